Background: an optimization exercise with open tools, aiming at small area, a short achievable clock period and few clock cycles per item. Do not read the settings as production practice. RTL that was checked went through simulation tests only; none was proved equivalent to the original. Order is by start time. A run may have started before the one above it ended, and the first run may already hold edits. Not every run is shown, and edits may drop behaviour that the tests do not exercise. No functional check of the RTL was part of runs 2, 4 to 10, 19 to 21 and 26 to 29. No driver is modelled on the clock port, so clocking that relies on it looks cheaper here than on a real chip.

### flow/design.v
`timescale 1ns/10ps
module givens_cordic #(
   parameter int data_w = 13
) (
   input  logic                     clk,
   input  logic                     rst_n,
   input  logic                     start,
   input  logic                     mode,
   input  logic signed [data_w-1:0] op_x,
   input  logic signed [data_w-1:0] op_y,
   output logic signed [data_w-1:0] res_x,
   output logic signed [data_w-1:0] res_y,
   output logic                     done
);
   localparam int num_iter       = 8;
   localparam int iter_per_cycle = 2;
   localparam int                     k_w     = 11;
   localparam int                     k_frac  = 10;
   localparam logic signed [k_w-1:0]  k_scale = 11'sd622;
   localparam logic mode_vector = 1'b0;
   localparam int       ext_w     = data_w + 2;
   localparam int       iter_w    = $clog2(num_iter);
   localparam logic [iter_w-1:0] last_iter = iter_w'(num_iter - iter_per_cycle);
   logic                          busy_q;
   logic [iter_w-1:0]             iter_q;
   logic [num_iter-1:0]           dir_q;
   logic                          mode_q;
   logic signed [ext_w-1:0]       x_q;
   logic signed [ext_w-1:0]       y_q;
   logic signed [ext_w-1:0]       x_s [iter_per_cycle+1];
   logic signed [ext_w-1:0]       y_s [iter_per_cycle+1];
   logic [iter_per_cycle-1:0]     d_s;
   logic [iter_w-1:0]             sh  [iter_per_cycle];
   logic signed [ext_w+k_w-1:0]   prod_x;
   logic signed [ext_w+k_w-1:0]   prod_y;
   always_comb begin
      x_s[0] = x_q;
      y_s[0] = y_q;
      for (int k = 0; k < iter_per_cycle; k++) begin
         sh[k] = iter_q + iter_w'(k);
         if (mode_q == mode_vector) begin
            d_s[k] = (x_s[k][ext_w-1] == y_s[k][ext_w-1]);
         end else begin
            d_s[k] = dir_q[sh[k]];
         end
         if (d_s[k]) begin
            x_s[k+1] = x_s[k] + (y_s[k] >>> sh[k]);
            y_s[k+1] = y_s[k] - (x_s[k] >>> sh[k]);
         end else begin
            x_s[k+1] = x_s[k] - (y_s[k] >>> sh[k]);
            y_s[k+1] = y_s[k] + (x_s[k] >>> sh[k]);
         end
      end
   end
   always_ff @(posedge clk or negedge rst_n) begin
      if (!rst_n) begin
         busy_q <= 1'b0;
         iter_q <= '0;
         dir_q  <= '0;
         mode_q <= mode_vector;
      end else if (start) begin
         busy_q <= 1'b1;
         iter_q <= '0;
         mode_q <= mode;
      end else if (busy_q) begin
         iter_q <= iter_q + iter_w'(iter_per_cycle);
         if (done) begin
            busy_q <= 1'b0;
         end
         if (mode_q == mode_vector) begin
            for (int k = 0; k < iter_per_cycle; k++) begin
               dir_q[sh[k]] <= d_s[k];
            end
         end
      end
   end
   always_ff @(posedge clk) begin
      if (start) begin
         x_q <= ext_w'(op_x);
         y_q <= ext_w'(op_y);
      end else if (busy_q) begin
         x_q <= x_s[iter_per_cycle];
         y_q <= y_s[iter_per_cycle];
      end
   end
   assign prod_x = x_s[iter_per_cycle] * k_scale;
   assign prod_y = y_s[iter_per_cycle] * k_scale;
   assign done  = busy_q && (iter_q == last_iter);
   assign res_x = data_w'(prod_x >>> k_frac);
   assign res_y = data_w'(prod_y >>> k_frac);
endmodule
`timescale 1ns/10ps
module matrix_store #(
   parameter int data_w = 13
) (
   input  logic                       clk,
   input  logic                       rst_n,
   input  logic                       load_en,
   input  logic [2:0]                 load_row,
   input  logic [4*data_w-1:0]        in,
   input  logic [2:0]                 row_hi,
   input  logic [2:0]                 row_lo,
   input  logic [1:0]                 col,
   input  logic                       wr_en,
   output logic signed [data_w-1:0]   op_x,
   output logic signed [data_w-1:0]   op_y,
   input  logic signed [data_w-1:0]   res_x,
   input  logic signed [data_w-1:0]   res_y,
   input  logic [2:0]                 rd_row,
   input  logic                       out_valid,
   output logic [4*data_w-1:0]        out
);
   localparam int num_rows = 8;
   localparam int num_cols = 4;
   logic signed [data_w-1:0] mat_q [num_rows*num_cols];
   always_ff @(posedge clk or negedge rst_n) begin
      if (!rst_n) begin
         for (int i = 0; i < num_rows*num_cols; i++) begin
            mat_q[i] <= '0;
         end
      end else if (load_en) begin
         for (int c = 0; c < num_cols; c++) begin
            mat_q[{load_row, c[1:0]}] <= in[c*data_w +: data_w];
         end
      end else if (wr_en) begin
         mat_q[{row_hi, col}] <= res_x;
         mat_q[{row_lo, col}] <= res_y;
      end
   end
   assign op_x = mat_q[{row_hi, col}];
   assign op_y = mat_q[{row_lo, col}];
   always_comb begin
      for (int c = 0; c < num_cols; c++) begin
         out[c*data_w +: data_w] = out_valid ? mat_q[{rd_row, c[1:0]}] : '0;
      end
   end
endmodule
`timescale 1ns/10ps
module qr_sequencer (
   input  logic       clk,
   input  logic       rst_n,
   input  logic       valid,
   output logic       start,
   output logic       mode,
   input  logic       done,
   output logic       load_en,
   output logic [2:0] load_row,
   output logic [2:0] row_hi,
   output logic [2:0] row_lo,
   output logic [1:0] col,
   output logic       wr_en,
   output logic [2:0] rd_row,
   output logic       out_valid
);
   localparam int num_rows = 8;
   localparam int num_cols = 4;
   localparam logic [1:0] st_idle = 2'd0;
   localparam logic [1:0] st_load = 2'd1;
   localparam logic [1:0] st_calc = 2'd2;
   localparam logic [1:0] st_out  = 2'd3;
   localparam logic mode_vector = 1'b0;
   localparam logic mode_rotate = 1'b1;
   localparam logic [2:0] last_row   = 3'(num_rows - 1);
   localparam logic [1:0] last_col   = 2'(num_cols - 1);
   localparam logic [1:0] last_pivot = 2'(num_cols - 2);
   logic [1:0] state_q;
   logic [2:0] beat_q;
   logic [2:0] out_cnt_q;
   logic [1:0] c_q;
   logic [2:0] r_q;
   logic [1:0] j_q;
   logic       start_q;
   logic       last_beat;
   logic       at_last_col;
   logic       at_last_pair;
   logic       last_op;
   assign load_en   = valid && (state_q == st_idle || state_q == st_load);
   assign last_beat = load_en && (beat_q == '0);
   assign at_last_col  = (j_q == last_col);
   assign at_last_pair = (r_q == {1'b0, c_q} + 3'd1);
   assign last_op      = at_last_col && at_last_pair && (c_q == last_pivot);
   always_ff @(posedge clk or negedge rst_n) begin
      if (!rst_n) begin
         state_q <= st_idle;
      end else begin
         case (state_q)
            st_idle: if (load_en) state_q <= st_load;
            st_load: if (last_beat) state_q <= st_calc;
            st_calc: if (done && last_op) state_q <= st_out;
            st_out:  if (out_cnt_q == '0) state_q <= st_idle;
            default: state_q <= st_idle;
         endcase
      end
   end
   always_ff @(posedge clk or negedge rst_n) begin
      if (!rst_n) begin
         beat_q    <= last_row;
         out_cnt_q <= last_row;
      end else begin
         if (load_en) begin
            beat_q <= (beat_q == '0) ? last_row : beat_q - 3'd1;
         end
         if (state_q == st_out) begin
            out_cnt_q <= (out_cnt_q == '0) ? last_row : out_cnt_q - 3'd1;
         end
      end
   end
   always_ff @(posedge clk or negedge rst_n) begin
      if (!rst_n) begin
         c_q <= '0;
         r_q <= last_row;
         j_q <= '0;
      end else if (done) begin
         if (!at_last_col) begin
            j_q <= j_q + 2'd1;
         end else if (!at_last_pair) begin
            r_q <= r_q - 3'd1;
            j_q <= c_q;
         end else if (c_q != last_pivot) begin
            c_q <= c_q + 2'd1;
            r_q <= last_row;
            j_q <= c_q + 2'd1;
         end else begin
            c_q <= '0;
            r_q <= last_row;
            j_q <= '0;
         end
      end
   end
   always_ff @(posedge clk or negedge rst_n) begin
      if (!rst_n) begin
         start_q <= 1'b0;
      end else begin
         start_q <= last_beat || (done && !last_op);
      end
   end
   assign start = start_q;
   assign mode  = (j_q == c_q) ? mode_vector : mode_rotate;
   assign row_hi    = r_q - 3'd1;
   assign row_lo    = r_q;
   assign col       = j_q;
   assign wr_en     = done && (state_q == st_calc);
   assign load_row  = beat_q;
   assign rd_row    = out_cnt_q;
   assign out_valid = (state_q == st_out);
endmodule
`timescale 1ns/10ps
module qr_cordic_top #(
   parameter int data_w = 13
) (
   input  logic                clk,
   input  logic                rst_n,
   input  logic                valid,
   input  logic [4*data_w-1:0] in,
   output logic                out_valid,
   output logic [4*data_w-1:0] out
);
   logic       load_en;
   logic [2:0] load_row;
   logic [2:0] row_hi;
   logic [2:0] row_lo;
   logic [1:0] col;
   logic       wr_en;
   logic [2:0] rd_row;
   logic                     gv_start;
   logic                     gv_mode;
   logic signed [data_w-1:0] gv_op_x;
   logic signed [data_w-1:0] gv_op_y;
   logic signed [data_w-1:0] gv_res_x;
   logic signed [data_w-1:0] gv_res_y;
   logic                     gv_done;
   qr_sequencer qr_sequencer_i (
      .clk       (clk),
      .rst_n     (rst_n),
      .valid     (valid),
      .start     (gv_start),
      .mode      (gv_mode),
      .done      (gv_done),
      .load_en   (load_en),
      .load_row  (load_row),
      .row_hi    (row_hi),
      .row_lo    (row_lo),
      .col       (col),
      .wr_en     (wr_en),
      .rd_row    (rd_row),
      .out_valid (out_valid)
   );
   matrix_store #(.data_w(data_w)) matrix_store_i (
      .clk       (clk),
      .rst_n     (rst_n),
      .load_en   (load_en),
      .load_row  (load_row),
      .in        (in),
      .row_hi    (row_hi),
      .row_lo    (row_lo),
      .col       (col),
      .wr_en     (wr_en),
      .op_x      (gv_op_x),
      .op_y      (gv_op_y),
      .res_x     (gv_res_x),
      .res_y     (gv_res_y),
      .rd_row    (rd_row),
      .out_valid (out_valid),
      .out       (out)
   );
   givens_cordic #(.data_w(data_w)) givens_cordic_i (
      .clk   (clk),
      .rst_n (rst_n),
      .start (gv_start),
      .mode  (gv_mode),
      .op_x  (gv_op_x),
      .op_y  (gv_op_y),
      .res_x (gv_res_x),
      .res_y (gv_res_y),
      .done  (gv_done)
   );
endmodule
### flow/run.sh
#!/bin/bash
# synth_recipe.tcl (not shown) runs the flow's synth.tcl, then flattens the netlist and writes it again
# the make line also repeats each setting of config.mk as NAME=value (left out here)
make -C /OpenROAD-flow-scripts/flow DESIGN_CONFIG=/design/flow/config.mk WORK_HOME=/design/flow/orfs CLKGATE_MAP_FILE= SYNTH_SCRIPT=/design/flow/synth_recipe.tcl finish
### flow/config.mk
export PLATFORM = sky130hd
export DESIGN_NAME = qr_cordic_top
export DESIGN_NICKNAME = qr_cordic_top
export VERILOG_FILES = /design/flow/design.v
export SDC_FILE = /design/flow/constraint.sdc
export NUM_CORES = 4
export LEC_CHECK = 0
export CAP_MARGIN = 20
export CORE_MARGIN = 2
export CORE_UTILIZATION = 30
export SLEW_MARGIN = 20
### flow/constraint.sdc
create_clock -name core_clock -period 12.5 [get_ports {clk}]
set_input_delay 2.5000 -clock core_clock [delete_from_list [all_inputs] [get_ports {clk}]]
set_output_delay 2.5000 -clock core_clock [all_outputs]
set_load 0.01 [all_outputs]
==> out/metrics.csv, run 1 <==
stage,metric,value,unit
timing,setup_violations,0,
drt,route.detailed.drc,0,
synth,ys_seq_area_frac,0.2698,
final_layout,design_area,0.05130,mm2
final_layout,num-nets-final,5941,
critical_path,cp-end-kind,register,
synth,async_flop_share,0.9367,
floorplan,coreArea,0.1477,mm2
floorplan,fp.dieW,389.4,um
final_layout,drive_gt1_frac,0.1238,
placement,hpwl,186.7,mm
drt,routed_via_density,6.600,
final_layout,syn_to_final_growth,15.11,%
synth,synth_edf_count,30,
clock_tree,cts_buffers,59,
grt,grt_pass1_wl,369.6,mm
clock_tree,clkLatencyLatePin,0.72,ns
critical_path,crit_slowest_cell,buf_4,
clock_tree,clock-root-buffer,clkbuf_16,
grt,use_met1,0.4293,
critical_path,cp.required,13.08,ns
grt,grt_pass1_vias,45848,
drt,drt_iter0_markers,8150,
timing,setup-tns-final,0,ns
synth,ys_warn_count,7,
timing,finalCritPeriodShare,0.9690,
placement,dp.cells,7410,
synth,synthesis.instances,5576,
final_layout,final_cells,7559,
synth,netlist_top_cells_area,"dfrtp_1, ha_1, nand2_1, nor2_1, fa_1",
floorplan,rows,141,
final_layout,final_common_cell,nand2_1,
grt,track_usage,0.3408,
synth,synth_cell_types,105,
critical_path,arrival,12.69,ns
placement,portBuffers,107,
drt,firstDrtPassIters,11,
timing,tightest_slew,1.276,ns
timing,max-slew-margin-rel,0.1496,
synth,synth_area,0.04457,mm2
synth,synth_top_area_cell,dfrtp_1,
synth,synth_fp_nets,5952,
critical_path,timing.critical_path.mode_cell,ha_1,
grt,busiest_layer,met2,
timing,fmax,82.56,MHz
drt,routedWlPerCell,35.73,um
final_layout,final_cell_mix,"nand2_1, nor2_1, dfrtp_1",
clock_tree,cts.path.max_buffers,3,
timing,hold_viol,0,
synth,synth_seq_cells,474,
drt,vias,49890,
grt,grt_start_max_net_pins,131,
grt,gr-usage-met2,0.4817,
placement,placed_area,0.04839,mm2
clock_tree,cts_tree,built,
grt,gr-total-overflow,0,
clock_tree,cts_max_level,2,
grt,use_met3,0.1234,
critical_path,max_stage_delay,0.71,ns
clock_tree,clk_pin_slew,0.06,ns
critical_path,r2r-start,givens_cordic_i.iter_q[1],
floorplan,dieArea,0.1517,mm2
synth,synth_top_area_frac,0.2442,
timing,drv_slew,0,
min_path,hold_class,register to register,
timing,skew,0.03819,ns
critical_path,critPathMaxFanout,43,
synth,syn_area_per_cell,7.993,um2
floorplan,num_io_pins,108,
critical_path,timing.critical_path.from,givens_cordic_i.iter_q[1],
floorplan,initial_utilization,0.3018,
synth,ys.flop_type,dfrtp_1,
min_path,min_from,givens_cordic_i.dir_q[5],
critical_path,start_kind,register,
placement,gp_congestion,1.044,
status,status,timing/DRC/antenna clean,
flow_run,drv_cap,0,
critical_path,critPathKind,register to register,
drt,ant_nets,0,
clock_tree,cts_sinks,474,
timing,finalCriticalPeriod,12.11,ns
drt,drt_wl_total,270.1,mm
grt,antenna_found_initial,17,
floorplan,die_y,389.4,um
[final timing paths]
kind	endpoint	slack (ns)	cells past startpoint
worst max-delay path	matrix_store_i.mat_q[10][12]	0.39	44
worst min-delay path	givens_cordic_i.dir_q[5]	0.50	1
worst max register to register	matrix_store_i.mat_q[10][12]	0.39	44
worst min register to register	givens_cordic_i.dir_q[5]	0.50	1
min in group asynchronous	matrix_store_i.mat_q[19][4]	1.78	1
max in group asynchronous	givens_cordic_i.iter_q[1]	8.31	3
[layout make-up]
type                            instances  area, um2
Fill cell                           15241      96360
Multi-Input combinational cell       4362      30050
Sequential cell                       474      12030
Timing Repair Buffer                  413       3667
Tap cell                             1930       2415
Clock buffer                           76       1610
Inverter                              255      957.2
Clock inverter                         35      529.3
Antenna cell                           14      35.03
[cell usage after synthesis, types with 112 or more instances]
master and n:
a211oi_1 200, a21oi_1 407, a221oi_1 144, a22o_1 112
a22oi_1 175, clkbuf_1 387, dfrtp_1 435, ha_1 213
inv_1 250, nand2_1 700, nor2_1 632, o21ai_0 415
o31ai_1 229
[flip-flops by register name, indices dropped and copies added, names as in the netlist]
name / flops
matrix_store_i.mat_q: 416
givens_cordic_i.x_q: 15
givens_cordic_i.y_q: 15
givens_cordic_i.dir_q: 8
qr_sequencer_i.beat_q: 3
qr_sequencer_i.out_cnt_q: 3
qr_sequencer_i.r_q: 3
givens_cordic_i.iter_q: 2
qr_sequencer_i.c_q: 2
qr_sequencer_i.j_q: 2
qr_sequencer_i.state_q: 2
givens_cordic_i.busy_q: 1
givens_cordic_i.mode_q: 1
qr_sequencer_i.start_q: 1
[metal layers]
layer,vias up,share of wire
li1,20499,-
met1,24215,0.38
met2,3979,0.40
met3,1185,0.13
met4,12,0.089
met5,-,0.00040
[critical path: cells and delay by family, from the launching register on]
family	cells	cell delay, ns
simple gates	13	2.91
fa+ha+maj	8	3.19
flops	1	0.49
compound gates	11	1.42
xor+xnor	3	1.18
buf+inv	6	1.43
mux	3	1.34
[logic make-up (layout without fill, tap and decap cells)]
kind of cell,after synthesis,in the layout,synth area share
AOI/OAI and AO/OA,2072,2072,0.3148
xor gates and xnor gates,143,143,0.02861
adders and majority gates,321,321,0.1083
DFF,474,474,0.2698
and+or+nand+nor,1658,1659,0.1577
buffers and inverters,741,779,0.07563
other,0,14,0
muxes,167,167,0.04517
[metrics by stage]
step,hold slack (ns),setup WS (ns),util
after detailed placement,0.4838,-0.3023,0.3277
after floorplan,0.4437,0.009032,-
after global routing,0.5105,-0.1279,0.3472
after CTS,0.5014,0.02462,0.3423
final,0.5040,0.3879,0.3474
after global placement,0.4815,-0.3737,0.3276
[what timing repair did]
| item | CTS | global route |
|---|---|---|
| setup buffers | 0 | 16 |
| pin swaps | 0 | 33 |
| gates cloned | 0 | 7 |
| hold buffers | 0 | 0 |
| gates resized for setup | 4 | 64 |
| setup endpoints to repair | 32 | 257 |
| hold endpoints to repair | 0 | 0 |
Testbench counts, summed over its fixed seeds: cycles 28,416, matrices 96.
Power of run 1 is not shown: the default activity estimate is doubtful for this run.
==> inputs of run 2 (changes only) <==
==> flow/design.v (replaced) <==
`timescale 1ns/10ps
module givens_cordic #(
   parameter int data_w = 13
) (
   input  logic                     clk,
   input  logic                     rst_n,
   input  logic                     start,
   input  logic                     mode,      
   input  logic [1:0]               pass,
   input  logic [4:0]               addr_hi,   
   input  logic [4:0]               addr_lo,   
   input  logic signed [data_w-1:0] op_x,
   input  logic signed [data_w-1:0] op_y,
   output logic                     done,
   output logic [4:0]               wr_hi,
   output logic [4:0]               wr_lo,
   output logic signed [data_w-1:0] res_x,
   output logic signed [data_w-1:0] res_y
);
   localparam int num_iter  = 8;
   localparam int ext_w     = data_w + 2;
   localparam int num_pass  = 3;
   localparam logic mode_vector = 1'b0;
   logic                    v_q    [1:num_iter];
   logic                    m_q    [1:num_iter];
   logic [1:0]              p_q    [1:num_iter];
   logic [4:0]              ah_q   [1:num_iter];
   logic [4:0]              al_q   [1:num_iter];
   logic signed [ext_w-1:0] x_q    [1:num_iter];
   logic signed [ext_w-1:0] y_q    [1:num_iter];
   logic [num_iter-1:0]     dir_q  [num_pass];
   logic                    v_s    [0:num_iter];
   logic                    m_s    [0:num_iter];
   logic [1:0]              p_s    [0:num_iter];
   logic [4:0]              ah_s   [0:num_iter];
   logic [4:0]              al_s   [0:num_iter];
   logic signed [ext_w-1:0] x_s    [0:num_iter];
   logic signed [ext_w-1:0] y_s    [0:num_iter];
   logic signed [ext_w-1:0] nx_s   [0:num_iter-1];
   logic signed [ext_w-1:0] ny_s   [0:num_iter-1];
   logic                    d_s    [0:num_iter-1];
   always_comb begin
      v_s[0]  = start;
      m_s[0]  = mode;
      p_s[0]  = pass;
      ah_s[0] = addr_hi;
      al_s[0] = addr_lo;
      x_s[0]  = ext_w'(op_x);
      y_s[0]  = ext_w'(op_y);
      for (int s = 1; s <= num_iter; s++) begin
         v_s[s]  = v_q[s];
         m_s[s]  = m_q[s];
         p_s[s]  = p_q[s];
         ah_s[s] = ah_q[s];
         al_s[s] = al_q[s];
         x_s[s]  = x_q[s];
         y_s[s]  = y_q[s];
      end
      for (int s = 0; s < num_iter; s++) begin
         if (m_s[s] == mode_vector) begin
            d_s[s] = (x_s[s][ext_w-1] == y_s[s][ext_w-1]);
         end else begin
            d_s[s] = dir_q[p_s[s]][s];
         end
         if (d_s[s]) begin
            nx_s[s] = x_s[s] + (y_s[s] >>> s);
            ny_s[s] = y_s[s] - (x_s[s] >>> s);
         end else begin
            nx_s[s] = x_s[s] - (y_s[s] >>> s);
            ny_s[s] = y_s[s] + (x_s[s] >>> s);
         end
      end
   end
   always_ff @(posedge clk or negedge rst_n) begin
      if (!rst_n) begin
         for (int s = 1; s <= num_iter; s++) begin
            v_q[s] <= 1'b0;
         end
      end else begin
         for (int s = 1; s <= num_iter; s++) begin
            v_q[s] <= v_s[s-1];
         end
      end
   end
   always_ff @(posedge clk) begin
      for (int s = 1; s <= num_iter; s++) begin
         m_q[s]  <= m_s[s-1];
         p_q[s]  <= p_s[s-1];
         ah_q[s] <= ah_s[s-1];
         al_q[s] <= al_s[s-1];
         x_q[s]  <= nx_s[s-1];
         y_q[s]  <= ny_s[s-1];
      end
      for (int s = 0; s < num_iter; s++) begin
         if (v_s[s] && m_s[s] == mode_vector) begin
            dir_q[p_s[s]][s] <= d_s[s];
         end
      end
   end
   logic signed [data_w+9:0] prod_x;
   logic signed [data_w+9:0] prod_y;
   assign prod_x = (data_w+10)'(x_s[num_iter]) * (data_w+10)'(622);
   assign prod_y = (data_w+10)'(y_s[num_iter]) * (data_w+10)'(622);
   assign done  = v_s[num_iter];
   assign wr_hi = ah_s[num_iter];
   assign wr_lo = al_s[num_iter];
   assign res_x = prod_x[data_w+9:10];
   assign res_y = prod_y[data_w+9:10];
endmodule
`timescale 1ns/10ps
module matrix_store #(
   parameter int data_w = 13
) (
   input  logic                       clk,
   input  logic                       rst_n,
   input  logic                       load_en,
   input  logic [2:0]                 load_row,
   input  logic [4*data_w-1:0]        in,
   input  logic [4:0]                 rd_hi,
   input  logic [4:0]                 rd_lo,
   output logic signed [data_w-1:0]   op_x,
   output logic signed [data_w-1:0]   op_y,
   input  logic                       wr_en,
   input  logic [4:0]                 wr_hi,
   input  logic [4:0]                 wr_lo,
   input  logic signed [data_w-1:0]   res_x,
   input  logic signed [data_w-1:0]   res_y,
   input  logic                       out_load,
   input  logic [2:0]                 out_row,
   output logic [4*data_w-1:0]        out
);
   localparam int num_rows = 8;
   localparam int num_cols = 4;
   logic signed [data_w-1:0] mat_q [num_rows*num_cols];
   logic [4*data_w-1:0]      out_q;
   always_ff @(posedge clk) begin
      for (int i = 0; i < num_rows*num_cols; i++) begin
         if (load_en && i[4:2] == load_row) begin
            mat_q[i] <= in[i[1:0]*data_w +: data_w];
         end else if (wr_en && i[4:0] == wr_hi) begin
            mat_q[i] <= res_x;
         end else if (wr_en && i[4:0] == wr_lo) begin
            mat_q[i] <= res_y;
         end
      end
   end
   assign op_x = mat_q[rd_hi];
   assign op_y = mat_q[rd_lo];
   always_ff @(posedge clk or negedge rst_n) begin
      if (!rst_n) begin
         out_q <= '0;
      end else begin
         for (int c = 0; c < num_cols; c++) begin
            out_q[c*data_w +: data_w] <= out_load ? mat_q[{out_row, c[1:0]}] : '0;
         end
      end
   end
   assign out = out_q;
endmodule
`timescale 1ns/10ps
module qr_sequencer (
   input  logic       clk,
   input  logic       rst_n,
   input  logic       valid,
   output logic       load_en,
   output logic [2:0] load_row,
   output logic       start,
   output logic       mode,
   output logic [1:0] pass,
   output logic [4:0] addr_hi,
   output logic [4:0] addr_lo,
   output logic       out_load,
   output logic [2:0] out_row,
   output logic       out_valid
);
   localparam logic mode_vector = 1'b0;
   localparam logic mode_rotate = 1'b1;
   localparam logic [3:0] last_round = 4'd9;
   localparam logic [3:0] last_phase = 4'd8;
   localparam logic [3:0] out_first  = 4'd6;
   localparam logic [3:0] out_last   = 4'd13;
   localparam logic [3:0] tail_last  = 4'd14;
   logic       loading_q;    
   logic [3:0] beats_q;      
   logic       calc_q;       
   logic [3:0] round_q;      
   logic [3:0] phase_q;      
   logic       tail_q;       
   logic [3:0] tail_cnt_q;
   logic       out_valid_q;
   logic       round_ok;
   logic       issue;
   logic       last_issue;
   assign load_en  = valid && loading_q;
   assign load_row = 3'(4'd7 - beats_q);
   assign round_ok   = (beats_q > round_q) || (beats_q == 4'd8);
   assign issue      = calc_q && (phase_q != '0 || round_ok);
   assign last_issue = issue && (round_q == last_round) && (phase_q == last_phase);
   always_ff @(posedge clk or negedge rst_n) begin
      if (!rst_n) begin
         loading_q   <= 1'b1;
         beats_q     <= '0;
         calc_q      <= 1'b0;
         round_q     <= 4'd1;
         phase_q     <= '0;
         tail_q      <= 1'b0;
         tail_cnt_q  <= '0;
         out_valid_q <= 1'b0;
      end else begin
         if (load_en) begin
            beats_q <= beats_q + 4'd1;
            calc_q  <= 1'b1;
            if (beats_q == 4'd7) begin
               loading_q <= 1'b0;
            end
         end
         if (issue) begin
            if (phase_q == last_phase) begin
               phase_q <= '0;
               round_q <= round_q + 4'd1;
            end else begin
               phase_q <= phase_q + 4'd1;
            end
         end
         if (last_issue) begin
            calc_q     <= 1'b0;
            tail_q     <= 1'b1;
            tail_cnt_q <= 4'd1;
         end
         if (tail_q) begin
            tail_cnt_q <= tail_cnt_q + 4'd1;
            if (tail_cnt_q == tail_last) begin
               tail_q    <= 1'b0;
               loading_q <= 1'b1;
               beats_q   <= '0;
               round_q   <= 4'd1;
            end
         end
         out_valid_q <= out_load;
      end
   end
   assign out_load  = tail_q && (tail_cnt_q >= out_first) && (tail_cnt_q <= out_last);
   assign out_row   = 3'(out_last - tail_cnt_q);
   assign out_valid = out_valid_q;
   logic [1:0] c_ph;
   logic [1:0] j_ph;
   always_comb begin
      case (phase_q)
         4'd0:    begin c_ph = 2'd0; j_ph = 2'd0; end
         4'd1:    begin c_ph = 2'd0; j_ph = 2'd1; end
         4'd2:    begin c_ph = 2'd1; j_ph = 2'd1; end
         4'd3:    begin c_ph = 2'd0; j_ph = 2'd2; end
         4'd4:    begin c_ph = 2'd1; j_ph = 2'd2; end
         4'd5:    begin c_ph = 2'd2; j_ph = 2'd2; end
         4'd6:    begin c_ph = 2'd0; j_ph = 2'd3; end
         4'd7:    begin c_ph = 2'd1; j_ph = 2'd3; end
         default: begin c_ph = 2'd2; j_ph = 2'd3; end
      endcase
   end
   logic [3:0] k_op;
   logic [2:0] row_lo;
   assign k_op   = round_q - {2'b00, c_ph, 1'b0};
   assign row_lo = 3'(4'd8 - k_op);
   logic       start_q;
   logic       mode_q;
   logic [1:0] pass_q;
   logic [4:0] addr_hi_q;
   logic [4:0] addr_lo_q;
   always_ff @(posedge clk or negedge rst_n) begin
      if (!rst_n) begin
         start_q <= 1'b0;
      end else begin
         start_q <= issue && (k_op >= 4'd1) && (k_op <= 4'd7 - {2'b00, c_ph});
      end
   end
   always_ff @(posedge clk) begin
      mode_q    <= (c_ph == j_ph) ? mode_vector : mode_rotate;
      pass_q    <= c_ph;
      addr_hi_q <= {row_lo - 3'd1, j_ph};
      addr_lo_q <= {row_lo, j_ph};
   end
   assign start   = start_q;
   assign mode    = mode_q;
   assign pass    = pass_q;
   assign addr_hi = addr_hi_q;
   assign addr_lo = addr_lo_q;
endmodule
`timescale 1ns/10ps
module qr_cordic_top #(
   parameter int data_w = 13
) (
   input  logic                clk,
   input  logic                rst_n,
   input  logic                valid,
   input  logic [4*data_w-1:0] in,
   output logic                out_valid,
   output logic [4*data_w-1:0] out
);
   logic       load_en;
   logic [2:0] load_row;
   logic       out_load;
   logic [2:0] out_row;
   logic                     gv_start;
   logic                     gv_mode;
   logic [1:0]               gv_pass;
   logic [4:0]               gv_addr_hi;
   logic [4:0]               gv_addr_lo;
   logic signed [data_w-1:0] gv_op_x;
   logic signed [data_w-1:0] gv_op_y;
   logic                     gv_done;
   logic [4:0]               gv_wr_hi;
   logic [4:0]               gv_wr_lo;
   logic signed [data_w-1:0] gv_res_x;
   logic signed [data_w-1:0] gv_res_y;
   qr_sequencer qr_sequencer_i (
      .clk       (clk),
      .rst_n     (rst_n),
      .valid     (valid),
      .load_en   (load_en),
      .load_row  (load_row),
      .start     (gv_start),
      .mode      (gv_mode),
      .pass      (gv_pass),
      .addr_hi   (gv_addr_hi),
      .addr_lo   (gv_addr_lo),
      .out_load  (out_load),
      .out_row   (out_row),
      .out_valid (out_valid)
   );
   matrix_store #(.data_w(data_w)) matrix_store_i (
      .clk      (clk),
      .rst_n    (rst_n),
      .load_en  (load_en),
      .load_row (load_row),
      .in       (in),
      .rd_hi    (gv_addr_hi),
      .rd_lo    (gv_addr_lo),
      .op_x     (gv_op_x),
      .op_y     (gv_op_y),
      .wr_en    (gv_done),
      .wr_hi    (gv_wr_hi),
      .wr_lo    (gv_wr_lo),
      .res_x    (gv_res_x),
      .res_y    (gv_res_y),
      .out_load (out_load),
      .out_row  (out_row),
      .out      (out)
   );
   givens_cordic #(.data_w(data_w)) givens_cordic_i (
      .clk     (clk),
      .rst_n   (rst_n),
      .start   (gv_start),
      .mode    (gv_mode),
      .pass    (gv_pass),
      .addr_hi (gv_addr_hi),
      .addr_lo (gv_addr_lo),
      .op_x    (gv_op_x),
      .op_y    (gv_op_y),
      .done    (gv_done),
      .wr_hi   (gv_wr_hi),
      .wr_lo   (gv_wr_lo),
      .res_x   (gv_res_x),
      .res_y   (gv_res_y)
   );
endmodule
--- a/flow/config.mk
+++ b/flow/config.mk
@@ -5,6 +5,7 @@
 export SDC_FILE = /design/flow/constraint.sdc
 export NUM_CORES = 4
 export LEC_CHECK = 0
+export ABC_CLOCK_PERIOD_IN_PS = 3500
 export CAP_MARGIN = 20
 export CORE_MARGIN = 2
 export CORE_UTILIZATION = 30
==> run 2 against run 1 <==
Effect of this change:
- routed wire length rose by 9.0%
- area after synthesis rose by 34%
- count of clock-buffer cells in the layout is 50 higher
- sequential share of layout area increased by 8.9 points
==> out/metrics.csv, run 2 <==
stage,metric,value,unit,change
status,status,timing/DRC/antenna clean,,unchanged
flow_run,drv_cap,0,,unchanged
grt,antenna_found_initial,19,,was 17
clock_tree,clkLatencyLatePin,0.84,ns,was 0.72 ns
synth,synthesis.instances,6738,,"was 5,576"
clock_tree,cts.repair.resized,0,,was 4
timing,fmax,168.0,MHz,was 82.56 MHz
synth,ys_warn_count,21,,was 7
drt,firstDrtPassIters,12,,was 11
clock_tree,cts_sinks,854,,was 474
critical_path,arrival,6.46,ns,was 12.69 ns
synth,ys_seq_area_frac,0.3667,,was 0.2698
critical_path,start_kind,register,,unchanged
clock_tree,cts_max_level,3,,was 2
floorplan,coreArea,0.1976,mm2,was 0.1477 mm2
critical_path,max_stage_delay,0.55,ns,was 0.71 ns
grt,track_usage,0.2798,,was 0.3408
timing,grt_setup_unrepaired,false,,
placement,dp.cells,9210,,"was 7,410"
grt,grt_pass1_vias,54417,,"was 45,848"
floorplan,rows,163,,was 141
placement,placed_area,0.06424,mm2,was 0.04839 mm2
drt,route.detailed.drc,0,,unchanged
floorplan,initial_utilization,0.3023,,was 0.3018
timing,setup-tns-final,0,ns,unchanged
timing,finalCritPeriodShare,0.4762,,was 0.9690
synth,synth_fp_nets,7312,,"was 5,952"
clock_tree,post-cts-setup-buffer-count,0,,unchanged
final_layout,reg.largest.list,"matrix_store_i.mat_q (416), givens_cordic_i.x_q (119), givens_cordic_i.y_q (118)",,"was matrix_store_i.mat_q (416), givens_cordic_i.x_q (15), givens_cordic_i.y_q (15)"
drt,routedWlPerCell,31.28,um,was 35.73 um
floorplan,dieArea,0.2027,mm2,was 0.1517 mm2
synth,synth_edf_count,440,,was 30
floorplan,fp.dieW,450.2,um,was 389.4 um
drt,drt_wl_total,294.5,mm,was 270.1 mm
critical_path,cp-end-kind,register,,unchanged
synth,synth_area,0.05974,mm2,was 0.04457 mm2
timing,skew,0.09736,ns,was 0.03819 ns
min_path,hold_class,register to register,,unchanged
critical_path,crit_slowest_cell,fa_1,,was buf_4
final_layout,drive_gt1_frac,0.08712,,was 0.1238
placement,hpwl,213.0,mm,was 186.7 mm
synth,ys.flop_type,edfxtp_1,,was dfrtp_1
final_layout,num-nets-final,7247,,"was 5,941"
floorplan,die_y,450.2,um,was 389.4 um
grt,grt_pass1_wl,410.7,mm,was 369.6 mm
critical_path,cp.required,13.01,ns,was 13.08 ns
timing,drv_slew,0,,unchanged
drt,routed_via_density,6.185,,was 6.600
synth,syn_area_per_cell,8.866,um2,was 7.993 um2
final_layout,largest_reg_flops,416,,unchanged
critical_path,critPathKind,register to register,,unchanged
clock_tree,cts_hold_buffers,0,,unchanged
final_layout,n_fill_cell,20103,,"was 15,241"
critical_path,critPathBufInv,5,,was 6
floorplan,num_io_pins,108,,unchanged
clock_tree,cts_buffers,101,,was 59
drt,drt_iter0_markers,9486,,"was 8,150"
timing,setup_violations,0,,unchanged
synth,synth_cell_types,95,,was 105
timing,hold_viol,0,,unchanged
timing,tightest_slew,1.116,ns,was 1.276 ns
synth,ys_top_cells_by_count,"nand2_1, nor2_1, a21oi_1",,"was nand2_1, nor2_1, dfrtp_1"
final_layout,final_cells,9415,,"was 7,559"
synth,synth_top_area_cell,edfxtp_1,,was dfrtp_1
final_layout,top_register,matrix_store_i.mat_q,,unchanged
synth,synth_seq_cells,854,,was 474
critical_path,crit_chain,ha_1 > inv_1 > fa_1 > fa_1 > inv_1 > fa_1 > inv_1 > fa_1 > inv_1 > ha_1 > nand3_1 > nand2_2 > o31a_2 > o41ai_2 > o21ai_1 > a211o_1 > o221ai_2 > buf_4 > o221ai_1,,
final_layout,final_common_cell,nand2_1,,unchanged
clock_tree,cts_tree,built,,unchanged
synth,synth_top_area_frac,0.2212,,was 0.2442
clock_tree,clock-root-buffer,clkbuf_16,,unchanged
drt,vias,58228,,"was 49,890"
synth,netlist_top_cells_area,"edfxtp_1, dfxtp_1, ha_1, fa_1, nand2_1",,"was dfrtp_1, ha_1, nand2_1, nor2_1, fa_1"
synth,synth_most_common_cell,nand2_1,,unchanged
final_layout,design_area,0.06774,mm2,was 0.05130 mm2
placement,gp_congestion,1.124,,was 1.044
critical_path,cp_top_family,adder cells,,unchanged
drt,ant_nets,0,,unchanged
grt,gr-total-overflow,0,,unchanged
clock_tree,clk_pin_slew,0.06,ns,about the same
placement,portBuffers,107,,unchanged
final_layout,final_cell_mix,"nand2_1, a21oi_1, nor2_1",,"was nand2_1, nor2_1, dfrtp_1"
grt,grt_start_max_net_pins,65,,was 131
final_layout,syn_to_final_growth,13.40,%,was 15.11%
clock_tree,cts.path.max_buffers,3,,unchanged
timing,max-slew-margin-rel,0.2520,,was 0.1496
critical_path,critPathMaxFanout,32,,was 43
timing,finalCriticalPeriod,5.953,ns,was 12.11 ns
synth,async_flop_share,0.09485,,was 0.9367
run 2: cell types whose count changed after synthesis, moves of 165 or more:
cell and change:
nand3_1 +313, o31ai_1 -207, dfxtp_1 +333, edfxtp_1 +410, dfrtp_1 -356, inv_1 +165, ha_1 +182
run 2: worst reg2reg max path, delay by kind of cell, from the launching register on:
kind                       cells  cell delay, ns
AOI/OAI and AO/OA              6            1.62
adders and majority gates      6            2.77
buffers and inverters          5            0.68
DFF                            1            0.34
and+or+nand+nor                2            0.27
run 2: path summary, 6_finish.rpt:
path	startpoint	cells past startpoint	slack (ns)	endpoint
worst max-delay path	givens_cordic_i.x_q[8][7]	19	6.55	matrix_store_i.mat_q[11][8]
worst min-delay path	givens_cordic_i.ah_q[7][1]	0	0.32	givens_cordic_i.ah_q[8][1]
worst max register to register	givens_cordic_i.x_q[8][7]	19	6.55	matrix_store_i.mat_q[11][8]
worst min register to register	givens_cordic_i.ah_q[7][1]	0	0.32	givens_cordic_i.ah_q[8][1]
max in group asynchronous	rst_n	2	9.63	matrix_store_i.out_q[46]
min in group asynchronous	rst_n	1	1.60	matrix_store_i.out_q[27]
run 2: cell type report:
| class | instances | area, um2 | share of cell area |
|---|---|---|---|
| multi-input combinational | 4987 | 34870 | 0.5147 |
| sequential | 854 | 21910 | 0.3234 |
| tap | 2640 | 3303 | 0.04876 |
| clock buffer | 126 | 2864 | 0.04228 |
| timing repair buffer | 310 | 2592 | 0.03827 |
| inverter | 419 | 1573 | 0.02322 |
| clock inverter | 65 | 601.8 | 0.008884 |
| antenna | 14 | 35.03 | 0.0005171 |
run 2: stage by stage:
stage,setup WS [ns],util,hold slack [ns]
after floorplan,7.346,-,0.3096
after global placement,6.502,0.3251,0.3101
after detailed placement,6.513,0.3251,0.3121
after CTS,6.474,0.3426,0.3216
after global routing,6.251,0.3426,0.3308
final,6.547,0.3428,0.3196
run 2: metal layers:
layer  vias up  wire length [um]  global-route usage
li1      24632                 -                   -
met1     27700            109800              0.3381
met5         -               233            0.002604
met2      4542            120400              0.4043
met3      1342             40380              0.1205
met4        12             23730              0.1795
run 2: cell families (layout without fill, tap and decap cells):
logic type	Yosys count	count (layout)	synth area share
fa+ha+maj	519	519	0.1243
flops	854	854	0.3667
xor+xnor	363	363	0.05334
mux	121	121	0.02092
compound gates	1938	1938	0.2208
simple gates	2046	2046	0.1561
buf+inv	897	920	0.05787
other cells	0	14	0
Power of run 2 is not shown: the default activity estimate is doubtful for this run.
==> inputs of run 3 (changes only) <==
--- a/flow/design.v
+++ b/flow/design.v
@@ -7,13 +7,13 @@
    input  logic                     start,
    input  logic                     mode,      
    input  logic [1:0]               pass,
-   input  logic [4:0]               addr_hi,   
-   input  logic [4:0]               addr_lo,   
+   input  logic [2:0]               row,       
+   input  logic [1:0]               col,
    input  logic signed [data_w-1:0] op_x,
    input  logic signed [data_w-1:0] op_y,
    output logic                     done,
-   output logic [4:0]               wr_hi,
-   output logic [4:0]               wr_lo,
+   output logic [2:0]               wr_row,
+   output logic [1:0]               wr_col,
    output logic signed [data_w-1:0] res_x,
    output logic signed [data_w-1:0] res_y
 );
@@ -24,16 +24,16 @@
    logic                    v_q    [1:num_iter];
    logic                    m_q    [1:num_iter];
    logic [1:0]              p_q    [1:num_iter];
-   logic [4:0]              ah_q   [1:num_iter];
-   logic [4:0]              al_q   [1:num_iter];
+   logic [2:0]              r_q    [1:num_iter];
+   logic [1:0]              c_q    [1:num_iter];
    logic signed [ext_w-1:0] x_q    [1:num_iter];
    logic signed [ext_w-1:0] y_q    [1:num_iter];
    logic [num_iter-1:0]     dir_q  [num_pass];
    logic                    v_s    [0:num_iter];
    logic                    m_s    [0:num_iter];
    logic [1:0]              p_s    [0:num_iter];
-   logic [4:0]              ah_s   [0:num_iter];
-   logic [4:0]              al_s   [0:num_iter];
+   logic [2:0]              r_s    [0:num_iter];
+   logic [1:0]              c_s    [0:num_iter];
    logic signed [ext_w-1:0] x_s    [0:num_iter];
    logic signed [ext_w-1:0] y_s    [0:num_iter];
    logic signed [ext_w-1:0] nx_s   [0:num_iter-1];
@@ -43,16 +43,16 @@
       v_s[0]  = start;
       m_s[0]  = mode;
       p_s[0]  = pass;
-      ah_s[0] = addr_hi;
-      al_s[0] = addr_lo;
+      r_s[0]  = row;
+      c_s[0]  = col;
       x_s[0]  = ext_w'(op_x);
       y_s[0]  = ext_w'(op_y);
       for (int s = 1; s <= num_iter; s++) begin
          v_s[s]  = v_q[s];
          m_s[s]  = m_q[s];
          p_s[s]  = p_q[s];
-         ah_s[s] = ah_q[s];
-         al_s[s] = al_q[s];
+         r_s[s]  = r_q[s];
+         c_s[s]  = c_q[s];
          x_s[s]  = x_q[s];
          y_s[s]  = y_q[s];
       end
@@ -86,8 +86,8 @@
       for (int s = 1; s <= num_iter; s++) begin
          m_q[s]  <= m_s[s-1];
          p_q[s]  <= p_s[s-1];
-         ah_q[s] <= ah_s[s-1];
-         al_q[s] <= al_s[s-1];
+         r_q[s]  <= r_s[s-1];
+         c_q[s]  <= c_s[s-1];
          x_q[s]  <= nx_s[s-1];
          y_q[s]  <= ny_s[s-1];
       end
@@ -97,15 +97,19 @@
          end
       end
    end
-   logic signed [data_w+9:0] prod_x;
-   logic signed [data_w+9:0] prod_y;
-   assign prod_x = (data_w+10)'(x_s[num_iter]) * (data_w+10)'(622);
-   assign prod_y = (data_w+10)'(y_s[num_iter]) * (data_w+10)'(622);
+   logic [data_w+8:0] ext_x;
+   logic [data_w+8:0] ext_y;
+   logic [data_w+8:0] prod_x;
+   logic [data_w+8:0] prod_y;
+   assign ext_x  = (data_w+9)'(x_s[num_iter]);
+   assign ext_y  = (data_w+9)'(y_s[num_iter]);
+   assign prod_x = (ext_x << 8) + (ext_x << 6) - (ext_x << 3) - ext_x;
+   assign prod_y = (ext_y << 8) + (ext_y << 6) - (ext_y << 3) - ext_y;
    assign done  = v_s[num_iter];
-   assign wr_hi = ah_s[num_iter];
-   assign wr_lo = al_s[num_iter];
-   assign res_x = prod_x[data_w+9:10];
-   assign res_y = prod_y[data_w+9:10];
+   assign wr_row = r_s[num_iter];
+   assign wr_col = c_s[num_iter];
+   assign res_x  = prod_x[data_w+8:9];
+   assign res_y  = prod_y[data_w+8:9];
 endmodule
 `timescale 1ns/10ps
 module matrix_store #(
@@ -116,13 +120,13 @@
    input  logic                       load_en,
    input  logic [2:0]                 load_row,
    input  logic [4*data_w-1:0]        in,
-   input  logic [4:0]                 rd_hi,
-   input  logic [4:0]                 rd_lo,
+   input  logic [2:0]                 rd_row,    
+   input  logic [1:0]                 rd_col,
    output logic signed [data_w-1:0]   op_x,
    output logic signed [data_w-1:0]   op_y,
    input  logic                       wr_en,
-   input  logic [4:0]                 wr_hi,
-   input  logic [4:0]                 wr_lo,
+   input  logic [2:0]                 wr_row,
+   input  logic [1:0]                 wr_col,
    input  logic signed [data_w-1:0]   res_x,
    input  logic signed [data_w-1:0]   res_y,
    input  logic                       out_load,
@@ -133,19 +137,23 @@
    localparam int num_cols = 4;
    logic signed [data_w-1:0] mat_q [num_rows*num_cols];
    logic [4*data_w-1:0]      out_q;
+   logic signed [data_w-1:0] res_even;
+   logic signed [data_w-1:0] res_odd;
+   logic [2:0]               wr_row_hi;
+   assign res_even  = wr_row[0] ? res_x : res_y;
+   assign res_odd   = wr_row[0] ? res_y : res_x;
+   assign wr_row_hi = wr_row - 3'd1;
    always_ff @(posedge clk) begin
       for (int i = 0; i < num_rows*num_cols; i++) begin
          if (load_en && i[4:2] == load_row) begin
             mat_q[i] <= in[i[1:0]*data_w +: data_w];
-         end else if (wr_en && i[4:0] == wr_hi) begin
-            mat_q[i] <= res_x;
-         end else if (wr_en && i[4:0] == wr_lo) begin
-            mat_q[i] <= res_y;
+         end else if (wr_en && i[1:0] == wr_col && (i[4:2] == wr_row || i[4:2] == wr_row_hi)) begin
+            mat_q[i] <= i[2] ? res_odd : res_even;
          end
       end
    end
-   assign op_x = mat_q[rd_hi];
-   assign op_y = mat_q[rd_lo];
+   assign op_x = mat_q[{rd_row - 3'd1, rd_col}];
+   assign op_y = mat_q[{rd_row, rd_col}];
    always_ff @(posedge clk or negedge rst_n) begin
       if (!rst_n) begin
          out_q <= '0;
@@ -167,8 +175,8 @@
    output logic       start,
    output logic       mode,
    output logic [1:0] pass,
-   output logic [4:0] addr_hi,
-   output logic [4:0] addr_lo,
+   output logic [2:0] row,
+   output logic [1:0] col,
    output logic       out_load,
    output logic [2:0] out_row,
    output logic       out_valid
@@ -264,8 +272,8 @@
    logic       start_q;
    logic       mode_q;
    logic [1:0] pass_q;
-   logic [4:0] addr_hi_q;
-   logic [4:0] addr_lo_q;
+   logic [2:0] row_q;
+   logic [1:0] col_q;
    always_ff @(posedge clk or negedge rst_n) begin
       if (!rst_n) begin
          start_q <= 1'b0;
@@ -276,14 +284,14 @@
    always_ff @(posedge clk) begin
       mode_q    <= (c_ph == j_ph) ? mode_vector : mode_rotate;
       pass_q    <= c_ph;
-      addr_hi_q <= {row_lo - 3'd1, j_ph};
-      addr_lo_q <= {row_lo, j_ph};
+      row_q     <= row_lo;
+      col_q     <= j_ph;
    end
    assign start   = start_q;
    assign mode    = mode_q;
    assign pass    = pass_q;
-   assign addr_hi = addr_hi_q;
-   assign addr_lo = addr_lo_q;
+   assign row     = row_q;
+   assign col     = col_q;
 endmodule
 `timescale 1ns/10ps
 module qr_cordic_top #(
@@ -303,13 +311,13 @@
    logic                     gv_start;
    logic                     gv_mode;
    logic [1:0]               gv_pass;
-   logic [4:0]               gv_addr_hi;
-   logic [4:0]               gv_addr_lo;
+   logic [2:0]               gv_row;
+   logic [1:0]               gv_col;
    logic signed [data_w-1:0] gv_op_x;
    logic signed [data_w-1:0] gv_op_y;
    logic                     gv_done;
-   logic [4:0]               gv_wr_hi;
-   logic [4:0]               gv_wr_lo;
+   logic [2:0]               gv_wr_row;
+   logic [1:0]               gv_wr_col;
    logic signed [data_w-1:0] gv_res_x;
    logic signed [data_w-1:0] gv_res_y;
    qr_sequencer qr_sequencer_i (
@@ -321,8 +329,8 @@
       .start     (gv_start),
       .mode      (gv_mode),
       .pass      (gv_pass),
-      .addr_hi   (gv_addr_hi),
-      .addr_lo   (gv_addr_lo),
+      .row       (gv_row),
+      .col       (gv_col),
       .out_load  (out_load),
       .out_row   (out_row),
       .out_valid (out_valid)
@@ -333,13 +341,13 @@
       .load_en  (load_en),
       .load_row (load_row),
       .in       (in),
-      .rd_hi    (gv_addr_hi),
-      .rd_lo    (gv_addr_lo),
+      .rd_row   (gv_row),
+      .rd_col   (gv_col),
       .op_x     (gv_op_x),
       .op_y     (gv_op_y),
       .wr_en    (gv_done),
-      .wr_hi    (gv_wr_hi),
-      .wr_lo    (gv_wr_lo),
+      .wr_row   (gv_wr_row),
+      .wr_col   (gv_wr_col),
       .res_x    (gv_res_x),
       .res_y    (gv_res_y),
       .out_load (out_load),
@@ -352,13 +360,13 @@
       .start   (gv_start),
       .mode    (gv_mode),
       .pass    (gv_pass),
-      .addr_hi (gv_addr_hi),
-      .addr_lo (gv_addr_lo),
+      .row     (gv_row),
+      .col     (gv_col),
       .op_x    (gv_op_x),
       .op_y    (gv_op_y),
       .done    (gv_done),
-      .wr_hi   (gv_wr_hi),
-      .wr_lo   (gv_wr_lo),
+      .wr_row  (gv_wr_row),
+      .wr_col  (gv_wr_col),
       .res_x   (gv_res_x),
       .res_y   (gv_res_y)
    );
==> run 3 against run 2 <==
Effect of this change:
- critical endpoint is now matrix_store_i.mat_q[16][9]
- final area fell by 11%
- sequential share of layout area rose by 3.1 points
- routed wire length fell by 26%
- highest routed layer unchanged
- hold slack got worse by 0.044 ns
- fmax rose by 7.6%
- clock skew fell by 0.026 ns
- setup slack improved by 0.42 ns
- register-to-register slack improved by 0.42 ns
- global-route usage fell by 4.7 points
- count of clock-buffer cells in the layout fell by 1
- area after synthesis fell by 11%
- via count fell by 17%
==> out/metrics.csv, run 3 <==
stage,metric,value,unit,change
status,status,timing/DRC/antenna clean,,unchanged
timing,finalCriticalPeriod,5.533,ns,was 5.953 ns
grt,grt_pass1_wl,313.8,mm,was 410.7 mm
critical_path,crit_slowest_cell,nand3_1,,was fa_1
drt,vias,48134,,"was 58,228"
critical_path,crit_chain,inv_1 > fa_1 > fa_1 > inv_1 > ha_1 > nand4_1 > or2_2 > a21oi_1 > o21a_1 > o31ai_1 > nand3_1 > a31oi_1,,was ha_1 > inv_1 > fa_1 > fa_1 > inv_1 > fa_1 > inv_1 > fa_1 > inv_1 > ha_1 > nand3_1 > nand2_2 > o31a_2 > o41ai_2 > o21ai_1 > a211o_1 > o221ai_2 > buf_4 > o221ai_1
timing,setup-tns-final,0,ns,unchanged
timing,drv_slew,0,,unchanged
critical_path,r2r-start,givens_cordic_i.y_q[8][5],,was givens_cordic_i.x_q[8][7]
clock_tree,clkLatencyLatePin,0.75,ns,was 0.84 ns
clock_tree,cts_sinks,827,,was 854
synth,synth_cell_types,93,,was 95
critical_path,critPathMaxFanout,16,,was 32
grt,track_usage,0.2327,,was 0.2798
min_path,hold_class,register to register,,unchanged
critical_path,start_kind,register,,unchanged
grt,grt_pass1_vias,45999,,"was 54,417"
timing,finalCritPeriodShare,0.4426,,was 0.4762
final_layout,num-nets-final,6152,,"was 7,247"
critical_path,cp_top_family,compound AO/OA/AOI/OAI gates,,was adder cells
timing,skew,0.07100,ns,was 0.09736 ns
placement,gp_congestion,0.9995,,was 1.124
final_layout,final_common_cell,nor2_1,,was nand2_1
synth,ys_warn_count,21,,unchanged
timing,max-slew-margin-rel,0.1923,,was 0.2520
clock_tree,cts_tree,built,,unchanged
synth,synthesis.instances,5770,,"was 6,738"
clock_tree,cts.repair.resized,0,,unchanged
clock_tree,cts_max_level,3,,unchanged
clock_tree,cts_hold_buffers,0,,unchanged
drt,drt_iter0_markers,6736,,"was 9,486"
drt,drt_wl_total,217.7,mm,was 294.5 mm
timing,grt_setup_unrepaired,false,,unchanged
critical_path,max_stage_delay,0.97,ns,was 0.55 ns
floorplan,die_y,426.0,um,was 450.2 um
synth,synth_most_common_cell,nor2_1,,was nand2_1
synth,ys_top_cells_by_count,"nor2_1, edfxtp_1, a21oi_1",,"was nand2_1, nor2_1, a21oi_1"
synth,synth_area,0.05342,mm2,was 0.05974 mm2
synth,synth_edf_count,440,,unchanged
floorplan,num_io_pins,108,,unchanged
drt,routed_via_density,5.926,,was 6.185
synth,synth_top_area_frac,0.2473,,was 0.2212
clock_tree,cts_buffers,93,,was 101
grt,antenna_found_initial,16,,was 19
floorplan,dieArea,0.1815,mm2,was 0.2027 mm2
clock_tree,cts.path.max_buffers,3,,unchanged
drt,routedWlPerCell,26.81,um,was 31.28 um
synth,synth_seq_cells,827,,was 854
synth,ys.flop_type,edfxtp_1,,unchanged
synth,async_flop_share,0.09794,,was 0.09485
synth,synth_fp_nets,6225,,"was 7,312"
floorplan,rows,154,,was 163
placement,portBuffers,107,,unchanged
timing,hold_viol,0,,unchanged
timing,fmax,180.7,MHz,was 168.0 MHz
critical_path,crit_cells,12,,was 19
critical_path,cp-end-kind,register,,unchanged
final_layout,reg.largest.list,"matrix_store_i.mat_q (416), givens_cordic_i.y_q (119), givens_cordic_i.x_q (118)",,"was matrix_store_i.mat_q (416), givens_cordic_i.x_q (119), givens_cordic_i.y_q (118)"
critical_path,critPathBufInv,2,,was 5
final_layout,drive_gt1_frac,0.08361,,was 0.08712
min_path,min_from,givens_cordic_i.r_q[6][2],,was givens_cordic_i.ah_q[7][1]
grt,grt_start_max_net_pins,83,,was 65
critical_path,rr_worst_depth,12,,was 19
final_layout,top_register,matrix_store_i.mat_q,,unchanged
clock_tree,clk_pin_slew,0.06,ns,about the same
placement,hpwl,152.2,mm,was 213.0 mm
critical_path,critPathKind,register to register,,unchanged
grt,gr-total-overflow,0,,unchanged
timing,tightest_slew,1.207,ns,was 1.116 ns
floorplan,initial_utilization,0.3027,,was 0.3023
synth,ys_seq_area_frac,0.4000,,was 0.3667
final_layout,final_cell_mix,"nor2_1, edfxtp_1, a21oi_1",,"was nand2_1, a21oi_1, nor2_1"
synth,syn_area_per_cell,9.258,um2,was 8.866 um2
clock_tree,clock-root-buffer,clkbuf_16,,unchanged
synth,synth_top_area_cell,edfxtp_1,,unchanged
final_layout,n_fill_cell,17937,,"was 20,103"
critical_path,arrival,6.01,ns,was 6.46 ns
critical_path,timing.rr.end,matrix_store_i.mat_q[16][9],,was matrix_store_i.mat_q[11][8]
drt,ant_nets,0,,unchanged
min_path,worst_hold_path.endpoint,givens_cordic_i.r_q[7][2],,was givens_cordic_i.ah_q[8][1]
final_layout,syn_to_final_growth,12.87,%,was 13.40%
critical_path,cp.required,12.97,ns,was 13.01 ns
synth,netlist_top_cells_area,"edfxtp_1, dfxtp_1, ha_1, a22oi_1, nor2_1",,"was edfxtp_1, dfxtp_1, ha_1, fa_1, nand2_1"
floorplan,coreArea,0.1765,mm2,was 0.1976 mm2
flow_run,drv_cap,0,,unchanged
final_layout,largest_reg_flops,416,,unchanged
clock_tree,post-cts-setup-buffer-count,0,,unchanged
drt,firstDrtPassIters,10,,was 12
drt,route.detailed.drc,0,,unchanged
min_path,hold_path_depth,0,,unchanged
critical_path,rrSetupSlack,6.97,ns,was 6.55 ns
timing,setup_violations,0,,unchanged
floorplan,fp.dieW,426.0,um,was 450.2 um
-- run 3: cell count changes in the layout (fill, tap and decap cells not counted), moves of 60 or more --
cell / delta
mux2_2: +83
o21a_1: +78
inv_1: -180
a22o_1: -70
a31oi_1: +80
fa_1: -60
a221oi_1: -67
o221ai_1: -94
nor2_1: +161
a22oi_1: +132
nand2_1: -255
nand3_1: -284
buf_4: -119
-- run 3: routing by layer --
layer  share of wire  GRT usage
met1            0.38     0.2891
met2            0.42     0.3461
met3            0.13    0.07338
met4           0.081     0.1522
met5        0.000060          0
-- run 3: layout make-up --
| type | instances | area, um2 | area share |
|---|---|---|---|
| diodes | 5 | 12.51 | 0.0002075 |
| clock inverters | 50 | 454.2 | 0.007533 |
| flip-flops and latches | 827 | 21370 | 0.3544 |
| multi-input cells | 4340 | 30140 | 0.4999 |
| inverters | 238 | 893.4 | 0.01482 |
| clock buffers | 125 | 2668 | 0.04424 |
| well taps | 2340 | 2928 | 0.04856 |
| repair buffers | 197 | 1832 | 0.03038 |
-- run 3: worst max-delay path by stage --
stage	start	to	slack, ns
after global placement	valid	matrix_store_i.mat_q[13][5]	7.04
after global routing	givens_cordic_i.x_q[8][3]	matrix_store_i.mat_q[14][8]	6.83
after floorplan	valid	matrix_store_i.mat_q[0][0]	7.99
final	givens_cordic_i.y_q[8][5]	matrix_store_i.mat_q[16][9]	6.97
after CTS	givens_cordic_i.x_q[8][2]	matrix_store_i.mat_q[26][5]	7.18
after detailed placement	valid	matrix_store_i.mat_q[13][5]	6.96
-- run 3: logic make-up (layout without fill, tap and decap cells) --
| group | after synthesis | count (layout) | synth area share |
|---|---|---|---|
| AND/OR/NAND/NOR | 1622 | 1622 | 0.1392 |
| AO/OA/AOI/OAI | 1821 | 1821 | 0.2254 |
| multiplexers | 163 | 163 | 0.03368 |
| XOR/XNOR | 334 | 334 | 0.05476 |
| flip-flops | 827 | 827 | 0.4000 |
| adder cells (fa/ha/maj) | 400 | 400 | 0.1027 |
| other | 0 | 5 | 0 |
| buffers and inverters | 603 | 610 | 0.04422 |
-- run 3: through the flow --
step / instances / util / hold slack (ns) / worst slack (ns) / instance area, um2
4_1_cts: 8113 / 0.3409 / 0.2991 / 7.178 / 60170
3_3_place_gp: 7936 / 0.3228 / 0.3112 / 7.037 / 56980
2_1_floorplan: 5770 / - / 0.3096 / 7.992 / 53420
3_5_place_dp: 7938 / 0.3232 / 0.3121 / 6.965 / 57050
5_1_grt: 8120 / 0.3416 / 0.3109 / 6.830 / 60290
6_report: 8122 / 0.3416 / 0.2755 / 6.967 / 60300
Testbench counts for the RTL of run 3, summed over its fixed seeds: cycles 9,312, matrices 96.
Power of run 3 is not shown: the default activity estimate is doubtful for this run.
==> inputs of run 4 (changes only) <==
--- a/flow/design.v
+++ b/flow/design.v
@@ -7,6 +7,8 @@
    input  logic                     start,
    input  logic                     mode,      
    input  logic [1:0]               pass,
+   input  logic                     nxt_mode,
+   input  logic [1:0]               nxt_pass,
    input  logic [2:0]               row,       
    input  logic [1:0]               col,
    input  logic signed [data_w-1:0] op_x,
@@ -29,6 +31,9 @@
    logic signed [ext_w-1:0] x_q    [1:num_iter];
    logic signed [ext_w-1:0] y_q    [1:num_iter];
    logic [num_iter-1:0]     dir_q  [num_pass];
+   logic                    rot_d_q [0:num_iter-1];
+   logic                    rot_d_s [0:num_iter-1];
+   logic                    vec_d_s [0:num_iter-1];
    logic                    v_s    [0:num_iter];
    logic                    m_s    [0:num_iter];
    logic [1:0]              p_s    [0:num_iter];
@@ -57,11 +62,8 @@
          y_s[s]  = y_q[s];
       end
       for (int s = 0; s < num_iter; s++) begin
-         if (m_s[s] == mode_vector) begin
-            d_s[s] = (x_s[s][ext_w-1] == y_s[s][ext_w-1]);
-         end else begin
-            d_s[s] = dir_q[p_s[s]][s];
-         end
+         vec_d_s[s] = (x_s[s][ext_w-1] == y_s[s][ext_w-1]);
+         d_s[s]     = (m_s[s] == mode_vector) ? vec_d_s[s] : rot_d_q[s];
          if (d_s[s]) begin
             nx_s[s] = x_s[s] + (y_s[s] >>> s);
             ny_s[s] = y_s[s] - (x_s[s] >>> s);
@@ -82,7 +84,18 @@
          end
       end
    end
+   always_comb begin
+      rot_d_s[0] = (v_s[0] && m_s[0] == mode_vector && p_s[0] == nxt_pass)
+                   ? vec_d_s[0] : dir_q[nxt_pass][0];
+      for (int s = 1; s < num_iter; s++) begin
+         rot_d_s[s] = (v_s[s] && m_s[s] == mode_vector && p_s[s] == p_s[s-1])
+                      ? vec_d_s[s] : dir_q[p_s[s-1]][s];
+      end
+   end
    always_ff @(posedge clk) begin
+      for (int s = 0; s < num_iter; s++) begin
+         rot_d_q[s] <= rot_d_s[s];
+      end
       for (int s = 1; s <= num_iter; s++) begin
          m_q[s]  <= m_s[s-1];
          p_q[s]  <= p_s[s-1];
@@ -175,6 +188,8 @@
    output logic       start,
    output logic       mode,
    output logic [1:0] pass,
+   output logic       nxt_mode,
+   output logic [1:0] nxt_pass,
    output logic [2:0] row,
    output logic [1:0] col,
    output logic       out_load,
@@ -287,6 +302,8 @@
       row_q     <= row_lo;
       col_q     <= j_ph;
    end
+   assign nxt_mode = (c_ph == j_ph) ? mode_vector : mode_rotate;
+   assign nxt_pass = c_ph;
    assign start   = start_q;
    assign mode    = mode_q;
    assign pass    = pass_q;
@@ -311,6 +328,8 @@
    logic                     gv_start;
    logic                     gv_mode;
    logic [1:0]               gv_pass;
+   logic                     gv_nxt_mode;
+   logic [1:0]               gv_nxt_pass;
    logic [2:0]               gv_row;
    logic [1:0]               gv_col;
    logic signed [data_w-1:0] gv_op_x;
@@ -329,6 +348,8 @@
       .start     (gv_start),
       .mode      (gv_mode),
       .pass      (gv_pass),
+      .nxt_mode  (gv_nxt_mode),
+      .nxt_pass  (gv_nxt_pass),
       .row       (gv_row),
       .col       (gv_col),
       .out_load  (out_load),
@@ -360,6 +381,8 @@
       .start   (gv_start),
       .mode    (gv_mode),
       .pass    (gv_pass),
+      .nxt_mode (gv_nxt_mode),
+      .nxt_pass (gv_nxt_pass),
       .row     (gv_row),
       .col     (gv_col),
       .op_x    (gv_op_x),
==> flow/flow/run.sh (new file) <==
#!/bin/bash
# Standard layout (standard.sh, standard synthesis unchanged), with
# timing repair asked to leave a setup margin so that the layout is pushed
# below the design's clock period. Each step's output goes to its own log.
set -euo pipefail
bash standard.sh SETUP_SLACK_MARGIN=8.5 synth > log_synth.txt 2>&1
bash standard.sh SETUP_SLACK_MARGIN=8.5 floorplan > log_floorplan.txt 2>&1
bash standard.sh SETUP_SLACK_MARGIN=8.5 place > log_place.txt 2>&1
bash standard.sh SETUP_SLACK_MARGIN=8.5 cts > log_cts.txt 2>&1
bash standard.sh SETUP_SLACK_MARGIN=8.5 finish > log_finish.txt 2>&1
==> flow/standard.sh (new file) <==
#!/bin/bash
# synth_recipe.tcl (not shown) runs the flow's synth.tcl, then flattens the netlist and writes it again
# the make line also repeats each setting of config.mk as NAME=value (left out here)
make -C /OpenROAD-flow-scripts/flow DESIGN_CONFIG=/design/flow/config.mk WORK_HOME=/design/flow/orfs CLKGATE_MAP_FILE= SYNTH_SCRIPT=/design/flow/synth_recipe.tcl "${@:-finish}"
removed: flow/run.sh
==> run 4 against run 3 <==
Effect of this change:
- critical endpoint is now givens_cordic_i.x_q[1][10]
- final area up 6.1%
- fmax up 28%
- routed wire length up 2.8%
- first-iteration DRC count down 2.9%
- critical path depth up 7
- sequential share of layout area down 1.7 points
==> out/metrics.csv, run 4 <==
stage,metric,value,unit,change
floorplan,dieArea,0.1792,mm2,was 0.1815 mm2
grt,grt_start_max_net_pins,74,,was 83
timing,fmax,231.8,MHz,was 180.7 MHz
timing,finalCritPeriodShare,0.3451,,was 0.4426
floorplan,rows,153,,was 154
timing,setup_violations,0,,unchanged
synth,syn_area_per_cell,9.553,um2,was 9.258 um2
drt,vias,47561,,"was 48,134"
drt,firstDrtPassIters,10,,unchanged
critical_path,critPathKind,register to register,,unchanged
critical_path,start_kind,register,,unchanged
synth,synth_fp_nets,5979,,"was 6,225"
timing,drv_slew,0,,unchanged
synth,synth_seq_cells,835,,was 827
critical_path,timing.rr.end,givens_cordic_i.x_q[1][10],,was matrix_store_i.mat_q[16][9]
synth,synth_cell_types,83,,was 93
flow_run,drv_cap,0,,unchanged
final_layout,num-nets-final,6115,,"was 6,152"
drt,routedWlPerCell,27.73,um,was 26.81 um
placement,hpwl,145.7,mm,was 152.2 mm
critical_path,timing.critical_path.from,qr_sequencer_i.row_q[2],,was givens_cordic_i.y_q[8][5]
critical_path,critPathMaxFanout,26,,was 16
synth,synthesis.instances,5523,,"was 5,770"
placement,gp_congestion,0.9609,,was 0.9995
critical_path,arrival,4.93,ns,was 6.01 ns
floorplan,num_io_pins,108,,unchanged
synth,synth_most_common_cell,nor2_1,,unchanged
grt,gr-total-overflow,0,,unchanged
synth,synth_area,0.05276,mm2,was 0.05342 mm2
critical_path,max_stage_delay,0.54,ns,was 0.97 ns
floorplan,die_y,423.4,um,was 426.0 um
synth,synth_adder_area_share,0.1042,,was 0.1027
synth,ys_seq_area_frac,0.4080,,was 0.4000
timing,hold_viol,0,,unchanged
synth,ys_top_cells_by_count,"nor2_1, a21oi_1, edfxtp_1",,"was nor2_1, edfxtp_1, a21oi_1"
synth,synth_top_area_cell,edfxtp_1,,unchanged
timing,grt_setup_unrepaired,true,,was false
clock_tree,cts_tree,built,,unchanged
synth,synthSimpleGateAreaFrac,0.1176,,was 0.1392
clock_tree,cts_sinks,835,,was 827
synth,synth_compound_area_frac,0.2286,,was 0.2254
critical_path,timing.critical_path.mode_cell,nor2_2,,
drt,routed_via_density,5.890,,was 5.926
final_layout,reg.largest.list,"matrix_store_i.mat_q (416), givens_cordic_i.y_q (119), givens_cordic_i.x_q (118)",,unchanged
floorplan,coreArea,0.1744,mm2,was 0.1765 mm2
final_layout,top_register,matrix_store_i.mat_q,,unchanged
synth,async_flop_share,0.09701,,was 0.09794
critical_path,rr_worst_depth,19,,was 12
status,status,timing/DRC/antenna clean,,unchanged
floorplan,initial_utilization,0.3025,,was 0.3027
drt,route.detailed.drc,0,,unchanged
synth,ys_warn_count,24,,was 21
timing,tightest_slew,1.217,ns,was 1.207 ns
synth,synth_top_area_frac,0.2504,,was 0.2473
synth,synth_mux_area_frac,0.03322,,was 0.03368
critical_path,cp-end-kind,register,,unchanged
synth,ys.flop_type,edfxtp_1,,unchanged
critical_path,rrSetupSlack,8.19,ns,was 6.97 ns
clock_tree,cts.path.max_buffers,3,,unchanged
placement,portBuffers,107,,unchanged
timing,setup-tns-final,0,ns,unchanged
clock_tree,cts_max_level,3,,unchanged
clock_tree,clk_pin_slew,0.07,ns,was 0.06 ns
min_path,hold_class,register to register,,unchanged
grt,grt_pass1_vias,44953,,"was 45,999"
timing,finalCriticalPeriod,4.314,ns,was 5.533 ns
final_layout,final_cell_mix,"nor2_1, edfxtp_1, a21oi_1",,unchanged
drt,drt_iter0_markers,6539,,"was 6,736"
critical_path,crit_chain,nand2b_4 > buf_4 > nor2_2 > buf_6 > a22o_1 > a221oi_1 > or4b_1 > or4_4 > o21a_4 > ha_4 > inv_4 > a21oi_4 > nor2_2 > a211oi_4 > buf_4 > nor2_2 > o21ai_1 > a22o_1 > xnor2_1,,was inv_1 > fa_1 > fa_1 > inv_1 > ha_1 > nand4_1 > or2_2 > a21oi_1 > o21a_1 > o31ai_1 > nand3_1 > a31oi_1
critical_path,crit_end,givens_cordic_i.x_q[1][10],,was matrix_store_i.mat_q[16][9]
critical_path,crit_slowest_cell,or4_4,,was nand3_1
grt,track_usage,0.2343,,was 0.2327
critical_path,cp.required,13.12,ns,was 12.97 ns
final_layout,final_common_cell,nor2_1,,unchanged
final_layout,syn_to_final_growth,21.21,%,was 12.87%
synth,synth_comb_area_leader,compound AO/OA/AOI/OAI gates,,unchanged
clock_tree,clock-root-buffer,clkbuf_16,,unchanged
timing,skew,0.08337,ns,was 0.07100 ns
final_layout,drive_gt1_frac,0.1631,,was 0.08361
drt,drt_wl_total,223.9,mm,was 217.7 mm
clock_tree,cts_hold_buffers,0,,unchanged
timing,max-slew-margin-rel,0.1858,,was 0.1923
critical_path,r2r-start,qr_sequencer_i.row_q[2],,was givens_cordic_i.y_q[8][5]
grt,antenna_found_initial,15,,was 16
drt,ant_nets,0,,unchanged
clock_tree,clkLatencyLatePin,0.75,ns,about the same
clock_tree,cts_buffers,89,,was 93
synth,synth_edf_count,440,,unchanged
synth,synthXorXnorAreaFrac,0.06398,,was 0.05476
floorplan,fp.dieW,423.4,um,was 426.0 um
final_layout,largest_reg_flops,416,,unchanged
grt,grt_pass1_wl,311.4,mm,was 313.8 mm
synth,netlist_top_cells_area,"edfxtp_1, dfxtp_1, ha_1, a21oi_1, a22oi_1",,"was edfxtp_1, dfxtp_1, ha_1, a22oi_1, nor2_1"
-- run 4: cell types whose count changed after synthesis, moves of 39 or more --
cell,change
nor2_1,-147
a221o_1,+39
a22oi_1,-114
nand2_1,-43
a31oi_1,-72
o21ai_0,-94
a22o_1,+101
inv_1,+41
o21a_1,+59
-- run 4: logic make-up (layout without fill, tap and decap cells) --
kind of cell | Yosys count | after routing
AO/OA/AOI/OAI | 1762 | 1762
XOR/XNOR | 383 | 383
adder cells (fa/ha/maj) | 401 | 401
buffers and inverters | 618 | 825
flip-flops | 835 | 835
multiplexers | 160 | 160
other | 0 | 16
AND/OR/NAND/NOR | 1364 | 1368
-- run 4: worst min-delay path by stage --
| stage | start | end | cells after the start |
|---|---|---|---|
| after detailed placement | givens_cordic_i.c_q[2][0] | givens_cordic_i.c_q[3][0] | 0 |
| after global routing | givens_cordic_i.c_q[7][1] | givens_cordic_i.c_q[8][1] | 0 |
| after CTS | givens_cordic_i.c_q[2][0] | givens_cordic_i.c_q[3][0] | 0 |
| after floorplan | givens_cordic_i.c_q[1][0] | givens_cordic_i.c_q[2][0] | 0 |
| after global placement | givens_cordic_i.c_q[2][0] | givens_cordic_i.c_q[3][0] | 0 |
| final | givens_cordic_i.c_q[7][1] | givens_cordic_i.c_q[8][1] | 0 |
-- run 4: what timing repair did --
| item | CTS | global route |
|---|---|---|
| gates resized for setup | 335 | 259 |
| cloned | 13 | 10 |
| pin swaps | 61 | 129 |
| setup endpoints to repair | 878 | 567 |
| setup buffers | 65 | 98 |
| endpoints found under the hold margin | 0 | 0 |
-- run 4: per-layer routing --
metal	track usage	vias to the layer above	wire length [um]
li1	-	20731	-
met1	0.2889	22585	84370
met2	0.3612	3206	95720
met3	0.07191	1033	25860
met4	0.1345	6	17810
met5	0	-	185
-- run 4: area by class of cell --
cell class	count	area (um2)
antenna	16	40.04
clock buffer	117	2476
clock inverter	49	558.0
fill	17143	110400
inverter	278	1091
multi-input combinational	4074	31000
sequential	835	21610
tap	2325	2909
timing repair buffer	378	4258
timing repair inverter	3	15.01
-- run 4: critical path: cells and delay by family (launching register included) --
family	cells	cell delay [ns]
fa+ha+maj	1	0.30
flops	1	0.40
xor+xnor	1	0.12
compound gates	7	1.39
simple gates	6	1.37
buf+inv	4	0.61
-- run 4: metrics by stage --
| stage | hold WS, ns | utilization | std cells | area, um2 | setup slack [ns] |
|---|---|---|---|---|---|
| after global routing | 0.3313 | 0.3665 | 8059 | 63920 | 8.088 |
| final | 0.3265 | 0.3667 | 8075 | 63960 | 8.186 |
| after floorplan | 0.3096 | - | 5523 | 52860 | 8.416 |
| after CTS | 0.3269 | 0.3537 | 7950 | 61680 | 8.213 |
| after detailed placement | 0.3121 | 0.3244 | 7706 | 56570 | 6.933 |
| after global placement | 0.3109 | 0.3244 | 7706 | 56570 | 7.005 |
Power of run 4 is not shown: the default activity estimate is doubtful for this run.
==> inputs of run 5 (changes only) <==
--- a/flow/design.v
+++ b/flow/design.v
@@ -4,6 +4,8 @@
 ) (
    input  logic                     clk,
    input  logic                     rst_n,
+   input  logic signed [data_w-1:0] op_x,
+   input  logic signed [data_w-1:0] op_y,
    input  logic                     start,
    input  logic                     mode,      
    input  logic [1:0]               pass,
@@ -11,8 +13,6 @@
    input  logic [1:0]               nxt_pass,
    input  logic [2:0]               row,       
    input  logic [1:0]               col,
-   input  logic signed [data_w-1:0] op_x,
-   input  logic signed [data_w-1:0] op_y,
    output logic                     done,
    output logic [2:0]               wr_row,
    output logic [1:0]               wr_col,
@@ -30,6 +30,12 @@
    logic [1:0]              c_q    [1:num_iter];
    logic signed [ext_w-1:0] x_q    [1:num_iter];
    logic signed [ext_w-1:0] y_q    [1:num_iter];
+   logic signed [data_w-1:0] x0_q;
+   logic signed [data_w-1:0] y0_q;
+   always_ff @(posedge clk) begin
+      x0_q <= op_x;
+      y0_q <= op_y;
+   end
    logic [num_iter-1:0]     dir_q  [num_pass];
    logic                    rot_d_q [0:num_iter-1];
    logic                    rot_d_s [0:num_iter-1];
@@ -50,8 +56,8 @@
       p_s[0]  = pass;
       r_s[0]  = row;
       c_s[0]  = col;
-      x_s[0]  = ext_w'(op_x);
-      y_s[0]  = ext_w'(op_y);
+      x_s[0]  = ext_w'(x0_q);
+      y_s[0]  = ext_w'(y0_q);
       for (int s = 1; s <= num_iter; s++) begin
          v_s[s]  = v_q[s];
          m_s[s]  = m_q[s];
@@ -130,7 +136,7 @@
 ) (
    input  logic                       clk,
    input  logic                       rst_n,
-   input  logic                       load_en,
+   input  logic                       load_wr,
    input  logic [2:0]                 load_row,
    input  logic [4*data_w-1:0]        in,
    input  logic [2:0]                 rd_row,    
@@ -158,21 +164,43 @@
    assign wr_row_hi = wr_row - 3'd1;
    always_ff @(posedge clk) begin
       for (int i = 0; i < num_rows*num_cols; i++) begin
-         if (load_en && i[4:2] == load_row) begin
+         if (load_wr && i[4:2] == load_row) begin
             mat_q[i] <= in[i[1:0]*data_w +: data_w];
          end else if (wr_en && i[1:0] == wr_col && (i[4:2] == wr_row || i[4:2] == wr_row_hi)) begin
             mat_q[i] <= i[2] ? res_odd : res_even;
          end
       end
    end
-   assign op_x = mat_q[{rd_row - 3'd1, rd_col}];
-   assign op_y = mat_q[{rd_row, rd_col}];
+   logic [1:0]               rd_even;
+   logic [1:0]               rd_odd;
+   logic signed [data_w-1:0] even_c [num_cols];
+   logic signed [data_w-1:0] odd_c  [num_cols];
+   logic signed [data_w-1:0] even_q;
+   logic signed [data_w-1:0] odd_q;
+   assign rd_even = out_load ? out_row[2:1] : rd_row[2:1];
+   assign rd_odd  = out_load ? out_row[2:1]
+                  : rd_row[0] ? rd_row[2:1] : rd_row[2:1] - 2'd1;
+   always_comb begin
+      for (int c = 0; c < num_cols; c++) begin
+         even_c[c] = mat_q[{rd_even, 1'b0, c[1:0]}];
+         odd_c[c]  = mat_q[{rd_odd, 1'b1, c[1:0]}];
+      end
+   end
+   assign even_q = even_c[rd_col];
+   assign odd_q  = odd_c[rd_col];
+   assign op_x   = rd_row[0] ? even_q : odd_q;
+   assign op_y   = (wr_en && wr_row_hi == rd_row && wr_col == rd_col) ? res_x
+                 : rd_row[0] ? odd_q : even_q;
    always_ff @(posedge clk or negedge rst_n) begin
       if (!rst_n) begin
          out_q <= '0;
       end else begin
          for (int c = 0; c < num_cols; c++) begin
-            out_q[c*data_w +: data_w] <= out_load ? mat_q[{out_row, c[1:0]}] : '0;
+            out_q[c*data_w +: data_w] <= !out_load ? '0
+                                       : out_row[0] ? odd_c[c] : even_c[c];
+         end
+         if (out_load && wr_en && wr_col == 2'd3 && wr_row == out_row) begin
+            out_q[3*data_w +: data_w] <= res_y;
          end
       end
    end
@@ -183,13 +211,15 @@
    input  logic       clk,
    input  logic       rst_n,
    input  logic       valid,
-   output logic       load_en,
+   output logic       load_wr,
    output logic [2:0] load_row,
    output logic       start,
    output logic       mode,
    output logic [1:0] pass,
    output logic       nxt_mode,
    output logic [1:0] nxt_pass,
+   output logic [2:0] rd_row,
+   output logic [1:0] rd_col,
    output logic [2:0] row,
    output logic [1:0] col,
    output logic       out_load,
@@ -214,9 +244,12 @@
    logic       round_ok;
    logic       issue;
    logic       last_issue;
+   logic       load_en;
    assign load_en  = valid && loading_q;
+   assign load_wr  = loading_q;
    assign load_row = 3'(4'd7 - beats_q);
-   assign round_ok   = (beats_q > round_q) || (beats_q == 4'd8);
+   assign round_ok   = (beats_q > round_q) || (beats_q == 4'd8)
+                    || (round_q == 4'd1 && beats_q == 4'd1 && load_en);
    assign issue      = calc_q && (phase_q != '0 || round_ok);
    assign last_issue = issue && (round_q == last_round) && (phase_q == last_phase);
    always_ff @(posedge clk or negedge rst_n) begin
@@ -284,31 +317,44 @@
    logic [2:0] row_lo;
    assign k_op   = round_q - {2'b00, c_ph, 1'b0};
    assign row_lo = 3'(4'd8 - k_op);
-   logic       start_q;
-   logic       mode_q;
-   logic [1:0] pass_q;
-   logic [2:0] row_q;
-   logic [1:0] col_q;
+   logic       a_start_q;
+   logic       a_mode_q;
+   logic [1:0] a_pass_q;
+   logic [2:0] a_row_q;
+   logic [1:0] a_col_q;
+   logic       b_start_q;
+   logic       b_mode_q;
+   logic [1:0] b_pass_q;
+   logic [2:0] b_row_q;
+   logic [1:0] b_col_q;
    always_ff @(posedge clk or negedge rst_n) begin
       if (!rst_n) begin
-         start_q <= 1'b0;
+         a_start_q <= 1'b0;
+         b_start_q <= 1'b0;
       end else begin
-         start_q <= issue && (k_op >= 4'd1) && (k_op <= 4'd7 - {2'b00, c_ph});
+         a_start_q <= issue && (k_op >= 4'd1) && (k_op <= 4'd7 - {2'b00, c_ph});
+         b_start_q <= a_start_q;
       end
    end
    always_ff @(posedge clk) begin
-      mode_q    <= (c_ph == j_ph) ? mode_vector : mode_rotate;
-      pass_q    <= c_ph;
-      row_q     <= row_lo;
-      col_q     <= j_ph;
-   end
-   assign nxt_mode = (c_ph == j_ph) ? mode_vector : mode_rotate;
-   assign nxt_pass = c_ph;
-   assign start   = start_q;
-   assign mode    = mode_q;
-   assign pass    = pass_q;
-   assign row     = row_q;
-   assign col     = col_q;
+      a_mode_q <= (c_ph == j_ph) ? mode_vector : mode_rotate;
+      a_pass_q <= c_ph;
+      a_row_q  <= row_lo;
+      a_col_q  <= j_ph;
+      b_mode_q <= a_mode_q;
+      b_pass_q <= a_pass_q;
+      b_row_q  <= a_row_q;
+      b_col_q  <= a_col_q;
+   end
+   assign rd_row   = a_row_q;
+   assign rd_col   = a_col_q;
+   assign nxt_mode = a_mode_q;
+   assign nxt_pass = a_pass_q;
+   assign start    = b_start_q;
+   assign mode     = b_mode_q;
+   assign pass     = b_pass_q;
+   assign row      = b_row_q;
+   assign col      = b_col_q;
 endmodule
 `timescale 1ns/10ps
 module qr_cordic_top #(
@@ -321,7 +367,7 @@
    output logic                out_valid,
    output logic [4*data_w-1:0] out
 );
-   logic       load_en;
+   logic       load_wr;
    logic [2:0] load_row;
    logic       out_load;
    logic [2:0] out_row;
@@ -330,6 +376,8 @@
    logic [1:0]               gv_pass;
    logic                     gv_nxt_mode;
    logic [1:0]               gv_nxt_pass;
+   logic [2:0]               gv_rd_row;
+   logic [1:0]               gv_rd_col;
    logic [2:0]               gv_row;
    logic [1:0]               gv_col;
    logic signed [data_w-1:0] gv_op_x;
@@ -343,13 +391,15 @@
       .clk       (clk),
       .rst_n     (rst_n),
       .valid     (valid),
-      .load_en   (load_en),
+      .load_wr   (load_wr),
       .load_row  (load_row),
       .start     (gv_start),
       .mode      (gv_mode),
       .pass      (gv_pass),
       .nxt_mode  (gv_nxt_mode),
       .nxt_pass  (gv_nxt_pass),
+      .rd_row    (gv_rd_row),
+      .rd_col    (gv_rd_col),
       .row       (gv_row),
       .col       (gv_col),
       .out_load  (out_load),
@@ -359,11 +409,11 @@
    matrix_store #(.data_w(data_w)) matrix_store_i (
       .clk      (clk),
       .rst_n    (rst_n),
-      .load_en  (load_en),
+      .load_wr  (load_wr),
       .load_row (load_row),
       .in       (in),
-      .rd_row   (gv_row),
-      .rd_col   (gv_col),
+      .rd_row   (gv_rd_row),
+      .rd_col   (gv_rd_col),
       .op_x     (gv_op_x),
       .op_y     (gv_op_y),
       .wr_en    (gv_done),
==> flow/flow/run.sh (replaced) <==
#!/bin/bash
# Standard layout (standard.sh, standard synthesis unchanged), with
# timing repair asked to leave a setup margin so that the layout is pushed
# below the design's clock period. Each step's output goes to its own log.
set -euo pipefail
M=SETUP_SLACK_MARGIN=8.7
for step in synth floorplan place cts finish; do
  bash standard.sh $M $step > log_$step.txt 2>&1
done
==> flow/config.mk (replaced) <==
export PLATFORM = sky130hd
export DESIGN_NAME = qr_cordic_top
export DESIGN_NICKNAME = qr_cordic_top
export VERILOG_FILES = /design/flow/design.v
export SDC_FILE = /design/flow/constraint.sdc
export NUM_CORES = 4
export LEC_CHECK = 0
export CAP_MARGIN = 30
export CORE_MARGIN = 2
export CORE_UTILIZATION = 30
export SLEW_MARGIN = 30
==> run 5 against run 4 <==
Effect of this change:
- clock skew shrank 0.054 ns
- synthesized cell count shrank 5.0%
- non-clock buffer count shrank 75
- critical path depth shrank 5
- final cell count shrank 5.1%
- core utilization shrank 0.12 points
- final area shrank 3.1%
- global-route usage shrank 3.4 points
- flip-flop and latch count grew 35
- fmax grew 3.8%
- hold slack lost 0.0054 ns
- via count shrank 12%
- highest routed layer is now met4
==> out/metrics.csv, run 5 <==
stage,metric,value,unit,change
status,status,timing/DRC/antenna clean,,unchanged
grt,gr-total-overflow,0,,unchanged
synth,async_flop_share,0.09425,,was 0.09701
placement,dp.cells,7353,,"was 7,706"
placement,portBuffers,107,,unchanged
clock_tree,cts_max_level,3,,unchanged
synth,synthesis.instances,5245,,"was 5,523"
final_layout,drive_gt1_frac,0.1684,,was 0.1631
timing,tightest_slew,1.129,ns,was 1.217 ns
synth,synth_most_common_cell,nor2_1,,unchanged
critical_path,cp-end-kind,register,,unchanged
placement,hpwl,121.6,mm,was 145.7 mm
floorplan,die_y,417.1,um,was 423.4 um
synth,ys.flop_type,edfxtp_1,,unchanged
critical_path,critPathKind,register to register,,unchanged
critical_path,critPathMaxFanout,4,,was 26
final_layout,largest_reg_flops,416,,unchanged
placement,gp_congestion,0.9196,,was 0.9609
floorplan,num_io_pins,108,,unchanged
synth,ys_seq_area_frac,0.4342,,was 0.4080
floorplan,rows,151,,was 153
drt,ant_nets,0,,unchanged
final_layout,final_cells,7667,,"was 8,075"
clock_tree,cts_tree,built,,unchanged
final_layout,multi_input_area,0.02927,mm2,was 0.03100 mm2
floorplan,initial_utilization,0.3021,,was 0.3025
grt,track_usage,0.2003,,was 0.2343
synth,synth_top_area_cell,edfxtp_1,,unchanged
min_path,hold_class,register to register,,unchanged
synth,netlist_top_cells_area,"edfxtp_1, dfxtp_1, ha_1, nor2_1, xnor2_1",,"was edfxtp_1, dfxtp_1, ha_1, a21oi_1, a22oi_1"
clock_tree,clkLatencyLatePin,0.73,ns,was 0.75 ns
timing,finalCriticalPeriod,4.155,ns,was 4.314 ns
synth,synth_cell_types,88,,was 83
floorplan,fp.dieW,417.1,um,was 423.4 um
final_layout,reg.largest.list,"matrix_store_i.mat_q (416), givens_cordic_i.y_q (119), givens_cordic_i.x_q (118)",,unchanged
critical_path,timing.critical_path.mode_cell,inv_2,,was nor2_2
final_layout,num-nets-final,5824,,"was 6,115"
synth,synth_fp_nets,5705,,"was 5,979"
critical_path,max_stage_delay,0.58,ns,was 0.54 ns
clock_tree,clk_pin_slew,0.06,ns,was 0.07 ns
floorplan,coreArea,0.1695,mm2,was 0.1744 mm2
floorplan,dieArea,0.1740,mm2,was 0.1792 mm2
critical_path,r2r-start,givens_cordic_i.x_q[8][0],,was qr_sequencer_i.row_q[2]
synth,synth_seq_cells,870,,was 835
critical_path,crit_chain,inv_2 > fa_2 > inv_2 > fa_1 > ha_4 > and3_4 > or4_4 > a211oi_4 > buf_6 > o21ai_4 > and4b_2 > o31ai_4 > o211ai_1 > o21a_1,,was nand2b_4 > buf_4 > nor2_2 > buf_6 > a22o_1 > a221oi_1 > or4b_1 > or4_4 > o21a_4 > ha_4 > inv_4 > a21oi_4 > nor2_2 > a211oi_4 > buf_4 > nor2_2 > o21ai_1 > a22o_1 > xnor2_1
critical_path,critPathBufInv,3,,was 4
clock_tree,cts_buffers,89,,unchanged
drt,firstDrtPassIters,9,,was 10
critical_path,crit_end,matrix_store_i.mat_q[20][11],,was givens_cordic_i.x_q[1][10]
critical_path,crit_cells,14,,was 19
timing,setup-tns-final,0,ns,unchanged
final_layout,design_area,0.06195,mm2,was 0.06396 mm2
final_layout,final_common_cell,nor2_1,,unchanged
grt,grt_pass1_wl,261.3,mm,was 311.4 mm
timing,finalCritPeriodShare,0.3324,,was 0.3451
timing,hold_viol,0,,unchanged
timing,fmax,240.7,MHz,was 231.8 MHz
placement,placed_area,0.05516,mm2,was 0.05657 mm2
final_layout,syn_to_final_growth,20.98,%,was 21.21%
synth,synth_edf_count,440,,unchanged
final_layout,seq_area,0.02233,mm2,was 0.02161 mm2
flow_run,drv_cap,0,,unchanged
final_layout,n_fill_cell,16526,,"was 17,143"
timing,grt_setup_unrepaired,true,,unchanged
clock_tree,clock-root-buffer,clkbuf_16,,unchanged
critical_path,timing.rr.end,matrix_store_i.mat_q[20][11],,was givens_cordic_i.x_q[1][10]
synth,synth_top_area_frac,0.2580,,was 0.2504
critical_path,crit_slowest_cell,fa_2,,was or4_4
grt,antenna_found_initial,10,,was 15
drt,drt_wl_total,181.4,mm,was 223.9 mm
drt,vias,41714,,"was 47,561"
critical_path,timing.critical_path.from,givens_cordic_i.x_q[8][0],,was qr_sequencer_i.row_q[2]
synth,ys_top_cells_by_count,"nor2_1, edfxtp_1, a21oi_1",,"was nor2_1, a21oi_1, edfxtp_1"
synth,ys_warn_count,26,,was 24
critical_path,cp.required,12.97,ns,was 13.12 ns
critical_path,cp_top_family,adder cells,,was compound AO/OA/AOI/OAI gates
final_layout,final_core_util,0.3656,,was 0.3667
synth,syn_area_per_cell,9.763,um2,was 9.553 um2
timing,setup_violations,0,,unchanged
timing,drv_slew,0,,unchanged
clock_tree,cts_sinks,870,,was 835
final_layout,final_cell_mix,"nor2_1, edfxtp_1, ha_1",,"was nor2_1, edfxtp_1, a21oi_1"
critical_path,rr_worst_depth,14,,was 19
drt,routed_via_density,5.441,,was 5.890
critical_path,start_kind,register,,unchanged
timing,max-slew-margin-rel,0.2466,,was 0.1858
critical_path,arrival,4.63,ns,was 4.93 ns
drt,drt_iter0_markers,4105,,"was 6,539"
synth,synth_area,0.05121,mm2,was 0.05276 mm2
grt,grt_pass1_vias,40303,,"was 44,953"
clock_tree,cts.path.max_buffers,3,,unchanged
grt,grt_start_max_net_pins,57,,was 74
drt,route.detailed.drc,0,,unchanged
drt,routedWlPerCell,23.66,um,was 27.73 um
final_layout,top_register,matrix_store_i.mat_q,,unchanged
timing,skew,0.02986,ns,was 0.08337 ns
critical_path,rrSetupSlack,8.34,ns,was 8.19 ns
## run 5: final cells by class
cell class / count / share of cell area
Clock buffer: 129 / 0.04229
Multi-Input combinational cell: 3822 / 0.4724
Antenna cell: 10 / 0.0004039
Inverter: 275 / 0.01749
Timing Repair Buffer: 303 / 0.05463
Clock inverter: 37 / 0.007170
Sequential cell: 870 / 0.3605
Timing Repair inverter: 3 / 0.0003030
Tap cell: 2218 / 0.04480
## run 5: kinds of logic after synthesis
kind of cell             share of synthesized area
AO/OA/AOI/OAI                               0.1735
XOR/XNOR                                   0.06808
adder cells (fa/ha/maj)                     0.1083
buffers and inverters                      0.04266
flip-flops                                  0.4342
multiplexers                               0.04848
AND/OR/NAND/NOR                             0.1248
## run 5: per-stage QoR
step | setup WS, ns | hold WS [ns]
3_5_place_dp | 7.441 | 0.3121
5_1_grt | 8.239 | 0.3285
2_1_floorplan | 8.600 | 0.3096
3_3_place_gp | 7.412 | 0.3101
6_report | 8.345 | 0.3210
4_1_cts | 8.354 | 0.3243
## run 5: worst min-delay path by stage
stage                                          from                         to  depth (start not counted)
after floorplan           qr_sequencer_i.b_col_q[0]  givens_cordic_i.c_q[1][0]                          0
after global placement    givens_cordic_i.c_q[5][0]  givens_cordic_i.c_q[6][0]                          0
after detailed placement  givens_cordic_i.r_q[7][2]  givens_cordic_i.r_q[8][2]                          0
after CTS                 givens_cordic_i.r_q[1][1]  givens_cordic_i.r_q[2][1]                          0
after global routing      givens_cordic_i.r_q[4][1]  givens_cordic_i.r_q[5][1]                          0
final                     givens_cordic_i.r_q[1][1]  givens_cordic_i.r_q[2][1]                          0
## run 5: what timing repair did
| item | in CTS | in global routing |
|---|---|---|
| cloned | 16 | 4 |
| resized for setup | 633 | 205 |
| pin swaps | 131 | 144 |
| setup buffers | 61 | 53 |
| hold buffers | 0 | 0 |
| setup endpoints to repair | 587 | 486 |
## run 5: per-layer routing
metal,global-route usage,part of all wire,vias up
li1,-,-,19058
met1,0.2440,0.39,20003
met2,0.3133,0.45,2070
met3,0.04675,0.092,583
met4,0.1379,0.077,0
met5,0,0,-
Power of run 5 is not shown: the default activity estimate is doubtful for this run.
==> inputs of run 6 (changes only) <==
--- a/flow/config.mk
+++ b/flow/config.mk
@@ -7,5 +7,7 @@
 export LEC_CHECK = 0
 export CAP_MARGIN = 30
 export CORE_MARGIN = 2
-export CORE_UTILIZATION = 30
+export CORE_UTILIZATION = 50
+export CTS_CLUSTER_DIAMETER = 60
+export CTS_CLUSTER_SIZE = 30
 export SLEW_MARGIN = 30
==> run 6 against run 5 <==
Effect of this change:
- still clean on timing, DRC and antenna
- first-iteration DRC count up 9.1%
- area after synthesis unchanged
- core utilization up 23 points
- count of clock-buffer cells in the layout down 43
- critical path depth down 1
- setup slack worse by 0.039 ns
- fmax down 0.94%
- via count up 1.3%
- final area down 1.9%
- clock skew up 0.026 ns
- global-route usage up 14 points
- register-to-register slack worse by 0.04 ns
==> out/metrics.csv, run 6 <==
stage,metric,value,unit,change
clock_tree,cts_max_level,3,,unchanged
grt,grt_pass1_vias,39222,,"was 40,303"
placement,portBuffers,107,,unchanged
synth,synth_edf_count,440,,unchanged
critical_path,timing.critical_path.from,givens_cordic_i.x_q[8][0],,unchanged
drt,ant_nets,0,,unchanged
drt,routed_via_density,6.215,,was 5.441
synth,synthesis.instances,5245,,unchanged
critical_path,cp-end-kind,register,,unchanged
critical_path,rr_worst_depth,13,,was 14
timing,grt_setup_unrepaired,true,,unchanged
final_layout,seq_area,0.02235,mm2,was 0.02233 mm2
timing,setup_violations,0,,unchanged
timing,finalCriticalPeriod,4.195,ns,was 4.155 ns
timing,hold_slack,0.3202,ns,was 0.3210 ns
status,status,timing/DRC/antenna clean,,unchanged
grt,grt_start_max_net_pins,73,,was 57
synth,synth_seq_cells,870,,unchanged
critical_path,timing.rr.end,matrix_store_i.mat_q[31][7],,was matrix_store_i.mat_q[20][11]
clock_tree,cts_hold_buffers,0,,unchanged
grt,track_usage,0.3374,,was 0.2003
final_layout,final_common_cell,nor2_1,,unchanged
final_layout,n_fill_cell,8626,,"was 16,526"
placement,post-place-ws,6.896,ns,was 7.441 ns
min_path,hold_class,register to register,,unchanged
synth,synth_fp_nets,5705,,unchanged
synth,ys.flop_type,edfxtp_1,,unchanged
clock_tree,cts_tree,built,,unchanged
critical_path,critPathMaxFanout,4,,unchanged
final_layout,top_register,matrix_store_i.mat_q,,unchanged
critical_path,cp.required,12.95,ns,was 12.97 ns
synth,synth_cell_types,88,,unchanged
final_layout,syn_to_final_growth,18.72,%,was 20.98%
placement,dp.cells,6512,,"was 7,353"
drt,drt_wl_total,182.7,mm,was 181.4 mm
synth,syn_area_per_cell,9.763,um2,unchanged
timing,setup-tns-final,0,ns,unchanged
clock_tree,clkLatencyLatePin,0.71,ns,was 0.73 ns
drt,vias,42257,,"was 41,714"
critical_path,critPathKind,register to register,,unchanged
critical_path,max_stage_delay,0.55,ns,was 0.58 ns
synth,netlist_top_cells_area,"edfxtp_1, dfxtp_1, ha_1, nor2_1, xnor2_1",,unchanged
clock_tree,cts.path.max_buffers,3,,unchanged
timing,fmax,238.4,MHz,was 240.7 MHz
floorplan,dieArea,0.1050,mm2,was 0.1740 mm2
critical_path,r2r-start,givens_cordic_i.x_q[8][0],,unchanged
synth,synth_top_area_cell,edfxtp_1,,unchanged
clock_tree,clk_pin_slew,0.09,ns,was 0.06 ns
drt,route.detailed.drc,0,,unchanged
synth,async_flop_share,0.09425,,unchanged
clock_tree,cts_buffers,79,,was 89
final_layout,reg.largest.list,"matrix_store_i.mat_q (416), givens_cordic_i.y_q (119), givens_cordic_i.x_q (118)",,unchanged
timing,layout_setup_ws,8.305,ns,was 8.345 ns
synth,ys_top_cells_by_count,"nor2_1, edfxtp_1, a21oi_1",,unchanged
timing,max-slew-margin-rel,0.2489,,was 0.2466
floorplan,rows,117,,was 151
final_layout,final_cell_mix,"nor2_1, edfxtp_1, ha_1",,unchanged
synth,ys_warn_count,26,,unchanged
floorplan,fp.dieW,324.0,um,was 417.1 um
flow_run,drv_cap,0,,unchanged
critical_path,crit_chain,inv_4 > fa_1 > inv_2 > fa_1 > ha_4 > and3_4 > or4_4 > a211oi_4 > o21ai_2 > xnor2_2 > mux2i_1 > nor2_1 > nor2_1,,was inv_2 > fa_2 > inv_2 > fa_1 > ha_4 > and3_4 > or4_4 > a211oi_4 > buf_6 > o21ai_4 > and4b_2 > o31ai_4 > o211ai_1 > o21a_1
synth,ys_seq_area_frac,0.4342,,unchanged
grt,antenna_found_initial,8,,was 10
final_layout,multi_input_area,0.02918,mm2,was 0.02927 mm2
clock_tree,cts_sinks,870,,unchanged
floorplan,coreArea,0.1017,mm2,was 0.1695 mm2
final_layout,drive_gt1_frac,0.1712,,was 0.1684
timing,hold_viol,0,,unchanged
final_layout,largest_reg_flops,416,,unchanged
timing,finalCritPeriodShare,0.3356,,was 0.3324
placement,gp_congestion,0.9512,,was 0.9196
critical_path,crit_slowest_cell,fa_1,,was fa_2
grt,gr-total-overflow,0,,unchanged
grt,grt_pass1_wl,260.0,mm,was 261.3 mm
timing,skew,0.05623,ns,was 0.02986 ns
floorplan,num_io_pins,108,,unchanged
final_layout,num-nets-final,5819,,"was 5,824"
drt,firstDrtPassIters,8,,was 9
critical_path,crit_end,matrix_store_i.mat_q[31][7],,was matrix_store_i.mat_q[20][11]
clock_tree,clock-root-buffer,clkbuf_16,,unchanged
synth,synth_top_area_frac,0.2580,,unchanged
critical_path,rrSetupSlack,8.31,ns,was 8.34 ns
synth,synth_area,0.05121,mm2,unchanged
drt,drt_iter0_markers,4479,,"was 4,105"
placement,hpwl,122.0,mm,was 121.6 mm
floorplan,initial_utilization,0.5033,,was 0.3021
timing,tightest_slew,1.124,ns,was 1.129 ns
critical_path,start_kind,register,,unchanged
critical_path,arrival,4.64,ns,was 4.63 ns
synth,synth_most_common_cell,nor2_1,,unchanged
final_layout,final_cells,6799,,"was 7,667"
drt,routedWlPerCell,26.87,um,was 23.66 um
floorplan,die_y,324.0,um,was 417.1 um
timing,drv_slew,0,,unchanged
[run 6: cell types whose count changed in the layout (fill, tap and decap cells not counted), sizes merged, moves of 2 or more]
cell    delta
mux2       -2
inv       +25
diode      -5
clkinv     +2
clkbuf    -43
bufinv     -3
buf        +8
[run 6: through the flow]
step	instance area, um2	util
after floorplan	51310	-
after global placement	53860	0.5294
after detailed placement	54210	0.5329
after CTS	59250	0.5824
after global routing	60780	0.5974
final	60790	0.5975
[run 6: worst min path at each step]
stage	depth (start not counted)	to	slack, ns	start
2_1_floorplan	0	givens_cordic_i.c_q[1][0]	0.31	qr_sequencer_i.b_col_q[0]
3_3_place_gp	0	givens_cordic_i.c_q[2][0]	0.31	givens_cordic_i.c_q[1][0]
3_5_place_dp	0	givens_cordic_i.c_q[5][0]	0.31	givens_cordic_i.c_q[4][0]
4_1_cts	0	givens_cordic_i.c_q[2][1]	0.32	givens_cordic_i.c_q[1][1]
5_1_grt	0	givens_cordic_i.c_q[2][1]	0.31	givens_cordic_i.c_q[1][1]
6_report	0	givens_cordic_i.c_q[2][1]	0.32	givens_cordic_i.c_q[1][1]
[run 6: repair_timing]
action / 4_1_cts / 5_1_grt
setup buffers: 74 / 35
pin swaps: 106 / 144
cloned: 12 / 5
gates resized for setup: 618 / 243
endpoints found under the setup margin: 566 / 488
[run 6: critical path: cells and delay by family (launching register included)]
kind / cells / cell delay [ns]
AND/OR/NAND/NOR: 4 / 1.01
multiplexers: 1 / 0.29
adder cells (fa/ha/maj): 3 / 1.28
buffers and inverters: 2 / 0.09
AO/OA/AOI/OAI: 2 / 0.47
flip-flops: 1 / 0.36
XOR/XNOR: 1 / 0.46
[run 6: cell type report]
type,instances,area share
repair inverters,2,0.0001647
repair buffers,312,0.05773
clock buffers,86,0.03382
well taps,1368,0.02816
inverters,275,0.01822
flip-flops and latches,870,0.3676
multi-input cells,3819,0.4801
diodes,5,0.0002058
clock inverters,62,0.01402
[run 6: logic make-up after synthesis]
family | after synthesis | share of synthesized area
buf+inv | 558 | 0.04266
flops | 870 | 0.4342
simple gates | 1441 | 0.1248
mux | 226 | 0.04848
compound gates | 1347 | 0.1735
fa+ha+maj | 405 | 0.1083
xor+xnor | 398 | 0.06808
[run 6: routing by layer]
layer  routed length [um]  vias up  track usage
met2                76750     2364       0.4991
met1                71260    20277       0.4382
met3                21790      560      0.09752
met4                12820        6       0.2013
met5                   43        -            0
li1                     -    19050            -
Power of run 6 is not shown: the default activity estimate is doubtful for this run.
==> inputs of run 7 (changes only) <==
--- a/flow/design.v
+++ b/flow/design.v
@@ -37,9 +37,9 @@
       y0_q <= op_y;
    end
    logic [num_iter-1:0]     dir_q  [num_pass];
-   logic                    rot_d_q [0:num_iter-1];
+   logic                    d_q     [0:num_iter-1];
+   logic                    d_nxt   [0:num_iter-1];
    logic                    rot_d_s [0:num_iter-1];
-   logic                    vec_d_s [0:num_iter-1];
    logic                    v_s    [0:num_iter];
    logic                    m_s    [0:num_iter];
    logic [1:0]              p_s    [0:num_iter];
@@ -68,8 +68,7 @@
          y_s[s]  = y_q[s];
       end
       for (int s = 0; s < num_iter; s++) begin
-         vec_d_s[s] = (x_s[s][ext_w-1] == y_s[s][ext_w-1]);
-         d_s[s]     = (m_s[s] == mode_vector) ? vec_d_s[s] : rot_d_q[s];
+         d_s[s] = d_q[s];
          if (d_s[s]) begin
             nx_s[s] = x_s[s] + (y_s[s] >>> s);
             ny_s[s] = y_s[s] - (x_s[s] >>> s);
@@ -92,15 +91,19 @@
    end
    always_comb begin
       rot_d_s[0] = (v_s[0] && m_s[0] == mode_vector && p_s[0] == nxt_pass)
-                   ? vec_d_s[0] : dir_q[nxt_pass][0];
+                   ? d_q[0] : dir_q[nxt_pass][0];
+      d_nxt[0]   = (nxt_mode == mode_vector) ? (op_x[data_w-1] == op_y[data_w-1])
+                                             : rot_d_s[0];
       for (int s = 1; s < num_iter; s++) begin
          rot_d_s[s] = (v_s[s] && m_s[s] == mode_vector && p_s[s] == p_s[s-1])
-                      ? vec_d_s[s] : dir_q[p_s[s-1]][s];
+                      ? d_q[s] : dir_q[p_s[s-1]][s];
+         d_nxt[s]   = (m_s[s-1] == mode_vector)
+                      ? (nx_s[s-1][ext_w-1] == ny_s[s-1][ext_w-1]) : rot_d_s[s];
       end
    end
    always_ff @(posedge clk) begin
       for (int s = 0; s < num_iter; s++) begin
-         rot_d_q[s] <= rot_d_s[s];
+         d_q[s] <= d_nxt[s];
       end
       for (int s = 1; s <= num_iter; s++) begin
          m_q[s]  <= m_s[s-1];
==> flow/flow/run.sh (replaced) <==
#!/bin/bash
# Standard layout (standard.sh, standard synthesis unchanged) with two
# changes to how it is made: timing repair is asked to leave a setup margin,
# so that the layout is pushed below the design's clock period, and the
# buffer on every input and output port is a plain buffer rather than the
# delay cell the resizer picks by default. Each step's output goes to its own
# log file here.
set -euo pipefail
ARGS=("SETUP_SLACK_MARGIN=8.8" "BUFFER_PORTS_ARGS=-buffer_cell sky130_fd_sc_hd__buf_4")
for step in synth floorplan place cts finish; do
  bash standard.sh "${ARGS[@]}" $step > log_$step.txt 2>&1
done
--- a/flow/config.mk
+++ b/flow/config.mk
@@ -7,7 +7,5 @@
 export LEC_CHECK = 0
 export CAP_MARGIN = 30
 export CORE_MARGIN = 2
-export CORE_UTILIZATION = 50
-export CTS_CLUSTER_DIAMETER = 60
-export CTS_CLUSTER_SIZE = 30
+export CORE_UTILIZATION = 30
 export SLEW_MARGIN = 30
==> run 7 against run 6 <==
Effect of this change:
- still clean on timing, DRC and antenna
- die area is 67% higher
- final cell count rose by 14%
- flip-flop and latch count stayed put
- count of clock-buffer cells in the layout is 47 higher
- global-route usage shrank 15 points
- non-clock buffer count fell by 7
- register-to-register slack gained 0.11 ns
- first-iteration DRC count decreased by 6.4%
- core utilization decreased by 23 points
- clock skew grew 0.012 ns
- highest routed layer unchanged
==> out/metrics.csv, run 7 <==
stage,metric,value,unit,change
clock_tree,clk_pin_slew,0.06,ns,was 0.09 ns
grt,track_usage,0.1881,,was 0.3374
critical_path,start_kind,register,,unchanged
status,status,timing/DRC/antenna clean,,unchanged
floorplan,fp.dieW,418.5,um,was 324.0 um
floorplan,initial_utilization,0.3011,,was 0.5033
synth,ys_warn_count,26,,unchanged
timing,finalCriticalPeriod,4.089,ns,was 4.195 ns
clock_tree,cts_sinks,870,,unchanged
clock_tree,cts_max_level,3,,unchanged
synth,syn_area_per_cell,9.727,um2,was 9.763 um2
grt,grt_pass1_vias,40121,,"was 39,222"
drt,vias,41502,,"was 42,257"
placement,hpwl,112.5,mm,was 122.0 mm
final_layout,final_cells,7747,,"was 6,799"
floorplan,dieArea,0.1751,mm2,was 0.1050 mm2
synth,synth_top_area_cell,edfxtp_1,,unchanged
synth,ys_top_cells_by_count,"nor2_1, nand2_1, edfxtp_1",,"was nor2_1, edfxtp_1, a21oi_1"
timing,skew,0.06826,ns,was 0.05623 ns
drt,ant_nets,0,,unchanged
drt,drt_wl_total,171.0,mm,was 182.7 mm
grt,grt_pass1_wl,250.6,mm,was 260.0 mm
drt,wl_met2,78.20,mm,was 76.75 mm
critical_path,rrSetupSlack,8.41,ns,was 8.31 ns
synth,synth_cell_types,80,,was 88
final_layout,final_cell_mix,"nor2_1, nand2_1, edfxtp_1",,"was nor2_1, edfxtp_1, ha_1"
drt,highest_layer,met5,,unchanged
final_layout,num-nets-final,5891,,"was 5,819"
timing,tightest_slew,1.136,ns,was 1.124 ns
timing,hold_viol,0,,unchanged
synth,ys_seq_area_frac,0.4330,,was 0.4342
floorplan,coreArea,0.1712,mm2,was 0.1017 mm2
grt,gr-total-overflow,0,,unchanged
drt,met1_length,68.17,mm,was 71.26 mm
final_layout,top_register,matrix_store_i.mat_q,,unchanged
timing,finalCritPeriodShare,0.3271,,was 0.3356
critical_path,rr_worst_depth,18,,was 13
timing,setup-tns-final,0,ns,unchanged
drt,routedWlPerCell,22.07,um,was 26.87 um
synth,synthesis.instances,5298,,"was 5,245"
final_layout,syn_to_final_growth,21.76,%,was 18.72%
timing,max-slew-margin-rel,0.2401,,was 0.2489
drt,route.detailed.drc,0,,unchanged
timing,drv_slew,0,,unchanged
critical_path,cp-end-kind,register,,unchanged
final_layout,reg.largest.list,"matrix_store_i.mat_q (416), givens_cordic_i.y_q (119), givens_cordic_i.x_q (118)",,unchanged
placement,portBuffers,107,,unchanged
drt,dr_wl_met3,13.94,mm,was 21.79 mm
min_path,worst_hold_path.endpoint,givens_cordic_i.c_q[8][0],,was givens_cordic_i.c_q[2][1]
synth,synth_fp_nets,5756,,"was 5,705"
clock_tree,clock-root-buffer,clkbuf_16,,unchanged
synth,async_flop_share,0.09425,,unchanged
clock_tree,cts.path.max_buffers,3,,unchanged
critical_path,cp.required,13.08,ns,was 12.95 ns
placement,gp_congestion,0.8765,,was 0.9512
clock_tree,cts_tree,built,,unchanged
synth,synth_edf_count,448,,was 440
clock_tree,cts_buffers,90,,was 79
timing,layout_setup_ws,8.411,ns,was 8.305 ns
timing,fmax,244.5,MHz,was 238.4 MHz
critical_path,critPathKind,register to register,,unchanged
min_path,min_from,givens_cordic_i.c_q[7][0],,was givens_cordic_i.c_q[1][1]
floorplan,rows,152,,was 117
critical_path,arrival,4.67,ns,was 4.64 ns
final_layout,largest_reg_flops,416,,unchanged
placement,dp.cells,7436,,"was 6,512"
grt,antenna_found_initial,12,,was 8
final_layout,final_common_cell,nor2_1,,unchanged
synth,synth_most_common_cell,nor2_1,,unchanged
synth,netlist_top_cells_area,"edfxtp_1, dfxtp_1, ha_1, nor2_1, xnor2_1",,unchanged
synth,synth_seq_cells,870,,unchanged
flow_run,drv_cap,0,,unchanged
synth,synth_top_area_frac,0.2610,,was 0.2580
timing,grt_setup_unrepaired,true,,unchanged
placement,post-place-ws,7.213,ns,was 6.896 ns
timing,setup_violations,0,,unchanged
floorplan,num_io_pins,108,,unchanged
min_path,hold_class,register to register,,unchanged
drt,drt_iter0_markers,4193,,"was 4,479"
synth,synth_area,0.05153,mm2,was 0.05121 mm2
drt,routed_via_density,5.357,,was 6.215
clock_tree,clkLatencyLatePin,0.76,ns,was 0.71 ns
critical_path,timing.rr.end,matrix_store_i.mat_q[30][11],,was matrix_store_i.mat_q[31][7]
synth,ys.flop_type,edfxtp_1,,unchanged
drt,firstDrtPassIters,6,,was 8
floorplan,die_y,418.5,um,was 324.0 um
grt,grt_start_max_net_pins,69,,was 73
critical_path,critPathMaxFanout,8,,was 4
critical_path,r2r-start,givens_cordic_i.y_q[8][7],,was givens_cordic_i.x_q[8][0]
min_path,hold_path_depth,0,,unchanged
final_layout,drive_gt1_frac,0.1997,,was 0.1712
-- run 7: changes by cell type after synthesis, sizes merged, moves of 35 or more --
cell | before | now
a21oi | 349 | 252
and2 | 16 | 106
nand2 | 338 | 496
mux2 | 94 | 134
nand3 | 87 | 124
a211oi | 13 | 117
a221oi | 63 | 2
o21ai | 278 | 200
o21a | 147 | 68
a31oi | 55 | 146
a22oi | 37 | 2
xor2 | 167 | 126
-- run 7: logic make-up (layout without fill, tap and decap cells) --
| kind of cell | after synthesis | count (layout) | synth area share |
|---|---|---|---|
| buf+inv | 544 | 750 | 0.04006 |
| other cells | 0 | 5 | 0 |
| compound gates | 1075 | 1076 | 0.1352 |
| mux | 298 | 302 | 0.06873 |
| fa+ha+maj | 403 | 403 | 0.1072 |
| xor+xnor | 373 | 373 | 0.06366 |
| flops | 870 | 870 | 0.4330 |
| simple gates | 1735 | 1735 | 0.1522 |
-- run 7: worst max-delay path by stage --
stage	startpoint	to	slack, ns	depth (start not counted)
after global routing	givens_cordic_i.y_q[8][7]	matrix_store_i.mat_q[30][11]	8.33	18
after global placement	qr_sequencer_i.tail_cnt_q[0]	givens_cordic_i.d_q[0]	7.28	14
final	givens_cordic_i.y_q[8][7]	matrix_store_i.mat_q[30][11]	8.41	18
after CTS	givens_cordic_i.y_q[8][7]	matrix_store_i.mat_q[28][12]	8.52	16
after detailed placement	qr_sequencer_i.tail_cnt_q[0]	givens_cordic_i.d_q[0]	7.21	14
after floorplan	givens_cordic_i.y_q[8][2]	matrix_store_i.mat_q[24][7]	8.69	13
-- run 7: layout make-up --
| cell class | count | area, um2 |
|---|---|---|
| diodes | 5 | 12.51 |
| clock buffers | 133 | 2723 |
| clock inverters | 35 | 425.4 |
| fillers | 16848 | 108400 |
| inverters | 277 | 1044 |
| multi-input cells | 3889 | 30040 |
| flip-flops and latches | 870 | 22400 |
| well taps | 2233 | 2794 |
| repair buffers | 305 | 3312 |
-- run 7: critical path, cell delays in order, from the launching register on --
cell,delay (ns)
dfxtp_4,0.37
inv_4,0.04
fa_1,0.46
fa_1,0.51
inv_2,0.05
ha_4,0.23
a21o_1,0.18
a21o_1,0.15
a21o_1,0.17
a21o_1,0.20
buf_6,0.13
a21oi_4,0.17
mux2i_2,0.34
o311ai_4,0.16
buf_6,0.17
buf_6,0.12
mux2i_4,0.17
buf_6,0.17
mux2_4,0.15
-- run 7: timing repair --
| item | CTS | global route |
|---|---|---|
| setup buffers | 83 | 33 |
| gates cloned | 13 | 6 |
| gates resized for setup | 356 | 313 |
| pin swaps | 64 | 103 |
| endpoints found under the setup margin | 565 | 645 |
| hold buffers | 0 | 0 |
-- run 7: layer usage --
layer  up-vias  track usage
li1      19128            -
met1     20138       0.2379
met2      1807       0.3035
met3       423      0.03180
met4         6       0.1059
met5         -            0
-- run 7: per-stage QoR --
stage | hold WS (ns) | instance area, um2 | utilization
detailed placement | 0.3121 | 55260 | 0.3228
floorplan | 0.3096 | 51770 | -
global placement | 0.3102 | 55080 | 0.3218
CTS | 0.3251 | 61000 | 0.3564
finish | 0.3218 | 62750 | 0.3666
global route | 0.3327 | 62750 | 0.3666
Power of run 7 is left out: the tool's default activity adds up to more than one toggle a clock period on the data nets, which glitch-free logic cannot reach.
==> inputs of run 8 (changes only) <==
--- a/flow/design.v
+++ b/flow/design.v
@@ -159,17 +159,37 @@
    localparam int num_cols = 4;
    logic signed [data_w-1:0] mat_q [num_rows*num_cols];
    logic [4*data_w-1:0]      out_q;
+   logic                     rq_en_q;
+   logic [2:0]               rq_row_q;
+   logic [1:0]               rq_col_q;
+   logic signed [data_w-1:0] rq_x_q;
+   logic signed [data_w-1:0] rq_y_q;
+   always_ff @(posedge clk or negedge rst_n) begin
+      if (!rst_n) begin
+         rq_en_q <= 1'b0;
+      end else begin
+         rq_en_q <= wr_en;
+      end
+   end
+   always_ff @(posedge clk) begin
+      rq_row_q <= wr_row;
+      rq_col_q <= wr_col;
+      rq_x_q   <= res_x;
+      rq_y_q   <= res_y;
+   end
    logic signed [data_w-1:0] res_even;
    logic signed [data_w-1:0] res_odd;
+   logic [2:0]               rq_row_hi;
    logic [2:0]               wr_row_hi;
-   assign res_even  = wr_row[0] ? res_x : res_y;
-   assign res_odd   = wr_row[0] ? res_y : res_x;
+   assign res_even  = rq_row_q[0] ? rq_x_q : rq_y_q;
+   assign res_odd   = rq_row_q[0] ? rq_y_q : rq_x_q;
+   assign rq_row_hi = rq_row_q - 3'd1;
    assign wr_row_hi = wr_row - 3'd1;
    always_ff @(posedge clk) begin
       for (int i = 0; i < num_rows*num_cols; i++) begin
          if (load_wr && i[4:2] == load_row) begin
             mat_q[i] <= in[i[1:0]*data_w +: data_w];
-         end else if (wr_en && i[1:0] == wr_col && (i[4:2] == wr_row || i[4:2] == wr_row_hi)) begin
+         end else if (rq_en_q && i[1:0] == rq_col_q && (i[4:2] == rq_row_q || i[4:2] == rq_row_hi)) begin
             mat_q[i] <= i[2] ? res_odd : res_even;
          end
       end
@@ -191,8 +211,12 @@
    end
    assign even_q = even_c[rd_col];
    assign odd_q  = odd_c[rd_col];
-   assign op_x   = rd_row[0] ? even_q : odd_q;
+   logic [2:0] rd_row_hi;
+   assign rd_row_hi = rd_row - 3'd1;
+   assign op_x   = (rq_en_q && rq_row_q == rd_row_hi && rq_col_q == rd_col) ? rq_y_q
+                 : rd_row[0] ? even_q : odd_q;
    assign op_y   = (wr_en && wr_row_hi == rd_row && wr_col == rd_col) ? res_x
+                 : (rq_en_q && rq_row_hi == rd_row && rq_col_q == rd_col) ? rq_x_q
                  : rd_row[0] ? odd_q : even_q;
    always_ff @(posedge clk or negedge rst_n) begin
       if (!rst_n) begin
@@ -205,6 +229,9 @@
          if (out_load && wr_en && wr_col == 2'd3 && wr_row == out_row) begin
             out_q[3*data_w +: data_w] <= res_y;
          end
+         if (out_load && rq_en_q && rq_col_q == 2'd3 && rq_row_hi == out_row) begin
+            out_q[3*data_w +: data_w] <= rq_x_q;
+         end
       end
    end
    assign out = out_q;
==> run 8 against run 7 <==
Effect of this change:
- still clean
- core utilization is 0.93 points lower
- fmax is 4.8% higher
- die area is 0.36% lower
- setup slack better by 0.19 ns
- via count is 6.2% lower
- routed wire length is 4.0% lower
- sequential share of layout area is 2.3 points higher
- flip-flop and latch count is 32 higher
- first-iteration DRC count is 17% lower
- clock skew is 0.0088 ns higher
- critical path type is now register to output pin
==> out/metrics.csv, run 8 <==
stage,metric,value,unit,change
synth,synth_seq_cells,902,,was 870
grt,track_usage,0.1829,,was 0.1881
final_layout,largest_reg_flops,416,,unchanged
clock_tree,clkLatencyLatePin,0.76,ns,about the same
clock_tree,cts.path.max_buffers,3,,unchanged
synth,synth_fp_nets,5509,,"was 5,756"
timing,skew,0.07710,ns,was 0.06826 ns
synth,synth_most_common_cell,nand2_1,,was nor2_1
final_layout,reg.largest.list,"matrix_store_i.mat_q (416), givens_cordic_i.y_q (119), givens_cordic_i.x_q (118)",,unchanged
timing,hold_viol,0,,unchanged
clock_tree,cts_max_level,3,,unchanged
timing,setup-tns-final,0,ns,unchanged
min_path,hold_class,register to register,,unchanged
floorplan,coreArea,0.1697,mm2,was 0.1712 mm2
synth,synthesis.instances,5050,,"was 5,298"
clock_tree,cts_sinks,902,,was 870
critical_path,start_kind,register,,unchanged
clock_tree,cts_buffers,93,,was 90
drt,route.detailed.drc,0,,unchanged
timing,setup_violations,0,,unchanged
drt,drt_iter0_markers,3477,,"was 4,193"
critical_path,crit_slowest_cell,dfrtp_2,,was fa_1
final_layout,final_cell_mix,"nand2_1, edfxtp_1, o21a_1",,"was nor2_1, nand2_1, edfxtp_1"
placement,hpwl,112.4,mm,was 112.5 mm
final_layout,drive_gt1_frac,0.1448,,was 0.1997
flow_run,drv_cap,0,,unchanged
synth,synth_cell_types,80,,unchanged
placement,placed_area,0.05496,mm2,was 0.05526 mm2
synth,synth_top_area_frac,0.2620,,was 0.2610
min_path,worst_hold_path.endpoint,givens_cordic_i.r_q[7][0],,was givens_cordic_i.c_q[8][0]
clock_tree,clock-root-buffer,clkbuf_16,,unchanged
timing,tightest_slew,1.144,ns,was 1.136 ns
drt,firstDrtPassIters,6,,unchanged
floorplan,die_y,417.7,um,was 418.5 um
synth,ys_warn_count,26,,unchanged
critical_path,crit_chain,buf_6,,was inv_4 > fa_1 > fa_1 > inv_2 > ha_4 > a21o_1 > a21o_1 > a21o_1 > a21o_1 > buf_6 > a21oi_4 > mux2i_2 > o311ai_4 > buf_6 > buf_6 > mux2i_4 > buf_6 > mux2_4
synth,ys.flop_type,edfxtp_1,,unchanged
final_layout,num-nets-final,5587,,"was 5,891"
floorplan,num_io_pins,108,,unchanged
timing,fmax,256.3,MHz,was 244.5 MHz
timing,finalCriticalPeriod,3.901,ns,was 4.089 ns
critical_path,rr_worst_depth,16,,was 18
floorplan,dieArea,0.1745,mm2,was 0.1751 mm2
placement,post-place-ws,6.707,ns,was 7.213 ns
synth,synth_area,0.05135,mm2,was 0.05153 mm2
synth,netlist_top_cells_area,"edfxtp_1, dfxtp_1, ha_1, o21a_1, xnor2_1",,"was edfxtp_1, dfxtp_1, ha_1, nor2_1, xnor2_1"
critical_path,cp.required,10.00,ns,was 13.08 ns
synth,ys_seq_area_frac,0.4471,,was 0.4330
synth,syn_area_per_cell,10.17,um2,was 9.727 um2
final_layout,multi_input_area,0.02775,mm2,was 0.03004 mm2
timing,layout_setup_ws,8.599,ns,was 8.411 ns
grt,gr-total-overflow,0,,unchanged
timing,drv_slew,0,,unchanged
final_layout,design_area,0.06063,mm2,was 0.06275 mm2
final_layout,syn_to_final_growth,18.07,%,was 21.76%
floorplan,rows,151,,was 152
critical_path,cp_top_family,flip-flops,,was adder cells
timing,finalCritPeriodShare,0.3121,,was 0.3271
synth,ys_top_cells_by_count,"nand2_1, edfxtp_1, o21a_1",,"was nor2_1, nand2_1, edfxtp_1"
floorplan,fp.dieW,417.7,um,was 418.5 um
critical_path,rrSetupSlack,8.61,ns,was 8.41 ns
synth,async_flop_share,0.09202,,was 0.09425
grt,grt_pass1_vias,37935,,"was 40,121"
final_layout,top_register,matrix_store_i.mat_q,,unchanged
critical_path,timing.rr.end,givens_cordic_i.d_q[0],,was matrix_store_i.mat_q[30][11]
critical_path,arrival,1.40,ns,was 4.67 ns
drt,routed_via_density,5.240,,was 5.357
critical_path,max_stage_delay,0.48,ns,was 0.51 ns
final_layout,final_common_cell,nand2_1,,was nor2_1
grt,antenna_found_initial,12,,unchanged
placement,portBuffers,107,,unchanged
drt,ant_nets,0,,unchanged
drt,routedWlPerCell,22.09,um,was 22.07 um
min_path,min_from,givens_cordic_i.r_q[6][0],,was givens_cordic_i.c_q[7][0]
critical_path,critPathMaxFanout,1,,was 8
critical_path,critPathBufInv,1,,was 6
clock_tree,cts_hold_buffers,0,,unchanged
final_layout,seq_area,0.02304,mm2,was 0.02240 mm2
min_path,hold_path_depth,0,,unchanged
critical_path,cp-end-kind,output pin,,was register
drt,vias,38935,,"was 41,502"
timing,grt_setup_unrepaired,true,,unchanged
grt,grt_start_max_net_pins,70,,was 69
clock_tree,cts_tree,built,,unchanged
final_layout,n_fill_cell,16809,,"was 16,848"
synth,synth_edf_count,448,,unchanged
timing,max-slew-margin-rel,0.2344,,was 0.2401
clock_tree,clk_pin_slew,0.07,ns,was 0.06 ns
critical_path,r2r-start,qr_sequencer_i.tail_cnt_q[0],,was givens_cordic_i.y_q[8][7]
status,status,timing/DRC/antenna clean,,unchanged
synth,synth_top_area_cell,edfxtp_1,,unchanged
placement,gp_congestion,0.9176,,was 0.8765
critical_path,critPathKind,register to output pin,,was register to register
floorplan,initial_utilization,0.3027,,was 0.3011
grt,grt_pass1_wl,240.9,mm,was 250.6 mm
drt,drt_wl_total,164.2,mm,was 171.0 mm
## run 8: changes by cell type in the layout (fill, tap and decap cells not counted), sizes merged, moves of 22 or more
cell	previous run	this run
dfxtp	340	371
buf	296	242
xnor2	246	268
a221o	33	2
o21a	68	434
nor3	171	124
o21ai	201	155
nand3	124	54
mux2	138	24
a21oi	252	216
nor2	613	284
## run 8: cells by family after synthesis
logic type,synth area share
simple gates,0.1143
buf+inv,0.04145
mux,0.04705
flops,0.4471
compound gates,0.1744
xor+xnor,0.06788
fa+ha+maj,0.1078
## run 8: worst max path at each step
stage | from | to | slack [ns] | cells after the start
after floorplan | matrix_store_i.rq_row_q[0] | givens_cordic_i.d_q[0] | 8.76 | 13
after global placement | qr_sequencer_i.tail_cnt_q[0] | givens_cordic_i.d_q[0] | 6.66 | 16
after detailed placement | qr_sequencer_i.tail_cnt_q[0] | givens_cordic_i.d_q[0] | 6.71 | 16
after CTS | matrix_store_i.out_q[1] | out[1] | 8.54 | 1
after global routing | qr_sequencer_i.tail_cnt_q[0] | givens_cordic_i.d_q[0] | 8.55 | 16
final | matrix_store_i.out_q[1] | out[1] | 8.60 | 1
## run 8: layer usage
| metal | vias up | global-route usage | share of wire |
|---|---|---|---|
| met1 | 18895 | 0.2210 | 0.40 |
| met2 | 1422 | 0.2994 | 0.47 |
| li1 | 18188 | - | - |
| met5 | - | 0 | 0.00021 |
| met4 | 4 | 0.1098 | 0.063 |
| met3 | 426 | 0.03808 | 0.071 |
## run 8: worst reg2reg max path, cell delays in order, from the launching register on
cell and delay [ns]:
dfrtp_4 0.55, inv_16 0.07, ha_2 0.17, nand4bb_4 0.14, o311ai_4 0.12, buf_12 0.18
inv_6 0.10, mux2i_4 0.30, buf_12 0.18, buf_16 0.16, mux2i_1 0.14, mux4_2 0.50
or3_1 0.33, a311oi_2 0.24, a211o_2 0.17, xor2_1 0.14, o21ai_1 0.08
## run 8: what timing repair did
item	4_1_cts	5_1_grt
setup buffers	52	26
setup endpoints to repair	159	98
gates resized for setup	200	164
gates cloned	10	3
endpoints found under the hold margin	0	0
pin swaps	22	51
## run 8: cell type report
cell class                 count  area share
multi-input combinational   3593      0.4577
sequential                   902      0.3801
timing repair buffer         247     0.04584
tap                         2218     0.04577
clock buffer                 121     0.04163
inverter                     289     0.01839
clock inverter                53     0.01005
timing repair inverter         2   0.0002889
antenna                        6   0.0002476
## run 8: metrics by stage
step / util / hold WS [ns] / instances
6_report: 0.3574 / 0.3229 / 7431
2_1_floorplan: - / 0.3096 / 5050
4_1_cts: 0.3508 / 0.3268 / 7390
3_5_place_dp: 0.3240 / 0.3121 / 7154
5_1_grt: 0.3573 / 0.3301 / 7429
3_3_place_gp: 0.3218 / 0.3105 / 7140
Power of run 8 is not shown: the default activity estimate is doubtful for this run.
==> inputs of run 9 (changes only) <==
--- a/flow/flow/run.sh
+++ b/flow/flow/run.sh
@@ -6,7 +6,7 @@
 # delay cell the resizer picks by default. Each step's output goes to its own
 # log file here.
 set -euo pipefail
-ARGS=("SETUP_SLACK_MARGIN=8.8" "BUFFER_PORTS_ARGS=-buffer_cell sky130_fd_sc_hd__buf_4")
+ARGS=("SETUP_SLACK_MARGIN=8.6" "BUFFER_PORTS_ARGS=-buffer_cell sky130_fd_sc_hd__buf_4")
 for step in synth floorplan place cts finish; do
   bash standard.sh "${ARGS[@]}" $step > log_$step.txt 2>&1
 done
==> run 9 against run 8 <==
Effect of this change:
- still clean on timing, DRC and antenna
- core utilization fell by 0.83 points
- fmax rose by 0.67%
- register-to-register slack improved by 0.07 ns
- hold slack worse by 0.0019 ns
- setup slack better by 0.026 ns
- area after synthesis is the same
- routed wire length fell by 2.7%
- sequential share of layout area grew 0.85 points
- die area is the same
- count of clock-buffer cells in the layout up 9
- first-iteration DRC count fell by 7.2%
- final cell count decreased by 0.46%
- critical path type unchanged
- highest routed layer unchanged
==> out/metrics.csv, run 9 <==
stage,metric,value,unit,change
status,status,timing/DRC/antenna clean,,unchanged
clock_tree,clock-root-buffer,clkbuf_16,,unchanged
drt,wl_met2,72.95,mm,was 76.94 mm
floorplan,initial_utilization,0.3027,,unchanged
grt,grt_pass1_vias,37749,,"was 37,935"
timing,finalCritPeriodShare,0.3100,,was 0.3121
drt,drt_iter0_markers,3226,,"was 3,477"
clock_tree,clkLatencyLatePin,0.72,ns,was 0.76 ns
critical_path,critPathKind,register to output pin,,unchanged
floorplan,coreArea,0.1697,mm2,unchanged
grt,antenna_found_initial,16,,was 12
floorplan,dieArea,0.1745,mm2,unchanged
grt,gr-total-overflow,0,,unchanged
drt,firstDrtPassIters,6,,unchanged
timing,max-slew-margin-rel,0.2798,,was 0.2344
placement,gp_congestion,0.8935,,was 0.9176
critical_path,max_stage_delay,0.50,ns,was 0.48 ns
critical_path,cp_top_family,flip-flops,,unchanged
clock_tree,cts_sinks,902,,unchanged
synth,synth_most_common_cell,nand2_1,,unchanged
critical_path,cp.required,10.00,ns,about the same
critical_path,start_kind,register,,unchanged
drt,ant_nets,0,,unchanged
timing,hold_viol,0,,unchanged
final_layout,syn_to_final_growth,15.32,%,was 18.07%
synth,synth_cell_types,80,,unchanged
timing,grt_setup_unrepaired,true,,unchanged
drt,vias,38442,,"was 38,935"
drt,routed_via_density,5.197,,was 5.240
synth,netlist_top_cells_area,"edfxtp_1, dfxtp_1, ha_1, o21a_1, xnor2_1",,unchanged
critical_path,crit_cells,1,,unchanged
final_layout,final_core_util,0.3490,,was 0.3574
drt,highest_layer,met5,,unchanged
timing,tightest_slew,1.076,ns,was 1.144 ns
critical_path,crit_chain,buf_6,,unchanged
synth,synth_edf_count,448,,unchanged
final_layout,final_cell_mix,"nand2_1, edfxtp_1, o21a_1",,unchanged
grt,track_usage,0.1802,,was 0.1829
grt,grt_pass1_wl,239.0,mm,was 240.9 mm
critical_path,rr_worst_depth,13,,was 16
placement,hpwl,112.7,mm,was 112.4 mm
synth,async_flop_share,0.09202,,unchanged
synth,synth_top_area_cell,edfxtp_1,,unchanged
final_layout,num-nets-final,5555,,"was 5,587"
drt,drt_wl_total,159.7,mm,was 164.2 mm
synth,synth_top_area_frac,0.2620,,unchanged
final_layout,largest_reg_flops,416,,unchanged
placement,post-place-ws,7.253,ns,was 6.707 ns
critical_path,cp-end-kind,output pin,,unchanged
floorplan,fp.dieW,417.7,um,unchanged
drt,dr_wl_met3,12.90,mm,was 11.66 mm
flow_run,drv_cap,0,,unchanged
clock_tree,cts.path.max_buffers,3,,unchanged
timing,setup-tns-final,0,ns,unchanged
drt,route.detailed.drc,0,,unchanged
final_layout,design_area,0.05921,mm2,was 0.06063 mm2
synth,ys.flop_type,edfxtp_1,,unchanged
min_path,hold_class,register to register,,unchanged
critical_path,critPathBufInv,1,,unchanged
synth,syn_area_per_cell,10.17,um2,unchanged
synth,ys_seq_area_frac,0.4471,,unchanged
synth,synth_fp_nets,5509,,unchanged
final_layout,reg.largest.list,"matrix_store_i.mat_q (416), givens_cordic_i.y_q (119), givens_cordic_i.x_q (118)",,unchanged
grt,grt_start_max_net_pins,72,,was 70
timing,finalCriticalPeriod,3.875,ns,was 3.901 ns
min_path,hold_path_depth,0,,unchanged
drt,routedWlPerCell,21.59,um,was 22.09 um
timing,skew,0.05390,ns,was 0.07710 ns
drt,met1_length,66.29,mm,was 65.19 mm
timing,fmax,258.0,MHz,was 256.3 MHz
critical_path,critPathMaxFanout,1,,unchanged
floorplan,num_io_pins,108,,unchanged
placement,placed_area,0.05493,mm2,was 0.05496 mm2
final_layout,top_register,matrix_store_i.mat_q,,unchanged
critical_path,crit_slowest_cell,dfrtp_2,,unchanged
floorplan,die_y,417.7,um,unchanged
floorplan,rows,151,,unchanged
clock_tree,cts_buffers,92,,was 93
clock_tree,cts_tree,built,,unchanged
timing,drv_slew,0,,unchanged
final_layout,final_common_cell,nand2_1,,unchanged
timing,layout_setup_ws,8.625,ns,was 8.599 ns
clock_tree,clk_pin_slew,0.06,ns,was 0.07 ns
clock_tree,cts_max_level,3,,unchanged
timing,setup_violations,0,,unchanged
synth,ys_warn_count,26,,unchanged
placement,portBuffers,107,,unchanged
synth,synth_area,0.05135,mm2,unchanged
final_layout,drive_gt1_frac,0.1188,,was 0.1448
critical_path,arrival,1.38,ns,was 1.40 ns
synth,synth_seq_cells,902,,unchanged
synth,ys_top_cells_by_count,"nand2_1, edfxtp_1, o21a_1",,unchanged
synth,synthesis.instances,5050,,unchanged
## run 9: area by class of cell
type,instances,area [um2]
Timing Repair Buffer,218,2157
Sequential cell,902,23010
Clock inverter,43,467.9
Multi-Input combinational cell,3593,27030
Inverter,289,1094
Tap cell,2218,2775
Clock buffer,130,2673
Fill cell,16944,110400
Antenna cell,4,10.01
## run 9: cell families after synthesis
logic type | share of synthesized area
flops | 0.4471
simple gates | 0.1143
xor+xnor | 0.06788
compound gates | 0.1744
fa+ha+maj | 0.1078
mux | 0.04705
buf+inv | 0.04145
## run 9: path summary, 6_finish.rpt
check                                            from                      endpoint  slack (ns)
setup reg to reg           givens_cordic_i.x_q[8][12]        givens_cordic_i.d_q[0]        8.68
hold / removal              givens_cordic_i.c_q[6][1]     givens_cordic_i.c_q[7][1]        0.32
min in group asynchronous                       rst_n       matrix_store_i.out_q[5]        1.85
setup / recovery             matrix_store_i.out_q[24]                       out[24]        8.62
hold reg to reg             givens_cordic_i.c_q[6][1]     givens_cordic_i.c_q[7][1]        0.32
max in group asynchronous                       rst_n  qr_sequencer_i.tail_cnt_q[0]        9.29
## run 9: routing by layer
metal	vias to the layer above	GRT usage
li1	18104	-
met1	18580	0.2305
met2	1397	0.2906
met3	339	0.04059
met4	22	0.07906
met5	-	0
## run 9: repair_timing
action                                  in CTS  in global routing
setup buffers                               25                 18
endpoints found under the setup margin     103                 46
hold buffers                                 0                  0
hold endpoints to repair                     0                  0
pin swaps                                    5                 22
gates resized for setup                     68                 82
gates cloned                                 6                  2
## run 9: per-stage QoR
step           instances  hold slack, ns
2_1_floorplan       5050          0.3096
3_3_place_gp        7153          0.3099
3_5_place_dp        7167          0.3121
4_1_cts             7371          0.3163
5_1_grt             7396          0.3221
6_report            7397          0.3209
Power of run 9 is not shown: the default activity estimate is doubtful for this run.
==> inputs of run 10 (changes only) <==
--- a/flow/design.v
+++ b/flow/design.v
@@ -4,6 +4,7 @@
 ) (
    input  logic                     clk,
    input  logic                     rst_n,
+   input  logic                     flush,
    input  logic signed [data_w-1:0] op_x,
    input  logic signed [data_w-1:0] op_y,
    input  logic                     start,
@@ -85,7 +86,7 @@
          end
       end else begin
          for (int s = 1; s <= num_iter; s++) begin
-            v_q[s] <= v_s[s-1];
+            v_q[s] <= v_s[s-1] && !flush;
          end
       end
    end
@@ -139,6 +140,7 @@
 ) (
    input  logic                       clk,
    input  logic                       rst_n,
+   input  logic                       flush,
    input  logic                       load_wr,
    input  logic [2:0]                 load_row,
    input  logic [4*data_w-1:0]        in,
@@ -168,7 +170,7 @@
       if (!rst_n) begin
          rq_en_q <= 1'b0;
       end else begin
-         rq_en_q <= wr_en;
+         rq_en_q <= wr_en && !flush;
       end
    end
    always_ff @(posedge clk) begin
@@ -185,12 +187,19 @@
    assign res_odd   = rq_row_q[0] ? rq_y_q : rq_x_q;
    assign rq_row_hi = rq_row_q - 3'd1;
    assign wr_row_hi = wr_row - 3'd1;
+   logic signed [data_w-1:0] bus_even [num_cols];
+   logic signed [data_w-1:0] bus_odd  [num_cols];
+   always_comb begin
+      for (int c = 0; c < num_cols; c++) begin
+         bus_even[c] = load_wr ? in[c*data_w +: data_w] : res_even;
+         bus_odd[c]  = load_wr ? in[c*data_w +: data_w] : res_odd;
+      end
+   end
    always_ff @(posedge clk) begin
       for (int i = 0; i < num_rows*num_cols; i++) begin
-         if (load_wr && i[4:2] == load_row) begin
-            mat_q[i] <= in[i[1:0]*data_w +: data_w];
-         end else if (rq_en_q && i[1:0] == rq_col_q && (i[4:2] == rq_row_q || i[4:2] == rq_row_hi)) begin
-            mat_q[i] <= i[2] ? res_odd : res_even;
+         if ((load_wr && i[4:2] == load_row)
+             || (rq_en_q && i[1:0] == rq_col_q && (i[4:2] == rq_row_q || i[4:2] == rq_row_hi))) begin
+            mat_q[i] <= i[2] ? bus_odd[i[1:0]] : bus_even[i[1:0]];
          end
       end
    end
@@ -216,7 +225,6 @@
    assign op_x   = (rq_en_q && rq_row_q == rd_row_hi && rq_col_q == rd_col) ? rq_y_q
                  : rd_row[0] ? even_q : odd_q;
    assign op_y   = (wr_en && wr_row_hi == rd_row && wr_col == rd_col) ? res_x
-                 : (rq_en_q && rq_row_hi == rd_row && rq_col_q == rd_col) ? rq_x_q
                  : rd_row[0] ? odd_q : even_q;
    always_ff @(posedge clk or negedge rst_n) begin
       if (!rst_n) begin
@@ -254,7 +262,8 @@
    output logic [1:0] col,
    output logic       out_load,
    output logic [2:0] out_row,
-   output logic       out_valid
+   output logic       out_valid,
+   output logic       flush
 );
    localparam logic mode_vector = 1'b0;
    localparam logic mode_rotate = 1'b1;
@@ -271,6 +280,9 @@
    logic       tail_q;       
    logic [3:0] tail_cnt_q;
    logic       out_valid_q;
+   logic       early_q;      
+   logic       late_q;       
+   logic       abort_q;
    logic       round_ok;
    logic       issue;
    logic       last_issue;
@@ -278,8 +290,9 @@
    assign load_en  = valid && loading_q;
    assign load_wr  = loading_q;
    assign load_row = 3'(4'd7 - beats_q);
-   assign round_ok   = (beats_q > round_q) || (beats_q == 4'd8)
-                    || (round_q == 4'd1 && beats_q == 4'd1 && load_en);
+   assign round_ok   = (beats_q == 4'd8)
+                    || (!late_q && ((beats_q > round_q)
+                                    || (round_q == 4'd1 && beats_q == 4'd1 && load_en)));
    assign issue      = calc_q && (phase_q != '0 || round_ok);
    assign last_issue = issue && (round_q == last_round) && (phase_q == last_phase);
    always_ff @(posedge clk or negedge rst_n) begin
@@ -292,7 +305,14 @@
          tail_q      <= 1'b0;
          tail_cnt_q  <= '0;
          out_valid_q <= 1'b0;
+         early_q     <= 1'b0;
+         late_q      <= 1'b0;
+         abort_q     <= 1'b0;
       end else begin
+         if (issue && loading_q) begin
+            early_q <= 1'b1;
+         end
+         abort_q <= early_q && loading_q && !valid;
          if (load_en) begin
             beats_q <= beats_q + 4'd1;
             calc_q  <= 1'b1;
@@ -300,7 +320,12 @@
                loading_q <= 1'b0;
             end
          end
-         if (issue) begin
+         if (abort_q) begin
+            phase_q <= '0;
+            round_q <= 4'd1;
+            early_q <= 1'b0;
+            late_q  <= 1'b1;
+         end else if (issue) begin
             if (phase_q == last_phase) begin
                phase_q <= '0;
                round_q <= round_q + 4'd1;
@@ -320,6 +345,7 @@
                loading_q <= 1'b1;
                beats_q   <= '0;
                round_q   <= 4'd1;
+               late_q    <= 1'b0;
             end
          end
          out_valid_q <= out_load;
@@ -328,6 +354,7 @@
    assign out_load  = tail_q && (tail_cnt_q >= out_first) && (tail_cnt_q <= out_last);
    assign out_row   = 3'(out_last - tail_cnt_q);
    assign out_valid = out_valid_q;
+   assign flush     = abort_q;
    logic [1:0] c_ph;
    logic [1:0] j_ph;
    always_comb begin
@@ -362,8 +389,8 @@
          a_start_q <= 1'b0;
          b_start_q <= 1'b0;
       end else begin
-         a_start_q <= issue && (k_op >= 4'd1) && (k_op <= 4'd7 - {2'b00, c_ph});
-         b_start_q <= a_start_q;
+         a_start_q <= !abort_q && issue && (k_op >= 4'd1) && (k_op <= 4'd7 - {2'b00, c_ph});
+         b_start_q <= !abort_q && a_start_q;
       end
    end
    always_ff @(posedge clk) begin
@@ -398,6 +425,7 @@
    output logic [4*data_w-1:0] out
 );
    logic       load_wr;
+   logic       flush;
    logic [2:0] load_row;
    logic       out_load;
    logic [2:0] out_row;
@@ -434,11 +462,13 @@
       .col       (gv_col),
       .out_load  (out_load),
       .out_row   (out_row),
-      .out_valid (out_valid)
+      .out_valid (out_valid),
+      .flush     (flush)
    );
    matrix_store #(.data_w(data_w)) matrix_store_i (
       .clk      (clk),
       .rst_n    (rst_n),
+      .flush    (flush),
       .load_wr  (load_wr),
       .load_row (load_row),
       .in       (in),
@@ -458,6 +488,7 @@
    givens_cordic #(.data_w(data_w)) givens_cordic_i (
       .clk     (clk),
       .rst_n   (rst_n),
+      .flush   (flush),
       .start   (gv_start),
       .mode    (gv_mode),
       .pass    (gv_pass),
==> run 10 against run 9 <==
Effect of this change:
- hold slack improved by 0.0026 ns
- core utilization about the same
- via count decreased by 9.6%
- sequential share of layout area increased by 2.4 points
- setup slack got worse by 0.019 ns
- die area decreased by 6.1%
==> out/metrics.csv, run 10 <==
stage,metric,value,unit,change
status,status,timing/DRC/antenna clean,,unchanged
drt,vias,34739,,"was 38,442"
timing,fmax,256.8,MHz,was 258.0 MHz
synth,synth_seq_cells,905,,was 902
clock_tree,cts_max_level,3,,unchanged
critical_path,timing.critical_path.mode_cell,mux2i_1,,
drt,routed_via_density,5.043,,was 5.197
clock_tree,clk_pin_slew,0.07,ns,was 0.06 ns
timing,max-slew-margin-rel,0.2716,,was 0.2798
floorplan,coreArea,0.1600,mm2,was 0.1697 mm2
floorplan,initial_utilization,0.3013,,was 0.3027
synth,synth_most_common_cell,edfxtp_1,,was nand2_1
final_layout,num-nets-final,5187,,"was 5,555"
synth,ys_warn_count,28,,was 26
grt,busiest_layer,met2,,unchanged
clock_tree,clock-root-buffer,clkbuf_16,,unchanged
synth,synth_top_area_frac,0.2790,,was 0.2620
final_layout,final_cell_mix,"edfxtp_1, nor2_1, dfxtp_1",,"was nand2_1, edfxtp_1, o21a_1"
timing,setup-tns-final,0,ns,unchanged
timing,layout_setup_ws,8.606,ns,was 8.625 ns
grt,grt_pass1_vias,33359,,"was 37,749"
placement,hpwl,98.93,mm,was 112.7 mm
drt,route.detailed.drc,0,,unchanged
timing,tightest_slew,1.086,ns,was 1.076 ns
critical_path,arrival,4.31,ns,was 1.38 ns
critical_path,crit_chain,clkinvlp_4 > ha_1 > nand4bb_4 > o311ai_4 > buf_12 > inv_6 > mux2_8 > mux2i_1 > mux2i_1 > mux4_2 > mux2_2 > mux2_4 > xor2_2 > o21ai_1,,was buf_6
critical_path,cp.required,12.91,ns,was 10.00 ns
synth,ys_seq_area_frac,0.4778,,was 0.4471
grt,grt_start_max_net_pins,97,,was 72
final_layout,drive_gt1_frac,0.1183,,was 0.1188
critical_path,cp_top_family,multiplexers,,was flip-flops
synth,async_flop_share,0.09503,,was 0.09202
clock_tree,clkLatencyLatePin,0.73,ns,was 0.72 ns
min_path,hold_class,register to register,,unchanged
clock_tree,cts_hold_buffers,0,,unchanged
grt,grt_pass1_wl,204.8,mm,was 239.0 mm
timing,grt_setup_unrepaired,true,,unchanged
final_layout,syn_to_final_growth,15.98,%,was 15.32%
grt,gr-usage-met2,0.2566,,was 0.2906
synth,synthesis.instances,4610,,"was 5,050"
critical_path,critPathBufInv,3,,was 1
placement,post-place-ws,7.182,ns,was 7.253 ns
clock_tree,cts_buffers,91,,was 92
final_layout,top_register,matrix_store_i.mat_q,,unchanged
floorplan,die_y,404.9,um,was 417.7 um
critical_path,r2r-start,qr_sequencer_i.tail_cnt_q[1],,was givens_cordic_i.x_q[8][12]
drt,firstDrtPassIters,6,,unchanged
synth,synth_edf_count,448,,unchanged
floorplan,num_io_pins,108,,unchanged
drt,routedWlPerCell,20.10,um,was 21.59 um
critical_path,max_stage_delay,0.58,ns,was 0.50 ns
grt,use_met3,0.04133,,was 0.04059
drt,ant_nets,0,,unchanged
grt,antenna_found_initial,6,,was 16
clock_tree,cts_tree,built,,unchanged
synth,synth_area,0.04821,mm2,was 0.05135 mm2
timing,finalCriticalPeriod,3.894,ns,was 3.875 ns
critical_path,critPathKind,register to register,,was register to output pin
drt,drt_wl_total,138.5,mm,was 159.7 mm
synth,ys_top_cells_by_count,"edfxtp_1, nor2_1, dfxtp_1",,"was nand2_1, edfxtp_1, o21a_1"
synth,netlist_top_cells_area,"edfxtp_1, dfxtp_1, ha_1, xnor2_1, dfrtp_1",,"was edfxtp_1, dfxtp_1, ha_1, o21a_1, xnor2_1"
synth,syn_area_per_cell,10.46,um2,was 10.17 um2
synth,synth_fp_nets,5072,,"was 5,509"
synth,synth_cell_types,76,,was 80
floorplan,fp.dieW,404.9,um,was 417.7 um
timing,finalCritPeriodShare,0.3115,,was 0.3100
min_path,min_from,givens_cordic_i.r_q[6][0],,was givens_cordic_i.c_q[6][1]
final_layout,reg.largest.list,"matrix_store_i.mat_q (416), givens_cordic_i.y_q (119), givens_cordic_i.x_q (118)",,unchanged
critical_path,critPathMaxFanout,13,,was 1
critical_path,timing.critical_path.from,qr_sequencer_i.tail_cnt_q[1],,was matrix_store_i.out_q[24]
timing,hold_viol,0,,unchanged
grt,use_met1,0.2184,,was 0.2305
timing,setup_violations,0,,unchanged
timing,drv_slew,0,,unchanged
synth,ys.flop_type,edfxtp_1,,unchanged
placement,portBuffers,107,,unchanged
final_layout,final_common_cell,edfxtp_1,,was nand2_1
timing,skew,0.07152,ns,was 0.05390 ns
floorplan,dieArea,0.1639,mm2,was 0.1745 mm2
synth,synth_top_area_cell,edfxtp_1,,unchanged
final_layout,largest_reg_flops,416,,unchanged
grt,track_usage,0.1644,,was 0.1802
clock_tree,cts.path.max_buffers,3,,unchanged
placement,gp_congestion,0.9294,,was 0.8935
critical_path,crit_slowest_cell,mux4_2,,was dfrtp_2
clock_tree,cts_sinks,905,,was 902
grt,gr-total-overflow,0,,unchanged
floorplan,rows,147,,was 151
drt,drt_iter0_markers,2939,,"was 3,226"
critical_path,cp-end-kind,register,,was output pin
flow_run,drv_cap,0,,unchanged
critical_path,start_kind,register,,unchanged
run 10: logic make-up (layout without fill, tap and decap cells):
logic type / Yosys count / count (layout) / synth area share
DFF: 905 / 905 / 0.4778
muxes: 187 / 191 / 0.04653
xor gates and xnor gates: 402 / 402 / 0.07303
other: 0 / 1 / 0
buffers and inverters: 473 / 660 / 0.03711
adders and majority gates: 407 / 407 / 0.1156
and+or+nand+nor: 1319 / 1319 / 0.1287
AOI/OAI and AO/OA: 917 / 918 / 0.1212
run 10: final timing paths:
path	endpoint	slack, ns	cells past startpoint
worst max-delay path	givens_cordic_i.d_q[0]	8.61	14
worst min-delay path	givens_cordic_i.r_q[7][0]	0.32	0
worst max register to register	givens_cordic_i.d_q[0]	8.61	14
worst min register to register	givens_cordic_i.r_q[7][0]	0.32	0
max in group asynchronous	matrix_store_i.out_q[40]	9.45	2
min in group asynchronous	matrix_store_i.out_q[35]	1.77	1
run 10: repair_timing:
item | 4_1_cts | 5_1_grt
setup buffers | 21 | 30
endpoints found under the hold margin | 0 | 0
resized for setup | 70 | 95
cloned | 7 | 4
setup endpoints to repair | 102 | 57
pin swaps | 8 | 18
run 10: area by class of cell:
class,instances,area [um2]
well taps,2086,2610
fillers,15805,104100
clock inverters,54,639.4
multi-input cells,3237,24290
repair buffers,193,1702
diodes,1,2.502
clock buffers,116,2465
inverters,297,1131
flip-flops and latches,905,23080
run 10: worst reg2reg max path, cell delays in order, from the launching register on:
cell	delay (ns)
dfrtp_2	0.46
clkinvlp_4	0.15
ha_1	0.21
nand4bb_4	0.24
o311ai_4	0.13
buf_12	0.20
inv_6	0.09
mux2_8	0.42
mux2i_1	0.19
mux2i_1	0.12
mux4_2	0.58
mux2_2	0.30
mux2_4	0.28
xor2_2	0.14
o21ai_1	0.08
run 10: layer usage:
metal  part of all wire  vias to the layer above
li1                   -                    16502
met1               0.43                    16758
met2               0.44                     1208
met3              0.087                      269
met4              0.038                        2
met5           0.000094                        -
run 10: stage by stage:
| stage | hold slack, ns | util | std cells | instance area [um2] |
|---|---|---|---|---|
| after floorplan | 0.3096 | - | 4610 | 48240 |
| final | 0.3235 | 0.3495 | 6889 | 55920 |
| after detailed placement | 0.3121 | 0.3218 | 6656 | 51490 |
| after global placement | 0.3109 | 0.3208 | 6656 | 51340 |
| after global routing | 0.3326 | 0.3494 | 6888 | 55920 |
| after CTS | 0.3250 | 0.3452 | 6854 | 55240 |
Power of run 10 is not shown: the default activity estimate is doubtful for this run.
==> inputs of run 11 (changes only) <==
--- a/flow/design.v
+++ b/flow/design.v
@@ -10,7 +10,6 @@
    input  logic                     start,
    input  logic                     mode,      
    input  logic [1:0]               pass,
-   input  logic                     nxt_mode,
    input  logic [1:0]               nxt_pass,
    input  logic [2:0]               row,       
    input  logic [1:0]               col,
@@ -68,8 +67,11 @@
          x_s[s]  = x_q[s];
          y_s[s]  = y_q[s];
       end
-      for (int s = 0; s < num_iter; s++) begin
+      d_s[0] = (m_s[0] == mode_vector) ? (x0_q[data_w-1] == y0_q[data_w-1]) : d_q[0];
+      for (int s = 1; s < num_iter; s++) begin
          d_s[s] = d_q[s];
+      end
+      for (int s = 0; s < num_iter; s++) begin
          if (d_s[s]) begin
             nx_s[s] = x_s[s] + (y_s[s] >>> s);
             ny_s[s] = y_s[s] - (x_s[s] >>> s);
@@ -92,9 +94,8 @@
    end
    always_comb begin
       rot_d_s[0] = (v_s[0] && m_s[0] == mode_vector && p_s[0] == nxt_pass)
-                   ? d_q[0] : dir_q[nxt_pass][0];
-      d_nxt[0]   = (nxt_mode == mode_vector) ? (op_x[data_w-1] == op_y[data_w-1])
-                                             : rot_d_s[0];
+                   ? d_s[0] : dir_q[nxt_pass][0];
+      d_nxt[0]   = rot_d_s[0];
       for (int s = 1; s < num_iter; s++) begin
          rot_d_s[s] = (v_s[s] && m_s[s] == mode_vector && p_s[s] == p_s[s-1])
                       ? d_q[s] : dir_q[p_s[s-1]][s];
@@ -492,7 +493,6 @@
       .start   (gv_start),
       .mode    (gv_mode),
       .pass    (gv_pass),
-      .nxt_mode (gv_nxt_mode),
       .nxt_pass (gv_nxt_pass),
       .row     (gv_row),
       .col     (gv_col),
==> run 11 against run 10 <==
Effect of this change:
- core utilization hardly changed
- register-to-register slack better by 0.05 ns
- sequential share of layout area is 0.15 points lower
- non-clock buffer count is 6 lower
- still clean
- synthesized cell count hardly changed
- largest cell class unchanged
- critical path type is now register to output pin
- count of clock-buffer cells in the layout is 20 higher
==> out/metrics.csv, run 11 <==
stage,metric,value,unit,change
floorplan,die_y,406.4,um,was 404.9 um
critical_path,cp_top_family,flip-flops,,was multiplexers
synth,synth_area,0.04858,mm2,was 0.04821 mm2
placement,gp_congestion,0.9342,,was 0.9294
flow_run,drv_cap,0,,unchanged
timing,layout_setup_ws,8.631,ns,was 8.606 ns
final_layout,antenna_cells,0,,was 1
status,status,timing/DRC/antenna clean,,unchanged
drt,firstDrtPassIters,8,,was 6
timing,hold_viol,0,,unchanged
clock_tree,clock-root-buffer,clkbuf_16,,unchanged
drt,routed_via_density,5.101,,was 5.043
timing,grt_setup_unrepaired,true,,unchanged
clock_tree,clk_pin_slew,0.07,ns,about the same
min_path,hold_class,register to register,,unchanged
floorplan,initial_utilization,0.3022,,was 0.3013
synth,syn_area_per_cell,10.54,um2,was 10.46 um2
synth,ys.flop_type,edfxtp_1,,unchanged
critical_path,crit_slowest_cell,dfrtp_2,,was mux4_2
critical_path,start_kind,register,,unchanged
floorplan,fp.dieW,406.4,um,was 404.9 um
clock_tree,cts_max_level,3,,unchanged
final_layout,num-nets-final,5176,,"was 5,187"
synth,synth_top_area_frac,0.2763,,was 0.2790
timing,tightest_slew,1.068,ns,was 1.086 ns
synth,synth_cell_types,79,,was 76
clock_tree,cts_buffers,96,,was 91
placement,dp.cells,6740,,"was 6,656"
grt,track_usage,0.1711,,was 0.1644
grt,grt_pass1_vias,34694,,"was 33,359"
critical_path,crit_chain,buf_6,,was clkinvlp_4 > ha_1 > nand4bb_4 > o311ai_4 > buf_12 > inv_6 > mux2_8 > mux2i_1 > mux2i_1 > mux4_2 > mux2_2 > mux2_4 > xor2_2 > o21ai_1
grt,gr-total-overflow,0,,unchanged
critical_path,critPathKind,register to output pin,,was register to register
timing,setup-tns-final,0,ns,unchanged
synth,synth_most_common_cell,nor2_1,,was edfxtp_1
timing,finalCriticalPeriod,3.869,ns,was 3.894 ns
timing,fmax,258.5,MHz,was 256.8 MHz
drt,routedWlPerCell,20.62,um,was 20.10 um
synth,async_flop_share,0.09471,,was 0.09503
drt,vias,35487,,"was 34,739"
clock_tree,clkLatencyLatePin,0.74,ns,was 0.73 ns
final_layout,final_cell_mix,"nor2_1, edfxtp_1, dfxtp_1",,"was edfxtp_1, nor2_1, dfxtp_1"
floorplan,coreArea,0.1608,mm2,was 0.1600 mm2
placement,portBuffers,107,,unchanged
critical_path,critPathMaxFanout,1,,was 13
placement,hpwl,104.6,mm,was 98.93 mm
synth,ys_warn_count,28,,unchanged
clock_tree,cts_sinks,908,,was 905
placement,post-place-ws,7.288,ns,was 7.182 ns
synth,synthesis.instances,4609,,"was 4,610"
floorplan,rows,147,,unchanged
final_layout,largest_reg_flops,416,,unchanged
final_layout,syn_to_final_growth,15.68,%,was 15.98%
synth,synth_seq_cells,908,,was 905
floorplan,num_io_pins,108,,unchanged
clock_tree,cts_tree,built,,unchanged
final_layout,final_common_cell,nor2_1,,was edfxtp_1
timing,max-slew-margin-rel,0.2839,,was 0.2716
floorplan,dieArea,0.1652,mm2,was 0.1639 mm2
grt,grt_pass1_wl,214.5,mm,was 204.8 mm
critical_path,max_stage_delay,0.48,ns,was 0.58 ns
synth,ys_top_cells_by_count,"nor2_1, edfxtp_1, dfxtp_1",,"was edfxtp_1, nor2_1, dfxtp_1"
timing,drv_slew,0,,unchanged
drt,drt_wl_total,143.5,mm,was 138.5 mm
clock_tree,cts.path.max_buffers,3,,unchanged
timing,setup_violations,0,,unchanged
synth,synth_fp_nets,5071,,"was 5,072"
synth,synth_top_area_cell,edfxtp_1,,unchanged
final_layout,drive_gt1_frac,0.1155,,was 0.1183
critical_path,arrival,1.37,ns,was 4.31 ns
drt,ant_nets,0,,unchanged
critical_path,critPathBufInv,1,,was 3
synth,ys_seq_area_frac,0.4752,,was 0.4778
final_layout,reg.largest.list,"matrix_store_i.mat_q (416), givens_cordic_i.y_q (119), givens_cordic_i.x_q (118)",,unchanged
critical_path,cp.required,10.00,ns,was 12.91 ns
final_layout,top_register,matrix_store_i.mat_q,,unchanged
critical_path,cp-end-kind,output pin,,was register
synth,netlist_top_cells_area,"edfxtp_1, dfxtp_1, ha_1, xnor2_1, dfrtp_1",,unchanged
drt,route.detailed.drc,0,,unchanged
grt,antenna_found_initial,2,,was 6
timing,skew,0.08890,ns,was 0.07152 ns
final_layout,final_cells,6957,,"was 6,889"
grt,grt_start_max_net_pins,88,,was 97
timing,finalCritPeriodShare,0.3095,,was 0.3115
synth,synth_edf_count,447,,was 448
drt,drt_iter0_markers,3191,,"was 2,939"
run 11: changes by cell type in the layout (fill, tap and decap cells not counted), moves of 24 or more:
| cell | change |
|---|---|
| nor2_1 | +52 |
| nand3_1 | +24 |
| a21oi_1 | +128 |
| nor2b_1 | +40 |
| a211oi_1 | -52 |
| mux2i_1 | +26 |
| and2_1 | -77 |
| a22oi_1 | +26 |
| a31oi_1 | -85 |
| a222oi_1 | +47 |
| nand2_1 | -125 |
run 11: area by class of cell:
class                      count  area (um2)
fill                       16014      104600
sequential                   908       23110
clock inverter                45       569.3
inverter                     276        1041
timing repair buffer         187        1594
tap                         2160        2703
multi-input combinational   3245       24440
clock buffer                 136        2740
run 11: through the flow:
step / hold slack [ns] / utilization / cell area [um2]
floorplan: 0.3096 / - / 48580
global placement: 0.3105 / 0.3222 / 51790
detailed placement: 0.3121 / 0.3236 / 52020
CTS: 0.2605 / 0.3475 / 55860
global route: 0.2673 / 0.3496 / 56200
finish: 0.2549 / 0.3496 / 56200
run 11: logic make-up (layout without fill, tap and decap cells):
| group | Yosys count | after routing | share of synthesized area |
|---|---|---|---|
| XOR/XNOR | 401 | 401 | 0.07229 |
| AND/OR/NAND/NOR | 1247 | 1247 | 0.1216 |
| flip-flops | 908 | 908 | 0.4752 |
| buffers and inverters | 456 | 644 | 0.03760 |
| adder cells (fa/ha/maj) | 407 | 407 | 0.1147 |
| AO/OA/AOI/OAI | 990 | 990 | 0.1316 |
| multiplexers | 200 | 200 | 0.04705 |
run 11: worst paths after layout:
path / startpoint / to / slack (ns) / depth (start not counted)
worst max-delay path: matrix_store_i.out_q[40] / out[40] / 8.63 / 1
min in group asynchronous: rst_n / matrix_store_i.out_q[15] / 1.87 / 1
worst max register to register: qr_sequencer_i.tail_cnt_q[0] / givens_cordic_i.y0_q[1] / 8.66 / 13
worst min register to register: givens_cordic_i.r_q[2][0] / givens_cordic_i.r_q[3][0] / 0.25 / 0
max in group asynchronous: rst_n / qr_sequencer_i.tail_cnt_q[0] / 9.34 / 2
worst min-delay path: givens_cordic_i.r_q[2][0] / givens_cordic_i.r_q[3][0] / 0.25 / 0
run 11: timing repair:
action,in CTS,in global routing
endpoints found under the setup margin,100,42
hold buffers,0,0
resized for setup,60,58
cloned,2,0
pin swaps,5,7
setup buffers,27,7
run 11: layer usage:
layer  track usage  up-vias  share of wire
li1              -    16703              -
met1        0.2176    17335           0.42
met2        0.2811     1158           0.46
met3       0.03215      289          0.070
met4       0.07778        2          0.047
met5             0        -       0.000070
Testbench counts for the RTL of run 11, summed over its fixed seeds: cycles 9,216, matrices 96.
Power of run 11 is not shown: the default activity estimate is doubtful for this run.
==> inputs of run 12 (changes only) <==
--- a/flow/design.v
+++ b/flow/design.v
@@ -147,6 +147,8 @@
    input  logic [4*data_w-1:0]        in,
    input  logic [2:0]                 rd_row,    
    input  logic [1:0]                 rd_col,
+   input  logic [1:0]                 rd_even,   
+   input  logic [1:0]                 rd_odd,
    output logic signed [data_w-1:0]   op_x,
    output logic signed [data_w-1:0]   op_y,
    input  logic                       wr_en,
@@ -204,15 +206,10 @@
          end
       end
    end
-   logic [1:0]               rd_even;
-   logic [1:0]               rd_odd;
    logic signed [data_w-1:0] even_c [num_cols];
    logic signed [data_w-1:0] odd_c  [num_cols];
    logic signed [data_w-1:0] even_q;
    logic signed [data_w-1:0] odd_q;
-   assign rd_even = out_load ? out_row[2:1] : rd_row[2:1];
-   assign rd_odd  = out_load ? out_row[2:1]
-                  : rd_row[0] ? rd_row[2:1] : rd_row[2:1] - 2'd1;
    always_comb begin
       for (int c = 0; c < num_cols; c++) begin
          even_c[c] = mat_q[{rd_even, 1'b0, c[1:0]}];
@@ -259,6 +256,8 @@
    output logic [1:0] nxt_pass,
    output logic [2:0] rd_row,
    output logic [1:0] rd_col,
+   output logic [1:0] rd_even,    
+   output logic [1:0] rd_odd,     
    output logic [2:0] row,
    output logic [1:0] col,
    output logic       out_load,
@@ -352,8 +351,24 @@
          out_valid_q <= out_load;
       end
    end
-   assign out_load  = tail_q && (tail_cnt_q >= out_first) && (tail_cnt_q <= out_last);
-   assign out_row   = 3'(out_last - tail_cnt_q);
+   logic       out_load_c;
+   logic [2:0] out_row_c;
+   logic       out_load_q;
+   logic [2:0] out_row_q;
+   assign out_load_c = tail_q && (tail_cnt_q >= out_first - 4'd1) && (tail_cnt_q <= out_last - 4'd1);
+   assign out_row_c  = 3'(out_last - 4'd1 - tail_cnt_q);
+   always_ff @(posedge clk or negedge rst_n) begin
+      if (!rst_n) begin
+         out_load_q <= 1'b0;
+      end else begin
+         out_load_q <= out_load_c;
+      end
+   end
+   always_ff @(posedge clk) begin
+      out_row_q <= out_row_c;
+   end
+   assign out_load  = out_load_q;
+   assign out_row   = out_row_q;
    assign out_valid = out_valid_q;
    assign flush     = abort_q;
    logic [1:0] c_ph;
@@ -379,6 +394,8 @@
    logic       a_mode_q;
    logic [1:0] a_pass_q;
    logic [2:0] a_row_q;
+   logic [1:0] rd_even_q;
+   logic [1:0] rd_odd_q;
    logic [1:0] a_col_q;
    logic       b_start_q;
    logic       b_mode_q;
@@ -398,6 +415,9 @@
       a_mode_q <= (c_ph == j_ph) ? mode_vector : mode_rotate;
       a_pass_q <= c_ph;
       a_row_q  <= row_lo;
+      rd_even_q <= out_load_c ? out_row_c[2:1] : row_lo[2:1];
+      rd_odd_q  <= out_load_c ? out_row_c[2:1]
+                 : row_lo[0] ? row_lo[2:1] : row_lo[2:1] - 2'd1;
       a_col_q  <= j_ph;
       b_mode_q <= a_mode_q;
       b_pass_q <= a_pass_q;
@@ -405,6 +425,8 @@
       b_col_q  <= a_col_q;
    end
    assign rd_row   = a_row_q;
+   assign rd_even  = rd_even_q;
+   assign rd_odd   = rd_odd_q;
    assign rd_col   = a_col_q;
    assign nxt_mode = a_mode_q;
    assign nxt_pass = a_pass_q;
@@ -437,6 +459,8 @@
    logic [1:0]               gv_nxt_pass;
    logic [2:0]               gv_rd_row;
    logic [1:0]               gv_rd_col;
+   logic [1:0]               rd_even;
+   logic [1:0]               rd_odd;
    logic [2:0]               gv_row;
    logic [1:0]               gv_col;
    logic signed [data_w-1:0] gv_op_x;
@@ -459,6 +483,8 @@
       .nxt_pass  (gv_nxt_pass),
       .rd_row    (gv_rd_row),
       .rd_col    (gv_rd_col),
+      .rd_even   (rd_even),
+      .rd_odd    (rd_odd),
       .row       (gv_row),
       .col       (gv_col),
       .out_load  (out_load),
@@ -475,6 +501,8 @@
       .in       (in),
       .rd_row   (gv_rd_row),
       .rd_col   (gv_rd_col),
+      .rd_even  (rd_even),
+      .rd_odd   (rd_odd),
       .op_x     (gv_op_x),
       .op_y     (gv_op_y),
       .wr_en    (gv_done),
--- a/flow/config.mk
+++ b/flow/config.mk
@@ -8,4 +8,6 @@
 export CAP_MARGIN = 30
 export CORE_MARGIN = 2
 export CORE_UTILIZATION = 30
+export CTS_CLUSTER_DIAMETER = 100
+export CTS_CLUSTER_SIZE = 24
 export SLEW_MARGIN = 30
==> run 12 against run 11 <==
Effect of this change:
- non-clock buffer count fell by 33
- sequential share of layout area rose by 2.2 points
- still clean on timing, DRC and antenna
- flip-flop and latch count rose by 8
- global-route usage fell by 1.8 points
- setup slack got worse by 0.014 ns
- fmax fell by 0.37%
==> out/metrics.csv, run 12 <==
stage,metric,value,unit,change
drt,ant_nets,0,,unchanged
final_layout,final_common_cell,nor2_1,,unchanged
grt,grt_pass1_wl,194.6,mm,was 214.5 mm
floorplan,coreArea,0.1604,mm2,was 0.1608 mm2
critical_path,rr_worst_depth,10,,was 13
final_layout,drive_gt1_frac,0.1136,,was 0.1155
placement,hpwl,96.22,mm,was 104.6 mm
floorplan,dieArea,0.1646,mm2,was 0.1652 mm2
synth,netlist_top_cells_area,"edfxtp_1, dfxtp_1, ha_1, mux4_2, xnor2_1",,"was edfxtp_1, dfxtp_1, ha_1, xnor2_1, dfrtp_1"
timing,hold_viol,0,,unchanged
clock_tree,cts_hold_buffers,0,,unchanged
synth,synth_fp_nets,4733,,"was 5,071"
clock_tree,cts_sinks,916,,was 908
min_path,hold_path_depth,0,,unchanged
clock_tree,cts_max_level,2,,was 3
critical_path,crit_slowest_cell,dfrtp_1,,was dfrtp_2
critical_path,critPathBufInv,1,,unchanged
final_layout,reg.largest.list,"matrix_store_i.mat_q (416), givens_cordic_i.y_q (119), givens_cordic_i.x_q (118)",,unchanged
final_layout,n_fill_cell,16031,,"was 16,014"
synth,ys.flop_type,edfxtp_1,,unchanged
critical_path,critPathKind,register to output pin,,unchanged
critical_path,cp-end-kind,output pin,,unchanged
timing,setup_violations,0,,unchanged
drt,drt_wl_total,128.2,mm,was 143.5 mm
drt,routed_via_density,4.950,,was 5.101
synth,synth_edf_count,447,,unchanged
grt,antenna_found_initial,2,,unchanged
critical_path,timing.critical_path.from,matrix_store_i.out_q[48],,was matrix_store_i.out_q[40]
timing,skew,0.06741,ns,was 0.08890 ns
min_path,hold_class,register to register,,unchanged
timing,finalCriticalPeriod,3.883,ns,was 3.869 ns
synth,synth_seq_cells,916,,was 908
timing,tightest_slew,1.074,ns,was 1.068 ns
drt,firstDrtPassIters,6,,was 8
grt,gr-total-overflow,0,,unchanged
critical_path,start_kind,register,,unchanged
final_layout,final_cell_mix,"nor2_1, edfxtp_1, dfxtp_1",,unchanged
drt,routedWlPerCell,19.62,um,was 20.62 um
clock_tree,cts_tree,built,,unchanged
critical_path,crit_chain,buf_4,,was buf_6
floorplan,rows,147,,unchanged
min_path,min_from,givens_cordic_i.r_q[3][0],,was givens_cordic_i.r_q[2][0]
final_layout,largest_reg_flops,416,,unchanged
synth,synth_top_area_cell,edfxtp_1,,unchanged
timing,drv_slew,0,,unchanged
drt,route.detailed.drc,0,,unchanged
placement,portBuffers,107,,unchanged
synth,async_flop_share,0.09498,,was 0.09471
final_layout,antenna_cells,0,,unchanged
synth,ys_warn_count,28,,unchanged
critical_path,cp_top_family,flip-flops,,unchanged
timing,fmax,257.5,MHz,was 258.5 MHz
clock_tree,cts_buffers,46,,was 96
timing,max-slew-margin-rel,0.2797,,was 0.2839
flow_run,drv_cap,0,,unchanged
floorplan,die_y,405.7,um,was 406.4 um
synth,synth_cell_types,95,,was 79
critical_path,r2r-start,givens_cordic_i.d_q[2],,was qr_sequencer_i.tail_cnt_q[0]
grt,track_usage,0.1535,,was 0.1711
placement,gp_congestion,0.8689,,was 0.9342
critical_path,max_stage_delay,0.55,ns,was 0.48 ns
min_path,worst_hold_path.endpoint,givens_cordic_i.r_q[4][0],,was givens_cordic_i.r_q[3][0]
grt,grt_start_max_net_pins,56,,was 88
critical_path,arrival,1.38,ns,was 1.37 ns
final_layout,num-nets-final,4798,,"was 5,176"
drt,drt_iter0_markers,2747,,"was 3,191"
synth,synth_area,0.04840,mm2,was 0.04858 mm2
clock_tree,clk_pin_slew,0.09,ns,was 0.07 ns
floorplan,initial_utilization,0.3018,,was 0.3022
synth,synthesis.instances,4272,,"was 4,609"
clock_tree,clock-root-buffer,clkbuf_16,,unchanged
synth,ys_top_cells_by_count,"nor2_1, edfxtp_1, dfxtp_1",,unchanged
clock_tree,clkLatencyLatePin,0.70,ns,was 0.74 ns
synth,synth_top_area_frac,0.2773,,was 0.2763
timing,finalCritPeriodShare,0.3107,,was 0.3095
drt,vias,32341,,"was 35,487"
critical_path,timing.rr.end,givens_cordic_i.d_q[3],,was givens_cordic_i.y0_q[1]
synth,ys_seq_area_frac,0.4804,,was 0.4752
synth,syn_area_per_cell,11.33,um2,was 10.54 um2
status,status,timing/DRC/antenna clean,,unchanged
critical_path,rrSetupSlack,8.78,ns,was 8.66 ns
final_layout,top_register,matrix_store_i.mat_q,,unchanged
timing,grt_setup_unrepaired,true,,unchanged
floorplan,num_io_pins,108,,unchanged
clock_tree,cts.path.max_buffers,3,,unchanged
critical_path,critPathMaxFanout,1,,unchanged
critical_path,cp.required,10.00,ns,about the same
synth,synth_most_common_cell,nor2_1,,unchanged
floorplan,fp.dieW,405.7,um,was 406.4 um
final_layout,syn_to_final_growth,11.05,%,was 15.68%
timing,setup-tns-final,0,ns,unchanged
grt,grt_pass1_vias,31598,,"was 34,694"
-- run 12: cell types whose count changed after synthesis, sizes merged, moves of 43 or more --
| cell | before | now |
|---|---|---|
| a211oi | 98 | 46 |
| a21oi | 342 | 293 |
| a222oi | 47 | 0 |
| mux2i | 157 | 114 |
| mux4 | 19 | 130 |
| nand2 | 213 | 164 |
| nor2b | 146 | 93 |
| nor3 | 143 | 84 |
-- run 12: how the worst max path moves through the flow --
stage	end	slack (ns)	cells after the start
after floorplan	qr_sequencer_i.phase_q[2]	8.79	6
after global placement	qr_sequencer_i.phase_q[2]	8.43	7
after detailed placement	qr_sequencer_i.phase_q[2]	8.42	7
after CTS	givens_cordic_i.d_q[3]	8.55	14
after global routing	givens_cordic_i.d_q[3]	8.46	14
final	out[48]	8.62	1
-- run 12: through the flow --
stage	hold slack, ns	area, um2	util	std cells	setup WS, ns
6_report	0.3248	53750	0.3351	6534	8.617
4_1_cts	0.3236	53380	0.3329	6523	8.546
3_5_place_dp	0.3121	51880	0.3235	6434	8.423
5_1_grt	0.3296	53750	0.3351	6534	8.459
2_1_floorplan	0.3096	48400	-	4272	8.785
3_3_place_gp	0.3109	51750	0.3227	6434	8.425
-- run 12: logic make-up after synthesis --
group / after synthesis / share of synthesized area
fa+ha+maj: 406 / 0.1149
flops: 916 / 0.4804
simple gates: 1083 / 0.1075
mux: 262 / 0.08825
xor+xnor: 409 / 0.07489
buf+inv: 426 / 0.03368
compound gates: 770 / 0.1005
-- run 12: worst register-to-register path, cell delays in order (launching register included) --
cell and delay, ns:
edfxtp_1 0.74, mux2_2 0.45, fa_1 0.47, a21oi_1 0.20, o211ai_1 0.15, o41ai_1 0.52
o2111ai_1 0.21, a21oi_1 0.27, xnor2_2 0.16, xnor2_1 0.14, o21a_1 0.18
-- run 12: layer usage --
metal	track usage	routed length, um	part of all wire	up-vias
met5	0	0	0	-
li1	-	-	-	15372
met4	0.04135	3400	0.027	0
met3	0.02355	7974	0.062	130
met1	0.2146	57950	0.45	15943
met2	0.2466	58880	0.46	896
-- run 12: final cells by class --
type / count / area [um2] / share of cell area
Sequential cell: 916 / 23280 / 0.4331
Inverter: 289 / 1085 / 0.02018
Tap cell: 2160 / 2703 / 0.05028
Multi-Input combinational cell: 2930 / 24060 / 0.4477
Clock inverter: 10 / 165.2 / 0.003073
Clock buffer: 75 / 1260 / 0.02344
Timing Repair Buffer: 154 / 1195 / 0.02223
-- run 12: timing repair --
action	CTS	global route
setup endpoints to repair	12	14
gates resized for setup	13	30
pin swaps	0	8
setup buffers	4	10
Testbench counts for the RTL of run 12, summed over its fixed seeds: cycles 9,216, matrices 96.
Power of run 12 is not shown: default switching activity piles up to over one toggle a cycle in this logic, so the estimate is an artifact.
==> inputs of run 13 (changes only) <==
--- a/flow/config.mk
+++ b/flow/config.mk
@@ -5,6 +5,7 @@
 export SDC_FILE = /design/flow/constraint.sdc
 export NUM_CORES = 4
 export LEC_CHECK = 0
+export ABC_AREA = 1
 export CAP_MARGIN = 30
 export CORE_MARGIN = 2
 export CORE_UTILIZATION = 30
==> run 13 against run 12 <==
Effect of this change:
- area after synthesis grew 3.9%
- via count grew 24%
- non-clock buffer count shrank 2
- highest routed layer is now met5
- critical path depth is the same
- fmax grew 1.8%
- count of clock-buffer cells in the layout grew 1
- routed wire length grew 18%
- first-iteration DRC count grew 40%
- clock skew shrank 0.0021 ns
- core utilization shrank 0.36 points
- setup slack gained 0.069 ns
- flip-flop and latch count is the same
==> out/metrics.csv, run 13 <==
stage,metric,value,unit,change
final_layout,largest_reg_flops,416,,unchanged
grt,grt_pass1_vias,37966,,"was 31,598"
synth,synth_fp_nets,6243,,"was 4,733"
synth,async_flop_share,0.09498,,unchanged
drt,routed_via_density,4.962,,was 4.950
critical_path,cp_top_family,flip-flops,,unchanged
timing,max-slew-margin-rel,0.2556,,was 0.2797
floorplan,dieArea,0.1710,mm2,was 0.1646 mm2
clock_tree,cts_tree,built,,unchanged
grt,use_met1,0.2371,,was 0.2146
drt,drt_iter0_markers,3841,,"was 2,747"
clock_tree,cts_max_level,2,,unchanged
timing,setup-tns-final,0,ns,unchanged
drt,ant_nets,0,,unchanged
critical_path,critPathBufInv,1,,unchanged
min_path,hold_class,register to register,,unchanged
critical_path,cp.required,10.00,ns,about the same
critical_path,crit_slowest_cell,dfrtp_1,,unchanged
final_layout,drive_gt1_frac,0.05130,,was 0.1136
synth,synth_seq_cells,916,,unchanged
synth,syn_area_per_cell,8.701,um2,was 11.33 um2
clock_tree,clkLatencyLatePin,0.70,ns,about the same
final_layout,final_cells,8072,,"was 6,534"
clock_tree,clock-root-buffer,clkbuf_16,,unchanged
synth,ys_seq_area_frac,0.4621,,was 0.4804
final_layout,design_area,0.05532,mm2,was 0.05375 mm2
final_layout,multi_input_area,0.02410,mm2,was 0.02406 mm2
critical_path,arrival,1.31,ns,was 1.38 ns
final_layout,top_register,matrix_store_i.mat_q,,unchanged
final_layout,n_fill_cell,17096,,"was 16,031"
timing,drv_slew,0,,unchanged
placement,placed_area,0.05366,mm2,was 0.05188 mm2
critical_path,crit_cells,1,,unchanged
synth,synth_most_common_cell,nand2_1,,was nor2_1
critical_path,cp-end-kind,output pin,,unchanged
clock_tree,cts.path.max_buffers,3,,unchanged
synth,synthesis.instances,5782,,"was 4,272"
clock_tree,post-cts-setup-buffer-count,0,,was 4
placement,hpwl,113.2,mm,was 96.22 mm
placement,post-place-ws,8.667,ns,was 8.423 ns
synth,synth_top_area_cell,edfxtp_1,,unchanged
final_layout,seq_area,0.02325,mm2,was 0.02328 mm2
floorplan,coreArea,0.1668,mm2,was 0.1604 mm2
synth,synth_area,0.05031,mm2,was 0.04840 mm2
final_layout,syn_to_final_growth,9.957,%,was 11.05%
floorplan,initial_utilization,0.3015,,was 0.3018
timing,grt_setup_unrepaired,false,,was true
min_path,hold_path_depth,0,,unchanged
synth,ys_top_cells_by_count,"nand2_1, inv_1, o21ai_0",,"was nor2_1, edfxtp_1, dfxtp_1"
timing,hold_viol,0,,unchanged
synth,synth_cell_types,55,,was 95
clock_tree,clk_pin_slew,0.10,ns,was 0.09 ns
grt,gr-usage-met2,0.2696,,was 0.2466
synth,ys.flop_type,edfxtp_1,,unchanged
final_layout,final_common_cell,nand2_1,,was nor2_1
floorplan,die_y,413.5,um,was 405.7 um
critical_path,critPathMaxFanout,1,,unchanged
timing,fmax,262.2,MHz,was 257.5 MHz
critical_path,max_stage_delay,0.48,ns,was 0.55 ns
grt,grt_start_max_net_pins,105,,was 56
drt,vias,40051,,"was 32,341"
final_layout,num-nets-final,6288,,"was 4,798"
timing,layout_setup_ws,8.686,ns,was 8.617 ns
floorplan,num_io_pins,108,,unchanged
timing,finalCriticalPeriod,3.814,ns,was 3.883 ns
timing,tightest_slew,1.105,ns,was 1.074 ns
clock_tree,cts_hold_buffers,0,,unchanged
critical_path,start_kind,register,,unchanged
final_layout,final_cell_mix,"nand2_1, inv_1, edfxtp_1",,"was nor2_1, edfxtp_1, dfxtp_1"
grt,track_usage,0.1729,,was 0.1535
critical_path,rr_worst_depth,9,,was 10
flow_run,drv_cap,0,,unchanged
timing,skew,0.06528,ns,was 0.06741 ns
final_layout,reg.largest.list,"matrix_store_i.mat_q (416), givens_cordic_i.y_q (119), givens_cordic_i.x_q (118)",,unchanged
placement,portBuffers,107,,unchanged
synth,synth_top_area_frac,0.2668,,was 0.2773
critical_path,crit_chain,buf_4,,unchanged
placement,dp.cells,7979,,"was 6,434"
drt,route.detailed.drc,0,,unchanged
drt,drt_wl_total,150.7,mm,was 128.2 mm
critical_path,critPathKind,register to output pin,,unchanged
grt,antenna_found_initial,3,,was 2
synth,netlist_top_cells_area,"edfxtp_1, dfxtp_1, nand2_1, ha_1, inv_1",,"was edfxtp_1, dfxtp_1, ha_1, mux4_2, xnor2_1"
clock_tree,cts.repair.resized,0,,was 13
timing,finalCritPeriodShare,0.3052,,was 0.3107
grt,busiest_layer,met2,,unchanged
grt,use_met3,0.02753,,was 0.02355
timing,setup_violations,0,,unchanged
floorplan,rows,150,,was 147
drt,routedWlPerCell,18.67,um,was 19.62 um
synth,synth_edf_count,447,,unchanged
grt,gr-total-overflow,0,,unchanged
clock_tree,cts_sinks,916,,unchanged
placement,gp_congestion,0.9395,,was 0.8689
grt,grt_pass1_wl,228.4,mm,was 194.6 mm
status,status,timing/DRC/antenna clean,,unchanged
synth,ys_warn_count,28,,unchanged
floorplan,fp.dieW,413.5,um,was 405.7 um
drt,firstDrtPassIters,6,,unchanged
clock_tree,cts_buffers,49,,was 46
run 13: cell types whose count changed in the layout (fill, tap and decap cells not counted), moves of 33 or more:
| cell | change |
|---|---|
| nand2_1 | +1033 |
| mux2i_1 | -111 |
| nand3_1 | +340 |
| nor2b_1 | -93 |
| mux4_2 | -130 |
| xnor2_1 | -155 |
| and3_1 | -33 |
| inv_1 | +352 |
| xor2_1 | +118 |
| o21ai_0 | +324 |
| o21ai_1 | +49 |
run 13: final cells by class:
cell class	count	area share
Sequential cell	916	0.4203
Multi-Input combinational cell	4051	0.4356
Timing Repair Buffer	152	0.02076
Inverter	657	0.04460
Clock inverter	15	0.004885
Clock buffer	76	0.02400
Tap cell	2204	0.04985
Antenna cell	1	0.00004523
run 13: logic make-up after synthesis:
logic type	after synthesis	share of synthesized area
flip-flops	916	0.4621
multiplexers	2	0.0003979
buffers and inverters	815	0.06346
AND/OR/NAND/NOR	2237	0.1853
XOR/XNOR	366	0.06371
AO/OA/AOI/OAI	1040	0.1144
adder cells (fa/ha/maj)	406	0.1105
run 13: worst reg2reg max path, stage by stage (launching register included):
cell and delay, ns:
dfxtp_1 0.35, inv_2 0.05, buf_4 0.57, nand2_4 0.66
o21ai_0 0.95, o21ai_1 0.12, nor2_1 0.35, nand3_1 0.14
nand3_1 0.12, nand2_1 0.12
run 13: final timing paths:
kind / start / to / slack, ns
max in group asynchronous: rst_n / matrix_store_i.out_q[50] / 9.75
min in group asynchronous: rst_n / matrix_store_i.out_q[3] / 1.72
max: matrix_store_i.out_q[48] / out[48] / 8.69
min reg2reg: givens_cordic_i.c_q[4][1] / givens_cordic_i.c_q[5][1] / 0.33
max reg2reg: qr_sequencer_i.rd_even_q[0] / givens_cordic_i.x0_q[1] / 8.97
min: givens_cordic_i.c_q[4][1] / givens_cordic_i.c_q[5][1] / 0.33
run 13: layer usage:
metal,wire (um),vias to the layer above
met1,65640,18976
met3,11800,281
li1,-,19368
met5,12,-
met4,6995,2
met2,66270,1424
run 13: through the flow:
stage               hold slack [ns]    util
floorplan                    0.3096       -
global placement             0.3102  0.3213
detailed placement           0.3121  0.3216
CTS                          0.3346  0.3312
global route                 0.3347  0.3316
finish                       0.3335  0.3316
Power of run 13 is left out for the same reason.
==> inputs of run 14 (changes only) <==
--- a/flow/flow/run.sh
+++ b/flow/flow/run.sh
@@ -6,7 +6,7 @@
 # delay cell the resizer picks by default. Each step's output goes to its own
 # log file here.
 set -euo pipefail
-ARGS=("SETUP_SLACK_MARGIN=8.6" "BUFFER_PORTS_ARGS=-buffer_cell sky130_fd_sc_hd__buf_4")
+ARGS=("SETUP_SLACK_MARGIN=8.9" "BUFFER_PORTS_ARGS=-buffer_cell sky130_fd_sc_hd__buf_4")
 for step in synth floorplan place cts finish; do
   bash standard.sh "${ARGS[@]}" $step > log_$step.txt 2>&1
 done
==> run 14 against run 13 <==
Effect of this change:
- first-iteration DRC count up 3.4%
- final cell count grew 0.17%
- critical endpoint unchanged
- global-route usage is essentially flat
- still clean
- core utilization up 0.22 points
==> out/metrics.csv, run 14 <==
stage,metric,value,unit,change
placement,portBuffers,107,,unchanged
final_layout,final_common_cell,nand2_1,,unchanged
synth,synth_seq_cells,916,,unchanged
synth,synth_fp_nets,6243,,unchanged
final_layout,num-nets-final,6302,,"was 6,288"
final_layout,largest_reg_flops,416,,unchanged
timing,finalCriticalPeriod,3.775,ns,was 3.814 ns
final_layout,multi_input_area,0.02414,mm2,was 0.02410 mm2
drt,route.detailed.drc,0,,unchanged
placement,gp_congestion,0.9395,,unchanged
critical_path,cp.required,10.00,ns,about the same
critical_path,cp_top_family,flip-flops,,unchanged
synth,synth_cell_types,55,,unchanged
synth,ys_seq_area_frac,0.4621,,unchanged
clock_tree,cts_sinks,916,,unchanged
clock_tree,clkLatencyLatePin,0.70,ns,about the same
synth,synthesis.instances,5782,,unchanged
drt,firstDrtPassIters,6,,unchanged
critical_path,max_stage_delay,0.48,ns,about the same
placement,hpwl,113.2,mm,unchanged
status,status,timing/DRC/antenna clean,,unchanged
final_layout,final_cell_mix,"nand2_1, inv_1, edfxtp_1",,unchanged
clock_tree,clock-root-buffer,clkbuf_16,,unchanged
synth,synth_top_area_cell,edfxtp_1,,unchanged
drt,routedWlPerCell,18.66,um,was 18.67 um
final_layout,n_fill_cell,17070,,"was 17,096"
final_layout,seq_area,0.02326,mm2,was 0.02325 mm2
synth,netlist_top_cells_area,"edfxtp_1, dfxtp_1, nand2_1, ha_1, inv_1",,unchanged
critical_path,cp-end-kind,output pin,,unchanged
final_layout,final_core_util,0.3338,,was 0.3316
drt,vias,40018,,"was 40,051"
floorplan,num_io_pins,108,,unchanged
drt,ant_nets,0,,unchanged
floorplan,initial_utilization,0.3015,,unchanged
synth,synth_most_common_cell,nand2_1,,unchanged
synth,ys.flop_type,edfxtp_1,,unchanged
min_path,hold_class,register to register,,unchanged
synth,ys_top_cells_by_count,"nand2_1, inv_1, o21ai_0",,unchanged
floorplan,die_y,413.5,um,unchanged
floorplan,coreArea,0.1668,mm2,unchanged
timing,grt_setup_unrepaired,true,,was false
timing,fmax,264.9,MHz,was 262.2 MHz
flow_run,drv_cap,0,,unchanged
timing,finalCritPeriodShare,0.3020,,was 0.3052
timing,drv_slew,0,,unchanged
grt,track_usage,0.1731,,was 0.1729
floorplan,dieArea,0.1710,mm2,unchanged
timing,max-slew-margin-rel,0.2762,,was 0.2556
timing,tightest_slew,1.074,ns,was 1.105 ns
grt,grt_pass1_wl,228.7,mm,was 228.4 mm
grt,gr-total-overflow,0,,unchanged
final_layout,drive_gt1_frac,0.05594,,was 0.05130
critical_path,crit_chain,buf_6,,was buf_4
critical_path,start_kind,register,,unchanged
clock_tree,cts_max_level,2,,unchanged
clock_tree,cts_hold_buffers,0,,unchanged
critical_path,crit_slowest_cell,dfrtp_2,,was dfrtp_1
placement,post-place-ws,8.667,ns,unchanged
timing,skew,0.06111,ns,was 0.06528 ns
drt,drt_iter0_markers,3971,,"was 3,841"
clock_tree,clk_pin_slew,0.10,ns,about the same
synth,synth_area,0.05031,mm2,unchanged
drt,routed_via_density,4.949,,was 4.962
critical_path,critPathMaxFanout,1,,unchanged
floorplan,fp.dieW,413.5,um,unchanged
critical_path,critPathKind,register to output pin,,unchanged
final_layout,reg.largest.list,"matrix_store_i.mat_q (416), givens_cordic_i.y_q (119), givens_cordic_i.x_q (118)",,unchanged
drt,drt_wl_total,150.9,mm,was 150.7 mm
grt,grt_pass1_vias,38017,,"was 37,966"
grt,antenna_found_initial,3,,unchanged
timing,layout_setup_ws,8.725,ns,was 8.686 ns
synth,synth_top_area_frac,0.2668,,unchanged
synth,syn_area_per_cell,8.701,um2,unchanged
synth,async_flop_share,0.09498,,unchanged
synth,synth_edf_count,447,,unchanged
critical_path,critPathBufInv,1,,unchanged
floorplan,rows,150,,unchanged
timing,setup_violations,0,,unchanged
clock_tree,cts_tree,built,,unchanged
clock_tree,cts_buffers,49,,unchanged
timing,setup-tns-final,0,ns,unchanged
synth,ys_warn_count,28,,unchanged
clock_tree,cts.path.max_buffers,3,,unchanged
grt,grt_start_max_net_pins,105,,unchanged
final_layout,top_register,matrix_store_i.mat_q,,unchanged
critical_path,arrival,1.27,ns,was 1.31 ns
timing,hold_viol,0,,unchanged
final_layout,syn_to_final_growth,10.70,%,was 9.957%
## run 14: cell counts after synthesis
No cell type changed its count.
## run 14: cell type report
class,instances,area share
well taps,2204,0.04951
multi-input cells,4051,0.4334
clock inverters,15,0.004853
repair buffers,166,0.02631
clock buffers,76,0.02384
diodes,1,0.00004493
flip-flops and latches,916,0.4176
inverters,657,0.04444
## run 14: metal layers
metal	GRT usage	vias up	wire length [um]
li1	-	19399	-
met1	0.2375	18977	66430
met2	0.2696	1361	66060
met3	0.02784	279	11220
met4	0.07254	2	7136
met5	0	-	13
## run 14: kinds of logic after synthesis
logic type / synth area share
and+or+nand+nor: 0.1853
AOI/OAI and AO/OA: 0.1144
DFF: 0.4621
buffers and inverters: 0.06346
adders and majority gates: 0.1105
xor gates and xnor gates: 0.06371
muxes: 0.0003979
## run 14: stage by stage
| stage | hold WS, ns | instances | instance area, um2 |
|---|---|---|---|
| floorplan | 0.3096 | 5782 | 50310 |
| global placement | 0.3102 | 7979 | 53610 |
| detailed placement | 0.3121 | 7979 | 53660 |
| CTS | 0.3346 | 8070 | 55460 |
| global route | 0.3347 | 8085 | 55690 |
| finish | 0.3315 | 8086 | 55690 |
## run 14: final timing paths
kind	start	end	slack (ns)	depth (start not counted)
worst min-delay path	givens_cordic_i.r_q[3][1]	givens_cordic_i.r_q[4][1]	0.33	0
worst min register to register	givens_cordic_i.r_q[3][1]	givens_cordic_i.r_q[4][1]	0.33	0
worst max register to register	qr_sequencer_i.rd_odd_q[1]	givens_cordic_i.x0_q[1]	8.96	9
worst max-delay path	matrix_store_i.out_q[48]	out[48]	8.73	1
min in group asynchronous	rst_n	matrix_store_i.out_q[3]	1.72	1
max in group asynchronous	rst_n	matrix_store_i.out_q[43]	9.71	2
## run 14: what timing repair did
item / CTS / global route
setup endpoints to repair: 53 / 63
endpoints found under the hold margin: 0 / 0
setup buffers: 0 / 14
gates resized for setup: 58 / 12
Power of run 14 is left out for the same reason.
==> inputs of run 15 (changes only) <==
--- a/flow/config.mk
+++ b/flow/config.mk
@@ -5,7 +5,6 @@
 export SDC_FILE = /design/flow/constraint.sdc
 export NUM_CORES = 4
 export LEC_CHECK = 0
-export ABC_AREA = 1
 export CAP_MARGIN = 30
 export CORE_MARGIN = 2
 export CORE_UTILIZATION = 30
==> run 15 against run 14 <==
Effect of this change:
- global-route usage is 1.9 points lower
- count of clock-buffer cells in the layout is 2 lower
- routed wire length is 14% lower
- fmax is 2.6% lower
- die area is 3.8% lower
- core utilization is 0.79 points higher
- area after synthesis is 3.8% lower
- final cell count is 19% lower
- flip-flop and latch count stayed put
- synthesized cell count is 26% lower
- sequential share of layout area is 0.79 points higher
- hold slack worse by 0.0095 ns
==> out/metrics.csv, run 15 <==
stage,metric,value,unit,change
synth,ys.flop_type,edfxtp_1,,unchanged
placement,hpwl,95.62,mm,was 113.2 mm
critical_path,cp-end-kind,output pin,,unchanged
min_path,hold_path_depth,0,,unchanged
critical_path,rr_worst_depth,15,,was 9
critical_path,critPathBufInv,1,,unchanged
synth,ys_warn_count,28,,unchanged
grt,track_usage,0.1543,,was 0.1731
placement,post-place-ws,8.495,ns,was 8.667 ns
floorplan,dieArea,0.1646,mm2,was 0.1710 mm2
grt,gr-usage-met2,0.2500,,was 0.2696
final_layout,drive_gt1_frac,0.1400,,was 0.05594
final_layout,final_common_cell,nor2_1,,was nand2_1
critical_path,max_stage_delay,0.50,ns,was 0.48 ns
synth,synthesis.instances,4272,,"was 5,782"
grt,use_met1,0.2129,,was 0.2375
final_layout,num-nets-final,4830,,"was 6,302"
synth,ys_top_cells_by_count,"nor2_1, edfxtp_1, dfxtp_1",,"was nand2_1, inv_1, o21ai_0"
grt,grt_pass1_vias,31823,,"was 38,017"
clock_tree,cts_tree,built,,unchanged
timing,setup_violations,0,,unchanged
timing,max-slew-margin-rel,0.3029,,was 0.2762
drt,firstDrtPassIters,5,,was 6
placement,portBuffers,107,,unchanged
placement,gp_congestion,0.8534,,was 0.9395
drt,routedWlPerCell,19.68,um,was 18.66 um
clock_tree,cts_buffers,47,,was 49
placement,dp.cells,6429,,"was 7,979"
drt,drt_wl_total,129.3,mm,was 150.9 mm
timing,fmax,258.0,MHz,was 264.9 MHz
final_layout,design_area,0.05480,mm2,was 0.05569 mm2
flow_run,drv_cap,0,,unchanged
synth,ys_seq_area_frac,0.4804,,was 0.4621
drt,ant_nets,0,,unchanged
clock_tree,clock-root-buffer,clkbuf_16,,unchanged
critical_path,crit_cells,1,,unchanged
synth,async_flop_share,0.09498,,unchanged
grt,busiest_layer,met2,,unchanged
critical_path,arrival,1.38,ns,was 1.27 ns
drt,vias,32533,,"was 40,018"
floorplan,die_y,405.7,um,was 413.5 um
synth,netlist_top_cells_area,"edfxtp_1, dfxtp_1, ha_1, mux4_2, xnor2_1",,"was edfxtp_1, dfxtp_1, nand2_1, ha_1, inv_1"
timing,layout_setup_ws,8.624,ns,was 8.725 ns
drt,drt_iter0_markers,2740,,"was 3,971"
clock_tree,cts_max_level,2,,unchanged
clock_tree,cts.path.max_buffers,3,,unchanged
placement,placed_area,0.05197,mm2,was 0.05366 mm2
timing,setup-tns-final,0,ns,unchanged
final_layout,reg.largest.list,"matrix_store_i.mat_q (416), givens_cordic_i.y_q (119), givens_cordic_i.x_q (118)",,unchanged
timing,tightest_slew,1.046,ns,was 1.074 ns
status,status,timing/DRC/antenna clean,,unchanged
min_path,hold_class,register to register,,unchanged
final_layout,n_fill_cell,15953,,"was 17,070"
grt,antenna_found_initial,4,,was 3
final_layout,top_register,matrix_store_i.mat_q,,unchanged
critical_path,start_kind,register,,unchanged
grt,grt_start_max_net_pins,57,,was 105
synth,synth_most_common_cell,nor2_1,,was nand2_1
critical_path,critPathMaxFanout,1,,unchanged
timing,hold_viol,0,,unchanged
final_layout,multi_input_area,0.02457,mm2,was 0.02414 mm2
final_layout,seq_area,0.02331,mm2,was 0.02326 mm2
synth,synth_area,0.04840,mm2,was 0.05031 mm2
critical_path,crit_chain,buf_6,,unchanged
final_layout,largest_reg_flops,416,,unchanged
floorplan,initial_utilization,0.3018,,was 0.3015
clock_tree,cts_sinks,916,,unchanged
final_layout,antenna_cells,0,,was 1
timing,skew,0.06171,ns,was 0.06111 ns
synth,synth_top_area_frac,0.2773,,was 0.2668
synth,synth_cell_types,95,,was 55
timing,grt_setup_unrepaired,true,,unchanged
clock_tree,clk_pin_slew,0.10,ns,about the same
floorplan,num_io_pins,108,,unchanged
clock_tree,clkLatencyLatePin,0.71,ns,was 0.70 ns
final_layout,final_cell_mix,"nor2_1, edfxtp_1, dfxtp_1",,"was nand2_1, inv_1, edfxtp_1"
drt,route.detailed.drc,0,,unchanged
final_layout,syn_to_final_growth,13.21,%,was 10.70%
drt,routed_via_density,4.953,,was 4.949
grt,grt_pass1_wl,195.3,mm,was 228.7 mm
final_layout,final_cells,6568,,"was 8,086"
grt,use_met3,0.02178,,was 0.02784
critical_path,cp.required,10.00,ns,about the same
synth,synth_edf_count,447,,unchanged
timing,finalCritPeriodShare,0.3101,,was 0.3020
critical_path,cp_top_family,flip-flops,,unchanged
synth,synth_fp_nets,4733,,"was 6,243"
critical_path,crit_slowest_cell,dfrtp_2,,unchanged
timing,finalCriticalPeriod,3.876,ns,was 3.775 ns
synth,synth_seq_cells,916,,unchanged
grt,gr-total-overflow,0,,unchanged
critical_path,critPathKind,register to output pin,,unchanged
floorplan,coreArea,0.1604,mm2,was 0.1668 mm2
floorplan,fp.dieW,405.7,um,was 413.5 um
timing,drv_slew,0,,unchanged
synth,syn_area_per_cell,11.33,um2,was 8.701 um2
floorplan,rows,147,,was 150
synth,synth_top_area_cell,edfxtp_1,,unchanged
==> run 15: cell families (layout without fill, tap and decap cells) <==
family / count (synthesis) / after routing / share of synthesized area
xor+xnor: 409 / 409 / 0.07489
flops: 916 / 916 / 0.4804
compound gates: 770 / 770 / 0.1005
buf+inv: 426 / 562 / 0.03368
mux: 262 / 262 / 0.08825
fa+ha+maj: 406 / 406 / 0.1149
simple gates: 1083 / 1083 / 0.1075
==> run 15: through the flow <==
step	hold slack, ns	util
final	0.3220	0.3417
after global routing	0.3301	0.3417
after detailed placement	0.3121	0.3240
after CTS	0.3083	0.3368
after floorplan	0.3096	-
after global placement	0.3108	0.3225
==> run 15: layout make-up <==
class                      count  area share
clock buffer                  74     0.02331
clock inverter                14    0.003950
inverter                     289     0.01993
multi-input combinational   2930      0.4483
sequential                   916      0.4254
tap                         2160     0.04932
timing repair buffer         185     0.02975
==> run 15: repair_timing <==
| item | CTS | global route |
|---|---|---|
| setup buffers | 11 | 39 |
| cloned | 0 | 0 |
| setup endpoints to repair | 121 | 268 |
| hold buffers | 0 | 0 |
| pin swaps | 8 | 36 |
| gates resized for setup | 103 | 103 |
==> run 15: worst paths after layout <==
| path | start | end | slack, ns |
|---|---|---|---|
| max | matrix_store_i.out_q[50] | out[50] | 8.62 |
| min | givens_cordic_i.r_q[7][1] | givens_cordic_i.r_q[8][1] | 0.32 |
| max reg2reg | givens_cordic_i.y_q[1][1] | givens_cordic_i.d_q[2] | 8.83 |
| min reg2reg | givens_cordic_i.r_q[7][1] | givens_cordic_i.r_q[8][1] | 0.32 |
| max in group asynchronous | rst_n | matrix_store_i.out_q[39] | 9.44 |
| min in group asynchronous | rst_n | matrix_store_i.out_q[23] | 1.73 |
==> run 15: metal layers <==
layer,wire (um),share of wire
met1,58040,0.45
met2,59680,0.46
met3,7481,0.058
met4,4078,0.032
met5,0,0
Power of run 15 is left out for the same reason.
==> inputs of run 16 (changes only) <==
--- a/flow/design.v
+++ b/flow/design.v
@@ -221,6 +221,7 @@
    logic [2:0] rd_row_hi;
    assign rd_row_hi = rd_row - 3'd1;
    assign op_x   = (rq_en_q && rq_row_q == rd_row_hi && rq_col_q == rd_col) ? rq_y_q
+                 : (load_wr && load_row == rd_row_hi && rd_col == 2'd0) ? in[data_w-1:0]
                  : rd_row[0] ? even_q : odd_q;
    assign op_y   = (wr_en && wr_row_hi == rd_row && wr_col == rd_col) ? res_x
                  : rd_row[0] ? odd_q : even_q;
@@ -292,8 +293,8 @@
    assign load_row = 3'(4'd7 - beats_q);
    assign round_ok   = (beats_q == 4'd8)
                     || (!late_q && ((beats_q > round_q)
-                                    || (round_q == 4'd1 && beats_q == 4'd1 && load_en)));
-   assign issue      = calc_q && (phase_q != '0 || round_ok);
+                                    || (round_q == 4'd1 && beats_q <= 4'd1 && load_en)));
+   assign issue      = (calc_q || load_en) && (phase_q != '0 || round_ok);
    assign last_issue = issue && (round_q == last_round) && (phase_q == last_phase);
    always_ff @(posedge clk or negedge rst_n) begin
       if (!rst_n) begin
--- a/flow/flow/run.sh
+++ b/flow/flow/run.sh
@@ -6,7 +6,7 @@
 # delay cell the resizer picks by default. Each step's output goes to its own
 # log file here.
 set -euo pipefail
-ARGS=("SETUP_SLACK_MARGIN=8.9" "BUFFER_PORTS_ARGS=-buffer_cell sky130_fd_sc_hd__buf_4")
+ARGS=("SETUP_SLACK_MARGIN=8.6" "BUFFER_PORTS_ARGS=-buffer_cell sky130_fd_sc_hd__buf_4")
 for step in synth floorplan place cts finish; do
   bash standard.sh "${ARGS[@]}" $step > log_$step.txt 2>&1
 done
--- a/flow/config.mk
+++ b/flow/config.mk
@@ -5,6 +5,7 @@
 export SDC_FILE = /design/flow/constraint.sdc
 export NUM_CORES = 4
 export LEC_CHECK = 0
+export ABC_AREA = 1
 export CAP_MARGIN = 30
 export CORE_MARGIN = 2
 export CORE_UTILIZATION = 30
==> run 16 against run 15 <==
Effect of this change:
- via count grew 25%
- synthesized cell count up 38%
- area after synthesis increased by 5.2%
- final area up 1.7%
- fmax increased by 2.6%
- flip-flop and latch count unchanged
- first-iteration DRC count increased by 64%
- routed wire length up 19%
- setup slack better by 0.097 ns
- critical path depth unchanged
- global-route usage increased by 1.8 points
==> out/metrics.csv, run 16 <==
stage,metric,value,unit,change
clock_tree,cts_buffers,47,,unchanged
drt,routedWlPerCell,18.73,um,was 19.68 um
clock_tree,clock-root-buffer,clkbuf_16,,unchanged
synth,synth_seq_cells,916,,unchanged
critical_path,rrSetupSlack,8.82,ns,was 8.83 ns
drt,vias,40659,,"was 32,533"
timing,fmax,264.6,MHz,was 258.0 MHz
timing,setup_violations,0,,unchanged
synth,synth_top_area_cell,edfxtp_1,,unchanged
synth,synth_top_area_frac,0.2637,,was 0.2773
placement,hpwl,118.8,mm,was 95.62 mm
synth,synth_cell_types,63,,was 95
critical_path,crit_slowest_cell,dfrtp_1,,was dfrtp_2
floorplan,fp.dieW,415.9,um,was 405.7 um
timing,drv_slew,0,,unchanged
floorplan,coreArea,0.1689,mm2,was 0.1604 mm2
synth,async_flop_share,0.09498,,unchanged
grt,gr-total-overflow,0,,unchanged
synth,synth_most_common_cell,nand2_1,,was nor2_1
critical_path,rr_worst_depth,12,,was 15
critical_path,r2r-start,qr_sequencer_i.out_row_q[0],,was givens_cordic_i.y_q[1][1]
final_layout,num-nets-final,6409,,"was 4,830"
drt,drt_wl_total,153.8,mm,was 129.3 mm
floorplan,initial_utilization,0.3014,,was 0.3018
min_path,hold_path_depth,0,,unchanged
floorplan,num_io_pins,108,,unchanged
synth,synth_area,0.05091,mm2,was 0.04840 mm2
timing,tightest_slew,1.082,ns,was 1.046 ns
critical_path,max_stage_delay,0.41,ns,was 0.50 ns
clock_tree,cts_hold_buffers,0,,unchanged
clock_tree,cts_sinks,916,,unchanged
grt,antenna_found_initial,3,,was 4
critical_path,critPathBufInv,1,,unchanged
floorplan,dieArea,0.1730,mm2,was 0.1646 mm2
synth,ys_warn_count,28,,unchanged
synth,ys_seq_area_frac,0.4567,,was 0.4804
critical_path,critPathMaxFanout,1,,unchanged
synth,ys.flop_type,edfxtp_1,,unchanged
critical_path,cp_top_family,flip-flops,,unchanged
timing,skew,0.06969,ns,was 0.06171 ns
clock_tree,cts_max_level,2,,unchanged
final_layout,reg.largest.list,"matrix_store_i.mat_q (416), givens_cordic_i.y_q (119), givens_cordic_i.x_q (118)",,unchanged
grt,use_met3,0.02167,,was 0.02178
floorplan,die_y,415.9,um,was 405.7 um
timing,max-slew-margin-rel,0.2707,,was 0.3029
synth,netlist_top_cells_area,"edfxtp_1, dfxtp_1, nand2_1, ha_1, o21ai_0",,"was edfxtp_1, dfxtp_1, ha_1, mux4_2, xnor2_1"
timing,setup-tns-final,0,ns,unchanged
clock_tree,clk_pin_slew,0.10,ns,about the same
final_layout,final_common_cell,nand2_1,,was nor2_1
min_path,min_from,givens_cordic_i.r_q[6][2],,was givens_cordic_i.r_q[7][1]
final_layout,n_fill_cell,17640,,"was 15,953"
flow_run,drv_cap,0,,unchanged
critical_path,arrival,1.28,ns,was 1.38 ns
critical_path,crit_chain,buf_4,,was buf_6
clock_tree,cts_tree,built,,unchanged
min_path,worst_hold_path.endpoint,givens_cordic_i.r_q[7][2],,was givens_cordic_i.r_q[8][1]
drt,ant_nets,0,,unchanged
timing,grt_setup_unrepaired,false,,was true
grt,grt_pass1_wl,231.5,mm,was 195.3 mm
critical_path,timing.critical_path.from,matrix_store_i.out_q[21],,was matrix_store_i.out_q[50]
timing,finalCriticalPeriod,3.779,ns,was 3.876 ns
critical_path,cp.required,10.00,ns,about the same
status,status,timing/DRC/antenna clean,,unchanged
synth,syn_area_per_cell,8.640,um2,was 11.33 um2
grt,use_met1,0.2351,,was 0.2129
grt,track_usage,0.1724,,was 0.1543
synth,synth_fp_nets,6350,,"was 4,733"
synth,ys_top_cells_by_count,"nand2_1, inv_1, o21ai_0",,"was nor2_1, edfxtp_1, dfxtp_1"
placement,gp_congestion,0.9967,,was 0.8534
placement,portBuffers,107,,unchanged
grt,grt_pass1_vias,38796,,"was 31,823"
drt,route.detailed.drc,0,,unchanged
min_path,hold_class,register to register,,unchanged
final_layout,drive_gt1_frac,0.05210,,was 0.1400
grt,busiest_layer,met2,,unchanged
final_layout,top_register,matrix_store_i.mat_q,,unchanged
floorplan,rows,151,,was 147
drt,routed_via_density,4.952,,was 4.953
critical_path,critPathKind,register to output pin,,unchanged
synth,synthesis.instances,5892,,"was 4,272"
critical_path,cp-end-kind,output pin,,unchanged
drt,firstDrtPassIters,6,,was 5
grt,grt_start_max_net_pins,81,,was 57
final_layout,final_cell_mix,"nand2_1, inv_1, o21ai_0",,"was nor2_1, edfxtp_1, dfxtp_1"
drt,drt_iter0_markers,4494,,"was 2,740"
grt,gr-usage-met2,0.2739,,was 0.2500
clock_tree,cts.path.max_buffers,3,,unchanged
final_layout,largest_reg_flops,416,,unchanged
timing,finalCritPeriodShare,0.3024,,was 0.3101
final_layout,syn_to_final_growth,9.453,%,was 13.21%
timing,hold_viol,0,,unchanged
clock_tree,clkLatencyLatePin,0.73,ns,was 0.71 ns
synth,synth_edf_count,447,,unchanged
critical_path,timing.rr.end,matrix_store_i.out_q[44],,was givens_cordic_i.d_q[2]
critical_path,start_kind,register,,unchanged
==> run 16: worst register-to-register path, cell delays in order, from the launching register on <==
cell	delay, ns
dfxtp_2	0.32
buf_4	0.30
inv_2	0.17
buf_4	0.52
nand2_1	0.18
nand4_1	0.12
nor3_2	0.05
buf_4	0.20
nor2_1	0.69
o211ai_1	0.29
nand2_1	0.13
inv_1	0.06
a21oi_1	0.45
==> run 16: cell families after synthesis <==
group / Yosys count / synth area share
adder cells (fa/ha/maj): 403 / 0.1085
XOR/XNOR: 364 / 0.06292
buffers and inverters: 847 / 0.06690
flip-flops: 916 / 0.4567
AO/OA/AOI/OAI: 1167 / 0.1234
AND/OR/NAND/NOR: 2195 / 0.1816
==> run 16: area by class of cell <==
type / instances / area, um2 / area share
clock buffers: 75 / 1291 / 0.02317
well taps: 2218 / 2775 / 0.04981
repair buffers: 170 / 1315 / 0.02360
inverters: 687 / 2584 / 0.04637
flip-flops and latches: 916 / 23250 / 0.4173
multi-input cells: 4129 / 24300 / 0.4361
diodes: 3 / 7.507 / 0.0001347
clock inverters: 12 / 197.7 / 0.003548
==> run 16: worst max-delay path by stage <==
stage	slack, ns	depth (start not counted)	to
after detailed placement	8.68	11	qr_sequencer_i.early_q
after global routing	8.62	17	givens_cordic_i.d_q[2]
final	8.72	1	out[21]
after floorplan	9.05	8	qr_sequencer_i.round_q[3]
after CTS	8.69	1	out[10]
after global placement	8.66	11	qr_sequencer_i.early_q
==> run 16: what timing repair did <==
item,in CTS,in global routing
hold endpoints to repair,0,0
resized for setup,0,1
setup endpoints to repair,0,2
setup buffers,0,1
==> run 16: per-stage QoR <==
stage	hold slack [ns]	instances	setup slack [ns]	utilization	area, um2
3_5_place_dp	0.3121	8116	8.680	0.3206	54160
3_3_place_gp	0.3101	8115	8.662	0.3204	54120
6_report	0.3228	8210	8.721	0.3299	55720
4_1_cts	0.3191	8203	8.690	0.3295	55650
5_1_grt	0.3368	8208	8.624	0.3298	55710
2_1_floorplan	0.3096	5892	9.049	-	50910
==> run 16: metal layers <==
layer / vias up / routed length (um)
met5: - / 7
met4: 2 / 7249
met3: 261 / 11210
met2: 1381 / 68390
met1: 19269 / 66890
li1: 19746 / -
Testbench counts for the RTL of run 16, summed over its fixed seeds: cycles 9,120, matrices 96.
Power of run 16 is left out for the same reason.
==> inputs of run 17 (changes only) <==
==> flow/flow/run.sh (replaced) <==
#!/bin/bash
# Standard layout (standard.sh, standard synthesis unchanged) with
# these changes to how it is made: timing repair is asked to leave a setup
# margin, so that the layout is pushed below the design's clock period; the
# buffer on every input and output port is a plain buffer rather than the
# delay cell the resizer picks by default; and after clock tree synthesis the
# registers that drive output ports get a stronger drive (flow/outreg.tcl).
# Each step's output goes to its own log file here.
set -euo pipefail
ARGS=("SETUP_SLACK_MARGIN=8.6" "BUFFER_PORTS_ARGS=-buffer_cell sky130_fd_sc_hd__buf_4")
for step in synth floorplan place cts; do
  bash standard.sh "${ARGS[@]}" $step > log_$step.txt 2>&1
done
openroad -no_init -exit flow/outreg.tcl > log_outreg.txt 2>&1
bash standard.sh "${ARGS[@]}" finish > log_finish.txt 2>&1
==> flow/flow/outreg.tcl (new file) <==
# Give the registers that drive output ports a stronger drive: each drives a
# long wire to its port buffer. Same cells, larger drive strength, placement
# legalized again.
set plat $::env(FLOW_HOME)/platforms/$::env(FLOW_PLATFORM)
set db orfs/results/$::env(FLOW_PLATFORM)/qr_cordic_top/base/4_cts.odb
read_db $db
read_liberty $plat/lib/sky130_fd_sc_hd__tt_025C_1v80.lib
set n 0
foreach inst [get_cells -quiet {matrix_store_i.out_q* qr_sequencer_i.out_valid_q*}] {
  set master [get_property [get_property $inst liberty_cell] name]
  if {$master eq "sky130_fd_sc_hd__dfrtp_1" || $master eq "sky130_fd_sc_hd__dfrtp_2"} {
    replace_cell $inst sky130_fd_sc_hd__dfrtp_4
    incr n
  }
}
puts "resized $n output registers"
detailed_placement
check_placement -verbose
write_db $db
--- a/flow/config.mk
+++ b/flow/config.mk
@@ -5,7 +5,6 @@
 export SDC_FILE = /design/flow/constraint.sdc
 export NUM_CORES = 4
 export LEC_CHECK = 0
-export ABC_AREA = 1
 export CAP_MARGIN = 30
 export CORE_MARGIN = 2
 export CORE_UTILIZATION = 30
==> run 17 against run 16 <==
Effect of this change:
- still clean
- non-clock buffer count decreased by 16
- hold slack improved by 0.0091 ns
- flip-flop and latch count unchanged
- routed wire length decreased by 13%
- area after synthesis decreased by 4.8%
- clock skew decreased by 0.019 ns
- fmax decreased by 2.3%
- core utilization increased by 0.52 points
- first-iteration DRC count decreased by 27%
- critical path type unchanged
- largest cell class unchanged
- highest routed layer is now met4
==> out/metrics.csv, run 17 <==
stage,metric,value,unit,change
status,status,timing/DRC/antenna clean,,unchanged
clock_tree,cts.path.max_buffers,3,,unchanged
grt,antenna_found_initial,2,,was 3
clock_tree,cts_tree,built,,unchanged
critical_path,arrival,1.37,ns,was 1.28 ns
critical_path,crit_slowest_cell,dfrtp_4,,was dfrtp_1
clock_tree,clkLatencyLatePin,0.69,ns,was 0.73 ns
critical_path,cp.required,10.00,ns,about the same
grt,grt_start_max_net_pins,90,,was 81
grt,grt_pass1_wl,199.9,mm,was 231.5 mm
synth,synth_top_area_cell,edfxtp_1,,unchanged
synth,synth_seq_cells,916,,unchanged
synth,synth_fp_nets,4778,,"was 6,350"
drt,ant_nets,0,,unchanged
placement,portBuffers,107,,unchanged
floorplan,coreArea,0.1604,mm2,was 0.1689 mm2
critical_path,timing.rr.end,givens_cordic_i.d_q[3],,was matrix_store_i.out_q[44]
timing,skew,0.05057,ns,was 0.06969 ns
floorplan,die_y,405.8,um,was 415.9 um
min_path,hold_path_depth,0,,unchanged
critical_path,rrSetupSlack,8.74,ns,was 8.82 ns
final_layout,final_cell_mix,"edfxtp_1, nor2_1, dfxtp_1",,"was nand2_1, inv_1, o21ai_0"
final_layout,largest_reg_flops,416,,unchanged
critical_path,max_stage_delay,0.55,ns,was 0.41 ns
critical_path,critPathMaxFanout,1,,unchanged
grt,gr-total-overflow,0,,unchanged
timing,fmax,258.4,MHz,was 264.6 MHz
timing,finalCriticalPeriod,3.870,ns,was 3.779 ns
drt,routed_via_density,4.990,,was 4.952
drt,routedWlPerCell,20.37,um,was 18.73 um
grt,grt_pass1_vias,31942,,"was 38,796"
critical_path,crit_chain,buf_4,,unchanged
final_layout,drive_gt1_frac,0.1220,,was 0.05210
clock_tree,cts_hold_buffers,0,,unchanged
clock_tree,cts_sinks,916,,unchanged
floorplan,dieArea,0.1647,mm2,was 0.1730 mm2
min_path,worst_hold_path.endpoint,givens_cordic_i.c_q[3][0],,was givens_cordic_i.r_q[7][2]
final_layout,final_common_cell,edfxtp_1,,was nand2_1
critical_path,start_kind,register,,unchanged
timing,setup-tns-final,0,ns,unchanged
timing,setup_violations,0,,unchanged
synth,synth_edf_count,447,,unchanged
floorplan,rows,147,,was 151
flow_run,drv_cap,0,,unchanged
placement,gp_congestion,0.9006,,was 0.9967
synth,ys_seq_area_frac,0.4800,,was 0.4567
drt,drt_iter0_markers,3299,,"was 4,494"
synth,ys_warn_count,28,,unchanged
drt,firstDrtPassIters,8,,was 6
placement,hpwl,100.3,mm,was 118.8 mm
synth,ys_top_cells_by_count,"edfxtp_1, nor2_1, dfxtp_1",,"was nand2_1, inv_1, o21ai_0"
critical_path,cp-end-kind,output pin,,unchanged
synth,syn_area_per_cell,11.21,um2,was 8.640 um2
min_path,min_from,givens_cordic_i.c_q[2][0],,was givens_cordic_i.r_q[6][2]
drt,drt_wl_total,134.0,mm,was 153.8 mm
timing,tightest_slew,1.027,ns,was 1.082 ns
final_layout,top_register,matrix_store_i.mat_q,,unchanged
final_layout,syn_to_final_growth,10.96,%,was 9.453%
synth,async_flop_share,0.09498,,unchanged
clock_tree,clock-root-buffer,clkbuf_16,,unchanged
timing,grt_setup_unrepaired,false,,unchanged
floorplan,initial_utilization,0.3020,,was 0.3014
timing,drv_slew,0,,unchanged
clock_tree,cts_max_level,2,,unchanged
grt,track_usage,0.1597,,was 0.1724
synth,netlist_top_cells_area,"edfxtp_1, dfxtp_1, ha_1, mux4_2, xnor2_1",,"was edfxtp_1, dfxtp_1, nand2_1, ha_1, o21ai_0"
final_layout,num-nets-final,4842,,"was 6,409"
critical_path,critPathKind,register to output pin,,unchanged
final_layout,reg.largest.list,"matrix_store_i.mat_q (416), givens_cordic_i.y_q (119), givens_cordic_i.x_q (118)",,unchanged
drt,route.detailed.drc,0,,unchanged
timing,max-slew-margin-rel,0.3143,,was 0.2707
timing,hold_viol,0,,unchanged
critical_path,critPathBufInv,1,,unchanged
synth,synthesis.instances,4320,,"was 5,892"
synth,synth_area,0.04844,mm2,was 0.05091 mm2
critical_path,cp_top_family,flip-flops,,unchanged
synth,synth_most_common_cell,edfxtp_1,,was nand2_1
synth,synth_top_area_frac,0.2771,,was 0.2637
clock_tree,clk_pin_slew,0.10,ns,about the same
floorplan,num_io_pins,108,,unchanged
final_layout,n_fill_cell,16097,,"was 17,640"
synth,ys.flop_type,edfxtp_1,,unchanged
critical_path,r2r-start,givens_cordic_i.y_q[2][8],,was qr_sequencer_i.out_row_q[0]
floorplan,fp.dieW,405.8,um,was 415.9 um
critical_path,rr_worst_depth,14,,was 12
drt,vias,32837,,"was 40,659"
timing,finalCritPeriodShare,0.3096,,was 0.3024
clock_tree,cts_buffers,45,,was 47
synth,synth_cell_types,89,,was 63
min_path,hold_class,register to register,,unchanged
[run 17: cell type report]
class	count	area, um2	share of cell area
Multi-Input combinational cell	2988	23950	0.4456
Sequential cell	916	23470	0.4366
Tap cell	2160	2703	0.05028
Clock buffer	74	1266	0.02356
Timing Repair Buffer	154	1186	0.02207
Inverter	279	1047	0.01948
Clock inverter	8	123.9	0.002305
Antenna cell	1	2.502	0.00004656
[run 17: per-layer routing]
layer | global-route usage | up-vias | part of all wire
li1 | - | 15518 | -
met1 | 0.2189 | 16006 | 0.44
met2 | 0.2518 | 1104 | 0.45
met3 | 0.03474 | 209 | 0.079
met4 | 0.04781 | 0 | 0.034
met5 | 0 | - | 0
[run 17: per-stage QoR]
step	utilization	std cells	instance area, um2	setup WS, ns	hold WS (ns)
floorplan	-	4320	48440	8.722	0.3096
global placement	0.3233	6490	51850	8.370	0.3102
detailed placement	0.3241	6491	51970	8.340	0.3121
CTS	0.3329	6575	53390	8.600	0.3332
global route	0.3351	6579	53740	8.513	0.3381
finish	0.3351	6580	53750	8.630	0.3320
[run 17: worst register-to-register path, cell delays in order (launching register included)]
cell	delay, ns
dfxtp_1	0.34
or4_4	0.55
or4_1	0.42
or2_2	0.33
nor4_2	0.15
nor2_1	0.07
xor2_1	0.15
ha_1	0.25
nor3_2	0.22
o2111ai_2	0.18
a31o_2	0.28
a21oi_2	0.18
xnor2_2	0.15
xnor2_1	0.09
o21a_1	0.17
[run 17: worst max-delay path by stage]
stage                              startpoint                      endpoint  cells past startpoint
finish               matrix_store_i.out_q[49]                       out[49]                      1
floorplan                               valid  qr_sequencer_i.tail_cnt_q[2]                      7
global placement                        valid     qr_sequencer_i.phase_q[3]                      8
CTS                  matrix_store_i.out_q[42]                       out[42]                      1
global route        givens_cordic_i.y_q[2][8]        givens_cordic_i.d_q[3]                     14
detailed placement                      valid     qr_sequencer_i.phase_q[3]                      8
[run 17: what timing repair did]
item	4_1_cts	5_1_grt
pin swaps	0	3
setup buffers	2	4
gates resized for setup	6	22
endpoints found under the setup margin	8	13
[run 17: cells by family after synthesis]
| group | after synthesis | share of synthesized area |
|---|---|---|
| multiplexers | 244 | 0.08452 |
| AND/OR/NAND/NOR | 1167 | 0.1144 |
| XOR/XNOR | 406 | 0.07372 |
| AO/OA/AOI/OAI | 768 | 0.1005 |
| buffers and inverters | 416 | 0.03278 |
| flip-flops | 916 | 0.4800 |
| adder cells (fa/ha/maj) | 403 | 0.1140 |
Power of run 17 is not shown: the default activity estimate is doubtful for this run.
==> inputs of run 18 (changes only) <==
==> flow/flow/run.sh (replaced) <==
#!/bin/bash
# Standard layout (standard.sh, standard synthesis unchanged) with two
# changes to how it is made: timing repair is asked to leave a setup margin,
# so that the layout is pushed below the design's clock period, and the
# buffer on every input and output port is a plain buffer rather than the
# delay cell the resizer picks by default. Each step's output goes to its own
# log file here.
set -euo pipefail
ARGS=("SETUP_SLACK_MARGIN=8.6" "BUFFER_PORTS_ARGS=-buffer_cell sky130_fd_sc_hd__buf_4")
for step in synth floorplan place cts finish; do
  bash standard.sh "${ARGS[@]}" $step > log_$step.txt 2>&1
done
removed: flow/flow/outreg.tcl
==> run 18 against run 17 <==
Effect of this change:
- critical path depth is the same
- die area is the same
- core utilization shrank 0.12 points
- register-to-register slack lost 0.02 ns
- setup slack lost 0.015 ns
- highest routed layer unchanged
- synthesized cell count is the same
- hold slack is essentially flat
- global-route usage is essentially flat
- final area shrank 0.37%
- first-iteration DRC count shrank 7.0%
- final cell count is the same
==> out/metrics.csv, run 18 <==
stage,metric,value,unit,change
status,status,timing/DRC/antenna clean,,unchanged
final_layout,num-nets-final,4842,,unchanged
synth,synth_area,0.04844,mm2,unchanged
grt,antenna_found_initial,2,,unchanged
clock_tree,cts.path.max_buffers,3,,unchanged
clock_tree,cts_tree,built,,unchanged
flow_run,drv_cap,0,,unchanged
placement,hpwl,100.3,mm,unchanged
critical_path,crit_chain,buf_4,,unchanged
floorplan,dieArea,0.1647,mm2,unchanged
floorplan,coreArea,0.1604,mm2,unchanged
clock_tree,clkLatencyLatePin,0.69,ns,about the same
critical_path,cp_top_family,flip-flops,,unchanged
floorplan,rows,147,,unchanged
min_path,hold_class,register to register,,unchanged
clock_tree,cts_sinks,916,,unchanged
critical_path,cp.required,10.00,ns,about the same
final_layout,top_register,matrix_store_i.mat_q,,unchanged
synth,synth_most_common_cell,edfxtp_1,,unchanged
final_layout,final_cells,6580,,unchanged
clock_tree,cts_max_level,2,,unchanged
drt,vias,32854,,"was 32,837"
timing,finalCriticalPeriod,3.885,ns,was 3.870 ns
timing,tightest_slew,1.088,ns,was 1.027 ns
grt,grt_start_max_net_pins,90,,unchanged
grt,track_usage,0.1596,,was 0.1597
synth,ys_seq_area_frac,0.4800,,unchanged
synth,syn_area_per_cell,11.21,um2,unchanged
grt,grt_pass1_wl,199.8,mm,was 199.9 mm
timing,setup-tns-final,0,ns,unchanged
drt,firstDrtPassIters,6,,was 8
drt,drt_wl_total,134.0,mm,about the same
final_layout,final_cell_mix,"edfxtp_1, nor2_1, dfxtp_1",,unchanged
critical_path,critPathMaxFanout,1,,unchanged
synth,async_flop_share,0.09498,,unchanged
timing,hold_viol,0,,unchanged
grt,gr-total-overflow,0,,unchanged
timing,max-slew-margin-rel,0.2731,,was 0.3143
timing,fmax,257.4,MHz,was 258.4 MHz
placement,gp_congestion,0.9006,,unchanged
clock_tree,cts_hold_buffers,0,,unchanged
final_layout,drive_gt1_frac,0.1120,,was 0.1220
placement,portBuffers,107,,unchanged
timing,finalCritPeriodShare,0.3108,,was 0.3096
drt,route.detailed.drc,0,,unchanged
critical_path,max_stage_delay,0.55,ns,about the same
grt,grt_pass1_vias,31937,,"was 31,942"
synth,synth_edf_count,447,,unchanged
timing,setup_violations,0,,unchanged
synth,synth_top_area_frac,0.2771,,unchanged
synth,synth_cell_types,89,,unchanged
clock_tree,clock-root-buffer,clkbuf_16,,unchanged
floorplan,num_io_pins,108,,unchanged
synth,synth_seq_cells,916,,unchanged
clock_tree,clk_pin_slew,0.10,ns,about the same
final_layout,final_common_cell,edfxtp_1,,unchanged
synth,synth_top_area_cell,edfxtp_1,,unchanged
drt,routed_via_density,4.993,,was 4.990
synth,ys_warn_count,28,,unchanged
synth,synth_fp_nets,4778,,unchanged
timing,drv_slew,0,,unchanged
final_layout,reg.largest.list,"matrix_store_i.mat_q (416), givens_cordic_i.y_q (119), givens_cordic_i.x_q (118)",,unchanged
synth,ys_top_cells_by_count,"edfxtp_1, nor2_1, dfxtp_1",,unchanged
clock_tree,cts_buffers,45,,unchanged
critical_path,cp-end-kind,output pin,,unchanged
floorplan,initial_utilization,0.3020,,unchanged
placement,dp.cells,6491,,unchanged
synth,ys.flop_type,edfxtp_1,,unchanged
final_layout,syn_to_final_growth,10.55,%,was 10.96%
floorplan,fp.dieW,405.8,um,unchanged
critical_path,arrival,1.38,ns,was 1.37 ns
timing,skew,0.05872,ns,was 0.05057 ns
final_layout,largest_reg_flops,416,,unchanged
floorplan,die_y,405.8,um,unchanged
critical_path,crit_slowest_cell,dfrtp_1,,was dfrtp_4
critical_path,start_kind,register,,unchanged
timing,grt_setup_unrepaired,false,,unchanged
drt,routedWlPerCell,20.36,um,was 20.37 um
synth,synthesis.instances,4320,,unchanged
synth,netlist_top_cells_area,"edfxtp_1, dfxtp_1, ha_1, mux4_2, xnor2_1",,unchanged
critical_path,critPathKind,register to output pin,,unchanged
drt,drt_iter0_markers,3069,,"was 3,299"
critical_path,critPathBufInv,1,,unchanged
drt,ant_nets,0,,unchanged
## run 18: final timing paths
path / to / start / slack [ns] / cells past startpoint
max in group asynchronous: matrix_store_i.out_q[49] / rst_n / 9.45 / 2
hold reg to reg: givens_cordic_i.c_q[3][0] / givens_cordic_i.c_q[2][0] / 0.33 / 0
setup / recovery: out[40] / matrix_store_i.out_q[40] / 8.62 / 1
hold / removal: givens_cordic_i.c_q[3][0] / givens_cordic_i.c_q[2][0] / 0.33 / 0
min in group asynchronous: matrix_store_i.out_q[1] / rst_n / 1.81 / 1
setup reg to reg: givens_cordic_i.d_q[7] / givens_cordic_i.y_q[6][6] / 8.72 / 13
## run 18: repair_timing
item                                    in CTS  in global routing
endpoints found under the setup margin       8                 13
resized for setup                            6                 22
pin swaps                                    0                  3
setup buffers                                2                  4
## run 18: stage by stage
step / hold WS [ns] / setup WS (ns) / cell area, um2 / util
floorplan: 0.3096 / 8.722 / 48440 / -
global placement: 0.3102 / 8.370 / 51850 / 0.3233
detailed placement: 0.3121 / 8.340 / 51970 / 0.3241
CTS: 0.3332 / 8.600 / 53390 / 0.3329
global route: 0.3381 / 8.513 / 53550 / 0.3339
finish: 0.3321 / 8.615 / 53550 / 0.3339
## run 18: worst reg2reg max path, cell delays in order (launching register included)
cell	delay [ns]
dfxtp_1	0.53
inv_1	0.08
ha_1	0.29
mux2_2	0.29
fa_1	0.42
a211oi_1	0.38
o21ai_0	0.22
nand2_1	0.13
o2111ai_1	0.17
a31o_2	0.26
a21oi_1	0.17
xnor2_1	0.23
xnor2_1	0.17
o21a_1	0.19
## run 18: logic make-up (layout without fill, tap and decap cells)
logic type | count (synthesis) | count (layout) | share of synthesized area
AOI/OAI and AO/OA | 768 | 768 | 0.1005
xor gates and xnor gates | 406 | 406 | 0.07372
adders and majority gates | 403 | 403 | 0.1140
buffers and inverters | 416 | 515 | 0.03278
DFF | 916 | 916 | 0.4800
muxes | 244 | 244 | 0.08452
other | 0 | 1 | 0
and+or+nand+nor | 1167 | 1167 | 0.1144
## run 18: area by class of cell
| cell class | count | area (um2) |
|---|---|---|
| antenna | 1 | 2.502 |
| clock buffer | 74 | 1266 |
| clock inverter | 8 | 123.9 |
| fill | 16121 | 106800 |
| inverter | 279 | 1047 |
| multi-input combinational | 2988 | 23950 |
| sequential | 916 | 23280 |
| tap | 2160 | 2703 |
| timing repair buffer | 154 | 1175 |
## run 18: metal layers
| layer | wire length [um] | global-route usage |
|---|---|---|
| met1 | 58910 | 0.2190 |
| met4 | 4439 | 0.04709 |
| met2 | 59830 | 0.2521 |
| met5 | 0 | 0 |
| met3 | 10810 | 0.03431 |
Power of run 18 is not shown: the default activity estimate is doubtful for this run.
==> inputs of run 19 (changes only) <==
--- a/flow/design.v
+++ b/flow/design.v
@@ -39,7 +39,8 @@
    logic [num_iter-1:0]     dir_q  [num_pass];
    logic                    d_q     [0:num_iter-1];
    logic                    d_nxt   [0:num_iter-1];
-   logic                    rot_d_s [0:num_iter-1];
+   logic                    vec_d_s [0:num_iter-1];
+   logic                    fwd0;
    logic                    v_s    [0:num_iter];
    logic                    m_s    [0:num_iter];
    logic [1:0]              p_s    [0:num_iter];
@@ -67,7 +68,7 @@
          x_s[s]  = x_q[s];
          y_s[s]  = y_q[s];
       end
-      d_s[0] = (m_s[0] == mode_vector) ? (x0_q[data_w-1] == y0_q[data_w-1]) : d_q[0];
+      d_s[0] = (m_s[0] == mode_vector) ? vec_d_s[0] : d_q[0];
       for (int s = 1; s < num_iter; s++) begin
          d_s[s] = d_q[s];
       end
@@ -93,14 +94,14 @@
       end
    end
    always_comb begin
-      rot_d_s[0] = (v_s[0] && m_s[0] == mode_vector && p_s[0] == nxt_pass)
-                   ? d_s[0] : dir_q[nxt_pass][0];
-      d_nxt[0]   = rot_d_s[0];
+      vec_d_s[0] = (x0_q[data_w-1] == y0_q[data_w-1]);
       for (int s = 1; s < num_iter; s++) begin
-         rot_d_s[s] = (v_s[s] && m_s[s] == mode_vector && p_s[s] == p_s[s-1])
-                      ? d_q[s] : dir_q[p_s[s-1]][s];
-         d_nxt[s]   = (m_s[s-1] == mode_vector)
-                      ? (nx_s[s-1][ext_w-1] == ny_s[s-1][ext_w-1]) : rot_d_s[s];
+         vec_d_s[s] = (nx_s[s-1][ext_w-1] == ny_s[s-1][ext_w-1]);
+      end
+      fwd0     = v_s[0] && m_s[0] == mode_vector && p_s[0] == nxt_pass;
+      d_nxt[0] = fwd0 ? vec_d_s[0] : dir_q[nxt_pass][0];
+      for (int s = 1; s < num_iter; s++) begin
+         d_nxt[s] = (m_s[s-1] == mode_vector) ? vec_d_s[s] : dir_q[p_s[s-1]][s];
       end
    end
    always_ff @(posedge clk) begin
@@ -115,9 +116,12 @@
          x_q[s]  <= nx_s[s-1];
          y_q[s]  <= ny_s[s-1];
       end
-      for (int s = 0; s < num_iter; s++) begin
-         if (v_s[s] && m_s[s] == mode_vector) begin
-            dir_q[p_s[s]][s] <= d_s[s];
+      if (v_s[0] && m_s[0] == mode_vector) begin
+         dir_q[p_s[0]][0] <= vec_d_s[0];
+      end
+      for (int s = 1; s < num_iter; s++) begin
+         if (v_s[s-1] && m_s[s-1] == mode_vector) begin
+            dir_q[p_s[s-1]][s] <= vec_d_s[s];
          end
       end
    end
==> run 19 against run 18 <==
Effect of this change:
- flip-flop and latch count is 2 lower
- synthesized cell count is 2.6% lower
- final cell count is 2.8% lower
- via count is 2.5% lower
- sequential share of layout area is 0.12 points higher
- core utilization is 0.17 points higher
==> out/metrics.csv, run 19 <==
stage,metric,value,unit,change
clock_tree,cts_max_level,2,,unchanged
grt,use_met1,0.2240,,was 0.2190
critical_path,crit_cells,1,,unchanged
synth,synth_adder_area_share,0.1143,,was 0.1140
timing,fmax,258.3,MHz,was 257.4 MHz
critical_path,arrival,1.37,ns,was 1.38 ns
final_layout,final_cell_mix,"edfxtp_1, dfxtp_1, nor2_1",,"was edfxtp_1, nor2_1, dfxtp_1"
status,status,timing/DRC/antenna clean,,unchanged
critical_path,rr_worst_depth,16,,was 13
clock_tree,clk_pin_slew,0.10,ns,about the same
critical_path,start_kind,register,,unchanged
clock_tree,cts.path.max_buffers,3,,unchanged
drt,firstDrtPassIters,5,,was 6
synth,synthSimpleGateAreaFrac,0.1088,,was 0.1144
clock_tree,clkLatencyLatePin,0.67,ns,was 0.69 ns
critical_path,r2r-start,givens_cordic_i.x_q[8][0],,was givens_cordic_i.y_q[6][6]
grt,gr-usage-met2,0.2407,,was 0.2521
grt,grt_pass1_vias,31494,,"was 31,937"
clock_tree,cts_hold_buffers,0,,unchanged
placement,hpwl,96.99,mm,was 100.3 mm
final_layout,largest_reg_flops,416,,unchanged
critical_path,rrSetupSlack,8.63,ns,was 8.72 ns
synth,synth_compound_area_frac,0.1061,,was 0.1005
timing,setup-tns-final,0,ns,unchanged
critical_path,crit_slowest_cell,dfrtp_2,,was dfrtp_1
timing,skew,0.04177,ns,was 0.05872 ns
min_path,worst_hold_path.endpoint,givens_cordic_i.r_q[7][0],,was givens_cordic_i.c_q[3][0]
drt,ant_nets,0,,unchanged
final_layout,drive_gt1_frac,0.1192,,was 0.1120
synth,synth_mux_area_frac,0.08620,,was 0.08452
floorplan,coreArea,0.1586,mm2,was 0.1604 mm2
synth,synth_top_area_frac,0.2753,,was 0.2771
drt,drt_wl_total,127.1,mm,was 134.0 mm
floorplan,dieArea,0.1632,mm2,was 0.1647 mm2
timing,finalCriticalPeriod,3.871,ns,was 3.885 ns
final_layout,n_fill_cell,15785,,"was 16,121"
min_path,hold_path_depth,0,,unchanged
synth,synth_edf_count,440,,was 447
floorplan,initial_utilization,0.3027,,was 0.3020
clock_tree,clock-root-buffer,clkbuf_16,,unchanged
grt,busiest_layer,met2,,unchanged
floorplan,rows,146,,was 147
critical_path,critPathBufInv,1,,unchanged
timing,finalCritPeriodShare,0.3097,,was 0.3108
grt,use_met3,0.02118,,was 0.03431
drt,drt_iter0_markers,2964,,"was 3,069"
floorplan,fp.dieW,404.0,um,was 405.8 um
synth,ys_seq_area_frac,0.4821,,was 0.4800
synth,synth_fp_nets,4664,,"was 4,778"
synth,synthXorXnorAreaFrac,0.07113,,was 0.07372
drt,vias,32027,,"was 32,854"
synth,async_flop_share,0.09519,,was 0.09498
timing,hold_viol,0,,unchanged
critical_path,cp_top_family,flip-flops,,unchanged
synth,synthesis.instances,4209,,"was 4,320"
grt,gr-total-overflow,0,,unchanged
synth,synth_seq_cells,914,,was 916
timing,setup_violations,0,,unchanged
final_layout,final_cells,6395,,"was 6,580"
clock_tree,cts_tree,built,,unchanged
placement,gp_congestion,0.8934,,was 0.9006
floorplan,die_y,404.0,um,was 405.8 um
final_layout,design_area,0.05321,mm2,was 0.05355 mm2
placement,portBuffers,107,,unchanged
critical_path,critPathKind,register to output pin,,unchanged
clock_tree,cts_buffers,45,,unchanged
synth,syn_area_per_cell,11.40,um2,was 11.21 um2
synth,synth_area,0.04800,mm2,was 0.04844 mm2
timing,tightest_slew,1.118,ns,was 1.088 ns
clock_tree,cts_sinks,914,,was 916
synth,ys.flop_type,edfxtp_1,,unchanged
synth,synth_top_area_cell,edfxtp_1,,unchanged
critical_path,crit_chain,buf_4,,unchanged
synth,netlist_top_cells_area,"edfxtp_1, dfxtp_1, ha_1, mux4_2, xnor2_1",,unchanged
grt,antenna_found_initial,7,,was 2
grt,track_usage,0.1528,,was 0.1596
synth,ys_warn_count,28,,unchanged
min_path,min_from,givens_cordic_i.r_q[6][0],,was givens_cordic_i.c_q[2][0]
final_layout,num-nets-final,4737,,"was 4,842"
placement,placed_area,0.05134,mm2,was 0.05197 mm2
placement,dp.cells,6295,,"was 6,491"
critical_path,cp-end-kind,output pin,,unchanged
final_layout,final_common_cell,edfxtp_1,,unchanged
critical_path,cp.required,10.00,ns,about the same
critical_path,critPathMaxFanout,1,,unchanged
min_path,hold_class,register to register,,unchanged
timing,drv_slew,0,,unchanged
timing,grt_setup_unrepaired,true,,was false
final_layout,syn_to_final_growth,10.85,%,was 10.55%
synth,synth_cell_types,88,,was 89
grt,grt_pass1_wl,193.4,mm,was 199.8 mm
floorplan,num_io_pins,108,,unchanged
grt,grt_start_max_net_pins,53,,was 90
final_layout,reg.largest.list,"matrix_store_i.mat_q (416), givens_cordic_i.x_q (119), givens_cordic_i.y_q (118)",,"was matrix_store_i.mat_q (416), givens_cordic_i.y_q (119), givens_cordic_i.x_q (118)"
critical_path,timing.rr.end,givens_cordic_i.y0_q[9],,was givens_cordic_i.d_q[7]
flow_run,drv_cap,0,,unchanged
timing,max-slew-margin-rel,0.2500,,was 0.2731
critical_path,max_stage_delay,0.51,ns,was 0.55 ns
synth,synth_most_common_cell,edfxtp_1,,unchanged
final_layout,top_register,matrix_store_i.mat_q,,unchanged
synth,ys_top_cells_by_count,"edfxtp_1, dfxtp_1, nor2_1",,"was edfxtp_1, nor2_1, dfxtp_1"
drt,routedWlPerCell,19.88,um,was 20.36 um
synth,synth_comb_area_leader,adder cells,,was simple AND/OR/NAND/NOR gates
drt,routed_via_density,5.008,,was 4.993
drt,route.detailed.drc,0,,unchanged
## run 19: cell count changes after synthesis, sizes merged, moves of 16 or more
cell	delta
o2111ai	-16
nor2	-63
a21o	+18
nor2b	+45
nand2	-31
nand3	-26
xnor2	-17
nor3	-37
## run 19: area by class of cell
| type | instances | area [um2] | area share |
|---|---|---|---|
| antenna | 4 | 10.01 | 0.0001881 |
| inverter | 265 | 997.2 | 0.01874 |
| clock inverter | 9 | 142.6 | 0.002681 |
| multi-input combinational | 2901 | 23850 | 0.4482 |
| clock buffer | 75 | 1249 | 0.02347 |
| sequential | 914 | 23190 | 0.4359 |
| tap | 2072 | 2592 | 0.04872 |
| timing repair buffer | 155 | 1175 | 0.02208 |
## run 19: what timing repair did
action	in CTS	in global routing
pin swaps	8	21
resized for setup	24	48
gates cloned	0	0
endpoints found under the setup margin	30	41
setup buffers	4	7
## run 19: per-layer routing
metal | up-vias | routed length (um)
met5 | - | 13
met3 | 119 | 7764
met4 | 2 | 2130
li1 | 15250 | -
met2 | 858 | 57010
met1 | 15798 | 60190
## run 19: kinds of logic (layout without fill, tap and decap cells)
logic type / count (synthesis) / after routing
AOI/OAI and AO/OA: 810 / 810
xor gates and xnor gates: 385 / 385
adders and majority gates: 400 / 400
buffers and inverters: 394 / 504
DFF: 914 / 914
muxes: 248 / 248
other: 0 / 4
and+or+nand+nor: 1058 / 1058
## run 19: worst max path at each step
stage                               from                            to  slack (ns)
6_report        matrix_store_i.out_q[47]                       out[47]        8.63
5_1_grt        givens_cordic_i.x_q[8][0]       givens_cordic_i.y0_q[9]        8.50
4_1_cts        givens_cordic_i.x_q[8][0]       givens_cordic_i.y0_q[9]        8.60
3_5_place_dp      givens_cordic_i.d_q[3]        givens_cordic_i.d_q[4]        8.35
3_3_place_gp   givens_cordic_i.x_q[8][2]      givens_cordic_i.y0_q[12]        8.36
2_1_floorplan                      valid  qr_sequencer_i.tail_cnt_q[2]        8.72
## run 19: stage by stage
step	setup slack [ns]	hold slack [ns]	utilization
2_1_floorplan	8.716	0.3096	-
5_1_grt	8.500	0.3333	0.3356
6_report	8.629	0.3227	0.3356
3_5_place_dp	8.354	0.3121	0.3238
3_3_place_gp	8.356	0.3098	0.3232
4_1_cts	8.601	0.3297	0.3331
Power of run 19 is not shown: the default activity estimate is doubtful for this run.
==> inputs of run 20 (changes only) <==
==> flow/flow/run.sh (replaced) <==
#!/bin/bash
# Standard layout (standard.sh, standard synthesis unchanged) with
# these changes to how it is made: timing repair is asked to leave a setup
# margin, so that the layout is pushed below the design's clock period; the
# buffer on every input and output port is a plain buffer rather than the
# delay cell the resizer picks by default; and after clock tree synthesis the
# registers that drive output ports get a stronger drive (flow/outreg.tcl).
# Each step's output goes to its own log file here.
set -euo pipefail
ARGS=("SETUP_SLACK_MARGIN=8.6" "BUFFER_PORTS_ARGS=-buffer_cell sky130_fd_sc_hd__buf_4")
for step in synth floorplan place cts; do
  bash standard.sh "${ARGS[@]}" $step > log_$step.txt 2>&1
done
openroad -no_init -exit flow/outreg.tcl > log_outreg.txt 2>&1
bash standard.sh "${ARGS[@]}" finish > log_finish.txt 2>&1
==> flow/flow/outreg.tcl (new file) <==
# Give the registers that drive output ports a stronger drive: each drives a
# long wire to its port buffer. Same cells, larger drive strength, placement
# legalized again.
set plat $::env(FLOW_HOME)/platforms/$::env(FLOW_PLATFORM)
set db orfs/results/$::env(FLOW_PLATFORM)/qr_cordic_top/base/4_cts.odb
read_db $db
read_liberty $plat/lib/sky130_fd_sc_hd__tt_025C_1v80.lib
set n 0
foreach inst [get_cells -quiet {matrix_store_i.out_q* qr_sequencer_i.out_valid_q*}] {
  set master [get_property [get_property $inst liberty_cell] name]
  if {$master eq "sky130_fd_sc_hd__dfrtp_1" || $master eq "sky130_fd_sc_hd__dfrtp_2"} {
    replace_cell $inst sky130_fd_sc_hd__dfrtp_4
    incr n
  }
}
puts "resized $n output registers"
detailed_placement
check_placement -verbose
write_db $db
==> run 20 against run 19 <==
Effect of this change:
- count of clock-buffer cells in the layout stayed put
- non-clock buffer count stayed put
- largest cell class unchanged
- register-to-register slack hardly changed
- setup slack worse by 0.016 ns
- first-iteration DRC count is 0.94% higher
- final area is 0.44% higher
==> out/metrics.csv, run 20 <==
stage,metric,value,unit,change
min_path,hold_class,register to register,,unchanged
critical_path,cp.required,10.00,ns,about the same
floorplan,fp.dieW,404.0,um,unchanged
critical_path,start_kind,register,,unchanged
drt,drt_iter0_markers,2992,,"was 2,964"
grt,track_usage,0.1529,,was 0.1528
synth,async_flop_share,0.09519,,unchanged
timing,drv_slew,0,,unchanged
final_layout,final_cells,6395,,unchanged
placement,dp.cells,6295,,unchanged
critical_path,critPathMaxFanout,1,,unchanged
drt,routedWlPerCell,19.90,um,was 19.88 um
synth,synth_seq_cells,914,,unchanged
placement,hpwl,96.99,mm,unchanged
synth,synth_edf_count,440,,unchanged
clock_tree,cts_sinks,914,,unchanged
drt,vias,32173,,"was 32,027"
final_layout,final_common_cell,edfxtp_1,,unchanged
final_layout,final_cell_mix,"edfxtp_1, dfxtp_1, nor2_1",,unchanged
synth,synth_top_area_frac,0.2753,,unchanged
final_layout,multi_input_area,0.02386,mm2,was 0.02385 mm2
critical_path,timing.rr.end,givens_cordic_i.y0_q[9],,unchanged
critical_path,cp-end-kind,output pin,,unchanged
floorplan,initial_utilization,0.3027,,unchanged
final_layout,n_fill_cell,15770,,"was 15,785"
synth,netlist_top_cells_area,"edfxtp_1, dfxtp_1, ha_1, mux4_2, xnor2_1",,unchanged
timing,max-slew-margin-rel,0.2720,,was 0.2500
critical_path,rrSetupSlack,8.63,ns,about the same
final_layout,seq_area,0.02338,mm2,was 0.02319 mm2
synth,ys_warn_count,28,,unchanged
placement,placed_area,0.05134,mm2,unchanged
synth,synth_area,0.04800,mm2,unchanged
drt,drt_wl_total,127.2,mm,was 127.1 mm
critical_path,crit_slowest_cell,dfrtp_4,,was dfrtp_2
clock_tree,cts.path.max_buffers,3,,unchanged
clock_tree,cts_hold_buffers,0,,unchanged
timing,grt_setup_unrepaired,true,,unchanged
floorplan,die_y,404.0,um,unchanged
final_layout,syn_to_final_growth,11.34,%,was 10.85%
grt,antenna_found_initial,5,,was 7
critical_path,max_stage_delay,0.56,ns,was 0.51 ns
synth,synth_most_common_cell,edfxtp_1,,unchanged
synth,ys_seq_area_frac,0.4821,,unchanged
grt,grt_pass1_vias,31512,,"was 31,494"
final_layout,drive_gt1_frac,0.1287,,was 0.1192
synth,synth_fp_nets,4664,,unchanged
synth,synth_cell_types,88,,unchanged
synth,ys_top_cells_by_count,"edfxtp_1, dfxtp_1, nor2_1",,unchanged
min_path,min_from,givens_cordic_i.r_q[6][0],,unchanged
critical_path,cp_top_family,flip-flops,,unchanged
drt,firstDrtPassIters,7,,was 5
timing,finalCritPeriodShare,0.3109,,was 0.3097
min_path,worst_hold_path.endpoint,givens_cordic_i.r_q[7][0],,unchanged
clock_tree,cts_tree,built,,unchanged
placement,portBuffers,107,,unchanged
flow_run,drv_cap,0,,unchanged
timing,fmax,257.3,MHz,was 258.3 MHz
final_layout,design_area,0.05344,mm2,was 0.05321 mm2
final_layout,reg.largest.list,"matrix_store_i.mat_q (416), givens_cordic_i.x_q (119), givens_cordic_i.y_q (118)",,unchanged
drt,route.detailed.drc,0,,unchanged
grt,gr-total-overflow,0,,unchanged
timing,hold_viol,0,,unchanged
critical_path,arrival,1.39,ns,was 1.37 ns
clock_tree,cts_max_level,2,,unchanged
critical_path,critPathBufInv,1,,unchanged
final_layout,num-nets-final,4737,,unchanged
synth,synthesis.instances,4209,,unchanged
timing,tightest_slew,1.085,ns,was 1.118 ns
synth,syn_area_per_cell,11.40,um2,unchanged
status,status,timing/DRC/antenna clean,,unchanged
clock_tree,clock-root-buffer,clkbuf_16,,unchanged
synth,synth_top_area_cell,edfxtp_1,,unchanged
clock_tree,cts_buffers,45,,unchanged
timing,finalCriticalPeriod,3.887,ns,was 3.871 ns
clock_tree,clk_pin_slew,0.10,ns,about the same
placement,gp_congestion,0.8934,,unchanged
grt,grt_start_max_net_pins,53,,unchanged
floorplan,dieArea,0.1632,mm2,unchanged
synth,ys.flop_type,edfxtp_1,,unchanged
critical_path,r2r-start,givens_cordic_i.x_q[8][0],,unchanged
floorplan,coreArea,0.1586,mm2,unchanged
critical_path,rr_worst_depth,16,,unchanged
final_layout,largest_reg_flops,416,,unchanged
final_layout,top_register,matrix_store_i.mat_q,,unchanged
grt,grt_pass1_wl,193.5,mm,was 193.4 mm
min_path,hold_path_depth,0,,unchanged
timing,setup-tns-final,0,ns,unchanged
critical_path,critPathKind,register to output pin,,unchanged
timing,setup_violations,0,,unchanged
critical_path,crit_chain,buf_6,,was buf_4
timing,hold_slack,0.3226,ns,was 0.3227 ns
drt,routed_via_density,5.031,,was 5.008
floorplan,num_io_pins,108,,unchanged
clock_tree,clkLatencyLatePin,0.67,ns,about the same
floorplan,rows,146,,unchanged
timing,skew,0.04012,ns,was 0.04177 ns
drt,ant_nets,0,,unchanged
[run 20: cell counts after synthesis]
No cell type changed its count.
[run 20: final cells by class]
type,count,area share
Sequential cell,914,0.4374
Tap cell,2072,0.04851
Timing Repair Buffer,155,0.02283
Clock buffer,75,0.02336
Clock inverter,9,0.002669
Antenna cell,4,0.0001873
Inverter,265,0.01866
Multi-Input combinational cell,2901,0.4464
[run 20: worst max-delay path by stage]
stage                              start                           end  slack [ns]  cells after the start
2_1_floorplan                      valid  qr_sequencer_i.tail_cnt_q[2]        8.72                      7
3_3_place_gp   givens_cordic_i.x_q[8][2]      givens_cordic_i.y0_q[12]        8.36                     13
3_5_place_dp      givens_cordic_i.d_q[3]        givens_cordic_i.d_q[4]        8.35                     11
4_1_cts        givens_cordic_i.x_q[8][0]       givens_cordic_i.y0_q[9]        8.60                     15
5_1_grt        givens_cordic_i.x_q[8][0]       givens_cordic_i.y0_q[9]        8.50                     16
6_report        matrix_store_i.out_q[47]                       out[47]        8.61                      1
[run 20: repair_timing]
item | 4_1_cts | 5_1_grt
resized for setup | 24 | 61
setup buffers | 4 | 7
pin swaps | 8 | 21
setup endpoints to repair | 30 | 54
[run 20: cells by family (layout without fill, tap and decap cells)]
family,count (synthesis),after routing,share of synthesized area
multiplexers,248,248,0.08620
adder cells (fa/ha/maj),400,400,0.1143
buffers and inverters,394,504,0.03151
AND/OR/NAND/NOR,1058,1058,0.1088
flip-flops,914,914,0.4821
AO/OA/AOI/OAI,810,810,0.1061
XOR/XNOR,385,385,0.07113
other,0,4,0
[run 20: metal layers]
metal / up-vias / GRT usage / share of wire
met3: 114 / 0.02150 / 0.065
met2: 918 / 0.2409 / 0.45
met4: 2 / 0.02939 / 0.017
met5: - / 0 / 0.00010
met1: 15882 / 0.2238 / 0.47
li1: 15257 / - / -
[run 20: through the flow]
step	util	setup WS [ns]
2_1_floorplan	-	8.716
3_3_place_gp	0.3232	8.356
3_5_place_dp	0.3238	8.354
4_1_cts	0.3331	8.601
5_1_grt	0.3371	8.500
6_report	0.3371	8.613
Power of run 20 is not shown: the default activity estimate is doubtful for this run.
==> inputs of run 21 (changes only) <==
==> flow/flow/run.sh (replaced) <==
#!/bin/bash
# Standard layout (standard.sh, standard synthesis unchanged) with two
# changes to how it is made: timing repair is asked to leave a setup margin,
# so that the layout is pushed below the design's clock period, and the
# buffer on every input and output port is a plain buffer rather than the
# delay cell the resizer picks by default. Each step's output goes to its own
# log file here.
set -euo pipefail
ARGS=("SETUP_SLACK_MARGIN=8.6" "BUFFER_PORTS_ARGS=-buffer_cell sky130_fd_sc_hd__buf_4")
for step in synth floorplan place cts finish; do
  bash standard.sh "${ARGS[@]}" $step > log_$step.txt 2>&1
done
--- a/flow/config.mk
+++ b/flow/config.mk
@@ -10,4 +10,5 @@
 export CORE_UTILIZATION = 30
 export CTS_CLUSTER_DIAMETER = 100
 export CTS_CLUSTER_SIZE = 24
+export PLACE_DENSITY = 0.8
 export SLEW_MARGIN = 30
removed: flow/flow/outreg.tcl
==> run 21 against run 20 <==
Effect of this change:
- routed wire length is 1.4% lower
- non-clock buffer count is 3 higher
- clock skew is 0.0030 ns higher
- first-iteration DRC count is 17% higher
- highest routed layer unchanged
==> out/metrics.csv, run 21 <==
stage,metric,value,unit,change
critical_path,crit_chain,buf_4,,was buf_6
drt,ant_nets,0,,unchanged
final_layout,n_fill_cell,15389,,"was 15,770"
floorplan,num_io_pins,108,,unchanged
floorplan,coreArea,0.1586,mm2,unchanged
timing,setup_violations,0,,unchanged
timing,skew,0.04315,ns,was 0.04012 ns
synth,synth_area,0.04800,mm2,unchanged
synth,synth_cell_types,88,,unchanged
critical_path,cp.required,10.00,ns,about the same
clock_tree,cts_sinks,914,,unchanged
synth,syn_area_per_cell,11.40,um2,unchanged
synth,synthXorXnorAreaFrac,0.07113,,unchanged
clock_tree,cts.path.max_buffers,3,,unchanged
placement,gp_congestion,0.9184,,was 0.8934
final_layout,drive_gt1_frac,0.1147,,was 0.1287
timing,drv_slew,0,,unchanged
clock_tree,cts_hold_buffers,0,,unchanged
drt,drt_iter0_markers,3508,,"was 2,992"
synth,ys_seq_area_frac,0.4821,,unchanged
flow_run,drv_cap,0,,unchanged
grt,gr-total-overflow,0,,unchanged
grt,antenna_found_initial,6,,was 5
drt,drt_wl_total,125.5,mm,was 127.2 mm
critical_path,critPathMaxFanout,1,,unchanged
clock_tree,cts_max_level,2,,unchanged
grt,grt_pass1_wl,190.0,mm,was 193.5 mm
synth,ys_warn_count,28,,unchanged
synth,synth_mux_area_frac,0.08620,,unchanged
synth,synth_compound_area_frac,0.1061,,unchanged
final_layout,antenna_cells,0,,was 4
critical_path,start_kind,register,,unchanged
critical_path,max_stage_delay,0.57,ns,was 0.56 ns
final_layout,top_register,matrix_store_i.mat_q,,unchanged
final_layout,final_cell_mix,"edfxtp_1, dfxtp_1, nor2_1",,unchanged
timing,finalCritPeriodShare,0.3112,,was 0.3109
drt,firstDrtPassIters,8,,was 7
final_layout,final_cells,6388,,"was 6,395"
critical_path,arrival,1.39,ns,about the same
grt,grt_pass1_vias,32288,,"was 31,512"
floorplan,rows,146,,unchanged
synth,netlist_top_cells_area,"edfxtp_1, dfxtp_1, ha_1, mux4_2, xnor2_1",,unchanged
clock_tree,clk_pin_slew,0.10,ns,about the same
timing,setup-tns-final,0,ns,unchanged
synth,synth_top_area_cell,edfxtp_1,,unchanged
placement,dp.cells,6298,,"was 6,295"
floorplan,die_y,404.0,um,unchanged
min_path,hold_class,register to register,,unchanged
clock_tree,clkLatencyLatePin,0.67,ns,about the same
synth,ys_top_cells_by_count,"edfxtp_1, dfxtp_1, nor2_1",,unchanged
grt,grt_start_max_net_pins,80,,was 53
synth,ys.flop_type,edfxtp_1,,unchanged
synth,synth_adder_area_share,0.1143,,unchanged
final_layout,reg.largest.list,"matrix_store_i.mat_q (416), givens_cordic_i.x_q (119), givens_cordic_i.y_q (118)",,unchanged
final_layout,final_common_cell,edfxtp_1,,unchanged
synth,synth_comb_area_leader,adder cells,,unchanged
drt,routed_via_density,5.161,,was 5.031
clock_tree,clock-root-buffer,clkbuf_16,,unchanged
floorplan,initial_utilization,0.3027,,unchanged
synth,synth_edf_count,440,,unchanged
synth,synth_top_area_frac,0.2753,,unchanged
floorplan,fp.dieW,404.0,um,unchanged
drt,vias,32971,,"was 32,173"
synth,synth_seq_cells,914,,unchanged
synth,synth_fp_nets,4664,,unchanged
synth,synthSimpleGateAreaFrac,0.1088,,unchanged
floorplan,dieArea,0.1632,mm2,unchanged
final_layout,largest_reg_flops,416,,unchanged
timing,tightest_slew,1.129,ns,was 1.085 ns
drt,route.detailed.drc,0,,unchanged
timing,hold_viol,0,,unchanged
timing,fmax,257.0,MHz,was 257.3 MHz
critical_path,critPathBufInv,1,,unchanged
final_layout,final_core_util,0.3351,,was 0.3371
critical_path,critPathKind,register to output pin,,unchanged
critical_path,crit_slowest_cell,dfrtp_1,,was dfrtp_4
clock_tree,cts_tree,built,,unchanged
final_layout,num-nets-final,4739,,"was 4,737"
placement,portBuffers,107,,unchanged
timing,finalCriticalPeriod,3.890,ns,was 3.887 ns
status,status,timing/DRC/antenna clean,,unchanged
grt,track_usage,0.1488,,was 0.1529
final_layout,syn_to_final_growth,10.70,%,was 11.34%
synth,async_flop_share,0.09519,,unchanged
critical_path,cp-end-kind,output pin,,unchanged
placement,hpwl,92.19,mm,was 96.99 mm
clock_tree,cts_buffers,44,,was 45
synth,synthesis.instances,4209,,unchanged
drt,routedWlPerCell,19.64,um,was 19.90 um
timing,grt_setup_unrepaired,true,,unchanged
critical_path,cp_top_family,flip-flops,,unchanged
synth,synth_most_common_cell,edfxtp_1,,unchanged
timing,max-slew-margin-rel,0.2462,,was 0.2720
-- run 21: area by class of cell --
cell class | count | area [um2] | share of cell area
Clock buffer | 73 | 1210 | 0.02277
Clock inverter | 5 | 118.9 | 0.002237
Inverter | 265 | 994.7 | 0.01872
Multi-Input combinational cell | 2901 | 23830 | 0.4484
Sequential cell | 914 | 23180 | 0.4362
Tap cell | 2072 | 2592 | 0.04879
Timing Repair Buffer | 158 | 1211 | 0.02279
-- run 21: routing by layer --
metal / routed length [um] / track usage / vias to the layer above
met5: 62 / 0 / -
met4: 4980 / 0.05296 / 10
met3: 13420 / 0.04236 / 281
met2: 56030 / 0.2347 / 1541
met1: 51000 / 0.1944 / 15916
li1: - / - / 15223
-- run 21: path summary, 6_finish.rpt --
kind | start | end | slack (ns) | depth (start not counted)
setup / recovery | matrix_store_i.out_q[42] | out[42] | 8.61 | 1
hold / removal | givens_cordic_i.r_q[4][0] | givens_cordic_i.r_q[5][0] | 0.32 | 0
setup reg to reg | givens_cordic_i.y_q[1][1] | givens_cordic_i.dir_q[1][2] | 8.73 | 13
hold reg to reg | givens_cordic_i.r_q[4][0] | givens_cordic_i.r_q[5][0] | 0.32 | 0
max in group asynchronous | rst_n | qr_sequencer_i.abort_q | 9.44 | 2
min in group asynchronous | rst_n | matrix_store_i.out_q[22] | 1.83 | 1
-- run 21: repair_timing --
item | CTS | global route
setup buffers | 0 | 11
pin swaps | 1 | 15
gates resized for setup | 7 | 43
setup endpoints to repair | 16 | 35
-- run 21: cell families (layout without fill, tap and decap cells) --
kind of cell / after synthesis / after routing
compound gates: 810 / 810
xor+xnor: 385 / 385
fa+ha+maj: 400 / 400
buf+inv: 394 / 501
flops: 914 / 914
mux: 248 / 248
simple gates: 1058 / 1058
-- run 21: worst register-to-register path, delay by kind of cell, from the launching register on --
| kind | cells | cell delay [ns] |
|---|---|---|
| xor gates and xnor gates | 3 | 0.62 |
| adders and majority gates | 1 | 0.34 |
| and+or+nand+nor | 2 | 0.99 |
| DFF | 1 | 0.37 |
| AOI/OAI and AO/OA | 7 | 1.25 |
-- run 21: metrics by stage --
stage / hold WS, ns / setup slack (ns) / area [um2]
after floorplan: 0.3096 / 8.716 / 48000
after global placement: 0.3095 / 8.434 / 51330
final: 0.3187 / 8.610 / 53140
after detailed placement: 0.3121 / 8.385 / 51430
after global routing: 0.3235 / 8.565 / 53140
after CTS: 0.3206 / 8.578 / 52770
Power of run 21 is not shown: the default activity estimate is doubtful for this run.
==> inputs of run 22 (changes only) <==
--- a/flow/design.v
+++ b/flow/design.v
@@ -153,6 +153,8 @@
    input  logic [1:0]                 rd_col,
    input  logic [1:0]                 rd_even,   
    input  logic [1:0]                 rd_odd,
+   input  logic                       fwd_x,     
+   input  logic                       fwd_y,     
    output logic signed [data_w-1:0]   op_x,
    output logic signed [data_w-1:0]   op_y,
    input  logic                       wr_en,
@@ -189,11 +191,9 @@
    logic signed [data_w-1:0] res_even;
    logic signed [data_w-1:0] res_odd;
    logic [2:0]               rq_row_hi;
-   logic [2:0]               wr_row_hi;
    assign res_even  = rq_row_q[0] ? rq_x_q : rq_y_q;
    assign res_odd   = rq_row_q[0] ? rq_y_q : rq_x_q;
    assign rq_row_hi = rq_row_q - 3'd1;
-   assign wr_row_hi = wr_row - 3'd1;
    logic signed [data_w-1:0] bus_even [num_cols];
    logic signed [data_w-1:0] bus_odd  [num_cols];
    always_comb begin
@@ -224,10 +224,10 @@
    assign odd_q  = odd_c[rd_col];
    logic [2:0] rd_row_hi;
    assign rd_row_hi = rd_row - 3'd1;
-   assign op_x   = (rq_en_q && rq_row_q == rd_row_hi && rq_col_q == rd_col) ? rq_y_q
+   assign op_x   = fwd_x ? rq_y_q
                  : (load_wr && load_row == rd_row_hi && rd_col == 2'd0) ? in[data_w-1:0]
                  : rd_row[0] ? even_q : odd_q;
-   assign op_y   = (wr_en && wr_row_hi == rd_row && wr_col == rd_col) ? res_x
+   assign op_y   = fwd_y ? res_x
                  : rd_row[0] ? odd_q : even_q;
    always_ff @(posedge clk or negedge rst_n) begin
       if (!rst_n) begin
@@ -237,10 +237,10 @@
             out_q[c*data_w +: data_w] <= !out_load ? '0
                                        : out_row[0] ? odd_c[c] : even_c[c];
          end
-         if (out_load && wr_en && wr_col == 2'd3 && wr_row == out_row) begin
+         if (out_load && out_row == 3'd3) begin
             out_q[3*data_w +: data_w] <= res_y;
          end
-         if (out_load && rq_en_q && rq_col_q == 2'd3 && rq_row_hi == out_row) begin
+         if (out_load && out_row == 3'd2) begin
             out_q[3*data_w +: data_w] <= rq_x_q;
          end
       end
@@ -263,6 +263,8 @@
    output logic [1:0] rd_col,
    output logic [1:0] rd_even,    
    output logic [1:0] rd_odd,     
+   output logic       fwd_x,      
+   output logic       fwd_y,      
    output logic [2:0] row,
    output logic [1:0] col,
    output logic       out_load,
@@ -402,6 +404,8 @@
    logic [1:0] rd_even_q;
    logic [1:0] rd_odd_q;
    logic [1:0] a_col_q;
+   logic       a_fwd_x_q;
+   logic       a_fwd_y_q;
    logic       b_start_q;
    logic       b_mode_q;
    logic [1:0] b_pass_q;
@@ -424,6 +428,8 @@
       rd_odd_q  <= out_load_c ? out_row_c[2:1]
                  : row_lo[0] ? row_lo[2:1] : row_lo[2:1] - 2'd1;
       a_col_q  <= j_ph;
+      a_fwd_x_q <= (c_ph != 2'd0);
+      a_fwd_y_q <= (k_op >= 4'd2);
       b_mode_q <= a_mode_q;
       b_pass_q <= a_pass_q;
       b_row_q  <= a_row_q;
@@ -433,6 +439,8 @@
    assign rd_even  = rd_even_q;
    assign rd_odd   = rd_odd_q;
    assign rd_col   = a_col_q;
+   assign fwd_x    = a_fwd_x_q;
+   assign fwd_y    = a_fwd_y_q;
    assign nxt_mode = a_mode_q;
    assign nxt_pass = a_pass_q;
    assign start    = b_start_q;
@@ -466,6 +474,8 @@
    logic [1:0]               gv_rd_col;
    logic [1:0]               rd_even;
    logic [1:0]               rd_odd;
+   logic                     fwd_x;
+   logic                     fwd_y;
    logic [2:0]               gv_row;
    logic [1:0]               gv_col;
    logic signed [data_w-1:0] gv_op_x;
@@ -490,6 +500,8 @@
       .rd_col    (gv_rd_col),
       .rd_even   (rd_even),
       .rd_odd    (rd_odd),
+      .fwd_x     (fwd_x),
+      .fwd_y     (fwd_y),
       .row       (gv_row),
       .col       (gv_col),
       .out_load  (out_load),
@@ -508,6 +520,8 @@
       .rd_col   (gv_rd_col),
       .rd_even  (rd_even),
       .rd_odd   (rd_odd),
+      .fwd_x    (fwd_x),
+      .fwd_y    (fwd_y),
       .op_x     (gv_op_x),
       .op_y     (gv_op_y),
       .wr_en    (gv_done),
--- a/flow/config.mk
+++ b/flow/config.mk
@@ -10,5 +10,4 @@
 export CORE_UTILIZATION = 30
 export CTS_CLUSTER_DIAMETER = 100
 export CTS_CLUSTER_SIZE = 24
-export PLACE_DENSITY = 0.8
 export SLEW_MARGIN = 30
==> run 22 against run 21 <==
Effect of this change:
- final cell count decreased by 0.30%
- area after synthesis shrank 0.67%
- hold slack got worse by 0.070 ns
- count of clock-buffer cells in the layout did not move
- via count is 3.1% lower
- global-route usage is 0.51 points higher
- critical path type unchanged
- highest routed layer unchanged
==> out/metrics.csv, run 22 <==
stage,metric,value,unit,change
synth,synth_top_area_cell,edfxtp_1,,unchanged
timing,finalCritPeriodShare,0.3075,,was 0.3112
timing,hold_viol,0,,unchanged
critical_path,cp.required,10.00,ns,about the same
critical_path,cp_top_family,flip-flops,,unchanged
synth,synth_most_common_cell,edfxtp_1,,unchanged
drt,drt_wl_total,127.7,mm,was 125.5 mm
floorplan,die_y,402.7,um,was 404.0 um
critical_path,start_kind,register,,unchanged
timing,max-slew-margin-rel,0.2292,,was 0.2462
critical_path,crit_chain,buf_4,,unchanged
synth,netlist_top_cells_area,"edfxtp_1, dfxtp_1, ha_1, mux4_2, xnor2_1",,unchanged
synth,synth_top_area_frac,0.2771,,was 0.2753
synth,async_flop_share,0.09498,,was 0.09519
clock_tree,cts_max_level,2,,unchanged
critical_path,max_stage_delay,0.50,ns,was 0.57 ns
final_layout,seq_area,0.02323,mm2,was 0.02318 mm2
grt,track_usage,0.1539,,was 0.1488
synth,synth_seq_cells,916,,was 914
drt,firstDrtPassIters,6,,was 8
grt,grt_start_max_net_pins,56,,was 80
timing,fmax,260.1,MHz,was 257.0 MHz
grt,gr-usage-met2,0.2529,,was 0.2347
drt,ant_nets,0,,unchanged
synth,ys_seq_area_frac,0.4861,,was 0.4821
grt,gr-total-overflow,0,,unchanged
placement,gp_congestion,0.8676,,was 0.9184
grt,busiest_layer,met2,,unchanged
clock_tree,cts.path.max_buffers,3,,unchanged
placement,hpwl,97.16,mm,was 92.19 mm
clock_tree,cts_hold_buffers,0,,unchanged
grt,use_met3,0.02760,,was 0.04236
floorplan,dieArea,0.1621,mm2,was 0.1632 mm2
timing,setup-tns-final,0,ns,unchanged
clock_tree,cts_sinks,916,,was 914
critical_path,arrival,1.34,ns,was 1.39 ns
min_path,hold_class,register to register,,unchanged
drt,routedWlPerCell,20.05,um,was 19.64 um
clock_tree,clock-root-buffer,clkbuf_16,,unchanged
critical_path,critPathKind,register to output pin,,unchanged
timing,finalCriticalPeriod,3.844,ns,was 3.890 ns
synth,synth_area,0.04768,mm2,was 0.04800 mm2
synth,synthesis.instances,4190,,"was 4,209"
drt,vias,31954,,"was 32,971"
synth,ys_top_cells_by_count,"edfxtp_1, nor2_1, dfxtp_1",,"was edfxtp_1, dfxtp_1, nor2_1"
floorplan,fp.dieW,402.7,um,was 404.0 um
critical_path,crit_slowest_cell,dfrtp_2,,was dfrtp_1
final_layout,final_cell_mix,"edfxtp_1, nor2_1, dfxtp_1",,"was edfxtp_1, dfxtp_1, nor2_1"
final_layout,final_common_cell,edfxtp_1,,unchanged
final_layout,antenna_cells,0,,unchanged
placement,portBuffers,107,,unchanged
final_layout,top_register,matrix_store_i.mat_q,,unchanged
timing,grt_setup_unrepaired,true,,unchanged
grt,grt_pass1_wl,192.1,mm,was 190.0 mm
floorplan,initial_utilization,0.3014,,was 0.3027
clock_tree,clk_pin_slew,0.10,ns,about the same
floorplan,coreArea,0.1582,mm2,was 0.1586 mm2
timing,setup_violations,0,,unchanged
clock_tree,cts_buffers,46,,was 44
drt,routed_via_density,5.017,,was 5.161
final_layout,syn_to_final_growth,10.85,%,was 10.70%
clock_tree,clkLatencyLatePin,0.72,ns,was 0.67 ns
final_layout,n_fill_cell,15786,,"was 15,389"
final_layout,drive_gt1_frac,0.1115,,was 0.1147
grt,antenna_found_initial,10,,was 6
timing,tightest_slew,1.149,ns,was 1.129 ns
synth,synth_fp_nets,4643,,"was 4,664"
critical_path,cp-end-kind,output pin,,unchanged
critical_path,critPathBufInv,1,,unchanged
synth,syn_area_per_cell,11.38,um2,was 11.40 um2
synth,ys.flop_type,edfxtp_1,,unchanged
final_layout,num-nets-final,4714,,"was 4,739"
timing,drv_slew,0,,unchanged
clock_tree,cts_tree,built,,unchanged
drt,route.detailed.drc,0,,unchanged
drt,drt_iter0_markers,2751,,"was 3,508"
synth,synth_edf_count,440,,unchanged
synth,synth_cell_types,85,,was 88
grt,grt_pass1_vias,31572,,"was 32,288"
floorplan,rows,146,,unchanged
final_layout,multi_input_area,0.02339,mm2,was 0.02383 mm2
flow_run,drv_cap,0,,unchanged
final_layout,reg.largest.list,"matrix_store_i.mat_q (416), givens_cordic_i.x_q (119), givens_cordic_i.y_q (118)",,unchanged
critical_path,critPathMaxFanout,1,,unchanged
status,status,timing/DRC/antenna clean,,unchanged
timing,skew,0.09271,ns,was 0.04315 ns
floorplan,num_io_pins,108,,unchanged
grt,use_met1,0.2084,,was 0.1944
final_layout,largest_reg_flops,416,,unchanged
synth,ys_warn_count,28,,unchanged
## run 22: changes by cell type after synthesis, sizes merged, moves of 11 or more
cell and delta:
inv +19, nor3 -15, nor2b -26, o21ai -28, clkbuf -11, nand3 -12, a21oi +33, a211oi -15
nor2 +43
## run 22: through the flow
| step | hold slack (ns) | setup WS, ns | instances | instance area (um2) | utilization |
|---|---|---|---|---|---|
| after CTS | 0.2590 | 8.600 | 6368 | 52680 | 0.3330 |
| final | 0.2485 | 8.656 | 6369 | 52850 | 0.3341 |
| after detailed placement | 0.3121 | 8.388 | 6284 | 51180 | 0.3235 |
| after floorplan | 0.3096 | 8.764 | 4190 | 47690 | - |
| after global placement | 0.3098 | 8.438 | 6283 | 51020 | 0.3225 |
| after global routing | 0.2832 | 8.561 | 6369 | 52850 | 0.3341 |
## run 22: path summary, 6_finish.rpt
path	startpoint	to	slack, ns	cells after the start
setup / recovery	matrix_store_i.out_q[39]	out[39]	8.66	1
hold / removal	givens_cordic_i.r_q[8][2]	matrix_store_i.rq_row_q[2]	0.25	0
setup reg to reg	givens_cordic_i.y_q[8][0]	matrix_store_i.out_q[46]	8.73	14
hold reg to reg	givens_cordic_i.r_q[8][2]	matrix_store_i.rq_row_q[2]	0.25	0
max in group asynchronous	rst_n	matrix_store_i.out_q[41]	9.42	2
min in group asynchronous	rst_n	matrix_store_i.out_q[37]	1.77	1
## run 22: what timing repair did
| item | 4_1_cts | 5_1_grt |
|---|---|---|
| pin swaps | 0 | 3 |
| setup endpoints to repair | 27 | 31 |
| resized for setup | 17 | 29 |
| setup buffers | 0 | 1 |
## run 22: layout make-up
class | instances | area share
clock buffers | 73 | 0.02370
clock inverters | 11 | 0.004190
inverters | 285 | 0.02024
multi-input cells | 2867 | 0.4425
flip-flops and latches | 916 | 0.4395
well taps | 2072 | 0.04905
repair buffers | 145 | 0.02074
## run 22: per-layer routing
metal	wire (um)	vias to the layer above
met5	38	-
met4	3716	6
met1	56390	15750
met2	58860	959
li1	-	15089
met3	8711	150
## run 22: logic make-up after synthesis
| group | after synthesis | share of synthesized area |
|---|---|---|
| AO/OA/AOI/OAI | 800 | 0.1043 |
| buffers and inverters | 407 | 0.03222 |
| flip-flops | 916 | 0.4861 |
| adder cells (fa/ha/maj) | 398 | 0.1145 |
| multiplexers | 243 | 0.08772 |
| XOR/XNOR | 378 | 0.06943 |
| AND/OR/NAND/NOR | 1048 | 0.1056 |
Testbench counts for the RTL of run 22, summed over its fixed seeds: cycles 9,120, matrices 96.
Power of run 22 is not shown: the default activity estimate is doubtful for this run.
==> inputs of run 23 (changes only) <==
--- a/flow/config.mk
+++ b/flow/config.mk
@@ -10,4 +10,5 @@
 export CORE_UTILIZATION = 30
 export CTS_CLUSTER_DIAMETER = 100
 export CTS_CLUSTER_SIZE = 24
+export PLACE_DENSITY = 0.8
 export SLEW_MARGIN = 30
==> run 23 against run 22 <==
Effect of this change:
- still clean on timing, DRC and antenna
- via count is 3.8% higher
- sequential share of layout area grew 0.10 points
- global-route usage is 0.26 points lower
- setup slack worse by 0.033 ns
- non-clock buffer count down 18
- routed wire length fell by 0.17%
- clock skew is 0.039 ns lower
==> out/metrics.csv, run 23 <==
stage,metric,value,unit,change
drt,routedWlPerCell,20.08,um,was 20.05 um
final_layout,final_cell_mix,"edfxtp_1, nor2_1, dfxtp_1",,unchanged
placement,gp_congestion,0.9243,,was 0.8676
final_layout,largest_reg_flops,416,,unchanged
timing,hold_viol,0,,unchanged
synth,ys_warn_count,28,,unchanged
grt,track_usage,0.1513,,was 0.1539
clock_tree,cts.path.max_buffers,3,,unchanged
placement,hpwl,94.75,mm,was 97.16 mm
synth,synth_top_area_frac,0.2771,,unchanged
grt,grt_pass1_vias,32804,,"was 31,572"
flow_run,drv_cap,0,,unchanged
timing,layout_setup_ws,8.623,ns,was 8.656 ns
grt,grt_start_max_net_pins,56,,unchanged
final_layout,seq_area,0.02323,mm2,about the same
clock_tree,clkLatencyLatePin,0.68,ns,was 0.72 ns
clock_tree,cts_tree,built,,unchanged
drt,ant_nets,0,,unchanged
critical_path,max_stage_delay,0.52,ns,was 0.50 ns
synth,async_flop_share,0.09498,,unchanged
min_path,hold_class,register to register,,unchanged
critical_path,cp-end-kind,output pin,,unchanged
synth,netlist_top_cells_area,"edfxtp_1, dfxtp_1, ha_1, mux4_2, xnor2_1",,unchanged
critical_path,start_kind,register,,unchanged
synth,ys_seq_area_frac,0.4861,,unchanged
synth,synth_area,0.04768,mm2,unchanged
placement,post-place-ws,8.360,ns,was 8.388 ns
timing,tightest_slew,1.098,ns,was 1.149 ns
critical_path,cp.required,10.00,ns,about the same
floorplan,initial_utilization,0.3014,,unchanged
floorplan,rows,146,,unchanged
final_layout,drive_gt1_frac,0.1092,,was 0.1115
drt,drt_wl_total,127.5,mm,was 127.7 mm
synth,synth_seq_cells,916,,unchanged
final_layout,antenna_cells,0,,unchanged
critical_path,critPathKind,register to output pin,,unchanged
timing,fmax,257.9,MHz,was 260.1 MHz
critical_path,critPathBufInv,1,,unchanged
placement,placed_area,0.05101,mm2,was 0.05118 mm2
synth,synthesis.instances,4190,,unchanged
final_layout,num-nets-final,4696,,"was 4,714"
clock_tree,clock-root-buffer,clkbuf_16,,unchanged
clock_tree,cts_hold_buffers,0,,unchanged
timing,setup_violations,0,,unchanged
clock_tree,cts_sinks,916,,unchanged
synth,synth_most_common_cell,edfxtp_1,,unchanged
clock_tree,cts_max_level,2,,unchanged
timing,finalCritPeriodShare,0.3102,,was 0.3075
synth,syn_area_per_cell,11.38,um2,unchanged
timing,drv_slew,0,,unchanged
floorplan,fp.dieW,402.7,um,unchanged
placement,portBuffers,107,,unchanged
timing,finalCriticalPeriod,3.877,ns,was 3.844 ns
final_layout,design_area,0.05274,mm2,was 0.05285 mm2
final_layout,n_fill_cell,15381,,"was 15,786"
floorplan,die_y,402.7,um,unchanged
synth,ys_top_cells_by_count,"edfxtp_1, nor2_1, dfxtp_1",,unchanged
timing,skew,0.05388,ns,was 0.09271 ns
drt,drt_iter0_markers,3707,,"was 2,751"
clock_tree,cts_buffers,46,,unchanged
clock_tree,clk_pin_slew,0.10,ns,about the same
floorplan,num_io_pins,108,,unchanged
critical_path,crit_slowest_cell,dfrtp_2,,unchanged
critical_path,cp_top_family,flip-flops,,unchanged
floorplan,dieArea,0.1621,mm2,unchanged
synth,synth_edf_count,440,,unchanged
final_layout,reg.largest.list,"matrix_store_i.mat_q (416), givens_cordic_i.x_q (119), givens_cordic_i.y_q (118)",,unchanged
timing,max-slew-margin-rel,0.2633,,was 0.2292
final_layout,multi_input_area,0.02346,mm2,was 0.02339 mm2
floorplan,coreArea,0.1582,mm2,unchanged
timing,hold_slack,0.3241,ns,was 0.2485 ns
drt,routed_via_density,5.224,,was 5.017
synth,synth_top_area_cell,edfxtp_1,,unchanged
timing,grt_setup_unrepaired,true,,unchanged
drt,vias,33170,,"was 31,954"
drt,firstDrtPassIters,9,,was 6
drt,route.detailed.drc,0,,unchanged
final_layout,syn_to_final_growth,10.60,%,was 10.85%
critical_path,crit_chain,buf_6,,was buf_4
grt,gr-total-overflow,0,,unchanged
final_layout,final_common_cell,edfxtp_1,,unchanged
status,status,timing/DRC/antenna clean,,unchanged
synth,synth_fp_nets,4643,,unchanged
synth,ys.flop_type,edfxtp_1,,unchanged
grt,grt_pass1_wl,192.4,mm,was 192.1 mm
timing,setup-tns-final,0,ns,unchanged
critical_path,critPathMaxFanout,1,,unchanged
critical_path,arrival,1.38,ns,was 1.34 ns
final_layout,top_register,matrix_store_i.mat_q,,unchanged
synth,synth_cell_types,85,,unchanged
grt,antenna_found_initial,7,,was 10
run 23: cell counts after synthesis:
No cell type changed its count.
run 23: per-layer routing:
layer / global-route usage / vias up / wire [um]
met1: 0.1930 / 16115 / 50850
met3: 0.03037 / 328 / 12110
met5: 0 / - / 29
li1: - / 15060 / -
met4: 0.06531 / 4 / 5561
met2: 0.2490 / 1663 / 58950
run 23: path summary, 6_finish.rpt:
kind	from	end	slack [ns]	cells past startpoint
worst max-delay path	matrix_store_i.out_q[10]	out[10]	8.62	1
worst min-delay path	givens_cordic_i.r_q[2][2]	givens_cordic_i.r_q[3][2]	0.32	0
worst max register to register	givens_cordic_i.y_q[1][1]	givens_cordic_i.d_q[2]	8.79	12
worst min register to register	givens_cordic_i.r_q[2][2]	givens_cordic_i.r_q[3][2]	0.32	0
max in group asynchronous	rst_n	matrix_store_i.out_q[44]	9.51	2
min in group asynchronous	rst_n	qr_sequencer_i.out_valid_q	1.80	1
run 23: cell families after synthesis:
family,after synthesis,synth area share
AOI/OAI and AO/OA,800,0.1043
xor gates and xnor gates,378,0.06943
adders and majority gates,398,0.1145
buffers and inverters,407,0.03222
DFF,916,0.4861
muxes,243,0.08772
and+or+nand+nor,1048,0.1056
run 23: layout make-up:
type,count,area share
Clock buffer,72,0.02387
Clock inverter,11,0.002989
Multi-Input combinational cell,2867,0.4449
Timing Repair Buffer,127,0.01822
Tap cell,2072,0.04916
Inverter,285,0.02029
Sequential cell,916,0.4406
run 23: stage by stage:
stage,util,instances
floorplan,-,4190
detailed placement,0.3224,6266
global placement,0.3218,6266
global route,0.3334,6350
CTS,0.3316,6349
finish,0.3334,6350
run 23: repair_timing:
action	in CTS	in global routing
setup buffers	0	1
resized for setup	18	28
setup endpoints to repair	27	29
pin swaps	0	3
gates cloned	0	0
run 23: worst register-to-register path, delay by kind of cell (launching register included):
family | cells | cell delay [ns]
flip-flops | 1 | 0.40
AO/OA/AOI/OAI | 4 | 0.77
adder cells (fa/ha/maj) | 1 | 0.24
XOR/XNOR | 3 | 0.60
AND/OR/NAND/NOR | 4 | 1.64
Power of run 23 is not shown: the default activity estimate is doubtful for this run.
==> inputs of run 24 (changes only) <==
--- a/flow/flow/run.sh
+++ b/flow/flow/run.sh
@@ -6,7 +6,7 @@
 # delay cell the resizer picks by default. Each step's output goes to its own
 # log file here.
 set -euo pipefail
-ARGS=("SETUP_SLACK_MARGIN=8.6" "BUFFER_PORTS_ARGS=-buffer_cell sky130_fd_sc_hd__buf_4")
+ARGS=("SETUP_SLACK_MARGIN=8.75" "BUFFER_PORTS_ARGS=-buffer_cell sky130_fd_sc_hd__buf_4")
 for step in synth floorplan place cts finish; do
   bash standard.sh "${ARGS[@]}" $step > log_$step.txt 2>&1
 done
--- a/flow/config.mk
+++ b/flow/config.mk
@@ -10,5 +10,4 @@
 export CORE_UTILIZATION = 30
 export CTS_CLUSTER_DIAMETER = 100
 export CTS_CLUSTER_SIZE = 24
-export PLACE_DENSITY = 0.8
 export SLEW_MARGIN = 30
==> run 24 against run 23 <==
Effect of this change:
- setup slack better by 0.049 ns
- synthesized cell count stayed put
- global-route usage rose by 0.28 points
- first-iteration DRC count fell by 27%
- sequential share of layout area fell by 0.43 points
- non-clock buffer count grew 22
- critical path type unchanged
- highest routed layer unchanged
==> out/metrics.csv, run 24 <==
stage,metric,value,unit,change
critical_path,critPathMaxFanout,1,,unchanged
synth,synth_fp_nets,4643,,unchanged
final_layout,largest_reg_flops,416,,unchanged
placement,gp_congestion,0.8676,,was 0.9243
final_layout,final_cell_mix,"edfxtp_1, nor2_1, dfxtp_1",,unchanged
synth,syn_area_per_cell,11.38,um2,unchanged
synth,synth_seq_cells,916,,unchanged
critical_path,crit_slowest_cell,dfrtp_2,,unchanged
floorplan,initial_utilization,0.3014,,unchanged
clock_tree,clkLatencyLatePin,0.71,ns,was 0.68 ns
clock_tree,cts_buffers,46,,unchanged
critical_path,cp.required,10.00,ns,about the same
synth,ys_warn_count,28,,unchanged
final_layout,reg.largest.list,"matrix_store_i.mat_q (416), givens_cordic_i.x_q (119), givens_cordic_i.y_q (118)",,unchanged
timing,setup_violations,0,,unchanged
final_layout,top_register,matrix_store_i.mat_q,,unchanged
synth,synth_cell_types,85,,unchanged
final_layout,final_common_cell,edfxtp_1,,unchanged
critical_path,max_stage_delay,0.50,ns,was 0.52 ns
critical_path,timing.rr.end,matrix_store_i.out_q[47],,was givens_cordic_i.d_q[2]
critical_path,crit_cells,1,,unchanged
floorplan,die_y,402.7,um,unchanged
synth,ys_seq_area_frac,0.4861,,unchanged
synth,ys_top_cells_by_count,"edfxtp_1, nor2_1, dfxtp_1",,unchanged
drt,route.detailed.drc,0,,unchanged
timing,finalCritPeriodShare,0.3063,,was 0.3102
flow_run,drv_cap,0,,unchanged
floorplan,fp.dieW,402.7,um,unchanged
floorplan,rows,146,,unchanged
synth,synth_most_common_cell,edfxtp_1,,unchanged
drt,drt_iter0_markers,2722,,"was 3,707"
drt,routedWlPerCell,20.08,um,about the same
grt,grt_start_max_net_pins,56,,unchanged
synth,synth_edf_count,440,,unchanged
grt,gr-total-overflow,0,,unchanged
timing,max-slew-margin-rel,0.2784,,was 0.2633
clock_tree,clk_pin_slew,0.10,ns,about the same
critical_path,crit_chain,buf_6,,unchanged
placement,hpwl,97.16,mm,was 94.75 mm
drt,ant_nets,0,,unchanged
clock_tree,cts_sinks,916,,unchanged
synth,async_flop_share,0.09498,,unchanged
clock_tree,cts_hold_buffers,0,,unchanged
final_layout,syn_to_final_growth,11.74,%,was 10.60%
status,status,timing/DRC/antenna clean,,unchanged
critical_path,r2r-start,givens_cordic_i.y_q[8][6],,was givens_cordic_i.y_q[1][1]
grt,track_usage,0.1541,,was 0.1513
timing,setup-tns-final,0,ns,unchanged
timing,hold_viol,0,,unchanged
critical_path,critPathBufInv,1,,unchanged
floorplan,coreArea,0.1582,mm2,unchanged
clock_tree,cts.path.max_buffers,3,,unchanged
grt,grt_pass1_wl,192.4,mm,about the same
timing,hold_slack,0.2470,ns,was 0.3241 ns
placement,portBuffers,107,,unchanged
critical_path,rr_worst_depth,14,,was 12
floorplan,num_io_pins,108,,unchanged
synth,synthesis.instances,4190,,unchanged
synth,ys.flop_type,edfxtp_1,,unchanged
min_path,hold_path_depth,0,,unchanged
final_layout,num-nets-final,4718,,"was 4,696"
drt,vias,31946,,"was 33,170"
critical_path,rrSetupSlack,8.81,ns,was 8.79 ns
timing,skew,0.09253,ns,was 0.05388 ns
timing,tightest_slew,1.076,ns,was 1.098 ns
final_layout,design_area,0.05328,mm2,was 0.05274 mm2
min_path,min_from,givens_cordic_i.r_q[8][2],,was givens_cordic_i.r_q[2][2]
clock_tree,cts_tree,built,,unchanged
min_path,worst_hold_path.endpoint,matrix_store_i.rq_row_q[2],,was givens_cordic_i.r_q[3][2]
clock_tree,cts_max_level,2,,unchanged
synth,synth_top_area_cell,edfxtp_1,,unchanged
critical_path,critPathKind,register to output pin,,unchanged
placement,placed_area,0.05118,mm2,was 0.05101 mm2
drt,routed_via_density,5.012,,was 5.224
synth,synth_top_area_frac,0.2771,,unchanged
timing,drv_slew,0,,unchanged
floorplan,dieArea,0.1621,mm2,unchanged
drt,firstDrtPassIters,5,,was 9
synth,synth_area,0.04768,mm2,unchanged
grt,grt_pass1_vias,31606,,"was 32,804"
clock_tree,clock-root-buffer,clkbuf_16,,unchanged
final_layout,drive_gt1_frac,0.1218,,was 0.1092
timing,finalCriticalPeriod,3.828,ns,was 3.877 ns
timing,grt_setup_unrepaired,true,,unchanged
grt,antenna_found_initial,8,,was 7
drt,drt_wl_total,128.0,mm,was 127.5 mm
min_path,hold_class,register to register,,unchanged
timing,fmax,261.2,MHz,was 257.9 MHz
critical_path,arrival,1.33,ns,was 1.38 ns
critical_path,cp-end-kind,output pin,,unchanged
critical_path,start_kind,register,,unchanged
synth,netlist_top_cells_area,"edfxtp_1, dfxtp_1, ha_1, mux4_2, xnor2_1",,unchanged
critical_path,cp_top_family,flip-flops,,unchanged
-- run 24: changes by cell type in the layout (fill, tap and decap cells not counted), moves of 4 or more --
cell	delta
dfxtp_1	-8
inv_1	-4
a21oi_1	-6
inv_2	+4
xnor2_1	-6
dfxtp_2	+8
buf_6	+47
buf_4	-25
xnor2_2	+6
a21oi_2	+6
-- run 24: timing repair --
item                       in CTS  in global routing
pin swaps                       3                 11
gates resized for setup        82                 56
setup endpoints to repair      72                 84
setup buffers                   1                  4
-- run 24: layout make-up --
| type | count | area (um2) |
|---|---|---|
| fillers | 15748 | 104900 |
| multi-input cells | 2867 | 23590 |
| flip-flops and latches | 916 | 23250 |
| well taps | 2072 | 2592 |
| repair buffers | 149 | 1303 |
| clock buffers | 73 | 1252 |
| inverters | 285 | 1070 |
| clock inverters | 11 | 221.5 |
| diodes | 1 | 2.502 |
-- run 24: kinds of logic (layout without fill, tap and decap cells) --
group / count (synthesis) / in the layout / share of synthesized area
simple gates: 1048 / 1048 / 0.1056
compound gates: 800 / 800 / 0.1043
flops: 916 / 916 / 0.4861
fa+ha+maj: 398 / 398 / 0.1145
xor+xnor: 378 / 378 / 0.06943
other cells: 0 / 1 / 0
mux: 243 / 243 / 0.08772
buf+inv: 407 / 518 / 0.03222
-- run 24: stage by stage --
stage	util	std cells	setup WS [ns]
2_1_floorplan	-	4190	8.764
3_3_place_gp	0.3225	6283	8.438
3_5_place_dp	0.3235	6284	8.388
4_1_cts	0.3345	6369	8.635
5_1_grt	0.3368	6373	8.632
6_report	0.3368	6374	8.672
-- run 24: how the worst max path moves through the flow --
stage | start | to | slack (ns)
after global routing | matrix_store_i.out_q[39] | out[39] | 8.63
after global placement | givens_cordic_i.d_q[4] | givens_cordic_i.d_q[5] | 8.44
final | matrix_store_i.out_q[39] | out[39] | 8.67
after CTS | matrix_store_i.out_q[43] | out[43] | 8.64
after floorplan | valid | qr_sequencer_i.phase_q[1] | 8.76
after detailed placement | valid | qr_sequencer_i.phase_q[1] | 8.39
-- run 24: layer usage --
| layer | vias up | global-route usage | wire [um] |
|---|---|---|---|
| met3 | 170 | 0.02780 | 8837 |
| met1 | 15705 | 0.2082 | 56240 |
| met2 | 975 | 0.2535 | 59050 |
| li1 | 15090 | - | - |
| met5 | - | 0 | 38 |
| met4 | 6 | 0.04133 | 3821 |
-- run 24: worst reg2reg max path, delay by kind of cell, from the launching register on --
family | cells | cell delay (ns)
mux | 1 | 0.47
simple gates | 4 | 0.59
compound gates | 3 | 0.61
flops | 1 | 0.38
xor+xnor | 1 | 0.11
fa+ha+maj | 3 | 1.29
buf+inv | 2 | 0.14
Power of run 24 is not shown: the default activity estimate is doubtful for this run.
==> inputs of run 25 (changes only) <==
--- a/flow/flow/run.sh
+++ b/flow/flow/run.sh
@@ -6,7 +6,7 @@
 # delay cell the resizer picks by default. Each step's output goes to its own
 # log file here.
 set -euo pipefail
-ARGS=("SETUP_SLACK_MARGIN=8.75" "BUFFER_PORTS_ARGS=-buffer_cell sky130_fd_sc_hd__buf_4")
+ARGS=("SETUP_SLACK_MARGIN=8.5" "BUFFER_PORTS_ARGS=-buffer_cell sky130_fd_sc_hd__buf_4")
 for step in synth floorplan place cts finish; do
   bash standard.sh "${ARGS[@]}" $step > log_$step.txt 2>&1
 done
==> run 25 against run 24 <==
Effect of this change:
- final cell count fell by 0.14%
- area after synthesis did not move
- routed wire length fell by 1.4%
- still clean on timing, DRC and antenna
- hold slack improved by 0.016 ns
- critical path depth did not move
- via count fell by 0.49%
- largest cell class unchanged
- highest routed layer unchanged
- clock skew fell by 0.0058 ns
- setup slack got worse by 0.096 ns
- count of clock-buffer cells in the layout rose by 3
==> out/metrics.csv, run 25 <==
stage,metric,value,unit,change
flow_run,drv_cap,0,,unchanged
drt,drt_wl_total,126.2,mm,was 128.0 mm
critical_path,critPathMaxFanout,1,,unchanged
final_layout,seq_area,0.02321,mm2,was 0.02325 mm2
final_layout,final_common_cell,edfxtp_1,,unchanged
final_layout,n_fill_cell,15872,,"was 15,748"
drt,ant_nets,0,,unchanged
synth,synth_fp_nets,4643,,unchanged
timing,tightest_slew,1.033,ns,was 1.076 ns
synth,synth_cell_types,85,,unchanged
final_layout,multi_input_area,0.02347,mm2,was 0.02359 mm2
final_layout,drive_gt1_frac,0.1066,,was 0.1218
grt,grt_pass1_vias,31421,,"was 31,606"
clock_tree,cts_max_level,2,,unchanged
placement,portBuffers,107,,unchanged
final_layout,syn_to_final_growth,10.97,%,was 11.74%
synth,synth_top_area_cell,edfxtp_1,,unchanged
placement,hpwl,95.81,mm,was 97.16 mm
critical_path,cp.required,10.00,ns,about the same
timing,setup-tns-final,0,ns,unchanged
floorplan,fp.dieW,402.7,um,unchanged
synth,synth_top_area_frac,0.2771,,unchanged
floorplan,initial_utilization,0.3014,,unchanged
synth,ys.flop_type,edfxtp_1,,unchanged
critical_path,max_stage_delay,0.54,ns,was 0.50 ns
clock_tree,cts.path.max_buffers,3,,unchanged
timing,grt_setup_unrepaired,false,,was true
synth,ys_seq_area_frac,0.4861,,unchanged
synth,async_flop_share,0.09498,,unchanged
drt,firstDrtPassIters,6,,was 5
final_layout,num-nets-final,4705,,"was 4,718"
clock_tree,cts_hold_buffers,0,,unchanged
grt,grt_pass1_wl,191.1,mm,was 192.4 mm
grt,grt_start_max_net_pins,57,,was 56
final_layout,design_area,0.05291,mm2,was 0.05328 mm2
synth,synth_seq_cells,916,,unchanged
synth,synthesis.instances,4190,,unchanged
drt,route.detailed.drc,0,,unchanged
timing,skew,0.08678,ns,was 0.09253 ns
critical_path,critPathBufInv,1,,unchanged
grt,gr-total-overflow,0,,unchanged
critical_path,start_kind,register,,unchanged
clock_tree,clock-root-buffer,clkbuf_16,,unchanged
floorplan,die_y,402.7,um,unchanged
grt,antenna_found_initial,10,,was 8
synth,synth_area,0.04768,mm2,unchanged
critical_path,crit_chain,buf_4,,was buf_6
drt,routedWlPerCell,19.82,um,was 20.08 um
synth,ys_warn_count,28,,unchanged
critical_path,critPathKind,register to output pin,,unchanged
clock_tree,cts_buffers,48,,was 46
floorplan,coreArea,0.1582,mm2,unchanged
drt,drt_iter0_markers,2636,,"was 2,722"
timing,max-slew-margin-rel,0.3073,,was 0.2784
clock_tree,cts_tree,built,,unchanged
floorplan,num_io_pins,108,,unchanged
synth,synth_edf_count,440,,unchanged
critical_path,arrival,1.42,ns,was 1.33 ns
timing,fmax,254.8,MHz,was 261.2 MHz
synth,netlist_top_cells_area,"edfxtp_1, dfxtp_1, ha_1, mux4_2, xnor2_1",,unchanged
critical_path,cp_top_family,flip-flops,,unchanged
synth,synth_most_common_cell,edfxtp_1,,unchanged
critical_path,cp-end-kind,output pin,,unchanged
synth,ys_top_cells_by_count,"edfxtp_1, nor2_1, dfxtp_1",,unchanged
floorplan,rows,146,,unchanged
grt,track_usage,0.1526,,was 0.1541
final_layout,reg.largest.list,"matrix_store_i.mat_q (416), givens_cordic_i.x_q (119), givens_cordic_i.y_q (118)",,unchanged
drt,vias,31791,,"was 31,946"
final_layout,top_register,matrix_store_i.mat_q,,unchanged
timing,finalCritPeriodShare,0.3140,,was 0.3063
status,status,timing/DRC/antenna clean,,unchanged
clock_tree,clk_pin_slew,0.10,ns,about the same
critical_path,crit_slowest_cell,dfrtp_1,,was dfrtp_2
timing,hold_viol,0,,unchanged
clock_tree,cts_sinks,916,,unchanged
placement,placed_area,0.05120,mm2,was 0.05118 mm2
final_layout,final_cell_mix,"edfxtp_1, nor2_1, dfxtp_1",,unchanged
timing,finalCriticalPeriod,3.925,ns,was 3.828 ns
drt,routed_via_density,4.995,,was 5.012
min_path,hold_class,register to register,,unchanged
floorplan,dieArea,0.1621,mm2,unchanged
timing,drv_slew,0,,unchanged
placement,gp_congestion,0.8670,,was 0.8676
synth,syn_area_per_cell,11.38,um2,unchanged
final_layout,largest_reg_flops,416,,unchanged
timing,setup_violations,0,,unchanged
clock_tree,clkLatencyLatePin,0.70,ns,was 0.71 ns
run 25: cell counts after synthesis:
Identical to the previous run, type by type.
run 25: final timing paths:
kind	startpoint	endpoint	slack (ns)	cells after the start
worst max register to register	givens_cordic_i.x_q[8][14]	givens_cordic_i.y0_q[11]	8.69	11
worst min-delay path	givens_cordic_i.r_q[7][1]	givens_cordic_i.r_q[8][1]	0.26	0
worst min register to register	givens_cordic_i.r_q[7][1]	givens_cordic_i.r_q[8][1]	0.26	0
worst max-delay path	matrix_store_i.out_q[44]	out[44]	8.58	1
min in group asynchronous	rst_n	qr_sequencer_i.calc_q	1.76	1
max in group asynchronous	rst_n	qr_sequencer_i.out_load_q	9.47	2
run 25: area by class of cell:
type | instances | area share
inverters | 285 | 0.02022
multi-input cells | 2867 | 0.4436
clock inverters | 11 | 0.003925
repair buffers | 134 | 0.01946
well taps | 2072 | 0.04900
flip-flops and latches | 916 | 0.4387
diodes | 4 | 0.0001892
clock buffers | 76 | 0.02490
run 25: timing repair:
item | in CTS | in global routing
cloned | 0 | 0
gates resized for setup | 4 | 20
setup buffers | 0 | 0
setup endpoints to repair | 14 | 25
pin swaps | 0 | 2
run 25: metal layers:
| metal | part of all wire | routed length, um | global-route usage | vias to the layer above |
|---|---|---|---|---|
| met5 | 0.000063 | 8 | 0 | - |
| met4 | 0.040 | 4998 | 0.05618 | 2 |
| met3 | 0.064 | 8093 | 0.02379 | 180 |
| met2 | 0.46 | 58270 | 0.2495 | 928 |
| met1 | 0.43 | 54800 | 0.2041 | 15592 |
| li1 | - | - | - | 15089 |
run 25: through the flow:
step	std cells	setup WS, ns	util	hold slack (ns)
floorplan	4190	8.509	-	0.3096
global placement	6272	8.113	0.3220	0.3103
detailed placement	6274	8.313	0.3237	0.3121
CTS	6361	8.501	0.3333	0.2695
global route	6361	8.503	0.3344	0.2817
finish	6365	8.575	0.3345	0.2628
run 25: kinds of logic (layout without fill, tap and decap cells):
logic type / after synthesis / count (layout) / share of synthesized area
simple gates: 1048 / 1048 / 0.1056
flops: 916 / 916 / 0.4861
compound gates: 800 / 800 / 0.1043
buf+inv: 407 / 506 / 0.03222
fa+ha+maj: 398 / 398 / 0.1145
xor+xnor: 378 / 378 / 0.06943
mux: 243 / 243 / 0.08772
other cells: 0 / 4 / 0
Power of run 25 is not shown: the default activity estimate is doubtful for this run.
==> inputs of run 26 (changes only) <==
--- a/flow/design.v
+++ b/flow/design.v
@@ -164,6 +164,8 @@
    input  logic signed [data_w-1:0]   res_y,
    input  logic                       out_load,
    input  logic [2:0]                 out_row,
+   input  logic                       out_res,   
+   input  logic                       out_rq,    
    output logic [4*data_w-1:0]        out
 );
    localparam int num_rows = 8;
@@ -233,16 +235,14 @@
       if (!rst_n) begin
          out_q <= '0;
       end else begin
-         for (int c = 0; c < num_cols; c++) begin
+         for (int c = 0; c < num_cols - 1; c++) begin
             out_q[c*data_w +: data_w] <= !out_load ? '0
                                        : out_row[0] ? odd_c[c] : even_c[c];
          end
-         if (out_load && out_row == 3'd3) begin
-            out_q[3*data_w +: data_w] <= res_y;
-         end
-         if (out_load && out_row == 3'd2) begin
-            out_q[3*data_w +: data_w] <= rq_x_q;
-         end
+         out_q[3*data_w +: data_w] <= out_res ? res_y
+                                    : out_rq ? rq_x_q
+                                    : !out_load ? '0
+                                    : out_row[0] ? odd_c[3] : even_c[3];
       end
    end
    assign out = out_q;
@@ -269,6 +269,8 @@
    output logic [1:0] col,
    output logic       out_load,
    output logic [2:0] out_row,
+   output logic       out_res,    
+   output logic       out_rq,     
    output logic       out_valid,
    output logic       flush
 );
@@ -371,11 +373,17 @@
          out_load_q <= out_load_c;
       end
    end
+   logic       out_res_q;
+   logic       out_rq_q;
    always_ff @(posedge clk) begin
       out_row_q <= out_row_c;
+      out_res_q <= out_load_c && out_row_c == 3'd3;
+      out_rq_q  <= out_load_c && out_row_c == 3'd2;
    end
    assign out_load  = out_load_q;
    assign out_row   = out_row_q;
+   assign out_res   = out_res_q;
+   assign out_rq    = out_rq_q;
    assign out_valid = out_valid_q;
    assign flush     = abort_q;
    logic [1:0] c_ph;
@@ -465,6 +473,8 @@
    logic [2:0] load_row;
    logic       out_load;
    logic [2:0] out_row;
+   logic       out_res;
+   logic       out_rq;
    logic                     gv_start;
    logic                     gv_mode;
    logic [1:0]               gv_pass;
@@ -506,6 +516,8 @@
       .col       (gv_col),
       .out_load  (out_load),
       .out_row   (out_row),
+      .out_res   (out_res),
+      .out_rq    (out_rq),
       .out_valid (out_valid),
       .flush     (flush)
    );
@@ -531,6 +543,8 @@
       .res_y    (gv_res_y),
       .out_load (out_load),
       .out_row  (out_row),
+      .out_res  (out_res),
+      .out_rq   (out_rq),
       .out      (out)
    );
    givens_cordic #(.data_w(data_w)) givens_cordic_i (
--- a/flow/flow/run.sh
+++ b/flow/flow/run.sh
@@ -6,7 +6,7 @@
 # delay cell the resizer picks by default. Each step's output goes to its own
 # log file here.
 set -euo pipefail
-ARGS=("SETUP_SLACK_MARGIN=8.5" "BUFFER_PORTS_ARGS=-buffer_cell sky130_fd_sc_hd__buf_4")
+ARGS=("SETUP_SLACK_MARGIN=8.6" "BUFFER_PORTS_ARGS=-buffer_cell sky130_fd_sc_hd__buf_4")
 for step in synth floorplan place cts finish; do
   bash standard.sh "${ARGS[@]}" $step > log_$step.txt 2>&1
 done
==> run 26 against run 25 <==
Effect of this change:
- still clean on timing, DRC and antenna
- setup slack better by 0.060 ns
- sequential share of layout area down 0.076 points
- clock skew down 0.010 ns
- area after synthesis up 0.15%
- global-route usage up 0.074 points
- count of clock-buffer cells in the layout down 1
==> out/metrics.csv, run 26 <==
stage,metric,value,unit,change
status,status,timing/DRC/antenna clean,,unchanged
clock_tree,cts_tree,built,,unchanged
grt,grt_pass1_wl,192.6,mm,was 191.1 mm
clock_tree,cts_max_level,2,,unchanged
synth,synth_cell_types,89,,was 85
floorplan,fp.dieW,403.0,um,was 402.7 um
floorplan,dieArea,0.1624,mm2,was 0.1621 mm2
synth,synth_top_area_frac,0.2767,,was 0.2771
critical_path,max_stage_delay,0.54,ns,about the same
grt,grt_start_max_net_pins,57,,unchanged
final_layout,n_fill_cell,15721,,"was 15,872"
critical_path,r2r-start,qr_sequencer_i.a_row_q[0],,was givens_cordic_i.x_q[8][14]
final_layout,syn_to_final_growth,10.98,%,was 10.97%
clock_tree,cts_sinks,916,,unchanged
min_path,hold_path_depth,0,,unchanged
timing,finalCriticalPeriod,3.864,ns,was 3.925 ns
critical_path,rrSetupSlack,8.76,ns,was 8.69 ns
synth,ys_warn_count,28,,unchanged
drt,route.detailed.drc,0,,unchanged
final_layout,drive_gt1_frac,0.1174,,was 0.1066
min_path,min_from,givens_cordic_i.c_q[4][0],,was givens_cordic_i.r_q[7][1]
clock_tree,cts_buffers,47,,was 48
drt,drt_iter0_markers,3047,,"was 2,636"
placement,hpwl,94.39,mm,was 95.81 mm
grt,gr-total-overflow,0,,unchanged
timing,setup-tns-final,0,ns,unchanged
timing,grt_setup_unrepaired,true,,was false
grt,track_usage,0.1533,,was 0.1526
synth,synth_area,0.04775,mm2,was 0.04768 mm2
flow_run,drv_cap,0,,unchanged
critical_path,critPathBufInv,1,,unchanged
floorplan,num_io_pins,108,,unchanged
clock_tree,clock-root-buffer,clkbuf_16,,unchanged
drt,firstDrtPassIters,5,,was 6
final_layout,top_register,matrix_store_i.mat_q,,unchanged
synth,async_flop_share,0.09498,,unchanged
timing,finalCritPeriodShare,0.3091,,was 0.3140
grt,antenna_found_initial,10,,unchanged
critical_path,start_kind,register,,unchanged
drt,routedWlPerCell,19.84,um,was 19.82 um
critical_path,critPathMaxFanout,1,,unchanged
drt,ant_nets,0,,unchanged
timing,skew,0.07643,ns,was 0.08678 ns
final_layout,final_common_cell,nor2_1,,was edfxtp_1
synth,synth_edf_count,440,,unchanged
timing,tightest_slew,1.054,ns,was 1.033 ns
synth,synth_most_common_cell,nor2_1,,was edfxtp_1
synth,synthesis.instances,4204,,"was 4,190"
synth,ys_top_cells_by_count,"nor2_1, edfxtp_1, dfxtp_1",,"was edfxtp_1, nor2_1, dfxtp_1"
floorplan,initial_utilization,0.3019,,was 0.3014
drt,routed_via_density,5.015,,was 4.995
clock_tree,cts_hold_buffers,0,,unchanged
min_path,hold_class,register to register,,unchanged
critical_path,crit_chain,buf_4,,unchanged
synth,netlist_top_cells_area,"edfxtp_1, dfxtp_1, ha_1, mux4_2, xnor2_1",,unchanged
synth,syn_area_per_cell,11.36,um2,was 11.38 um2
critical_path,cp_top_family,flip-flops,,unchanged
synth,ys.flop_type,edfxtp_1,,unchanged
min_path,worst_hold_path.endpoint,givens_cordic_i.c_q[5][0],,was givens_cordic_i.r_q[8][1]
final_layout,num-nets-final,4743,,"was 4,705"
floorplan,die_y,403.0,um,was 402.7 um
synth,ys_seq_area_frac,0.4854,,was 0.4861
final_layout,reg.largest.list,"matrix_store_i.mat_q (416), givens_cordic_i.x_q (119), givens_cordic_i.y_q (118)",,unchanged
clock_tree,clkLatencyLatePin,0.69,ns,was 0.70 ns
critical_path,crit_slowest_cell,dfrtp_1,,unchanged
timing,fmax,258.8,MHz,was 254.8 MHz
grt,grt_pass1_vias,31693,,"was 31,421"
final_layout,final_cell_mix,"nor2_1, edfxtp_1, dfxtp_1",,"was edfxtp_1, nor2_1, dfxtp_1"
clock_tree,clk_pin_slew,0.09,ns,was 0.10 ns
floorplan,coreArea,0.1582,mm2,unchanged
timing,setup_violations,0,,unchanged
drt,vias,32097,,"was 31,791"
critical_path,arrival,1.36,ns,was 1.42 ns
critical_path,cp.required,10.00,ns,about the same
timing,drv_slew,0,,unchanged
timing,max-slew-margin-rel,0.2976,,was 0.3073
critical_path,rr_worst_depth,8,,was 11
synth,synth_seq_cells,916,,unchanged
critical_path,critPathKind,register to output pin,,unchanged
floorplan,rows,146,,unchanged
clock_tree,cts.path.max_buffers,3,,unchanged
placement,portBuffers,107,,unchanged
critical_path,cp-end-kind,output pin,,unchanged
critical_path,timing.rr.end,givens_cordic_i.x0_q[12],,was givens_cordic_i.y0_q[11]
final_layout,largest_reg_flops,416,,unchanged
placement,gp_congestion,0.8718,,was 0.8670
timing,hold_viol,0,,unchanged
drt,drt_wl_total,127.0,mm,was 126.2 mm
synth,synth_fp_nets,4659,,"was 4,643"
synth,synth_top_area_cell,edfxtp_1,,unchanged
==> run 26: cell types whose count changed in the layout (fill, tap and decap cells not counted), moves of 20 or more <==
cell and change:
a211oi_1 +26, buf_4 +27, inv_1 -25, nand2_1 +20
nor2_1 +43, nor3_1 -20, o21ai_0 +68, o21ai_1 -26
xnor2_1 -23
==> run 26: area by class of cell <==
| type | instances | area (um2) | area share |
|---|---|---|---|
| Multi-Input combinational cell | 2901 | 23530 | 0.4440 |
| Sequential cell | 916 | 23210 | 0.4380 |
| Tap cell | 2072 | 2592 | 0.04892 |
| Clock buffer | 75 | 1281 | 0.02418 |
| Timing Repair Buffer | 159 | 1194 | 0.02252 |
| Inverter | 263 | 987.2 | 0.01863 |
| Clock inverter | 12 | 198.9 | 0.003754 |
| Antenna cell | 2 | 5.005 | 0.00009444 |
==> run 26: stage by stage <==
stage / hold slack [ns] / setup slack (ns) / std cells / area (um2) / utilization
final: 0.3166 / 8.636 / 6400 / 53000 / 0.3350
after global routing: 0.3197 / 8.559 / 6398 / 52990 / 0.3350
after CTS: 0.3158 / 8.608 / 6397 / 52740 / 0.3334
after detailed placement: 0.3121 / 8.387 / 6310 / 51220 / 0.3238
after global placement: 0.3103 / 8.421 / 6310 / 51140 / 0.3233
after floorplan: 0.3096 / 8.758 / 4204 / 47750 / -
==> run 26: timing repair <==
action	4_1_cts	5_1_grt
setup buffers	0	1
resized for setup	8	43
setup endpoints to repair	14	42
pin swaps	0	9
cloned	0	0
==> run 26: kinds of logic (layout without fill, tap and decap cells) <==
group | after synthesis | count (layout) | share of synthesized area
simple gates | 1046 | 1046 | 0.1031
flops | 916 | 916 | 0.4854
compound gates | 857 | 857 | 0.1144
fa+ha+maj | 400 | 400 | 0.1149
buf+inv | 387 | 509 | 0.03081
xor+xnor | 354 | 354 | 0.06524
mux | 244 | 244 | 0.08615
other cells | 0 | 2 | 0
==> run 26: worst max-delay path by stage <==
| stage | from | to | slack, ns | cells past startpoint |
|---|---|---|---|---|
| detailed placement | valid | qr_sequencer_i.phase_q[1] | 8.39 | 7 |
| CTS | givens_cordic_i.d_q[3] | givens_cordic_i.dir_q[0][4] | 8.61 | 10 |
| floorplan | valid | qr_sequencer_i.phase_q[1] | 8.76 | 6 |
| global route | givens_cordic_i.x_q[8][0] | givens_cordic_i.y0_q[6] | 8.56 | 14 |
| global placement | valid | qr_sequencer_i.phase_q[2] | 8.42 | 7 |
| finish | matrix_store_i.out_q[49] | out[49] | 8.64 | 1 |
==> run 26: per-layer routing <==
layer,global-route usage,wire [um],vias up
li1,-,-,15238
met4,0.04172,3521,2
met5,0,10,-
met1,0.2134,55920,15699
met2,0.2467,57940,1010
met3,0.02466,9602,148
Power of run 26 is not shown: default switching activity piles up to over one toggle a cycle in this logic, so the estimate is an artifact.
==> inputs of run 27 (changes only) <==
==> flow/flow/run.sh (replaced) <==
#!/bin/bash
# Standard layout (standard.sh, standard synthesis unchanged) with
# these changes to how it is made: timing repair is asked to leave a setup
# margin, so that the layout is pushed below the design's clock period; the
# buffer on every input and output port is a plain buffer rather than the
# delay cell the resizer picks by default; and after placement each output
# port's buffer is moved next to the register driving it (flow/outbuf.tcl).
# Each step's output goes to its own log file here.
set -euo pipefail
ARGS=("SETUP_SLACK_MARGIN=8.6" "BUFFER_PORTS_ARGS=-buffer_cell sky130_fd_sc_hd__buf_4")
for step in synth floorplan place; do
  bash standard.sh "${ARGS[@]}" $step > log_$step.txt 2>&1
done
openroad -no_init -exit flow/outbuf.tcl > log_outbuf.txt 2>&1
for step in cts finish; do
  bash standard.sh "${ARGS[@]}" $step > log_$step.txt 2>&1
done
==> flow/flow/outbuf.tcl (new file) <==
# Move each output port's buffer next to the register that drives it, so
# that the register drives a short wire and the buffer the long one to the
# port; placement legalized again.
set db orfs/results/$::env(FLOW_PLATFORM)/qr_cordic_top/base/3_place.odb
read_db $db
set block [ord::get_db_block]
set n 0
foreach bterm [$block getBTerms] {
  if {[$bterm getIoType] ne "OUTPUT"} { continue }
  set net [$bterm getNet]
  set buf ""
  foreach iterm [$net getITerms] {
    if {[$iterm isOutputSignal]} { set buf [$iterm getInst] }
  }
  if {$buf eq ""} { continue }
  set drv ""
  foreach iterm [$buf getITerms] {
    if {[$iterm isInputSignal]} {
      set in_net [$iterm getNet]
      if {$in_net eq "NULL" || $in_net eq ""} { continue }
      foreach it2 [$in_net getITerms] {
        if {[$it2 isOutputSignal]} { set drv [$it2 getInst] }
      }
    }
  }
  if {$drv eq ""} { continue }
  set loc [$drv getLocation]
  $buf setLocation [lindex $loc 0] [lindex $loc 1]
  incr n
}
puts "moved $n output buffers"
detailed_placement
check_placement -verbose
write_db $db
==> run 27 against run 26 <==
Effect of this change:
- still clean on timing, DRC and antenna
- first-iteration DRC count is 3.0% lower
- final cell count hardly changed
- core utilization hardly changed
- global-route usage is 0.14 points higher
- synthesized cell count stayed put
- sequential share of layout area hardly changed
- non-clock buffer count stayed put
- via count is 0.28% higher
- critical path depth is 8 higher
- routed wire length is 1.1% higher
- clock skew is 0.0031 ns higher
- count of clock-buffer cells in the layout is 3 lower
- largest cell class unchanged
- highest routed layer unchanged
==> out/metrics.csv, run 27 <==
stage,metric,value,unit,change
final_layout,final_cell_mix,"nor2_1, edfxtp_1, dfxtp_1",,unchanged
drt,routedWlPerCell,20.06,um,was 19.84 um
synth,ys_seq_area_frac,0.4854,,unchanged
clock_tree,cts_hold_buffers,0,,unchanged
critical_path,critPathKind,register to register,,was register to output pin
critical_path,max_stage_delay,0.77,ns,was 0.54 ns
floorplan,die_y,403.0,um,unchanged
grt,track_usage,0.1547,,was 0.1533
grt,grt_pass1_vias,31734,,"was 31,693"
critical_path,crit_slowest_cell,clkinv_1,,was dfrtp_1
drt,drt_wl_total,128.4,mm,was 127.0 mm
final_layout,drive_gt1_frac,0.1175,,was 0.1174
timing,drv_slew,0,,unchanged
timing,hold_viol,0,,unchanged
min_path,hold_path_depth,0,,unchanged
status,status,timing/DRC/antenna clean,,unchanged
clock_tree,clkLatencyLatePin,0.70,ns,was 0.69 ns
timing,setup_violations,0,,unchanged
drt,ant_nets,0,,unchanged
drt,vias,32188,,"was 32,097"
floorplan,rows,146,,unchanged
final_layout,final_common_cell,nor2_1,,unchanged
critical_path,start_kind,register,,unchanged
critical_path,rrSetupSlack,8.74,ns,was 8.76 ns
critical_path,critPathMaxFanout,29,,was 1
critical_path,cp_top_family,buffers and inverters,,was flip-flops
critical_path,r2r-start,qr_sequencer_i.a_row_q[0],,unchanged
synth,ys.flop_type,edfxtp_1,,unchanged
drt,routed_via_density,5.030,,was 5.015
timing,finalCritPeriodShare,0.3005,,was 0.3091
drt,route.detailed.drc,0,,unchanged
synth,synth_top_area_cell,edfxtp_1,,unchanged
final_layout,top_register,matrix_store_i.mat_q,,unchanged
floorplan,num_io_pins,108,,unchanged
synth,syn_area_per_cell,11.36,um2,unchanged
critical_path,timing.rr.end,givens_cordic_i.x0_q[0],,was givens_cordic_i.x0_q[12]
synth,synth_seq_cells,916,,unchanged
critical_path,rr_worst_depth,9,,was 8
floorplan,initial_utilization,0.3019,,unchanged
clock_tree,cts.path.max_buffers,3,,unchanged
synth,synth_cell_types,89,,unchanged
min_path,worst_hold_path.endpoint,givens_cordic_i.r_q[8][0],,was givens_cordic_i.c_q[5][0]
min_path,hold_class,register to register,,unchanged
grt,grt_start_max_net_pins,57,,unchanged
clock_tree,cts_buffers,46,,was 47
floorplan,dieArea,0.1624,mm2,unchanged
critical_path,critPathBufInv,3,,was 1
timing,grt_setup_unrepaired,true,,unchanged
critical_path,cp.required,12.95,ns,was 10.00 ns
placement,hpwl,94.39,mm,unchanged
synth,synth_most_common_cell,nor2_1,,unchanged
synth,synth_area,0.04775,mm2,unchanged
timing,tightest_slew,1.076,ns,was 1.054 ns
synth,synth_fp_nets,4659,,unchanged
drt,firstDrtPassIters,5,,unchanged
clock_tree,clk_pin_slew,0.10,ns,was 0.09 ns
critical_path,crit_chain,buf_4 > clkinv_1 > ha_1 > xor2_1 > nor3_4 > buf_4 > a21oi_1 > a21oi_1 > o21ai_0,,was buf_4
synth,ys_top_cells_by_count,"nor2_1, edfxtp_1, dfxtp_1",,unchanged
timing,setup-tns-final,0,ns,unchanged
critical_path,arrival,4.21,ns,was 1.36 ns
timing,max-slew-margin-rel,0.2827,,was 0.2976
synth,netlist_top_cells_area,"edfxtp_1, dfxtp_1, ha_1, mux4_2, xnor2_1",,unchanged
timing,fmax,266.2,MHz,was 258.8 MHz
placement,gp_congestion,0.8718,,unchanged
grt,antenna_found_initial,5,,was 10
flow_run,drv_cap,0,,unchanged
final_layout,largest_reg_flops,416,,unchanged
clock_tree,cts_tree,built,,unchanged
synth,async_flop_share,0.09498,,unchanged
critical_path,cp-end-kind,register,,was output pin
floorplan,coreArea,0.1582,mm2,unchanged
timing,finalCriticalPeriod,3.757,ns,was 3.864 ns
final_layout,num-nets-final,4742,,"was 4,743"
floorplan,fp.dieW,403.0,um,unchanged
final_layout,syn_to_final_growth,10.93,%,was 10.98%
synth,synthesis.instances,4204,,unchanged
synth,synth_edf_count,440,,unchanged
synth,synth_top_area_frac,0.2767,,unchanged
drt,drt_iter0_markers,2956,,"was 3,047"
min_path,min_from,givens_cordic_i.r_q[7][0],,was givens_cordic_i.c_q[4][0]
clock_tree,cts_max_level,2,,unchanged
timing,skew,0.07953,ns,was 0.07643 ns
clock_tree,clock-root-buffer,clkbuf_16,,unchanged
clock_tree,cts_sinks,916,,unchanged
synth,ys_warn_count,28,,unchanged
placement,portBuffers,107,,unchanged
grt,grt_pass1_wl,194.4,mm,was 192.6 mm
final_layout,reg.largest.list,"matrix_store_i.mat_q (416), givens_cordic_i.x_q (119), givens_cordic_i.y_q (118)",,unchanged
grt,gr-total-overflow,0,,unchanged
==> run 27: cell counts after synthesis <==
Identical to the previous run, type by type.
==> run 27: metal layers <==
metal  wire [um]  track usage  part of all wire
met4        3538      0.04212             0.028
met5          10            0          0.000078
met1       56880       0.2159              0.44
met3        9787      0.02609             0.076
met2       58170       0.2472              0.45
==> run 27: area by class of cell <==
class,count,area (um2)
Inverter,263,987.2
Sequential cell,916,23210
Timing Repair Buffer,159,1194
Tap cell,2072,2592
Fill cell,15747,105200
Clock buffer,72,1249
Multi-Input combinational cell,2901,23530
Clock inverter,13,201.4
Antenna cell,3,7.507
==> run 27: worst max-delay path by stage <==
stage                                  end  cells past startpoint  slack [ns]                       from
2_1_floorplan    qr_sequencer_i.phase_q[1]                      6        8.76                      valid
3_3_place_gp     qr_sequencer_i.phase_q[2]                      7        8.42                      valid
3_5_place_dp     qr_sequencer_i.phase_q[1]                      7        8.39                      valid
4_1_cts        givens_cordic_i.dir_q[2][4]                     10        8.61     givens_cordic_i.d_q[3]
5_1_grt        givens_cordic_i.dir_q[0][5]                     12        8.58  givens_cordic_i.y_q[4][4]
6_report           givens_cordic_i.x0_q[0]                      9        8.74  qr_sequencer_i.a_row_q[0]
==> run 27: logic make-up (layout without fill, tap and decap cells) <==
group,Yosys count,in the layout,share of synthesized area
multiplexers,244,244,0.08615
buffers and inverters,387,507,0.03081
adder cells (fa/ha/maj),400,400,0.1149
XOR/XNOR,354,354,0.06524
flip-flops,916,916,0.4854
other,0,3,0
AO/OA/AOI/OAI,857,857,0.1144
AND/OR/NAND/NOR,1046,1046,0.1031
==> run 27: worst reg2reg max path, cell delays in order, from the launching register on <==
cell and delay [ns]:
dfxtp_1 0.31, buf_4 0.39, clkinv_1 0.78, ha_1 0.58
xor2_1 0.17, nor3_4 0.12, buf_4 0.37, a21oi_1 0.11
a21oi_1 0.40, o21ai_0 0.30
==> run 27: repair_timing <==
action	in CTS	in global routing
endpoints found under the hold margin	0	0
pin swaps	0	8
setup buffers	0	1
setup endpoints to repair	12	42
resized for setup	6	42
==> run 27: metrics by stage <==
stage / utilization / setup WS (ns) / instance area, um2 / hold WS (ns) / instances
final: 0.3348 / 8.743 / 52970 / 0.3076 / 6399
after global routing: 0.3348 / 8.581 / 52960 / 0.3216 / 6396
after CTS: 0.3331 / 8.608 / 52700 / 0.3016 / 6395
after detailed placement: 0.3238 / 8.387 / 51220 / 0.3121 / 6310
after global placement: 0.3233 / 8.421 / 51140 / 0.3103 / 6310
after floorplan: - / 8.758 / 47750 / 0.3096 / 4204
Power of run 27 is left out for the same reason.
==> inputs of run 28 (changes only) <==
--- a/flow/design.v
+++ b/flow/design.v
@@ -155,6 +155,8 @@
    input  logic [1:0]                 rd_odd,
    input  logic                       fwd_x,     
    input  logic                       fwd_y,     
+   input  logic                       fwd_in,    
+   input  logic                       rd_even_y,  
    output logic signed [data_w-1:0]   op_x,
    output logic signed [data_w-1:0]   op_y,
    input  logic                       wr_en,
@@ -224,13 +226,11 @@
    end
    assign even_q = even_c[rd_col];
    assign odd_q  = odd_c[rd_col];
-   logic [2:0] rd_row_hi;
-   assign rd_row_hi = rd_row - 3'd1;
    assign op_x   = fwd_x ? rq_y_q
-                 : (load_wr && load_row == rd_row_hi && rd_col == 2'd0) ? in[data_w-1:0]
+                 : fwd_in ? in[data_w-1:0]
                  : rd_row[0] ? even_q : odd_q;
    assign op_y   = fwd_y ? res_x
-                 : rd_row[0] ? odd_q : even_q;
+                 : rd_even_y ? even_q : odd_q;
    always_ff @(posedge clk or negedge rst_n) begin
       if (!rst_n) begin
          out_q <= '0;
@@ -265,6 +265,8 @@
    output logic [1:0] rd_odd,     
    output logic       fwd_x,      
    output logic       fwd_y,      
+   output logic       fwd_in,     
+   output logic       rd_even_y,  
    output logic [2:0] row,
    output logic [1:0] col,
    output logic       out_load,
@@ -414,6 +416,8 @@
    logic [1:0] a_col_q;
    logic       a_fwd_x_q;
    logic       a_fwd_y_q;
+   logic       a_fwd_in_q;
+   logic       a_even_y_q;
    logic       b_start_q;
    logic       b_mode_q;
    logic [1:0] b_pass_q;
@@ -438,6 +442,8 @@
       a_col_q  <= j_ph;
       a_fwd_x_q <= (c_ph != 2'd0);
       a_fwd_y_q <= (k_op >= 4'd2);
+      a_fwd_in_q <= (round_q == 4'd1 && phase_q == '0 && beats_q == '0);
+      a_even_y_q <= !row_lo[0];
       b_mode_q <= a_mode_q;
       b_pass_q <= a_pass_q;
       b_row_q  <= a_row_q;
@@ -449,6 +455,8 @@
    assign rd_col   = a_col_q;
    assign fwd_x    = a_fwd_x_q;
    assign fwd_y    = a_fwd_y_q;
+   assign fwd_in   = a_fwd_in_q;
+   assign rd_even_y = a_even_y_q;
    assign nxt_mode = a_mode_q;
    assign nxt_pass = a_pass_q;
    assign start    = b_start_q;
@@ -486,6 +494,8 @@
    logic [1:0]               rd_odd;
    logic                     fwd_x;
    logic                     fwd_y;
+   logic                     fwd_in;
+   logic                     rd_even_y;
    logic [2:0]               gv_row;
    logic [1:0]               gv_col;
    logic signed [data_w-1:0] gv_op_x;
@@ -512,6 +522,8 @@
       .rd_odd    (rd_odd),
       .fwd_x     (fwd_x),
       .fwd_y     (fwd_y),
+      .fwd_in    (fwd_in),
+      .rd_even_y  (rd_even_y),
       .row       (gv_row),
       .col       (gv_col),
       .out_load  (out_load),
@@ -534,6 +546,8 @@
       .rd_odd   (rd_odd),
       .fwd_x    (fwd_x),
       .fwd_y    (fwd_y),
+      .fwd_in   (fwd_in),
+      .rd_even_y (rd_even_y),
       .op_x     (gv_op_x),
       .op_y     (gv_op_y),
       .wr_en    (gv_done),
==> run 28 against run 27 <==
Effect of this change:
- critical endpoint is now out[12]
- fmax rose by 0.77%
- via count rose by 3.6%
- final area rose by 1.5%
- critical path type is now register to output pin
- flip-flop and latch count rose by 2
- register-to-register slack improved by 0.04 ns
- die area rose by 1.6%
- global-route usage barely moved
- setup slack improved by 0.029 ns
- routed wire length rose by 1.5%
- area after synthesis rose by 1.6%
==> out/metrics.csv, run 28 <==
stage,metric,value,unit,change
floorplan,rows,147,,was 146
placement,hpwl,98.13,mm,was 94.39 mm
floorplan,die_y,406.1,um,was 403.0 um
critical_path,start_kind,register,,unchanged
synth,async_flop_share,0.09477,,was 0.09498
min_path,hold_class,register to register,,unchanged
clock_tree,clkLatencyLatePin,0.69,ns,was 0.70 ns
synth,synth_mux_area_frac,0.08717,,was 0.08615
min_path,worst_hold_path.endpoint,matrix_store_i.rq_col_q[1],,was givens_cordic_i.r_q[8][0]
clock_tree,post-cts-setup-buffer-count,0,,unchanged
timing,setup_violations,0,,unchanged
grt,track_usage,0.1551,,was 0.1547
timing,drv_slew,0,,unchanged
synth,synth_seq_cells,918,,was 916
final_layout,final_core_util,0.3347,,was 0.3348
final_layout,top_register,matrix_store_i.mat_q,,unchanged
synth,synth_area,0.04851,mm2,was 0.04775 mm2
synth,synth_top_area_cell,edfxtp_1,,unchanged
synth,synth_cell_types,82,,was 89
timing,hold_slack,0.3238,ns,was 0.3076 ns
synth,syn_area_per_cell,11.17,um2,was 11.36 um2
timing,max-slew-margin-rel,0.3055,,was 0.2827
final_layout,final_common_cell,nor2_1,,unchanged
timing,setup-tns-final,0,ns,unchanged
critical_path,max_stage_delay,0.39,ns,was 0.77 ns
timing,tightest_slew,1.016,ns,was 1.076 ns
drt,ant_nets,0,,unchanged
placement,gp_congestion,0.8675,,was 0.8718
timing,skew,0.07029,ns,was 0.07953 ns
synth,synthXorXnorAreaFrac,0.05731,,was 0.06524
floorplan,num_io_pins,108,,unchanged
final_layout,n_fill_cell,15924,,"was 15,747"
final_layout,largest_reg_flops,416,,unchanged
final_layout,drive_gt1_frac,0.1089,,was 0.1175
final_layout,num-nets-final,4863,,"was 4,742"
synth,synthesis.instances,4342,,"was 4,204"
clock_tree,cts_tree,built,,unchanged
clock_tree,clk_pin_slew,0.10,ns,about the same
timing,layout_setup_ws,8.772,ns,was 8.743 ns
synth,synth_edf_count,440,,unchanged
floorplan,fp.dieW,406.1,um,was 403.0 um
drt,routed_via_density,5.047,,was 5.030
critical_path,timing.rr.end,givens_cordic_i.y0_q[9],,was givens_cordic_i.x0_q[0]
placement,portBuffers,107,,unchanged
clock_tree,cts.path.max_buffers,3,,unchanged
status,status,timing/DRC/antenna clean,,unchanged
timing,finalCriticalPeriod,3.728,ns,was 3.757 ns
critical_path,crit_slowest_cell,dfrtp_1,,was clkinv_1
critical_path,critPathMaxFanout,1,,was 29
flow_run,drv_cap,0,,unchanged
synth,ys_top_cells_by_count,"nor2_1, edfxtp_1, dfxtp_1",,unchanged
grt,gr-total-overflow,0,,unchanged
grt,grt_start_max_net_pins,56,,was 57
critical_path,crit_chain,buf_4,,was buf_4 > clkinv_1 > ha_1 > xor2_1 > nor3_4 > buf_4 > a21oi_1 > a21oi_1 > o21ai_0
timing,grt_setup_unrepaired,true,,unchanged
critical_path,rr_worst_depth,13,,was 9
floorplan,initial_utilization,0.3021,,was 0.3019
synth,synth_compound_area_frac,0.1162,,was 0.1144
final_layout,reg.largest.list,"matrix_store_i.mat_q (416), givens_cordic_i.x_q (119), givens_cordic_i.y_q (118)",,unchanged
clock_tree,clock-root-buffer,clkbuf_16,,unchanged
floorplan,dieArea,0.1649,mm2,was 0.1624 mm2
synth,synth_fp_nets,4794,,"was 4,659"
synth,synth_top_area_frac,0.2723,,was 0.2767
critical_path,cp.required,10.00,ns,was 12.95 ns
grt,antenna_found_initial,6,,was 5
drt,vias,33336,,"was 32,188"
final_layout,final_cell_mix,"nor2_1, edfxtp_1, dfxtp_1",,unchanged
drt,routedWlPerCell,19.72,um,was 20.06 um
min_path,hold_path_depth,0,,unchanged
synth,ys.flop_type,edfxtp_1,,unchanged
placement,post-place-ws,8.319,ns,was 8.387 ns
critical_path,critPathKind,register to output pin,,was register to register
min_path,min_from,givens_cordic_i.c_q[8][1],,was givens_cordic_i.r_q[7][0]
synth,netlist_top_cells_area,"edfxtp_1, dfxtp_1, ha_1, mux4_2, dfrtp_1",,"was edfxtp_1, dfxtp_1, ha_1, mux4_2, xnor2_1"
critical_path,cp-end-kind,output pin,,was register
floorplan,coreArea,0.1606,mm2,was 0.1582 mm2
critical_path,rrSetupSlack,8.78,ns,was 8.74 ns
critical_path,crit_cells,1,,was 9
drt,drt_wl_total,130.3,mm,was 128.4 mm
critical_path,cp_top_family,flip-flops,,was buffers and inverters
timing,hold_viol,0,,unchanged
synth,ys_seq_area_frac,0.4786,,was 0.4854
drt,route.detailed.drc,0,,unchanged
timing,finalCritPeriodShare,0.2983,,was 0.3005
grt,grt_pass1_wl,197.0,mm,was 194.4 mm
clock_tree,cts_hold_buffers,0,,unchanged
synth,synth_adder_area_share,0.1123,,was 0.1149
final_layout,syn_to_final_growth,10.79,%,was 10.93%
synth,synthSimpleGateAreaFrac,0.1170,,was 0.1031
clock_tree,cts_sinks,918,,was 916
drt,drt_iter0_markers,2642,,"was 2,956"
critical_path,arrival,1.23,ns,was 4.21 ns
critical_path,critPathBufInv,1,,was 3
clock_tree,cts_max_level,2,,unchanged
critical_path,r2r-start,givens_cordic_i.x_q[8][0],,was qr_sequencer_i.a_row_q[0]
synth,synth_comb_area_leader,simple AND/OR/NAND/NOR gates,,was adder cells
clock_tree,cts_buffers,44,,was 46
synth,ys_warn_count,28,,unchanged
grt,grt_pass1_vias,32596,,"was 31,734"
timing,fmax,268.2,MHz,was 266.2 MHz
synth,synth_most_common_cell,nor2_1,,unchanged
drt,firstDrtPassIters,5,,unchanged
==> run 28: changes by cell type in the layout (fill, tap and decap cells not counted), moves of 14 or more <==
cell,delta
or3_1,+17
a21o_1,-27
a21oi_1,-35
o31ai_1,+15
inv_1,+14
mux2i_1,+16
xnor2_1,-29
o21ai_2,+17
nand3_1,+16
nor2_1,+35
and3_1,+24
o21ai_1,-17
o21ai_0,+36
==> run 28: area by class of cell <==
type | instances | area, um2 | area share
diodes | 2 | 5.005 | 0.00009312
clock buffers | 73 | 1231 | 0.02291
clock inverters | 5 | 97.59 | 0.001816
inverters | 276 | 1036 | 0.01928
multi-input cells | 3021 | 24280 | 0.4518
flip-flops and latches | 918 | 23250 | 0.4326
well taps | 2160 | 2703 | 0.05028
repair buffers | 150 | 1141 | 0.02123
==> run 28: worst max path at each step <==
stage | slack, ns | end | from
after floorplan | 8.65 | qr_sequencer_i.phase_q[1] | valid
after global placement | 8.30 | qr_sequencer_i.phase_q[1] | valid
after detailed placement | 8.32 | qr_sequencer_i.phase_q[1] | valid
after CTS | 8.61 | givens_cordic_i.dir_q[0][2] | givens_cordic_i.x_q[1][4]
after global routing | 8.57 | givens_cordic_i.dir_q[2][4] | givens_cordic_i.x_q[3][5]
final | 8.77 | out[12] | matrix_store_i.out_q[12]
==> run 28: what timing repair did <==
| action | in CTS | in global routing |
|---|---|---|
| gates resized for setup | 7 | 44 |
| endpoints found under the setup margin | 14 | 31 |
| pin swaps | 0 | 3 |
==> run 28: kinds of logic after synthesis <==
kind of cell,count (synthesis)
buf+inv,403
flops,918
xor+xnor,311
simple gates,1177
compound gates,880
fa+ha+maj,397
mux,256
==> run 28: routing by layer <==
| metal | GRT usage | wire [um] |
|---|---|---|
| met5 | 0 | 38 |
| met4 | 0.03372 | 2579 |
| met3 | 0.02763 | 9388 |
| met2 | 0.2459 | 58510 |
| met1 | 0.2200 | 59750 |
==> run 28: metrics by stage <==
stage / instances / instance area, um2
2_1_floorplan: 4342 / 48520
6_report: 6605 / 53750
5_1_grt: 6604 / 53740
3_3_place_gp: 6524 / 52010
3_5_place_dp: 6524 / 52090
4_1_cts: 6602 / 53450
Power of run 28 is left out for the same reason.
==> inputs of run 29 (changes only) <==
--- a/flow/flow/run.sh
+++ b/flow/flow/run.sh
@@ -7,7 +7,7 @@
 # port's buffer is moved next to the register driving it (flow/outbuf.tcl).
 # Each step's output goes to its own log file here.
 set -euo pipefail
-ARGS=("SETUP_SLACK_MARGIN=8.6" "BUFFER_PORTS_ARGS=-buffer_cell sky130_fd_sc_hd__buf_4")
+ARGS=("SETUP_SLACK_MARGIN=8.75" "BUFFER_PORTS_ARGS=-buffer_cell sky130_fd_sc_hd__buf_4")
 for step in synth floorplan place; do
   bash standard.sh "${ARGS[@]}" $step > log_$step.txt 2>&1
 done
==> run 29 against run 28 <==
Effect of this change:
- first-iteration DRC count is 2.6% higher
- fmax is 0.22% lower
- critical endpoint is now out[39]
- highest routed layer unchanged
- still clean on timing, DRC and antenna
- via count is 0.24% lower
- clock skew is 0.0016 ns higher
- largest cell class unchanged
- die area stayed put
==> out/metrics.csv, run 29 <==
stage,metric,value,unit,change
critical_path,crit_slowest_cell,dfrtp_1,,unchanged
status,status,timing/DRC/antenna clean,,unchanged
floorplan,coreArea,0.1606,mm2,unchanged
timing,hold_viol,0,,unchanged
final_layout,num-nets-final,4869,,"was 4,863"
timing,skew,0.07191,ns,was 0.07029 ns
timing,grt_setup_unrepaired,true,,unchanged
clock_tree,clkLatencyLatePin,0.68,ns,was 0.69 ns
critical_path,critPathKind,register to output pin,,unchanged
synth,syn_area_per_cell,11.17,um2,unchanged
synth,synth_area,0.04851,mm2,unchanged
clock_tree,cts_max_level,2,,unchanged
min_path,hold_class,register to register,,unchanged
synth,ys.flop_type,edfxtp_1,,unchanged
final_layout,largest_reg_flops,416,,unchanged
synth,synth_fp_nets,4794,,unchanged
drt,firstDrtPassIters,6,,was 5
final_layout,reg.largest.list,"matrix_store_i.mat_q (416), givens_cordic_i.x_q (119), givens_cordic_i.y_q (118)",,unchanged
clock_tree,cts.path.max_buffers,3,,unchanged
drt,drt_wl_total,130.0,mm,was 130.3 mm
timing,max-slew-margin-rel,0.2940,,was 0.3055
timing,finalCriticalPeriod,3.736,ns,was 3.728 ns
grt,gr-total-overflow,0,,unchanged
synth,synth_edf_count,440,,unchanged
synth,synthesis.instances,4342,,unchanged
critical_path,rr_worst_depth,13,,unchanged
drt,vias,33256,,"was 33,336"
floorplan,initial_utilization,0.3021,,unchanged
synth,synth_seq_cells,918,,unchanged
clock_tree,cts_hold_buffers,0,,unchanged
flow_run,drv_cap,0,,unchanged
critical_path,critPathMaxFanout,1,,unchanged
clock_tree,cts_sinks,918,,unchanged
synth,synth_top_area_frac,0.2723,,unchanged
critical_path,cp.required,10.00,ns,about the same
final_layout,top_register,matrix_store_i.mat_q,,unchanged
drt,routed_via_density,5.029,,was 5.047
clock_tree,cts_tree,built,,unchanged
final_layout,syn_to_final_growth,11.76,%,was 10.79%
placement,placed_area,0.05207,mm2,was 0.05209 mm2
critical_path,start_kind,register,,unchanged
placement,gp_congestion,0.8789,,was 0.8675
placement,portBuffers,107,,unchanged
placement,hpwl,96.96,mm,was 98.13 mm
final_layout,drive_gt1_frac,0.1220,,was 0.1089
synth,netlist_top_cells_area,"edfxtp_1, dfxtp_1, ha_1, mux4_2, dfrtp_1",,unchanged
floorplan,rows,147,,unchanged
placement,dp.cells,6511,,"was 6,524"
synth,synth_cell_types,82,,unchanged
grt,track_usage,0.1553,,was 0.1551
drt,routedWlPerCell,19.66,um,was 19.72 um
final_layout,final_cells,6613,,"was 6,605"
clock_tree,cts_buffers,46,,was 44
synth,async_flop_share,0.09477,,unchanged
grt,antenna_found_initial,3,,was 6
critical_path,crit_cells,1,,unchanged
synth,synth_most_common_cell,nor2_1,,unchanged
min_path,hold_path_depth,0,,unchanged
timing,fmax,267.6,MHz,was 268.2 MHz
synth,ys_warn_count,28,,unchanged
final_layout,final_common_cell,nor2_1,,unchanged
final_layout,design_area,0.05422,mm2,was 0.05375 mm2
timing,setup-tns-final,0,ns,unchanged
timing,setup_violations,0,,unchanged
floorplan,fp.dieW,406.1,um,unchanged
timing,tightest_slew,1.053,ns,was 1.016 ns
critical_path,critPathBufInv,1,,unchanged
grt,grt_start_max_net_pins,56,,unchanged
timing,drv_slew,0,,unchanged
critical_path,cp_top_family,flip-flops,,unchanged
drt,route.detailed.drc,0,,unchanged
grt,grt_pass1_vias,32430,,"was 32,596"
critical_path,arrival,1.24,ns,was 1.23 ns
floorplan,die_y,406.1,um,unchanged
floorplan,dieArea,0.1649,mm2,unchanged
drt,ant_nets,0,,unchanged
clock_tree,clk_pin_slew,0.10,ns,about the same
timing,finalCritPeriodShare,0.2989,,was 0.2983
grt,grt_pass1_wl,197.4,mm,was 197.0 mm
floorplan,num_io_pins,108,,unchanged
synth,synth_top_area_cell,edfxtp_1,,unchanged
synth,ys_top_cells_by_count,"nor2_1, edfxtp_1, dfxtp_1",,unchanged
final_layout,final_cell_mix,"nor2_1, edfxtp_1, dfxtp_1",,unchanged
critical_path,cp-end-kind,output pin,,unchanged
clock_tree,clock-root-buffer,clkbuf_16,,unchanged
synth,ys_seq_area_frac,0.4786,,unchanged
critical_path,max_stage_delay,0.40,ns,was 0.39 ns
drt,drt_iter0_markers,2712,,"was 2,642"
critical_path,crit_chain,buf_6,,was buf_4
[run 29: final timing paths]
kind	startpoint	endpoint	slack, ns
setup / recovery	matrix_store_i.out_q[39]	out[39]	8.76
hold / removal	givens_cordic_i.r_q[4][0]	givens_cordic_i.r_q[5][0]	0.31
setup reg to reg	givens_cordic_i.y_q[8][0]	matrix_store_i.out_q[44]	8.87
hold reg to reg	givens_cordic_i.r_q[4][0]	givens_cordic_i.r_q[5][0]	0.31
max in group asynchronous	rst_n	matrix_store_i.out_q[46]	9.51
min in group asynchronous	rst_n	qr_sequencer_i.out_valid_q	1.82
[run 29: what timing repair did]
item	4_1_cts	5_1_grt
cloned	0	0
setup buffers	3	15
setup endpoints to repair	38	60
pin swaps	4	22
resized for setup	30	90
[run 29: routing by layer]
layer | vias to the layer above | track usage | part of all wire
li1 | 15862 | - | -
met5 | - | 0 | 0.000077
met1 | 16315 | 0.2198 | 0.46
met3 | 134 | 0.02774 | 0.069
met4 | 2 | 0.04311 | 0.027
met2 | 943 | 0.2425 | 0.45
[run 29: through the flow]
stage,setup slack (ns),utilization,hold slack (ns)
after floorplan,8.739,-,0.3096
after global placement,8.446,0.3232,0.3105
after detailed placement,8.403,0.3243,0.3121
after CTS,8.705,0.3341,0.3188
after global routing,8.658,0.3377,0.3255
final,8.764,0.3377,0.3145
[run 29: cells by family after synthesis]
group | Yosys count | share of synthesized area
AOI/OAI and AO/OA | 880 | 0.1162
xor gates and xnor gates | 311 | 0.05731
adders and majority gates | 397 | 0.1123
buffers and inverters | 403 | 0.03139
DFF | 918 | 0.4786
muxes | 256 | 0.08717
and+or+nand+nor | 1177 | 0.1170
[run 29: layout make-up]
class	count	area, um2
diodes	1	2.502
clock buffers	75	1291
well taps	2160	2703
multi-input cells	3021	24620
fillers	15998	106300
repair buffers	154	1182
clock inverters	8	122.6
inverters	276	1036
flip-flops and latches	918	23270
Power of run 29 is left out for the same reason.
==> inputs of run 30 (changes only) <==
--- a/flow/design.v
+++ b/flow/design.v
@@ -156,7 +156,6 @@
    input  logic                       fwd_x,     
    input  logic                       fwd_y,     
    input  logic                       fwd_in,    
-   input  logic                       rd_even_y,  
    output logic signed [data_w-1:0]   op_x,
    output logic signed [data_w-1:0]   op_y,
    input  logic                       wr_en,
@@ -230,7 +229,7 @@
                  : fwd_in ? in[data_w-1:0]
                  : rd_row[0] ? even_q : odd_q;
    assign op_y   = fwd_y ? res_x
-                 : rd_even_y ? even_q : odd_q;
+                 : rd_row[0] ? odd_q : even_q;
    always_ff @(posedge clk or negedge rst_n) begin
       if (!rst_n) begin
          out_q <= '0;
@@ -266,7 +265,6 @@
    output logic       fwd_x,      
    output logic       fwd_y,      
    output logic       fwd_in,     
-   output logic       rd_even_y,  
    output logic [2:0] row,
    output logic [1:0] col,
    output logic       out_load,
@@ -417,7 +415,6 @@
    logic       a_fwd_x_q;
    logic       a_fwd_y_q;
    logic       a_fwd_in_q;
-   logic       a_even_y_q;
    logic       b_start_q;
    logic       b_mode_q;
    logic [1:0] b_pass_q;
@@ -443,7 +440,6 @@
       a_fwd_x_q <= (c_ph != 2'd0);
       a_fwd_y_q <= (k_op >= 4'd2);
       a_fwd_in_q <= (round_q == 4'd1 && phase_q == '0 && beats_q == '0);
-      a_even_y_q <= !row_lo[0];
       b_mode_q <= a_mode_q;
       b_pass_q <= a_pass_q;
       b_row_q  <= a_row_q;
@@ -456,7 +452,6 @@
    assign fwd_x    = a_fwd_x_q;
    assign fwd_y    = a_fwd_y_q;
    assign fwd_in   = a_fwd_in_q;
-   assign rd_even_y = a_even_y_q;
    assign nxt_mode = a_mode_q;
    assign nxt_pass = a_pass_q;
    assign start    = b_start_q;
@@ -495,7 +490,6 @@
    logic                     fwd_x;
    logic                     fwd_y;
    logic                     fwd_in;
-   logic                     rd_even_y;
    logic [2:0]               gv_row;
    logic [1:0]               gv_col;
    logic signed [data_w-1:0] gv_op_x;
@@ -523,7 +517,6 @@
       .fwd_x     (fwd_x),
       .fwd_y     (fwd_y),
       .fwd_in    (fwd_in),
-      .rd_even_y  (rd_even_y),
       .row       (gv_row),
       .col       (gv_col),
       .out_load  (out_load),
@@ -547,7 +540,6 @@
       .fwd_x    (fwd_x),
       .fwd_y    (fwd_y),
       .fwd_in   (fwd_in),
-      .rd_even_y (rd_even_y),
       .op_x     (gv_op_x),
       .op_y     (gv_op_y),
       .wr_en    (gv_done),
==> run 30 against run 29 <==
Effect of this change:
- still clean on timing, DRC and antenna
- flip-flop and latch count fell by 1
- non-clock buffer count shrank 9
- fmax up 0.46%
- routed wire length hardly changed
- final cell count down 3.2%
- register-to-register slack better by 0.07 ns
- core utilization shrank 0.22 points
- final area shrank 1.8%
- critical path depth did not move
==> out/metrics.csv, run 30 <==
stage,metric,value,unit,change
status,status,timing/DRC/antenna clean,,unchanged
synth,synthesis.instances,4223,,"was 4,342"
synth,ys_warn_count,28,,unchanged
timing,max-slew-margin-rel,0.2021,,was 0.2940
placement,placed_area,0.05151,mm2,was 0.05207 mm2
synth,synth_edf_count,440,,unchanged
final_layout,largest_reg_flops,416,,unchanged
final_layout,top_register,matrix_store_i.mat_q,,unchanged
final_layout,n_fill_cell,15723,,"was 15,998"
clock_tree,clock-root-buffer,clkbuf_16,,unchanged
timing,tightest_slew,1.195,ns,was 1.053 ns
synth,ys_seq_area_frac,0.4827,,was 0.4786
grt,grt_pass1_wl,196.4,mm,was 197.4 mm
synth,synth_adder_area_share,0.1133,,was 0.1123
drt,drt_wl_total,130.1,mm,was 130.0 mm
final_layout,final_core_util,0.3355,,was 0.3377
drt,vias,32441,,"was 33,256"
final_layout,drive_gt1_frac,0.1149,,was 0.1220
synth,synthSimpleGateAreaFrac,0.1014,,was 0.1170
timing,skew,0.06331,ns,was 0.07191 ns
timing,finalCriticalPeriod,3.719,ns,was 3.736 ns
synth,synthXorXnorAreaFrac,0.06753,,was 0.05731
critical_path,cp_top_family,flip-flops,,unchanged
synth,synth_fp_nets,4675,,"was 4,794"
timing,drv_slew,0,,unchanged
grt,track_usage,0.1560,,was 0.1553
critical_path,cp.required,10.00,ns,about the same
synth,ys.flop_type,edfxtp_1,,unchanged
flow_run,drv_cap,0,,unchanged
critical_path,start_kind,register,,unchanged
synth,synth_seq_cells,917,,was 918
final_layout,syn_to_final_growth,10.82,%,was 11.76%
clock_tree,cts_max_level,2,,unchanged
clock_tree,clk_pin_slew,0.11,ns,was 0.10 ns
floorplan,die_y,404.3,um,was 406.1 um
critical_path,cp-end-kind,output pin,,unchanged
grt,antenna_found_initial,5,,was 3
placement,hpwl,98.05,mm,was 96.96 mm
final_layout,final_cells,6400,,"was 6,613"
floorplan,initial_utilization,0.3028,,was 0.3021
floorplan,coreArea,0.1587,mm2,was 0.1606 mm2
clock_tree,cts_sinks,917,,was 918
grt,gr-total-overflow,0,,unchanged
synth,netlist_top_cells_area,"edfxtp_1, dfxtp_1, ha_1, mux4_2, xnor2_1",,"was edfxtp_1, dfxtp_1, ha_1, mux4_2, dfrtp_1"
drt,firstDrtPassIters,6,,unchanged
final_layout,num-nets-final,4743,,"was 4,869"
grt,grt_pass1_vias,31749,,"was 32,430"
clock_tree,cts_buffers,45,,was 46
floorplan,fp.dieW,404.3,um,was 406.1 um
drt,routedWlPerCell,20.32,um,was 19.66 um
synth,ys_top_cells_by_count,"edfxtp_1, nor2_1, dfxtp_1",,"was nor2_1, edfxtp_1, dfxtp_1"
synth,syn_area_per_cell,11.38,um2,was 11.17 um2
critical_path,critPathKind,register to output pin,,unchanged
synth,async_flop_share,0.09487,,was 0.09477
critical_path,arrival,1.22,ns,was 1.24 ns
critical_path,max_stage_delay,0.40,ns,about the same
final_layout,reg.largest.list,"matrix_store_i.mat_q (416), givens_cordic_i.x_q (119), givens_cordic_i.y_q (118)",,unchanged
critical_path,critPathBufInv,1,,unchanged
synth,synth_mux_area_frac,0.09070,,was 0.08717
timing,hold_viol,0,,unchanged
min_path,hold_class,register to register,,unchanged
drt,drt_iter0_markers,2908,,"was 2,712"
drt,ant_nets,0,,unchanged
grt,grt_start_max_net_pins,56,,unchanged
synth,synth_area,0.04806,mm2,was 0.04851 mm2
clock_tree,cts_tree,built,,unchanged
critical_path,critPathMaxFanout,1,,unchanged
timing,grt_setup_unrepaired,true,,unchanged
placement,dp.cells,6307,,"was 6,511"
synth,synth_top_area_frac,0.2749,,was 0.2723
timing,setup_violations,0,,unchanged
synth,synth_cell_types,87,,was 82
final_layout,final_cell_mix,"edfxtp_1, nor2_1, dfxtp_1",,"was nor2_1, edfxtp_1, dfxtp_1"
final_layout,design_area,0.05326,mm2,was 0.05422 mm2
placement,portBuffers,107,,unchanged
synth,synth_compound_area_frac,0.1124,,was 0.1162
drt,routed_via_density,5.069,,was 5.029
clock_tree,cts_hold_buffers,0,,unchanged
timing,finalCritPeriodShare,0.2975,,was 0.2989
floorplan,dieArea,0.1634,mm2,was 0.1649 mm2
synth,synth_top_area_cell,edfxtp_1,,unchanged
placement,gp_congestion,0.8934,,was 0.8789
timing,fmax,268.9,MHz,was 267.6 MHz
clock_tree,clkLatencyLatePin,0.68,ns,about the same
floorplan,rows,146,,was 147
final_layout,multi_input_area,0.02384,mm2,was 0.02462 mm2
final_layout,final_common_cell,edfxtp_1,,was nor2_1
critical_path,crit_chain,buf_6,,unchanged
synth,synth_comb_area_leader,adder cells,,was simple AND/OR/NAND/NOR gates
drt,route.detailed.drc,0,,unchanged
synth,synth_most_common_cell,edfxtp_1,,was nor2_1
clock_tree,cts.path.max_buffers,3,,unchanged
critical_path,crit_slowest_cell,dfrtp_1,,unchanged
timing,setup-tns-final,0,ns,unchanged
final_layout,seq_area,0.02324,mm2,was 0.02327 mm2
floorplan,num_io_pins,108,,unchanged
[run 30: cells by family after synthesis]
family | count (synthesis)
buffers and inverters | 405
DFF | 917
xor gates and xnor gates | 369
and+or+nand+nor | 1010
AOI/OAI and AO/OA | 856
muxes | 269
adders and majority gates | 397
[run 30: final cells by class]
| type | instances | area share |
|---|---|---|
| Antenna cell | 1 | 0.00004698 |
| Clock buffer | 76 | 0.02370 |
| Clock inverter | 7 | 0.002349 |
| Inverter | 281 | 0.01980 |
| Multi-Input combinational cell | 2901 | 0.4476 |
| Sequential cell | 917 | 0.4364 |
| Tap cell | 2072 | 0.04868 |
| Timing Repair Buffer | 145 | 0.02135 |
[run 30: metal layers]
metal  wire length [um]  part of all wire  track usage
met5                 24           0.00018            0
met4               4522             0.035      0.04910
met3               9942             0.076      0.03019
met2              57340              0.44       0.2432
met1              58230              0.45       0.2175
[run 30: repair_timing]
item                       in CTS  in global routing
gates resized for setup        22                 45
setup endpoints to repair      28                 49
pin swaps                       2                 12
setup buffers                   3                  6
[run 30: final timing paths]
check	slack [ns]	startpoint	endpoint	cells after the start
setup / recovery	8.78	matrix_store_i.out_q[51]	out[51]	1
hold / removal	0.32	givens_cordic_i.c_q[3][0]	givens_cordic_i.c_q[4][0]	0
setup reg to reg	8.94	givens_cordic_i.y_q[1][1]	givens_cordic_i.d_q[2]	16
hold reg to reg	0.32	givens_cordic_i.c_q[3][0]	givens_cordic_i.c_q[4][0]	0
max in group asynchronous	9.48	rst_n	matrix_store_i.out_q[19]	2
min in group asynchronous	1.83	rst_n	qr_sequencer_i.beats_q[0]	1
[run 30: per-stage QoR]
step | setup slack, ns | hold WS [ns]
floorplan | 8.739 | 0.3096
global placement | 8.345 | 0.3108
detailed placement | 8.354 | 0.3121
CTS | 8.740 | 0.3063
global route | 8.662 | 0.3217
finish | 8.781 | 0.3225
Testbench counts for the RTL of run 30, summed over its fixed seeds: cycles 9,120, matrices 96.
Power of run 30 is left out for the same reason.
==> inputs of run 31 (changes only) <==
--- a/flow/flow/run.sh
+++ b/flow/flow/run.sh
@@ -7,7 +7,7 @@
 # port's buffer is moved next to the register driving it (flow/outbuf.tcl).
 # Each step's output goes to its own log file here.
 set -euo pipefail
-ARGS=("SETUP_SLACK_MARGIN=8.75" "BUFFER_PORTS_ARGS=-buffer_cell sky130_fd_sc_hd__buf_4")
+ARGS=("SETUP_SLACK_MARGIN=8.6" "BUFFER_PORTS_ARGS=-buffer_cell sky130_fd_sc_hd__buf_4")
 for step in synth floorplan place; do
   bash standard.sh "${ARGS[@]}" $step > log_$step.txt 2>&1
 done
==> run 31 against run 30 <==
Effect of this change:
- clock skew down 0.024 ns
- fmax about the same
- register-to-register slack lost 0.08 ns
- final cell count shrank 0.17%
- core utilization fell by 0.17 points
- synthesized cell count unchanged
- sequential share of layout area rose by 0.20 points
- non-clock buffer count shrank 9
- die area is the same
- critical path type unchanged
- critical endpoint is now out[39]
- largest cell class unchanged
==> out/metrics.csv, run 31 <==
stage,metric,value,unit,change
floorplan,rows,146,,unchanged
synth,synth_edf_count,440,,unchanged
synth,ys.flop_type,edfxtp_1,,unchanged
clock_tree,clock-root-buffer,clkbuf_16,,unchanged
drt,vias,32317,,"was 32,441"
final_layout,num-nets-final,4734,,"was 4,743"
critical_path,crit_chain,buf_4,,was buf_6
timing,tightest_slew,1.065,ns,was 1.195 ns
critical_path,r2r-start,givens_cordic_i.y_q[1][1],,unchanged
synth,synth_fp_nets,4675,,unchanged
critical_path,rrSetupSlack,8.86,ns,was 8.94 ns
synth,async_flop_share,0.09487,,unchanged
synth,ys_seq_area_frac,0.4827,,unchanged
synth,netlist_top_cells_area,"edfxtp_1, dfxtp_1, ha_1, mux4_2, xnor2_1",,unchanged
clock_tree,cts_sinks,917,,unchanged
placement,post-place-ws,8.311,ns,was 8.354 ns
critical_path,crit_slowest_cell,dfrtp_1,,unchanged
drt,firstDrtPassIters,6,,unchanged
grt,gr-total-overflow,0,,unchanged
min_path,min_from,qr_sequencer_i.b_row_q[1],,was givens_cordic_i.c_q[3][0]
min_path,hold_class,register to register,,unchanged
timing,drv_slew,0,,unchanged
timing,fmax,269.1,MHz,was 268.9 MHz
synth,synth_seq_cells,917,,unchanged
grt,track_usage,0.1545,,was 0.1560
timing,setup_violations,0,,unchanged
floorplan,die_y,404.3,um,unchanged
synth,synth_area,0.04806,mm2,unchanged
grt,grt_pass1_wl,194.3,mm,was 196.4 mm
critical_path,cp-end-kind,output pin,,unchanged
drt,ant_nets,0,,unchanged
critical_path,critPathBufInv,1,,unchanged
timing,setup-tns-final,0,ns,unchanged
floorplan,dieArea,0.1634,mm2,unchanged
flow_run,drv_cap,0,,unchanged
floorplan,initial_utilization,0.3028,,unchanged
placement,gp_congestion,0.9051,,was 0.8934
critical_path,start_kind,register,,unchanged
critical_path,critPathMaxFanout,1,,unchanged
clock_tree,cts_tree,built,,unchanged
critical_path,cp_top_family,flip-flops,,unchanged
drt,drt_wl_total,128.9,mm,was 130.1 mm
critical_path,critPathKind,register to output pin,,unchanged
drt,routed_via_density,5.058,,was 5.069
grt,grt_pass1_vias,31147,,"was 31,749"
timing,finalCriticalPeriod,3.716,ns,was 3.719 ns
status,status,timing/DRC/antenna clean,,unchanged
synth,synth_top_area_cell,edfxtp_1,,unchanged
final_layout,multi_input_area,0.02370,mm2,was 0.02384 mm2
clock_tree,cts_max_level,2,,unchanged
critical_path,max_stage_delay,0.39,ns,was 0.40 ns
final_layout,syn_to_final_growth,10.25,%,was 10.82%
final_layout,seq_area,0.02323,mm2,was 0.02324 mm2
placement,hpwl,97.21,mm,was 98.05 mm
clock_tree,clk_pin_slew,0.10,ns,was 0.11 ns
clock_tree,cts_buffers,45,,unchanged
grt,antenna_found_initial,5,,unchanged
clock_tree,clkLatencyLatePin,0.66,ns,was 0.68 ns
synth,synth_cell_types,87,,unchanged
grt,grt_start_max_net_pins,59,,was 56
drt,route.detailed.drc,0,,unchanged
final_layout,reg.largest.list,"matrix_store_i.mat_q (416), givens_cordic_i.x_q (119), givens_cordic_i.y_q (118)",,unchanged
timing,layout_setup_ws,8.784,ns,was 8.781 ns
final_layout,final_common_cell,edfxtp_1,,unchanged
critical_path,timing.critical_path.from,matrix_store_i.out_q[39],,was matrix_store_i.out_q[51]
timing,hold_viol,0,,unchanged
critical_path,cp.required,10.00,ns,about the same
synth,ys_warn_count,28,,unchanged
synth,synthesis.instances,4223,,unchanged
final_layout,top_register,matrix_store_i.mat_q,,unchanged
synth,synth_most_common_cell,edfxtp_1,,unchanged
final_layout,n_fill_cell,15769,,"was 15,723"
synth,synth_top_area_frac,0.2749,,unchanged
timing,finalCritPeriodShare,0.2973,,was 0.2975
drt,drt_iter0_markers,2978,,"was 2,908"
timing,skew,0.03946,ns,was 0.06331 ns
floorplan,fp.dieW,404.3,um,unchanged
critical_path,arrival,1.22,ns,about the same
clock_tree,cts.path.max_buffers,3,,unchanged
synth,ys_top_cells_by_count,"edfxtp_1, nor2_1, dfxtp_1",,unchanged
clock_tree,cts_hold_buffers,0,,unchanged
floorplan,coreArea,0.1587,mm2,unchanged
floorplan,num_io_pins,108,,unchanged
final_layout,drive_gt1_frac,0.1059,,was 0.1149
timing,max-slew-margin-rel,0.2857,,was 0.2021
final_layout,final_cell_mix,"edfxtp_1, nor2_1, dfxtp_1",,unchanged
placement,portBuffers,107,,unchanged
final_layout,largest_reg_flops,416,,unchanged
timing,grt_setup_unrepaired,false,,was true
synth,syn_area_per_cell,11.38,um2,unchanged
drt,routedWlPerCell,20.17,um,was 20.32 um
## run 31: cell counts after synthesis
Identical to the previous run, type by type.
## run 31: final timing paths
path                                          endpoint  depth (start not counted)
min reg2reg                  givens_cordic_i.r_q[1][1]                          0
max in group asynchronous     matrix_store_i.out_q[14]                          3
max                                            out[39]                          1
max reg2reg                givens_cordic_i.dir_q[2][2]                         12
min                          givens_cordic_i.r_q[1][1]                          0
min in group asynchronous    qr_sequencer_i.out_load_q                          1
## run 31: per-layer routing
layer / part of all wire / global-route usage / routed length [um]
met1: 0.45 / 0.2159 / 57980
met2: 0.44 / 0.2398 / 56700
met3: 0.078 / 0.03201 / 10110
met4: 0.031 / 0.04595 / 4046
met5: 0.00017 / 0 / 22
## run 31: cell type report
type                            count  area share
Clock buffer                       74     0.02350
Clock inverter                      7    0.002220
Tap cell                         2072     0.04893
Antenna cell                        1  0.00004723
Inverter                          281     0.01991
Sequential cell                   917      0.4385
Multi-Input combinational cell   2901      0.4473
Timing Repair Buffer              136     0.01965
## run 31: cell families after synthesis
group,after synthesis,share of synthesized area
muxes,269,0.09070
adders and majority gates,397,0.1134
DFF,917,0.4827
AOI/OAI and AO/OA,856,0.1124
buffers and inverters,405,0.03192
and+or+nand+nor,1010,0.1014
xor gates and xnor gates,369,0.06753
## run 31: through the flow
| step | instances | util | area [um2] | hold WS (ns) |
|---|---|---|---|---|
| finish | 6389 | 0.3338 | 52990 | 0.3232 |
| global route | 6388 | 0.3338 | 52980 | 0.3359 |
| CTS | 6385 | 0.3326 | 52800 | 0.3192 |
| detailed placement | 6304 | 0.3240 | 51440 | 0.3121 |
| global placement | 6304 | 0.3231 | 51290 | 0.3106 |
| floorplan | 4223 | - | 48060 | 0.3096 |
## run 31: repair_timing
action	4_1_cts	5_1_grt
gates resized for setup	1	17
setup buffers	0	2
setup endpoints to repair	4	18
pin swaps	0	3
endpoints found under the hold margin	0	0
Power of run 31 is left out for the same reason.

re-timing with driven ports:
The results above use ideal ports. As a check the final layouts listed here were re-extracted and re-timed, cells and wires unchanged. Step 1 assumes that a clkbuf_16 drives the clock port and a buf_2 every other input. Step 2 moves the port delays by t, midway between the first and last clock arrival at a register: inputs arrive t later, outputs are due t later. That takes back most of the time a late clock gives input paths. a / b / c = no drivers / after step 1 / after step 2; a / b = the first two.
| run | t (ns) | slack for setup (ns) | worst hold slack (ns) | latest minus earliest clock arrival (ns) | worst slew at a driven data input, ns |
|---|---|---|---|---|---|
| run 1 | 0.771 | 0.388 / 0.388 / 0.388 | 0.504 / 0.504 / 0.504 | 0.038 / 0.038 | 0.08 |
| run 2 | 0.889 | 6.547 / 6.547 / 6.338 | 0.320 / 0.320 / 0.320 | 0.097 / 0.097 | 0.09 |
| run 3 | 0.792 | 6.967 / 6.967 / 6.900 | 0.276 / 0.276 / 0.276 | 0.071 / 0.071 | 0.15 |
| run 4 | 0.798 | 8.186 / 8.186 / 7.580 | 0.326 / 0.326 / 0.326 | 0.083 / 0.083 | 0.16 |
| run 5 | 0.794 | 8.345 / 8.345 / 8.066 | 0.321 / 0.321 / 0.321 | 0.047 / 0.047 | 0.21 |
| run 6 | 0.760 | 8.305 / 8.305 / 8.007 | 0.320 / 0.320 / 0.320 | 0.056 / 0.056 | 0.14 |
| run 7 | 0.800 | 8.411 / 8.411 / 8.223 | 0.322 / 0.322 / 0.322 | 0.071 / 0.070 | 0.27 |
| run 8 | 0.794 | 8.599 / 8.522 / 8.500 | 0.323 / 0.323 / 0.323 | 0.089 / 0.089 | 0.23 |
| run 9 | 0.773 | 8.625 / 8.542 / 8.497 | 0.321 / 0.321 / 0.321 | 0.054 / 0.054 | 0.18 |
| run 10 | 0.761 | 8.606 / 8.550 / 8.148 | 0.324 / 0.324 / 0.324 | 0.078 / 0.078 | 0.16 |
| run 11 | 0.785 | 8.631 / 8.542 / 8.307 | 0.255 / 0.255 / 0.255 | 0.097 / 0.096 | 0.08 |
| run 12 | 0.744 | 8.617 / 8.539 / 8.415 | 0.325 / 0.325 / 0.325 | 0.070 / 0.070 | 0.08 |
| run 13 | 0.743 | 8.686 / 8.607 / 8.609 | 0.333 / 0.333 / 0.333 | 0.078 / 0.078 | 0.06 |
| run 14 | 0.740 | 8.725 / 8.648 / 8.634 | 0.331 / 0.331 / 0.331 | 0.075 / 0.075 | 0.06 |
| run 15 | 0.762 | 8.624 / 8.544 / 8.584 | 0.322 / 0.322 / 0.322 | 0.067 / 0.067 | 0.06 |
| run 16 | 0.773 | 8.721 / 8.636 / 8.587 | 0.323 / 0.323 / 0.323 | 0.077 / 0.078 | 0.07 |
| run 17 | 0.732 | 8.630 / 8.556 / 8.331 | 0.332 / 0.332 / 0.332 | 0.056 / 0.056 | 0.08 |
| run 18 | 0.732 | 8.615 / 8.541 / 8.320 | 0.332 / 0.332 / 0.332 | 0.063 / 0.064 | 0.08 |
| run 19 | 0.720 | 8.629 / 8.553 / 8.356 | 0.323 / 0.323 / 0.323 | 0.052 / 0.053 | 0.11 |
| run 20 | 0.720 | 8.613 / 8.539 / 8.355 | 0.323 / 0.323 / 0.323 | 0.054 / 0.053 | 0.11 |
| run 21 | 0.711 | 8.610 / 8.540 / 8.351 | 0.319 / 0.319 / 0.319 | 0.058 / 0.058 | 0.07 |
| run 22 | 0.744 | 8.656 / 8.582 / 8.337 | 0.249 / 0.248 / 0.248 | 0.095 / 0.095 | 0.06 |
| run 23 | 0.715 | 8.623 / 8.555 / 8.425 | 0.324 / 0.324 / 0.324 | 0.061 / 0.061 | 0.07 |
| run 24 | 0.744 | 8.672 / 8.597 / 8.338 | 0.247 / 0.247 / 0.247 | 0.094 / 0.095 | 0.06 |
| run 25 | 0.726 | 8.575 / 8.504 / 8.327 | 0.263 / 0.263 / 0.263 | 0.090 / 0.090 | 0.08 |
| run 26 | 0.730 | 8.636 / 8.557 / 8.335 | 0.317 / 0.317 / 0.317 | 0.081 / 0.081 | 0.21 |
| run 27 | 0.740 | 8.743 / 8.686 / 8.325 | 0.308 / 0.308 / 0.308 | 0.083 / 0.083 | 0.23 |
| run 28 | 0.738 | 8.772 / 8.690 / 8.242 | 0.324 / 0.324 / 0.324 | 0.077 / 0.077 | 0.23 |
| run 29 | 0.720 | 8.764 / 8.686 / 8.367 | 0.315 / 0.315 / 0.315 | 0.076 / 0.076 | 0.07 |
| run 30 | 0.712 | 8.781 / 8.712 / 8.361 | 0.322 / 0.322 / 0.322 | 0.083 / 0.083 | 0.12 |
| run 31 | 0.714 | 8.784 / 8.713 / 8.267 | 0.323 / 0.323 / 0.323 | 0.042 / 0.042 | 0.14 |
After both steps setup and hold are still met in every run listed. For run 4, which loses most, drivers alone change the setup slack by 0.000 ns; drivers and shift together by -0.606 ns.
